This design comes from an exercise in tuning for small area, a short achievable clock period and few clock cycles per item on the open sky130 flow, not from production work. Where RTL was checked, it was by simulation tests only, not by an equivalence proof against the original. Runs are listed by start time; runs that overlapped did not see each other's results, and the first one shown may already differ from the original design. The series may have gaps, and a smaller design here may also do less where the tests do not look. Only the layout flow was run in runs 3 to 6, 10 to 14, 20 to 22, 25, 30 and 45; the RTL was not checked for function there.

$ cat design/flow/config.mk
export PLATFORM = sky130hd
export DESIGN_NAME = cm_top
export DESIGN_NICKNAME = cm_top
export VERILOG_FILES = /design/flow/design.v
export SDC_FILE = /design/flow/constraint.sdc
export NUM_CORES = 4
export LEC_CHECK = 0
export CAP_MARGIN = 20
export CORE_MARGIN = 2
export CORE_UTILIZATION = 40
export PLACE_DENSITY = 0.6
export SLEW_MARGIN = 20
$ cat design/flow/design.v
`default_nettype none
package cm_pkg;
    localparam int SYS_AW = 32;               
    localparam int REG_DW = 32;               
    localparam int DWIDTH = 8;                
    localparam int RES_W  = 2*DWIDTH + 2;     
    typedef logic [SYS_AW-1:0] addr_t;        
    typedef logic [REG_DW-1:0] reg_t;         
    typedef logic [DWIDTH-1:0] byte_t;        
    typedef logic [RES_W-1:0]  res_t;         
    typedef logic [REG_DW-1:0] opcnt_t;       
    typedef logic [2:0]        bcnt_t;        
    localparam int OP_BYTES   = 4;            
    localparam int RES_BYTES  = 6;            
    localparam int OP_STRIDE  = 2;            
    localparam int RES_STRIDE = 6;            
    localparam addr_t OFF_OP1   = SYS_AW'(0);
    localparam addr_t OFF_OP2   = SYS_AW'(1);
    localparam addr_t OFF_RES   = SYS_AW'(2);
    localparam addr_t OFF_NOP   = SYS_AW'(3);
    localparam addr_t OFF_START = SYS_AW'(4);
    localparam addr_t OFF_STS   = SYS_AW'(5);
    typedef enum logic [1:0] {
        IDLE,                                 
        RD_OPS,                               
        WORK,                                 
        WR_RES                                
    } ctrl_state_t;
endpackage
`default_nettype wire
`timescale 1ns/100ps
`default_nettype none
import cm_pkg::*;
module cm_regfile #(
    parameter cm_pkg::addr_t RF_BADDR = '0        
) (
    input  wire                   clk,
    input  wire                   rst_n,
    input  wire  cm_pkg::addr_t   rf_addr,        
    input  wire                   rf_wr,          
    input  wire  cm_pkg::reg_t    rf_cfg,         
    output cm_pkg::reg_t          rf_sts,         
    output logic                  start,          
    output cm_pkg::opcnt_t        no_op,          
    output cm_pkg::addr_t         op1_addr,       
    output cm_pkg::addr_t         op2_addr,       
    output cm_pkg::addr_t         res_addr,       
    input  wire                   rd_done,        
    input  wire                   wr_done,        
    input  wire                   finish          
);
    logic sel_op1, sel_op2, sel_res, sel_nop, sel_start, sel_sts;
    logic done_q;                                 
    assign sel_op1   = rf_wr & (rf_addr == RF_BADDR + OFF_OP1);
    assign sel_op2   = rf_wr & (rf_addr == RF_BADDR + OFF_OP2);
    assign sel_res   = rf_wr & (rf_addr == RF_BADDR + OFF_RES);
    assign sel_nop   = rf_wr & (rf_addr == RF_BADDR + OFF_NOP);
    assign sel_start = rf_wr & (rf_addr == RF_BADDR + OFF_START);
    assign sel_sts   = rf_wr & (rf_addr == RF_BADDR + OFF_STS);
    always_ff @(posedge clk or negedge rst_n) begin
        if (!rst_n) begin
            op1_addr <= '0;
            op2_addr <= '0;
            res_addr <= '0;
            no_op    <= '0;
        end else begin
            if (sel_op1)
                op1_addr <= rf_cfg;
            else if (rd_done)
                op1_addr <= op1_addr + SYS_AW'(OP_STRIDE);     
            if (sel_op2)
                op2_addr <= rf_cfg;
            else if (rd_done)
                op2_addr <= op2_addr + SYS_AW'(OP_STRIDE);     
            if (sel_res)
                res_addr <= rf_cfg;
            else if (wr_done)
                res_addr <= res_addr + SYS_AW'(RES_STRIDE);    
            if (sel_nop)
                no_op <= rf_cfg;
        end
    end
    always_ff @(posedge clk or negedge rst_n) begin
        if (!rst_n) begin
            start  <= 1'b0;
            done_q <= 1'b0;
        end else begin
            if (finish)
                start <= 1'b0;                    
            else if (sel_start)
                start <= rf_cfg[0];
            if (sel_sts)
                done_q <= 1'b0;                   
            else if (finish)
                done_q <= 1'b1;
        end
    end
    assign rf_sts = {{(REG_DW-1){1'b0}}, done_q};
endmodule
`default_nettype wire
`timescale 1ns/100ps
`default_nettype none
import cm_pkg::*;
module cm_ctrl_fsm (
    input  wire                  clk,
    input  wire                  rst_n,
    input  wire                  start,          
    input  wire                  rd_done,        
    input  wire                  res_val,        
    input  wire                  next_op,        
    input  wire                  finish,         
    output cm_pkg::ctrl_state_t  state
);
    cm_pkg::ctrl_state_t state_nxt;
    always_comb begin
        state_nxt = state;
        case (state)
            IDLE:
                if (start)
                    state_nxt = RD_OPS;
            RD_OPS:
                if (rd_done)
                    state_nxt = WORK;
            WORK:
                if (res_val)
                    state_nxt = WR_RES;
            default: begin                        
                if (finish)
                    state_nxt = IDLE;
                else if (next_op)
                    state_nxt = RD_OPS;
            end
        endcase
    end
    always_ff @(posedge clk or negedge rst_n) begin
        if (!rst_n)
            state <= IDLE;
        else
            state <= state_nxt;
    end
endmodule
`default_nettype wire
`timescale 1ns/100ps
`default_nettype none
import cm_pkg::*;
module cm_seq_counters (
    input  wire                         clk,
    input  wire                         rst_n,
    input  wire  cm_pkg::ctrl_state_t   state,
    input  wire                         mem_ce,      
    input  wire  cm_pkg::opcnt_t        no_op,       
    output cm_pkg::bcnt_t               byte_cnt,
    output logic                        rd_done,
    output logic                        wr_done,
    output logic                        next_op,
    output logic                        finish
);
    cm_pkg::opcnt_t op_cnt;                                  
    logic   last_op;
    assign rd_done = (state == RD_OPS) && (byte_cnt == 3'(OP_BYTES - 1));
    assign wr_done = (state == WR_RES) && (byte_cnt == 3'(RES_BYTES - 1));
    assign last_op = (op_cnt == no_op - REG_DW'(1));    
    assign next_op = wr_done & ~last_op;
    assign finish  = wr_done & last_op;
    always_ff @(posedge clk or negedge rst_n) begin
        if (!rst_n)
            byte_cnt <= '0;
        else if (rd_done || wr_done)
            byte_cnt <= '0;                          
        else if (mem_ce)
            byte_cnt <= byte_cnt + 3'(1);
    end
    always_ff @(posedge clk or negedge rst_n) begin
        if (!rst_n)
            op_cnt <= '0;
        else if (finish)
            op_cnt <= '0;                            
        else if (next_op)
            op_cnt <= op_cnt + REG_DW'(1);
    end
endmodule
`default_nettype wire
`timescale 1ns/100ps
`default_nettype none
import cm_pkg::*;
module cm_mem_port (
    input  wire                         clk,
    input  wire                         rst_n,
    input  wire  cm_pkg::ctrl_state_t   state,
    input  wire                         start,
    input  wire  cm_pkg::bcnt_t         byte_cnt,
    input  wire                         rd_done,
    input  wire                         wr_done,
    input  wire                         next_op,
    input  wire                         res_val,
    input  wire  cm_pkg::addr_t         op1_addr,
    input  wire  cm_pkg::addr_t         op2_addr,
    input  wire  cm_pkg::addr_t         res_addr,
    input  wire  cm_pkg::res_t          xr,
    input  wire  cm_pkg::res_t          yr,
    input  wire                         op_rdy,
    output logic                        op_val,
    output cm_pkg::byte_t [3:0]         op_data,     
    output logic                        res_rdy,
    output logic                        mem_ce,
    output logic                        mem_we,
    output cm_pkg::addr_t               mem_addr,
    output cm_pkg::byte_t               mem_wr_data,
    input  wire  cm_pkg::byte_t         mem_rd_data
);
    localparam int EXT_W = (RES_BYTES / 2) * DWIDTH;     
    logic                         set_ce, set_we, set_rdy;
    logic                         rd_pend;               
    cm_pkg::byte_t                        x1_q, y1_q, x2_q;
    logic [EXT_W-1:0]             xr_ext, yr_ext;
    logic [RES_BYTES*DWIDTH-1:0]  res_bytes;
    assign set_ce  = ((state == IDLE)   & start)    |   
                     ((state == WORK)   & res_val)  |   
                     ((state == WR_RES) & next_op);     
    assign set_we  = (state == WORK) & res_val;
    assign set_rdy = (state == WR_RES) && (byte_cnt == 3'(RES_BYTES - 2));
    always_ff @(posedge clk or negedge rst_n) begin
        if (!rst_n) begin
            mem_ce  <= 1'b0;
            mem_we  <= 1'b0;
            rd_pend <= 1'b0;
            op_val  <= 1'b0;
            res_rdy <= 1'b0;
        end else begin
            if (set_ce)
                mem_ce <= 1'b1;
            else if (rd_done || wr_done)
                mem_ce <= 1'b0;
            if (set_we)
                mem_we <= 1'b1;
            else if (wr_done)
                mem_we <= 1'b0;
            rd_pend <= mem_ce & ~mem_we;
            if (rd_done)
                op_val <= 1'b1;                          
            else if (op_rdy)
                op_val <= 1'b0;
            if (set_rdy)
                res_rdy <= 1'b1;                         
            else if (wr_done)
                res_rdy <= 1'b0;
        end
    end
    always_comb begin
        if (state == RD_OPS) begin
            if (byte_cnt < 3'(OP_BYTES / 2))
                mem_addr = op1_addr + {{(SYS_AW-3){1'b0}}, byte_cnt};
            else
                mem_addr = op2_addr + {{(SYS_AW-3){1'b0}}, byte_cnt} - SYS_AW'(OP_BYTES / 2);
        end else begin
            mem_addr = res_addr + {{(SYS_AW-3){1'b0}}, byte_cnt};
        end
    end
    always_ff @(posedge clk) begin
        if (rd_pend) begin
            case (byte_cnt)
                3'd1:    x1_q <= mem_rd_data;
                3'd2:    y1_q <= mem_rd_data;
                3'd3:    x2_q <= mem_rd_data;
                default: ;
            endcase
        end
    end
    assign op_data = {x1_q, y1_q, x2_q, mem_rd_data};      
    assign yr_ext      = {{(EXT_W-RES_W){yr[RES_W-1]}}, yr};
    assign xr_ext      = {{(EXT_W-RES_W){xr[RES_W-1]}}, xr};
    assign res_bytes   = {xr_ext, yr_ext};                 
    assign mem_wr_data = res_bytes[byte_cnt*DWIDTH +: DWIDTH];
endmodule
`default_nettype wire
`timescale 1ns/100ps
`default_nettype none
import cm_pkg::*;
module cm_mult_core (
    input  wire                         clk,
    input  wire                         rst_n,
    input  wire                         op_val,
    output logic                        op_rdy,
    input  wire  cm_pkg::byte_t [3:0]   op_data,     
    output logic                        res_val,
    input  wire                         res_rdy,
    output cm_pkg::res_t                xr,          
    output cm_pkg::res_t                yr           
);
    logic                        adv;                
    logic                        s1_val;             
    logic signed [2*DWIDTH-1:0]  p_x1x2, p_y1y2, p_x1y2, p_y1x2;
    logic signed [RES_W-1:0]     xr_q, yr_q;
    assign adv    = ~(res_val & ~res_rdy);           
    assign op_rdy = adv;
    always_ff @(posedge clk or negedge rst_n) begin
        if (!rst_n) begin
            s1_val  <= 1'b0;
            res_val <= 1'b0;
        end else if (adv) begin
            s1_val  <= op_val;
            res_val <= s1_val;
        end
    end
    always_ff @(posedge clk) begin
        if (adv) begin
            p_x1x2 <= $signed(op_data[3]) * $signed(op_data[1]);
            p_y1y2 <= $signed(op_data[2]) * $signed(op_data[0]);
            p_x1y2 <= $signed(op_data[3]) * $signed(op_data[0]);
            p_y1x2 <= $signed(op_data[2]) * $signed(op_data[1]);
            xr_q   <= p_x1x2 - p_y1y2;
            yr_q   <= p_x1y2 + p_y1x2;
        end
    end
    assign xr = xr_q;
    assign yr = yr_q;
endmodule
`default_nettype wire
`timescale 1ns/100ps
`default_nettype none
import cm_pkg::*;
module cm_top #(
    parameter cm_pkg::addr_t RF_BADDR = '0       
) (
    input  wire                   clk,
    input  wire                   rst_n,
    input  wire  cm_pkg::addr_t   rf_addr,
    input  wire                   rf_wr,
    input  wire  cm_pkg::reg_t    rf_cfg,
    output cm_pkg::reg_t          rf_sts,
    output logic                  mem_ce,
    output logic                  mem_we,
    output cm_pkg::addr_t         mem_addr,
    output cm_pkg::byte_t         mem_wr_data,
    input  wire  cm_pkg::byte_t   mem_rd_data
);
    logic         start;
    cm_pkg::opcnt_t       no_op;
    cm_pkg::addr_t        op1_addr, op2_addr, res_addr;
    cm_pkg::bcnt_t        byte_cnt;
    logic         rd_done, wr_done, next_op, finish;
    cm_pkg::ctrl_state_t  state;
    logic         op_val, op_rdy, res_val, res_rdy;
    cm_pkg::byte_t [3:0]  op_data;
    cm_pkg::res_t         xr, yr;
    cm_regfile #(
        .RF_BADDR (RF_BADDR)
    ) i_regfile (
        .clk      (clk),
        .rst_n    (rst_n),
        .rf_addr  (rf_addr),
        .rf_wr    (rf_wr),
        .rf_cfg   (rf_cfg),
        .rf_sts   (rf_sts),
        .start    (start),
        .no_op    (no_op),
        .op1_addr (op1_addr),
        .op2_addr (op2_addr),
        .res_addr (res_addr),
        .rd_done  (rd_done),
        .wr_done  (wr_done),
        .finish   (finish)
    );
    cm_ctrl_fsm i_ctrl_fsm (
        .clk     (clk),
        .rst_n   (rst_n),
        .start   (start),
        .rd_done (rd_done),
        .res_val (res_val),
        .next_op (next_op),
        .finish  (finish),
        .state   (state)
    );
    cm_seq_counters i_seq_counters (
        .clk      (clk),
        .rst_n    (rst_n),
        .state    (state),
        .mem_ce   (mem_ce),
        .no_op    (no_op),
        .byte_cnt (byte_cnt),
        .rd_done  (rd_done),
        .wr_done  (wr_done),
        .next_op  (next_op),
        .finish   (finish)
    );
    cm_mem_port i_mem_port (
        .clk         (clk),
        .rst_n       (rst_n),
        .state       (state),
        .start       (start),
        .byte_cnt    (byte_cnt),
        .rd_done     (rd_done),
        .wr_done     (wr_done),
        .next_op     (next_op),
        .res_val     (res_val),
        .op1_addr    (op1_addr),
        .op2_addr    (op2_addr),
        .res_addr    (res_addr),
        .xr          (xr),
        .yr          (yr),
        .op_rdy      (op_rdy),
        .op_val      (op_val),
        .op_data     (op_data),
        .res_rdy     (res_rdy),
        .mem_ce      (mem_ce),
        .mem_we      (mem_we),
        .mem_addr    (mem_addr),
        .mem_wr_data (mem_wr_data),
        .mem_rd_data (mem_rd_data)
    );
    cm_mult_core i_mult_core (
        .clk     (clk),
        .rst_n   (rst_n),
        .op_val  (op_val),
        .op_rdy  (op_rdy),
        .op_data (op_data),
        .res_val (res_val),
        .res_rdy (res_rdy),
        .xr      (xr),
        .yr      (yr)
    );
endmodule
`default_nettype wire
$ cat design/flow/run.sh
#!/bin/bash
# synth_recipe.tcl (not shown) runs the flow's synth.tcl, then flattens the netlist and writes it again
# the make line also repeats each setting of config.mk as NAME=value (left out here)
make -C /OpenROAD-flow-scripts/flow DESIGN_CONFIG=/design/flow/config.mk WORK_HOME=/design/flow/orfs CLKGATE_MAP_FILE= SYNTH_SCRIPT=/design/flow/synth_recipe.tcl finish
$ cat design/flow/constraint.sdc
create_clock -name core_clock -period 5.0 [get_ports {clk}]
set_input_delay 1.0000 -clock core_clock [delete_from_list [all_inputs] [get_ports {clk}]]
set_output_delay 1.0000 -clock core_clock [all_outputs]
set_load 0.01 [all_outputs]
==> flow_summary.toml, run 1 <==
[finish]
drive_gt1_share_pct = 11.3
layout.nets = 3970
antennaDiodeCount = 0
final_cell_mix = "inv_1 (428), nand2_1 (310), nor2_1 (232)"
final_common_cell = "inv_1"
register_area_mm2 = 0.00802
syn2layout_area_growth_pct = 16.7
fill_cells = 6942
multiInputGateArea_mm2 = 0.0192

[floorplan]
ios = 149
die-height_um = 274
rows = 98
dieArea_mm2 = 0.0750
initial_core_util_pct = 40.6
core_mm2 = 0.0717
die_w_um = 274

[global_route]
grt_use_total_pct = 19.9
grt_pass1_wl_mm = 119
grt_pass1_vias = 22200
overflow = 0
grt_max_degree = 108
antenna_found_initial = 0

[clocking]
root_buffer = "clkbuf_16"
cts.sinks = 296
cts_buffer_depth = 3
numCtsBuffers = 38
clkTransAtPathRegs_ns = 0.06
cts_tree = "done"
htreeDepth = 2
clkLatencyLatePin_ns = 0.57

[logic_synthesis]
ys_ff_latch = 296
yosys_warnings = 5
synth-async-reset-ratio_pct = 58.8
syn-cell-area_mm2 = 0.0291
syn_area_per_cell_um2 = 9.10
ys.flop_type = "dfrtp_1"
synthDistinctLibCells = 79
synth_edf_count = 122
yosysSeqAreaShare_pct = 27.5
postSynthCellCount = 3200

[critical_path]
critPathMaxStageDelay_ns = 0.54
startpoint_type = "primary input"
r2r-end = "i_mult_core.p_x1x2[15]$_DFFE_PN_"
startpoint = "mem_rd_data[5]"
critPathRequiredTime_ns = 5.38
crit_path_end = "i_mult_core.p_x1y2[14]$_DFFE_PN_"
cp_data_arrival_time_ns = 5.20
crit_top_cell = "fa_1"
crit_type = "primary input to register"
rr_startpoint = "i_mem_port.x2_q[4]$_DFFE_PP_"
crit_fanout = 7
rrSetupSlack_ns = 0.24
path_cells = "dlygate4sd2_1, buf_4, and2_1, fa_1, fa_1, fa_1, inv_1, fa_1, inv_1, ha_1, a21boi_2, o21ai_2, a21boi_2, o21ai_2, or4b_4, o211ai_1"
endpoint_kind = "register"
rr_worst_depth = 17
slowest_stage = "fa_1"

[run_status]
status = "finished clean"

[sta]
hold_viol = 0
finClkSkew_ns = 0.0369
slew_violations = 0
final.min_clock_period_ns = 4.82
fmax_mhz = 207
max-slew-margin-rel_pct = 38.0
worst_pin_slew_ns = 0.931
finalSetupViolCount = 0
setup_tns_ns = 0
min_period_over_period_pct = 96.4

[drt]
via_per_inst = 5.03
ant_nets = 0
dr.pass1.iters = 5
drt_iter0_drc = 1094
wl_per_cell_um = 16.6
drt-total-wl_mm = 73.5
drc = 0
vias = 22200

[placed_design]
portBuffers = 117
hpwlAfterDp_mm = 58.1
place.gp.congestion = 0.884

[worst_hold_path]
min_path_type = "register to register"
hp-start = "i_mult_core.s1_val$_DFFE_PN0N_"

[run]
cap_violations = 0
[critical path: cells and delay by family]
kind	cells	cell delay, ns
compound gates	5	0.71
fa+ha+maj	5	2.34
buf+inv	4	0.53
simple gates	2	0.63
[sequential cells by signal (all words and copies together) (netlist names), 2 cells and up]
signal	cells
i_regfile.res_addr	32
i_mem_port.x2_q	8
i_ctrl_fsm.state	2
i_seq_counters.op_cnt	32
i_mult_core.xr_q	17
i_mult_core.p_x1x2	16
i_mem_port.x1_q	8
i_regfile.op2_addr	32
i_seq_counters.byte_cnt	3
i_regfile.no_op	32
i_mult_core.p_y1y2	16
i_mem_port.y1_q	8
i_mult_core.p_y1x2	16
i_regfile.op1_addr	32
i_mult_core.p_x1y2	16
i_mult_core.yr_q	17
[routing by layer]
metal | share of wire [%] | track usage (%) | routed length, um | up-vias
met5 | 0 | 0 | 0 | -
met3 | 3.5 | 2.13 | 2550 | 98
met4 | 3.0 | 5.98 | 2180 | 0
met2 | 50 | 35.5 | 36800 | 381
met1 | 43 | 25.3 | 32000 | 10800
li1 | - | - | - | 11000
[cell type report]
| class | instances | share of cell area (%) |
|---|---|---|
| flip-flops and latches | 296 | 23.6 |
| repair buffers | 302 | 8.01 |
| well taps | 950 | 3.50 |
| clock buffers | 52 | 3.13 |
| clock inverters | 17 | 0.493 |
| inverters | 434 | 4.80 |
| multi-input cells | 2370 | 56.5 |
[worst min-delay path by stage]
| stage | slack [ns] | end | cells after the start |
|---|---|---|---|
| after floorplan | 0.43 | i_mult_core.s1_val$_DFFE_PN0N_ | 2 |
| after global routing | 0.49 | i_mult_core.res_val$_DFFE_PN0N_ | 1 |
| final | 0.47 | i_mult_core.res_val$_DFFE_PN0N_ | 1 |
| after CTS | 0.47 | i_mult_core.res_val$_DFFE_PN0N_ | 1 |
| after global placement | 0.44 | i_mult_core.res_val$_DFFE_PN0N_ | 1 |
| after detailed placement | 0.45 | i_mult_core.res_val$_DFFE_PN0N_ | 1 |
[logic make-up (layout without fill, tap and decap cells)]
group	after synthesis	in the layout	share of synthesized area [%]
AOI/OAI and AO/OA	432	432	9.03
xor gates and xnor gates	317	317	9.53
adders and majority gates	453	453	25.3
buffers and inverters	564	805	7.78
DFF	296	296	27.5
muxes	60	60	2.59
other	1	31	0.0129
and+or+nand+nor	1077	1077	18.3
[cells in the mapped netlist (6+ instances only)]
library cell | number | area (um^2)
a31oi_1 | 11 | 68.8
ha_1 | 228 | 2850
edfxtp_1 | 122 | 3660
nand3_1 | 67 | 335
o31ai_1 | 6 | 45.0
nand4_1 | 38 | 238
or4_1 | 6 | 45.0
mux2_2 | 39 | 439
inv_1 | 433 | 1630
and3_1 | 35 | 219
or2_2 | 10 | 62.6
a211oi_1 | 19 | 143
mux2i_1 | 12 | 120
fa_1 | 225 | 4500
clkbuf_1 | 81 | 304
and2_1 | 159 | 995
a21oi_1 | 109 | 546
nor2_1 | 233 | 875
nor2_2 | 20 | 125
xnor2_1 | 206 | 1800
a21boi_0 | 16 | 120
nor4_1 | 22 | 138
o22ai_1 | 11 | 68.8
dfrtp_1 | 174 | 4350
o21a_1 | 12 | 90.1
a21o_1 | 25 | 188
buf_4 | 33 | 248
o21ai_0 | 154 | 771
nor3_1 | 65 | 325
nor3b_1 | 6 | 45.0
o211ai_1 | 21 | 158
nand2b_1 | 27 | 169
xor2_1 | 111 | 972
mux4_2 | 8 | 180
buf_1 | 12 | 45.0
and4_1 | 8 | 70.1
nand2_1 | 314 | 1180
nor2b_1 | 28 | 175
or3_1 | 19 | 119
[through the flow]
step,instances,setup slack (ns),hold WS (ns),util (%),cell area [um^2]
5_1_grt,4421,-0.0260,0.488,47.4,34000
3_5_place_dp,4331,-0.734,0.454,45.1,32300
6_report,4421,0.178,0.467,47.4,34000
2_1_floorplan,3230,0.0287,0.430,-,29300
3_3_place_gp,4331,-0.663,0.445,45.1,32300
4_1_cts,4407,0.000259,0.472,47.0,33700
[timing repair]
| item | 4_1_cts | 5_1_grt |
|---|---|---|
| endpoints found under the setup margin | 22 | 31 |
| pin swaps | 11 | 33 |
| hold endpoints to repair | 0 | 0 |
| gates resized for setup | 47 | 60 |
| setup buffers | 6 | 13 |
| hold buffers | 0 | 0 |
| gates cloned | 1 | 1 |
Testbench counts, summed over its fixed seeds: cycles 19,208, ops 1,445.
Power of run 1 is not shown: the default activity estimate is doubtful for this run.
==> run 2: changes to the inputs <==
==> design/flow/design.v (replaced) <==
`timescale 1ns/100ps
`default_nettype none
module cm_top #(
    parameter logic [31:0] RF_BADDR = 32'd0      
) (
    input  wire         clk,
    input  wire         rst_n,
    input  wire  [31:0] rf_addr,
    input  wire         rf_wr,
    input  wire  [31:0] rf_cfg,
    output logic [31:0] rf_sts,
    output logic        mem_ce,
    output logic        mem_we,
    output logic [31:0] mem_addr,
    output logic [7:0]  mem_wr_data,
    input  wire  [7:0]  mem_rd_data
);
    logic sel_op1, sel_op2, sel_res, sel_nop, sel_start, sel_sts;
    assign sel_op1   = rf_wr & (rf_addr == RF_BADDR + 32'd0);
    assign sel_op2   = rf_wr & (rf_addr == RF_BADDR + 32'd1);
    assign sel_res   = rf_wr & (rf_addr == RF_BADDR + 32'd2);
    assign sel_nop   = rf_wr & (rf_addr == RF_BADDR + 32'd3);
    assign sel_start = rf_wr & (rf_addr == RF_BADDR + 32'd4);
    assign sel_sts   = rf_wr & (rf_addr == RF_BADDR + 32'd5);
    logic        running;        
    logic        done_q;         
    logic [3:0]  slot;           
    logic        first;          
    logic        last;           
    logic        cv;             
    logic [31:0] rd_left;        
    logic [31:0] nop_q;
    logic go, pend, finish, rd_slot, wr_slot, acc;
    logic it0, itn, it;
    assign go      = sel_start & rf_cfg[0] & ~running;
    assign pend    = (slot == (first ? 4'd6 : 4'd10));           
    assign finish  = running & last & (slot == 4'd10);
    assign rd_slot = (slot <= 4'd4);
    assign wr_slot = ~rd_slot;
    assign acc     = running & (rd_slot ? ~last : ~first);
    assign it0 = running & pend & ~last;                         
    assign itn = running & cv & (slot >= 4'd1) & (slot <= 4'd3);
    assign it  = it0 | itn;
    always_ff @(posedge clk or negedge rst_n) begin
        if (!rst_n) begin
            running <= 1'b0;
            done_q  <= 1'b0;
            slot    <= 4'd1;
            first   <= 1'b0;
            last    <= 1'b0;
            cv      <= 1'b0;
        end else begin
            if (sel_sts)
                done_q <= 1'b0;
            else if (finish)
                done_q <= 1'b1;
            if (go) begin
                running <= 1'b1;
                slot    <= 4'd1;
                first   <= 1'b1;
                last    <= 1'b0;
                cv      <= 1'b0;
            end else if (running) begin
                if (finish) begin
                    running <= 1'b0;
                end else if (pend) begin
                    slot  <= 4'd1;
                    first <= 1'b0;
                    cv    <= ~last;
                    last  <= (rd_left == 32'd0);
                end else if (last && slot == 4'd3) begin
                    slot  <= 4'd5;
                end else begin
                    slot  <= slot + 4'd1;
                end
            end
        end
    end
    always_ff @(posedge clk) begin
        if (sel_nop)
            nop_q <= rf_cfg;
        if (go)
            rd_left <= nop_q;
        else if (running && slot == 4'd1 && !last)
            rd_left <= rd_left - 32'd1;
    end
    assign rf_sts = {31'd0, done_q};
    logic [31:0] op1_p, op2_p, res_p, inc;
    logic        use_op1, use_op2;
    assign use_op1  = (slot <= 4'd2);
    assign use_op2  = (slot == 4'd3) | (slot == 4'd4);
    assign mem_addr = use_op1 ? op1_p : (use_op2 ? op2_p : res_p);
    assign inc      = mem_addr + 32'd1;
    assign mem_ce   = acc;
    assign mem_we   = wr_slot;
    always_ff @(posedge clk or negedge rst_n) begin
        if (!rst_n) begin
            op1_p <= 32'd0;
            op2_p <= 32'd0;
            res_p <= 32'd0;
        end else begin
            if (sel_op1)
                op1_p <= rf_cfg;
            else if (acc && use_op1)
                op1_p <= inc;
            if (sel_op2)
                op2_p <= rf_cfg;
            else if (acc && use_op2)
                op2_p <= inc;
            if (sel_res)
                res_p <= rf_cfg;
            else if (acc && wr_slot)
                res_p <= inc;
        end
    end
    logic [7:0] s_q, x1, y1, x2r, y2r;
    always_ff @(posedge clk) begin
        s_q <= mem_rd_data;                                       
        if (slot == 4'd3) begin
            x1 <= s_q;
            y1 <= mem_rd_data;
        end
        if (slot == 4'd4)
            x2r <= {mem_rd_data[5:0], mem_rd_data[7:6]};
        else
            x2r <= {x2r[1:0], x2r[7:2]};
        if (slot == 4'd5)
            y2r <= mem_rd_data;
        else
            y2r <= {y2r[1:0], y2r[7:2]};
    end
    function automatic logic [11:0] booth(input logic [7:0] m, input logic [2:0] w, input logic inv);
        logic       one, two, neg;
        logic [10:0] mag;
        one = w[0] ^ w[1];
        two = (w[2] & ~w[1] & ~w[0]) | (~w[2] & w[1] & w[0]);
        neg = w[2] ^ inv;
        mag = one ? {{3{m[7]}}, m} : (two ? {{2{m[7]}}, m, 1'b0} : 11'd0);
        booth = {neg, mag ^ {11{neg}}};
    endfunction
    logic [2:0]  wx, wy;
    logic [11:0] bxa, byb, byc, bxd;
    logic [8:0]  px, py;
    logic [7:0]  lx, ly;
    logic [10:0] pxm, pym, tx, ty;
    assign wx  = {x2r[1:0], x2r[7] & ~it0};
    assign wy  = {y2r[1:0], y2r[7] & ~it0};
    assign bxa = booth(x1, wx, 1'b0);        
    assign byb = booth(y1, wy, 1'b1);        
    assign byc = booth(x1, wy, 1'b0);        
    assign bxd = booth(y1, wx, 1'b0);        
    assign pxm = it0 ? 11'd0 : {{2{px[8]}}, px};
    assign pym = it0 ? 11'd0 : {{2{py[8]}}, py};
    assign tx  = pxm + bxa[10:0] + byb[10:0] + {10'd0, bxa[11]} + {10'd0, byb[11]};
    assign ty  = pym + byc[10:0] + bxd[10:0] + {10'd0, byc[11]} + {10'd0, bxd[11]};
    always_ff @(posedge clk) begin
        if (it) begin
            px <= tx[10:2];
            py <= ty[10:2];
            lx <= {tx[1:0], lx[7:2]};
            ly <= {ty[1:0], ly[7:2]};
        end
    end
    always_comb begin
        case (slot)
            4'd5:    mem_wr_data = ly;
            4'd6:    mem_wr_data = py[7:0];
            4'd7:    mem_wr_data = {8{py[8]}};
            4'd8:    mem_wr_data = lx;
            4'd9:    mem_wr_data = px[7:0];
            default: mem_wr_data = {8{px[8]}};
        endcase
    end
endmodule
`default_nettype wire
==> run 2 against run 1 <==
  * Sequential share of layout area grew 14 points
  * Wire length shrank 40%
  * Global-route usage grew 2.9 points
  * Register-to-register slack gained 0.06 ns
  * Cell count shrank 50%
  * Die area shrank 49%
  * Synthesized cell count shrank 50%
  * First-iteration DRC count grew 4.7%
  * Non-clock buffer count shrank 135
  * Largest cell class unchanged
==> flow_summary.toml, run 2 <==
[clocking]
cts.sinks = 243
clkLatencyLatePin_ns = 0.58
cts_buffer_depth = 3
clkTransAtPathRegs_ns = 0.07
htreeDepth = 1
post-cts-setup-buffers = 0
root_buffer = "clkbuf_16"
numCtsBuffers = 28
cts_tree = "done"

[global_route]
use_met3_pct = 5.47
grt_util_met1_pct = 32.3
grt_max_degree = 53
overflow = 0
antenna_found_initial = 1
grt_use_total_pct = 22.8
grt_pass1_wl_mm = 68.3
top_usage_layer = "met2"
grt_pass1_vias = 12000
globalRouteMet2Util_pct = 33.8

[placed_design]
place_inst = 2142
hpwlAfterDp_mm = 30.2
place_area_mm2 = 0.0164
portBuffers = 117
place.gp.congestion = 0.876

[finish]
multiInputGateArea_mm2 = 0.00751
fill_cells = 3404
stdcell_area_mm2 = 0.0175
final_cells = 2194
final_common_cell = "nand2_1"
antennaDiodeCount = 0
drive_gt1_share_pct = 8.57
syn2layout_area_growth_pct = 18.3
register_area_mm2 = 0.00653
final_cell_mix = "nand2_1 (242), o21ai_0 (156), clkdlybuf4s50_1 (116)"
layout.nets = 1824

[sta]
finClkSkew_ns = 0.0302
setup_tns_ns = 0
final.min_clock_period_ns = 4.89
finalSetupViolCount = 0
fmax_mhz = 204
max-slew-margin-rel_pct = 43.0
slew_violations = 0
worst_pin_slew_ns = 0.855
min_period_over_period_pct = 97.8
hold_viol = 0

[floorplan]
dieArea_mm2 = 0.0385
initial_core_util_pct = 40.4
core_mm2 = 0.0365
rows = 70
die_w_um = 196
ios = 149
die-height_um = 196

[critical_path]
endpoint_kind = "primary output"
cp_data_arrival_time_ns = 3.89
crit_fanout = 20
critPathRequiredTime_ns = 4.00
startpoint_type = "register"
crit_type = "register to primary output"
rr_worst_depth = 19

[run_status]
status = "finished clean"

[logic_synthesis]
synth.most_common_cell = "nand2_1"
synthDistinctLibCells = 80
syn_area_per_cell_um2 = 9.17
yosysSeqAreaShare_pct = 44.2
netlist.area_leader.share_pct = 23.2
syn-cell-area_mm2 = 0.0148
synth-async-reset-ratio_pct = 43.2
postSynthCellCount = 1611
ys.flop_type = "edfxtp_1"
synth_edf_count = 114
yosys_warnings = 1
synth_commonest_cells = "nand2_1 (244), o21ai_0 (157), nor2_1 (115)"
ys_ff_latch = 243
synth_top_area_cell = "edfxtp_1"
yosys-top-cells-area = "edfxtp_1 (23%), dfrtp_1 (18%), nand2_1 (6.2%)"

[drt]
vias = 12500
wl_per_cell_um = 20.2
drt_iter0_drc = 1145
ant_nets = 0
drt-total-wl_mm = 44.2
drc = 0
via_per_inst = 5.68
dr.pass1.iters = 5

[run]
cap_violations = 0

[worst_hold_path]
whs_path_depth = 0
min_path_type = "register to register"
[run 2: worst paths after layout]
kind / start / end / slack, ns
worst max-delay path: slot[0]$_DFFE_PN1P_ / mem_addr[4] / 0.11
worst min-delay path: s_q[2]$_DFF_P_ / x1[2]$_DFFE_PP_ / 0.39
worst max register to register: slot[0]$_DFFE_PN1P_ / px[8]$_DFFE_PP_ / 0.30
worst min register to register: s_q[2]$_DFF_P_ / x1[2]$_DFFE_PP_ / 0.39
max in group asynchronous: rst_n / op1_p[4]$_DFFE_PN0P_ / 3.61
min in group asynchronous: rst_n / op2_p[31]$_DFFE_PN0P_ / 0.49
[run 2: worst max-delay path, cell delays in order, from the launching register on]
cell and delay (ns):
dfstp_2 0.61, inv_1 0.11, ha_1 0.39, mux2_4 0.49, nand2_2 0.27, buf_4 0.31, nand2_1 0.08, a31oi_1 0.43
clkdlybuf4s50_1 0.65
[run 2: layout make-up]
type	count	share of cell area [%]
repair buffers	167	8.91
well taps	468	3.35
clock inverters	16	1.50
clock buffers	36	4.60
inverters	57	1.23
multi-input cells	1207	43.0
flip-flops and latches	243	37.4
[run 2: logic make-up (layout without fill, tap and decap cells)]
| family | Yosys count | in the layout | share of synthesized area [%] |
|---|---|---|---|
| other | 1 | 31 | 0.0254 |
| buffers and inverters | 191 | 276 | 6.09 |
| multiplexers | 37 | 37 | 2.63 |
| XOR/XNOR | 86 | 86 | 5.10 |
| AND/OR/NAND/NOR | 593 | 593 | 19.0 |
| AO/OA/AOI/OAI | 401 | 401 | 17.2 |
| adder cells (fa/ha/maj) | 59 | 59 | 5.78 |
| flip-flops | 243 | 243 | 44.2 |
[run 2: metrics by stage]
stage | util, % | worst slack, ns | hold slack, ns
after floorplan | - | 0.359 | 0.386
after global placement | 44.8 | 0.370 | 0.386
after detailed placement | 44.8 | 0.257 | 0.389
after CTS | 47.7 | 0.0212 | 0.391
after global routing | 47.8 | -0.0283 | 0.400
final | 47.8 | 0.108 | 0.390
[run 2: layer usage]
metal  part of all wire [%]  up-vias
met4                    3.0        0
met1                     45     5963
met3                    9.1       82
li1                       -     5914
met2                     43      496
met5                      0        -
[run 2: timing repair]
action	CTS	global route
setup endpoints to repair	2	15
pin swaps	0	0
cloned	0	0
gates resized for setup	2	8
hold buffers	0	0
Testbench counts for the RTL of run 2, summed over its fixed seeds: cycles 15,129, ops 1,445.
Power of run 2 is not shown: the default activity estimate is doubtful for this run.
==> run 3: changes to the inputs <==
--- a/design/flow/design.v
+++ b/design/flow/design.v
@@ -26,3 +26,3 @@
     logic        done_q;         
-    logic [3:0]  slot;           
+    logic [10:1] s;              
     logic        first;          
@@ -32,13 +32,33 @@
     logic [31:0] nop_q;
-    logic go, pend, finish, rd_slot, wr_slot, acc;
-    logic it0, itn, it;
-    assign go      = sel_start & rf_cfg[0] & ~running;
-    assign pend    = (slot == (first ? 4'd6 : 4'd10));           
-    assign finish  = running & last & (slot == 4'd10);
-    assign rd_slot = (slot <= 4'd4);
-    assign wr_slot = ~rd_slot;
-    assign acc     = running & (rd_slot ? ~last : ~first);
-    assign it0 = running & pend & ~last;                         
-    assign itn = running & cv & (slot >= 4'd1) & (slot <= 4'd3);
+    logic        go, pend, finish, it0, itn, it;
+    logic        r_n, f_n, l_n;          
+    logic [10:1] s_n;                    
+    assign go     = sel_start & rf_cfg[0] & ~running;
+    assign pend   = first ? s[6] : s[10];                      
+    assign finish = running & last & s[10];
+    assign it0 = running & pend & ~last;                        
+    assign itn = running & cv & (s[1] | s[2] | s[3]);
     assign it  = it0 | itn;
+    always_comb begin
+        r_n = running;
+        f_n = first;
+        l_n = last;
+        s_n = s;
+        if (go) begin
+            r_n = 1'b1;
+            f_n = 1'b1;
+            l_n = 1'b0;
+            s_n = 10'd1;
+        end else if (running) begin
+            if (finish) begin
+                r_n = 1'b0;
+            end else if (pend) begin
+                f_n = 1'b0;
+                l_n = (rd_left == 32'd0);
+                s_n = 10'd1;
+            end else begin
+                s_n = {s[9:1], 1'b0};
+            end
+        end
+    end
     always_ff @(posedge clk or negedge rst_n) begin
@@ -47,3 +67,3 @@
             done_q  <= 1'b0;
-            slot    <= 4'd1;
+            s       <= 10'd1;
             first   <= 1'b0;
@@ -51,2 +71,4 @@
             cv      <= 1'b0;
+            mem_ce  <= 1'b0;
+            mem_we  <= 1'b0;
         end else begin
@@ -56,22 +78,12 @@
                 done_q <= 1'b1;
-            if (go) begin
-                running <= 1'b1;
-                slot    <= 4'd1;
-                first   <= 1'b1;
-                last    <= 1'b0;
-                cv      <= 1'b0;
-            end else if (running) begin
-                if (finish) begin
-                    running <= 1'b0;
-                end else if (pend) begin
-                    slot  <= 4'd1;
-                    first <= 1'b0;
-                    cv    <= ~last;
-                    last  <= (rd_left == 32'd0);
-                end else if (last && slot == 4'd3) begin
-                    slot  <= 4'd5;
-                end else begin
-                    slot  <= slot + 4'd1;
-                end
-            end
+            running <= r_n;
+            first   <= f_n;
+            last    <= l_n;
+            s       <= s_n;
+            if (go)
+                cv <= 1'b0;
+            else if (running && pend)
+                cv <= ~last;
+            mem_ce  <= r_n & ((|s_n[4:1]) ? ~l_n : ~f_n);
+            mem_we  <= ~(|s_n[4:1]);
         end
@@ -83,3 +95,3 @@
             rd_left <= nop_q;
-        else if (running && slot == 4'd1 && !last)
+        else if (running && s[1] && !last)
             rd_left <= rd_left - 32'd1;
@@ -88,9 +100,13 @@
     logic [31:0] op1_p, op2_p, res_p, inc;
-    logic        use_op1, use_op2;
-    assign use_op1  = (slot <= 4'd2);
-    assign use_op2  = (slot == 4'd3) | (slot == 4'd4);
-    assign mem_addr = use_op1 ? op1_p : (use_op2 ? op2_p : res_p);
-    assign inc      = mem_addr + 32'd1;
-    assign mem_ce   = acc;
-    assign mem_we   = wr_slot;
+    assign inc = mem_addr + 32'd1;
+    always_ff @(posedge clk) begin
+        if (s_n[1])
+            mem_addr <= op1_p;
+        else if (s_n[3])
+            mem_addr <= op2_p;
+        else if (s_n[5])
+            mem_addr <= res_p;
+        else
+            mem_addr <= inc;
+    end
     always_ff @(posedge clk or negedge rst_n) begin
@@ -103,3 +119,3 @@
                 op1_p <= rf_cfg;
-            else if (acc && use_op1)
+            else if (running && s[2] && !last)
                 op1_p <= inc;
@@ -107,3 +123,3 @@
                 op2_p <= rf_cfg;
-            else if (acc && use_op2)
+            else if (running && s[4] && !last)
                 op2_p <= inc;
@@ -111,3 +127,3 @@
                 res_p <= rf_cfg;
-            else if (acc && wr_slot)
+            else if (running && s[10] && !first)
                 res_p <= inc;
@@ -118,3 +134,3 @@
         s_q <= mem_rd_data;                                       
-        if (slot == 4'd3) begin
+        if (s[3]) begin
             x1 <= s_q;
@@ -122,3 +138,3 @@
         end
-        if (slot == 4'd4)
+        if (s[4])
             x2r <= {mem_rd_data[5:0], mem_rd_data[7:6]};
@@ -126,3 +142,3 @@
             x2r <= {x2r[1:0], x2r[7:2]};
-        if (slot == 4'd5)
+        if (s[5])
             y2r <= mem_rd_data;
@@ -132,3 +148,3 @@
     function automatic logic [11:0] booth(input logic [7:0] m, input logic [2:0] w, input logic inv);
-        logic       one, two, neg;
+        logic        one, two, neg;
         logic [10:0] mag;
@@ -163,11 +179,15 @@
     end
-    always_comb begin
-        case (slot)
-            4'd5:    mem_wr_data = ly;
-            4'd6:    mem_wr_data = py[7:0];
-            4'd7:    mem_wr_data = {8{py[8]}};
-            4'd8:    mem_wr_data = lx;
-            4'd9:    mem_wr_data = px[7:0];
-            default: mem_wr_data = {8{px[8]}};
-        endcase
+    always_ff @(posedge clk) begin
+        if (s[4])
+            mem_wr_data <= ly;
+        else if (s[5])
+            mem_wr_data <= py[7:0];
+        else if (s[6])
+            mem_wr_data <= {8{py[8]}};
+        else if (s[7])
+            mem_wr_data <= lx;
+        else if (s[8])
+            mem_wr_data <= px[7:0];
+        else if (s[9])
+            mem_wr_data <= {8{px[8]}};
     end
--- a/design/flow/config.mk
+++ b/design/flow/config.mk
@@ -7,2 +7,3 @@
 export LEC_CHECK = 0
+export ABC_CLOCK_PERIOD_IN_PS = 2500
 export CAP_MARGIN = 20
@@ -11,2 +12,3 @@
 export PLACE_DENSITY = 0.6
+export SETUP_SLACK_MARGIN = 2.5
 export SLEW_MARGIN = 20
==> run 3 against run 2 <==
  * Still clean
  * Clock skew is 0.0083 ns lower
  * Via count is 2.4% higher
  * Fmax is 29% higher
  * Cell area is 16% higher
  * Critical path depth is 7 higher
  * Die area is 4.5% higher
  * First-iteration DRC count is 23% lower
  * Count of clock-buffer cells in the layout is 8 higher
  * Sequential share of layout area is 0.23 points higher
  * Sequential cell count is 48 higher
  * Synthesized cell count is 2.5% lower
  * Critical endpoint is now py[7]$_DFFE_PP_
==> flow_summary.toml, run 3 <==
[run_status]
status = "finished clean"

[critical_path]
path_cells = "mux2_4, a21oi_4, and2_2, nand2_1, a21oi_1, o21ai_1, fa_1, inv_1, ha_1, a21o_1, a21oi_2, o21ai_2, or4_4, a211o_1, nand3_1"
cpLargestDelayFamily = "compound AO/OA/AOI/OAI gates"
path_buf_inv = 1
endpoint_kind = "register"
critPathRequiredTime_ns = 5.41
cp_data_arrival_time_ns = 4.19
slowest_stage = "fa_1"
crit_type = "register to register"
critPathMaxStageDelay_ns = 0.51
crit_fanout = 7
startpoint_type = "register"
rrSetupSlack_ns = 1.22

[logic_synthesis]
synth-async-reset-ratio_pct = 38.8
netlist.area_leader.share_pct = 23.7
synth_fa_ha_area_share_pct = 4.21
yosys-top-cells-area = "edfxtp_1 (24%), dfrtp_1 (18%), dfxtp_1 (7.3%)"
postSynthCellCount = 1570
syn-cell-area_mm2 = 0.0154
synth-simple-area-share_pct = 14.2
synth_xor_area_share_pct = 4.20
ys_ff_latch = 291
yosys_warnings = 1
yosysSeqAreaShare_pct = 49.3
syn_area_per_cell_um2 = 9.84
ys.flop_type = "edfxtp_1"
synth-compound-area-share_pct = 18.9
synth_commonest_cells = "nor2_1 (154), nand2_1 (147), o21ai_0 (144)"
synth_edf_count = 122
synth_mux_area_share_pct = 3.65
synthDistinctLibCells = 69
synth_top_area_cell = "edfxtp_1"
synth.most_common_cell = "nor2_1"
synth_comb_area_leader = "compound AO/OA/AOI/OAI gates"

[sta]
whs_ns = 0.400
min_period_over_period_pct = 75.7
finalSetupViolCount = 0
rsz0062_at_grt = "yes"
final.min_clock_period_ns = 3.78
fmax_mhz = 264
finClkSkew_ns = 0.0219
worst_pin_slew_ns = 0.870
max-slew-margin-rel_pct = 42.0
hold_viol = 0
slew_violations = 0
setup_tns_ns = 0

[clocking]
cts.sinks = 291
numCtsBuffers = 35
htreeDepth = 2
cts_tree = "done"
cts_hold_buf = 0
root_buffer = "clkbuf_16"
clkLatencyLatePin_ns = 0.55
cts_buffer_depth = 3
clkTransAtPathRegs_ns = 0.06

[drt]
ant_nets = 0
wl_per_cell_um = 20.3
drc = 0
via_per_inst = 5.57
drt_iter0_drc = 878
drt-total-wl_mm = 46.6
vias = 12800
dr.pass1.iters = 5

[finish]
final_common_cell = "nor2_1"
final_cell_mix = "nor2_1 (145), nand2_1 (139), edfxtp_1 (122)"
drive_gt1_share_pct = 26.6
layout.nets = 1866
syn2layout_area_growth_pct = 31.5

[floorplan]
core_mm2 = 0.0378
die-height_um = 201
die_w_um = 201
dieArea_mm2 = 0.0402
rows = 71
initial_core_util_pct = 40.8
ios = 149

[placed_design]
place.gp.congestion = 0.863
hpwlAfterDp_mm = 28.4
portBuffers = 117

[global_route]
antenna_found_initial = 1
overflow = 0
grt_pass1_vias = 12400
grt_max_degree = 65
grt_use_total_pct = 22.3
grt_pass1_wl_mm = 70.7

[run]
cap_violations = 0

[worst_hold_path]
min_path_type = "register to register"
run 3: area by class of cell:
class                      instances  area [um^2]
fill                            3337        17500
tap                              511          639
clock buffer                      44          950
timing repair buffer             244         2370
clock inverter                    19          165
multi-input combinational       1131         8360
antenna                            1         2.50
inverter                          48          183
sequential                       291         7640
run 3: repair_timing:
item / in CTS / in global routing
cloned: 6 / 3
setup endpoints to repair: 290 / 203
pin swaps: 36 / 64
setup buffers: 53 / 48
gates resized for setup: 253 / 127
run 3: kinds of logic (layout without fill, tap and decap cells):
kind of cell	after synthesis	after routing
DFF	291	291
xor gates and xnor gates	74	74
and+or+nand+nor	473	478
adders and majority gates	40	40
other	1	32
buffers and inverters	183	355
AOI/OAI and AO/OA	455	455
muxes	53	53
run 3: metrics by stage:
step	setup slack [ns]	util, %	std cells	cell area, um^2
finish	1.22	53.7	2289	20300
global route	1.13	53.7	2288	20300
detailed placement	0.532	46.2	2115	17500
global placement	0.636	46.2	2115	17500
floorplan	1.19	-	1600	16300
CTS	1.22	51.3	2237	19400
run 3: path summary, 6_finish.rpt:
kind	from	cells after the start	endpoint
setup / recovery	first$_DFF_PN0_	15	py[7]$_DFFE_PP_
hold / removal	s_q[6]$_DFF_P_	0	x1[6]$_DFFE_PP_
setup reg to reg	first$_DFF_PN0_	15	py[7]$_DFFE_PP_
hold reg to reg	s_q[6]$_DFF_P_	0	x1[6]$_DFFE_PP_
max in group asynchronous	rst_n	2	s[1]$_DFF_PN1_
min in group asynchronous	rst_n	1	op2_p[31]$_DFFE_PN0P_
run 3: metal layers:
layer | up-vias | part of all wire (%) | track usage [%]
met4 | 0 | 3.0 | 7.99
met3 | 89 | 5.1 | 3.17
met1 | 6282 | 43 | 29.4
met2 | 401 | 49 | 37.3
met5 | - | 0 | 0
li1 | 5985 | - | -
Power of run 3 is not shown: the default activity estimate is doubtful for this run.
==> run 4: changes to the inputs <==
--- a/design/flow/config.mk
+++ b/design/flow/config.mk
@@ -7,3 +7,3 @@
 export LEC_CHECK = 0
-export ABC_CLOCK_PERIOD_IN_PS = 2500
+export ABC_CLOCK_PERIOD_IN_PS = 2000
 export CAP_MARGIN = 20
@@ -12,3 +12,3 @@
 export PLACE_DENSITY = 0.6
-export SETUP_SLACK_MARGIN = 2.5
+export SETUP_SLACK_MARGIN = 3.0
 export SLEW_MARGIN = 20
==> run 4 against run 3 <==
  * Still clean
  * Count of clock-buffer cells in the layout decreased by 3
  * Global-route usage increased by 4.7 points
  * Fmax increased by 0.49%
  * Via count increased by 14%
  * Sequential share of layout area decreased by 4.9 points
  * Area after synthesis unchanged
  * Cell count increased by 6.4%
  * Largest cell class unchanged
==> flow_summary.toml, run 4 <==
[run]
cap_violations = 0

[clocking]
numCtsBuffers = 34
clkTransAtPathRegs_ns = 0.07
root_buffer = "clkbuf_16"
cts_tree = "done"
htreeDepth = 2
cts_buffer_depth = 3
cts.sinks = 291
clkLatencyLatePin_ns = 0.57

[logic_synthesis]
yosys-top-cells-area = "edfxtp_1 (24%), dfrtp_1 (18%), dfxtp_1 (7.3%)"
synth_top_area_cell = "edfxtp_1"
syn-cell-area_mm2 = 0.0154
synth_commonest_cells = "nor2_1 (154), nand2_1 (147), o21ai_0 (144)"
ys_ff_latch = 291
synth-async-reset-ratio_pct = 38.8
synth_edf_count = 122
synthDistinctLibCells = 69
ys.flop_type = "edfxtp_1"
yosys_warnings = 1
syn_area_per_cell_um2 = 9.84
synth.most_common_cell = "nor2_1"
yosysSeqAreaShare_pct = 49.3
postSynthCellCount = 1570
netlist.area_leader.share_pct = 23.7

[run_status]
status = "finished clean"

[placed_design]
place.gp.congestion = 0.847
hpwlAfterDp_mm = 28.3
portBuffers = 117

[sta]
worst_pin_slew_ns = 0.862
min_period_over_period_pct = 75.3
rsz0062_at_grt = "yes"
finalSetupViolCount = 0
setup_tns_ns = 0
fmax_mhz = 266
slew_violations = 0
final.min_clock_period_ns = 3.77
max-slew-margin-rel_pct = 42.5
hold_viol = 0
finClkSkew_ns = 0.0295

[floorplan]
die_w_um = 201
die-height_um = 201
initial_core_util_pct = 40.8
ios = 149
dieArea_mm2 = 0.0402
core_mm2 = 0.0378
rows = 71

[drt]
dr.pass1.iters = 7
drt-total-wl_mm = 59.9
wl_per_cell_um = 24.6
via_per_inst = 5.97
ant_nets = 0
drt_iter0_drc = 1329
drc = 0
vias = 14500

[global_route]
overflow = 0
grt_max_degree = 65
antenna_found_initial = 0
grt_pass1_wl_mm = 83.6
grt_use_total_pct = 27.0
grt_pass1_vias = 14100

[critical_path]
rr_worst_depth = 14
startpoint_type = "register"
endpoint_kind = "register"
rr_startpoint = "first$_DFF_PN0_"
cp_data_arrival_time_ns = 4.18
startpoint = "first$_DFF_PN0_"
crit_path_end = "py[7]$_DFFE_PP_"
critPathRequiredTime_ns = 5.41
rrSetupSlack_ns = 1.23
r2r-end = "py[7]$_DFFE_PP_"
crit_fanout = 5
crit_type = "register to register"

[finish]
register_area_mm2 = 0.00773
syn2layout_area_growth_pct = 52.6
drive_gt1_share_pct = 42.1
final_cell_mix = "buf_4 (130), edfxtp_1 (122), nor2_1 (114)"
multiInputGateArea_mm2 = 0.00932
fill_cells = 2827
final_common_cell = "buf_4"
layout.nets = 2012

[worst_hold_path]
min_path_type = "register to register"
## run 4: cell count changes in the layout (fill, tap and decap cells not counted), sizes merged, moves of 2 or more
cell,previous run,this run
clkdlybuf4s50,49,39
nand2,147,152
dlymetal6s2s,4,0
bufinv,2,6
buf,152,331
clkinvlp,1,3
inv,47,49
dlygate4sd2,32,3
clkinv,17,11
and2,21,24
## run 4: how the worst min path moves through the flow
| stage | startpoint | endpoint | depth (start not counted) |
|---|---|---|---|
| 2_1_floorplan | s_q[0]$_DFF_P_ | x1[0]$_DFFE_PP_ | 0 |
| 3_3_place_gp | s_q[3]$_DFF_P_ | x1[3]$_DFFE_PP_ | 0 |
| 6_report | s_q[3]$_DFF_P_ | x1[3]$_DFFE_PP_ | 0 |
| 5_1_grt | s_q[1]$_DFF_P_ | x1[1]$_DFFE_PP_ | 0 |
| 3_5_place_dp | s_q[3]$_DFF_P_ | x1[3]$_DFFE_PP_ | 0 |
| 4_1_cts | s_q[3]$_DFF_P_ | x1[3]$_DFFE_PP_ | 0 |
## run 4: critical path, cell delays in order, from the launching register on
cell	delay, ns
dfrtp_1	0.40
mux2_4	0.34
a21oi_4	0.28
xnor2_2	0.09
and2_4	0.19
buf_12	0.13
buf_4	0.13
a22oi_1	0.14
o21ai_1	0.15
fa_1	0.55
inv_1	0.04
ha_1	0.25
or4_4	0.57
a211o_1	0.27
nand3_1	0.07
## run 4: kinds of logic after synthesis
kind of cell	Yosys count	share of synthesized area, %
flip-flops	291	49.3
multiplexers	53	3.65
XOR/XNOR	74	4.20
AO/OA/AOI/OAI	455	18.9
other	1	0.0243
adder cells (fa/ha/maj)	40	4.21
buffers and inverters	183	5.46
AND/OR/NAND/NOR	473	14.2
## run 4: area by class of cell
type	instances	share of cell area (%)
Timing Repair Buffer	383	19.0
Antenna cell	1	0.0106
Tap cell	511	2.71
Clock inverter	21	1.24
Inverter	48	0.812
Clock buffer	41	3.90
Sequential cell	291	32.8
Multi-Input combinational cell	1139	39.5
## run 4: stage by stage
step	instance area [um^2]	hold slack [ns]	utilization (%)	cells	worst slack, ns
finish	23600	0.404	62.3	2435	1.23
global route	23600	0.409	62.3	2434	1.06
CTS	22100	0.404	58.3	2381	1.27
detailed placement	17500	0.389	46.2	2114	0.542
global placement	17500	0.386	46.2	2114	0.668
floorplan	16500	0.386	-	1600	1.19
## run 4: what timing repair did
action,4_1_cts,5_1_grt
cloned,38,10
hold endpoints to repair,0,0
pin swaps,92,81
endpoints found under the setup margin,339,329
setup buffers,167,43
gates resized for setup,663,219
hold buffers,0,0
## run 4: metal layers
metal	vias up	global-route usage [%]	wire, um
li1	6291	-	-
met1	7102	32.6	22100
met2	868	45.8	28800
met3	265	4.40	4870
met4	0	15.2	4100
met5	-	0	0
Power of run 4 is not shown: the default activity estimate is doubtful for this run.
==> run 5: changes to the inputs <==
==> design/flow/design.v (replaced) <==
`timescale 1ns/100ps
`default_nettype none
module cm_top #(
    parameter logic [31:0] RF_BADDR = 32'd0      
) (
    input  wire         clk,
    input  wire         rst_n,
    input  wire  [31:0] rf_addr,
    input  wire         rf_wr,
    input  wire  [31:0] rf_cfg,
    output logic [31:0] rf_sts,
    output logic        mem_ce,
    output logic        mem_we,
    output logic [31:0] mem_addr,
    output logic [7:0]  mem_wr_data,
    input  wire  [7:0]  mem_rd_data
);
    logic sel_op1, sel_op2, sel_res, sel_nop, sel_start, sel_sts;
    assign sel_op1   = rf_wr & (rf_addr == RF_BADDR + 32'd0);
    assign sel_op2   = rf_wr & (rf_addr == RF_BADDR + 32'd1);
    assign sel_res   = rf_wr & (rf_addr == RF_BADDR + 32'd2);
    assign sel_nop   = rf_wr & (rf_addr == RF_BADDR + 32'd3);
    assign sel_start = rf_wr & (rf_addr == RF_BADDR + 32'd4);
    assign sel_sts   = rf_wr & (rf_addr == RF_BADDR + 32'd5);
    logic        running;        
    logic        done_q;         
    logic [10:1] s;              
    logic        first;          
    logic        last;           
    logic        cv;             
    logic        rot;            
    logic        rz;             
    logic [31:0] rd_left;        
    logic [31:0] nop_q;
    logic        go, pend, finish;
    logic        r_n, f_n, l_n;
    logic [10:1] s_n;
    assign go     = sel_start & rf_cfg[0] & ~running;
    assign pend   = first ? s[6] : s[10];                      
    assign finish = last & s[10];
    always_comb begin
        r_n = running;
        f_n = first;
        l_n = last;
        s_n = 10'd1;
        if (!running) begin
            if (go) begin
                r_n = 1'b1;
                f_n = 1'b1;
                l_n = 1'b0;
            end
        end else if (finish) begin
            r_n = 1'b0;
        end else if (pend) begin
            f_n = 1'b0;
            l_n = rz;
        end else begin
            s_n = {s[9:1], 1'b0};
        end
    end
    always_ff @(posedge clk or negedge rst_n) begin
        if (!rst_n) begin
            running <= 1'b0;
            done_q  <= 1'b0;
            s       <= 10'd1;
            first   <= 1'b0;
            last    <= 1'b0;
            cv      <= 1'b0;
            rot     <= 1'b0;
            mem_ce  <= 1'b0;
            mem_we  <= 1'b0;
        end else begin
            if (sel_sts)
                done_q <= 1'b0;
            else if (running && finish)
                done_q <= 1'b1;
            running <= r_n;
            first   <= f_n;
            last    <= l_n;
            s       <= s_n;
            if (!running)
                cv <= 1'b0;
            else if (pend)
                cv <= ~last;
            rot     <= r_n & (s_n[2] | s_n[4] | (f_n ? s_n[6] : s_n[10]));
            mem_ce  <= r_n & ((|s_n[4:1]) ? ~l_n : ~f_n);
            mem_we  <= ~(|s_n[4:1]);
        end
    end
    always_ff @(posedge clk) begin
        if (sel_nop)
            nop_q <= rf_cfg;
        if (go)
            rd_left <= nop_q;
        else if (s[1] && !last)
            rd_left <= rd_left - 32'd1;
        rz <= (rd_left == 32'd0);
    end
    assign rf_sts = {31'd0, done_q};
    logic [31:0] b_p, c_p, inc;
    assign inc = mem_addr + {31'd0, mem_ce};
    always_ff @(posedge clk or negedge rst_n) begin
        if (!rst_n) begin
            mem_addr <= 32'd0;
            b_p      <= 32'd0;
            c_p      <= 32'd0;
        end else begin
            if (sel_op1)
                mem_addr <= rf_cfg;
            else if (rot)
                mem_addr <= b_p;
            else
                mem_addr <= inc;
            if (sel_op2)
                b_p <= rf_cfg;
            else if (rot)
                b_p <= c_p;
            if (sel_res)
                c_p <= rf_cfg;
            else if (rot)
                c_p <= inc;
        end
    end
    logic [7:0] s_q, x1, y1, x2r, y2r, x2n, y2n;
    assign x2n = s[4] ? {mem_rd_data[5:0], mem_rd_data[7:6]} : {x2r[1:0], x2r[7:2]};
    assign y2n = s[5] ? mem_rd_data : {y2r[1:0], y2r[7:2]};
    always_ff @(posedge clk) begin
        s_q <= mem_rd_data;                                       
        if (s[3]) begin
            x1 <= s_q;
            y1 <= mem_rd_data;
        end
        x2r <= x2n;
        y2r <= y2n;
    end
    function automatic logic [2:0] bdec(input logic [2:0] w);
        bdec = {w[2],
                (w[2] & ~w[1] & ~w[0]) | (~w[2] & w[1] & w[0]),
                w[1] ^ w[0]};
    endfunction
    function automatic logic [11:0] bterm(input logic [7:0] m, input logic [2:0] d, input logic inv);
        logic        neg;
        logic [10:0] mag;
        neg = d[2] ^ inv;
        mag = d[0] ? {{3{m[7]}}, m} : (d[1] ? {{2{m[7]}}, m, 1'b0} : 11'd0);
        bterm = {neg, mag ^ {11{neg}}};
    endfunction
    logic       m0;                  
    logic [2:0] dx, dy;              
    assign m0 = first ? s[5] : s[9];
    always_ff @(posedge clk) begin
        dx <= bdec({x2n[1:0], x2n[7] & ~m0});
        dy <= bdec({y2n[1:0], y2n[7] & ~m0});
    end
    logic [11:0] ta, tb, tc, td;
    logic [10:0] abx, aby;
    logic        cbx, cby;
    assign ta = bterm(x1, dx, 1'b0);
    assign tb = bterm(y1, dy, 1'b1);
    assign tc = bterm(x1, dy, 1'b0);
    assign td = bterm(y1, dx, 1'b0);
    always_ff @(posedge clk) begin
        abx <= ta[10:0] + tb[10:0] + {10'd0, ta[11]};
        cbx <= tb[11];
        aby <= tc[10:0] + td[10:0] + {10'd0, tc[11]};
        cby <= td[11];
    end
    logic        itp, itp0;
    logic [8:0]  px, py;
    logic [7:0]  lx, ly;
    logic [10:0] tx, ty;
    assign itp  = cv & (|s[4:1]);
    assign itp0 = s[1];
    assign tx   = (itp0 ? 11'd0 : {{2{px[8]}}, px}) + abx + {10'd0, cbx};
    assign ty   = (itp0 ? 11'd0 : {{2{py[8]}}, py}) + aby + {10'd0, cby};
    always_ff @(posedge clk) begin
        if (itp) begin
            px <= tx[10:2];
            py <= ty[10:2];
            lx <= {tx[1:0], lx[7:2]};
            ly <= {ty[1:0], ly[7:2]};
        end
    end
    always_ff @(posedge clk) begin
        if (s[4])
            mem_wr_data <= {ty[1:0], ly[7:2]};
        else if (s[5])
            mem_wr_data <= py[7:0];
        else if (s[6])
            mem_wr_data <= {8{py[8]}};
        else if (s[7])
            mem_wr_data <= lx;
        else if (s[8])
            mem_wr_data <= px[7:0];
        else if (s[9])
            mem_wr_data <= {8{px[8]}};
    end
endmodule
`default_nettype wire
--- a/design/flow/config.mk
+++ b/design/flow/config.mk
@@ -7,3 +7,3 @@
 export LEC_CHECK = 0
-export ABC_CLOCK_PERIOD_IN_PS = 2000
+export ABC_CLOCK_PERIOD_IN_PS = 2200
 export CAP_MARGIN = 20
@@ -12,3 +12,3 @@
 export PLACE_DENSITY = 0.6
-export SETUP_SLACK_MARGIN = 3.0
+export SETUP_SLACK_MARGIN = 2.8
 export SLEW_MARGIN = 20
==> run 5 against run 4 <==
  * Die area fell by 5.5%
  * Critical endpoint unchanged
  * Fmax grew 33%
  * Synthesized cell count is 14% lower
  * Sequential share of layout area is 3.6 points higher
  * Global-route usage shrank 5.8 points
  * Worst setup slack gained 0.93 ns
  * Wire length is 30% lower
  * Register-to-register slack improved by 0.93 ns
  * Hold slack worse by 0.0077 ns
  * Via count is 19% lower
  * Sequential cell count fell by 4
  * Non-clock buffer count shrank 47
==> flow_summary.toml, run 5 <==
[logic_synthesis]
syn-cell-area_mm2 = 0.0146
synth-async-reset-ratio_pct = 39.7
yosysSeqAreaShare_pct = 51.6
synthDistinctLibCells = 69
synth_edf_count = 120
netlist.area_leader.share_pct = 24.7
syn_area_per_cell_um2 = 10.7
yosys_warnings = 1
postSynthCellCount = 1357
synth_top_area_cell = "edfxtp_1"
synth.most_common_cell = "edfxtp_1"
yosys-top-cells-area = "edfxtp_1 (25%), dfrtp_1 (19%), dfxtp_1 (7.3%)"
ys_ff_latch = 287
synth_commonest_cells = "edfxtp_1 (120), nor2_1 (116), dfrtp_1 (113)"
ys.flop_type = "edfxtp_1"

[finish]
drive_gt1_share_pct = 35.3
syn2layout_area_growth_pct = 42.5
final_cell_mix = "buf_4 (141), edfxtp_1 (120), dfrtp_1 (97)"
final_common_cell = "buf_4"
layout.nets = 1803
fill_cells = 2882
antennaDiodeCount = 0

[placed_design]
portBuffers = 117
hpwlAfterDp_mm = 23.6
place.gp.congestion = 0.797

[sta]
max-slew-margin-rel_pct = 30.0
finalSetupViolCount = 0
setup_tns_ns = 0
fmax_mhz = 352
finClkSkew_ns = 0.0215
min_period_over_period_pct = 56.8
final.min_clock_period_ns = 2.84
worst_pin_slew_ns = 1.05
hold_viol = 0
rsz0062_at_grt = "yes"
slew_violations = 0

[floorplan]
die_w_um = 195
ios = 149
core_mm2 = 0.0357
initial_core_util_pct = 40.8
die-height_um = 195
dieArea_mm2 = 0.0380
rows = 69

[critical_path]
crit_type = "register to register"
cp_data_arrival_time_ns = 3.11
startpoint_type = "register"
rrSetupSlack_ns = 2.16
critPathRequiredTime_ns = 5.27
crit_fanout = 5
endpoint_kind = "register"

[clocking]
clkTransAtPathRegs_ns = 0.06
root_buffer = "clkbuf_16"
cts_buffer_depth = 3
htreeDepth = 2
clkLatencyLatePin_ns = 0.53
numCtsBuffers = 34
cts.sinks = 287
cts_tree = "done"

[global_route]
antenna_found_initial = 1
grt_pass1_wl_mm = 64.0
overflow = 0
grt_max_degree = 63
grt_use_total_pct = 21.2
grt_pass1_vias = 11600

[run]
cap_violations = 0

[drt]
via_per_inst = 5.42
drc = 0
ant_nets = 0
dr.pass1.iters = 5
vias = 11800
drt-total-wl_mm = 42.2
wl_per_cell_um = 19.4
drt_iter0_drc = 635

[run_status]
status = "finished clean"

[worst_hold_path]
min_path_type = "register to register"
==> run 5: kinds of logic (layout without fill, tap and decap cells) <==
family / Yosys count / after routing / synth area share (%)
AO/OA/AOI/OAI: 269 / 271 / 11.3
XOR/XNOR: 124 / 124 / 7.45
adder cells (fa/ha/maj): 44 / 44 / 4.09
buffers and inverters: 110 / 418 / 3.75
flip-flops: 287 / 287 / 51.6
multiplexers: 103 / 103 / 7.25
other: 1 / 31 / 0.0257
AND/OR/NAND/NOR: 419 / 432 / 14.5
==> run 5: worst max-delay path: stages (launching register included) <==
cell	delay [ns]
dfstp_4	0.66
buf_4	0.14
nor2b_2	0.05
ha_1	0.28
a21oi_2	0.14
nor2b_1	0.07
o31a_1	0.25
or4_4	0.44
nand4_1	0.10
or3b_2	0.43
==> run 5: path summary, 6_finish.rpt <==
check / from / to / depth (start not counted)
max: s[1]$_DFF_PN1_ / py[7]$_DFFE_PP_ / 9
min: s_q[1]$_DFF_P_ / x1[1]$_DFFE_PP_ / 0
max reg2reg: s[1]$_DFF_PN1_ / py[7]$_DFFE_PP_ / 9
min reg2reg: s_q[1]$_DFF_P_ / x1[1]$_DFFE_PP_ / 0
max in group asynchronous: rst_n / mem_addr[3]$_DFF_PN0_ / 2
min in group asynchronous: rst_n / b_p[15]$_DFFE_PN0P_ / 1
==> run 5: layout make-up <==
| type | count | area [um^2] | share of cell area [%] |
|---|---|---|---|
| flip-flops and latches | 287 | 7560 | 36.4 |
| repair buffers | 336 | 3260 | 15.7 |
| clock buffers | 43 | 936 | 4.50 |
| clock inverters | 19 | 214 | 1.03 |
| inverters | 20 | 75.1 | 0.361 |
| multi-input cells | 1005 | 8150 | 39.2 |
| well taps | 461 | 577 | 2.78 |
==> run 5: repair_timing <==
item | 4_1_cts | 5_1_grt
gates resized for setup | 443 | 160
gates cloned | 19 | 2
pin swaps | 106 | 73
hold buffers | 0 | 0
setup buffers | 152 | 51
setup endpoints to repair | 270 | 203
==> run 5: metal layers <==
metal	track usage, %	up-vias	wire [um]
met5	0	-	15
met1	27.6	5759	18000
li1	-	5550	-
met2	36.0	355	20800
met4	7.58	2	1440
met3	2.98	99	1970
==> run 5: per-stage QoR <==
step | cell area (um^2) | worst slack, ns | util (%) | hold WS [ns] | cells
after detailed placement | 16300 | 1.05 | 45.7 | 0.389 | 1885
after global routing | 20800 | 2.08 | 58.1 | 0.408 | 2171
after floorplan | 15200 | 2.00 | - | 0.357 | 1387
final | 20800 | 2.16 | 58.1 | 0.397 | 2171
after CTS | 19800 | 2.16 | 55.4 | 0.400 | 2118
after global placement | 16300 | 1.06 | 45.7 | 0.387 | 1885
Power of run 5 is not shown: the default activity estimate is doubtful for this run.
==> run 6: changes to the inputs <==
--- a/design/flow/config.mk
+++ b/design/flow/config.mk
@@ -7,3 +7,3 @@
 export LEC_CHECK = 0
-export ABC_CLOCK_PERIOD_IN_PS = 2200
+export ABC_CLOCK_PERIOD_IN_PS = 2500
 export CAP_MARGIN = 20
@@ -12,3 +12,3 @@
 export PLACE_DENSITY = 0.6
-export SETUP_SLACK_MARGIN = 2.8
+export SETUP_SLACK_MARGIN = 2.5
 export SLEW_MARGIN = 20
==> run 6 against run 5 <==
  * Still clean
  * First-iteration DRC count up 12%
  * Non-clock buffer count decreased by 114
  * Area after synthesis unchanged
  * Via count decreased by 6.4%
  * Sequential cell count unchanged
  * Register-to-register slack gained 0.04 ns
  * Cell count down 5.3%
  * Wire length down 8.6%
  * Global-route usage down 1.7 points
  * Synthesized cell count unchanged
  * Highest routed layer is now met4
==> flow_summary.toml, run 6 <==
[sta]
min_period_over_period_pct = 56.0
setup_tns_ns = 0
finClkSkew_ns = 0.0280
hold_viol = 0
slew_violations = 0
rsz0062_at_grt = "yes"
setup_ws_ns = 2.20
max-slew-margin-rel_pct = 30.1
fmax_mhz = 357
finalSetupViolCount = 0
final.min_clock_period_ns = 2.80
worst_pin_slew_ns = 1.05

[global_route]
overflow = 0
grt_max_degree = 65
antenna_found_initial = 2
grt_pass1_vias = 10600
grt_use_total_pct = 19.5
grt_pass1_wl_mm = 58.9

[critical_path]
endpoint_kind = "register"
cp_data_arrival_time_ns = 3.04
rrSetupSlack_ns = 2.20
crit_fanout = 5
startpoint_type = "register"
crit_type = "register to register"
critPathRequiredTime_ns = 5.24

[placed_design]
hpwlAfterDp_mm = 24.2
dp_slack_ns = 1.00
place.gp.congestion = 0.839
place_inst = 1884
portBuffers = 117

[drt]
ant_nets = 0
drt_iter0_drc = 714
via_per_inst = 5.36
drt-total-wl_mm = 38.6
vias = 11000
drc = 0
dr.pass1.iters = 5
wl_per_cell_um = 18.8

[clocking]
numCtsBuffers = 34
cts.sinks = 287
root_buffer = "clkbuf_16"
cts_buffer_depth = 3
cts_tree = "done"
clkLatencyLatePin_ns = 0.51
clkTransAtPathRegs_ns = 0.06
htreeDepth = 2

[finish]
multiInputGateArea_mm2 = 0.00741
drive_gt1_share_pct = 22.9
final_common_cell = "edfxtp_1"
layout.nets = 1686
final_cell_mix = "edfxtp_1 (120), nor2_1 (102), dfrtp_1 (100)"
final_cells = 2055
syn2layout_area_growth_pct = 28.9
fill_cells = 3149
postLayoutCoreUtil_pct = 52.6
register_area_mm2 = 0.00755

[logic_synthesis]
ys.flop_type = "edfxtp_1"
yosysSeqAreaShare_pct = 51.6
syn-cell-area_mm2 = 0.0146
yosys_warnings = 1
synth-async-reset-ratio_pct = 39.7
synth_top_area_cell = "edfxtp_1"
netlist.area_leader.share_pct = 24.7
synth.most_common_cell = "edfxtp_1"
syn_area_per_cell_um2 = 10.7
synthDistinctLibCells = 69
synth_edf_count = 120
synth_commonest_cells = "edfxtp_1 (120), nor2_1 (116), dfrtp_1 (113)"
ys_ff_latch = 287
postSynthCellCount = 1357
yosys-top-cells-area = "edfxtp_1 (25%), dfrtp_1 (19%), dfxtp_1 (7.3%)"

[floorplan]
ios = 149
die-height_um = 195
dieArea_mm2 = 0.0380
rows = 69
initial_core_util_pct = 40.8
die_w_um = 195
core_mm2 = 0.0357

[run_status]
status = "finished clean"

[run]
cap_violations = 0

[worst_hold_path]
min_path_type = "register to register"
-- run 6: routing by layer --
| metal | routed length (um) | global-route usage, % | up-vias | share of wire (%) |
|---|---|---|---|---|
| met4 | 748 | 5.09 | 0 | 1.9 |
| met2 | 17800 | 30.8 | 291 | 46 |
| li1 | - | - | 5304 | - |
| met5 | 0 | 0 | - | 0 |
| met1 | 18000 | 27.8 | 5364 | 47 |
| met3 | 2040 | 3.44 | 50 | 5.3 |
-- run 6: logic make-up (layout without fill, tap and decap cells) --
kind of cell	after synthesis	in the layout	share of synthesized area (%)
compound gates	269	271	11.3
xor+xnor	124	124	7.45
fa+ha+maj	44	44	4.09
buf+inv	110	303	3.75
flops	287	287	51.6
mux	103	103	7.25
other cells	1	33	0.0257
simple gates	419	429	14.5
-- run 6: stage by stage --
stage                     hold WS [ns]  cell area (um^2)
after floorplan                  0.358             14900
after global placement           0.387             16200
after detailed placement         0.391             16200
after CTS                        0.406             17900
after global routing             0.411             18800
final                            0.406             18800
-- run 6: path summary, 6_finish.rpt --
check,startpoint,end,cells past startpoint
min in group asynchronous,rst_n,c_p[15]$_DFFE_PN0P_,1
setup reg to reg,s[1]$_DFF_PN1_,py[7]$_DFFE_PP_,8
setup / recovery,s[1]$_DFF_PN1_,py[7]$_DFFE_PP_,8
hold / removal,s_q[7]$_DFF_P_,x1[7]$_DFFE_PP_,0
max in group asynchronous,rst_n,mem_addr[4]$_DFF_PN0_,2
hold reg to reg,s_q[7]$_DFF_P_,x1[7]$_DFFE_PP_,0
-- run 6: critical path, stage by stage, from the launching register on --
cell,delay (ns)
dfstp_4,0.66
nor2b_2,0.05
fa_2,0.37
a21oi_2,0.15
nor2b_1,0.06
o31a_1,0.30
or4_4,0.51
nand4_1,0.08
or3b_4,0.36
-- run 6: final cells by class --
class	count	area share, %
Multi-Input combinational cell	1002	39.5
Timing Repair Buffer	222	11.1
Antenna cell	2	0.0266
Clock buffer	46	4.99
Clock inverter	15	0.713
Tap cell	461	3.07
Inverter	20	0.400
Sequential cell	287	40.2
-- run 6: timing repair --
action                     4_1_cts  5_1_grt
resized for setup              177      144
gates cloned                     8        6
hold buffers                     0        0
setup endpoints to repair      242      186
setup buffers                   47       47
pin swaps                       29       46
Power of run 6 is not shown: the default activity estimate is doubtful for this run.
==> run 7: changes to the inputs <==
--- a/design/flow/design.v
+++ b/design/flow/design.v
@@ -84,3 +84,3 @@
                 cv <= ~last;
-            rot     <= r_n & (s_n[2] | s_n[4] | (f_n ? s_n[6] : s_n[10]));
+            rot     <= running & (s[1] | s[3] | (first ? s[5] : s[9]));
             mem_ce  <= r_n & ((|s_n[4:1]) ? ~l_n : ~f_n);
@@ -92,3 +92,3 @@
             nop_q <= rf_cfg;
-        if (go)
+        if (!running)
             rd_left <= nop_q;
@@ -167,3 +167,3 @@
     end
-    logic        itp, itp0;
+    logic        itp;
     logic [8:0]  px, py;
@@ -172,5 +172,4 @@
     assign itp  = cv & (|s[4:1]);
-    assign itp0 = s[1];
-    assign tx   = (itp0 ? 11'd0 : {{2{px[8]}}, px}) + abx + {10'd0, cbx};
-    assign ty   = (itp0 ? 11'd0 : {{2{py[8]}}, py}) + aby + {10'd0, cby};
+    assign tx   = {{2{px[8]}}, px} + abx + {10'd0, cbx};
+    assign ty   = {{2{py[8]}}, py} + aby + {10'd0, cby};
     always_ff @(posedge clk) begin
@@ -181,2 +180,5 @@
             ly <= {ty[1:0], ly[7:2]};
+        end else if (pend) begin
+            px <= 9'd0;
+            py <= 9'd0;
         end
==> design/flow/config.mk (replaced) <==
export PLATFORM = sky130hd
export DESIGN_NAME = cm_top
export DESIGN_NICKNAME = cm_top
export VERILOG_FILES = /design/flow/design.v
export SDC_FILE = /design/flow/constraint.sdc
export NUM_CORES = 4
export LEC_CHECK = 0
export ABC_CLOCK_PERIOD_IN_PS = 2200
export CAP_MARGIN = 20
export CORE_MARGIN = 2
export CORE_UTILIZATION = 65
export PLACE_DENSITY = 0.75
export SETUP_SLACK_MARGIN = 2.8
export SLEW_MARGIN = 20
export TNS_END_PERCENT = 20
==> run 7 against run 6 <==
  * Wire length up 0.11%
  * Critical path depth up 5
  * First-iteration DRC count up 56%
  * Via count up 4.8%
  * Still clean on timing, DRC and antenna
  * Area after synthesis down 0.43%
  * Clock skew down 0.013 ns
  * Cell count down 8.6%
  * Count of clock-buffer cells in the layout down 1
  * Worst setup slack better by 0.26 ns
  * Synthesized cell count up 1.2%
==> flow_summary.toml, run 7 <==
[critical_path]
rr_startpoint = "y1[0]$_DFFE_PP_"
cp_data_arrival_time_ns = 3.00
r2r-end = "abx[4]$_DFF_P_"
critPathRequiredTime_ns = 5.46
rr_worst_depth = 13
rrSetupSlack_ns = 2.46
crit_type = "register to register"
endpoint_kind = "register"
crit_fanout = 5
startpoint_type = "register"

[drt]
via_per_inst = 6.14
drt_iter0_drc = 1115
vias = 11500
drc = 0
drt-total-wl_mm = 38.6
ant_nets = 0
wl_per_cell_um = 20.6
dr.pass1.iters = 5

[sta]
slew_violations = 0
setup_tns_ns = 0
fmax_mhz = 393
finalSetupViolCount = 0
final.min_clock_period_ns = 2.54
min_period_over_period_pct = 50.9
hold_viol = 0
worst_pin_slew_ns = 1.13
finClkSkew_ns = 0.0148
rsz0062_at_grt = "yes"
max-slew-margin-rel_pct = 24.9

[floorplan]
initial_core_util_pct = 66.3
die-height_um = 153
core_mm2 = 0.0219
die_w_um = 153
ios = 149
dieArea_mm2 = 0.0235
rows = 54

[placed_design]
place.gp.congestion = 0.853
portBuffers = 117
hpwlAfterDp_mm = 22.5
place_inst = 1722

[logic_synthesis]
ys_ff_latch = 287
yosys-top-cells-area = "edfxtp_1 (25%), dfrtp_1 (19%), dfxtp_1 (7.3%)"
syn_area_per_cell_um2 = 10.6
synthDistinctLibCells = 67
netlist.area_leader.share_pct = 24.8
postSynthCellCount = 1373
synth_commonest_cells = "nor2_1 (121), edfxtp_1 (120), dfrtp_1 (113), nand2_1 (113)"
yosysSeqAreaShare_pct = 51.8
synth.most_common_cell = "nor2_1"
synth-async-reset-ratio_pct = 39.7
ys.flop_type = "edfxtp_1"
synth_edf_count = 120
yosys_warnings = 1
synth_top_area_cell = "edfxtp_1"
syn-cell-area_mm2 = 0.0145

[global_route]
grt_pass1_vias = 10800
antenna_found_initial = 0
grt_use_total_pct = 30.3
grt_max_degree = 65
overflow = 0
grt_pass1_wl_mm = 57.4

[worst_hold_path]
hp-start = "s_q[7]$_DFF_P_"
min_path_type = "register to register"
whs_endpoint = "x1[7]$_DFFE_PP_"
whs_path_depth = 0

[finish]
syn2layout_area_growth_pct = 26.4
final_cells = 1878
final_common_cell = "edfxtp_1"
fill_cells = 1224
layout.nets = 1693
antennaDiodeCount = 0
multiInputGateArea_mm2 = 0.00715
final_cell_mix = "edfxtp_1 (120), nor2_1 (119), nand2_1 (105)"
drive_gt1_share_pct = 21.3
register_area_mm2 = 0.00756

[clocking]
htreeDepth = 1
numCtsBuffers = 30
cts_buffer_depth = 3
cts.sinks = 287
clkLatencyLatePin_ns = 0.56
cts_tree = "done"
root_buffer = "clkbuf_16"
clkTransAtPathRegs_ns = 0.06

[run_status]
status = "finished clean"

[run]
cap_violations = 0
[run 7: metrics by stage]
stage	setup WS (ns)	utilization [%]	area [um^2]	hold WS (ns)
2_1_floorplan	2.51	-	14800	0.355
3_3_place_gp	1.32	72.6	15900	0.386
3_5_place_dp	1.17	72.6	15900	0.391
4_1_cts	2.59	80.5	17600	0.407
5_1_grt	2.41	83.8	18300	0.412
6_report	2.46	83.8	18300	0.406
[run 7: area by class of cell]
type,instances,share of cell area [%]
clock buffer,45,4.51
clock inverter,11,0.771
inverter,38,0.798
multi-input combinational,988,39.0
sequential,287,41.2
tap,280,1.91
timing repair buffer,229,11.9
[run 7: cell families (layout without fill, tap and decap cells)]
logic type | count (synthesis) | in the layout | share of synthesized area [%]
AND/OR/NAND/NOR | 414 | 415 | 14.0
AO/OA/AOI/OAI | 292 | 292 | 12.5
flip-flops | 287 | 287 | 51.8
buffers and inverters | 129 | 323 | 4.21
XOR/XNOR | 114 | 114 | 6.88
multiplexers | 92 | 92 | 6.49
adder cells (fa/ha/maj) | 44 | 44 | 4.10
other | 1 | 31 | 0.0258
[run 7: routing by layer]
layer | up-vias | routed length (um) | GRT usage [%]
met3 | 95 | 3550 | 4.22
met2 | 610 | 17700 | 47.7
li1 | 5262 | - | -
met5 | - | 0 | 0
met4 | 0 | 1030 | 7.30
met1 | 5569 | 16300 | 45.1
[run 7: timing repair]
| action | in CTS | in global routing |
|---|---|---|
| hold buffers | 0 | 0 |
| endpoints found under the setup margin | 249 | 241 |
| pin swaps | 53 | 52 |
| resized for setup | 231 | 88 |
| cloned | 3 | 4 |
| setup buffers | 57 | 36 |
[run 7: worst max-delay path by stage]
stage                          from                  end  slack (ns)  depth (start not counted)
floorplan               rf_addr[21]  c_p[21]$_DFFE_PN0P_        2.51                          7
global placement        rf_addr[21]  c_p[17]$_DFFE_PN0P_        1.32                          7
detailed placement      rf_addr[21]  c_p[17]$_DFFE_PN0P_        1.17                          7
CTS                   dx[0]$_DFF_P_       abx[7]$_DFF_P_        2.59                         11
global route          dy[1]$_DFF_P_       abx[7]$_DFF_P_        2.41                         11
finish              y1[0]$_DFFE_PP_       abx[4]$_DFF_P_        2.46                         13
[run 7: critical path, stage by stage, from the launching register on]
cell and delay, ns:
edfxtp_1 0.50, buf_6 0.17, and3b_1 0.21, nor3_2 0.23, a21oi_2 0.08, fa_2 0.39
nor2b_2 0.13, o21ai_2 0.08, a21boi_2 0.19, buf_4 0.14, buf_4 0.09, buf_4 0.10
buf_4 0.09, nor2_1 0.04
Testbench counts for the RTL of run 7, summed over its fixed seeds: cycles 15,193, ops 1,445.
Power of run 7 is not shown: the default activity estimate is doubtful for this run.
==> run 8: changes to the inputs <==
==> design/flow/config.mk (replaced) <==
export PLATFORM = sky130hd
export DESIGN_NAME = cm_top
export DESIGN_NICKNAME = cm_top
export VERILOG_FILES = /design/flow/design.v
export SDC_FILE = /design/flow/constraint.sdc
export NUM_CORES = 4
export LEC_CHECK = 0
export ABC_CLOCK_PERIOD_IN_PS = 2500
export CAP_MARGIN = 20
export CORE_MARGIN = 2
export CORE_UTILIZATION = 40
export PLACE_DENSITY = 0.6
export SETUP_SLACK_MARGIN = 2.5
export SLEW_MARGIN = 20
==> run 8 against run 7 <==
  * Sequential share of layout area grew 0.41 points
  * Worst setup slack gained 0.077 ns
  * Synthesized cell count is the same
  * Cell area down 0.98%
  * Highest routed layer unchanged
  * Critical path type is now register to primary output
==> flow_summary.toml, run 8 <==
[global_route]
overflow = 0
grt_max_degree = 65
grt_pass1_vias = 10400
antenna_found_initial = 3
grt_pass1_wl_mm = 58.7
grt_use_total_pct = 19.6

[drt]
met1_length_mm = 18.2
ant_nets = 0
drt-total-wl_mm = 37.5
wl_met3_mm = 1.78
via_per_inst = 5.22
drc = 0
vias = 10600
route.met2.wl_mm = 16.9
route.top_layer_used = "met4"
wl_per_cell_um = 18.4
drt_iter0_drc = 697
dr.pass1.iters = 5

[floorplan]
ios = 149
die_w_um = 194
dieArea_mm2 = 0.0378
initial_core_util_pct = 40.7
die-height_um = 194
core_mm2 = 0.0357
rows = 69

[sta]
finClkSkew_ns = 0.0209
max-slew-margin-rel_pct = 52.4
setup_tns_ns = 0
final.min_clock_period_ns = 2.47
finalSetupViolCount = 0
fmax_mhz = 405
rsz0062_at_grt = "yes"
hold_viol = 0
worst_pin_slew_ns = 0.708
slew_violations = 0
min_period_over_period_pct = 49.3

[critical_path]
rr_worst_depth = 11
critPathRequiredTime_ns = 4.00
path_cells = "clkdlybuf4s50_1"
cp_data_arrival_time_ns = 1.47
slowest_stage = "clkdlybuf4s50_1"
crit_fanout = 2
crit_type = "register to primary output"
endpoint_kind = "primary output"
path_buf_inv = 1
startpoint_type = "register"
critPathMaxStageDelay_ns = 0.56
cpLargestDelayFamily = "buffers and inverters"
path_depth = 1

[clocking]
clkLatencyLatePin_ns = 0.52
numCtsBuffers = 34
clkTransAtPathRegs_ns = 0.06
root_buffer = "clkbuf_16"
cts_tree = "done"
htreeDepth = 2
cts_hold_buf = 0
cts_buffer_depth = 3
cts.sinks = 287

[finish]
drive_gt1_share_pct = 17.8
final_cell_mix = "edfxtp_1 (120), nor2_1 (118), nand2_1 (104)"
syn2layout_area_growth_pct = 25.2
layout.nets = 1660
final_common_cell = "edfxtp_1"

[placed_design]
place.gp.congestion = 0.831
portBuffers = 117
hpwlAfterDp_mm = 24.8

[logic_synthesis]
postSynthCellCount = 1373
yosysSeqAreaShare_pct = 51.8
synth_edf_count = 120
yosys_warnings = 1
ys_ff_latch = 287
synthDistinctLibCells = 67
synth.most_common_cell = "nor2_1"
syn-cell-area_mm2 = 0.0145
synth_top_area_cell = "edfxtp_1"
ys.flop_type = "edfxtp_1"
syn_area_per_cell_um2 = 10.6
yosys-top-cells-area = "edfxtp_1 (25%), dfrtp_1 (19%), dfxtp_1 (7.3%)"
synth-async-reset-ratio_pct = 39.7
netlist.area_leader.share_pct = 24.8
synth_commonest_cells = "nor2_1 (121), edfxtp_1 (120), dfrtp_1 (113), nand2_1 (113)"

[worst_hold_path]
min_path_type = "register to register"
whs_path_depth = 0

[run_status]
status = "finished clean"

[run]
cap_violations = 0
[run 8: worst paths after layout]
check	start	to	slack, ns
setup / recovery	mem_addr[0]$_DFF_PN0_	mem_addr[0]	2.53
hold / removal	s_q[0]$_DFF_P_	x1[0]$_DFFE_PP_	0.40
setup reg to reg	dy[1]$_DFF_P_	abx[8]$_DFF_P_	2.60
hold reg to reg	s_q[0]$_DFF_P_	x1[0]$_DFFE_PP_	0.40
max in group asynchronous	rst_n	mem_addr[5]$_DFF_PN0_	3.44
min in group asynchronous	rst_n	c_p[25]$_DFFE_PN0P_	0.48
[run 8: cell type report]
class	instances	area [um^2]
tap	461	577
sequential	287	7560
antenna	4	10.0
fill	3188	17500
inverter	38	145
clock buffer	42	932
clock inverter	19	161
multi-input combinational	989	6910
timing repair buffer	191	1870
[run 8: logic make-up after synthesis]
kind of cell / Yosys count / share of synthesized area, %
mux: 92 / 6.49
buf+inv: 129 / 4.21
simple gates: 414 / 14.0
other cells: 1 / 0.0258
compound gates: 292 / 12.5
flops: 287 / 51.8
fa+ha+maj: 44 / 4.10
xor+xnor: 114 / 6.88
[run 8: worst register-to-register path: cells and delay by family, from the launching register on]
family,cells,cell delay [ns]
AO/OA/AOI/OAI,5,0.69
adder cells (fa/ha/maj),1,0.43
XOR/XNOR,2,0.41
flip-flops,1,0.36
AND/OR/NAND/NOR,2,0.35
buffers and inverters,1,0.10
[run 8: routing by layer]
layer | vias to the layer above | global-route usage [%]
met3 | 44 | 3.05
met4 | 0 | 4.36
met5 | - | 0
li1 | 5226 | -
met2 | 258 | 30.8
met1 | 5073 | 28.5
[run 8: per-stage QoR]
step	instance area, um^2	utilization, %	hold slack [ns]	cells	setup slack [ns]
3_3_place_gp	16100	45.1	0.388	1903	1.31
3_5_place_dp	16100	45.1	0.389	1903	1.13
4_1_cts	17700	49.7	0.403	2003	2.45
5_1_grt	18200	50.9	0.409	2028	2.34
6_report	18200	50.9	0.403	2031	2.53
2_1_floorplan	14700	-	0.355	1403	2.49
[run 8: what timing repair did]
action	4_1_cts	5_1_grt
setup buffers	34	22
gates cloned	5	2
setup endpoints to repair	195	156
pin swaps	16	40
gates resized for setup	116	110
Power of run 8 is not shown: the default activity estimate is doubtful for this run.
==> run 9: changes to the inputs <==
==> design/flow/config.mk (replaced) <==
export PLATFORM = sky130hd
export DESIGN_NAME = cm_top
export DESIGN_NICKNAME = cm_top
export VERILOG_FILES = /design/flow/design.v
export SDC_FILE = /design/flow/constraint.sdc
export NUM_CORES = 4
export LEC_CHECK = 0
export ABC_CLOCK_PERIOD_IN_PS = 2400
export CAP_MARGIN = 20
export CORE_MARGIN = 2
export CORE_UTILIZATION = 50
export PLACE_DENSITY = 0.65
export SETUP_SLACK_MARGIN = 2.65
export SLEW_MARGIN = 20
==> run 9 against run 8 <==
  * Utilization up 17 points
  * Sequential cell count is the same
  * Global-route usage is 5.1 points higher
  * Area after synthesis unchanged
  * Synthesized cell count stayed put
  * Register-to-register slack better by 0.02 ns
  * Count of clock-buffer cells in the layout down 9
  * Die area fell by 20%
  * Critical path depth increased by 11
  * Cell area is 6.6% higher
  * Via count grew 6.5%
  * Wire length grew 4.6%
  * Largest cell class unchanged
==> flow_summary.toml, run 9 <==
[run_status]
status = "finished clean"

[logic_synthesis]
syn_area_per_cell_um2 = 10.6
yosys-top-cells-area = "edfxtp_1 (25%), dfrtp_1 (19%), dfxtp_1 (7.3%)"
synth_commonest_cells = "nor2_1 (121), edfxtp_1 (120), dfrtp_1 (113), nand2_1 (113)"
synth-async-reset-ratio_pct = 39.7
synth_top_area_cell = "edfxtp_1"
synthDistinctLibCells = 67
ys_ff_latch = 287
synth.most_common_cell = "nor2_1"
netlist.area_leader.share_pct = 24.8
yosysSeqAreaShare_pct = 51.8
ys.flop_type = "edfxtp_1"
postSynthCellCount = 1373
synth_edf_count = 120
yosys_warnings = 1
syn-cell-area_mm2 = 0.0145

[placed_design]
portBuffers = 117
place.gp.congestion = 0.836
place_area_mm2 = 0.0161
hpwlAfterDp_mm = 23.7
dp_slack_ns = 1.18

[finish]
final_common_cell = "edfxtp_1"
syn2layout_area_growth_pct = 33.5
layout.nets = 1706
final_cell_mix = "edfxtp_1 (120), nor2_1 (98), dfrtp_1 (93)"
antennaDiodeCount = 0
stdcell_area_mm2 = 0.0194
drive_gt1_share_pct = 25.9

[clocking]
cts_buffer_depth = 3
cts_hold_buf = 0
htreeDepth = 1
cts.sinks = 287
cts_tree = "done"
clkLatencyLatePin_ns = 0.56
root_buffer = "clkbuf_16"
numCtsBuffers = 30
clkTransAtPathRegs_ns = 0.06

[floorplan]
die-height_um = 174
ios = 149
core_mm2 = 0.0286
dieArea_mm2 = 0.0304
rows = 62
die_w_um = 174
initial_core_util_pct = 50.7

[critical_path]
crit_fanout = 6
crit_type = "primary input to register"
endpoint_kind = "register"
cp_data_arrival_time_ns = 2.90
critPathRequiredTime_ns = 5.43
startpoint_type = "primary input"

[run]
cap_violations = 0

[sta]
setup_tns_ns = 0
final.min_clock_period_ns = 2.47
whs_ns = 0.403
slew_violations = 0
worst_pin_slew_ns = 1.13
min_period_over_period_pct = 49.3
fmax_mhz = 406
setup_ws_ns = 2.53
rsz0062_at_grt = "yes"
finalSetupViolCount = 0
max-slew-margin-rel_pct = 24.5
finClkSkew_ns = 0.0102
hold_viol = 0

[drt]
drc = 0
vias = 11300
via_per_inst = 5.66
ant_nets = 0
wl_per_cell_um = 19.6
drt_iter0_drc = 960
dr.pass1.iters = 5
drt-total-wl_mm = 39.2

[worst_hold_path]
min_path_type = "register to register"

[global_route]
overflow = 0
antenna_found_initial = 0
grt_pass1_vias = 10800
grt_pass1_wl_mm = 59.8
grt_max_degree = 73
grt_use_total_pct = 24.7
-- run 9: cell types whose count changed in the layout (fill, tap and decap cells not counted), moves of 18 or more --
cell / previous run / this run
clkdlybuf4s50_1: 62 / 43
dlygate4sd2_1: 22 / 44
nor2_1: 118 / 98
o21ai_0: 72 / 47
o21ai_1: 7 / 25
-- run 9: metal layers --
metal	share of wire [%]	track usage (%)
met5	0	0
met4	2.3	6.62
met1	46	37.3
met3	6.5	3.26
met2	45	37.5
-- run 9: worst paths after layout --
path	start	end	slack (ns)	cells past startpoint
max in group asynchronous	rst_n	mem_addr[8]$_DFF_PN0_	3.69	2
hold / removal	s_q[1]$_DFF_P_	x1[1]$_DFFE_PP_	0.40	0
setup / recovery	rf_addr[6]	c_p[23]$_DFFE_PN0P_	2.53	12
setup reg to reg	x1[1]$_DFFE_PP_	abx[8]$_DFF_P_	2.62	10
hold reg to reg	s_q[1]$_DFF_P_	x1[1]$_DFFE_PP_	0.40	0
min in group asynchronous	rst_n	b_p[27]$_DFFE_PN0P_	0.49	1
-- run 9: kinds of logic (layout without fill, tap and decap cells) --
family                   after synthesis  after routing  share of synthesized area (%)
buffers and inverters                129            332                           4.21
AO/OA/AOI/OAI                        292            292                           12.5
adder cells (fa/ha/maj)               44             44                           4.10
other                                  1             31                         0.0258
flip-flops                           287            287                           51.8
AND/OR/NAND/NOR                      414            419                           14.0
multiplexers                          92             92                           6.49
XOR/XNOR                             114            114                           6.88
-- run 9: critical path: stages --
cell and delay [ns]:
buf_6 0.10, nor4_4 0.25, nand4_1 0.21, nor3_4 0.29, buf_12 0.15, buf_6 0.10
nor3b_4 0.22, buf_6 0.15, buf_6 0.09, buf_12 0.11, buf_16 0.13, o221ai_2 0.08
-- run 9: what timing repair did --
item | in CTS | in global routing
pin swaps | 38 | 57
gates resized for setup | 244 | 167
setup endpoints to repair | 204 | 153
setup buffers | 67 | 26
hold endpoints to repair | 0 | 0
cloned | 17 | 3
-- run 9: through the flow --
step | util [%] | std cells
finish | 67.7 | 1995
global route | 67.7 | 1995
CTS | 64.6 | 1966
detailed placement | 56.2 | 1826
global placement | 56.2 | 1826
floorplan | - | 1403
-- run 9: area by class of cell --
cell class	count	area, um^2
multi-input combinational	992	7490
clock buffer	33	803
fill	2126	9250
clock inverter	23	297
sequential	287	7560
tap	384	480
inverter	38	150
timing repair buffer	238	2580
Power of run 9 is not shown: the default activity estimate is doubtful for this run.
==> run 10: changes to the inputs <==
--- a/design/flow/design.v
+++ b/design/flow/design.v
@@ -32,3 +32,3 @@
     logic        rz;             
-    logic [31:0] rd_left;        
+    logic [31:0] rd_cnt;        
     logic [31:0] nop_q;
@@ -93,6 +93,6 @@
         if (!running)
-            rd_left <= nop_q;
+            rd_cnt <= 32'd0;
         else if (s[1] && !last)
-            rd_left <= rd_left - 32'd1;
-        rz <= (rd_left == 32'd0);
+            rd_cnt <= rd_cnt + 32'd1;
+        rz <= (rd_cnt == nop_q);
     end
==> design/flow/config.mk (replaced) <==
export PLATFORM = sky130hd
export DESIGN_NAME = cm_top
export DESIGN_NICKNAME = cm_top
export VERILOG_FILES = /design/flow/design.v
export SDC_FILE = /design/flow/constraint.sdc
export NUM_CORES = 4
export LEC_CHECK = 0
export ABC_CLOCK_PERIOD_IN_PS = 2500
export CAP_MARGIN = 20
export CORE_MARGIN = 2
export CORE_UTILIZATION = 40
export PLACE_DENSITY = 0.6
export SETUP_SLACK_MARGIN = 2.5
export SLEW_MARGIN = 20
==> run 10 against run 9 <==
  * Register-to-register slack got worse by 0.12 ns
  * Hold slack worse by 0.016 ns
  * Non-clock buffer count shrank 48
  * Fmax shrank 6.0%
  * Critical path depth shrank 4
  * Global-route usage down 5.0 points
  * Still clean on timing, DRC and antenna
  * Sequential share of layout area increased by 0.60 points
  * Worst setup slack worse by 0.16 ns
  * Die area grew 24%
==> flow_summary.toml, run 10 <==
[logic_synthesis]
postSynthCellCount = 1386
ys.flop_type = "dfrtp_1"
yosys-top-cells-area = "dfrtp_1 (19%), edfxtp_1 (18%), dfxtp_1 (12%)"
synth_commonest_cells = "dfrtp_1 (113), nand2_1 (110), nor2_1 (109)"
netlist.area_leader.share_pct = 19.5
syn-cell-area_mm2 = 0.0145
synthDistinctLibCells = 76
synth_edf_count = 88
synth_top_area_cell = "dfrtp_1"
yosysSeqAreaShare_pct = 49.6
syn_area_per_cell_um2 = 10.5
ys_ff_latch = 287
yosys_warnings = 1
synth-async-reset-ratio_pct = 39.7
synth.most_common_cell = "dfrtp_1"

[critical_path]
crit_top_cell = "buf_12"
slowest_stage = "or4b_4"
critPathRequiredTime_ns = 5.51
crit_fanout = 8
endpoint_kind = "register"
path_cells = "buf_6, or4_4, nor4_4, or4b_4, buf_12, buf_12, buf_16, a21oi_2"
cp_data_arrival_time_ns = 3.13
startpoint_type = "primary input"
critPathMaxStageDelay_ns = 0.60
crit_type = "primary input to register"

[clocking]
cts_buffer_depth = 3
cts.sinks = 287
root_buffer = "clkbuf_16"
htreeDepth = 1
clkTransAtPathRegs_ns = 0.06
cts_tree = "done"
cts_hold_buf = 0
numCtsBuffers = 31
clkLatencyLatePin_ns = 0.58

[drt]
dr.pass1.iters = 19
ant_nets = 0
via_per_inst = 5.28
drt_iter0_drc = 764
wl_per_cell_um = 18.8
vias = 10700
drc = 0
drt-total-wl_mm = 38.3

[worst_hold_path]
min_path_type = "register to register"

[global_route]
antenna_found_initial = 3
grt_use_total_pct = 19.7
overflow = 0
grt_pass1_wl_mm = 59.0
grt_max_degree = 59
grt_pass1_vias = 10400

[finish]
register_area_mm2 = 0.00723
fill_cells = 3187
drive_gt1_share_pct = 17.9
final_cell_mix = "nand2_1 (109), dfrtp_1 (98), edfxtp_1 (88)"
final_common_cell = "nand2_1"
layout.nets = 1667
syn2layout_area_growth_pct = 25.7
multiInputGateArea_mm2 = 0.00725

[run_status]
status = "finished clean"

[placed_design]
portBuffers = 117
hpwlAfterDp_mm = 24.7
place.gp.congestion = 0.814

[sta]
fmax_mhz = 381
finClkSkew_ns = 0.0235
min_period_over_period_pct = 52.4
hold_viol = 0
finalSetupViolCount = 0
max-slew-margin-rel_pct = 34.5
slew_violations = 0
setup_tns_ns = 0
worst_pin_slew_ns = 0.981
final.min_clock_period_ns = 2.62
rsz0062_at_grt = "yes"

[floorplan]
die_w_um = 194
rows = 69
die-height_um = 194
dieArea_mm2 = 0.0378
core_mm2 = 0.0357
initial_core_util_pct = 40.7
ios = 149

[run]
cap_violations = 0
run 10: cell count changes in the layout (fill, tap and decap cells not counted), sizes merged, moves of 10 or more:
cell           previous run  this run
nor3                     38        25
xor2                     33        74
and2                      4        17
nand4                    10        21
edfxtp                  120        88
clkinv                   14         4
buf                     132        79
clkbuf                   42        53
o21ai                    82        98
dfxtp                    53        85
a21oi                    76        54
clkdlybuf4s50            43        54
run 10: timing repair:
action                                 in CTS  in global routing
setup endpoints to repair                 193                141
setup buffers                              33                 21
resized for setup                         202                 58
pin swaps                                  21                 28
endpoints found under the hold margin       0                  0
gates cloned                                7                  3
run 10: layer usage:
| metal | vias up | wire (um) | global-route usage (%) |
|---|---|---|---|
| li1 | 5174 | - | - |
| met1 | 5228 | 18200 | 29.0 |
| met2 | 281 | 17100 | 30.1 |
| met3 | 61 | 2130 | 3.00 |
| met4 | 2 | 900 | 5.81 |
| met5 | - | 13 | 0 |
run 10: worst max-delay path: cells and delay by family:
| family | cells | cell delay (ns) |
|---|---|---|
| AND/OR/NAND/NOR | 3 | 1.46 |
| buffers and inverters | 4 | 0.54 |
| AO/OA/AOI/OAI | 1 | 0.12 |
run 10: cells by family (layout without fill, tap and decap cells):
family	Yosys count	in the layout	share of synthesized area (%)
buffers and inverters	128	285	4.75
and+or+nand+nor	425	426	14.9
DFF	287	287	49.6
AOI/OAI and AO/OA	256	256	10.8
muxes	97	97	6.83
adders and majority gates	43	43	4.02
xor gates and xnor gates	149	149	8.99
other	1	32	0.0258
run 10: layout make-up:
cell class,instances,share of cell area [%]
multi-input cells,1002,39.7
flip-flops and latches,287,39.6
repair buffers,190,10.6
clock buffers,49,5.36
well taps,461,3.16
inverters,37,0.761
clock inverters,9,0.699
diodes,1,0.0137
run 10: worst paths after layout:
path / start / depth (start not counted) / end / slack (ns)
max in group asynchronous: rst_n / 2 / rot$_DFF_PN0_ / 3.52
worst max-delay path: rf_addr[26] / 8 / b_p[22]$_DFFE_PN0P_ / 2.38
min in group asynchronous: rst_n / 1 / c_p[24]$_DFFE_PN0P_ / 0.49
worst max register to register: dx[1]$_DFF_P_ / 12 / abx[7]$_DFF_P_ / 2.50
worst min register to register: s_q[3]$_DFF_P_ / 0 / x1[3]$_DFFE_PP_ / 0.39
worst min-delay path: s_q[3]$_DFF_P_ / 0 / x1[3]$_DFFE_PP_ / 0.39
run 10: stage by stage:
stage	hold slack [ns]	setup WS, ns	util [%]	instance area [um^2]	std cells
after floorplan	0.338	2.20	-	14700	1416
after global placement	0.387	1.23	44.7	15900	1913
after detailed placement	0.389	1.15	44.7	15900	1913
after CTS	0.403	2.37	49.9	17800	2011
after global routing	0.409	2.28	51.2	18200	2035
final	0.387	2.38	51.2	18200	2036
Power of run 10 is not shown: the default activity estimate is doubtful for this run.
==> run 11: changes to the inputs <==
==> design/flow/flow/run.sh (new file) <==
#!/bin/bash
# Standard layout, with plain buffers (instead of delay buffers) on the ports.
export BUFFER_PORTS_ARGS="-buffer_cell sky130_fd_sc_hd__buf_2"
bash standard.sh > standard.log 2>&1
==> design/flow/standard.sh (new file) <==
#!/bin/bash
# synth_recipe.tcl (not shown) runs the flow's synth.tcl, then flattens the netlist and writes it again
# the make line also repeats each setting of config.mk as NAME=value (left out here)
make -C /OpenROAD-flow-scripts/flow DESIGN_CONFIG=/design/flow/config.mk WORK_HOME=/design/flow/orfs CLKGATE_MAP_FILE= SYNTH_SCRIPT=/design/flow/synth_recipe.tcl "${@:-finish}"
--- a/design/flow/config.mk
+++ b/design/flow/config.mk
@@ -7,3 +7,3 @@
 export LEC_CHECK = 0
-export ABC_CLOCK_PERIOD_IN_PS = 2500
+export ABC_CLOCK_PERIOD_IN_PS = 2200
 export CAP_MARGIN = 20
@@ -12,3 +12,3 @@
 export PLACE_DENSITY = 0.6
-export SETUP_SLACK_MARGIN = 2.5
+export SETUP_SLACK_MARGIN = 2.8
 export SLEW_MARGIN = 20
removed: design/flow/run.sh
==> run 11 against run 10 <==
  * Synthesized cell count unchanged
  * Critical path depth up 3
  * Fmax fell by 1.8%
  * Clock skew is 0.0064 ns lower
  * Hold slack better by 0.016 ns
  * Wire length rose by 12%
  * Sequential share of layout area down 1.7 points
  * Sequential cell count is the same
  * Count of clock-buffer cells in the layout fell by 1
  * Largest cell class unchanged
==> flow_summary.toml, run 11 <==
[logic_synthesis]
synth_top_area_cell = "dfrtp_1"
postSynthCellCount = 1386
synth_commonest_cells = "dfrtp_1 (113), nand2_1 (110), nor2_1 (109)"
synth_fa_ha_area_share_pct = 4.02
synth.most_common_cell = "dfrtp_1"
yosys_warnings = 1
ys.flop_type = "dfrtp_1"
yosysSeqAreaShare_pct = 49.6
ys_ff_latch = 287
synth_xor_area_share_pct = 8.99
netlist.area_leader.share_pct = 19.5
synth-compound-area-share_pct = 10.8
synth_mux_area_share_pct = 6.83
syn_area_per_cell_um2 = 10.5
syn-cell-area_mm2 = 0.0145
yosys-top-cells-area = "dfrtp_1 (19%), edfxtp_1 (18%), dfxtp_1 (12%)"
synth_edf_count = 88
synthDistinctLibCells = 76
synth-simple-area-share_pct = 14.9
synth_comb_area_leader = "simple AND/OR/NAND/NOR gates"
synth-async-reset-ratio_pct = 39.7

[critical_path]
critPathRequiredTime_ns = 5.45
r2r-end = "abx[7]$_DFF_P_"
crit_fanout = 5
startpoint_type = "primary input"
rr_startpoint = "dx[0]$_DFF_P_"
rr_worst_depth = 10
rrSetupSlack_ns = 2.62
endpoint_kind = "register"
crit_type = "primary input to register"
cp_data_arrival_time_ns = 3.12

[drt]
vias = 11600
met1_length_mm = 19.1
dr.pass1.iters = 24
route.met2.wl_mm = 19.5
wl_met3_mm = 3.08
drt-total-wl_mm = 43.0
drc = 0
route.top_layer_used = "met4"
drt_iter0_drc = 885
via_per_inst = 5.52
wl_per_cell_um = 20.5
ant_nets = 0

[worst_hold_path]
min_path_type = "register to register"
whs_path_depth = 0
whs_endpoint = "x1[4]$_DFFE_PP_"
hp-start = "s_q[4]$_DFF_P_"

[clocking]
cts_buffer_depth = 3
cts.sinks = 287
clkLatencyLatePin_ns = 0.52
htreeDepth = 2
root_buffer = "clkbuf_16"
numCtsBuffers = 34
cts_hold_buf = 0
cts_tree = "done"
clkTransAtPathRegs_ns = 0.06

[floorplan]
die_w_um = 194
initial_core_util_pct = 40.7
die-height_um = 194
rows = 69
core_mm2 = 0.0357
dieArea_mm2 = 0.0378
ios = 149

[finish]
drive_gt1_share_pct = 33.5
layout.nets = 1728
final_cell_mix = "buf_2 (110), dfrtp_1 (101), nand2_1 (88), edfxtp_1 (88), mux2i_1 (81)"
final_common_cell = "buf_2"
syn2layout_area_growth_pct = 31.3
fill_cells = 3036
register_area_mm2 = 0.00723
multiInputGateArea_mm2 = 0.00798

[sta]
worst_pin_slew_ns = 0.894
min_period_over_period_pct = 53.4
slew_violations = 0
finClkSkew_ns = 0.0171
rsz0062_at_grt = "yes"
finalSetupViolCount = 0
hold_viol = 0
setup_tns_ns = 0
fmax_mhz = 375
max-slew-margin-rel_pct = 40.4
final.min_clock_period_ns = 2.67

[run_status]
status = "finished clean"

[global_route]
antenna_found_initial = 3
grt_use_total_pct = 21.5
grt_pass1_vias = 11300
grt_max_degree = 64
grt_pass1_wl_mm = 63.6
overflow = 0

[run]
cap_violations = 0

[placed_design]
hpwlAfterDp_mm = 25.1
place.gp.congestion = 0.812
portBuffers = 117
run 11: cell counts after synthesis:
Identical to the previous run, type by type.
run 11: critical path, cell delays in order:
cell and delay (ns):
buf_6 0.09, or4_4 0.57, nor4_4 0.39, buf_4 0.18, and4bb_4 0.30, buf_6 0.12, buf_12 0.12, buf_12 0.10
buf_16 0.12, nand2_2 0.04, o21ai_1 0.07
run 11: metal layers:
layer  vias to the layer above  GRT usage, %
li1                       5357             -
met1                      5700          29.5
met2                       436          33.4
met3                        95          5.08
met4                         0          7.29
met5                         -             0
run 11: worst max-delay path by stage:
stage / start / slack (ns) / endpoint
after floorplan: rf_addr[21] / 2.20 / b_p[14]$_DFFE_PN0P_
after global placement: rf_addr[16] / 0.85 / b_p[25]$_DFFE_PN0P_
after detailed placement: rf_addr[16] / 0.80 / b_p[23]$_DFFE_PN0P_
after CTS: rf_addr[30] / 2.40 / b_p[4]$_DFFE_PN0P_
after global routing: rf_addr[27] / 2.27 / mem_addr[17]$_DFF_PN0_
final: rf_addr[27] / 2.33 / mem_addr[27]$_DFF_PN0_
run 11: cell type report:
type,count,area share [%]
Antenna cell,2,0.0263
Clock buffer,48,5.18
Clock inverter,13,0.617
Inverter,37,0.782
Multi-Input combinational cell,1020,41.9
Sequential cell,287,38.0
Tap cell,461,3.03
Timing Repair Buffer,229,10.5
Timing Repair inverter,1,0.0263
run 11: timing repair:
item	CTS	global route
gates cloned	23	8
setup buffers	75	19
pin swaps	50	67
hold endpoints to repair	0	0
setup endpoints to repair	175	182
gates resized for setup	137	170
run 11: metrics by stage:
| stage | cell area (um^2) | worst slack [ns] | instances | hold slack, ns | util [%] |
|---|---|---|---|---|---|
| after global placement | 15400 | 0.854 | 1910 | 0.387 | 43.3 |
| final | 19000 | 2.33 | 2098 | 0.403 | 53.4 |
| after floorplan | 14900 | 2.20 | 1416 | 0.344 | - |
| after CTS | 18100 | 2.40 | 2069 | 0.400 | 50.9 |
| after global routing | 19000 | 2.27 | 2098 | 0.409 | 53.4 |
| after detailed placement | 15400 | 0.797 | 1910 | 0.389 | 43.3 |
run 11: logic make-up after synthesis:
group                    after synthesis
buffers and inverters                128
multiplexers                          97
flip-flops                           287
AO/OA/AOI/OAI                        256
AND/OR/NAND/NOR                      425
adder cells (fa/ha/maj)               43
other                                  1
XOR/XNOR                             149
Power of run 11 is not shown: the default activity estimate is doubtful for this run.
==> run 12: changes to the inputs <==
--- a/design/flow/design.v
+++ b/design/flow/design.v
@@ -18,8 +18,21 @@
     logic sel_op1, sel_op2, sel_res, sel_nop, sel_start, sel_sts;
-    assign sel_op1   = rf_wr & (rf_addr == RF_BADDR + 32'd0);
-    assign sel_op2   = rf_wr & (rf_addr == RF_BADDR + 32'd1);
-    assign sel_res   = rf_wr & (rf_addr == RF_BADDR + 32'd2);
-    assign sel_nop   = rf_wr & (rf_addr == RF_BADDR + 32'd3);
-    assign sel_start = rf_wr & (rf_addr == RF_BADDR + 32'd4);
+    logic [31:0] rf_q;
     assign sel_sts   = rf_wr & (rf_addr == RF_BADDR + 32'd5);
+    always_ff @(posedge clk or negedge rst_n) begin
+        if (!rst_n) begin
+            sel_op1   <= 1'b0;
+            sel_op2   <= 1'b0;
+            sel_res   <= 1'b0;
+            sel_nop   <= 1'b0;
+            sel_start <= 1'b0;
+        end else begin
+            sel_op1   <= rf_wr & (rf_addr == RF_BADDR + 32'd0);
+            sel_op2   <= rf_wr & (rf_addr == RF_BADDR + 32'd1);
+            sel_res   <= rf_wr & (rf_addr == RF_BADDR + 32'd2);
+            sel_nop   <= rf_wr & (rf_addr == RF_BADDR + 32'd3);
+            sel_start <= rf_wr & (rf_addr == RF_BADDR + 32'd4);
+        end
+    end
+    always_ff @(posedge clk)
+        rf_q <= rf_cfg;
     logic        running;        
@@ -37,3 +50,3 @@
     logic [10:1] s_n;
-    assign go     = sel_start & rf_cfg[0] & ~running;
+    assign go     = sel_start & rf_q[0] & ~running;
     assign pend   = first ? s[6] : s[10];                      
@@ -91,3 +104,3 @@
         if (sel_nop)
-            nop_q <= rf_cfg;
+            nop_q <= rf_q;
         if (!running)
@@ -108,3 +121,3 @@
             if (sel_op1)
-                mem_addr <= rf_cfg;
+                mem_addr <= rf_q;
             else if (rot)
@@ -114,3 +127,3 @@
             if (sel_op2)
-                b_p <= rf_cfg;
+                b_p <= rf_q;
             else if (rot)
@@ -118,3 +131,3 @@
             if (sel_res)
-                c_p <= rf_cfg;
+                c_p <= rf_q;
             else if (rot)
--- a/design/flow/config.mk
+++ b/design/flow/config.mk
@@ -7,3 +7,3 @@
 export LEC_CHECK = 0
-export ABC_CLOCK_PERIOD_IN_PS = 2200
+export ABC_CLOCK_PERIOD_IN_PS = 2100
 export CAP_MARGIN = 20
@@ -12,3 +12,3 @@
 export PLACE_DENSITY = 0.6
-export SETUP_SLACK_MARGIN = 2.8
+export SETUP_SLACK_MARGIN = 2.9
 export SLEW_MARGIN = 20
==> run 12 against run 11 <==
  * Still clean on timing, DRC and antenna
  * Count of clock-buffer cells in the layout is 3 lower
  * Non-clock buffer count is 22 higher
  * Fmax up 12%
  * Wire length decreased by 12%
  * Sequential cell count grew 37
  * Clock skew increased by 0.0077 ns
  * Global-route usage down 2.5 points
  * Cell area is essentially flat
==> flow_summary.toml, run 12 <==
[run_status]
status = "finished clean"

[floorplan]
rows = 71
core_mm2 = 0.0374
dieArea_mm2 = 0.0393
ios = 149
die_w_um = 198
die-height_um = 198
initial_core_util_pct = 40.4

[logic_synthesis]
synthDistinctLibCells = 66
synth.most_common_cell = "nand2_1"
synth_top_area_cell = "dfrtp_1"
yosysSeqAreaShare_pct = 52.8
syn-cell-area_mm2 = 0.0151
postSynthCellCount = 1424
synth-async-reset-ratio_pct = 36.7
yosys-top-cells-area = "dfrtp_1 (20%), edfxtp_1 (18%), dfxtp_1 (16%)"
yosys_warnings = 1
netlist.area_leader.share_pct = 19.6
synth_edf_count = 88
ys_ff_latch = 324
ys.flop_type = "dfrtp_1"
syn_area_per_cell_um2 = 10.6
synth_commonest_cells = "nand2_1 (145), o21ai_0 (120), dfrtp_1 (118)"

[critical_path]
startpoint_type = "register"
crit_fanout = 6
critPathMaxStageDelay_ns = 0.36
path_cells = "nor2b_4, buf_4, a22oi_1, xnor2_1, ha_1, o21a_1, o21ai_2, nand2b_1, a21o_1, a311o_1, nand2_1"
rr_worst_depth = 11
critPathRequiredTime_ns = 5.47
cp_data_arrival_time_ns = 2.85
crit_type = "register to register"
endpoint_kind = "register"
slowest_stage = "dfxtp_4"

[global_route]
grt_max_degree = 65
overflow = 0
grt_pass1_wl_mm = 58.6
antenna_found_initial = 3
grt_pass1_vias = 10900
grt_use_total_pct = 19.0

[drt]
via_per_inst = 5.08
ant_nets = 0
dr.pass1.iters = 6
wl_per_cell_um = 17.3
vias = 11100
drt_iter0_drc = 718
drc = 0
drt-total-wl_mm = 37.9

[sta]
rsz0062_at_grt = "yes"
worst_pin_slew_ns = 0.791
setup_tns_ns = 0
max-slew-margin-rel_pct = 47.2
finalSetupViolCount = 0
hold_viol = 0
min_period_over_period_pct = 47.7
final.min_clock_period_ns = 2.38
slew_violations = 0
fmax_mhz = 419
finClkSkew_ns = 0.0248

[clocking]
cts_tree = "done"
cts_buffer_depth = 3
clkTransAtPathRegs_ns = 0.06
numCtsBuffers = 35
cts_hold_buf = 0
cts.sinks = 324
htreeDepth = 2
clkLatencyLatePin_ns = 0.53
root_buffer = "clkbuf_16"

[placed_design]
hpwlAfterDp_mm = 25.0
place_area_mm2 = 0.0161
portBuffers = 117
place.gp.congestion = 0.838

[finish]
layout.nets = 1771
final_cell_mix = "nand2_1 (143), buf_4 (112), dfxtp_1 (109)"
fill_cells = 3333
multiInputGateArea_mm2 = 0.00723
register_area_mm2 = 0.00801
syn2layout_area_growth_pct = 26.1
drive_gt1_share_pct = 27.6
postLayoutCoreUtil_pct = 50.9
final_common_cell = "nand2_1"
stdcell_area_mm2 = 0.0190

[worst_hold_path]
whs_path_depth = 0
min_path_type = "register to register"

[run]
cap_violations = 0
-- run 12: cell count changes after synthesis, moves of 10 or more --
cell,delta
dfxtp_1,+32
a21oi_1,-18
nand2_1,+35
nor3b_1,+10
buf_6,-10
o21ai_0,+25
and3_1,-11
nor2_1,-17
-- run 12: area by class of cell --
cell class | instances | share of cell area (%)
tap | 511 | 3.36
antenna | 1 | 0.0131
timing repair buffer | 251 | 9.55
clock inverter | 19 | 1.03
sequential | 324 | 42.1
inverter | 38 | 0.828
multi-input combinational | 1003 | 38.0
clock buffer | 45 | 5.12
-- run 12: final timing paths --
path	startpoint	to	slack [ns]
max	dy[0]$_DFF_P_	aby[9]$_DFF_P_	2.62
min	s_q[7]$_DFF_P_	x1[7]$_DFFE_PP_	0.40
max reg2reg	dy[0]$_DFF_P_	aby[9]$_DFF_P_	2.62
min reg2reg	s_q[7]$_DFF_P_	x1[7]$_DFFE_PP_	0.40
max in group asynchronous	rst_n	mem_addr[25]$_DFF_PN0_	3.46
min in group asynchronous	rst_n	b_p[31]$_DFFE_PN0P_	0.53
-- run 12: timing repair --
action / CTS / global route
pin swaps: 55 / 66
gates resized for setup: 93 / 92
setup buffers: 81 / 43
gates cloned: 0 / 0
setup endpoints to repair: 122 / 103
-- run 12: logic make-up (layout without fill, tap and decap cells) --
| group | Yosys count | count (layout) | share of synthesized area [%] |
|---|---|---|---|
| adder cells (fa/ha/maj) | 43 | 43 | 3.86 |
| buffers and inverters | 127 | 353 | 4.01 |
| XOR/XNOR | 151 | 151 | 8.76 |
| other | 1 | 32 | 0.0248 |
| flip-flops | 324 | 324 | 52.8 |
| multiplexers | 97 | 97 | 6.56 |
| AND/OR/NAND/NOR | 426 | 426 | 14.0 |
| AO/OA/AOI/OAI | 255 | 255 | 10.0 |
-- run 12: per-stage QoR --
stage                     hold WS [ns]  setup WS (ns)  instances
after floorplan                  0.355           2.79       1454
after detailed placement         0.389           2.13       2002
after CTS                        0.403           2.69       2147
after global placement           0.388           2.19       2002
after global routing             0.414           2.52       2191
final                            0.403           2.62       2192
-- run 12: critical path, delay by kind of cell (launching register included) --
kind	cells	cell delay (ns)
adders and majority gates	1	0.28
DFF	1	0.36
AOI/OAI and AO/OA	5	0.95
buffers and inverters	1	0.16
xor gates and xnor gates	1	0.21
and+or+nand+nor	3	0.36
-- run 12: per-layer routing --
metal	track usage [%]	share of wire, %	up-vias
li1	-	-	5415
met1	26.6	47	5378
met2	29.6	46	252
met3	3.49	4.6	77
met4	6.24	2.7	4
met5	0	0.069	-
Power of run 12 is not shown: the default activity estimate is doubtful for this run.
==> run 13: changes to the inputs <==
==> design/flow/run.sh (new file) <==
#!/bin/bash
# synth_recipe.tcl (not shown) runs the flow's synth.tcl, then flattens the netlist and writes it again
# the make line also repeats each setting of config.mk as NAME=value (left out here)
make -C /OpenROAD-flow-scripts/flow DESIGN_CONFIG=/design/flow/config.mk WORK_HOME=/design/flow/orfs CLKGATE_MAP_FILE= SYNTH_SCRIPT=/design/flow/synth_recipe.tcl finish
--- a/design/flow/config.mk
+++ b/design/flow/config.mk
@@ -7,3 +7,3 @@
 export LEC_CHECK = 0
-export ABC_CLOCK_PERIOD_IN_PS = 2100
+export ABC_CLOCK_PERIOD_IN_PS = 2500
 export CAP_MARGIN = 20
@@ -12,3 +12,3 @@
 export PLACE_DENSITY = 0.6
-export SETUP_SLACK_MARGIN = 2.9
+export SETUP_SLACK_MARGIN = 2.5
 export SLEW_MARGIN = 20
removed: design/flow/flow/run.sh
removed: design/flow/standard.sh
==> run 13 against run 12 <==
  * Critical endpoint is now mem_addr[5]
  * Via count is 4.8% lower
  * Hold slack got worse by 0.0040 ns
  * Still clean
  * Utilization down 2.0 points
==> flow_summary.toml, run 13 <==
[run_status]
status = "finished clean"

[floorplan]
core_mm2 = 0.0374
initial_core_util_pct = 40.4
rows = 71
ios = 149
die-height_um = 198
die_w_um = 198
dieArea_mm2 = 0.0393

[critical_path]
critPathMaxStageDelay_ns = 0.56
rr_worst_depth = 10
rrSetupSlack_ns = 2.55
cpLargestDelayFamily = "buffers and inverters"
crit_fanout = 2
cp_data_arrival_time_ns = 1.47
rr_startpoint = "dx[0]$_DFF_P_"
endpoint_kind = "primary output"
path_depth = 1
r2r-end = "aby[9]$_DFF_P_"
slowest_stage = "clkdlybuf4s50_1"
path_buf_inv = 1
startpoint_type = "register"
critPathRequiredTime_ns = 4.00
path_cells = "clkdlybuf4s50_1"
crit_type = "register to primary output"

[clocking]
cts.sinks = 324
numCtsBuffers = 36
cts_buffer_depth = 3
clkTransAtPathRegs_ns = 0.06
clkLatencyLatePin_ns = 0.53
cts_tree = "done"
htreeDepth = 2
root_buffer = "clkbuf_16"

[finish]
final_common_cell = "nand2_1"
multiInputGateArea_mm2 = 0.00685
register_area_mm2 = 0.00800
syn2layout_area_growth_pct = 21.0
drive_gt1_share_pct = 11.1
final_cell_mix = "nand2_1 (145), o21ai_0 (114), dfxtp_1 (111)"
antennaDiodeCount = 0
stdcell_area_mm2 = 0.0183
layout.nets = 1679
fill_cells = 3420

[logic_synthesis]
postSynthCellCount = 1424
synth.most_common_cell = "nand2_1"
syn-cell-area_mm2 = 0.0151
yosys-top-cells-area = "dfrtp_1 (20%), edfxtp_1 (18%), dfxtp_1 (16%)"
netlist.area_leader.share_pct = 19.6
ys_ff_latch = 324
syn_area_per_cell_um2 = 10.6
synth_edf_count = 88
synth_commonest_cells = "nand2_1 (145), o21ai_0 (120), dfrtp_1 (118)"
ys.flop_type = "dfrtp_1"
synth-async-reset-ratio_pct = 36.7
synth_top_area_cell = "dfrtp_1"
synthDistinctLibCells = 66
yosysSeqAreaShare_pct = 52.8
yosys_warnings = 1

[sta]
min_period_over_period_pct = 49.3
hold_viol = 0
max-slew-margin-rel_pct = 27.3
rsz0062_at_grt = "yes"
worst_pin_slew_ns = 1.09
final.min_clock_period_ns = 2.47
finClkSkew_ns = 0.0172
finalSetupViolCount = 0
fmax_mhz = 406
setup_tns_ns = 0
slew_violations = 0

[worst_hold_path]
whs_endpoint = "x1[4]$_DFFE_PP_"
whs_path_depth = 0
hp-start = "s_q[4]$_DFF_P_"
min_path_type = "register to register"

[drt]
drc = 0
wl_per_cell_um = 17.1
drt-total-wl_mm = 36.0
ant_nets = 0
drt_iter0_drc = 662
dr.pass1.iters = 5
via_per_inst = 5.05
vias = 10600

[global_route]
grt_max_degree = 74
use_met3_pct = 2.83
overflow = 0
grt_util_met1_pct = 27.7
antenna_found_initial = 0
grt_pass1_wl_mm = 56.6
top_usage_layer = "met1"
grt_use_total_pct = 18.4
globalRouteMet2Util_pct = 27.4
grt_pass1_vias = 10300

[placed_design]
place.gp.congestion = 0.818
place_area_mm2 = 0.0166
portBuffers = 117
hpwlAfterDp_mm = 25.1

[run]
cap_violations = 0
run 13: how the worst max path moves through the flow:
stage | start | end | slack (ns)
floorplan | x2r[1]$_DFF_P_ | abx[8]$_DFF_P_ | 2.51
global placement | dy[0]$_DFF_P_ | aby[7]$_DFF_P_ | 1.73
detailed placement | dy[0]$_DFF_P_ | aby[7]$_DFF_P_ | 1.69
CTS | mem_addr[1]$_DFF_PN0_ | mem_addr[1] | 2.50
global route | dx[1]$_DFF_P_ | abx[10]$_DFF_P_ | 2.46
finish | mem_addr[5]$_DFF_PN0_ | mem_addr[5] | 2.53
run 13: kinds of logic (layout without fill, tap and decap cells):
logic type      Yosys count  after routing  synth area share (%)
buf+inv                 127            261                  4.01
xor+xnor                151            151                  8.76
flops                   324            324                  52.8
other cells               1             31                0.0248
mux                      97             97                  6.56
compound gates          255            255                  10.0
simple gates            426            427                  14.0
fa+ha+maj                43             43                  3.86
run 13: worst register-to-register path: stages, from the launching register on:
cell and delay, ns:
dfxtp_4 0.36, nor2b_4 0.19, buf_6 0.13, a22oi_2 0.05
xnor2_1 0.14, ha_1 0.36, and2_4 0.17, a311oi_4 0.34
nand4_1 0.20, a311o_1 0.40, nand2_1 0.06
run 13: layout make-up:
class | instances | area share, %
Multi-Input combinational cell | 1004 | 37.5
Sequential cell | 324 | 43.8
Clock buffer | 58 | 5.92
Tap cell | 511 | 3.50
Clock inverter | 8 | 0.288
Inverter | 38 | 0.815
Timing Repair Buffer | 157 | 8.14
run 13: metrics by stage:
step                      util [%]  instances  hold WS, ns  worst slack [ns]
after floorplan                  -       1454        0.355              2.51
after global routing          48.8       2100        0.407              2.46
after CTS                     47.9       2081        0.398              2.50
after detailed placement      44.5       2001        0.389              1.69
final                         48.8       2100        0.399              2.53
after global placement        44.5       2001        0.386              1.73
run 13: what timing repair did:
item                                    CTS  global route
setup buffers                            14            17
endpoints found under the setup margin   78            51
gates cloned                              0             1
pin swaps                                 2            19
hold buffers                              0             0
resized for setup                        55            50
run 13: metal layers:
metal | vias to the layer above | part of all wire (%) | routed length (um)
li1 | 5232 | - | -
met5 | - | 0 | 0
met4 | 0 | 1.8 | 657
met3 | 44 | 4.3 | 1550
met2 | 236 | 45 | 16000
met1 | 5084 | 49 | 17700
Power of run 13 is not shown: the default activity estimate is doubtful for this run.
==> run 14: changes to the inputs <==
==> design/flow/flow/run.sh (new file) <==
#!/bin/bash
# Standard layout, with plain buffers (instead of delay buffers) on the ports.
export BUFFER_PORTS_ARGS="-buffer_cell sky130_fd_sc_hd__buf_2"
bash standard.sh > standard.log 2>&1
==> design/flow/standard.sh (new file) <==
#!/bin/bash
# synth_recipe.tcl (not shown) runs the flow's synth.tcl, then flattens the netlist and writes it again
# the make line also repeats each setting of config.mk as NAME=value (left out here)
make -C /OpenROAD-flow-scripts/flow DESIGN_CONFIG=/design/flow/config.mk WORK_HOME=/design/flow/orfs CLKGATE_MAP_FILE= SYNTH_SCRIPT=/design/flow/synth_recipe.tcl "${@:-finish}"
--- a/design/flow/config.mk
+++ b/design/flow/config.mk
@@ -7,3 +7,3 @@
 export LEC_CHECK = 0
-export ABC_CLOCK_PERIOD_IN_PS = 2500
+export ABC_CLOCK_PERIOD_IN_PS = 2400
 export CAP_MARGIN = 20
@@ -12,3 +12,3 @@
 export PLACE_DENSITY = 0.6
-export SETUP_SLACK_MARGIN = 2.5
+export SETUP_SLACK_MARGIN = 2.65
 export SLEW_MARGIN = 20
removed: design/flow/run.sh
==> run 14 against run 13 <==
  * Via count is 1.7% higher
  * Critical endpoint is now aby[7]$_DFF_P_
  * Critical path depth is 9 higher
  * Sequential cell count stayed put
  * Die area stayed put
  * Critical path type is now register to register
  * Clock skew is 0.0062 ns higher
  * First-iteration DRC count is 3.6% higher
==> flow_summary.toml, run 14 <==
[global_route]
overflow = 0
grt_pass1_wl_mm = 56.5
grt_use_total_pct = 18.4
globalRouteMet2Util_pct = 27.8
top_usage_layer = "met2"
grt_max_degree = 66
antenna_found_initial = 5
grt_pass1_vias = 10300
use_met3_pct = 4.00
grt_util_met1_pct = 26.6

[floorplan]
die_w_um = 198
die-height_um = 198
ios = 149
dieArea_mm2 = 0.0393
initial_core_util_pct = 40.4
core_mm2 = 0.0374
rows = 71

[sta]
min_period_over_period_pct = 48.3
slew_violations = 0
finalSetupViolCount = 0
rsz0062_at_grt = "yes"
worst_pin_slew_ns = 1.09
setup_tns_ns = 0
hold_viol = 0
fmax_mhz = 414
final.min_clock_period_ns = 2.42
finClkSkew_ns = 0.0233
whs_ns = 0.403
max-slew-margin-rel_pct = 27.3

[finish]
syn2layout_area_growth_pct = 19.4
postLayoutCoreUtil_pct = 48.2
final_cells = 2111
layout.nets = 1687
final_cell_mix = "nand2_1 (143), buf_2 (117), dfrtp_1 (114)"
drive_gt1_share_pct = 20.5
final_common_cell = "nand2_1"

[logic_synthesis]
synth_commonest_cells = "nand2_1 (145), o21ai_0 (120), dfrtp_1 (118)"
yosys_warnings = 1
synth_edf_count = 88
synth-async-reset-ratio_pct = 36.7
yosys-top-cells-area = "dfrtp_1 (20%), edfxtp_1 (18%), dfxtp_1 (16%)"
synth_top_area_cell = "dfrtp_1"
syn-cell-area_mm2 = 0.0151
yosysSeqAreaShare_pct = 52.8
synthDistinctLibCells = 66
netlist.area_leader.share_pct = 19.6
ys.flop_type = "dfrtp_1"
ys_ff_latch = 324
postSynthCellCount = 1424
syn_area_per_cell_um2 = 10.6
synth.most_common_cell = "nand2_1"

[critical_path]
endpoint_kind = "register"
crit_type = "register to register"
critPathMaxStageDelay_ns = 0.48
crit_fanout = 5
path_cells = "buf_4, a22oi_2, xnor2_1, ha_1, and2_4, a311oi_4, a31oi_2, o21a_1, nor3_1, a31oi_1"
critPathRequiredTime_ns = 5.41
cpLargestDelayFamily = "compound AO/OA/AOI/OAI gates"
path_buf_inv = 1
cp_data_arrival_time_ns = 2.83
slowest_stage = "edfxtp_1"
startpoint_type = "register"

[clocking]
htreeDepth = 2
clkTransAtPathRegs_ns = 0.06
root_buffer = "clkbuf_16"
cts.sinks = 324
numCtsBuffers = 36
clkLatencyLatePin_ns = 0.55
cts_buffer_depth = 3
cts_tree = "done"
cts_hold_buf = 0

[drt]
ant_nets = 0
wl_per_cell_um = 17.2
vias = 10800
drt_iter0_drc = 686
via_per_inst = 5.11
drc = 0
drt-total-wl_mm = 36.3
dr.pass1.iters = 5

[worst_hold_path]
min_path_type = "register to register"

[placed_design]
place.gp.congestion = 0.857
place_inst = 2001
hpwlAfterDp_mm = 24.9
portBuffers = 117

[run]
cap_violations = 0

[run_status]
status = "finished clean"
run 14: changes by cell type in the layout (fill, tap and decap cells not counted), sizes merged:
cell           change
dlymetal6s2s       -6
clkinv             +1
clkbuf             -5
inv                +2
bufinv             +4
dlygate4sd2       -24
clkinvlp           -1
buf              +123
clkdlybuf4s50     -86
diode              +3
run 14: logic make-up after synthesis:
family	after synthesis	share of synthesized area, %
and+or+nand+nor	426	14.0
DFF	324	52.8
AOI/OAI and AO/OA	255	10.0
xor gates and xnor gates	151	8.76
buffers and inverters	127	4.01
muxes	97	6.56
adders and majority gates	43	3.86
other	1	0.0248
run 14: worst paths after layout:
check	startpoint	endpoint	slack, ns	cells past startpoint
worst min-delay path	s_q[6]$_DFF_P_	x1[6]$_DFFE_PP_	0.40	0
max in group asynchronous	rst_n	s[1]$_DFF_PN1_	3.59	2
worst max register to register	x1[1]$_DFFE_PP_	aby[7]$_DFF_P_	2.58	10
worst max-delay path	x1[1]$_DFFE_PP_	aby[7]$_DFF_P_	2.58	10
worst min register to register	s_q[6]$_DFF_P_	x1[6]$_DFFE_PP_	0.40	0
min in group asynchronous	rst_n	c_p[31]$_DFFE_PN0P_	0.55	1
run 14: layout make-up:
cell class	count	area, um^2
fill	3405	19400
sequential	324	7990
multi-input combinational	1004	7000
clock buffer	52	1050
timing repair buffer	165	978
tap	511	639
clock inverter	14	209
inverter	38	148
antenna	3	7.51
run 14: repair_timing:
item | CTS | global route
gates cloned | 0 | 1
setup endpoints to repair | 75 | 47
endpoints found under the hold margin | 0 | 0
gates resized for setup | 35 | 66
pin swaps | 11 | 40
setup buffers | 20 | 20
run 14: metrics by stage:
stage | cell area, um^2 | setup WS, ns
global placement | 16100 | 1.98
detailed placement | 16100 | 1.89
global route | 18000 | 2.44
CTS | 17600 | 2.50
finish | 18000 | 2.58
floorplan | 15200 | 2.67
run 14: worst reg2reg max path, delay by kind of cell (launching register included):
| family | cells | cell delay (ns) |
|---|---|---|
| AOI/OAI and AO/OA | 5 | 0.87 |
| DFF | 1 | 0.48 |
| and+or+nand+nor | 2 | 0.31 |
| adders and majority gates | 1 | 0.30 |
| buffers and inverters | 1 | 0.18 |
| xor gates and xnor gates | 1 | 0.15 |
run 14: metal layers:
layer | share of wire, % | routed length (um)
met5 | 0.036 | 13
met3 | 4.9 | 1790
met2 | 45 | 16300
met4 | 1.9 | 704
met1 | 48 | 17600
Power of run 14 is not shown: the default activity estimate is doubtful for this run.
==> run 15: changes to the inputs <==
--- a/design/flow/design.v
+++ b/design/flow/design.v
@@ -19,2 +19,3 @@
     logic [31:0] rf_q;
+    assign sel_start = rf_wr & (rf_addr == RF_BADDR + 32'd4);
     assign sel_sts   = rf_wr & (rf_addr == RF_BADDR + 32'd5);
@@ -22,13 +23,11 @@
         if (!rst_n) begin
-            sel_op1   <= 1'b0;
-            sel_op2   <= 1'b0;
-            sel_res   <= 1'b0;
-            sel_nop   <= 1'b0;
-            sel_start <= 1'b0;
-        end else begin
-            sel_op1   <= rf_wr & (rf_addr == RF_BADDR + 32'd0);
-            sel_op2   <= rf_wr & (rf_addr == RF_BADDR + 32'd1);
-            sel_res   <= rf_wr & (rf_addr == RF_BADDR + 32'd2);
-            sel_nop   <= rf_wr & (rf_addr == RF_BADDR + 32'd3);
-            sel_start <= rf_wr & (rf_addr == RF_BADDR + 32'd4);
+            sel_op1 <= 1'b0;
+            sel_op2 <= 1'b0;
+            sel_res <= 1'b0;
+            sel_nop <= 1'b0;
+        end else begin
+            sel_op1 <= rf_wr & (rf_addr == RF_BADDR + 32'd0);
+            sel_op2 <= rf_wr & (rf_addr == RF_BADDR + 32'd1);
+            sel_res <= rf_wr & (rf_addr == RF_BADDR + 32'd2);
+            sel_nop <= rf_wr & (rf_addr == RF_BADDR + 32'd3);
         end
@@ -41,7 +40,10 @@
     logic        first;          
+    logic        second;         
     logic        last;           
-    logic        cv;             
     logic        rot;            
     logic        rz;             
-    logic [31:0] rd_cnt;        
+    logic        ait;            
+    logic        bit_q;          
+    logic        b0;             
+    logic [31:0] rd_cnt;         
     logic [31:0] nop_q;
@@ -50,4 +52,4 @@
     logic [10:1] s_n;
-    assign go     = sel_start & rf_q[0] & ~running;
-    assign pend   = first ? s[6] : s[10];                      
+    assign go     = sel_start & rf_cfg[0] & ~running;
+    assign pend   = first ? s[7] : s[10];                      
     assign finish = last & s[10];
@@ -69,2 +71,4 @@
             l_n = rz;
+        end else if (last && !second && s[1]) begin
+            s_n = 10'd1 << 4;                                    
         end else begin
@@ -79,5 +83,8 @@
             first   <= 1'b0;
+            second  <= 1'b0;
             last    <= 1'b0;
-            cv      <= 1'b0;
             rot     <= 1'b0;
+            ait     <= 1'b0;
+            bit_q   <= 1'b0;
+            b0      <= 1'b0;
             mem_ce  <= 1'b0;
@@ -94,6 +101,12 @@
             if (!running)
-                cv <= 1'b0;
+                second <= 1'b0;
             else if (pend)
-                cv <= ~last;
-            rot     <= running & (s[1] | s[3] | (first ? s[5] : s[9]));
+                second <= first;
+            rot     <= running & (((s[1] | s[3]) & ~last) |
+                                  (first & s[6] & ~rz) |
+                                  (~first & s[9] & (last | ~rz)));
+            ait     <= running & (((s[6] | s[7] | s[8] | s[9]) & ~last) |
+                                  (second & (s[1] | s[2])));
+            bit_q   <= ait;
+            b0      <= running & s[7] & ~last;
             mem_ce  <= r_n & ((|s_n[4:1]) ? ~l_n : ~f_n);
@@ -137,4 +150,4 @@
     logic [7:0] s_q, x1, y1, x2r, y2r, x2n, y2n;
-    assign x2n = s[4] ? {mem_rd_data[5:0], mem_rd_data[7:6]} : {x2r[1:0], x2r[7:2]};
-    assign y2n = s[5] ? mem_rd_data : {y2r[1:0], y2r[7:2]};
+    assign x2n = s[4] ? {mem_rd_data[3:0], mem_rd_data[7:4]} : {x2r[1:0], x2r[7:2]};
+    assign y2n = s[5] ? {mem_rd_data[5:0], mem_rd_data[7:6]} : {y2r[1:0], y2r[7:2]};
     always_ff @(posedge clk) begin
@@ -160,8 +173,6 @@
     endfunction
-    logic       m0;                  
     logic [2:0] dx, dy;              
-    assign m0 = first ? s[5] : s[9];
-    always_ff @(posedge clk) begin
-        dx <= bdec({x2n[1:0], x2n[7] & ~m0});
-        dy <= bdec({y2n[1:0], y2n[7] & ~m0});
+    always_ff @(posedge clk) begin
+        dx <= bdec({x2n[1:0], x2n[7] & ~s[6]});
+        dy <= bdec({y2n[1:0], y2n[7] & ~s[6]});
     end
@@ -180,11 +191,10 @@
     end
-    logic        itp;
     logic [8:0]  px, py;
-    logic [7:0]  lx, ly;
+    logic [7:0]  lx, ly, lyn;
     logic [10:0] tx, ty;
-    assign itp  = cv & (|s[4:1]);
-    assign tx   = {{2{px[8]}}, px} + abx + {10'd0, cbx};
-    assign ty   = {{2{py[8]}}, py} + aby + {10'd0, cby};
-    always_ff @(posedge clk) begin
-        if (itp) begin
+    assign tx  = (b0 ? 11'd0 : {{2{px[8]}}, px}) + abx + {10'd0, cbx};
+    assign ty  = (b0 ? 11'd0 : {{2{py[8]}}, py}) + aby + {10'd0, cby};
+    assign lyn = bit_q ? {ty[1:0], ly[7:2]} : ly;
+    always_ff @(posedge clk) begin
+        if (bit_q) begin
             px <= tx[10:2];
@@ -192,11 +202,8 @@
             lx <= {tx[1:0], lx[7:2]};
-            ly <= {ty[1:0], ly[7:2]};
-        end else if (pend) begin
-            px <= 9'd0;
-            py <= 9'd0;
-        end
-    end
-    always_ff @(posedge clk) begin
-        if (s[4])
-            mem_wr_data <= {ty[1:0], ly[7:2]};
+            ly <= lyn;
+        end
+    end
+    always_ff @(posedge clk) begin
+        if (s[4] || (s[1] && last))
+            mem_wr_data <= lyn;
         else if (s[5])
@@ -210,3 +217,3 @@
         else if (s[9])
-            mem_wr_data <= {8{px[8]}};
+            mem_wr_data <= {8{mem_wr_data[7]}};
     end
--- a/design/flow/config.mk
+++ b/design/flow/config.mk
@@ -7,3 +7,3 @@
 export LEC_CHECK = 0
-export ABC_CLOCK_PERIOD_IN_PS = 2400
+export ABC_CLOCK_PERIOD_IN_PS = 1800
 export CAP_MARGIN = 20
==> run 15 against run 14 <==
  * Clock skew down 0.0028 ns
  * Sequential share of layout area grew 0.23 points
  * Critical path depth grew 2
  * Synthesized cell count is 1.5% higher
  * Sequential cell count grew 4
  * Cell area increased by 0.92%
  * Non-clock buffer count decreased by 11
  * Still clean on timing, DRC and antenna
  * Wire length increased by 4.7%
==> flow_summary.toml, run 15 <==
[floorplan]
core_mm2 = 0.0385
rows = 72
initial_core_util_pct = 40.3
dieArea_mm2 = 0.0404
ios = 149
die_w_um = 201
die-height_um = 201

[critical_path]
critPathRequiredTime_ns = 5.44
slowest_stage = "ha_1"
crit_fanout = 4
crit_type = "register to register"
rr_startpoint = "dx[1]$_DFF_P_"
endpoint_kind = "register"
startpoint = "dx[1]$_DFF_P_"
crit_top_cell = "buf_4"
startpoint_type = "register"
cp_data_arrival_time_ns = 2.81
path_cells = "nor2b_4, buf_4, a22oi_1, xnor2_1, ha_1, buf_6, nand4_1, nor4_4, o31ai_2, buf_4, buf_4, a21oi_1"
critPathMaxStageDelay_ns = 0.39

[logic_synthesis]
syn_area_per_cell_um2 = 10.7
yosysSeqAreaShare_pct = 52.0
netlist.area_leader.share_pct = 19.4
synth-async-reset-ratio_pct = 36.9
postSynthCellCount = 1446
synth.most_common_cell = "dfrtp_1"
synthDistinctLibCells = 79
yosys_warnings = 1
yosys-top-cells-area = "dfrtp_1 (19%), edfxtp_1 (17%), dfxtp_1 (15%)"
ys.flop_type = "dfrtp_1"
synth_edf_count = 90
syn-cell-area_mm2 = 0.0155
synth_commonest_cells = "dfrtp_1 (120), dfxtp_1 (117), nand2_1 (106)"
ys_ff_latch = 328
synth_top_area_cell = "dfrtp_1"

[finish]
layout.nets = 1697
antennaDiodeCount = 0
syn2layout_area_growth_pct = 17.2
fill_cells = 3576
postLayoutCoreUtil_pct = 47.3
drive_gt1_share_pct = 19.9
final_cell_mix = "dfrtp_1 (116), buf_2 (116), dfxtp_1 (111)"

[clocking]
cts.sinks = 328
numCtsBuffers = 37
htreeDepth = 2
clkLatencyLatePin_ns = 0.52
root_buffer = "clkbuf_16"
cts_tree = "done"
clkTransAtPathRegs_ns = 0.06
cts_hold_buf = 0
cts_buffer_depth = 3

[run]
cap_violations = 0

[sta]
setup_tns_ns = 0
max-slew-margin-rel_pct = 31.8
worst_pin_slew_ns = 1.02
final.min_clock_period_ns = 2.37
fmax_mhz = 422
finalSetupViolCount = 0
rsz0062_at_grt = "yes"
slew_violations = 0
hold_viol = 0
min_period_over_period_pct = 47.4
finClkSkew_ns = 0.0206

[drt]
ant_nets = 0
drc = 0
drt_iter0_drc = 740
via_per_inst = 5.24
dr.pass1.iters = 5
wl_per_cell_um = 17.9
drt-total-wl_mm = 38.1
vias = 11100

[run_status]
status = "finished clean"

[global_route]
grt_use_total_pct = 18.5
antenna_found_initial = 1
grt_pass1_vias = 10800
overflow = 0
grt_max_degree = 65
grt_pass1_wl_mm = 60.2

[worst_hold_path]
hp-start = "ait$_DFF_PN0_"
min_path_type = "register to register"

[placed_design]
portBuffers = 117
place.gp.congestion = 0.829
hpwlAfterDp_mm = 25.7
[run 15: cell types whose count changed in the layout (fill, tap and decap cells not counted), moves of 7 or more]
cell and change:
a21oi_1 +27, nand2_1 -39, nor2b_1 +11, nor2_1 -10, nand4_1 +10, mux2i_1 -23
a22oi_1 +7, xnor2_1 +11, o21ai_0 -15, nor3b_1 +10, buf_4 -10
[run 15: worst paths after layout]
path                       slack [ns]                  end  cells past startpoint
hold / removal                   0.35      bit_q$_DFF_PN0_                      0
setup reg to reg                 2.63       abx[7]$_DFF_P_                     12
min in group asynchronous        0.49  b_p[15]$_DFFE_PN0P_                      1
hold reg to reg                  0.35      bit_q$_DFF_PN0_                      0
setup / recovery                 2.63       abx[7]$_DFF_P_                     12
max in group asynchronous        3.52  b_p[31]$_DFFE_PN0P_                      2
[run 15: timing repair]
item | in CTS | in global routing
cloned | 0 | 0
resized for setup | 24 | 53
setup buffers | 16 | 12
setup endpoints to repair | 32 | 51
pin swaps | 14 | 28
[run 15: logic make-up after synthesis]
kind of cell	synth area share, %
AND/OR/NAND/NOR	15.0
flip-flops	52.0
AO/OA/AOI/OAI	11.2
XOR/XNOR	8.64
buffers and inverters	4.04
multiplexers	5.27
adder cells (fa/ha/maj)	3.76
other	0.0242
[run 15: area by class of cell]
| cell class | instances | area [um^2] | area share [%] |
|---|---|---|---|
| Inverter | 40 | 150 | 0.825 |
| Clock buffer | 55 | 1120 | 6.13 |
| Sequential cell | 328 | 8100 | 44.5 |
| Multi-Input combinational cell | 1018 | 7190 | 39.5 |
| Timing Repair Buffer | 154 | 913 | 5.02 |
| Tap cell | 518 | 648 | 3.56 |
| Clock inverter | 12 | 73.8 | 0.406 |
[run 15: critical path: cells and delay by family, from the launching register on]
kind	cells	cell delay (ns)
xor gates and xnor gates	1	0.14
DFF	1	0.34
and+or+nand+nor	3	0.60
AOI/OAI and AO/OA	3	0.28
adders and majority gates	1	0.39
buffers and inverters	4	0.54
[run 15: per-layer routing]
metal	up-vias	global-route usage, %	share of wire [%]
li1	5363	-	-
met4	0	5.24	2.3
met3	61	3.34	5.6
met1	5399	27.2	49
met2	312	27.9	43
met5	-	0	0
[run 15: per-stage QoR]
| stage | hold WS (ns) | cell area (um^2) | worst slack [ns] | instances |
|---|---|---|---|---|
| floorplan | 0.331 | 15700 | 2.66 | 1476 |
| global placement | 0.334 | 16500 | 2.17 | 2030 |
| detailed placement | 0.336 | 16500 | 2.05 | 2030 |
| CTS | 0.349 | 17900 | 2.58 | 2113 |
| global route | 0.353 | 18200 | 2.52 | 2125 |
| finish | 0.346 | 18200 | 2.63 | 2125 |
Testbench counts for the RTL of run 15, summed over its fixed seeds: cycles 15,065, ops 1,445.
Power of run 15 is not shown: the default activity estimate is doubtful for this run.
==> run 16: changes to the inputs <==
--- a/design/flow/config.mk
+++ b/design/flow/config.mk
@@ -7,3 +7,3 @@
 export LEC_CHECK = 0
-export ABC_CLOCK_PERIOD_IN_PS = 1800
+export ABC_CLOCK_PERIOD_IN_PS = 2400
 export CAP_MARGIN = 20
==> run 16 against run 15 <==
  * Die area did not move
  * Via count did not move
  * Critical path depth did not move
  * Sequential cell count did not move
  * Wire length did not move
  * Worst setup slack did not move
  * Cell count did not move
  * Area after synthesis did not move
==> flow_summary.toml, run 16 <==
[finish]
final_cell_mix = "dfrtp_1 (116), buf_2 (116), dfxtp_1 (111)"
drive_gt1_share_pct = 19.9
layout.nets = 1697
antennaDiodeCount = 0
postLayoutCoreUtil_pct = 47.3
stdcell_area_mm2 = 0.0182
syn2layout_area_growth_pct = 17.2
fill_cells = 3576

[logic_synthesis]
postSynthCellCount = 1446
ys.flop_type = "dfrtp_1"
synthDistinctLibCells = 79
synth.most_common_cell = "dfrtp_1"
yosys_warnings = 1
yosysSeqAreaShare_pct = 52.0
ys_ff_latch = 328
syn-cell-area_mm2 = 0.0155
synth_edf_count = 90
synth_commonest_cells = "dfrtp_1 (120), dfxtp_1 (117), nand2_1 (106)"
netlist.area_leader.share_pct = 19.4
synth-async-reset-ratio_pct = 36.9
syn_area_per_cell_um2 = 10.7
yosys-top-cells-area = "dfrtp_1 (19%), edfxtp_1 (17%), dfxtp_1 (15%)"
synth_top_area_cell = "dfrtp_1"

[sta]
slew_violations = 0
hold_viol = 0
setup_tns_ns = 0
whs_ns = 0.346
fmax_mhz = 422
rsz0062_at_grt = "yes"
min_period_over_period_pct = 47.4
final.min_clock_period_ns = 2.37
worst_pin_slew_ns = 1.02
max-slew-margin-rel_pct = 31.8
finClkSkew_ns = 0.0206
finalSetupViolCount = 0

[clocking]
clkTransAtPathRegs_ns = 0.06
cts.sinks = 328
numCtsBuffers = 37
cts_buffer_depth = 3
root_buffer = "clkbuf_16"
htreeDepth = 2
cts_hold_buf = 0
cts_tree = "done"
clkLatencyLatePin_ns = 0.52

[placed_design]
place_area_mm2 = 0.0165
hpwlAfterDp_mm = 25.7
portBuffers = 117
place.gp.congestion = 0.829

[global_route]
grt_pass1_vias = 10800
grt_max_degree = 65
antenna_found_initial = 1
grt_use_total_pct = 18.5
overflow = 0
grt_pass1_wl_mm = 60.2

[run_status]
status = "finished clean"

[drt]
wl_per_cell_um = 17.9
vias = 11100
dr.pass1.iters = 5
drt_iter0_drc = 740
drc = 0
via_per_inst = 5.24
ant_nets = 0
drt-total-wl_mm = 38.1

[floorplan]
rows = 72
initial_core_util_pct = 40.3
ios = 149
core_mm2 = 0.0385
dieArea_mm2 = 0.0404
die_w_um = 201
die-height_um = 201

[critical_path]
crit_type = "register to register"
startpoint_type = "register"
critPathRequiredTime_ns = 5.44
endpoint_kind = "register"
crit_fanout = 4
cp_data_arrival_time_ns = 2.81

[run]
cap_violations = 0

[worst_hold_path]
min_path_type = "register to register"
-- run 16: layout make-up --
class	instances	area, um^2	share of cell area (%)
multi-input cells	1018	7190	39.5
clock inverters	12	73.8	0.406
repair buffers	154	913	5.02
well taps	518	648	3.56
flip-flops and latches	328	8100	44.5
inverters	40	150	0.825
clock buffers	55	1120	6.13
-- run 16: cell families after synthesis --
family / synth area share, %
xor+xnor: 8.64
compound gates: 11.2
fa+ha+maj: 3.76
simple gates: 15.0
flops: 52.0
mux: 5.27
buf+inv: 4.04
other cells: 0.0242
-- run 16: routing by layer --
| layer | track usage (%) | wire (um) | share of wire (%) |
|---|---|---|---|
| met5 | 0 | 0 | 0 |
| met4 | 5.24 | 865 | 2.3 |
| met2 | 27.9 | 16400 | 43 |
| met1 | 27.2 | 18600 | 49 |
| met3 | 3.34 | 2140 | 5.6 |
-- run 16: repair_timing --
item / 4_1_cts / 5_1_grt
resized for setup: 24 / 53
endpoints found under the setup margin: 32 / 51
setup buffers: 16 / 12
pin swaps: 14 / 28
-- run 16: worst paths after layout --
check | endpoint | from | slack, ns | depth (start not counted)
max | abx[7]$_DFF_P_ | dx[1]$_DFF_P_ | 2.63 | 12
min | bit_q$_DFF_PN0_ | ait$_DFF_PN0_ | 0.35 | 0
max reg2reg | abx[7]$_DFF_P_ | dx[1]$_DFF_P_ | 2.63 | 12
min reg2reg | bit_q$_DFF_PN0_ | ait$_DFF_PN0_ | 0.35 | 0
max in group asynchronous | b_p[31]$_DFFE_PN0P_ | rst_n | 3.52 | 2
min in group asynchronous | b_p[15]$_DFFE_PN0P_ | rst_n | 0.49 | 1
-- run 16: worst max-delay path, cell delays in order, from the launching register on --
cell and delay [ns]:
dfxtp_2 0.34, nor2b_4 0.22, buf_4 0.15, a22oi_1 0.07, xnor2_1 0.14, ha_1 0.39
buf_6 0.13, nand4_1 0.14, nor4_4 0.24, o31ai_2 0.11, buf_4 0.14, buf_4 0.12
a21oi_1 0.10
-- run 16: stage by stage --
step	setup slack, ns	instances
detailed placement	2.05	2030
global placement	2.17	2030
global route	2.52	2125
finish	2.63	2125
CTS	2.58	2113
floorplan	2.66	1476
Power of run 16 is not shown: the default activity estimate is doubtful for this run.
==> run 17: changes to the inputs <==
==> design/flow/flow/run.sh (replaced) <==
#!/bin/bash
# Standard layout, with plain buffers (instead of delay buffers) on the ports
# and power recovery (downsizing off the critical paths) after global routing.
export BUFFER_PORTS_ARGS="-buffer_cell sky130_fd_sc_hd__buf_2"
export RECOVER_POWER=100
bash standard.sh > standard.log 2>&1
--- a/design/flow/config.mk
+++ b/design/flow/config.mk
@@ -7,3 +7,2 @@
 export LEC_CHECK = 0
-export ABC_CLOCK_PERIOD_IN_PS = 2400
 export CAP_MARGIN = 20
==> run 17 against run 16 <==
  * Worst setup slack got worse by 1.2 ns
  * Cell count stayed put
  * Register-to-register slack worse by 1.2 ns
  * Critical path depth decreased by 9
  * Critical path type unchanged
  * Now fails the layout checks on max-capacitance violations, max-slew violations
  * Sequential cell count unchanged
  * Count of clock-buffer cells in the layout stayed put
  * Area after synthesis unchanged
  * Fmax fell by 33%
  * Synthesized cell count did not move
==> flow_summary.toml, run 17 <==
[worst_hold_path]
hp-start = "ait$_DFF_PN0_"
min_path_type = "register to register"
whs_endpoint = "bit_q$_DFF_PN0_"
whs_path_depth = 0

[run_status]
status = "failed layout checks"
check-failures = "max-capacitance violations, max-slew violations"

[drt]
ant_nets = 0
drc = 0
drt-total-wl_mm = 38.0
drt_iter0_drc = 654
wl_per_cell_um = 17.9
vias = 11100
dr.pass1.iters = 5
via_per_inst = 5.23

[logic_synthesis]
yosys-top-cells-area = "dfrtp_1 (19%), edfxtp_1 (17%), dfxtp_1 (15%)"
synth_edf_count = 90
synth-async-reset-ratio_pct = 36.9
netlist.area_leader.share_pct = 19.4
yosysSeqAreaShare_pct = 52.0
ys.flop_type = "dfrtp_1"
syn-cell-area_mm2 = 0.0155
ys_ff_latch = 328
syn_area_per_cell_um2 = 10.7
postSynthCellCount = 1446
synth_top_area_cell = "dfrtp_1"
yosys_warnings = 1
synth_commonest_cells = "dfrtp_1 (120), dfxtp_1 (117), nand2_1 (106)"
synth.most_common_cell = "dfrtp_1"
synthDistinctLibCells = 79

[sta]
setup_tns_ns = 0
worst_pin_slew_ns = 2.59
finClkSkew_ns = 0.0192
max-slew-margin-rel_pct = -72.6
rsz0062_at_grt = "yes"
slew_violations = 275
hold_viol = 0
min_period_over_period_pct = 70.9
finalSetupViolCount = 0
final.min_clock_period_ns = 3.55
fmax_mhz = 282

[floorplan]
die_w_um = 201
dieArea_mm2 = 0.0404
initial_core_util_pct = 40.3
rows = 72
ios = 149
core_mm2 = 0.0385
die-height_um = 201

[critical_path]
critPathRequiredTime_ns = 5.30
rr_worst_depth = 3
endpoint_kind = "register"
cp_data_arrival_time_ns = 3.85
crit_type = "register to register"
startpoint_type = "register"
rrSetupSlack_ns = 1.45
rr_startpoint = "rot$_DFF_PN0_"
path_cells = "clkbuf_1, mux2i_1, o21ai_0"
slowest_stage = "clkbuf_1"
r2r-end = "b_p[22]$_DFFE_PN0P_"
crit_fanout = 26
critPathMaxStageDelay_ns = 1.53

[clocking]
clkLatencyLatePin_ns = 0.52
cts_tree = "done"
cts.sinks = 328
numCtsBuffers = 37
root_buffer = "clkbuf_16"
clkTransAtPathRegs_ns = 0.06
cts_buffer_depth = 3
htreeDepth = 2

[finish]
final_common_cell = "dfrtp_1"
syn2layout_area_growth_pct = 15.7
antennaDiodeCount = 0
final_cell_mix = "dfrtp_1 (118), dfxtp_1 (113), nand2_1 (105)"
drive_gt1_share_pct = 13.6
layout.nets = 1697

[global_route]
overflow = 0
antenna_found_initial = 1
grt_pass1_vias = 10800
grt_max_degree = 65
grt_use_total_pct = 18.5
grt_pass1_wl_mm = 60.2

[placed_design]
place.gp.congestion = 0.829
portBuffers = 117
hpwlAfterDp_mm = 25.7

[run]
cap_violations = 8
[run 17: cell count changes in the layout (fill, tap and decap cells not counted), sizes merged]
cell	change
buf	-67
clkbuf	+67
[run 17: kinds of logic (layout without fill, tap and decap cells)]
family,count (synthesis),after routing,share of synthesized area (%)
other cells,1,31,0.0242
simple gates,427,427,15.0
buf+inv,130,261,4.04
mux,79,79,5.27
fa+ha+maj,43,43,3.76
xor+xnor,153,153,8.64
compound gates,285,285,11.2
flops,328,328,52.0
[run 17: what timing repair did]
item | 4_1_cts | 5_1_grt
setup buffers | 16 | 12
pin swaps | 14 | 28
gates resized for setup | 24 | 53
hold buffers | 0 | 0
cloned | 0 | 0
setup endpoints to repair | 32 | 51
[run 17: worst max-delay path by stage]
stage,start,end,depth (start not counted)
floorplan,dx[0]$_DFF_P_,aby[7]$_DFF_P_,10
global route,rst_n,b0$_DFF_PN0_,1
detailed placement,dy[0]$_DFF_P_,aby[7]$_DFF_P_,9
finish,rot$_DFF_PN0_,b_p[22]$_DFFE_PN0P_,3
global placement,x2r[1]$_DFF_P_,aby[10]$_DFF_P_,10
CTS,b0$_DFF_PN0_,py[7]$_DFFE_PP_,8
[run 17: critical path: cells and delay by family (launching register included)]
kind / cells / cell delay, ns
compound gates: 1 / 0.11
flops: 1 / 1.33
mux: 1 / 0.32
buf+inv: 1 / 1.53
[run 17: metal layers]
metal,vias up,part of all wire (%),track usage (%)
li1,5370,-,-
met1,5399,49,27.2
met2,297,43,27.9
met3,57,5.8,3.34
met4,0,2.2,5.24
met5,-,0,0
[run 17: metrics by stage]
step	setup slack [ns]	area, um^2	instances	hold WS [ns]	utilization [%]
2_1_floorplan	2.66	15700	1476	0.331	-
3_3_place_gp	2.17	16500	2030	0.334	42.9
3_5_place_dp	2.05	16500	2030	0.336	42.9
4_1_cts	2.58	17900	2113	0.349	46.5
5_1_grt	1.28	18000	2125	0.353	46.7
6_report	1.45	18000	2125	0.346	46.7
[run 17: layout make-up]
type                            count  area (um^2)
Clock buffer                       55         1120
Clock inverter                     12         73.8
Fill cell                        3643        20500
Inverter                           40          150
Multi-Input combinational cell   1018         7080
Sequential cell                   328         8090
Tap cell                          518          648
Timing Repair Buffer              154          796
Power of run 17 is not shown: the default activity estimate is doubtful for this run.
==> run 18: changes to the inputs <==
==> design/flow/flow/run.sh (replaced) <==
#!/bin/bash
# Standard layout, with plain buffers (instead of delay buffers) on the ports.
export BUFFER_PORTS_ARGS="-buffer_cell sky130_fd_sc_hd__buf_2"
bash standard.sh > standard.log 2>&1
--- a/design/flow/config.mk
+++ b/design/flow/config.mk
@@ -10,2 +10,3 @@
 export CORE_UTILIZATION = 40
+export GPL_TIMING_DRIVEN = 1
 export PLACE_DENSITY = 0.6
==> run 18 against run 17 <==
  * Now clean on timing, DRC and antenna
  * Critical endpoint is now abx[7]$_DFF_P_
  * Cell count stayed put
  * Global-route usage did not move
  * Highest routed layer unchanged
  * Sequential share of layout area fell by 0.51 points
==> flow_summary.toml, run 18 <==
[run]
cap_violations = 0

[global_route]
grt_max_degree = 65
overflow = 0
grt_pass1_vias = 10800
grt_use_total_pct = 18.5
grt_pass1_wl_mm = 60.2
antenna_found_initial = 1

[logic_synthesis]
synth_edf_count = 90
synth_commonest_cells = "dfrtp_1 (120), dfxtp_1 (117), nand2_1 (106)"
synth_top_area_cell = "dfrtp_1"
syn-cell-area_mm2 = 0.0155
synth.most_common_cell = "dfrtp_1"
netlist.area_leader.share_pct = 19.4
ys.flop_type = "dfrtp_1"
syn_area_per_cell_um2 = 10.7
yosys_warnings = 1
synth-async-reset-ratio_pct = 36.9
synthDistinctLibCells = 79
ys_ff_latch = 328
yosys-top-cells-area = "dfrtp_1 (19%), edfxtp_1 (17%), dfxtp_1 (15%)"
yosysSeqAreaShare_pct = 52.0
postSynthCellCount = 1446

[finish]
final_cell_mix = "dfrtp_1 (116), buf_2 (116), dfxtp_1 (111)"
antennaDiodeCount = 0
syn2layout_area_growth_pct = 17.2
fill_cells = 3576
drive_gt1_share_pct = 19.9
stdcell_area_mm2 = 0.0182
layout.nets = 1697

[critical_path]
r2r-end = "abx[7]$_DFF_P_"
critPathRequiredTime_ns = 5.44
crit_type = "register to register"
rr_startpoint = "dx[1]$_DFF_P_"
cp_data_arrival_time_ns = 2.81
crit_path_end = "abx[7]$_DFF_P_"
crit_fanout = 4
startpoint = "dx[1]$_DFF_P_"
rrSetupSlack_ns = 2.63
rr_worst_depth = 12
startpoint_type = "register"
endpoint_kind = "register"

[sta]
fmax_mhz = 422
slew_violations = 0
min_period_over_period_pct = 47.4
max-slew-margin-rel_pct = 31.8
setup_tns_ns = 0
setup_ws_ns = 2.63
hold_viol = 0
final.min_clock_period_ns = 2.37
rsz0062_at_grt = "yes"
finalSetupViolCount = 0
finClkSkew_ns = 0.0206
worst_pin_slew_ns = 1.02
whs_ns = 0.346

[floorplan]
die_w_um = 201
core_mm2 = 0.0385
dieArea_mm2 = 0.0404
die-height_um = 201
ios = 149
initial_core_util_pct = 40.3
rows = 72

[drt]
met1_length_mm = 18.6
wl_per_cell_um = 17.9
dr.pass1.iters = 5
drt_iter0_drc = 740
drc = 0
via_per_inst = 5.24
route.met2.wl_mm = 16.4
wl_met3_mm = 2.14
vias = 11100
route.top_layer_used = "met4"
ant_nets = 0
drt-total-wl_mm = 38.1

[clocking]
htreeDepth = 2
cts_tree = "done"
cts_hold_buf = 0
cts.sinks = 328
root_buffer = "clkbuf_16"
clkTransAtPathRegs_ns = 0.06
numCtsBuffers = 37
clkLatencyLatePin_ns = 0.52
cts_buffer_depth = 3

[placed_design]
dp_slack_ns = 2.05
place_area_mm2 = 0.0165
place.gp.congestion = 0.829
portBuffers = 117
hpwlAfterDp_mm = 25.7

[worst_hold_path]
min_path_type = "register to register"

[run_status]
status = "finished clean"
## run 18: cell counts after synthesis
No cell type changed its count.
## run 18: worst max-delay path, cell delays in order, from the launching register on
cell and delay [ns]:
dfxtp_2 0.34, nor2b_4 0.22, buf_4 0.15, a22oi_1 0.07
xnor2_1 0.14, ha_1 0.39, buf_6 0.13, nand4_1 0.14
nor4_4 0.24, o31ai_2 0.11, buf_4 0.14, buf_4 0.12
a21oi_1 0.10
## run 18: worst min-delay path by stage
| stage | startpoint | endpoint | slack (ns) | depth (start not counted) |
|---|---|---|---|---|
| detailed placement | ait$_DFF_PN0_ | bit_q$_DFF_PN0_ | 0.34 | 0 |
| floorplan | ait$_DFF_PN0_ | bit_q$_DFF_PN0_ | 0.33 | 0 |
| CTS | ait$_DFF_PN0_ | bit_q$_DFF_PN0_ | 0.35 | 0 |
| finish | ait$_DFF_PN0_ | bit_q$_DFF_PN0_ | 0.35 | 0 |
| global route | ait$_DFF_PN0_ | bit_q$_DFF_PN0_ | 0.35 | 0 |
| global placement | ait$_DFF_PN0_ | bit_q$_DFF_PN0_ | 0.33 | 0 |
## run 18: layer usage
layer	track usage, %	vias up
li1	-	5363
met1	27.2	5399
met2	27.9	312
met3	3.34	61
met4	5.24	0
met5	0	-
## run 18: cell type report
cell class	count	area, um^2	share of cell area [%]
Clock inverter	12	73.8	0.406
Clock buffer	55	1120	6.13
Tap cell	518	648	3.56
Timing Repair Buffer	154	913	5.02
Multi-Input combinational cell	1018	7190	39.5
Sequential cell	328	8100	44.5
Inverter	40	150	0.825
## run 18: timing repair
action                     in CTS  in global routing
setup buffers                  16                 12
gates resized for setup        24                 53
pin swaps                      14                 28
setup endpoints to repair      32                 51
## run 18: through the flow
| stage | util [%] | std cells |
|---|---|---|
| 5_1_grt | 47.3 | 2125 |
| 4_1_cts | 46.5 | 2113 |
| 3_3_place_gp | 42.9 | 2030 |
| 6_report | 47.3 | 2125 |
| 2_1_floorplan | - | 1476 |
| 3_5_place_dp | 42.9 | 2030 |
## run 18: cell families (layout without fill, tap and decap cells)
kind of cell,Yosys count,after routing,share of synthesized area (%)
adder cells (fa/ha/maj),43,43,3.76
flip-flops,328,328,52.0
multiplexers,79,79,5.27
AO/OA/AOI/OAI,285,285,11.2
AND/OR/NAND/NOR,427,427,15.0
other,1,31,0.0242
XOR/XNOR,153,153,8.64
buffers and inverters,130,261,4.04
Power of run 18 is not shown: the default activity estimate is doubtful for this run.
==> run 19: changes to the inputs <==
--- a/design/flow/config.mk
+++ b/design/flow/config.mk
@@ -9,5 +9,4 @@
 export CORE_MARGIN = 2
-export CORE_UTILIZATION = 40
-export GPL_TIMING_DRIVEN = 1
-export PLACE_DENSITY = 0.6
+export CORE_UTILIZATION = 55
+export PLACE_DENSITY = 0.7
 export SETUP_SLACK_MARGIN = 2.65
==> run 19 against run 18 <==
  * Still clean
  * Cell count shrank 6.0%
  * Via count up 2.2%
  * Die area down 27%
  * Sequential cell count unchanged
  * Area after synthesis unchanged
  * Non-clock buffer count is 17 higher
  * Fmax fell by 3.7%
  * Critical endpoint is now aby[7]$_DFF_P_
==> flow_summary.toml, run 19 <==
[global_route]
grt_max_degree = 66
antenna_found_initial = 0
overflow = 0
grt_use_total_pct = 24.3
grt_pass1_wl_mm = 56.3
grt_pass1_vias = 10600

[finish]
fill_cells = 2190
drive_gt1_share_pct = 21.0
antennaDiodeCount = 0
stdcell_area_mm2 = 0.0181
final_common_cell = "buf_2"
layout.nets = 1712
final_cell_mix = "buf_2 (118), dfrtp_1 (115), dfxtp_1 (111)"
syn2layout_area_growth_pct = 16.9

[sta]
worst_pin_slew_ns = 1.05
fmax_mhz = 406
min_period_over_period_pct = 49.3
finalSetupViolCount = 0
setup_tns_ns = 0
max-slew-margin-rel_pct = 29.5
slew_violations = 0
hold_viol = 0
finClkSkew_ns = 0.0310
final.min_clock_period_ns = 2.46
rsz0062_at_grt = "yes"

[clocking]
cts.sinks = 328
clkLatencyLatePin_ns = 0.53
cts_buffer_depth = 3
cts_hold_buf = 0
clkTransAtPathRegs_ns = 0.06
cts_tree = "done"
htreeDepth = 2
numCtsBuffers = 35
root_buffer = "clkbuf_16"

[drt]
ant_nets = 0
wl_per_cell_um = 18.4
met1_length_mm = 17.0
drt-total-wl_mm = 36.8
vias = 11400
route.top_layer_used = "met4"
route.met2.wl_mm = 16.4
wl_met3_mm = 2.61
via_per_inst = 5.70
drt_iter0_drc = 986
dr.pass1.iters = 5
drc = 0

[logic_synthesis]
synthDistinctLibCells = 79
syn-cell-area_mm2 = 0.0155
ys.flop_type = "dfrtp_1"
synth_commonest_cells = "dfrtp_1 (120), dfxtp_1 (117), nand2_1 (106)"
netlist.area_leader.share_pct = 19.4
syn_area_per_cell_um2 = 10.7
yosys_warnings = 1
postSynthCellCount = 1446
synth-async-reset-ratio_pct = 36.9
synth.most_common_cell = "dfrtp_1"
yosys-top-cells-area = "dfrtp_1 (19%), edfxtp_1 (17%), dfxtp_1 (15%)"
synth_top_area_cell = "dfrtp_1"
ys_ff_latch = 328
yosysSeqAreaShare_pct = 52.0
synth_edf_count = 90

[floorplan]
initial_core_util_pct = 55.9
dieArea_mm2 = 0.0296
ios = 149
die_w_um = 172
rows = 61
die-height_um = 172
core_mm2 = 0.0278

[critical_path]
crit_type = "register to register"
startpoint_type = "register"
rr_worst_depth = 11
endpoint_kind = "register"
crit_fanout = 7
slowest_stage = "dfxtp_4"
critPathMaxStageDelay_ns = 0.37
critPathRequiredTime_ns = 5.38
cp_data_arrival_time_ns = 2.84
rrSetupSlack_ns = 2.54
path_cells = "nor2b_4, buf_4, a22oi_2, xnor2_1, buf_4, ha_1, nand4_1, a21oi_2, nor4b_4, o211a_1, or3_1"
crit_top_cell = "buf_4"

[run_status]
status = "finished clean"

[placed_design]
place_area_mm2 = 0.0163
place.gp.congestion = 0.857
portBuffers = 117
hpwlAfterDp_mm = 24.5

[worst_hold_path]
whs_path_depth = 0
min_path_type = "register to register"

[run]
cap_violations = 0
-- run 19: changes by cell type in the layout (fill, tap and decap cells not counted), sizes merged --
cell	before	now
bufinv	0	2
inv	40	41
clkbuf	55	49
clkinv	12	11
buf	154	171
-- run 19: final timing paths --
check,startpoint,endpoint
setup / recovery,dy[0]$_DFF_P_,aby[7]$_DFF_P_
hold / removal,ait$_DFF_PN0_,bit_q$_DFF_PN0_
setup reg to reg,dy[0]$_DFF_P_,aby[7]$_DFF_P_
hold reg to reg,ait$_DFF_PN0_,bit_q$_DFF_PN0_
max in group asynchronous,rst_n,b_p[6]$_DFFE_PN0P_
min in group asynchronous,rst_n,b_p[16]$_DFFE_PN0P_
-- run 19: cell type report --
cell class | count | area [um^2] | share of cell area, %
clock buffers | 49 | 1050 | 5.80
repair buffers | 171 | 1020 | 5.64
inverters | 40 | 151 | 0.835
clock inverters | 14 | 143 | 0.786
flip-flops and latches | 328 | 8100 | 44.7
multi-input cells | 1018 | 7190 | 39.7
well taps | 378 | 473 | 2.61
-- run 19: routing by layer --
layer | GRT usage, % | up-vias
li1 | - | 5412
met1 | 35.6 | 5482
met2 | 37.3 | 419
met3 | 4.62 | 66
met4 | 6.25 | 0
met5 | 0 | -
-- run 19: timing repair --
action / CTS / global route
pin swaps: 10 / 33
endpoints found under the setup margin: 36 / 43
setup buffers: 17 / 27
gates resized for setup: 26 / 54
-- run 19: logic make-up after synthesis --
logic type               after synthesis  share of synthesized area (%)
multiplexers                          79                           5.27
buffers and inverters                130                           4.04
other                                  1                         0.0242
AO/OA/AOI/OAI                        285                           11.2
AND/OR/NAND/NOR                      427                           15.0
adder cells (fa/ha/maj)               43                           3.76
flip-flops                           328                           52.0
XOR/XNOR                             153                           8.64
-- run 19: through the flow --
| stage | util (%) | worst slack [ns] | std cells | hold slack, ns |
|---|---|---|---|---|
| after global routing | 65.3 | 2.41 | 1998 | 0.365 |
| after global placement | 58.8 | 2.17 | 1891 | 0.332 |
| after floorplan | - | 2.66 | 1476 | 0.331 |
| final | 65.3 | 2.54 | 1998 | 0.350 |
| after CTS | 63.9 | 2.56 | 1971 | 0.356 |
| after detailed placement | 58.8 | 2.09 | 1891 | 0.341 |
-- run 19: worst max-delay path: cells and delay by family (launching register included) --
family | cells | cell delay, ns
AND/OR/NAND/NOR | 4 | 0.73
AO/OA/AOI/OAI | 3 | 0.50
flip-flops | 1 | 0.37
adder cells (fa/ha/maj) | 1 | 0.30
buffers and inverters | 2 | 0.29
XOR/XNOR | 1 | 0.17
Power of run 19 is not shown: the default activity estimate is doubtful for this run.
==> run 20: changes to the inputs <==
--- a/design/flow/design.v
+++ b/design/flow/design.v
@@ -170,3 +170,3 @@
         neg = d[2] ^ inv;
-        mag = d[0] ? {{3{m[7]}}, m} : (d[1] ? {{2{m[7]}}, m, 1'b0} : 11'd0);
+        mag = ({11{d[0]}} & {{3{m[7]}}, m}) | ({11{d[1]}} & {{2{m[7]}}, m, 1'b0});
         bterm = {neg, mag ^ {11{neg}}};
--- a/design/flow/config.mk
+++ b/design/flow/config.mk
@@ -9,4 +9,4 @@
 export CORE_MARGIN = 2
-export CORE_UTILIZATION = 55
-export PLACE_DENSITY = 0.7
+export CORE_UTILIZATION = 40
+export PLACE_DENSITY = 0.6
 export SETUP_SLACK_MARGIN = 2.65
==> run 20 against run 19 <==
  * Wire length down 3.2%
  * Hold slack about the same
  * Fmax down 1.8%
  * Sequential cell count unchanged
  * Worst setup slack worse by 0.044 ns
  * Cell count up 5.4%
==> flow_summary.toml, run 20 <==
[critical_path]
crit_type = "register to register"
endpoint_kind = "register"
cp_data_arrival_time_ns = 2.79
startpoint_type = "register"
critPathRequiredTime_ns = 5.28
crit_fanout = 4

[global_route]
overflow = 0
grt_use_total_pct = 17.7
antenna_found_initial = 0
grt_max_degree = 71
grt_pass1_vias = 10400
grt_pass1_wl_mm = 55.7

[logic_synthesis]
synth_fa_ha_area_share_pct = 3.79
ys.flop_type = "dfrtp_1"
synthDistinctLibCells = 65
synth_top_area_cell = "dfrtp_1"
synth.most_common_cell = "o21ai_0"
synth_comb_area_leader = "simple AND/OR/NAND/NOR gates"
syn_area_per_cell_um2 = 10.7
synth_commonest_cells = "o21ai_0 (130), nand2_1 (128), dfrtp_1 (120)"
yosys-top-cells-area = "dfrtp_1 (20%), edfxtp_1 (18%), dfxtp_1 (15%)"
syn-cell-area_mm2 = 0.0154
synth_xor_area_share_pct = 9.00
ys_ff_latch = 328
synth_edf_count = 90
yosysSeqAreaShare_pct = 52.5
netlist.area_leader.share_pct = 19.5
yosys_warnings = 1
synth-simple-area-share_pct = 13.5
synth-compound-area-share_pct = 10.4
synth-async-reset-ratio_pct = 36.9
synth_mux_area_share_pct = 6.80
postSynthCellCount = 1438

[clocking]
cts.sinks = 328
cts_hold_buf = 0
cts_buffer_depth = 3
root_buffer = "clkbuf_16"
clkLatencyLatePin_ns = 0.53
cts_tree = "done"
htreeDepth = 2
clkTransAtPathRegs_ns = 0.06
numCtsBuffers = 36

[finish]
register_area_mm2 = 0.00811
syn2layout_area_growth_pct = 17.2
antennaDiodeCount = 0
fill_cells = 3469
multiInputGateArea_mm2 = 0.00705
final_common_cell = "nand2_1"
layout.nets = 1684
final_cell_mix = "nand2_1 (126), o21ai_0 (121), buf_2 (116)"
drive_gt1_share_pct = 19.1

[worst_hold_path]
min_path_type = "register to register"

[drt]
drt-total-wl_mm = 35.6
dr.pass1.iters = 5
drt_iter0_drc = 609
wl_per_cell_um = 16.9
vias = 10700
drc = 0
via_per_inst = 5.08
ant_nets = 0

[floorplan]
rows = 71
die_w_um = 200
die-height_um = 200
dieArea_mm2 = 0.0400
core_mm2 = 0.0378
ios = 149
initial_core_util_pct = 40.7

[sta]
rsz0062_at_grt = "yes"
max-slew-margin-rel_pct = 35.1
setup_tns_ns = 0
worst_pin_slew_ns = 0.973
slew_violations = 0
finalSetupViolCount = 0
hold_viol = 0
min_period_over_period_pct = 50.1
fmax_mhz = 399
finClkSkew_ns = 0.0164
final.min_clock_period_ns = 2.51

[placed_design]
place.gp.congestion = 0.811
hpwlAfterDp_mm = 24.4
portBuffers = 117

[run_status]
status = "finished clean"

[run]
cap_violations = 0
-- run 20: worst paths after layout --
check | slack, ns | end | cells past startpoint | start
setup / recovery | 2.49 | px[6]$_DFFE_PP_ | 12 | b0$_DFF_PN0_
hold reg to reg | 0.35 | bit_q$_DFF_PN0_ | 0 | ait$_DFF_PN0_
hold / removal | 0.35 | bit_q$_DFF_PN0_ | 0 | ait$_DFF_PN0_
min in group asynchronous | 0.61 | b_p[5]$_DFFE_PN0P_ | 1 | rst_n
setup reg to reg | 2.49 | px[6]$_DFFE_PP_ | 12 | b0$_DFF_PN0_
max in group asynchronous | 3.40 | c_p[30]$_DFFE_PN0P_ | 2 | rst_n
-- run 20: cell families after synthesis --
kind of cell	count (synthesis)
AO/OA/AOI/OAI	267
XOR/XNOR	158
adder cells (fa/ha/maj)	43
buffers and inverters	125
flip-flops	328
multiplexers	102
other	1
AND/OR/NAND/NOR	414
-- run 20: layer usage --
layer | vias up | wire (um) | track usage, %
li1 | 5271 | - | -
met1 | 5117 | 17300 | 25.5
met2 | 247 | 15900 | 27.6
met3 | 51 | 1600 | 2.76
met4 | 0 | 838 | 5.49
met5 | - | 0 | 0
-- run 20: worst max-delay path, cell delays in order, from the launching register on --
cell and delay [ns]:
dfrtp_2 0.40, buf_4 0.12, buf_6 0.09, nand2b_4 0.11, fa_2 0.20, inv_1 0.05
fa_2 0.34, a21o_1 0.20, a21oi_2 0.18, nor2b_2 0.07, o22a_1 0.21, buf_4 0.15
xor2_1 0.13
-- run 20: what timing repair did --
item,CTS,global route
pin swaps,8,23
setup buffers,13,12
resized for setup,22,58
endpoints found under the setup margin,23,35
-- run 20: area by class of cell --
class	count	area share, %
flip-flops and latches	328	45.0
multi-input cells	1015	39.1
clock buffers	49	5.50
repair buffers	151	4.76
well taps	511	3.55
clock inverters	17	1.38
inverters	34	0.708
-- run 20: through the flow --
stage	instance area, um^2	utilization, %	hold slack, ns	setup WS, ns	cells
after detailed placement	16300	43.2	0.340	2.27	2014
after floorplan	15500	-	0.331	2.45	1468
after global placement	16300	43.2	0.335	2.35	2014
final	18000	47.7	0.350	2.49	2105
after CTS	17700	46.9	0.352	2.49	2093
after global routing	18000	47.7	0.370	2.33	2105
Power of run 20 is not shown: the default activity estimate is doubtful for this run.
==> run 21: changes to the inputs <==
--- a/design/flow/config.mk
+++ b/design/flow/config.mk
@@ -11,3 +11,3 @@
 export PLACE_DENSITY = 0.6
-export SETUP_SLACK_MARGIN = 2.65
+export SETUP_SLACK_MARGIN = 2.75
 export SLEW_MARGIN = 20
==> run 21 against run 20 <==
  * Worst setup slack is essentially flat
  * Count of clock-buffer cells in the layout fell by 4
  * Cell count grew 0.57%
  * Via count up 0.13%
  * Register-to-register slack about the same
  * Non-clock buffer count is 9 higher
==> flow_summary.toml, run 21 <==
[logic_synthesis]
yosys-top-cells-area = "dfrtp_1 (20%), edfxtp_1 (18%), dfxtp_1 (15%)"
netlist.area_leader.share_pct = 19.5
ys_ff_latch = 328
syn_area_per_cell_um2 = 10.7
syn-cell-area_mm2 = 0.0154
synth.most_common_cell = "o21ai_0"
synthDistinctLibCells = 65
postSynthCellCount = 1438
synth_commonest_cells = "o21ai_0 (130), nand2_1 (128), dfrtp_1 (120)"
synth-async-reset-ratio_pct = 36.9
ys.flop_type = "dfrtp_1"
synth_top_area_cell = "dfrtp_1"
synth_edf_count = 90
yosysSeqAreaShare_pct = 52.5
yosys_warnings = 1

[sta]
hold_viol = 0
worst_pin_slew_ns = 0.907
rsz0062_at_grt = "yes"
finClkSkew_ns = 0.0244
fmax_mhz = 399
max-slew-margin-rel_pct = 39.5
finalSetupViolCount = 0
setup_tns_ns = 0
min_period_over_period_pct = 50.1
slew_violations = 0
final.min_clock_period_ns = 2.51

[floorplan]
dieArea_mm2 = 0.0400
initial_core_util_pct = 40.7
core_mm2 = 0.0378
die-height_um = 200
die_w_um = 200
ios = 149
rows = 71

[drt]
ant_nets = 0
drt-total-wl_mm = 35.3
wl_per_cell_um = 16.7
drt_iter0_drc = 648
dr.pass1.iters = 5
vias = 10700
drc = 0
via_per_inst = 5.05

[clocking]
cts_hold_buf = 0
cts.sinks = 328
clkLatencyLatePin_ns = 0.54
cts_tree = "done"
htreeDepth = 2
cts_buffer_depth = 3
root_buffer = "clkbuf_16"
numCtsBuffers = 37
clkTransAtPathRegs_ns = 0.06

[worst_hold_path]
min_path_type = "register to register"
whs_endpoint = "bit_q$_DFF_PN0_"
whs_path_depth = 0
hp-start = "ait$_DFF_PN0_"

[placed_design]
hpwlAfterDp_mm = 24.2
portBuffers = 117
place.gp.congestion = 0.807

[global_route]
grt_pass1_vias = 10500
overflow = 0
grt_pass1_wl_mm = 56.0
grt_max_degree = 65
grt_use_total_pct = 17.7
antenna_found_initial = 1

[finish]
postLayoutCoreUtil_pct = 48.0
final_cell_mix = "nand2_1 (125), o21ai_0 (123), buf_2 (116)"
final_common_cell = "nand2_1"
layout.nets = 1694
syn2layout_area_growth_pct = 17.9
drive_gt1_share_pct = 20.0

[critical_path]
startpoint = "b0$_DFF_PN0_"
crit_fanout = 3
endpoint_kind = "register"
r2r-end = "py[8]$_DFFE_PP_"
cp_data_arrival_time_ns = 2.83
startpoint_type = "register"
crit_type = "register to register"
path_cells = "nand2b_4, fa_2, fa_2, nor2b_2, o21ai_2, a21oi_2, o41ai_4, mux2i_1, a2111oi_1"
rr_startpoint = "b0$_DFF_PN0_"
slowest_stage = "dfrtp_2"
rrSetupSlack_ns = 2.49
rr_worst_depth = 9
critPathRequiredTime_ns = 5.32
crit_top_cell = "fa_2"
critPathMaxStageDelay_ns = 0.43

[run]
cap_violations = 0

[run_status]
status = "finished clean"
[run 21: cell counts after synthesis]
Identical to the previous run, type by type.
[run 21: cell type report]
class                      count  area, um^2
sequential                   328        8110
timing repair buffer         160         933
inverter                      34         128
tap                          511         639
fill                        3410       19600
multi-input combinational   1015        7070
clock inverter                23         272
antenna                        1        2.50
clock buffer                  45         976
[run 21: worst max-delay path: cells and delay by family, from the launching register on]
| family | cells | cell delay [ns] |
|---|---|---|
| AOI/OAI and AO/OA | 4 | 0.75 |
| and+or+nand+nor | 2 | 0.28 |
| muxes | 1 | 0.13 |
| adders and majority gates | 2 | 0.71 |
| DFF | 1 | 0.43 |
[run 21: worst max path at each step]
stage | to | slack [ns]
after floorplan | py[8]$_DFFE_PP_ | 2.48
after global placement | aby[8]$_DFF_P_ | 2.22
after detailed placement | aby[8]$_DFF_P_ | 2.17
after CTS | py[8]$_DFFE_PP_ | 2.53
after global routing | py[8]$_DFFE_PP_ | 2.41
final | py[8]$_DFFE_PP_ | 2.49
[run 21: stage by stage]
stage | instance area [um^2] | cells | hold slack, ns | worst slack, ns
after CTS | 17900 | 2106 | 0.349 | 2.53
after detailed placement | 16400 | 2015 | 0.336 | 2.17
final | 18100 | 2117 | 0.345 | 2.49
after global routing | 18100 | 2116 | 0.367 | 2.41
after global placement | 16400 | 2015 | 0.332 | 2.22
after floorplan | 15600 | 1468 | 0.331 | 2.48
[run 21: layer usage]
| metal | vias to the layer above | GRT usage [%] | wire length, um |
|---|---|---|---|
| met5 | - | 0 | 0 |
| met4 | 0 | 5.08 | 690 |
| met3 | 52 | 2.86 | 1560 |
| met2 | 235 | 28.0 | 16300 |
| met1 | 5110 | 25.3 | 16700 |
| li1 | 5303 | - | - |
[run 21: cells by family after synthesis]
logic type / Yosys count / synth area share [%]
mux: 102 / 6.80
compound gates: 267 / 10.4
xor+xnor: 158 / 9.00
flops: 328 / 52.5
simple gates: 414 / 13.5
fa+ha+maj: 43 / 3.79
other cells: 1 / 0.0244
buf+inv: 125 / 3.98
[run 21: repair_timing]
action                     in CTS  in global routing
setup endpoints to repair      33                 45
hold endpoints to repair        0                  0
cloned                          0                  0
pin swaps                      14                 23
gates resized for setup        33                 44
setup buffers                  23                 10
Power of run 21 is not shown: the default activity estimate is doubtful for this run.
==> run 22: changes to the inputs <==
--- a/design/flow/config.mk
+++ b/design/flow/config.mk
@@ -10,4 +10,4 @@
 export CORE_UTILIZATION = 40
-export PLACE_DENSITY = 0.6
-export SETUP_SLACK_MARGIN = 2.75
+export PLACE_DENSITY = 0.65
+export SETUP_SLACK_MARGIN = 2.65
 export SLEW_MARGIN = 20
==> run 22 against run 21 <==
  * Highest routed layer unchanged
  * Non-clock buffer count shrank 17
  * Area after synthesis is the same
  * Cell count shrank 0.94%
  * Fmax grew 1.2%
  * Count of clock-buffer cells in the layout grew 1
  * Clock skew grew 0.0022 ns
  * Critical path depth is the same
  * Die area is the same
  * Sequential share of layout area grew 0.60 points
  * Register-to-register slack gained 0.03 ns
==> flow_summary.toml, run 22 <==
[sta]
fmax_mhz = 404
setup_tns_ns = 0
finClkSkew_ns = 0.0266
min_period_over_period_pct = 49.5
rsz0062_at_grt = "yes"
max-slew-margin-rel_pct = 45.6
final.min_clock_period_ns = 2.48
worst_pin_slew_ns = 0.816
hold_viol = 0
finalSetupViolCount = 0
slew_violations = 0
setup_ws_ns = 2.52

[logic_synthesis]
synthDistinctLibCells = 65
synth-async-reset-ratio_pct = 36.9
synth_top_area_cell = "dfrtp_1"
netlist.area_leader.share_pct = 19.5
synth_edf_count = 90
ys_ff_latch = 328
syn-cell-area_mm2 = 0.0154
postSynthCellCount = 1438
syn_area_per_cell_um2 = 10.7
yosysSeqAreaShare_pct = 52.5
synth_commonest_cells = "o21ai_0 (130), nand2_1 (128), dfrtp_1 (120)"
yosys_warnings = 1
synth.most_common_cell = "o21ai_0"
ys.flop_type = "dfrtp_1"
yosys-top-cells-area = "dfrtp_1 (20%), edfxtp_1 (18%), dfxtp_1 (15%)"

[global_route]
grt_use_total_pct = 17.7
grt_pass1_wl_mm = 55.7
antenna_found_initial = 1
overflow = 0
grt_max_degree = 65
grt_pass1_vias = 10500

[critical_path]
rr_startpoint = "b0$_DFF_PN0_"
startpoint = "b0$_DFF_PN0_"
crit_type = "register to register"
endpoint_kind = "register"
critPathRequiredTime_ns = 5.33
startpoint_type = "register"
crit_fanout = 3
cp_data_arrival_time_ns = 2.80

[finish]
layout.nets = 1676
syn2layout_area_growth_pct = 16.2
drive_gt1_share_pct = 17.7
postLayoutCoreUtil_pct = 47.3
final_cell_mix = "nand2_1 (127), o21ai_0 (125), dfrtp_1 (116), buf_2 (116), dfxtp_1 (111)"
final_common_cell = "nand2_1"
fill_cells = 3442

[placed_design]
hpwlAfterDp_mm = 23.9
dp_slack_ns = 2.25
place.gp.congestion = 0.825
portBuffers = 117

[floorplan]
dieArea_mm2 = 0.0400
rows = 71
core_mm2 = 0.0378
die-height_um = 200
initial_core_util_pct = 40.7
die_w_um = 200
ios = 149

[run]
cap_violations = 0

[drt]
route.met2.wl_mm = 16.3
via_per_inst = 5.12
vias = 10700
drc = 0
wl_met3_mm = 1.61
ant_nets = 0
wl_per_cell_um = 16.8
met1_length_mm = 16.7
dr.pass1.iters = 5
drt_iter0_drc = 740
drt-total-wl_mm = 35.2
route.top_layer_used = "met4"

[clocking]
cts_tree = "done"
clkTransAtPathRegs_ns = 0.06
cts_hold_buf = 0
cts_buffer_depth = 3
clkLatencyLatePin_ns = 0.53
htreeDepth = 2
numCtsBuffers = 36
cts.sinks = 328
root_buffer = "clkbuf_16"

[worst_hold_path]
min_path_type = "register to register"
hp-start = "ait$_DFF_PN0_"

[run_status]
status = "finished clean"
==> run 22: changes by cell type in the layout (fill, tap and decap cells not counted), sizes merged <==
cell	before	now
clkbuf	45	46
clkinvlp	3	2
clkinv	15	10
inv	34	36
buf	160	143
==> run 22: critical path, stage by stage, from the launching register on <==
cell and delay, ns:
dfrtp_2 0.42, nand2b_1 0.16, fa_2 0.35, fa_2 0.36
nor2b_1 0.11, o21ai_0 0.11, a21oi_2 0.22, o41ai_4 0.09
mux2i_1 0.15, a2111oi_2 0.31
==> run 22: path summary, 6_finish.rpt <==
check / endpoint / slack [ns] / cells past startpoint
max in group asynchronous: mem_addr[27]$_DFF_PN0_ / 3.43 / 2
min in group asynchronous: c_p[8]$_DFFE_PN0P_ / 0.46 / 1
setup / recovery: py[8]$_DFFE_PP_ / 2.52 / 9
setup reg to reg: py[8]$_DFFE_PP_ / 2.52 / 9
hold / removal: bit_q$_DFF_PN0_ / 0.35 / 0
hold reg to reg: bit_q$_DFF_PN0_ / 0.35 / 0
==> run 22: repair_timing <==
item,in CTS,in global routing
endpoints found under the setup margin,56,34
pin swaps,0,12
setup buffers,8,9
gates resized for setup,19,37
==> run 22: area by class of cell <==
type / instances / area (um^2) / area share (%)
tap: 511 / 639 / 3.58
inverter: 34 / 130 / 0.728
clock buffer: 46 / 973 / 5.45
sequential: 328 / 8100 / 45.3
timing repair buffer: 143 / 807 / 4.52
clock inverter: 19 / 245 / 1.37
antenna: 1 / 2.50 / 0.0140
multi-input combinational: 1015 / 6970 / 39.0
==> run 22: metrics by stage <==
step / instance area [um^2] / hold WS (ns) / cells
finish: 17900 / 0.347 / 2097
global placement: 16300 / 0.335 / 2014
floorplan: 15500 / 0.331 / 1468
CTS: 17700 / 0.349 / 2087
global route: 17900 / 0.371 / 2096
detailed placement: 16300 / 0.338 / 2014
==> run 22: cells by family after synthesis <==
logic type	share of synthesized area (%)
flip-flops	52.5
XOR/XNOR	9.00
adder cells (fa/ha/maj)	3.79
AO/OA/AOI/OAI	10.4
other	0.0244
AND/OR/NAND/NOR	13.5
multiplexers	6.80
buffers and inverters	3.98
==> run 22: routing by layer <==
metal	vias to the layer above	track usage (%)
met1	5194	24.8
met3	46	2.82
met2	247	28.3
li1	5250	-
met5	-	0
met4	0	5.19
Power of run 22 is not shown: the default activity estimate is doubtful for this run.
==> run 23: changes to the inputs <==
--- a/design/flow/design.v
+++ b/design/flow/design.v
@@ -170,3 +170,3 @@
         neg = d[2] ^ inv;
-        mag = ({11{d[0]}} & {{3{m[7]}}, m}) | ({11{d[1]}} & {{2{m[7]}}, m, 1'b0});
+        mag = d[0] ? {{3{m[7]}}, m} : (d[1] ? {{2{m[7]}}, m, 1'b0} : 11'd0);
         bterm = {neg, mag ^ {11{neg}}};
--- a/design/flow/config.mk
+++ b/design/flow/config.mk
@@ -10,3 +10,4 @@
 export CORE_UTILIZATION = 40
-export PLACE_DENSITY = 0.65
+export CTS_BUF_LIST = sky130_fd_sc_hd__clkbuf_4 sky130_fd_sc_hd__clkbuf_8
+export PLACE_DENSITY = 0.6
 export SETUP_SLACK_MARGIN = 2.65
==> run 23 against run 22 <==
  * Via count rose by 5.3%
  * Critical path depth rose by 2
  * Global-route usage increased by 0.98 points
  * Utilization is 0.55 points higher
  * Register-to-register slack better by 0.07 ns
  * Sequential cell count unchanged
  * Die area grew 0.90%
  * Sequential share of layout area decreased by 1.3 points
  * Wire length is 9.5% higher
  * Area after synthesis is 0.92% higher
==> flow_summary.toml, run 23 <==
[drt]
drc = 0
dr.pass1.iters = 5
drt_iter0_drc = 751
via_per_inst = 5.18
wl_per_cell_um = 17.7
vias = 11300
drt-total-wl_mm = 38.6
ant_nets = 0

[floorplan]
initial_core_util_pct = 40.3
core_mm2 = 0.0385
die_w_um = 201
ios = 149
dieArea_mm2 = 0.0404
rows = 72
die-height_um = 201

[logic_synthesis]
synth.most_common_cell = "dfrtp_1"
ys_ff_latch = 328
syn-cell-area_mm2 = 0.0155
synth_edf_count = 90
netlist.area_leader.share_pct = 19.4
synth_commonest_cells = "dfrtp_1 (120), dfxtp_1 (117), nand2_1 (106)"
postSynthCellCount = 1446
syn_area_per_cell_um2 = 10.7
synthDistinctLibCells = 79
yosys_warnings = 1
synth-async-reset-ratio_pct = 36.9
synth_top_area_cell = "dfrtp_1"
yosysSeqAreaShare_pct = 52.0
yosys-top-cells-area = "dfrtp_1 (19%), edfxtp_1 (17%), dfxtp_1 (15%)"
ys.flop_type = "dfrtp_1"

[critical_path]
crit_top_cell = "buf_6"
critPathMaxStageDelay_ns = 0.46
startpoint_type = "register"
crit_fanout = 3
slowest_stage = "edfxtp_1"
path_cells = "buf_6, a22oi_2, xnor2_1, ha_2, buf_6, nand4_1, nor4_4, o31ai_2, a21boi_1, buf_4, a21oi_1"
cpLargestDelayFamily = "compound AO/OA/AOI/OAI gates"
crit_type = "register to register"
endpoint_kind = "register"
critPathRequiredTime_ns = 5.48
cp_data_arrival_time_ns = 2.90
path_buf_inv = 3

[sta]
setup_tns_ns = 0
worst_pin_slew_ns = 1.02
max-slew-margin-rel_pct = 31.5
finalSetupViolCount = 0
final.min_clock_period_ns = 2.41
slew_violations = 0
fmax_mhz = 415
finClkSkew_ns = 0.0350
rsz0062_at_grt = "yes"
hold_viol = 0
whs_ns = 0.347
min_period_over_period_pct = 48.2

[finish]
drive_gt1_share_pct = 24.1
syn2layout_area_growth_pct = 18.7
fill_cells = 3571
final_cell_mix = "buf_2 (118), dfrtp_1 (114), dfxtp_1 (111)"
layout.nets = 1734
final_common_cell = "buf_2"
antennaDiodeCount = 0

[global_route]
overflow = 0
grt_max_degree = 65
antenna_found_initial = 1
grt_pass1_vias = 11100
grt_pass1_wl_mm = 60.5
grt_use_total_pct = 18.7

[run_status]
status = "finished clean"

[clocking]
clkLatencyLatePin_ns = 0.62
root_buffer = "clkbuf_8"
clkTransAtPathRegs_ns = 0.06
cts.sinks = 328
htreeDepth = 2
cts_tree = "done"
numCtsBuffers = 56
cts_hold_buf = 0
cts_buffer_depth = 3

[placed_design]
place.gp.congestion = 0.829
hpwlAfterDp_mm = 25.7
portBuffers = 117

[run]
cap_violations = 0

[worst_hold_path]
min_path_type = "register to register"
[run 23: cell count changes after synthesis, sizes merged, moves of 11 or more]
cell   previous run  this run
a21oi            40        59
and4             16         5
mux2i            82        58
nand2           128       106
nand4            17        28
nor3b             0        20
o21ai           130       105
[run 23: final timing paths]
path	cells past startpoint	slack [ns]	endpoint	start
hold / removal	0	0.35	bit_q$_DFF_PN0_	ait$_DFF_PN0_
max in group asynchronous	2	3.64	b_p[28]$_DFFE_PN0P_	rst_n
min in group asynchronous	1	0.39	c_p[15]$_DFFE_PN0P_	rst_n
setup reg to reg	11	2.59	abx[7]$_DFF_P_	y1[2]$_DFFE_PP_
setup / recovery	11	2.59	abx[7]$_DFF_P_	y1[2]$_DFFE_PP_
hold reg to reg	0	0.35	bit_q$_DFF_PN0_	ait$_DFF_PN0_
[run 23: cells by family after synthesis]
group,synth area share (%)
mux,5.27
fa+ha+maj,3.76
compound gates,11.2
other cells,0.0242
flops,52.0
xor+xnor,8.64
simple gates,15.0
buf+inv,4.04
[run 23: per-stage QoR]
stage	instances	cell area [um^2]	utilization, %	setup slack (ns)
final	2182	18400	47.9	2.59
after global routing	2182	18400	47.9	2.48
after global placement	2030	16500	42.9	2.17
after CTS	2155	18000	46.7	2.57
after floorplan	1476	15700	-	2.66
after detailed placement	2030	16500	42.9	2.05
[run 23: final cells by class]
class                   instances  area (um^2)  area share (%)
clock buffers                  93         1120            6.07
clock inverters                13          133           0.720
inverters                      40          154           0.836
multi-input cells            1018         7230            39.3
flip-flops and latches        328         8110            44.0
well taps                     518          648            3.52
repair buffers                172         1030            5.57
[run 23: worst reg2reg max path, cell delays in order, from the launching register on]
cell and delay (ns):
edfxtp_1 0.46, buf_6 0.16, a22oi_2 0.20, xnor2_1 0.13
ha_2 0.39, buf_6 0.12, nand4_1 0.14, nor4_4 0.24
o31ai_2 0.11, a21boi_1 0.18, buf_4 0.13, a21oi_1 0.03
[run 23: what timing repair did]
action	4_1_cts	5_1_grt
setup buffers	19	27
gates cloned	0	0
endpoints found under the setup margin	35	45
pin swaps	9	40
gates resized for setup	24	73
[run 23: layer usage]
layer | GRT usage [%] | vias to the layer above | share of wire, %
met1 | 27.1 | 5456 | 49
li1 | - | 5457 | -
met5 | 0 | - | 0
met4 | 6.14 | 0 | 2.6
met2 | 27.8 | 319 | 43
met3 | 3.69 | 79 | 5.6
Testbench counts for the RTL of run 23, summed over its fixed seeds: cycles 15,065, ops 1,445.
Power of run 23 is not shown: the default activity estimate is doubtful for this run.
==> run 24: changes to the inputs <==
==> design/flow/flow/run.sh (replaced) <==
#!/bin/bash
# Standard layout, with plain buffers (instead of delay buffers) on the ports
# and a clock tree of small buffers without dummy loads.
export BUFFER_PORTS_ARGS="-buffer_cell sky130_fd_sc_hd__buf_2"
export CTS_ARGS="-sink_clustering_enable -repair_clock_nets -dont_use_dummy_load -buf_list {sky130_fd_sc_hd__clkbuf_4 sky130_fd_sc_hd__clkbuf_8}"
bash standard.sh > standard.log 2>&1
--- a/design/flow/config.mk
+++ b/design/flow/config.mk
@@ -10,3 +10,2 @@
 export CORE_UTILIZATION = 40
-export CTS_BUF_LIST = sky130_fd_sc_hd__clkbuf_4 sky130_fd_sc_hd__clkbuf_8
 export PLACE_DENSITY = 0.6
==> run 24 against run 23 <==
  * Sequential cell count unchanged
  * Synthesized cell count unchanged
  * Register-to-register slack improved by 0.05 ns
  * Wire length decreased by 0.48%
  * Global-route usage decreased by 0.15 points
  * Hold slack got worse by 0.00098 ns
  * Count of clock-buffer cells in the layout decreased by 37
  * Non-clock buffer count decreased by 5
  * First-iteration DRC count decreased by 8.1%
  * Critical endpoint unchanged
==> flow_summary.toml, run 24 <==
[logic_synthesis]
yosysSeqAreaShare_pct = 52.0
synthDistinctLibCells = 79
syn_area_per_cell_um2 = 10.7
postSynthCellCount = 1446
yosys_warnings = 1
synth_commonest_cells = "dfrtp_1 (120), dfxtp_1 (117), nand2_1 (106)"
synth_edf_count = 90
yosys-top-cells-area = "dfrtp_1 (19%), edfxtp_1 (17%), dfxtp_1 (15%)"
synth.most_common_cell = "dfrtp_1"
syn-cell-area_mm2 = 0.0155
netlist.area_leader.share_pct = 19.4
synth-async-reset-ratio_pct = 36.9
ys.flop_type = "dfrtp_1"
ys_ff_latch = 328
synth_top_area_cell = "dfrtp_1"

[floorplan]
initial_core_util_pct = 40.3
core_mm2 = 0.0385
die-height_um = 201
rows = 72
ios = 149
die_w_um = 201
dieArea_mm2 = 0.0404

[global_route]
overflow = 0
grt_max_degree = 65
grt_pass1_wl_mm = 60.0
antenna_found_initial = 0
grt_pass1_vias = 10900
grt_use_total_pct = 18.5

[drt]
via_per_inst = 5.24
dr.pass1.iters = 5
ant_nets = 0
drt-total-wl_mm = 38.4
wl_per_cell_um = 18.1
drt_iter0_drc = 690
vias = 11100
drc = 0

[critical_path]
rrSetupSlack_ns = 2.64
cp_data_arrival_time_ns = 2.81
r2r-end = "abx[7]$_DFF_P_"
rr_startpoint = "y1[2]$_DFFE_PP_"
startpoint_type = "register"
critPathRequiredTime_ns = 5.45
endpoint_kind = "register"
crit_fanout = 3
rr_worst_depth = 10
crit_type = "register to register"

[finish]
syn2layout_area_growth_pct = 15.7
final_cell_mix = "buf_2 (118), dfrtp_1 (114), dfxtp_1 (111)"
antennaDiodeCount = 0
layout.nets = 1729
multiInputGateArea_mm2 = 0.00727
fill_cells = 3604
register_area_mm2 = 0.00811
drive_gt1_share_pct = 21.8
final_common_cell = "buf_2"

[worst_hold_path]
hp-start = "ait$_DFF_PN0_"
whs_endpoint = "bit_q$_DFF_PN0_"
whs_path_depth = 0
min_path_type = "register to register"

[run]
cap_violations = 0

[clocking]
cts.sinks = 328
numCtsBuffers = 56
cts_hold_buf = 0
clkLatencyLatePin_ns = 0.61
root_buffer = "clkbuf_8"
cts_buffer_depth = 3
clkTransAtPathRegs_ns = 0.06
cts_tree = "done"
htreeDepth = 2

[sta]
hold_viol = 0
max-slew-margin-rel_pct = 33.1
slew_violations = 0
setup_tns_ns = 0
fmax_mhz = 423
whs_ns = 0.346
final.min_clock_period_ns = 2.36
min_period_over_period_pct = 47.2
worst_pin_slew_ns = 0.999
finalSetupViolCount = 0
rsz0062_at_grt = "yes"
finClkSkew_ns = 0.0727

[placed_design]
portBuffers = 117
place.gp.congestion = 0.829
hpwlAfterDp_mm = 25.7

[run_status]
status = "finished clean"
## run 24: cell counts after synthesis
No cell type changed its count.
## run 24: cells by family (layout without fill, tap and decap cells)
group | after synthesis | in the layout | share of synthesized area [%]
DFF | 328 | 328 | 52.0
muxes | 79 | 79 | 5.27
xor gates and xnor gates | 153 | 153 | 8.64
and+or+nand+nor | 427 | 427 | 15.0
buffers and inverters | 130 | 263 | 4.04
AOI/OAI and AO/OA | 285 | 285 | 11.2
other | 1 | 31 | 0.0242
adders and majority gates | 43 | 43 | 3.76
## run 24: area by class of cell
cell class	instances	area share (%)
Clock buffer	56	4.29
Sequential cell	328	45.2
Timing Repair Buffer	167	5.58
Multi-Input combinational cell	1018	40.5
Tap cell	518	3.61
Inverter	40	0.837
## run 24: worst max path at each step
stage,from,endpoint,slack [ns],cells after the start
floorplan,dx[0]$_DFF_P_,aby[7]$_DFF_P_,2.66,10
global placement,x2r[1]$_DFF_P_,aby[10]$_DFF_P_,2.17,10
detailed placement,dy[0]$_DFF_P_,aby[7]$_DFF_P_,2.05,9
CTS,x1[2]$_DFFE_PP_,aby[7]$_DFF_P_,2.57,8
global route,dx[0]$_DFF_P_,abx[9]$_DFF_P_,2.49,10
finish,y1[2]$_DFFE_PP_,abx[7]$_DFF_P_,2.64,10
## run 24: routing by layer
metal | global-route usage (%) | vias up | share of wire, % | wire length, um
met1 | 26.9 | 5391 | 49 | 18800
met3 | 3.60 | 66 | 5.5 | 2120
li1 | - | 5388 | - | -
met5 | 0 | - | 0 | 0
met2 | 27.7 | 294 | 43 | 16600
met4 | 6.03 | 0 | 2.4 | 916
## run 24: per-stage QoR
step | area, um^2 | setup slack (ns) | util [%] | cells
3_5_place_dp | 16500 | 2.05 | 42.9 | 2030
4_1_cts | 17500 | 2.57 | 45.4 | 2103
2_1_floorplan | 15700 | 2.66 | - | 1476
3_3_place_gp | 16500 | 2.17 | 42.9 | 2030
5_1_grt | 17900 | 2.49 | 46.7 | 2127
6_report | 17900 | 2.64 | 46.7 | 2127
## run 24: critical path: stages, from the launching register on
cell	delay [ns]
edfxtp_1	0.45
buf_4	0.18
a22oi_1	0.20
xnor2_1	0.11
ha_1	0.35
inv_1	0.11
nor4_2	0.39
o31ai_2	0.12
a21boi_1	0.19
buf_4	0.13
a21oi_1	0.03
## run 24: repair_timing
item,in CTS,in global routing
cloned,0,0
gates resized for setup,25,71
setup buffers,17,24
endpoints found under the setup margin,33,51
pin swaps,12,34
Power of run 24 is not shown: the default activity estimate is doubtful for this run.
==> run 25: changes to the inputs <==
--- a/design/flow/design.v
+++ b/design/flow/design.v
@@ -170,3 +170,3 @@
         neg = d[2] ^ inv;
-        mag = d[0] ? {{3{m[7]}}, m} : (d[1] ? {{2{m[7]}}, m, 1'b0} : 11'd0);
+        mag = ({11{d[0]}} & {{3{m[7]}}, m}) | ({11{d[1]}} & {{2{m[7]}}, m, 1'b0});
         bterm = {neg, mag ^ {11{neg}}};
==> run 25 against run 24 <==
  * Utilization decreased by 0.29 points
  * Cell count decreased by 1.6%
  * Sequential share of layout area increased by 1.1 points
==> flow_summary.toml, run 25 <==
[finish]
final_cell_mix = "nand2_1 (127), o21ai_0 (122), buf_2 (116)"
fill_cells = 3530
multiInputGateArea_mm2 = 0.00701
stdcell_area_mm2 = 0.0175
drive_gt1_share_pct = 18.8
layout.nets = 1703
register_area_mm2 = 0.00811
antennaDiodeCount = 0
final_common_cell = "nand2_1"
syn2layout_area_growth_pct = 13.9
final_cells = 2094

[drt]
wl_per_cell_um = 17.1
vias = 10800
drt-total-wl_mm = 35.8
via_per_inst = 5.16
ant_nets = 0
dr.pass1.iters = 5
drt_iter0_drc = 674
drc = 0

[logic_synthesis]
yosysSeqAreaShare_pct = 52.5
synth.most_common_cell = "o21ai_0"
netlist.area_leader.share_pct = 19.5
postSynthCellCount = 1438
ys_ff_latch = 328
ys.flop_type = "dfrtp_1"
synth-async-reset-ratio_pct = 36.9
yosys_warnings = 1
synthDistinctLibCells = 65
synth_edf_count = 90
syn_area_per_cell_um2 = 10.7
syn-cell-area_mm2 = 0.0154
synth_top_area_cell = "dfrtp_1"
yosys-top-cells-area = "dfrtp_1 (20%), edfxtp_1 (18%), dfxtp_1 (15%)"
synth_commonest_cells = "o21ai_0 (130), nand2_1 (128), dfrtp_1 (120)"

[clocking]
cts_tree = "done"
cts_hold_buf = 0
clkLatencyLatePin_ns = 0.62
cts_buffer_depth = 3
htreeDepth = 2
clkTransAtPathRegs_ns = 0.06
root_buffer = "clkbuf_8"
cts.sinks = 328
numCtsBuffers = 57

[run]
cap_violations = 0

[floorplan]
rows = 71
die-height_um = 200
die_w_um = 200
ios = 149
core_mm2 = 0.0378
dieArea_mm2 = 0.0400
initial_core_util_pct = 40.7

[sta]
hold_viol = 0
finClkSkew_ns = 0.0444
slew_violations = 0
rsz0062_at_grt = "yes"
max-slew-margin-rel_pct = 34.4
min_period_over_period_pct = 51.7
fmax_mhz = 387
final.min_clock_period_ns = 2.59
finalSetupViolCount = 0
setup_tns_ns = 0
worst_pin_slew_ns = 0.984

[global_route]
overflow = 0
grt_pass1_vias = 10400
grt_pass1_wl_mm = 55.9
antenna_found_initial = 0
grt_use_total_pct = 17.9
grt_max_degree = 71

[run_status]
status = "finished clean"

[critical_path]
endpoint_kind = "register"
startpoint_type = "register"
crit_fanout = 4
cp_data_arrival_time_ns = 2.92
crit_type = "register to register"
critPathRequiredTime_ns = 5.34

[placed_design]
portBuffers = 117
place_area_mm2 = 0.0163
hpwlAfterDp_mm = 24.4
place.gp.congestion = 0.811
place_inst = 2014

[worst_hold_path]
min_path_type = "register to register"
## run 25: path summary, 6_finish.rpt
check | startpoint | endpoint | slack, ns | cells after the start
setup / recovery | b0$_DFF_PN0_ | px[8]$_DFFE_PP_ | 2.41 | 12
hold / removal | s_q[7]$_DFF_P_ | x1[7]$_DFFE_PP_ | 0.36 | 0
max in group asynchronous | rst_n | c_p[29]$_DFFE_PN0P_ | 3.44 | 2
setup reg to reg | b0$_DFF_PN0_ | px[8]$_DFFE_PP_ | 2.41 | 12
min in group asynchronous | rst_n | b_p[5]$_DFFE_PN0P_ | 0.52 | 1
hold reg to reg | s_q[7]$_DFF_P_ | x1[7]$_DFFE_PP_ | 0.36 | 0
## run 25: routing by layer
layer / vias to the layer above / wire length [um] / track usage (%) / share of wire (%)
met5: - / 0 / 0 / 0
met4: 0 / 876 / 6.12 / 2.4
met3: 68 / 1930 / 3.55 / 5.4
met2: 291 / 16100 / 27.5 / 45
met1: 5171 / 16900 / 25.3 / 47
li1: 5271 / - / - / -
## run 25: cell families after synthesis
group           synth area share, %
buf+inv                        3.98
flops                          52.5
compound gates                 10.4
simple gates                   13.5
other cells                  0.0244
fa+ha+maj                      3.79
xor+xnor                       9.00
mux                            6.80
## run 25: cell type report
cell class | count | area share, %
flip-flops and latches | 328 | 46.3
multi-input cells | 1015 | 40.0
clock buffers | 57 | 4.48
repair buffers | 149 | 4.80
inverters | 34 | 0.729
well taps | 511 | 3.65
## run 25: metrics by stage
step           worst slack (ns)  hold slack [ns]  util (%)
2_1_floorplan              2.45            0.331         -
3_3_place_gp               2.35            0.335      43.2
3_5_place_dp               2.27            0.340      43.2
4_1_cts                    2.47            0.358      45.6
5_1_grt                    2.28            0.373      46.4
6_report                   2.41            0.358      46.4
## run 25: critical path, cell delays in order, from the launching register on
cell and delay, ns:
dfrtp_2 0.39, buf_4 0.13, buf_6 0.10, nand2b_4 0.11
fa_2 0.22, inv_1 0.06, fa_2 0.34, a21o_1 0.20
a21oi_2 0.20, nor2b_2 0.08, o22a_1 0.20, nor4_1 0.19
a211oi_1 0.08
## run 25: timing repair
item                       4_1_cts  5_1_grt
resized for setup               22       48
pin swaps                        4       22
setup buffers                    9       14
setup endpoints to repair       22       37
Power of run 25 is not shown: the default activity estimate is doubtful for this run.
==> run 26: changes to the inputs <==
--- a/design/flow/design.v
+++ b/design/flow/design.v
@@ -170,3 +170,3 @@
         neg = d[2] ^ inv;
-        mag = ({11{d[0]}} & {{3{m[7]}}, m}) | ({11{d[1]}} & {{2{m[7]}}, m, 1'b0});
+        mag = d[0] ? {{3{m[7]}}, m} : (d[1] ? {{2{m[7]}}, m, 1'b0} : 11'd0);
         bterm = {neg, mag ^ {11{neg}}};
==> design/flow/flow/run.sh (replaced) <==
#!/bin/bash
# Standard layout, with plain buffers (instead of delay buffers) on the ports
# and a clock tree without dummy loads.
export BUFFER_PORTS_ARGS="-buffer_cell sky130_fd_sc_hd__buf_2"
export CTS_ARGS="-sink_clustering_enable -repair_clock_nets -dont_use_dummy_load"
bash standard.sh > standard.log 2>&1
==> run 26 against run 25 <==
  * First-iteration DRC count increased by 4.6%
  * Fmax increased by 9.5%
  * Die area increased by 0.90%
  * Critical path depth unchanged
  * Synthesized cell count increased by 0.56%
  * Sequential cell count unchanged
  * Cell count increased by 0.53%
  * Hold slack got worse by 0.013 ns
  * Count of clock-buffer cells in the layout decreased by 20
  * Global-route usage increased by 0.52 points
  * Critical path type unchanged
==> flow_summary.toml, run 26 <==
[drt]
drt_iter0_drc = 705
dr.pass1.iters = 5
drt-total-wl_mm = 37.5
via_per_inst = 5.24
drc = 0
vias = 11000
wl_per_cell_um = 17.8
ant_nets = 0

[logic_synthesis]
synth_commonest_cells = "dfrtp_1 (120), dfxtp_1 (117), nand2_1 (106)"
netlist.area_leader.share_pct = 19.4
synth-async-reset-ratio_pct = 36.9
ys.flop_type = "dfrtp_1"
postSynthCellCount = 1446
ys_ff_latch = 328
synth_edf_count = 90
yosys_warnings = 1
yosys-top-cells-area = "dfrtp_1 (19%), edfxtp_1 (17%), dfxtp_1 (15%)"
synthDistinctLibCells = 79
yosysSeqAreaShare_pct = 52.0
syn-cell-area_mm2 = 0.0155
syn_area_per_cell_um2 = 10.7
synth_top_area_cell = "dfrtp_1"
synth.most_common_cell = "dfrtp_1"

[worst_hold_path]
min_path_type = "register to register"
whs_path_depth = 0
whs_endpoint = "bit_q$_DFF_PN0_"
hp-start = "ait$_DFF_PN0_"

[clocking]
clkTransAtPathRegs_ns = 0.06
cts_tree = "done"
cts_buffer_depth = 3
htreeDepth = 2
root_buffer = "clkbuf_16"
numCtsBuffers = 37
cts.sinks = 328
clkLatencyLatePin_ns = 0.52

[sta]
worst_pin_slew_ns = 1.04
hold_viol = 0
finalSetupViolCount = 0
fmax_mhz = 424
max-slew-margin-rel_pct = 30.6
setup_tns_ns = 0
min_period_over_period_pct = 47.2
slew_violations = 0
final.min_clock_period_ns = 2.36
finClkSkew_ns = 0.0455
rsz0062_at_grt = "yes"

[global_route]
antenna_found_initial = 1
overflow = 0
grt_max_degree = 65
grt_pass1_wl_mm = 60.0
grt_pass1_vias = 10800
use_met3_pct = 3.21
globalRouteMet2Util_pct = 27.8
grt_use_total_pct = 18.4
top_usage_layer = "met2"
grt_util_met1_pct = 27.2

[critical_path]
startpoint = "dx[0]$_DFF_P_"
rr_startpoint = "dx[0]$_DFF_P_"
rr_worst_depth = 12
critPathRequiredTime_ns = 5.37
crit_type = "register to register"
endpoint_kind = "register"
r2r-end = "abx[7]$_DFF_P_"
rrSetupSlack_ns = 2.64
crit_fanout = 6
startpoint_type = "register"
cp_data_arrival_time_ns = 2.73

[floorplan]
ios = 149
die-height_um = 201
rows = 72
dieArea_mm2 = 0.0404
die_w_um = 201
initial_core_util_pct = 40.3
core_mm2 = 0.0385

[placed_design]
place.gp.congestion = 0.829
portBuffers = 117
hpwlAfterDp_mm = 25.7

[finish]
antennaDiodeCount = 0
final_common_cell = "buf_2"
layout.nets = 1707
final_cell_mix = "buf_2 (117), dfrtp_1 (116), dfxtp_1 (111)"
syn2layout_area_growth_pct = 15.7
drive_gt1_share_pct = 19.7

[run_status]
status = "finished clean"

[run]
cap_violations = 0
run 26: worst max-delay path, stage by stage, from the launching register on:
cell and delay [ns]:
dfxtp_4 0.37, nor2b_4 0.18, buf_4 0.15, a22oi_1 0.08, xnor2_1 0.17, buf_4 0.14, ha_1 0.30, nand2_2 0.07
o32ai_2 0.30, o31ai_2 0.13, a21boi_1 0.19, buf_4 0.13, a21oi_1 0.03
run 26: logic make-up (layout without fill, tap and decap cells):
| kind of cell | Yosys count | count (layout) | synth area share (%) |
|---|---|---|---|
| adders and majority gates | 43 | 43 | 3.76 |
| muxes | 79 | 79 | 5.27 |
| other | 1 | 31 | 0.0242 |
| buffers and inverters | 130 | 241 | 4.04 |
| xor gates and xnor gates | 153 | 153 | 8.64 |
| DFF | 328 | 328 | 52.0 |
| and+or+nand+nor | 427 | 427 | 15.0 |
| AOI/OAI and AO/OA | 285 | 285 | 11.2 |
run 26: per-stage QoR:
step | util [%] | setup slack, ns | hold WS (ns) | instance area (um^2) | cells
6_report | 46.7 | 2.64 | 0.345 | 18000 | 2105
3_5_place_dp | 42.9 | 2.05 | 0.336 | 16500 | 2030
2_1_floorplan | - | 2.66 | 0.331 | 15700 | 1476
3_3_place_gp | 42.9 | 2.17 | 0.334 | 16500 | 2030
4_1_cts | 45.8 | 2.60 | 0.348 | 17600 | 2085
5_1_grt | 46.7 | 2.51 | 0.352 | 18000 | 2105
run 26: metal layers:
metal	vias to the layer above	part of all wire, %
met2	320	43
met5	-	0
li1	5364	-
met3	66	6.1
met4	0	2.5
met1	5285	48
run 26: how the worst max path moves through the flow:
stage,depth (start not counted),to
2_1_floorplan,10,aby[7]$_DFF_P_
3_3_place_gp,10,aby[10]$_DFF_P_
3_5_place_dp,9,aby[7]$_DFF_P_
4_1_cts,6,px[7]$_DFFE_PP_
5_1_grt,11,abx[9]$_DFF_P_
6_report,12,abx[7]$_DFF_P_
run 26: area by class of cell:
cell class	instances	area, um^2
Fill cell	3584	20500
Sequential cell	328	8100
Multi-Input combinational cell	1018	7160
Timing Repair Buffer	164	957
Clock buffer	37	926
Tap cell	518	648
Inverter	40	154
run 26: timing repair:
action / 4_1_cts / 5_1_grt
setup buffers: 18 / 20
gates resized for setup: 21 / 57
hold endpoints to repair: 0 / 0
pin swaps: 9 / 27
setup endpoints to repair: 31 / 49
hold buffers: 0 / 0
Testbench counts for the RTL of run 26, summed over its fixed seeds: cycles 15,065, ops 1,445.
Power of run 26 is not shown: the default activity estimate is doubtful for this run.
==> run 27: changes to the inputs <==
--- a/design/flow/config.mk
+++ b/design/flow/config.mk
@@ -11,3 +11,3 @@
 export PLACE_DENSITY = 0.6
-export SETUP_SLACK_MARGIN = 2.65
+export SETUP_SLACK_MARGIN = 2.55
 export SLEW_MARGIN = 20
==> run 27 against run 26 <==
  * Still clean
  * Highest routed layer is now met5
  * Critical endpoint is now px[8]$_DFFE_PP_
  * Utilization down 0.42 points
  * Critical path type unchanged
  * Clock skew down 0.014 ns
  * Cell area down 0.89%
  * Critical path depth down 4
  * Worst setup slack worse by 0.067 ns
  * First-iteration DRC count up 12%
  * Fmax down 2.8%
==> flow_summary.toml, run 27 <==
[logic_synthesis]
synth-async-reset-ratio_pct = 36.9
syn-cell-area_mm2 = 0.0155
netlist.area_leader.share_pct = 19.4
synth_top_area_cell = "dfrtp_1"
syn_area_per_cell_um2 = 10.7
synth_edf_count = 90
yosys_warnings = 1
synth_commonest_cells = "dfrtp_1 (120), dfxtp_1 (117), nand2_1 (106)"
yosys-top-cells-area = "dfrtp_1 (19%), edfxtp_1 (17%), dfxtp_1 (15%)"
synthDistinctLibCells = 79
synth.most_common_cell = "dfrtp_1"
yosysSeqAreaShare_pct = 52.0
postSynthCellCount = 1446
ys_ff_latch = 328
ys.flop_type = "dfrtp_1"

[sta]
min_period_over_period_pct = 48.5
finClkSkew_ns = 0.0318
rsz0062_at_grt = "yes"
setup_tns_ns = 0
finalSetupViolCount = 0
hold_viol = 0
max-slew-margin-rel_pct = 29.2
slew_violations = 0
worst_pin_slew_ns = 1.06
final.min_clock_period_ns = 2.43
fmax_mhz = 412

[critical_path]
startpoint_type = "register"
critPathMaxStageDelay_ns = 0.51
cpLargestDelayFamily = "compound AO/OA/AOI/OAI gates"
critPathRequiredTime_ns = 5.32
crit_fanout = 6
endpoint_kind = "register"
path_buf_inv = 1
path_cells = "buf_4, nor2b_1, ha_1, and2_1, o21ai_0, a31oi_2, o2111a_1, a211oi_1"
cp_data_arrival_time_ns = 2.75
slowest_stage = "dfrtp_4"
crit_type = "register to register"

[placed_design]
place.gp.congestion = 0.821
portBuffers = 117
hpwlAfterDp_mm = 25.7

[drt]
drc = 0
dr.pass1.iters = 5
drt-total-wl_mm = 37.3
wl_per_cell_um = 17.8
via_per_inst = 5.31
vias = 11100
ant_nets = 0
drt_iter0_drc = 792

[global_route]
grt_pass1_vias = 10800
antenna_found_initial = 1
grt_pass1_wl_mm = 59.7
overflow = 0
grt_max_degree = 122
grt_use_total_pct = 18.3

[finish]
drive_gt1_share_pct = 17.4
layout.nets = 1692
final_cell_mix = "buf_2 (117), dfrtp_1 (116), dfxtp_1 (111)"
antennaDiodeCount = 0
syn2layout_area_growth_pct = 14.7
final_common_cell = "buf_2"

[floorplan]
initial_core_util_pct = 40.3
core_mm2 = 0.0385
rows = 72
dieArea_mm2 = 0.0404
ios = 149
die-height_um = 201
die_w_um = 201

[clocking]
htreeDepth = 2
root_buffer = "clkbuf_16"
cts.sinks = 328
cts_buffer_depth = 3
cts_tree = "done"
numCtsBuffers = 38
cts_hold_buf = 0
clkTransAtPathRegs_ns = 0.05
clkLatencyLatePin_ns = 0.53

[run]
cap_violations = 0

[worst_hold_path]
min_path_type = "register to register"

[run_status]
status = "finished clean"
[run 27: changes by cell type in the layout (fill, tap and decap cells not counted), sizes merged]
cell,change
buf,-17
clkbuf,+1
clkinvlp,-1
inv,+1
nor2b,+1
[run 27: worst reg2reg max path: cells and delay by family, from the launching register on]
family                     cells  cell delay [ns]
and+or+nand+nor                2             0.34
DFF                            1             0.51
buffers and inverters          1             0.18
adders and majority gates      1             0.31
AOI/OAI and AO/OA              4             0.87
[run 27: kinds of logic after synthesis]
group	count (synthesis)	share of synthesized area (%)
other	1	0.0242
flip-flops	328	52.0
adder cells (fa/ha/maj)	43	3.76
XOR/XNOR	153	8.64
AND/OR/NAND/NOR	427	15.0
multiplexers	79	5.27
buffers and inverters	130	4.04
AO/OA/AOI/OAI	285	11.2
[run 27: worst paths after layout]
path / start / end / slack, ns / depth (start not counted)
max: b0$_DFF_PN0_ / px[8]$_DFFE_PP_ / 2.57 / 8
min in group asynchronous: rst_n / c_p[11]$_DFFE_PN0P_ / 0.58 / 2
max reg2reg: b0$_DFF_PN0_ / px[8]$_DFFE_PP_ / 2.57 / 8
min: ait$_DFF_PN0_ / bit_q$_DFF_PN0_ / 0.35 / 0
max in group asynchronous: rst_n / c_p[2]$_DFFE_PN0P_ / 3.87 / 2
min reg2reg: ait$_DFF_PN0_ / bit_q$_DFF_PN0_ / 0.35 / 0
[run 27: layer usage]
metal | global-route usage [%] | vias up | part of all wire, %
li1 | - | 5350 | -
met1 | 26.4 | 5378 | 48
met2 | 27.8 | 309 | 44
met3 | 3.52 | 57 | 5.8
met4 | 5.37 | 2 | 2.3
met5 | 0 | - | 0.035
[run 27: timing repair]
action / CTS / global route
resized for setup: 14 / 39
setup endpoints to repair: 36 / 44
setup buffers: 8 / 14
pin swaps: 0 / 25
gates cloned: 0 / 1
[run 27: cell type report]
class                      instances  area [um^2]
tap                              518          648
clock buffer                      38          951
sequential                       328         8100
multi-input combinational       1019         7100
inverter                          40          151
fill                            3624        20700
timing repair buffer             147          838
[run 27: through the flow]
step           setup slack (ns)  hold slack [ns]  utilization, %  instance area [um^2]  instances
2_1_floorplan              2.55            0.331               -                 15600       1476
3_3_place_gp               1.83            0.345            42.8                 16500       2029
3_5_place_dp               1.79            0.340            42.8                 16500       2029
4_1_cts                    2.48            0.352            45.6                 17500       2075
5_1_grt                    2.45            0.364            46.3                 17800       2090
6_report                   2.57            0.348            46.3                 17800       2090
Power of run 27 is not shown: the default activity estimate is doubtful for this run.
==> run 28: changes to the inputs <==
--- a/design/flow/config.mk
+++ b/design/flow/config.mk
@@ -11,3 +11,3 @@
 export PLACE_DENSITY = 0.6
-export SETUP_SLACK_MARGIN = 2.55
+export SETUP_SLACK_MARGIN = 2.72
 export SLEW_MARGIN = 20
==> run 28 against run 27 <==
  * Still clean
  * Synthesized cell count is the same
  * Clock skew grew 0.0095 ns
  * Count of clock-buffer cells in the layout shrank 1
  * Hold slack lost 0.0036 ns
  * Largest cell class unchanged
==> flow_summary.toml, run 28 <==
[clocking]
clkLatencyLatePin_ns = 0.53
cts.sinks = 328
clkTransAtPathRegs_ns = 0.05
cts_buffer_depth = 3
numCtsBuffers = 37
cts_tree = "done"
htreeDepth = 2
root_buffer = "clkbuf_16"

[logic_synthesis]
netlist.area_leader.share_pct = 19.4
postSynthCellCount = 1446
ys_ff_latch = 328
synth_commonest_cells = "dfrtp_1 (120), dfxtp_1 (117), nand2_1 (106)"
ys.flop_type = "dfrtp_1"
synth_top_area_cell = "dfrtp_1"
yosys-top-cells-area = "dfrtp_1 (19%), edfxtp_1 (17%), dfxtp_1 (15%)"
syn-cell-area_mm2 = 0.0155
yosys_warnings = 1
synth_edf_count = 90
synth-async-reset-ratio_pct = 36.9
synth.most_common_cell = "dfrtp_1"
syn_area_per_cell_um2 = 10.7
synthDistinctLibCells = 79
yosysSeqAreaShare_pct = 52.0

[global_route]
antenna_found_initial = 0
grt_pass1_wl_mm = 60.1
grt_pass1_vias = 11000
overflow = 0
grt_max_degree = 65
grt_use_total_pct = 18.5

[finish]
syn2layout_area_growth_pct = 16.8
antennaDiodeCount = 0
drive_gt1_share_pct = 20.7
layout.nets = 1709
final_cells = 2107
final_common_cell = "buf_2"
final_cell_mix = "buf_2 (119), dfrtp_1 (116), dfxtp_1 (111)"

[critical_path]
cpLargestDelayFamily = "simple AND/OR/NAND/NOR gates"
startpoint_type = "register"
slowest_stage = "edfxtp_1"
path_buf_inv = 1
critPathRequiredTime_ns = 5.38
critPathMaxStageDelay_ns = 0.46
cp_data_arrival_time_ns = 2.77
rr_startpoint = "x1[1]$_DFFE_PP_"
startpoint = "x1[1]$_DFFE_PP_"
path_cells = "buf_4, a22oi_2, xnor2_1, ha_1, and2_1, a41o_1, nor4b_4, nor4b_1, or3_1"
crit_fanout = 3
endpoint_kind = "register"
crit_type = "register to register"

[placed_design]
place_inst = 2031
hpwlAfterDp_mm = 25.7
portBuffers = 117
place.gp.congestion = 0.827

[sta]
final.min_clock_period_ns = 2.39
min_period_over_period_pct = 47.8
max-slew-margin-rel_pct = 28.8
finalSetupViolCount = 0
hold_viol = 0
fmax_mhz = 419
slew_violations = 0
rsz0062_at_grt = "yes"
setup_tns_ns = 0
finClkSkew_ns = 0.0412
worst_pin_slew_ns = 1.07

[drt]
ant_nets = 0
drt-total-wl_mm = 38.0
drt_iter0_drc = 793
vias = 11200
dr.pass1.iters = 8
wl_per_cell_um = 18.0
via_per_inst = 5.30
drc = 0

[run_status]
status = "finished clean"

[floorplan]
dieArea_mm2 = 0.0404
rows = 72
core_mm2 = 0.0385
die-height_um = 201
ios = 149
die_w_um = 201
initial_core_util_pct = 40.3

[worst_hold_path]
min_path_type = "register to register"
hp-start = "ait$_DFF_PN0_"

[run]
cap_violations = 0
-- run 28: cell types whose count changed in the layout (fill, tap and decap cells not counted), sizes merged --
| cell | previous run | this run |
|---|---|---|
| nor2b | 39 | 38 |
| clkbuf | 39 | 37 |
| buf | 146 | 166 |
-- run 28: cell families after synthesis --
group	after synthesis	synth area share [%]
simple gates	427	15.0
compound gates	285	11.2
xor+xnor	153	8.64
flops	328	52.0
other cells	1	0.0242
buf+inv	130	4.04
mux	79	5.27
fa+ha+maj	43	3.76
-- run 28: metal layers --
| metal | track usage, % | wire length [um] | vias up |
|---|---|---|---|
| met3 | 3.31 | 2240 | 66 |
| met1 | 27.1 | 18200 | 5415 |
| li1 | - | - | 5364 |
| met2 | 28.3 | 16800 | 322 |
| met5 | 0 | 0 | - |
| met4 | 4.74 | 768 | 0 |
-- run 28: area by class of cell --
class                      instances  area (um^2)
tap                              518          648
clock buffer                      37          926
fill                            3531        20300
sequential                       328         8100
timing repair buffer             166          980
multi-input combinational       1018         7320
inverter                          40          150
-- run 28: final timing paths --
check / end / slack, ns / cells past startpoint
max: aby[7]$_DFF_P_ / 2.61 / 9
min: bit_q$_DFF_PN0_ / 0.34 / 0
max reg2reg: aby[7]$_DFF_P_ / 2.61 / 9
min reg2reg: bit_q$_DFF_PN0_ / 0.34 / 0
max in group asynchronous: c_p[27]$_DFFE_PN0P_ / 3.49 / 2
min in group asynchronous: c_p[17]$_DFFE_PN0P_ / 0.50 / 1
-- run 28: repair_timing --
item | 4_1_cts | 5_1_grt
setup endpoints to repair | 51 | 54
setup buffers | 28 | 11
gates resized for setup | 51 | 52
pin swaps | 26 | 28
hold buffers | 0 | 0
-- run 28: through the flow --
stage | cell area, um^2 | hold WS, ns | utilization, % | setup WS, ns
after CTS | 17800 | 0.347 | 46.3 | 2.62
after floorplan | 15700 | 0.331 | - | 2.66
after global placement | 16500 | 0.333 | 42.9 | 2.15
after global routing | 18100 | 0.352 | 47.1 | 2.49
after detailed placement | 16500 | 0.336 | 42.9 | 2.03
final | 18100 | 0.344 | 47.1 | 2.61
Power of run 28 is not shown: the default activity estimate is doubtful for this run.
==> run 29: changes to the inputs <==
--- a/design/flow/design.v
+++ b/design/flow/design.v
@@ -18,20 +18,8 @@
     logic sel_op1, sel_op2, sel_res, sel_nop, sel_start, sel_sts;
-    logic [31:0] rf_q;
+    assign sel_op1   = rf_wr & (rf_addr == RF_BADDR + 32'd0);
+    assign sel_op2   = rf_wr & (rf_addr == RF_BADDR + 32'd1);
+    assign sel_res   = rf_wr & (rf_addr == RF_BADDR + 32'd2);
+    assign sel_nop   = rf_wr & (rf_addr == RF_BADDR + 32'd3);
     assign sel_start = rf_wr & (rf_addr == RF_BADDR + 32'd4);
     assign sel_sts   = rf_wr & (rf_addr == RF_BADDR + 32'd5);
-    always_ff @(posedge clk or negedge rst_n) begin
-        if (!rst_n) begin
-            sel_op1 <= 1'b0;
-            sel_op2 <= 1'b0;
-            sel_res <= 1'b0;
-            sel_nop <= 1'b0;
-        end else begin
-            sel_op1 <= rf_wr & (rf_addr == RF_BADDR + 32'd0);
-            sel_op2 <= rf_wr & (rf_addr == RF_BADDR + 32'd1);
-            sel_res <= rf_wr & (rf_addr == RF_BADDR + 32'd2);
-            sel_nop <= rf_wr & (rf_addr == RF_BADDR + 32'd3);
-        end
-    end
-    always_ff @(posedge clk)
-        rf_q <= rf_cfg;
     logic        running;        
@@ -117,3 +105,3 @@
         if (sel_nop)
-            nop_q <= rf_q;
+            nop_q <= rf_cfg;
         if (!running)
@@ -134,3 +122,3 @@
             if (sel_op1)
-                mem_addr <= rf_q;
+                mem_addr <= rf_cfg;
             else if (rot)
@@ -140,3 +128,3 @@
             if (sel_op2)
-                b_p <= rf_q;
+                b_p <= rf_cfg;
             else if (rot)
@@ -144,3 +132,3 @@
             if (sel_res)
-                c_p <= rf_q;
+                c_p <= rf_cfg;
             else if (rot)
--- a/design/flow/config.mk
+++ b/design/flow/config.mk
@@ -11,3 +11,3 @@
 export PLACE_DENSITY = 0.6
-export SETUP_SLACK_MARGIN = 2.72
+export SETUP_SLACK_MARGIN = 2.65
 export SLEW_MARGIN = 20
==> run 29 against run 28 <==
  * Still clean on timing, DRC and antenna
  * Hold slack better by 0.010 ns
  * Cell area down 0.28%
  * Global-route usage up 1.2 points
  * Die area down 6.1%
  * Area after synthesis down 6.2%
  * Count of clock-buffer cells in the layout down 3
  * Register-to-register slack worse by 0.05 ns
  * Sequential cell count down 36
  * Cell count down 1.7%
  * Clock skew up 0.0095 ns
  * Utilization up 3.5 points
  * Highest routed layer unchanged
==> flow_summary.toml, run 29 <==
[clocking]
cts_buffer_depth = 3
cts_tree = "done"
root_buffer = "clkbuf_16"
clkLatencyLatePin_ns = 0.52
clkTransAtPathRegs_ns = 0.06
cts.sinks = 292
cts_hold_buf = 0
numCtsBuffers = 34
htreeDepth = 2

[global_route]
grt_pass1_wl_mm = 59.3
grt_max_degree = 70
grt_use_total_pct = 19.7
overflow = 0
grt_pass1_vias = 10700
antenna_found_initial = 2

[floorplan]
rows = 69
die_w_um = 195
ios = 149
core_mm2 = 0.0357
die-height_um = 195
dieArea_mm2 = 0.0379
initial_core_util_pct = 40.7

[critical_path]
rrSetupSlack_ns = 2.56
startpoint_type = "register"
crit_fanout = 4
slowest_stage = "ha_1"
path_buf_inv = 1
cpLargestDelayFamily = "compound AO/OA/AOI/OAI gates"
critPathRequiredTime_ns = 5.38
path_cells = "nor2b_4, buf_6, a22oi_2, xnor2_1, ha_1, and2_4, a32oi_2, o311ai_4, o31ai_4, o21ai_1, xor2_1"
critPathMaxStageDelay_ns = 0.35
endpoint_kind = "register"
rr_startpoint = "dy[1]$_DFF_P_"
rr_worst_depth = 11
r2r-end = "aby[7]$_DFF_P_"
crit_type = "register to register"
cp_data_arrival_time_ns = 2.82

[drt]
vias = 11200
drc = 0
ant_nets = 0
dr.pass1.iters = 5
drt_iter0_drc = 801
via_per_inst = 5.42
drt-total-wl_mm = 39.9
wl_per_cell_um = 19.2

[run_status]
status = "finished clean"

[sta]
hold_viol = 0
rsz0062_at_grt = "yes"
worst_pin_slew_ns = 1.14
min_period_over_period_pct = 48.8
finClkSkew_ns = 0.0508
max-slew-margin-rel_pct = 23.7
fmax_mhz = 409
slew_violations = 0
setup_tns_ns = 0
final.min_clock_period_ns = 2.44
finalSetupViolCount = 0

[worst_hold_path]
min_path_type = "register to register"
hp-start = "ait$_DFF_PN0_"
whs_endpoint = "bit_q$_DFF_PN0_"
whs_path_depth = 0

[logic_synthesis]
syn-cell-area_mm2 = 0.0146
synth_top_area_cell = "dfrtp_1"
netlist.area_leader.share_pct = 19.9
yosys_warnings = 1
yosys-top-cells-area = "dfrtp_1 (20%), edfxtp_1 (19%), dfxtp_1 (12%)"
synthDistinctLibCells = 61
yosysSeqAreaShare_pct = 50.4
ys.flop_type = "dfrtp_1"
postSynthCellCount = 1407
synth_edf_count = 90
synth_commonest_cells = "nor2_1 (129), dfrtp_1 (116), nand2_1 (113)"
synth.most_common_cell = "nor2_1"
ys_ff_latch = 292
synth-async-reset-ratio_pct = 40.1
syn_area_per_cell_um2 = 10.3

[finish]
drive_gt1_share_pct = 26.5
final_common_cell = "nor2_1"
final_cell_mix = "nor2_1 (122), buf_2 (115), dfrtp_1 (114)"
layout.nets = 1729
syn2layout_area_growth_pct = 24.2

[run]
cap_violations = 0

[placed_design]
hpwlAfterDp_mm = 24.2
portBuffers = 117
place.gp.congestion = 0.801
run 29: changes by cell type after synthesis, sizes merged, moves of 11 or more:
cell | before | now
o21ai | 105 | 84
mux2i | 58 | 77
nor2 | 82 | 129
o22ai | 21 | 10
dfxtp | 117 | 85
nor3b | 20 | 1
run 29: cell families (layout without fill, tap and decap cells):
kind of cell | Yosys count | in the layout | synth area share, %
AO/OA/AOI/OAI | 252 | 252 | 10.6
XOR/XNOR | 156 | 156 | 9.39
adder cells (fa/ha/maj) | 43 | 43 | 4.01
buffers and inverters | 131 | 290 | 4.30
flip-flops | 292 | 292 | 50.4
multiplexers | 98 | 98 | 6.92
other | 1 | 32 | 0.0258
AND/OR/NAND/NOR | 434 | 447 | 14.4
run 29: how the worst max path moves through the flow:
| stage | startpoint | to | slack (ns) | cells past startpoint |
|---|---|---|---|---|
| 2_1_floorplan | rf_addr[31] | c_p[27]$_DFFE_PN0P_ | 2.47 | 7 |
| 3_3_place_gp | rf_addr[6] | c_p[31]$_DFFE_PN0P_ | 1.68 | 7 |
| 3_5_place_dp | rf_addr[10] | b_p[19]$_DFFE_PN0P_ | 1.55 | 6 |
| 4_1_cts | b0$_DFF_PN0_ | py[8]$_DFFE_PP_ | 2.58 | 10 |
| 5_1_grt | dy[1]$_DFF_P_ | aby[7]$_DFF_P_ | 2.45 | 11 |
| 6_report | dy[1]$_DFF_P_ | aby[7]$_DFF_P_ | 2.56 | 11 |
run 29: through the flow:
step                      cell area (um^2)  hold WS (ns)  cells  worst slack [ns]  util [%]
after floorplan                      14800         0.331   1437              2.47         -
after global placement               15500         0.335   1933              1.68      43.4
after detailed placement             15500         0.348   1933              1.55      43.4
after CTS                            17200         0.362   2030              2.58      48.0
after global routing                 18100         0.367   2071              2.45      50.6
final                                18100         0.354   2071              2.56      50.6
run 29: layout make-up:
cell class	instances	area, um^2
clock buffer	34	851
multi-input combinational	1027	7620
antenna	1	2.50
inverter	40	154
tap	461	577
timing repair buffer	216	1520
fill	3214	17700
sequential	292	7360
run 29: metal layers:
metal / part of all wire [%] / global-route usage (%)
met5: 0 / 0
met4: 2.3 / 5.51
met3: 6.0 / 3.12
met2: 46 / 30.9
met1: 46 / 28.1
run 29: what timing repair did:
action,4_1_cts,5_1_grt
setup buffers,54,34
hold endpoints to repair,0,0
resized for setup,69,118
gates cloned,9,6
setup endpoints to repair,165,147
pin swaps,30,65
Testbench counts for the RTL of run 29, summed over its fixed seeds: cycles 15,065, ops 1,445.
Power of run 29 is not shown: the default activity estimate is doubtful for this run.
==> run 30: changes to the inputs <==
--- a/design/flow/design.v
+++ b/design/flow/design.v
@@ -18,8 +18,20 @@
     logic sel_op1, sel_op2, sel_res, sel_nop, sel_start, sel_sts;
-    assign sel_op1   = rf_wr & (rf_addr == RF_BADDR + 32'd0);
-    assign sel_op2   = rf_wr & (rf_addr == RF_BADDR + 32'd1);
-    assign sel_res   = rf_wr & (rf_addr == RF_BADDR + 32'd2);
-    assign sel_nop   = rf_wr & (rf_addr == RF_BADDR + 32'd3);
+    logic [31:0] rf_q;
     assign sel_start = rf_wr & (rf_addr == RF_BADDR + 32'd4);
     assign sel_sts   = rf_wr & (rf_addr == RF_BADDR + 32'd5);
+    always_ff @(posedge clk or negedge rst_n) begin
+        if (!rst_n) begin
+            sel_op1 <= 1'b0;
+            sel_op2 <= 1'b0;
+            sel_res <= 1'b0;
+            sel_nop <= 1'b0;
+        end else begin
+            sel_op1 <= rf_wr & (rf_addr == RF_BADDR + 32'd0);
+            sel_op2 <= rf_wr & (rf_addr == RF_BADDR + 32'd1);
+            sel_res <= rf_wr & (rf_addr == RF_BADDR + 32'd2);
+            sel_nop <= rf_wr & (rf_addr == RF_BADDR + 32'd3);
+        end
+    end
+    always_ff @(posedge clk)
+        rf_q <= rf_cfg;
     logic        running;        
@@ -105,3 +117,3 @@
         if (sel_nop)
-            nop_q <= rf_cfg;
+            nop_q <= rf_q;
         if (!running)
@@ -122,3 +134,3 @@
             if (sel_op1)
-                mem_addr <= rf_cfg;
+                mem_addr <= rf_q;
             else if (rot)
@@ -128,3 +140,3 @@
             if (sel_op2)
-                b_p <= rf_cfg;
+                b_p <= rf_q;
             else if (rot)
@@ -132,3 +144,3 @@
             if (sel_res)
-                c_p <= rf_cfg;
+                c_p <= rf_q;
             else if (rot)
@@ -161,2 +173,23 @@
     endfunction
+    function automatic logic [10:0] add11(input logic [10:0] a, input logic [10:0] b, input logic c);
+        logic [10:0] p, g, gp, pp, gn, pn;
+        logic [11:0] cy;
+        p  = a ^ b;
+        gp = a & b;
+        pp = p;
+        for (int d = 1; d < 11; d = d * 2) begin
+            gn = gp;
+            pn = pp;
+            for (int i = d; i < 11; i++) begin
+                gn[i] = gp[i] | (pp[i] & gp[i-d]);
+                pn[i] = pp[i] & pp[i-d];
+            end
+            gp = gn;
+            pp = pn;
+        end
+        cy[0] = c;
+        for (int i = 0; i < 11; i++)
+            cy[i+1] = gp[i] | (pp[i] & c);
+        add11 = p ^ cy[10:0];
+    endfunction
     logic [2:0] dx, dy;              
@@ -174,5 +207,5 @@
     always_ff @(posedge clk) begin
-        abx <= ta[10:0] + tb[10:0] + {10'd0, ta[11]};
+        abx <= add11(ta[10:0], tb[10:0], ta[11]);
         cbx <= tb[11];
-        aby <= tc[10:0] + td[10:0] + {10'd0, tc[11]};
+        aby <= add11(tc[10:0], td[10:0], tc[11]);
         cby <= td[11];
@@ -182,4 +215,4 @@
     logic [10:0] tx, ty;
-    assign tx  = (b0 ? 11'd0 : {{2{px[8]}}, px}) + abx + {10'd0, cbx};
-    assign ty  = (b0 ? 11'd0 : {{2{py[8]}}, py}) + aby + {10'd0, cby};
+    assign tx  = add11(b0 ? 11'd0 : {{2{px[8]}}, px}, abx, cbx);
+    assign ty  = add11(b0 ? 11'd0 : {{2{py[8]}}, py}, aby, cby);
     assign lyn = bit_q ? {ty[1:0], ly[7:2]} : ly;
==> run 30 against run 29 <==
  * Still clean
  * Clock skew grew 0.024 ns
  * Count of clock-buffer cells in the layout grew 4
  * Sequential cell count grew 36
  * Utilization shrank 3.4 points
  * Cell area grew 0.44%
  * Register-to-register slack gained 0.03 ns
  * Cell count grew 2.6%
  * Sequential share of layout area grew 3.9 points
  * Via count grew 0.86%
  * Area after synthesis grew 6.4%
  * Fmax grew 1.1%
  * Non-clock buffer count shrank 41
  * Largest cell class is now registers
==> flow_summary.toml, run 30 <==
[floorplan]
die-height_um = 201
dieArea_mm2 = 0.0403
ios = 149
die_w_um = 201
rows = 72
core_mm2 = 0.0385
initial_core_util_pct = 40.3

[drt]
dr.pass1.iters = 5
drt-total-wl_mm = 37.5
drc = 0
drt_iter0_drc = 683
via_per_inst = 5.33
wl_per_cell_um = 17.7
ant_nets = 0
vias = 11300

[sta]
finClkSkew_ns = 0.0750
final.min_clock_period_ns = 2.42
max-slew-margin-rel_pct = 38.3
finalSetupViolCount = 0
slew_violations = 0
setup_tns_ns = 0
min_period_over_period_pct = 48.3
fmax_mhz = 414
worst_pin_slew_ns = 0.926
setup_ws_ns = 2.58
rsz0062_at_grt = "yes"
hold_viol = 0

[critical_path]
startpoint = "dy[0]$_DFF_P_"
slowest_stage = "or3_4"
crit_type = "register to register"
path_cells = "nor2b_4, buf_6, a22oi_2, xnor2_1, ha_2, o21ai_2, or3_4, a31oi_4, nor3_2, mux2_4"
critPathMaxStageDelay_ns = 0.39
crit_fanout = 5
rr_startpoint = "dy[0]$_DFF_P_"
cp_data_arrival_time_ns = 2.78
startpoint_type = "register"
critPathRequiredTime_ns = 5.37
endpoint_kind = "register"

[logic_synthesis]
ys_ff_latch = 328
postSynthCellCount = 1461
synth-async-reset-ratio_pct = 36.9
yosys-top-cells-area = "dfrtp_1 (19%), edfxtp_1 (17%), dfxtp_1 (15%)"
synthDistinctLibCells = 66
ys.flop_type = "dfrtp_1"
synth_edf_count = 90
synth.most_common_cell = "dfrtp_1"
syn_area_per_cell_um2 = 10.6
synth_top_area_cell = "dfrtp_1"
yosysSeqAreaShare_pct = 52.1
synth_commonest_cells = "dfrtp_1 (120), dfxtp_1 (117), nand2_1 (117)"
yosys_warnings = 1
netlist.area_leader.share_pct = 19.4
syn-cell-area_mm2 = 0.0155

[finish]
final_common_cell = "nand2_1"
syn2layout_area_growth_pct = 17.2
drive_gt1_share_pct = 19.7
register_area_mm2 = 0.00810
layout.nets = 1726
final_cell_mix = "nand2_1 (117), dfrtp_1 (116), buf_2 (116)"
multiInputGateArea_mm2 = 0.00729
postLayoutCoreUtil_pct = 47.2
fill_cells = 3568
antennaDiodeCount = 0
stdcell_area_mm2 = 0.0182

[run]
cap_violations = 0

[clocking]
cts_tree = "done"
clkTransAtPathRegs_ns = 0.06
root_buffer = "clkbuf_16"
htreeDepth = 2
clkLatencyLatePin_ns = 0.53
cts.sinks = 328
numCtsBuffers = 38
cts_buffer_depth = 3

[global_route]
antenna_found_initial = 1
grt_pass1_vias = 10800
grt_use_total_pct = 18.1
grt_max_degree = 77
overflow = 0
grt_pass1_wl_mm = 58.7

[worst_hold_path]
hp-start = "ait$_DFF_PN0_"
min_path_type = "register to register"

[placed_design]
portBuffers = 117
hpwlAfterDp_mm = 25.5
dp_slack_ns = 1.95
place.gp.congestion = 0.849
place_area_mm2 = 0.0165

[run_status]
status = "finished clean"
-- run 30: through the flow --
stage / cells / hold slack [ns]
after floorplan: 1491 / 0.329
after global placement: 2037 / 0.334
after detailed placement: 2037 / 0.335
after CTS: 2103 / 0.347
after global routing: 2124 / 0.373
final: 2124 / 0.346
-- run 30: layout make-up --
type | instances | share of cell area [%]
Clock buffer | 38 | 5.24
Inverter | 23 | 0.496
Multi-Input combinational cell | 1042 | 40.2
Sequential cell | 328 | 44.6
Tap cell | 518 | 3.57
Timing Repair Buffer | 175 | 5.87
-- run 30: final timing paths --
kind,endpoint,depth (start not counted),slack [ns]
setup / recovery,abx[10]$_DFF_P_,10,2.58
min in group asynchronous,c_p[28]$_DFFE_PN0P_,1,0.49
max in group asynchronous,mem_addr[4]$_DFF_PN0_,2,3.58
hold / removal,bit_q$_DFF_PN0_,0,0.35
hold reg to reg,bit_q$_DFF_PN0_,0,0.35
setup reg to reg,abx[10]$_DFF_P_,10,2.58
-- run 30: logic make-up (layout without fill, tap and decap cells) --
family                     Yosys count  count (layout)  synth area share (%)
and+or+nand+nor                    456             458                  15.1
DFF                                328             328                  52.1
AOI/OAI and AO/OA                  280             280                  11.5
xor gates and xnor gates           142             142                  8.03
buffers and inverters              123             236                  3.79
muxes                               88              88                  5.87
adders and majority gates           43              43                  3.57
other                                1              31                0.0242
-- run 30: critical path: cells and delay by family, from the launching register on --
kind | cells | cell delay [ns]
buffers and inverters | 1 | 0.13
AND/OR/NAND/NOR | 3 | 0.68
AO/OA/AOI/OAI | 3 | 0.31
XOR/XNOR | 1 | 0.14
adder cells (fa/ha/maj) | 1 | 0.35
flip-flops | 1 | 0.38
multiplexers | 1 | 0.26
-- run 30: timing repair --
action                                  in CTS  in global routing
pin swaps                                   10                 36
gates resized for setup                     33                 54
setup buffers                               26                 21
hold buffers                                 0                  0
cloned                                       2                  0
endpoints found under the setup margin      52                 26
-- run 30: layer usage --
| metal | GRT usage (%) | part of all wire [%] | vias to the layer above | wire length (um) |
|---|---|---|---|---|
| met3 | 3.34 | 4.8 | 62 | 1800 |
| met4 | 5.11 | 2.1 | 2 | 772 |
| met1 | 25.3 | 46 | 5548 | 17400 |
| li1 | - | - | 5453 | - |
| met5 | 0 | 0.029 | - | 11 |
| met2 | 28.8 | 47 | 258 | 17500 |
Power of run 30 is not shown: the default activity estimate is doubtful for this run.
==> run 31: changes to the inputs <==
==> design/flow/design.v: back to that of run 29 <==
--- a/design/flow/config.mk
+++ b/design/flow/config.mk
@@ -11,3 +11,3 @@
 export PLACE_DENSITY = 0.6
-export SETUP_SLACK_MARGIN = 2.65
+export SETUP_SLACK_MARGIN = 2.35
 export SLEW_MARGIN = 20
==> run 31 against run 30 <==
  * Critical endpoint is now nop_q[9]$_DFFE_PP_
  * Count of clock-buffer cells in the layout decreased by 7
  * Sequential cell count fell by 36
  * Largest cell class unchanged
  * Worst setup slack worse by 0.16 ns
  * Die area decreased by 5.9%
  * Utilization about the same
  * Cell count shrank 5.3%
  * Cell area is 7.1% lower
  * Hold slack barely moved
  * Highest routed layer unchanged
  * Clock skew down 0.046 ns
  * Global-route usage up 0.68 points
  * Sequential share of layout area shrank 1.0 points
==> flow_summary.toml, run 31 <==
[critical_path]
rrSetupSlack_ns = 2.44
crit_fanout = 16
r2r-end = "py[8]$_DFFE_PP_"
endpoint_kind = "register"
cp_data_arrival_time_ns = 2.80
critPathRequiredTime_ns = 5.22
crit_type = "primary input to register"
rr_worst_depth = 10
rr_startpoint = "b0$_DFF_PN0_"
startpoint_type = "primary input"

[run]
cap_violations = 0

[global_route]
grt_pass1_wl_mm = 57.1
overflow = 0
antenna_found_initial = 1
grt_max_degree = 72
grt_use_total_pct = 18.8
grt_pass1_vias = 10200

[clocking]
cts_tree = "done"
cts.sinks = 292
numCtsBuffers = 31
root_buffer = "clkbuf_16"
clkLatencyLatePin_ns = 0.55
clkTransAtPathRegs_ns = 0.06
cts_buffer_depth = 3
htreeDepth = 1

[finish]
layout.nets = 1669
final_cell_mix = "nor2_1 (127), buf_2 (116), dfrtp_1 (114)"
syn2layout_area_growth_pct = 15.9
fill_cells = 3371
drive_gt1_share_pct = 17.9
final_common_cell = "nor2_1"

[logic_synthesis]
synth.most_common_cell = "nor2_1"
synth_commonest_cells = "nor2_1 (129), dfrtp_1 (116), nand2_1 (113)"
ys.flop_type = "dfrtp_1"
yosys-top-cells-area = "dfrtp_1 (20%), edfxtp_1 (19%), dfxtp_1 (12%)"
yosysSeqAreaShare_pct = 50.4
synth_top_area_cell = "dfrtp_1"
synth_edf_count = 90
synth-async-reset-ratio_pct = 40.1
netlist.area_leader.share_pct = 19.9
ys_ff_latch = 292
syn_area_per_cell_um2 = 10.3
syn-cell-area_mm2 = 0.0146
postSynthCellCount = 1407
synthDistinctLibCells = 61
yosys_warnings = 1

[drt]
via_per_inst = 5.35
vias = 10800
drc = 0
drt-total-wl_mm = 36.5
drt_iter0_drc = 752
wl_per_cell_um = 18.2
ant_nets = 0
dr.pass1.iters = 5

[sta]
fmax_mhz = 388
slew_violations = 0
worst_pin_slew_ns = 1.12
max-slew-margin-rel_pct = 25.4
finClkSkew_ns = 0.0291
hold_viol = 0
rsz0062_at_grt = "yes"
finalSetupViolCount = 0
final.min_clock_period_ns = 2.58
setup_tns_ns = 0
min_period_over_period_pct = 51.5

[placed_design]
hpwlAfterDp_mm = 24.4
portBuffers = 117
place.gp.congestion = 0.815

[floorplan]
ios = 149
die_w_um = 195
core_mm2 = 0.0357
die-height_um = 195
initial_core_util_pct = 40.7
dieArea_mm2 = 0.0379
rows = 69

[run_status]
status = "finished clean"

[worst_hold_path]
whs_path_depth = 0
min_path_type = "register to register"
hp-start = "ait$_DFF_PN0_"
whs_endpoint = "bit_q$_DFF_PN0_"
## run 31: changes by cell type in the layout (fill, tap and decap cells not counted), sizes merged, moves of 13 or more
cell and change:
nor2 +36, and2 -21, dfxtp -32, a21oi +25, xor2 +15, inv +18, o21ai -13
## run 31: how the worst max path moves through the flow
stage	startpoint	to	slack, ns
detailed placement	rf_addr[21]	c_p[10]$_DFFE_PN0P_	1.00
global placement	rf_addr[21]	c_p[31]$_DFFE_PN0P_	0.61
global route	b0$_DFF_PN0_	py[8]$_DFFE_PP_	2.30
finish	rf_addr[20]	nop_q[9]$_DFFE_PP_	2.42
CTS	mem_ce$_DFF_PN0_	mem_addr[16]$_DFF_PN0_	2.12
floorplan	b0$_DFF_PN0_	py[8]$_DFFE_PP_	2.35
## run 31: routing by layer
layer | global-route usage (%) | up-vias | part of all wire, %
li1 | - | 5177 | -
met5 | 0 | - | 0.030
met2 | 29.2 | 304 | 45
met3 | 2.65 | 46 | 5.4
met1 | 28.0 | 5233 | 48
met4 | 3.90 | 2 | 1.5
## run 31: critical path, stage by stage
cell	delay, ns
buf_2	0.11
nor4_4	0.42
nand4_1	0.17
buf_6	0.17
nor2_2	0.24
and2_1	0.29
and3_4	0.38
## run 31: cell families (layout without fill, tap and decap cells)
group | count (synthesis) | after routing | share of synthesized area [%]
AOI/OAI and AO/OA | 252 | 252 | 10.6
xor gates and xnor gates | 156 | 156 | 9.39
adders and majority gates | 43 | 43 | 4.01
buffers and inverters | 131 | 237 | 4.30
DFF | 292 | 292 | 50.4
muxes | 98 | 98 | 6.92
other | 1 | 32 | 0.0258
and+or+nand+nor | 434 | 440 | 14.4
## run 31: through the flow
step                utilization (%)  area, um^2  cells  hold WS (ns)  worst slack [ns]
floorplan                         -       14700   1437         0.331              2.35
global placement               43.3       15500   1934         0.340             0.613
detailed placement             43.3       15500   1934         0.336              1.00
CTS                            46.2       16500   1986         0.348              2.12
global route                   47.2       16900   2010         0.367              2.30
finish                         47.2       16900   2011         0.346              2.42
## run 31: cell type report
type | instances | area, um^2 | share of cell area (%)
Antenna cell | 1 | 2.50 | 0.0148
Multi-Input combinational cell | 1020 | 7010 | 41.6
Clock buffer | 31 | 776 | 4.60
Tap cell | 461 | 577 | 3.42
Timing Repair Buffer | 166 | 991 | 5.87
Inverter | 40 | 154 | 0.912
Sequential cell | 292 | 7360 | 43.6
## run 31: timing repair
action	CTS	global route
setup buffers	17	21
endpoints found under the setup margin	159	94
cloned	4	3
pin swaps	6	23
resized for setup	29	41
hold buffers	0	0
Testbench counts for the RTL of run 31, summed over its fixed seeds: cycles 15,065, ops 1,445.
Power of run 31 is not shown: the default activity estimate is doubtful for this run.
==> run 32: changes to the inputs <==
--- a/design/flow/config.mk
+++ b/design/flow/config.mk
@@ -11,3 +11,3 @@
 export PLACE_DENSITY = 0.6
-export SETUP_SLACK_MARGIN = 2.35
+export SETUP_SLACK_MARGIN = 2.55
 export SLEW_MARGIN = 20
==> run 32 against run 31 <==
  * Via count rose by 1.0%
  * Die area stayed put
  * Fmax rose by 4.5%
  * Critical path depth increased by 3
  * Cell count rose by 1.4%
  * Global-route usage rose by 0.77 points
  * Hold slack got worse by 0.0011 ns
  * Critical endpoint is now py[8]$_DFFE_PP_
==> flow_summary.toml, run 32 <==
[sta]
finalSetupViolCount = 0
setup_tns_ns = 0
worst_pin_slew_ns = 0.982
min_period_over_period_pct = 49.3
hold_viol = 0
max-slew-margin-rel_pct = 34.6
rsz0062_at_grt = "yes"
slew_violations = 0
fmax_mhz = 406
final.min_clock_period_ns = 2.46
finClkSkew_ns = 0.0616
setup_ws_ns = 2.54

[critical_path]
startpoint_type = "register"
endpoint_kind = "register"
cp_data_arrival_time_ns = 2.71
critPathMaxStageDelay_ns = 0.51
crit_type = "register to register"
critPathRequiredTime_ns = 5.24
path_cells = "nand2b_4, fa_2, inv_2, fa_2, a21oi_2, o21ai_2, a2111oi_4, o31ai_2, a21oi_2, xnor2_1"
crit_fanout = 6
slowest_stage = "dfrtp_4"

[logic_synthesis]
synth_comb_area_leader = "simple AND/OR/NAND/NOR gates"
synth_mux_area_share_pct = 6.92
synth_edf_count = 90
ys.flop_type = "dfrtp_1"
synth-compound-area-share_pct = 10.6
synth-async-reset-ratio_pct = 40.1
yosys-top-cells-area = "dfrtp_1 (20%), edfxtp_1 (19%), dfxtp_1 (12%)"
yosysSeqAreaShare_pct = 50.4
ys_ff_latch = 292
synth_top_area_cell = "dfrtp_1"
syn_area_per_cell_um2 = 10.3
synth_fa_ha_area_share_pct = 4.01
yosys_warnings = 1
netlist.area_leader.share_pct = 19.9
postSynthCellCount = 1407
synth_xor_area_share_pct = 9.39
syn-cell-area_mm2 = 0.0146
synth.most_common_cell = "nor2_1"
synthDistinctLibCells = 61
synth-simple-area-share_pct = 14.4
synth_commonest_cells = "nor2_1 (129), dfrtp_1 (116), nand2_1 (113)"

[floorplan]
initial_core_util_pct = 40.7
rows = 69
dieArea_mm2 = 0.0379
ios = 149
core_mm2 = 0.0357
die_w_um = 195
die-height_um = 195

[global_route]
use_met3_pct = 3.38
grt_pass1_vias = 10500
antenna_found_initial = 2
grt_pass1_wl_mm = 58.8
overflow = 0
grt_max_degree = 70
grt_use_total_pct = 19.6
top_usage_layer = "met2"
globalRouteMet2Util_pct = 29.9
grt_util_met1_pct = 28.6

[clocking]
cts.sinks = 292
htreeDepth = 2
cts_buffer_depth = 3
root_buffer = "clkbuf_16"
numCtsBuffers = 34
clkTransAtPathRegs_ns = 0.05
clkLatencyLatePin_ns = 0.53
cts_tree = "done"

[placed_design]
place_inst = 1933
dp_slack_ns = 1.50
portBuffers = 117
place.gp.congestion = 0.832
hpwlAfterDp_mm = 24.5

[drt]
dr.pass1.iters = 4
via_per_inst = 5.33
ant_nets = 0
drt-total-wl_mm = 38.0
drt_iter0_drc = 786
drc = 0
vias = 10900
wl_per_cell_um = 18.6

[run]
cap_violations = 0

[finish]
drive_gt1_share_pct = 22.1
postLayoutCoreUtil_pct = 48.8
final_cell_mix = "nor2_1 (126), buf_2 (116), dfrtp_1 (114)"
final_cells = 2040
syn2layout_area_growth_pct = 19.7
layout.nets = 1698
final_common_cell = "nor2_1"

[worst_hold_path]
min_path_type = "register to register"

[run_status]
status = "finished clean"
==> run 32: metrics by stage <==
step | hold WS (ns) | cell area [um^2]
4_1_cts | 0.348 | 17000
5_1_grt | 0.352 | 17400
3_3_place_gp | 0.334 | 15500
2_1_floorplan | 0.331 | 14800
3_5_place_dp | 0.336 | 15500
6_report | 0.345 | 17400
==> run 32: path summary, 6_finish.rpt <==
| check | start | slack, ns | depth (start not counted) | endpoint |
|---|---|---|---|---|
| worst max-delay path | b0$_DFF_PN0_ | 2.54 | 10 | py[8]$_DFFE_PP_ |
| worst min-delay path | ait$_DFF_PN0_ | 0.35 | 0 | bit_q$_DFF_PN0_ |
| worst max register to register | b0$_DFF_PN0_ | 2.54 | 10 | py[8]$_DFFE_PP_ |
| worst min register to register | ait$_DFF_PN0_ | 0.35 | 0 | bit_q$_DFF_PN0_ |
| max in group asynchronous | rst_n | 3.32 | 2 | c_p[5]$_DFFE_PN0P_ |
| min in group asynchronous | rst_n | 0.62 | 1 | mem_addr[24]$_DFF_PN0_ |
==> run 32: metal layers <==
layer  wire length, um  up-vias
li1                  -     5244
met1             17800     5274
met2             17200      301
met3              2190       54
met4               797        0
met5                 0        -
==> run 32: final cells by class <==
type	count	area [um^2]
Clock buffer	34	851
Multi-Input combinational cell	1021	7250
Tap cell	461	577
Fill cell	3273	18300
Inverter	40	154
Timing Repair Buffer	191	1230
Antenna cell	1	2.50
Sequential cell	292	7360
==> run 32: timing repair <==
action / 4_1_cts / 5_1_grt
pin swaps: 21 / 47
gates resized for setup: 50 / 66
gates cloned: 5 / 2
hold buffers: 0 / 0
endpoints found under the hold margin: 0 / 0
setup endpoints to repair: 163 / 137
setup buffers: 41 / 24
==> run 32: critical path, delay by kind of cell (launching register included) <==
family	cells	cell delay [ns]
AOI/OAI and AO/OA	5	0.78
adders and majority gates	2	0.55
DFF	1	0.51
and+or+nand+nor	1	0.16
xor gates and xnor gates	1	0.13
buffers and inverters	1	0.07
==> run 32: kinds of logic after synthesis <==
family,Yosys count
AND/OR/NAND/NOR,434
flip-flops,292
AO/OA/AOI/OAI,252
XOR/XNOR,156
buffers and inverters,131
multiplexers,98
adder cells (fa/ha/maj),43
other,1
Power of run 32 is not shown: the default activity estimate is doubtful for this run.
==> run 33: changes to the inputs <==
--- a/design/flow/config.mk
+++ b/design/flow/config.mk
@@ -11,3 +11,3 @@
 export PLACE_DENSITY = 0.6
-export SETUP_SLACK_MARGIN = 2.55
+export SETUP_SLACK_MARGIN = 2.45
 export SLEW_MARGIN = 20
==> run 33 against run 32 <==
  * Still clean on timing, DRC and antenna
  * Count of clock-buffer cells in the layout unchanged
  * Utilization down 1.1 points
  * Sequential cell count is the same
  * Clock skew shrank 0.0095 ns
  * Cell count shrank 0.88%
  * Register-to-register slack barely moved
  * Worst setup slack got worse by 0.041 ns
  * Critical path type is now primary input to register
  * Critical endpoint is now nop_q[4]$_DFFE_PP_
  * Largest cell class unchanged
==> flow_summary.toml, run 33 <==
[run_status]
status = "finished clean"

[drt]
dr.pass1.iters = 5
wl_met3_mm = 1.71
met1_length_mm = 17.7
ant_nets = 0
wl_per_cell_um = 17.9
drt-total-wl_mm = 36.2
vias = 10600
route.top_layer_used = "met4"
drt_iter0_drc = 729
via_per_inst = 5.23
drc = 0
route.met2.wl_mm = 16.1

[clocking]
clkTransAtPathRegs_ns = 0.05
cts_hold_buf = 0
numCtsBuffers = 34
root_buffer = "clkbuf_16"
clkLatencyLatePin_ns = 0.52
cts_buffer_depth = 3
cts.sinks = 292
cts_tree = "done"
htreeDepth = 2

[critical_path]
critPathMaxStageDelay_ns = 0.58
crit_type = "primary input to register"
cp_data_arrival_time_ns = 2.65
crit_fanout = 16
slowest_stage = "or4_4"
cpLargestDelayFamily = "simple AND/OR/NAND/NOR gates"
path_buf_inv = 1
startpoint_type = "primary input"
critPathRequiredTime_ns = 5.15
rrSetupSlack_ns = 2.53
endpoint_kind = "register"
path_cells = "buf_2, or4_4, nor2_2, and2_1, and3_4"

[global_route]
grt_max_degree = 65
antenna_found_initial = 1
grt_pass1_wl_mm = 56.1
grt_use_total_pct = 18.5
overflow = 0
grt_pass1_vias = 10200

[sta]
setup_ws_ns = 2.50
finalSetupViolCount = 0
slew_violations = 0
min_period_over_period_pct = 50.1
max-slew-margin-rel_pct = 34.0
hold_viol = 0
finClkSkew_ns = 0.0521
final.min_clock_period_ns = 2.50
setup_tns_ns = 0
fmax_mhz = 399
worst_pin_slew_ns = 0.991
rsz0062_at_grt = "yes"

[placed_design]
place_area_mm2 = 0.0155
dp_slack_ns = 1.45
hpwlAfterDp_mm = 24.6
portBuffers = 117
place.gp.congestion = 0.828

[logic_synthesis]
synthDistinctLibCells = 61
syn-cell-area_mm2 = 0.0146
syn_area_per_cell_um2 = 10.3
ys_ff_latch = 292
yosysSeqAreaShare_pct = 50.4
synth_edf_count = 90
synth_commonest_cells = "nor2_1 (129), dfrtp_1 (116), nand2_1 (113)"
yosys_warnings = 1
yosys-top-cells-area = "dfrtp_1 (20%), edfxtp_1 (19%), dfxtp_1 (12%)"
synth_top_area_cell = "dfrtp_1"
ys.flop_type = "dfrtp_1"
synth-async-reset-ratio_pct = 40.1
netlist.area_leader.share_pct = 19.9
synth.most_common_cell = "nor2_1"
postSynthCellCount = 1407

[finish]
layout.nets = 1680
final_common_cell = "nor2_1"
final_cell_mix = "nor2_1 (126), buf_2 (116), dfrtp_1 (114)"
fill_cells = 3325
register_area_mm2 = 0.00736
multiInputGateArea_mm2 = 0.00702
syn2layout_area_growth_pct = 17.1
stdcell_area_mm2 = 0.0170
drive_gt1_share_pct = 19.4

[floorplan]
core_mm2 = 0.0357
ios = 149
die_w_um = 195
die-height_um = 195
initial_core_util_pct = 40.7
dieArea_mm2 = 0.0379
rows = 69

[worst_hold_path]
min_path_type = "register to register"

[run]
cap_violations = 0
[run 33: cell type report]
class                      instances  area share [%]
clock buffer                      34            4.99
multi-input combinational       1016            41.2
sequential                       292            43.2
inverter                          40           0.903
antenna                            1          0.0147
tap                              461            3.38
timing repair buffer             178            6.39
[run 33: cells by family after synthesis]
family | Yosys count | synth area share [%]
buffers and inverters | 131 | 4.30
DFF | 292 | 50.4
and+or+nand+nor | 434 | 14.4
adders and majority gates | 43 | 4.01
AOI/OAI and AO/OA | 252 | 10.6
other | 1 | 0.0258
muxes | 98 | 6.92
xor gates and xnor gates | 156 | 9.39
[run 33: final timing paths]
check	startpoint	cells past startpoint	to
min in group asynchronous	rst_n	1	c_p[25]$_DFFE_PN0P_
max in group asynchronous	rst_n	2	b_p[9]$_DFFE_PN0P_
max reg2reg	b0$_DFF_PN0_	10	py[8]$_DFFE_PP_
min reg2reg	ait$_DFF_PN0_	0	bit_q$_DFF_PN0_
max	rf_addr[26]	5	nop_q[4]$_DFFE_PP_
min	ait$_DFF_PN0_	0	bit_q$_DFF_PN0_
[run 33: timing repair]
| item | 4_1_cts | 5_1_grt |
|---|---|---|
| pin swaps | 2 | 35 |
| endpoints found under the hold margin | 0 | 0 |
| cloned | 0 | 2 |
| setup endpoints to repair | 118 | 98 |
| resized for setup | 26 | 49 |
| setup buffers | 11 | 39 |
[run 33: per-layer routing]
layer	global-route usage [%]	vias up
li1	-	5196
met1	27.1	5086
met2	28.5	249
met3	2.65	49
met4	5.20	0
met5	0	-
[run 33: per-stage QoR]
stage / cells / util [%] / hold slack (ns)
2_1_floorplan: 1437 / - / 0.331
3_3_place_gp: 1935 / 43.3 / 0.334
3_5_place_dp: 1935 / 43.3 / 0.336
4_1_cts: 1980 / 46.2 / 0.348
5_1_grt: 2022 / 47.7 / 0.355
6_report: 2022 / 47.7 / 0.345
Power of run 33 is not shown: the default activity estimate is doubtful for this run.
==> run 34: changes to the inputs <==
--- a/design/flow/config.mk
+++ b/design/flow/config.mk
@@ -10,3 +10,3 @@
 export CORE_UTILIZATION = 40
-export PLACE_DENSITY = 0.6
+export PLACE_DENSITY = 0.65
 export SETUP_SLACK_MARGIN = 2.45
==> run 34 against run 33 <==
  * Area after synthesis did not move
  * Synthesized cell count did not move
  * Wire length fell by 0.52%
  * Worst setup slack got worse by 0.086 ns
  * Highest routed layer is now met5
==> flow_summary.toml, run 34 <==
[logic_synthesis]
synth.most_common_cell = "nor2_1"
yosysSeqAreaShare_pct = 50.4
synth-async-reset-ratio_pct = 40.1
synth_top_area_cell = "dfrtp_1"
synthDistinctLibCells = 61
ys.flop_type = "dfrtp_1"
netlist.area_leader.share_pct = 19.9
yosys_warnings = 1
synth_commonest_cells = "nor2_1 (129), dfrtp_1 (116), nand2_1 (113)"
syn_area_per_cell_um2 = 10.3
synth_edf_count = 90
yosys-top-cells-area = "dfrtp_1 (20%), edfxtp_1 (19%), dfxtp_1 (12%)"
postSynthCellCount = 1407
ys_ff_latch = 292
syn-cell-area_mm2 = 0.0146

[drt]
dr.pass1.iters = 5
vias = 10800
drt_iter0_drc = 813
ant_nets = 0
via_per_inst = 5.36
drc = 0
drt-total-wl_mm = 36.1
wl_per_cell_um = 17.9

[clocking]
htreeDepth = 2
root_buffer = "clkbuf_16"
cts.sinks = 292
cts_hold_buf = 0
cts_buffer_depth = 3
clkTransAtPathRegs_ns = 0.06
numCtsBuffers = 34
cts_tree = "done"
clkLatencyLatePin_ns = 0.51

[finish]
syn2layout_area_growth_pct = 17.0
final_cell_mix = "nor2_1 (127), buf_2 (116), dfrtp_1 (114)"
register_area_mm2 = 0.00735
fill_cells = 3246
final_common_cell = "nor2_1"
drive_gt1_share_pct = 19.0
layout.nets = 1674
multiInputGateArea_mm2 = 0.00704

[worst_hold_path]
min_path_type = "register to register"

[critical_path]
endpoint_kind = "register"
startpoint_type = "register"
slowest_stage = "dfxtp_4"
cp_data_arrival_time_ns = 2.96
critPathRequiredTime_ns = 5.37
rrSetupSlack_ns = 2.41
critPathMaxStageDelay_ns = 0.38
crit_fanout = 9
path_cells = "nor2b_4, a22oi_1, xnor2_1, ha_1, and2_1, a32oi_2, o311ai_2, o31ai_1, buf_4, o21ai_1, xor2_1"
crit_type = "register to register"

[floorplan]
die_w_um = 195
ios = 149
die-height_um = 195
core_mm2 = 0.0357
rows = 69
dieArea_mm2 = 0.0379
initial_core_util_pct = 40.7

[placed_design]
portBuffers = 117
place.gp.congestion = 0.821
hpwlAfterDp_mm = 24.0

[sta]
rsz0062_at_grt = "yes"
slew_violations = 0
final.min_clock_period_ns = 2.59
finClkSkew_ns = 0.0345
finalSetupViolCount = 0
whs_ns = 0.334
fmax_mhz = 386
worst_pin_slew_ns = 0.966
hold_viol = 0
setup_tns_ns = 0
max-slew-margin-rel_pct = 35.6
min_period_over_period_pct = 51.8

[global_route]
grt_pass1_vias = 10400
overflow = 0
antenna_found_initial = 4
grt_max_degree = 62
grt_pass1_wl_mm = 56.1
grt_use_total_pct = 18.4

[run_status]
status = "finished clean"

[run]
cap_violations = 0
run 34: worst paths after layout:
| path | startpoint | endpoint | cells after the start |
|---|---|---|---|
| setup / recovery | dx[0]$_DFF_P_ | aby[7]$_DFF_P_ | 11 |
| hold / removal | ait$_DFF_PN0_ | bit_q$_DFF_PN0_ | 0 |
| setup reg to reg | dx[0]$_DFF_P_ | aby[7]$_DFF_P_ | 11 |
| hold reg to reg | ait$_DFF_PN0_ | bit_q$_DFF_PN0_ | 0 |
| max in group asynchronous | rst_n | mem_addr[4]$_DFF_PN0_ | 2 |
| min in group asynchronous | rst_n | mem_addr[21]$_DFF_PN0_ | 1 |
run 34: routing by layer:
layer	up-vias	part of all wire (%)	global-route usage (%)
li1	5177	-	-
met1	5238	46	26.2
met2	335	44	27.7
met3	67	6.5	3.40
met4	2	2.8	7.07
met5	-	0.033	0
run 34: critical path: cells and delay by family (launching register included):
kind,cells,cell delay [ns]
AND/OR/NAND/NOR,2,0.41
adder cells (fa/ha/maj),1,0.36
AO/OA/AOI/OAI,5,0.85
flip-flops,1,0.38
buffers and inverters,1,0.17
XOR/XNOR,2,0.30
run 34: through the flow:
| step | util [%] | cell area, um^2 | cells | setup WS (ns) |
|---|---|---|---|---|
| after floorplan | - | 14700 | 1437 | 2.46 |
| after global placement | 43.3 | 15500 | 1934 | 1.60 |
| after CTS | 46.4 | 16600 | 1986 | 2.36 |
| final | 47.6 | 17000 | 2019 | 2.41 |
| after detailed placement | 43.3 | 15500 | 1934 | 1.43 |
| after global routing | 47.6 | 17000 | 2018 | 2.31 |
run 34: cell type report:
cell class                      instances  share of cell area [%]
Multi-Input combinational cell       1017                    41.4
Clock buffer                           34                    5.00
Tap cell                              461                    3.39
Antenna cell                            4                  0.0588
Sequential cell                       292                    43.2
Inverter                               40                   0.904
Timing Repair Buffer                  171                    6.09
run 34: cell families (layout without fill, tap and decap cells):
logic type	after synthesis	count (layout)	share of synthesized area, %
AOI/OAI and AO/OA	252	252	10.6
xor gates and xnor gates	156	156	9.39
adders and majority gates	43	43	4.01
buffers and inverters	131	245	4.30
DFF	292	292	50.4
muxes	98	98	6.92
other	1	35	0.0258
and+or+nand+nor	434	437	14.4
run 34: repair_timing:
action | 4_1_cts | 5_1_grt
gates resized for setup | 28 | 50
setup endpoints to repair | 124 | 122
pin swaps | 5 | 27
gates cloned | 1 | 2
setup buffers | 17 | 27
Power of run 34 is not shown: the default activity estimate is doubtful for this run.
==> run 35: changes to the inputs <==
--- a/design/flow/config.mk
+++ b/design/flow/config.mk
@@ -9,4 +9,4 @@
 export CORE_MARGIN = 2
-export CORE_UTILIZATION = 40
-export PLACE_DENSITY = 0.65
+export CORE_UTILIZATION = 45
+export PLACE_DENSITY = 0.6
 export SETUP_SLACK_MARGIN = 2.45
==> run 35 against run 34 <==
  * Worst setup slack improved by 0.053 ns
  * Sequential share of layout area decreased by 0.095 points
  * Die area decreased by 11%
  * Utilization increased by 6.2 points
==> flow_summary.toml, run 35 <==
[placed_design]
place.gp.congestion = 0.838
portBuffers = 117
hpwlAfterDp_mm = 23.9

[drt]
drc = 0
dr.pass1.iters = 5
ant_nets = 0
drt_iter0_drc = 783
vias = 10700
drt-total-wl_mm = 36.2
via_per_inst = 5.46
wl_per_cell_um = 18.5

[global_route]
grt_pass1_vias = 10200
grt_max_degree = 72
antenna_found_initial = 1
grt_pass1_wl_mm = 55.8
grt_use_total_pct = 21.1
overflow = 0

[logic_synthesis]
synth.most_common_cell = "nor2_1"
postSynthCellCount = 1407
synthDistinctLibCells = 61
syn-cell-area_mm2 = 0.0146
netlist.area_leader.share_pct = 19.9
synth-async-reset-ratio_pct = 40.1
ys_ff_latch = 292
syn_area_per_cell_um2 = 10.3
ys.flop_type = "dfrtp_1"
synth_top_area_cell = "dfrtp_1"
yosys-top-cells-area = "dfrtp_1 (20%), edfxtp_1 (19%), dfxtp_1 (12%)"
yosys_warnings = 1
synth_edf_count = 90
synth_commonest_cells = "nor2_1 (129), dfrtp_1 (116), nand2_1 (113)"
yosysSeqAreaShare_pct = 50.4

[finish]
layout.nets = 1676
final_common_cell = "nor2_1"
drive_gt1_share_pct = 19.9
multiInputGateArea_mm2 = 0.00709
fill_cells = 2856
register_area_mm2 = 0.00735
syn2layout_area_growth_pct = 17.2
final_cell_mix = "nor2_1 (127), buf_2 (117), dfrtp_1 (114)"

[critical_path]
slowest_stage = "dfxtp_2"
path_buf_inv = 3
cp_data_arrival_time_ns = 2.89
endpoint_kind = "register"
crit_type = "register to register"
critPathRequiredTime_ns = 5.35
critPathMaxStageDelay_ns = 0.35
cpLargestDelayFamily = "compound AO/OA/AOI/OAI gates"
crit_top_cell = "buf_4"
path_cells = "nor2b_4, buf_12, a22oi_2, xnor2_2, buf_4, ha_1, a32oi_2, o311ai_2, o31ai_1, buf_4, o21ai_2, xor2_1"
crit_fanout = 4
startpoint_type = "register"

[clocking]
root_buffer = "clkbuf_16"
numCtsBuffers = 34
cts_hold_buf = 0
cts_tree = "done"
cts_buffer_depth = 3
cts.sinks = 292
clkTransAtPathRegs_ns = 0.06
htreeDepth = 2
clkLatencyLatePin_ns = 0.51

[floorplan]
initial_core_util_pct = 45.9
rows = 65
die_w_um = 184
ios = 149
core_mm2 = 0.0317
die-height_um = 184
dieArea_mm2 = 0.0338

[run]
cap_violations = 0

[sta]
whs_ns = 0.350
max-slew-margin-rel_pct = 35.8
rsz0062_at_grt = "yes"
final.min_clock_period_ns = 2.54
finalSetupViolCount = 0
fmax_mhz = 394
worst_pin_slew_ns = 0.964
setup_tns_ns = 0
finClkSkew_ns = 0.0377
min_period_over_period_pct = 50.7
slew_violations = 0
hold_viol = 0

[worst_hold_path]
min_path_type = "register to register"

[run_status]
status = "finished clean"
==> run 35: cell counts after synthesis <==
No cell type changed its count.
==> run 35: timing repair <==
action / in CTS / in global routing
setup buffers: 18 / 28
setup endpoints to repair: 129 / 135
pin swaps: 8 / 29
resized for setup: 32 / 58
cloned: 2 / 1
==> run 35: final timing paths <==
kind / to / slack [ns] / cells after the start / from
worst max-delay path: aby[7]$_DFF_P_ / 2.46 / 12 / dx[1]$_DFF_P_
worst min-delay path: bit_q$_DFF_PN0_ / 0.35 / 0 / ait$_DFF_PN0_
worst max register to register: aby[7]$_DFF_P_ / 2.46 / 12 / dx[1]$_DFF_P_
worst min register to register: bit_q$_DFF_PN0_ / 0.35 / 0 / ait$_DFF_PN0_
max in group asynchronous: c_p[7]$_DFFE_PN0P_ / 3.54 / 2 / rst_n
min in group asynchronous: c_p[24]$_DFFE_PN0P_ / 0.59 / 1 / rst_n
==> run 35: per-stage QoR <==
stage	setup WS [ns]	std cells	area [um^2]	utilization, %
6_report	2.46	1959	17100	53.8
3_3_place_gp	1.65	1874	15400	48.6
4_1_cts	2.31	1928	16500	52.1
3_5_place_dp	1.51	1874	15400	48.6
5_1_grt	2.32	1959	17100	53.8
2_1_floorplan	2.46	1437	14700	-
==> run 35: final cells by class <==
type                    count  area share (%)
well taps                 402            2.95
multi-input cells        1017            41.6
inverters                  40           0.902
flip-flops and latches    292            43.1
clock buffers              34            4.99
repair buffers            173            6.49
diodes                      1          0.0147
==> run 35: cell families after synthesis <==
logic type	after synthesis	synth area share, %
simple gates	434	14.4
flops	292	50.4
compound gates	252	10.6
xor+xnor	156	9.39
buf+inv	131	4.30
mux	98	6.92
fa+ha+maj	43	4.01
other cells	1	0.0258
==> run 35: metal layers <==
metal	GRT usage, %	vias up	share of wire [%]	routed length (um)
li1	-	5179	-	-
met1	31.3	5150	49	17600
met2	31.2	319	43	15600
met3	4.69	38	6.5	2360
met4	4.83	2	1.6	562
met5	1.33	-	0.17	63
Power of run 35 is not shown: the default activity estimate is doubtful for this run.
==> run 36: changes to the inputs <==
--- a/design/flow/config.mk
+++ b/design/flow/config.mk
@@ -9,3 +9,3 @@
 export CORE_MARGIN = 2
-export CORE_UTILIZATION = 45
+export CORE_UTILIZATION = 35
 export PLACE_DENSITY = 0.6
==> run 36 against run 35 <==
  * Highest routed layer unchanged
  * Critical path type unchanged
  * Sequential share of layout area shrank 0.066 points
  * Synthesized cell count did not move
  * Cell area is 0.15% higher
  * Largest cell class unchanged
  * Die area increased by 28%
  * Count of clock-buffer cells in the layout unchanged
  * Area after synthesis did not move
  * Clock skew rose by 0.018 ns
  * Non-clock buffer count grew 1
==> flow_summary.toml, run 36 <==
[clocking]
cts_tree = "done"
root_buffer = "clkbuf_16"
cts_hold_buf = 0
clkTransAtPathRegs_ns = 0.05
htreeDepth = 2
cts_buffer_depth = 3
clkLatencyLatePin_ns = 0.53
cts.sinks = 292
numCtsBuffers = 34

[logic_synthesis]
synth.most_common_cell = "nor2_1"
synthDistinctLibCells = 61
postSynthCellCount = 1407
yosysSeqAreaShare_pct = 50.4
syn_area_per_cell_um2 = 10.3
synth-async-reset-ratio_pct = 40.1
ys.flop_type = "dfrtp_1"
syn-cell-area_mm2 = 0.0146
ys_ff_latch = 292
netlist.area_leader.share_pct = 19.9
yosys_warnings = 1
synth_edf_count = 90
yosys-top-cells-area = "dfrtp_1 (20%), edfxtp_1 (19%), dfxtp_1 (12%)"
synth_top_area_cell = "dfrtp_1"
synth_commonest_cells = "nor2_1 (129), dfrtp_1 (116), nand2_1 (113)"

[critical_path]
endpoint_kind = "register"
crit_fanout = 12
critPathRequiredTime_ns = 5.40
startpoint_type = "register"
cp_data_arrival_time_ns = 2.87
crit_type = "register to register"
startpoint = "dy[0]$_DFF_P_"
rr_startpoint = "dy[0]$_DFF_P_"
rr_worst_depth = 10
r2r-end = "abx[7]$_DFF_P_"
rrSetupSlack_ns = 2.53
crit_path_end = "abx[7]$_DFF_P_"

[sta]
fmax_mhz = 405
slew_violations = 0
rsz0062_at_grt = "yes"
min_period_over_period_pct = 49.3
max-slew-margin-rel_pct = 34.8
finalSetupViolCount = 0
setup_tns_ns = 0
finClkSkew_ns = 0.0559
hold_viol = 0
final.min_clock_period_ns = 2.47
worst_pin_slew_ns = 0.979

[run]
cap_violations = 0

[drt]
vias = 10600
drt-total-wl_mm = 36.2
via_per_inst = 5.09
wl_per_cell_um = 17.4
dr.pass1.iters = 7
ant_nets = 0
drt_iter0_drc = 723
drc = 0

[run_status]
status = "finished clean"

[worst_hold_path]
min_path_type = "register to register"

[global_route]
grt_use_total_pct = 16.4
antenna_found_initial = 4
grt_pass1_vias = 10300
grt_max_degree = 64
overflow = 0
grt_pass1_wl_mm = 56.9

[placed_design]
place.gp.congestion = 0.846
portBuffers = 117
hpwlAfterDp_mm = 25.6

[finish]
layout.nets = 1674
register_area_mm2 = 0.00735
final_cell_mix = "nor2_1 (129), buf_2 (117), dfrtp_1 (114)"
multiInputGateArea_mm2 = 0.00701
drive_gt1_share_pct = 18.8
fill_cells = 3931
syn2layout_area_growth_pct = 17.4
final_common_cell = "nor2_1"

[floorplan]
core_mm2 = 0.0409
ios = 149
die_w_um = 208
dieArea_mm2 = 0.0432
die-height_um = 208
initial_core_util_pct = 35.6
rows = 74
-- run 36: how the worst min path moves through the flow --
stage                     depth (start not counted)               to           from  slack [ns]
after floorplan                                   0  bit_q$_DFF_PN0_  ait$_DFF_PN0_        0.33
after global placement                            0  bit_q$_DFF_PN0_  ait$_DFF_PN0_        0.33
after detailed placement                          0  bit_q$_DFF_PN0_  ait$_DFF_PN0_        0.35
after CTS                                         0  bit_q$_DFF_PN0_  ait$_DFF_PN0_        0.36
after global routing                              0  bit_q$_DFF_PN0_  ait$_DFF_PN0_        0.37
final                                             0  bit_q$_DFF_PN0_  ait$_DFF_PN0_        0.36
-- run 36: repair_timing --
item                                    CTS  global route
gates resized for setup                  29            41
gates cloned                              0             0
endpoints found under the setup margin  131            84
setup buffers                            15            27
pin swaps                                 3            28
-- run 36: worst max-delay path, cell delays in order (launching register included) --
cell and delay, ns:
dfxtp_4 0.39, nor2b_4 0.21, a22oi_1 0.11, xnor2_1 0.14, ha_1 0.34, and2_0 0.17
a32o_1 0.29, a211oi_2 0.25, o31ai_1 0.14, a21oi_1 0.19, xnor2_1 0.15
-- run 36: layout make-up --
type	count	share of cell area, %
diodes	1	0.0146
repair buffers	174	6.16
flip-flops and latches	292	43.0
well taps	532	3.89
multi-input cells	1014	41.0
inverters	40	0.901
clock buffers	34	4.98
-- run 36: cell families after synthesis --
group / synth area share [%]
adders and majority gates: 4.01
and+or+nand+nor: 14.4
AOI/OAI and AO/OA: 10.6
DFF: 50.4
muxes: 6.92
buffers and inverters: 4.30
xor gates and xnor gates: 9.39
other: 0.0258
-- run 36: stage by stage --
stage | area [um^2] | utilization (%) | worst slack (ns) | hold WS [ns] | instances
5_1_grt | 17100 | 41.8 | 2.39 | 0.367 | 2087
6_report | 17100 | 41.8 | 2.53 | 0.357 | 2087
3_3_place_gp | 15600 | 38.2 | 1.46 | 0.333 | 2010
4_1_cts | 16700 | 40.8 | 2.44 | 0.360 | 2059
3_5_place_dp | 15600 | 38.2 | 1.41 | 0.348 | 2010
2_1_floorplan | 14700 | - | 2.46 | 0.331 | 1437
-- run 36: per-layer routing --
metal | GRT usage [%] | wire (um) | up-vias
li1 | - | - | 5178
met1 | 23.0 | 16700 | 5071
met2 | 25.2 | 16200 | 291
met3 | 3.18 | 2050 | 81
met4 | 5.92 | 1160 | 6
met5 | 0 | 47 | -
Power of run 36 is not shown: the default activity estimate is doubtful for this run.
==> run 37: changes to the inputs <==
--- a/design/flow/design.v
+++ b/design/flow/design.v
@@ -28,3 +28,3 @@
     logic        first;          
-    logic        second;         
+    logic        cv;             
     logic        last;           
@@ -41,3 +41,3 @@
     assign go     = sel_start & rf_cfg[0] & ~running;
-    assign pend   = first ? s[7] : s[10];                      
+    assign pend   = s[10];                                     
     assign finish = last & s[10];
@@ -59,4 +59,2 @@
             l_n = rz;
-        end else if (last && !second && s[1]) begin
-            s_n = 10'd1 << 4;                                    
         end else begin
@@ -71,3 +69,3 @@
             first   <= 1'b0;
-            second  <= 1'b0;
+            cv      <= 1'b0;
             last    <= 1'b0;
@@ -89,12 +87,11 @@
             if (!running)
-                second <= 1'b0;
+                cv <= 1'b0;
             else if (pend)
-                second <= first;
+                cv <= ~last;
             rot     <= running & (((s[1] | s[3]) & ~last) |
-                                  (first & s[6] & ~rz) |
-                                  (~first & s[9] & (last | ~rz)));
-            ait     <= running & (((s[6] | s[7] | s[8] | s[9]) & ~last) |
-                                  (second & (s[1] | s[2])));
+                                  (s[9] & (last | ~rz)));
+            ait     <= running & (((s[5] | s[6] | s[7] | s[8] | s[9]) & ~last) |
+                                  ((s[10] & ~last) | ((s[1] | s[2]) & cv)));
             bit_q   <= ait;
-            b0      <= running & s[7] & ~last;
+            b0      <= running & ((s[6] & ~last) | (s[10] & ~last));
             mem_ce  <= r_n & ((|s_n[4:1]) ? ~l_n : ~f_n);
@@ -138,4 +135,4 @@
     logic [7:0] s_q, x1, y1, x2r, y2r, x2n, y2n;
-    assign x2n = s[4] ? {mem_rd_data[3:0], mem_rd_data[7:4]} : {x2r[1:0], x2r[7:2]};
-    assign y2n = s[5] ? {mem_rd_data[5:0], mem_rd_data[7:6]} : {y2r[1:0], y2r[7:2]};
+    assign x2n = s[4] ? {mem_rd_data[5:0], mem_rd_data[7:6]} : {x2r[1:0], x2r[7:2]};
+    assign y2n = s[5] ? mem_rd_data : {y2r[1:0], y2r[7:2]};
     always_ff @(posedge clk) begin
@@ -161,47 +158,49 @@
     endfunction
-    logic [2:0] dx, dy;              
-    always_ff @(posedge clk) begin
-        dx <= bdec({x2n[1:0], x2n[7] & ~s[6]});
-        dy <= bdec({y2n[1:0], y2n[7] & ~s[6]});
-    end
-    logic [11:0] ta, tb, tc, td;
-    logic [10:0] abx, aby;
-    logic        cbx, cby;
-    assign ta = bterm(x1, dx, 1'b0);
-    assign tb = bterm(y1, dy, 1'b1);
-    assign tc = bterm(x1, dy, 1'b0);
-    assign td = bterm(y1, dx, 1'b0);
-    always_ff @(posedge clk) begin
-        abx <= ta[10:0] + tb[10:0] + {10'd0, ta[11]};
-        cbx <= tb[11];
-        aby <= tc[10:0] + td[10:0] + {10'd0, tc[11]};
-        cby <= td[11];
-    end
-    logic [8:0]  px, py;
-    logic [7:0]  lx, ly, lyn;
-    logic [10:0] tx, ty;
-    assign tx  = (b0 ? 11'd0 : {{2{px[8]}}, px}) + abx + {10'd0, cbx};
-    assign ty  = (b0 ? 11'd0 : {{2{py[8]}}, py}) + aby + {10'd0, cby};
-    assign lyn = bit_q ? {ty[1:0], ly[7:2]} : ly;
+    logic       m0, phx;
+    logic [2:0] wdx, wdy, d1, d2;
+    assign m0  = s[5] | s[9];                        
+    assign phx = s[5] | s[6] | s[7] | s[8];          
+    assign wdx = bdec({x2n[1:0], x2n[7] & ~m0});
+    assign wdy = bdec({y2n[1:0], y2n[7] & ~m0});
+    always_ff @(posedge clk) begin
+        d1 <= phx ? wdx : wdy;
+        d2 <= phx ? {~wdy[2], wdy[1:0]} : wdx;
+    end
+    logic [11:0] ta, tb;
+    logic [10:0] ab;
+    logic        cb;
+    assign ta = bterm(x1, d1, 1'b0);
+    assign tb = bterm(y1, d2, 1'b0);
+    always_ff @(posedge clk) begin
+        ab <= ta[10:0] + tb[10:0] + {10'd0, ta[11]};
+        cb <= tb[11];
+    end
+    logic [8:0]  pa, hx;
+    logic [7:0]  la, hlx, lan;
+    logic [10:0] t;
+    assign t   = (b0 ? 11'd0 : {{2{pa[8]}}, pa}) + ab + {10'd0, cb};
+    assign lan = bit_q ? {t[1:0], la[7:2]} : la;
     always_ff @(posedge clk) begin
         if (bit_q) begin
-            px <= tx[10:2];
-            py <= ty[10:2];
-            lx <= {tx[1:0], lx[7:2]};
-            ly <= lyn;
-        end
-    end
-    always_ff @(posedge clk) begin
-        if (s[4] || (s[1] && last))
-            mem_wr_data <= lyn;
+            pa <= t[10:2];
+            la <= lan;
+        end
+        if (s[1] && cv) begin
+            hx  <= pa;
+            hlx <= la;
+        end
+    end
+    always_ff @(posedge clk) begin
+        if (s[4])
+            mem_wr_data <= lan;
         else if (s[5])
-            mem_wr_data <= py[7:0];
+            mem_wr_data <= pa[7:0];
         else if (s[6])
-            mem_wr_data <= {8{py[8]}};
+            mem_wr_data <= {8{pa[8]}};
         else if (s[7])
-            mem_wr_data <= lx;
+            mem_wr_data <= hlx;
         else if (s[8])
-            mem_wr_data <= px[7:0];
+            mem_wr_data <= hx[7:0];
         else if (s[9])
-            mem_wr_data <= {8{mem_wr_data[7]}};
+            mem_wr_data <= {8{hx[8]}};
     end
--- a/design/flow/config.mk
+++ b/design/flow/config.mk
@@ -9,5 +9,5 @@
 export CORE_MARGIN = 2
-export CORE_UTILIZATION = 35
+export CORE_UTILIZATION = 40
 export PLACE_DENSITY = 0.6
-export SETUP_SLACK_MARGIN = 2.45
+export SETUP_SLACK_MARGIN = 2.6
 export SLEW_MARGIN = 20
==> run 37 against run 36 <==
  * Via count is 11% lower
  * Synthesized cell count is 11% lower
  * Worst setup slack better by 0.012 ns
  * Sequential cell count is 10 lower
  * Clock skew is 0.027 ns lower
  * Hold slack worse by 0.0093 ns
  * Wire length is 12% lower
  * Sequential share of layout area is 2.7 points higher
  * Cell count is 13% lower
  * Global-route usage is 1.1 points higher
  * Critical path depth stayed put
  * Non-clock buffer count is 16 lower
==> flow_summary.toml, run 37 <==
[sta]
slew_violations = 0
worst_pin_slew_ns = 0.899
finClkSkew_ns = 0.0289
finalSetupViolCount = 0
max-slew-margin-rel_pct = 40.0
rsz0062_at_grt = "yes"
final.min_clock_period_ns = 2.46
min_period_over_period_pct = 49.1
fmax_mhz = 407
setup_tns_ns = 0
hold_viol = 0

[floorplan]
initial_core_util_pct = 40.9
die_w_um = 187
die-height_um = 187
dieArea_mm2 = 0.0349
core_mm2 = 0.0327
ios = 149
rows = 66

[critical_path]
endpoint_kind = "register"
cp_data_arrival_time_ns = 2.83
crit_fanout = 2
startpoint_type = "register"
rr_worst_depth = 10
critPathRequiredTime_ns = 5.38
crit_type = "register to register"

[drt]
drt-total-wl_mm = 32.0
wl_per_cell_um = 17.5
via_per_inst = 5.20
dr.pass1.iters = 7
drc = 0
ant_nets = 0
drt_iter0_drc = 644
vias = 9474

[logic_synthesis]
ys.flop_type = "dfrtp_1"
netlist.area_leader.share_pct = 21.7
yosys_warnings = 1
yosysSeqAreaShare_pct = 53.3
synth.most_common_cell = "dfrtp_1"
synth_commonest_cells = "dfrtp_1 (116), nand2_1 (114), nor2_1 (97)"
synth_edf_count = 90
syn-cell-area_mm2 = 0.0134
ys_ff_latch = 282
synthDistinctLibCells = 62
syn_area_per_cell_um2 = 10.7
yosys-top-cells-area = "dfrtp_1 (22%), edfxtp_1 (20%), dfxtp_1 (11%)"
synth-async-reset-ratio_pct = 41.5
postSynthCellCount = 1250
synth_top_area_cell = "dfrtp_1"

[placed_design]
portBuffers = 117
place.gp.congestion = 0.806
hpwlAfterDp_mm = 21.6
place_area_mm2 = 0.0144

[clocking]
cts_buffer_depth = 3
clkLatencyLatePin_ns = 0.56
cts_hold_buf = 0
root_buffer = "clkbuf_16"
cts_tree = "done"
htreeDepth = 1
cts.sinks = 282
numCtsBuffers = 31
clkTransAtPathRegs_ns = 0.06

[finish]
postLayoutCoreUtil_pct = 47.8
final_cell_mix = "buf_2 (116), dfrtp_1 (113), nand2_1 (112)"
final_common_cell = "buf_2"
syn2layout_area_growth_pct = 16.7
drive_gt1_share_pct = 20.2
fill_cells = 3036
antennaDiodeCount = 0
multiInputGateArea_mm2 = 0.00611
stdcell_area_mm2 = 0.0156
register_area_mm2 = 0.00715
layout.nets = 1481

[global_route]
antenna_found_initial = 0
grt_max_degree = 65
use_met3_pct = 2.14
top_usage_layer = "met2"
grt_pass1_wl_mm = 49.8
globalRouteMet2Util_pct = 28.1
grt_util_met1_pct = 25.3
grt_use_total_pct = 17.5
overflow = 0
grt_pass1_vias = 9020

[run_status]
status = "finished clean"

[run]
cap_violations = 0

[worst_hold_path]
min_path_type = "register to register"
whs_path_depth = 0
[run 37: what timing repair did]
action / CTS / global route
cloned: 0 / 3
setup endpoints to repair: 124 / 136
pin swaps: 4 / 12
setup buffers: 9 / 18
gates resized for setup: 25 / 33
[run 37: logic make-up (layout without fill, tap and decap cells)]
logic type / Yosys count / after routing / share of synthesized area, %
AND/OR/NAND/NOR: 413 / 413 / 15.4
flip-flops: 282 / 282 / 53.3
AO/OA/AOI/OAI: 206 / 206 / 9.54
XOR/XNOR: 119 / 119 / 7.79
buffers and inverters: 109 / 210 / 4.09
multiplexers: 97 / 97 / 7.49
adder cells (fa/ha/maj): 23 / 23 / 2.32
other: 1 / 31 / 0.0280
[run 37: critical path: stages (launching register included)]
cell and delay, ns:
edfxtp_1 0.42, nand2b_4 0.09, fa_2 0.20, inv_2 0.04
fa_2 0.35, a21oi_2 0.15, nor2b_2 0.06, o31a_1 0.26
or4_4 0.44, and3_4 0.17, a211oi_2 0.12
[run 37: final timing paths]
kind | from | slack, ns | to
setup / recovery | pa[0]$_DFFE_PP_ | 2.54 | pa[8]$_DFFE_PP_
hold / removal | ait$_DFF_PN0_ | 0.35 | bit_q$_DFF_PN0_
setup reg to reg | pa[0]$_DFFE_PP_ | 2.54 | pa[8]$_DFFE_PP_
hold reg to reg | ait$_DFF_PN0_ | 0.35 | bit_q$_DFF_PN0_
max in group asynchronous | rst_n | 3.51 | b_p[28]$_DFFE_PN0P_
min in group asynchronous | rst_n | 0.48 | mem_addr[20]$_DFF_PN0_
[run 37: final cells by class]
class	count	area share, %
clock buffer	31	4.97
inverter	21	0.505
multi-input combinational	889	39.1
tap	442	3.54
sequential	282	45.8
timing repair buffer	158	6.12
[run 37: metrics by stage]
step / std cells / setup WS [ns] / hold WS [ns]
floorplan: 1280 / 2.42 / 0.326
global placement: 1762 / 1.66 / 0.336
detailed placement: 1762 / 1.63 / 0.337
CTS: 1802 / 2.53 / 0.350
global route: 1823 / 2.46 / 0.366
finish: 1823 / 2.54 / 0.347
[run 37: routing by layer]
| metal | up-vias | part of all wire [%] |
|---|---|---|
| li1 | 4602 | - |
| met1 | 4608 | 48 |
| met2 | 212 | 46 |
| met3 | 52 | 4.1 |
| met4 | 0 | 2.3 |
| met5 | - | 0 |
Testbench counts for the RTL of run 37, summed over its fixed seeds: cycles 15,449, ops 1,445.
Power of run 37 is not shown: the default activity estimate is doubtful for this run.
==> run 38: changes to the inputs <==
--- a/design/flow/config.mk
+++ b/design/flow/config.mk
@@ -11,3 +11,3 @@
 export PLACE_DENSITY = 0.6
-export SETUP_SLACK_MARGIN = 2.6
+export SETUP_SLACK_MARGIN = 2.45
 export SLEW_MARGIN = 20
==> run 38 against run 37 <==
  * Cell area is 1.6% lower
  * Critical path type is now primary input to register
  * Hold slack hardly changed
  * Global-route usage is 0.21 points lower
  * Synthesized cell count stayed put
  * Cell count is 0.55% lower
  * Sequential cell count stayed put
  * Sequential share of layout area is 0.69 points higher
  * Clock skew is 0.00054 ns higher
==> flow_summary.toml, run 38 <==
[drt]
vias = 9385
dr.pass1.iters = 5
via_per_inst = 5.18
drt_iter0_drc = 600
drc = 0
wl_per_cell_um = 17.1
drt-total-wl_mm = 31.0
ant_nets = 0

[sta]
final.min_clock_period_ns = 2.47
rsz0062_at_grt = "yes"
hold_viol = 0
slew_violations = 0
fmax_mhz = 405
finClkSkew_ns = 0.0295
min_period_over_period_pct = 49.4
finalSetupViolCount = 0
worst_pin_slew_ns = 0.918
max-slew-margin-rel_pct = 38.8
setup_tns_ns = 0

[critical_path]
r2r-end = "pa[8]$_DFFE_PP_"
startpoint_type = "primary input"
crit_fanout = 14
startpoint = "rf_addr[3]"
rrSetupSlack_ns = 2.55
rr_worst_depth = 10
endpoint_kind = "register"
critPathRequiredTime_ns = 5.41
crit_path_end = "mem_addr[29]$_DFF_PN0_"
crit_type = "primary input to register"
rr_startpoint = "b0$_DFF_PN0_"
cp_data_arrival_time_ns = 2.88

[logic_synthesis]
postSynthCellCount = 1250
yosysSeqAreaShare_pct = 53.3
yosys-top-cells-area = "dfrtp_1 (22%), edfxtp_1 (20%), dfxtp_1 (11%)"
netlist.area_leader.share_pct = 21.7
synth.most_common_cell = "dfrtp_1"
yosys_warnings = 1
syn_area_per_cell_um2 = 10.7
synth-async-reset-ratio_pct = 41.5
ys_ff_latch = 282
synth_edf_count = 90
syn-cell-area_mm2 = 0.0134
synth_commonest_cells = "dfrtp_1 (116), nand2_1 (114), nor2_1 (97)"
ys.flop_type = "dfrtp_1"
synth_top_area_cell = "dfrtp_1"
synthDistinctLibCells = 62

[run]
cap_violations = 0

[global_route]
overflow = 0
antenna_found_initial = 0
grt_pass1_wl_mm = 49.0
grt_use_total_pct = 17.3
grt_max_degree = 78
grt_pass1_vias = 8890

[clocking]
cts_buffer_depth = 3
htreeDepth = 1
root_buffer = "clkbuf_16"
numCtsBuffers = 30
clkTransAtPathRegs_ns = 0.06
clkLatencyLatePin_ns = 0.55
cts_tree = "done"
cts.sinks = 282

[worst_hold_path]
min_path_type = "register to register"
hp-start = "ait$_DFF_PN0_"

[finish]
final_cell_mix = "buf_2 (116), dfrtp_1 (114), nand2_1 (113)"
final_common_cell = "buf_2"
syn2layout_area_growth_pct = 14.9
drive_gt1_share_pct = 18.4
layout.nets = 1471
antennaDiodeCount = 0
fill_cells = 3061
postLayoutCoreUtil_pct = 47.0
multiInputGateArea_mm2 = 0.00601
register_area_mm2 = 0.00714
stdcell_area_mm2 = 0.0154

[floorplan]
dieArea_mm2 = 0.0349
die_w_um = 187
rows = 66
ios = 149
die-height_um = 187
core_mm2 = 0.0327
initial_core_util_pct = 40.9

[placed_design]
portBuffers = 117
place_area_mm2 = 0.0143
hpwlAfterDp_mm = 21.6
place.gp.congestion = 0.825

[run_status]
status = "finished clean"
run 38: changes by cell type in the layout (fill, tap and decap cells not counted), moves of 2 or more:
cell       change
nor2b_1        +5
a22oi_1        +3
clkbuf_16      -3
buf_4          -6
nor4_4         -2
nor4_2         +2
nor2b_2        -4
a22oi_2        -3
run 38: logic make-up after synthesis:
kind of cell             count (synthesis)  share of synthesized area, %
other                                    1                        0.0280
adder cells (fa/ha/maj)                 23                          2.32
AO/OA/AOI/OAI                          206                          9.54
XOR/XNOR                               119                          7.79
buffers and inverters                  109                          4.09
multiplexers                            97                          7.49
AND/OR/NAND/NOR                        413                          15.4
flip-flops                             282                          53.3
run 38: worst max-delay path, stage by stage:
cell and delay (ns):
buf_2 0.11, nor4_4 0.26, nand4_1 0.12, buf_4 0.18
nor3_4 0.28, nor3b_4 0.32, buf_4 0.27, mux2_4 0.32
run 38: how the worst min path moves through the flow:
stage	to	slack [ns]	cells past startpoint
floorplan	cb$_DFF_P_	0.33	0
global placement	bit_q$_DFF_PN0_	0.33	0
detailed placement	bit_q$_DFF_PN0_	0.34	0
CTS	bit_q$_DFF_PN0_	0.35	0
global route	bit_q$_DFF_PN0_	0.36	0
finish	bit_q$_DFF_PN0_	0.35	0
run 38: cell type report:
class                      count  share of cell area, %
clock buffer                  30                   4.88
inverter                      21                  0.513
timing repair buffer         148                   5.45
sequential                   282                   46.5
multi-input combinational    890                   39.1
tap                          442                   3.60
run 38: per-layer routing:
metal  part of all wire [%]  track usage, %  vias up
met1                     48            24.9     4553
li1                       -               -     4584
met2                     46            27.6      206
met5                      0               0        -
met4                    2.1            4.55        0
met3                    4.2            2.12       42
run 38: through the flow:
step	setup slack (ns)	std cells	hold WS (ns)
3_5_place_dp	1.36	1762	0.336
4_1_cts	2.45	1800	0.349
3_3_place_gp	1.46	1762	0.333
6_report	2.53	1813	0.347
5_1_grt	2.41	1813	0.360
2_1_floorplan	2.42	1280	0.326
run 38: repair_timing:
action                     4_1_cts  5_1_grt
setup endpoints to repair      112       65
pin swaps                        1        9
cloned                           0        1
gates resized for setup         19       17
hold buffers                     0        0
setup buffers                    8       12
Power of run 38 is not shown: the default activity estimate is doubtful for this run.
==> run 39: changes to the inputs <==
--- a/design/flow/config.mk
+++ b/design/flow/config.mk
@@ -9,3 +9,3 @@
 export CORE_MARGIN = 2
-export CORE_UTILIZATION = 40
+export CORE_UTILIZATION = 35
 export PLACE_DENSITY = 0.6
==> run 39 against run 38 <==
  * Critical path depth up 2
  * Die area up 14%
  * Global-route usage down 1.4 points
  * Count of clock-buffer cells in the layout up 4
  * Register-to-register slack worse by 0.07 ns
  * Cell area up 0.83%
  * Critical path type is now register to register
  * Worst setup slack worse by 0.056 ns
  * Non-clock buffer count down 13
  * Utilization down 5.9 points
  * Area after synthesis unchanged
  * Clock skew about the same
  * First-iteration DRC count down 9.7%
==> flow_summary.toml, run 39 <==
[run_status]
status = "finished clean"

[critical_path]
cp_data_arrival_time_ns = 2.86
cpLargestDelayFamily = "simple AND/OR/NAND/NOR gates"
crit_type = "register to register"
rrSetupSlack_ns = 2.48
critPathRequiredTime_ns = 5.34
crit_fanout = 2
startpoint_type = "register"
critPathMaxStageDelay_ns = 0.45
path_cells = "nand2b_1, fa_1, inv_1, fa_2, a21oi_2, nor2b_1, o31a_1, or4_4, and3_1, a211oi_2"
r2r-end = "pa[8]$_DFFE_PP_"
slowest_stage = "or4_4"
rr_worst_depth = 10
path_buf_inv = 1
rr_startpoint = "b0$_DFF_PN0_"
endpoint_kind = "register"

[logic_synthesis]
synth_mux_area_share_pct = 7.49
syn-cell-area_mm2 = 0.0134
synth.most_common_cell = "dfrtp_1"
yosysSeqAreaShare_pct = 53.3
ys.flop_type = "dfrtp_1"
syn_area_per_cell_um2 = 10.7
synth-async-reset-ratio_pct = 41.5
synth_edf_count = 90
synth_commonest_cells = "dfrtp_1 (116), nand2_1 (114), nor2_1 (97)"
ys_ff_latch = 282
synthDistinctLibCells = 62
netlist.area_leader.share_pct = 21.7
postSynthCellCount = 1250
synth_top_area_cell = "dfrtp_1"
synth_comb_area_leader = "simple AND/OR/NAND/NOR gates"
synth_fa_ha_area_share_pct = 2.32
synth-simple-area-share_pct = 15.4
synth_xor_area_share_pct = 7.79
yosys_warnings = 1
synth-compound-area-share_pct = 9.54
yosys-top-cells-area = "dfrtp_1 (22%), edfxtp_1 (20%), dfxtp_1 (11%)"

[clocking]
cts_tree = "done"
root_buffer = "clkbuf_16"
cts.sinks = 282
cts_buffer_depth = 3
cts_hold_buf = 0
htreeDepth = 2
clkTransAtPathRegs_ns = 0.06
clkLatencyLatePin_ns = 0.52
numCtsBuffers = 34

[placed_design]
place_inst = 1830
place_area_mm2 = 0.0144
portBuffers = 117
place.gp.congestion = 0.840
hpwlAfterDp_mm = 21.7

[sta]
finalSetupViolCount = 0
finClkSkew_ns = 0.0291
min_period_over_period_pct = 50.5
slew_violations = 0
fmax_mhz = 396
max-slew-margin-rel_pct = 37.1
hold_viol = 0
rsz0062_at_grt = "yes"
final.min_clock_period_ns = 2.52
setup_tns_ns = 0
worst_pin_slew_ns = 0.944

[drt]
drc = 0
drt_iter0_drc = 542
drt-total-wl_mm = 31.5
ant_nets = 0
via_per_inst = 4.98
dr.pass1.iters = 5
vias = 9327
wl_per_cell_um = 16.8

[global_route]
grt_use_total_pct = 15.9
antenna_found_initial = 1
grt_pass1_vias = 9047
grt_pass1_wl_mm = 49.6
overflow = 0
grt_max_degree = 114

[floorplan]
ios = 149
die_w_um = 200
rows = 71
core_mm2 = 0.0377
dieArea_mm2 = 0.0398
initial_core_util_pct = 35.5
die-height_um = 200

[finish]
layout.nets = 1461
antennaDiodeCount = 0
fill_cells = 3646
final_cells = 1872
drive_gt1_share_pct = 17.9
final_cell_mix = "buf_2 (116), dfrtp_1 (114), nand2_1 (112)"
final_common_cell = "buf_2"
syn2layout_area_growth_pct = 15.8
stdcell_area_mm2 = 0.0155
postLayoutCoreUtil_pct = 41.2

[worst_hold_path]
min_path_type = "primary input to asynchronous set/reset pin"

[run]
cap_violations = 0
run 39: worst register-to-register path, cell delays in order, from the launching register on:
cell and delay [ns]:
dfrtp_2 0.39, nand2b_1 0.13, fa_1 0.18, inv_1 0.06, fa_2 0.36, a21oi_2 0.15
nor2b_1 0.07, o31a_1 0.25, or4_4 0.45, and3_1 0.18, a211oi_2 0.15
run 39: timing repair:
item | CTS | global route
pin swaps | 1 | 5
setup buffers | 2 | 5
endpoints found under the setup margin | 75 | 142
cloned | 0 | 1
gates resized for setup | 20 | 22
run 39: metal layers:
metal | vias up | track usage (%) | wire [um]
met5 | - | 0 | 7
met3 | 45 | 2.89 | 1330
met1 | 4526 | 22.4 | 15000
met4 | 2 | 4.42 | 620
met2 | 187 | 25.1 | 14500
li1 | 4567 | - | -
run 39: kinds of logic after synthesis:
logic type	Yosys count
AOI/OAI and AO/OA	206
xor gates and xnor gates	119
adders and majority gates	23
buffers and inverters	109
DFF	282
muxes	97
other	1
and+or+nand+nor	413
run 39: worst max path at each step:
stage | slack, ns | to | from | depth (start not counted)
after detailed placement | 1.73 | mem_addr[27]$_DFF_PN0_ | rf_addr[29] | 7
final | 2.48 | pa[8]$_DFFE_PP_ | b0$_DFF_PN0_ | 10
after global routing | 2.36 | ab[9]$_DFF_P_ | d1[0]$_DFF_P_ | 11
after CTS | 2.43 | mem_addr[31]$_DFF_PN0_ | rf_addr[29] | 7
after floorplan | 2.42 | mem_addr[18]$_DFF_PN0_ | rf_addr[21] | 6
after global placement | 1.78 | mem_addr[27]$_DFF_PN0_ | rf_addr[5] | 7
run 39: through the flow:
| step | setup WS [ns] | hold slack (ns) |
|---|---|---|
| 2_1_floorplan | 2.42 | 0.326 |
| 3_3_place_gp | 1.78 | 0.334 |
| 3_5_place_dp | 1.73 | 0.340 |
| 4_1_cts | 2.43 | 0.277 |
| 5_1_grt | 2.36 | 0.281 |
| 6_report | 2.48 | 0.292 |
run 39: area by class of cell:
class / instances / area [um^2] / area share, %
flip-flops and latches: 282 / 7140 / 46.1
multi-input cells: 889 / 6020 / 38.9
clock buffers: 34 / 851 / 5.49
repair buffers: 135 / 766 / 4.94
well taps: 511 / 639 / 4.12
inverters: 21 / 78.8 / 0.509
Power of run 39 is not shown: the default activity estimate is doubtful for this run.
==> run 40: changes to the inputs <==
--- a/design/flow/config.mk
+++ b/design/flow/config.mk
@@ -9,5 +9,5 @@
 export CORE_MARGIN = 2
-export CORE_UTILIZATION = 35
+export CORE_UTILIZATION = 40
 export PLACE_DENSITY = 0.6
-export SETUP_SLACK_MARGIN = 2.45
+export SETUP_SLACK_MARGIN = 2.35
 export SLEW_MARGIN = 20
==> run 40 against run 39 <==
  * Via count hardly changed
  * Die area is 12% lower
  * Fmax is 1.9% lower
  * Sequential share of layout area is 0.56 points higher
  * Critical path type is now primary input to register
  * Register-to-register slack hardly changed
  * Sequential cell count stayed put
  * Clock skew is 0.0027 ns higher
==> flow_summary.toml, run 40 <==
[logic_synthesis]
ys_ff_latch = 282
yosysSeqAreaShare_pct = 53.3
synth-async-reset-ratio_pct = 41.5
synth_commonest_cells = "dfrtp_1 (116), nand2_1 (114), nor2_1 (97)"
synthDistinctLibCells = 62
ys.flop_type = "dfrtp_1"
netlist.area_leader.share_pct = 21.7
syn_area_per_cell_um2 = 10.7
synth_edf_count = 90
synth.most_common_cell = "dfrtp_1"
yosys-top-cells-area = "dfrtp_1 (22%), edfxtp_1 (20%), dfxtp_1 (11%)"
postSynthCellCount = 1250
synth_top_area_cell = "dfrtp_1"
syn-cell-area_mm2 = 0.0134
yosys_warnings = 1

[drt]
vias = 9336
wl_per_cell_um = 17.2
drt-total-wl_mm = 31.0
via_per_inst = 5.17
ant_nets = 0
drc = 0
dr.pass1.iters = 5
drt_iter0_drc = 577

[finish]
antennaDiodeCount = 0
drive_gt1_share_pct = 17.3
syn2layout_area_growth_pct = 14.4
final_cell_mix = "buf_2 (116), dfrtp_1 (114), nand2_1 (113)"
stdcell_area_mm2 = 0.0153
layout.nets = 1464
final_common_cell = "buf_2"

[clocking]
cts_buffer_depth = 3
cts.sinks = 282
numCtsBuffers = 34
cts_tree = "done"
clkTransAtPathRegs_ns = 0.05
root_buffer = "clkbuf_16"
htreeDepth = 2
clkLatencyLatePin_ns = 0.50

[floorplan]
die-height_um = 187
rows = 66
dieArea_mm2 = 0.0349
die_w_um = 187
initial_core_util_pct = 40.9
ios = 149
core_mm2 = 0.0327

[worst_hold_path]
hp-start = "ait$_DFF_PN0_"
min_path_type = "register to register"
whs_path_depth = 0
whs_endpoint = "bit_q$_DFF_PN0_"

[sta]
min_period_over_period_pct = 51.5
fmax_mhz = 389
finClkSkew_ns = 0.0318
setup_tns_ns = 0
max-slew-margin-rel_pct = 31.1
finalSetupViolCount = 0
slew_violations = 0
final.min_clock_period_ns = 2.57
rsz0062_at_grt = "yes"
worst_pin_slew_ns = 1.03
hold_viol = 0

[critical_path]
cp_data_arrival_time_ns = 2.96
crit_type = "primary input to register"
rr_worst_depth = 10
startpoint_type = "primary input"
critPathRequiredTime_ns = 5.38
endpoint_kind = "register"
slowest_stage = "nand3_2"
rr_startpoint = "b0$_DFF_PN0_"
path_cells = "buf_2, nor4_1, nand4_1, nor2_1, nand3_2, and3_1, a221o_1"
crit_fanout = 15
r2r-end = "pa[8]$_DFFE_PP_"
rrSetupSlack_ns = 2.47
critPathMaxStageDelay_ns = 0.41

[global_route]
grt_pass1_vias = 9124
overflow = 0
grt_max_degree = 61
antenna_found_initial = 0
grt_use_total_pct = 17.6
grt_pass1_wl_mm = 49.7

[placed_design]
place_area_mm2 = 0.0142
hpwlAfterDp_mm = 21.5
place.gp.congestion = 0.866
portBuffers = 117

[run_status]
status = "finished clean"

[run]
cap_violations = 0
-- run 40: changes by cell type in the layout (fill, tap and decap cells not counted), sizes merged --
cell	delta
clkbuf	-1
buf	+3
nor3b	+1
-- run 40: worst max path at each step --
stage	startpoint	to	depth (start not counted)
final	rf_addr[29]	c_p[20]$_DFFE_PN0P_	7
after global routing	d1[0]$_DFF_P_	ab[10]$_DFF_P_	11
after CTS	b0$_DFF_PN0_	pa[8]$_DFFE_PP_	10
after detailed placement	rf_addr[24]	mem_addr[14]$_DFF_PN0_	7
after global placement	rf_addr[24]	mem_addr[12]$_DFF_PN0_	7
after floorplan	rf_addr[24]	mem_addr[18]$_DFF_PN0_	6
-- run 40: cell type report --
type                    count  area, um^2
clock buffers              34         851
fillers                  3026       17400
inverters                  21        78.8
multi-input cells         890        5940
flip-flops and latches    282        7140
well taps                 442         553
repair buffers            137         746
-- run 40: kinds of logic (layout without fill, tap and decap cells) --
| family | after synthesis | after routing | share of synthesized area, % |
|---|---|---|---|
| buffers and inverters | 109 | 192 | 4.09 |
| xor gates and xnor gates | 119 | 119 | 7.79 |
| adders and majority gates | 23 | 23 | 2.32 |
| other | 1 | 31 | 0.0280 |
| DFF | 282 | 282 | 53.3 |
| muxes | 97 | 97 | 7.49 |
| AOI/OAI and AO/OA | 206 | 206 | 9.54 |
| and+or+nand+nor | 413 | 414 | 15.4 |
-- run 40: worst max-delay path: cells and delay by family --
family	cells	cell delay, ns
AOI/OAI and AO/OA	1	0.25
buffers and inverters	1	0.10
and+or+nand+nor	5	1.59
-- run 40: what timing repair did --
item                                    CTS  global route
pin swaps                                 1             4
resized for setup                        12            17
hold buffers                              0             0
endpoints found under the setup margin   91            90
setup buffers                             5             6
cloned                                    1             0
-- run 40: through the flow --
step / setup slack [ns] / hold WS [ns] / util, % / instances
floorplan: 2.36 / 0.326 / - / 1280
finish: 2.43 / 0.348 / 46.8 / 1806
detailed placement: 1.47 / 0.337 / 43.6 / 1760
CTS: 2.35 / 0.349 / 46.5 / 1800
global route: 2.29 / 0.349 / 46.8 / 1806
global placement: 1.59 / 0.334 / 43.6 / 1760
-- run 40: layer usage --
| layer | wire, um | global-route usage, % | up-vias |
|---|---|---|---|
| li1 | - | - | 4575 |
| met1 | 14800 | 25.4 | 4485 |
| met2 | 14100 | 27.4 | 231 |
| met3 | 1510 | 2.74 | 45 |
| met4 | 665 | 5.22 | 0 |
| met5 | 0 | 0 | - |
Power of run 40 is not shown: the default activity estimate is doubtful for this run.
==> run 41: changes to the inputs <==
--- a/design/flow/config.mk
+++ b/design/flow/config.mk
@@ -11,3 +11,3 @@
 export PLACE_DENSITY = 0.6
-export SETUP_SLACK_MARGIN = 2.35
+export SETUP_SLACK_MARGIN = 2.52
 export SLEW_MARGIN = 20
==> run 41 against run 40 <==
  * Highest routed layer unchanged
  * Sequential cell count unchanged
  * Synthesized cell count did not move
  * Largest cell class unchanged
  * Via count is 0.75% higher
  * Hold slack improved by 0.012 ns
  * Sequential share of layout area decreased by 0.66 points
  * First-iteration DRC count down 4.2%
  * Count of clock-buffer cells in the layout decreased by 3
  * Global-route usage is essentially flat
  * Wire length rose by 1.8%
  * Fmax up 3.9%
  * Critical endpoint is now pa[8]$_DFFE_PP_
  * Utilization rose by 0.73 points
  * Still clean
==> flow_summary.toml, run 41 <==
[run_status]
status = "finished clean"

[sta]
setup_tns_ns = 0
rsz0062_at_grt = "yes"
hold_viol = 0
fmax_mhz = 404
final.min_clock_period_ns = 2.48
min_period_over_period_pct = 49.5
worst_pin_slew_ns = 0.926
finClkSkew_ns = 0.0410
slew_violations = 0
max-slew-margin-rel_pct = 38.2
finalSetupViolCount = 0

[critical_path]
rr_worst_depth = 10
cp_data_arrival_time_ns = 2.84
rr_startpoint = "b0$_DFF_PN0_"
critPathRequiredTime_ns = 5.36
r2r-end = "pa[8]$_DFFE_PP_"
rrSetupSlack_ns = 2.52
crit_type = "register to register"
endpoint_kind = "register"
crit_fanout = 2
startpoint_type = "register"

[logic_synthesis]
syn-cell-area_mm2 = 0.0134
synth_commonest_cells = "dfrtp_1 (116), nand2_1 (114), nor2_1 (97)"
ys.flop_type = "dfrtp_1"
syn_area_per_cell_um2 = 10.7
synthDistinctLibCells = 62
synth_top_area_cell = "dfrtp_1"
yosys_warnings = 1
ys_ff_latch = 282
synth.most_common_cell = "dfrtp_1"
yosysSeqAreaShare_pct = 53.3
synth-async-reset-ratio_pct = 41.5
synth_edf_count = 90
postSynthCellCount = 1250
netlist.area_leader.share_pct = 21.7
yosys-top-cells-area = "dfrtp_1 (22%), edfxtp_1 (20%), dfxtp_1 (11%)"

[drt]
dr.pass1.iters = 5
via_per_inst = 5.17
wl_met3_mm = 1.29
ant_nets = 0
met1_length_mm = 15.1
wl_per_cell_um = 17.4
drt-total-wl_mm = 31.6
drc = 0
route.top_layer_used = "met4"
drt_iter0_drc = 553
vias = 9406
route.met2.wl_mm = 14.3

[finish]
register_area_mm2 = 0.00715
drive_gt1_share_pct = 19.5
postLayoutCoreUtil_pct = 47.5
syn2layout_area_growth_pct = 16.2
fill_cells = 3079
stdcell_area_mm2 = 0.0155
final_common_cell = "buf_2"
final_cell_mix = "buf_2 (116), dfrtp_1 (113), nand2_1 (112)"
multiInputGateArea_mm2 = 0.00607
layout.nets = 1475

[clocking]
numCtsBuffers = 31
cts.sinks = 282
clkLatencyLatePin_ns = 0.56
cts_hold_buf = 0
root_buffer = "clkbuf_16"
cts_tree = "done"
clkTransAtPathRegs_ns = 0.05
cts_buffer_depth = 3
htreeDepth = 1

[global_route]
grt_max_degree = 65
grt_pass1_wl_mm = 50.0
antenna_found_initial = 1
grt_use_total_pct = 17.6
grt_pass1_vias = 9184
overflow = 0

[placed_design]
place_area_mm2 = 0.0143
portBuffers = 117
place.gp.congestion = 0.823
hpwlAfterDp_mm = 21.8

[floorplan]
die-height_um = 187
core_mm2 = 0.0327
die_w_um = 187
initial_core_util_pct = 40.9
rows = 66
dieArea_mm2 = 0.0349
ios = 149

[worst_hold_path]
min_path_type = "register to register"
whs_path_depth = 0
hp-start = "ait$_DFF_PN0_"
whs_endpoint = "bit_q$_DFF_PN0_"

[run]
cap_violations = 0
[run 41: cell counts after synthesis]
No cell type changed its count.
[run 41: cell families after synthesis]
kind of cell	synth area share, %
XOR/XNOR	7.79
flip-flops	53.3
other	0.0280
AO/OA/AOI/OAI	9.54
adder cells (fa/ha/maj)	2.32
buffers and inverters	4.09
multiplexers	7.49
AND/OR/NAND/NOR	15.4
[run 41: what timing repair did]
action                                  CTS  global route
gates resized for setup                  29            28
setup buffers                            10            15
gates cloned                              0             1
pin swaps                                 6            14
hold endpoints to repair                  0             0
endpoints found under the setup margin   75            36
[run 41: cell type report]
class / count / share of cell area (%)
inverters: 21 / 0.507
flip-flops and latches: 282 / 46.0
diodes: 1 / 0.0161
well taps: 442 / 3.56
repair buffers: 152 / 5.88
clock buffers: 31 / 4.99
multi-input cells: 889 / 39.1
[run 41: how the worst max path moves through the flow]
stage                     slack (ns)                     end  cells after the start            start
after floorplan                 2.42  mem_addr[18]$_DFF_PN0_                      6      rf_addr[21]
after global placement          1.65     c_p[31]$_DFFE_PN0P_                      7      rf_addr[24]
after detailed placement        1.57     c_p[25]$_DFFE_PN0P_                      7      rf_addr[21]
after CTS                       2.51         pa[5]$_DFFE_PP_                      9     b0$_DFF_PN0_
after global routing            2.45         pa[8]$_DFFE_PP_                     10  pa[0]$_DFFE_PP_
final                           2.52         pa[8]$_DFFE_PP_                     10     b0$_DFF_PN0_
[run 41: routing by layer]
metal / GRT usage, % / up-vias
li1: - / 4596
met1: 25.2 / 4579
met2: 27.7 / 181
met3: 2.50 / 50
met4: 5.34 / 0
met5: 0 / -
[run 41: worst max-delay path, cell delays in order (launching register included)]
cell and delay [ns]:
dfrtp_2 0.39, nand2b_4 0.13, fa_2 0.20, inv_2 0.04, fa_2 0.34, a21oi_2 0.13, nor2b_1 0.07, o31a_1 0.27
or4_4 0.44, and3_4 0.17, a211oi_2 0.14
[run 41: through the flow]
stage / setup slack (ns) / std cells / hold WS [ns]
after floorplan: 2.42 / 1280 / 0.326
final: 2.52 / 1818 / 0.359
after CTS: 2.51 / 1801 / 0.363
after global routing: 2.45 / 1818 / 0.373
after global placement: 1.65 / 1760 / 0.333
after detailed placement: 1.57 / 1760 / 0.350
Power of run 41 is not shown: the default activity estimate is doubtful for this run.
==> run 42: changes to the inputs <==
--- a/design/flow/config.mk
+++ b/design/flow/config.mk
@@ -10,4 +10,4 @@
 export CORE_UTILIZATION = 40
-export PLACE_DENSITY = 0.6
-export SETUP_SLACK_MARGIN = 2.52
+export PLACE_DENSITY = 0.55
+export SETUP_SLACK_MARGIN = 2.45
 export SLEW_MARGIN = 20
==> run 42 against run 41 <==
  * Worst setup slack worse by 0.012 ns
  * Global-route usage is 0.50 points higher
  * Sequential share of layout area is 0.48 points higher
  * Critical path depth is 5 lower
  * Cell count is 0.50% lower
  * Non-clock buffer count is 9 lower
  * Wire length is 1.9% higher
==> flow_summary.toml, run 42 <==
[run_status]
status = "finished clean"

[sta]
fmax_mhz = 402
final.min_clock_period_ns = 2.49
setup_tns_ns = 0
finalSetupViolCount = 0
rsz0062_at_grt = "yes"
max-slew-margin-rel_pct = 36.8
hold_viol = 0
min_period_over_period_pct = 49.8
worst_pin_slew_ns = 0.948
finClkSkew_ns = 0.0155
slew_violations = 0

[global_route]
grt_pass1_wl_mm = 51.0
overflow = 0
grt_max_degree = 55
grt_use_total_pct = 18.1
grt_pass1_vias = 8977
antenna_found_initial = 0

[drt]
via_per_inst = 5.18
ant_nets = 0
drc = 0
drt-total-wl_mm = 32.2
drt_iter0_drc = 692
dr.pass1.iters = 5
wl_per_cell_um = 17.8
vias = 9373

[placed_design]
place.gp.congestion = 0.812
portBuffers = 117
hpwlAfterDp_mm = 22.5

[logic_synthesis]
synth_commonest_cells = "dfrtp_1 (116), nand2_1 (114), nor2_1 (97)"
synth_edf_count = 90
netlist.area_leader.share_pct = 21.7
yosys-top-cells-area = "dfrtp_1 (22%), edfxtp_1 (20%), dfxtp_1 (11%)"
synth-async-reset-ratio_pct = 41.5
postSynthCellCount = 1250
yosysSeqAreaShare_pct = 53.3
ys_ff_latch = 282
yosys_warnings = 1
synth_top_area_cell = "dfrtp_1"
syn-cell-area_mm2 = 0.0134
syn_area_per_cell_um2 = 10.7
synth.most_common_cell = "dfrtp_1"
ys.flop_type = "dfrtp_1"
synthDistinctLibCells = 62

[critical_path]
endpoint_kind = "register"
crit_type = "primary input to register"
cp_data_arrival_time_ns = 2.67
crit_fanout = 32
startpoint_type = "primary input"
critPathRequiredTime_ns = 5.18

[floorplan]
ios = 149
core_mm2 = 0.0327
rows = 66
initial_core_util_pct = 40.9
dieArea_mm2 = 0.0349
die_w_um = 187
die-height_um = 187

[finish]
syn2layout_area_growth_pct = 14.9
layout.nets = 1467
final_cell_mix = "buf_2 (116), dfrtp_1 (114), nand2_1 (113)"
drive_gt1_share_pct = 18.1
final_common_cell = "buf_2"
fill_cells = 3064
antennaDiodeCount = 0

[clocking]
cts_tree = "done"
htreeDepth = 1
cts.sinks = 282
numCtsBuffers = 31
clkLatencyLatePin_ns = 0.55
root_buffer = "clkbuf_16"
cts_buffer_depth = 3
clkTransAtPathRegs_ns = 0.06

[run]
cap_violations = 0

[worst_hold_path]
min_path_type = "register to register"
run 42: cell counts after synthesis:
Identical to the previous run, type by type.
run 42: cell families after synthesis:
kind of cell    Yosys count  synth area share [%]
simple gates            413                  15.4
compound gates          206                  9.54
mux                      97                  7.49
other cells               1                0.0280
buf+inv                 109                  4.09
flops                   282                  53.3
xor+xnor                119                  7.79
fa+ha+maj                23                  2.32
run 42: layout make-up:
cell class	count	area (um^2)	share of cell area, %
flip-flops and latches	282	7140	46.5
multi-input cells	890	6010	39.1
repair buffers	143	808	5.26
clock buffers	31	776	5.05
well taps	442	553	3.60
inverters	21	78.8	0.513
run 42: repair_timing:
item	in CTS	in global routing
setup endpoints to repair	109	101
setup buffers	5	10
resized for setup	17	18
cloned	0	1
hold buffers	0	0
pin swaps	1	6
run 42: path summary, 6_finish.rpt:
check | start | endpoint | slack [ns] | cells after the start
min in group asynchronous | rst_n | c_p[22]$_DFFE_PN0P_ | 0.51 | 1
max in group asynchronous | rst_n | rot$_DFF_PN0_ | 3.46 | 2
setup reg to reg | pa[0]$_DFFE_PP_ | pa[8]$_DFFE_PP_ | 2.53 | 10
setup / recovery | rf_addr[3] | nop_q[31]$_DFFE_PP_ | 2.51 | 5
hold reg to reg | ait$_DFF_PN0_ | bit_q$_DFF_PN0_ | 0.35 | 0
hold / removal | ait$_DFF_PN0_ | bit_q$_DFF_PN0_ | 0.35 | 0
run 42: metrics by stage:
stage / area, um^2 / hold slack (ns) / util (%) / setup WS, ns / instances
after floorplan: 13600 / 0.326 / - / 2.42 / 1280
after global placement: 14300 / 0.333 / 43.9 / 1.61 / 1762
after detailed placement: 14300 / 0.335 / 43.9 / 1.56 / 1762
after CTS: 15200 / 0.348 / 46.6 / 2.44 / 1798
after global routing: 15400 / 0.371 / 47.0 / 2.40 / 1809
final: 15400 / 0.347 / 47.0 / 2.51 / 1809
run 42: per-layer routing:
layer	global-route usage [%]	share of wire [%]	vias to the layer above
met1	26.9	49	4544
li1	-	-	4571
met4	3.97	1.8	0
met5	0	0	-
met3	2.36	4.4	40
met2	28.2	45	218
run 42: worst max-delay path: stages:
cell and delay (ns):
buf_2 0.11, nor4_4 0.26, nand4_1 0.30, nor2_2 0.34, and4b_4 0.64
Power of run 42 is not shown: the default activity estimate is doubtful for this run.
==> run 43: changes to the inputs <==
==> design/flow/flow/run.sh (replaced) <==
#!/bin/bash
# Standard layout, with plain buffers (instead of delay buffers) on the ports
# and a clock tree of small buffers without dummy loads.
export BUFFER_PORTS_ARGS="-buffer_cell sky130_fd_sc_hd__buf_2"
export CTS_ARGS="-sink_clustering_enable -repair_clock_nets -dont_use_dummy_load -buf_list {sky130_fd_sc_hd__clkbuf_4 sky130_fd_sc_hd__clkbuf_8}"
bash standard.sh > standard.log 2>&1
--- a/design/flow/config.mk
+++ b/design/flow/config.mk
@@ -10,3 +10,3 @@
 export CORE_UTILIZATION = 40
-export PLACE_DENSITY = 0.55
+export PLACE_DENSITY = 0.6
 export SETUP_SLACK_MARGIN = 2.45
==> run 43 against run 42 <==
  * Utilization down 0.25 points
  * Die area did not move
  * Cell area shrank 0.53%
  * Highest routed layer unchanged
  * Still clean
  * Critical path type unchanged
  * Worst setup slack better by 0.029 ns
==> flow_summary.toml, run 43 <==
[run_status]
status = "finished clean"

[floorplan]
ios = 149
initial_core_util_pct = 40.9
dieArea_mm2 = 0.0349
rows = 66
core_mm2 = 0.0327
die-height_um = 187
die_w_um = 187

[logic_synthesis]
synth-async-reset-ratio_pct = 41.5
syn-cell-area_mm2 = 0.0134
synthDistinctLibCells = 62
yosys_warnings = 1
netlist.area_leader.share_pct = 21.7
syn_area_per_cell_um2 = 10.7
synth.most_common_cell = "dfrtp_1"
yosysSeqAreaShare_pct = 53.3
synth_edf_count = 90
synth_top_area_cell = "dfrtp_1"
postSynthCellCount = 1250
ys.flop_type = "dfrtp_1"
yosys-top-cells-area = "dfrtp_1 (22%), edfxtp_1 (20%), dfxtp_1 (11%)"
ys_ff_latch = 282
synth_commonest_cells = "dfrtp_1 (116), nand2_1 (114), nor2_1 (97)"

[finish]
antennaDiodeCount = 0
syn2layout_area_growth_pct = 14.3
final_cell_mix = "buf_2 (116), dfrtp_1 (114), nand2_1 (112)"
stdcell_area_mm2 = 0.0153
layout.nets = 1491
final_common_cell = "buf_2"
drive_gt1_share_pct = 19.6

[sta]
final.min_clock_period_ns = 2.46
max-slew-margin-rel_pct = 38.4
hold_viol = 0
setup_tns_ns = 0
finalSetupViolCount = 0
worst_pin_slew_ns = 0.924
min_period_over_period_pct = 49.2
finClkSkew_ns = 0.0537
fmax_mhz = 407
setup_ws_ns = 2.54
slew_violations = 0
rsz0062_at_grt = "yes"
whs_ns = 0.346

[global_route]
grt_max_degree = 78
grt_pass1_wl_mm = 49.1
grt_pass1_vias = 9040
grt_use_total_pct = 17.4
antenna_found_initial = 0
overflow = 0

[critical_path]
startpoint_type = "primary input"
endpoint_kind = "register"
crit_type = "primary input to register"
critPathRequiredTime_ns = 5.40
crit_fanout = 14
cp_data_arrival_time_ns = 2.86

[clocking]
clkLatencyLatePin_ns = 0.56
htreeDepth = 2
cts_buffer_depth = 3
root_buffer = "clkbuf_8"
numCtsBuffers = 49
clkTransAtPathRegs_ns = 0.06
cts_hold_buf = 0
cts_tree = "done"
cts.sinks = 282

[worst_hold_path]
min_path_type = "register to register"

[placed_design]
dp_slack_ns = 1.36
portBuffers = 117
hpwlAfterDp_mm = 21.6
place.gp.congestion = 0.825
place_area_mm2 = 0.0143

[drt]
dr.pass1.iters = 5
via_per_inst = 5.15
wl_per_cell_um = 17.0
vias = 9435
drt-total-wl_mm = 31.2
drc = 0
ant_nets = 0
drt_iter0_drc = 584

[run]
cap_violations = 0
run 43: changes by cell type in the layout (fill, tap and decap cells not counted), sizes merged:
cell / previous run / this run
buf: 143 / 149
clkbuf: 31 / 49
run 43: what timing repair did:
item / CTS / global route
pin swaps: 0 / 9
cloned: 0 / 1
setup buffers: 8 / 13
endpoints found under the setup margin: 80 / 82
resized for setup: 17 / 19
run 43: path summary, 6_finish.rpt:
kind,from,to,slack [ns],cells past startpoint
setup reg to reg,b0$_DFF_PN0_,pa[8]$_DFFE_PP_,2.56,10
setup / recovery,rf_addr[3],mem_addr[27]$_DFF_PN0_,2.54,8
max in group asynchronous,rst_n,c_p[8]$_DFFE_PN0P_,3.66,2
min in group asynchronous,rst_n,b_p[22]$_DFFE_PN0P_,0.48,1
hold reg to reg,ait$_DFF_PN0_,bit_q$_DFF_PN0_,0.35,0
hold / removal,ait$_DFF_PN0_,bit_q$_DFF_PN0_,0.35,0
run 43: logic make-up after synthesis:
logic type	Yosys count	share of synthesized area (%)
compound gates	206	9.54
xor+xnor	119	7.79
fa+ha+maj	23	2.32
buf+inv	109	4.09
flops	282	53.3
mux	97	7.49
other cells	1	0.0280
simple gates	413	15.4
run 43: stage by stage:
| step | cells | utilization (%) |
|---|---|---|
| 2_1_floorplan | 1280 | - |
| 3_3_place_gp | 1762 | 43.8 |
| 3_5_place_dp | 1762 | 43.8 |
| 4_1_cts | 1819 | 46.3 |
| 5_1_grt | 1833 | 46.8 |
| 6_report | 1833 | 46.8 |
run 43: area by class of cell:
| class | count | area (um^2) |
|---|---|---|
| Timing Repair Buffer | 149 | 832 |
| Tap cell | 442 | 553 |
| Sequential cell | 282 | 7140 |
| Multi-Input combinational cell | 890 | 6010 |
| Fill cell | 3093 | 17400 |
| Clock buffer | 49 | 674 |
| Inverter | 21 | 78.8 |
run 43: worst max-delay path: stages:
cell and delay (ns):
buf_2 0.11, nor4_4 0.26, nand4_1 0.12, buf_4 0.18
nor3_4 0.28, nor3b_4 0.31, buf_4 0.27, mux2_4 0.32
run 43: layer usage:
| layer | global-route usage (%) | wire (um) |
|---|---|---|
| met1 | 24.6 | 14900 |
| met2 | 27.3 | 14300 |
| met3 | 2.78 | 1320 |
| met4 | 5.80 | 737 |
| met5 | 0 | 0 |
Power of run 43 is not shown: the default activity estimate is doubtful for this run.
==> run 44: changes to the inputs <==
==> design/flow/flow/run.sh (replaced) <==
#!/bin/bash
# Standard layout, with plain buffers (instead of delay buffers) on the ports
# and a clock tree without dummy loads.
export BUFFER_PORTS_ARGS="-buffer_cell sky130_fd_sc_hd__buf_2"
export CTS_ARGS="-sink_clustering_enable -repair_clock_nets -dont_use_dummy_load"
bash standard.sh > standard.log 2>&1
--- a/design/flow/config.mk
+++ b/design/flow/config.mk
@@ -10,3 +10,3 @@
 export CORE_UTILIZATION = 40
-export PLACE_DENSITY = 0.6
+export PLACE_DENSITY = 0.65
 export SETUP_SLACK_MARGIN = 2.45
==> run 44 against run 43 <==
  * Still clean on timing, DRC and antenna
  * Global-route usage decreased by 0.24 points
  * First-iteration DRC count increased by 6.8%
  * Register-to-register slack got worse by 0.05 ns
  * Synthesized cell count unchanged
  * Sequential cell count unchanged
  * Critical endpoint is now pa[8]$_DFFE_PP_
  * Fmax decreased by 1.4%
  * Critical path type is now register to register
  * Die area unchanged
  * Area after synthesis unchanged
  * Clock skew decreased by 0.014 ns
==> flow_summary.toml, run 44 <==
[logic_synthesis]
ys.flop_type = "dfrtp_1"
synth_comb_area_leader = "simple AND/OR/NAND/NOR gates"
synth_xor_area_share_pct = 7.79
syn_area_per_cell_um2 = 10.7
synth_edf_count = 90
synth_fa_ha_area_share_pct = 2.32
yosysSeqAreaShare_pct = 53.3
postSynthCellCount = 1250
ys_ff_latch = 282
synth.most_common_cell = "dfrtp_1"
netlist.area_leader.share_pct = 21.7
synthDistinctLibCells = 62
yosys-top-cells-area = "dfrtp_1 (22%), edfxtp_1 (20%), dfxtp_1 (11%)"
yosys_warnings = 1
synth-simple-area-share_pct = 15.4
synth_commonest_cells = "dfrtp_1 (116), nand2_1 (114), nor2_1 (97)"
synth_top_area_cell = "dfrtp_1"
synth-compound-area-share_pct = 9.54
synth-async-reset-ratio_pct = 41.5
synth_mux_area_share_pct = 7.49
syn-cell-area_mm2 = 0.0134

[floorplan]
die-height_um = 187
ios = 149
die_w_um = 187
dieArea_mm2 = 0.0349
initial_core_util_pct = 40.9
rows = 66
core_mm2 = 0.0327

[placed_design]
place_inst = 1762
place.gp.congestion = 0.829
dp_slack_ns = 1.47
hpwlAfterDp_mm = 21.7
portBuffers = 117

[sta]
slew_violations = 0
final.min_clock_period_ns = 2.49
rsz0062_at_grt = "yes"
finClkSkew_ns = 0.0400
finalSetupViolCount = 0
setup_ws_ns = 2.51
worst_pin_slew_ns = 1.03
whs_ns = 0.349
min_period_over_period_pct = 49.9
hold_viol = 0
fmax_mhz = 401
max-slew-margin-rel_pct = 31.4
setup_tns_ns = 0

[global_route]
grt_pass1_vias = 9277
grt_use_total_pct = 17.2
grt_pass1_wl_mm = 49.2
antenna_found_initial = 4
grt_max_degree = 65
overflow = 0

[finish]
final_cells = 1805
syn2layout_area_growth_pct = 14.3
layout.nets = 1461
final_common_cell = "buf_2"
final_cell_mix = "buf_2 (116), dfrtp_1 (114), nand2_1 (113)"
drive_gt1_share_pct = 17.4

[drt]
drt-total-wl_mm = 30.9
drt_iter0_drc = 624
via_per_inst = 5.26
ant_nets = 0
dr.pass1.iters = 5
wl_per_cell_um = 17.1
vias = 9495
drc = 0

[critical_path]
critPathRequiredTime_ns = 5.37
crit_fanout = 3
rr_worst_depth = 10
crit_type = "register to register"
endpoint_kind = "register"
cp_data_arrival_time_ns = 2.86
startpoint_type = "register"
rr_startpoint = "b0$_DFF_PN0_"
r2r-end = "pa[8]$_DFFE_PP_"
rrSetupSlack_ns = 2.51

[clocking]
cts_buffer_depth = 3
clkLatencyLatePin_ns = 0.56
clkTransAtPathRegs_ns = 0.06
cts.sinks = 282
numCtsBuffers = 31
cts_tree = "done"
htreeDepth = 1
root_buffer = "clkbuf_16"
cts_hold_buf = 0

[run]
cap_violations = 0

[worst_hold_path]
whs_endpoint = "bit_q$_DFF_PN0_"
hp-start = "ait$_DFF_PN0_"
whs_path_depth = 0
min_path_type = "register to register"

[run_status]
status = "finished clean"
-- run 44: critical path, cell delays in order, from the launching register on --
cell and delay [ns]:
dfrtp_2 0.40, nand2b_4 0.14, fa_1 0.18, inv_1 0.05, fa_2 0.36, a21oi_2 0.13, nor2b_1 0.06, o31a_1 0.26
or4_4 0.43, and3_1 0.17, a211oi_1 0.16
-- run 44: cell type report --
cell class	instances	area [um^2]
Fill cell	3070	17400
Sequential cell	282	7140
Multi-Input combinational cell	889	5990
Clock buffer	31	776
Timing Repair Buffer	138	746
Tap cell	442	553
Inverter	21	78.8
Antenna cell	2	5.00
-- run 44: stage by stage --
stage	utilization (%)	instance area, um^2
after floorplan	-	13600
after global placement	43.8	14300
after detailed placement	43.8	14300
after CTS	46.5	15200
after global routing	46.8	15300
final	46.8	15300
-- run 44: per-layer routing --
layer	vias to the layer above	GRT usage [%]	share of wire (%)
met2	253	27.8	47
li1	4569	-	-
met4	2	5.34	2.3
met1	4621	23.8	45
met3	50	2.66	5.3
met5	-	0	0.042
-- run 44: cells by family after synthesis --
group	after synthesis
multiplexers	97
AO/OA/AOI/OAI	206
flip-flops	282
adder cells (fa/ha/maj)	23
XOR/XNOR	119
buffers and inverters	109
other	1
AND/OR/NAND/NOR	413
-- run 44: worst max-delay path by stage --
| stage | end | cells after the start | from | slack [ns] |
|---|---|---|---|---|
| 5_1_grt | pa[5]$_DFFE_PP_ | 9 | b0$_DFF_PN0_ | 2.40 |
| 3_3_place_gp | mem_addr[31]$_DFF_PN0_ | 7 | rf_addr[24] | 1.50 |
| 2_1_floorplan | mem_addr[18]$_DFF_PN0_ | 6 | rf_addr[21] | 2.42 |
| 3_5_place_dp | mem_addr[29]$_DFF_PN0_ | 7 | rf_addr[21] | 1.47 |
| 6_report | pa[8]$_DFFE_PP_ | 10 | b0$_DFF_PN0_ | 2.51 |
| 4_1_cts | mem_addr[31]$_DFF_PN0_ | 7 | rf_addr[21] | 2.45 |
-- run 44: repair_timing --
| item | 4_1_cts | 5_1_grt |
|---|---|---|
| gates resized for setup | 19 | 10 |
| setup buffers | 3 | 7 |
| endpoints found under the setup margin | 66 | 64 |
| pin swaps | 0 | 5 |
| gates cloned | 0 | 0 |
Power of run 44 is not shown: the default activity estimate is doubtful for this run.
==> run 45: changes to the inputs <==
--- a/design/flow/design.v
+++ b/design/flow/design.v
@@ -35,2 +35,3 @@
     logic        b0;             
+    logic        yf;             
     logic [31:0] rd_cnt;         
@@ -42,3 +43,3 @@
     assign pend   = s[10];                                     
-    assign finish = last & s[10];
+    assign finish = last & s[7];
     always_comb begin
@@ -75,2 +76,3 @@
             b0      <= 1'b0;
+            yf      <= 1'b0;
             mem_ce  <= 1'b0;
@@ -90,4 +92,8 @@
                 cv <= ~last;
-            rot     <= running & (((s[1] | s[3]) & ~last) |
-                                  (s[9] & (last | ~rz)));
+            rot     <= running & (((s[1] | s[3] | (s[9] & ~rz)) & ~last) |
+                                  (s[6] & last));
+            if (!running)
+                yf <= 1'b0;
+            else if (s[3] && !last && rz)
+                yf <= 1'b1;
             ait     <= running & (((s[5] | s[6] | s[7] | s[8] | s[9]) & ~last) |
@@ -96,4 +102,4 @@
             b0      <= running & ((s[6] & ~last) | (s[10] & ~last));
-            mem_ce  <= r_n & ((|s_n[4:1]) ? ~l_n : ~f_n);
-            mem_we  <= ~(|s_n[4:1]);
+            mem_ce  <= r_n & (l_n ? (|s_n[7:2]) : ((|s_n[4:1]) | ~f_n));
+            mem_we  <= l_n | ~(|s_n[4:1]);
         end
@@ -161,3 +167,4 @@
     assign m0  = s[5] | s[9];                        
-    assign phx = s[5] | s[6] | s[7] | s[8];          
+    assign phx = yf ? (s[9] | s[10] | s[1] | s[2])   
+                    : (s[5] | s[6] | s[7] | s[8]);
     assign wdx = bdec({x2n[1:0], x2n[7] & ~m0});
@@ -193,3 +200,9 @@
     always_ff @(posedge clk) begin
-        if (s[4])
+        if (s[1] && last)
+            mem_wr_data <= la;                       
+        else if (s[2] && last)
+            mem_wr_data <= hx[7:0];
+        else if (s[3] && last)
+            mem_wr_data <= {8{hx[8]}};
+        else if (s[4])
             mem_wr_data <= lan;
--- a/design/flow/config.mk
+++ b/design/flow/config.mk
@@ -10,3 +10,3 @@
 export CORE_UTILIZATION = 40
-export PLACE_DENSITY = 0.65
+export PLACE_DENSITY = 0.6
 export SETUP_SLACK_MARGIN = 2.45
==> run 45 against run 44 <==
  * Hold slack improved by 0.0011 ns
  * Register-to-register slack better by 0.05 ns
  * Sequential share of layout area fell by 1.6 points
  * Synthesized cell count rose by 6.0%
  * Global-route usage is 1.2 points higher
==> flow_summary.toml, run 45 <==
[critical_path]
startpoint_type = "primary input"
cp_data_arrival_time_ns = 2.89
path_cells = "buf_2, nor4_2, nand4b_1, nor4_4, buf_6, buf_12, mux2_4"
crit_type = "primary input to register"
slowest_stage = "nor4_2"
endpoint_kind = "register"
crit_fanout = 35
path_buf_inv = 3
critPathMaxStageDelay_ns = 0.41
critPathRequiredTime_ns = 5.41
cpLargestDelayFamily = "simple AND/OR/NAND/NOR gates"

[finish]
final_cell_mix = "nand2_1 (128), buf_2 (116), dfrtp_1 (115)"
layout.nets = 1530
drive_gt1_share_pct = 16.8
fill_cells = 3223
syn2layout_area_growth_pct = 13.5
final_common_cell = "nand2_1"
stdcell_area_mm2 = 0.0159
postLayoutCoreUtil_pct = 46.1

[drt]
drt_iter0_drc = 643
drc = 0
wl_per_cell_um = 17.8
via_per_inst = 5.28
vias = 9965
drt-total-wl_mm = 33.6
dr.pass1.iters = 5
ant_nets = 0

[global_route]
grt_pass1_wl_mm = 53.6
use_met3_pct = 2.99
grt_max_degree = 65
antenna_found_initial = 3
top_usage_layer = "met2"
grt_util_met1_pct = 26.8
grt_use_total_pct = 18.4
overflow = 0
grt_pass1_vias = 9730
globalRouteMet2Util_pct = 28.3

[sta]
fmax_mhz = 403
min_period_over_period_pct = 49.6
hold_viol = 0
slew_violations = 0
max-slew-margin-rel_pct = 35.9
setup_ws_ns = 2.52
finalSetupViolCount = 0
rsz0062_at_grt = "yes"
final.min_clock_period_ns = 2.48
finClkSkew_ns = 0.0296
setup_tns_ns = 0
worst_pin_slew_ns = 0.961

[floorplan]
core_mm2 = 0.0345
die_w_um = 191
dieArea_mm2 = 0.0365
ios = 149
initial_core_util_pct = 40.6
die-height_um = 191
rows = 68

[logic_synthesis]
yosys-top-cells-area = "dfrtp_1 (21%), edfxtp_1 (19%), dfxtp_1 (11%)"
synth-async-reset-ratio_pct = 41.7
synth.most_common_cell = "nand2_1"
yosysSeqAreaShare_pct = 51.1
synth_commonest_cells = "nand2_1 (129), dfrtp_1 (117), edfxtp_1 (90)"
syn_area_per_cell_um2 = 10.6
synthDistinctLibCells = 70
netlist.area_leader.share_pct = 20.9
postSynthCellCount = 1325
yosys_warnings = 1
ys_ff_latch = 283
syn-cell-area_mm2 = 0.0140
synth_top_area_cell = "dfrtp_1"
synth_edf_count = 90
ys.flop_type = "dfrtp_1"

[clocking]
cts.sinks = 283
cts_hold_buf = 0
htreeDepth = 1
root_buffer = "clkbuf_16"
clkLatencyLatePin_ns = 0.55
cts_buffer_depth = 3
numCtsBuffers = 31
cts_tree = "done"
clkTransAtPathRegs_ns = 0.05

[placed_design]
portBuffers = 117
hpwlAfterDp_mm = 23.6
dp_slack_ns = 1.46
place_area_mm2 = 0.0150
place.gp.congestion = 0.840

[run]
cap_violations = 0

[worst_hold_path]
min_path_type = "register to register"

[run_status]
status = "finished clean"
[run 45: changes by cell type in the layout (fill, tap and decap cells not counted), sizes merged, moves of 9 or more]
cell and change:
nand2 +15, o21ai +22, mux2i +10, a21oi -31
nand2b +11, nor2b +14, nand3 +14, nor2 -37
a22o +9, nor3 +29, a211oi +14
[run 45: layer usage]
layer	share of wire (%)	vias to the layer above
met3	4.7	46
met2	44	245
met4	2.6	2
met5	0.039	-
met1	49	4777
li1	-	4895
[run 45: cells by family after synthesis]
logic type,count (synthesis),synth area share (%)
AO/OA/AOI/OAI,230,10.8
XOR/XNOR,107,6.69
adder cells (fa/ha/maj),23,2.21
buffers and inverters,120,4.16
flip-flops,283,51.1
multiplexers,108,7.95
other,1,0.0268
AND/OR/NAND/NOR,453,17.1
[run 45: cell type report]
cell class | instances | area [um^2] | area share, %
Antenna cell | 2 | 5.00 | 0.0315
Clock buffer | 31 | 776 | 4.88
Inverter | 26 | 101 | 0.637
Multi-Input combinational cell | 952 | 6520 | 41.0
Sequential cell | 283 | 7180 | 45.1
Tap cell | 455 | 569 | 3.58
Timing Repair Buffer | 137 | 758 | 4.77
Timing Repair inverter | 1 | 5.00 | 0.0315
[run 45: worst paths after layout]
| kind | slack, ns | depth (start not counted) | start | to |
|---|---|---|---|---|
| min in group asynchronous | 0.42 | 1 | rst_n | c_p[21]$_DFFE_PN0P_ |
| max in group asynchronous | 3.40 | 2 | rst_n | rot$_DFF_PN0_ |
| setup reg to reg | 2.56 | 9 | y1[0]$_DFFE_PP_ | ab[8]$_DFF_P_ |
| hold / removal | 0.35 | 0 | ait$_DFF_PN0_ | bit_q$_DFF_PN0_ |
| setup / recovery | 2.52 | 7 | rf_addr[13] | c_p[29]$_DFFE_PN0P_ |
| hold reg to reg | 0.35 | 0 | ait$_DFF_PN0_ | bit_q$_DFF_PN0_ |
[run 45: through the flow]
stage	hold slack [ns]	cells
after global routing	0.362	1886
after global placement	0.337	1845
after detailed placement	0.335	1845
after floorplan	0.330	1355
final	0.350	1887
after CTS	0.353	1881
[run 45: worst reg2reg max path: cells and delay by family, from the launching register on]
family,cells,cell delay [ns]
and+or+nand+nor,2,0.30
adders and majority gates,1,0.41
DFF,1,0.42
AOI/OAI and AO/OA,5,1.04
xor gates and xnor gates,1,0.13
[run 45: timing repair]
action / in CTS / in global routing
endpoints found under the setup margin: 51 / 54
setup buffers: 5 / 3
pin swaps: 2 / 5
gates cloned: 0 / 1
resized for setup: 17 / 14
Power of run 45 is not shown: the default activity estimate is doubtful for this run.

-- separate check: timing with driven ports --
The results above use ideal ports. As a check the final layouts listed here were re-extracted and re-timed, cells and wires unchanged. Step 1, drivers: a clkbuf_16 drives clk and a buf_2 each remaining input, both assumed. Step 2 adds t to the input delays and takes it off the output delays; t is the mean of the earliest and latest rising clock arrival at the registers after step 1. Input paths then give back, and output paths get back, about the clock's delay inside the block. Three values: no drivers, after step 1, after step 2; two values: the first two.
| run | t (ns) | slack for setup (ns) | worst register clock-pin slew, ns | cell pins on the clock port's net |
|---|---|---|---|---|
| run 1 | 0.625 | 0.178 / 0.125 / -0.395 | 0.06 / 0.06 | 1 |
| run 2 | 0.619 | 0.108 / 0.055 / 0.295 | 0.07 / 0.07 | 1 |
| run 3 | 0.597 | 1.216 / 1.216 / 1.216 | 0.06 / 0.06 | 1 |
| run 4 | 0.611 | 1.235 / 1.235 / 1.235 | 0.07 / 0.07 | 1 |
| run 5 | 0.577 | 2.160 / 2.160 / 1.962 | 0.06 / 0.06 | 1 |
| run 6 | 0.551 | 2.201 / 2.201 / 1.932 | 0.06 / 0.06 | 1 |
| run 7 | 0.605 | 2.457 / 2.457 / 2.065 | 0.06 / 0.06 | 1 |
| run 8 | 0.565 | 2.534 / 2.477 / 1.999 | 0.06 / 0.06 | 1 |
| run 9 | 0.605 | 2.534 / 2.555 / 1.950 | 0.07 / 0.07 | 1 |
| run 10 | 0.625 | 2.378 / 2.405 / 1.780 | 0.06 / 0.06 | 1 |
| run 11 | 0.558 | 2.330 / 2.345 / 1.787 | 0.06 / 0.06 | 1 |
| run 12 | 0.577 | 2.615 / 2.615 / 2.607 | 0.07 / 0.07 | 1 |
| run 13 | 0.569 | 2.535 / 2.482 / 2.266 | 0.06 / 0.06 | 1 |
| run 14 | 0.591 | 2.583 / 2.583 / 2.564 | 0.06 / 0.06 | 1 |
| run 15 | 0.567 | 2.629 / 2.629 / 2.625 | 0.06 / 0.06 | 1 |
| run 16 | 0.567 | 2.629 / 2.629 / 2.625 | 0.06 / 0.06 | 1 |
| run 17 | 0.568 | 1.455 / 1.455 / 1.328 | 0.06 / 0.06 | 1 |
| run 18 | 0.567 | 2.629 / 2.629 / 2.625 | 0.06 / 0.06 | 1 |
| run 19 | 0.563 | 2.537 / 2.537 / 2.537 | 0.07 / 0.07 | 1 |
| run 20 | 0.575 | 2.493 / 2.493 / 2.493 | 0.06 / 0.06 | 1 |
| run 21 | 0.579 | 2.493 / 2.493 / 2.493 | 0.06 / 0.06 | 1 |
| run 22 | 0.567 | 2.523 / 2.523 / 2.523 | 0.06 / 0.06 | 1 |
| run 23 | 0.649 | 2.588 / 2.588 / 2.588 | 0.07 / 0.07 | 1 |
| run 24 | 0.623 | 2.638 / 2.638 / 2.600 | 0.06 / 0.06 | 1 |
| run 25 | 0.640 | 2.415 / 2.415 / 2.415 | 0.06 / 0.06 | 1 |
| run 26 | 0.552 | 2.640 / 2.640 / 2.640 | 0.06 / 0.06 | 1 |
| run 27 | 0.561 | 2.573 / 2.573 / 2.573 | 0.06 / 0.06 | 1 |
| run 28 | 0.560 | 2.612 / 2.612 / 2.612 | 0.06 / 0.06 | 1 |
| run 29 | 0.540 | 2.558 / 2.558 / 2.114 | 0.06 / 0.06 | 1 |
| run 30 | 0.551 | 2.584 / 2.584 / 2.584 | 0.06 / 0.06 | 1 |
| run 31 | 0.587 | 2.425 / 2.440 / 1.853 | 0.06 / 0.06 | 1 |
| run 32 | 0.550 | 2.537 / 2.537 / 2.132 | 0.06 / 0.06 | 1 |
| run 33 | 0.538 | 2.496 / 2.523 / 1.985 | 0.06 / 0.06 | 1 |
| run 34 | 0.538 | 2.410 / 2.410 / 2.007 | 0.06 / 0.06 | 1 |
| run 35 | 0.537 | 2.463 / 2.463 / 1.999 | 0.06 / 0.06 | 1 |
| run 36 | 0.542 | 2.533 / 2.533 / 2.038 | 0.06 / 0.06 | 1 |
| run 37 | 0.591 | 2.544 / 2.544 / 2.136 | 0.06 / 0.06 | 1 |
| run 38 | 0.587 | 2.532 / 2.547 / 1.968 | 0.06 / 0.06 | 1 |
| run 39 | 0.564 | 2.476 / 2.476 / 2.013 | 0.06 / 0.06 | 1 |
| run 40 | 0.536 | 2.427 / 2.457 / 1.921 | 0.06 / 0.06 | 1 |
| run 41 | 0.591 | 2.524 / 2.524 / 2.061 | 0.06 / 0.06 | 1 |
| run 42 | 0.597 | 2.512 / 2.534 / 1.944 | 0.06 / 0.06 | 1 |
| run 43 | 0.584 | 2.541 / 2.559 / 1.981 | 0.06 / 0.06 | 1 |
| run 44 | 0.590 | 2.507 / 2.507 / 2.017 | 0.06 / 0.06 | 1 |
| run 45 | 0.589 | 2.518 / 2.550 / 1.961 | 0.06 / 0.06 | 1 |
Met with ideal ports but missed after step 2: setup timing in run 1. The setup slack of run 10, which loses most, moves by +0.027 ns with the drivers and by -0.598 ns with both steps. The worst setup slack also covers recovery checks on asynchronous resets.
